From an optimization exercise on the open Yosys and OpenROAD flow, aimed at small area, a short achievable clock period and few clock cycles; shortcuts taken in it are not production practice. Where RTL was checked, it was by simulation tests only, not by an equivalence proof against the original. Runs are listed by start time; runs that overlapped did not see each other's results, and the first one shown may already differ from the original design. The series may have gaps, and a smaller design here may also do less where the tests do not look. No functional check of the RTL was part of runs 3 to 11, 17, 20 to 23, 30 to 32, 36 and 37. The flow treats the clock pin as an ideal source, which a real chip does not have.

$ cat design.v
package egress_stamper_pkg;
    localparam int PACKET_XFER_LEN = 32;
    localparam int LEN_MSB  = 31;
    localparam int LEN_LSB  = 24;
    localparam int DEST_MSB = 15;
    localparam int DEST_LSB = 8;
    localparam int SRC_MSB  = 15;
    localparam int SRC_LSB  = 8;
    localparam int MIN_PKT_BYTES = 24;
    localparam int END_TIME_IDX  = 5;
    typedef enum logic [1:0] {
        IDLE,
        COLLECT,
        WAIT_SPACE,
        EMIT
    } state_t;
    function automatic logic len_legal(input logic [7:0] len, input int max_words);
        len_legal = (len[1:0] == 2'b00) &&
                    ({24'd0, len} >= MIN_PKT_BYTES) &&
                    ({26'd0, len[7:2]} <= max_words);
    endfunction
endpackage
module pkt_word_ram #(
    parameter int DATA_W = 32,
    parameter int DEPTH  = 64,
    localparam int AW    = $clog2(DEPTH)
) (
    input  logic              clk,
    input  logic              we,
    input  logic [AW-1:0]     waddr,
    input  logic [DATA_W-1:0] wdata,
    input  logic [AW-1:0]     raddr,
    output logic [DATA_W-1:0] rdata
);
    logic [DATA_W-1:0] mem [DEPTH];
    always_ff @(posedge clk) begin
        if (we) begin
            mem[waddr] <= wdata;
        end
    end
    always_ff @(posedge clk) begin
        rdata <= mem[raddr];
    end
endmodule
module egress_stamper #(
    parameter int PACKET_XFER_LEN = egress_stamper_pkg::PACKET_XFER_LEN,
    parameter int MAX_WORDS       = 64
) (
    input  logic                       clk,
    input  logic                       reset,
    input  logic                       in_valid,
    input  logic                       in_sop,
    input  logic [PACKET_XFER_LEN-1:0] in_data,
    output logic                       in_ready,
    input  logic [31:0]                counter,
    input  logic                       egress_full,
    output logic                       out_write_en,
    output logic [PACKET_XFER_LEN-1:0] out_data,
    output logic                       busy,
    output logic                       drop_pulse,
    output logic [15:0]                drop_count
);
    localparam int AW = $clog2(MAX_WORDS);
    egress_stamper_pkg::state_t state, state_nxt;
    logic [7:0] words_total;
    logic [7:0] wr_idx, wr_idx_nxt;
    logic [7:0] emit_idx;
    logic [7:0] rd_next;
    logic       hdr_load;
    logic       xfer;
    logic       sop_legal;
    logic [1:0] drop_inc;
    logic                       ram_we;
    logic [AW-1:0]              ram_waddr;
    logic [AW-1:0]              ram_raddr;
    logic [PACKET_XFER_LEN-1:0] ram_q_p1;
    function automatic logic [15:0] sat_add16(input logic [15:0] a, input logic [1:0] inc);
        logic [16:0] s;
        s = {1'b0, a} + {15'b0, inc};
        sat_add16 = s[16] ? 16'hFFFF : s[15:0];
    endfunction
    assign in_ready  = (state == egress_stamper_pkg::IDLE) || (state == egress_stamper_pkg::COLLECT);
    assign busy      = (state != egress_stamper_pkg::IDLE);
    assign xfer      = in_valid && in_ready;
    assign sop_legal = egress_stamper_pkg::len_legal(in_data[egress_stamper_pkg::LEN_MSB:egress_stamper_pkg::LEN_LSB], MAX_WORDS);
    assign rd_next   = emit_idx + 8'd1;
    always_comb begin
        state_nxt  = state;
        wr_idx_nxt = wr_idx;
        hdr_load   = 1'b0;
        drop_inc   = 2'd0;
        ram_we     = 1'b0;
        ram_waddr  = wr_idx[AW-1:0];
        ram_raddr  = '0;
        case (state)
            egress_stamper_pkg::IDLE: begin
                if (xfer && in_sop) begin
                    if (sop_legal) begin
                        ram_we     = 1'b1;
                        ram_waddr  = '0;
                        hdr_load   = 1'b1;
                        wr_idx_nxt = 8'd1;
                        state_nxt  = egress_stamper_pkg::COLLECT;
                    end else begin
                        drop_inc = 2'd1;
                    end
                end
            end
            egress_stamper_pkg::COLLECT: begin
                if (xfer && in_sop) begin
                    if (sop_legal) begin
                        drop_inc   = 2'd1;
                        ram_we     = 1'b1;
                        ram_waddr  = '0;
                        hdr_load   = 1'b1;
                        wr_idx_nxt = 8'd1;
                    end else begin
                        drop_inc  = 2'd2;
                        state_nxt = egress_stamper_pkg::IDLE;
                    end
                end else if (xfer) begin
                    ram_we     = 1'b1;
                    wr_idx_nxt = wr_idx + 8'd1;
                    if (wr_idx == words_total - 8'd1) begin
                        state_nxt = egress_stamper_pkg::WAIT_SPACE;
                    end
                end
            end
            egress_stamper_pkg::WAIT_SPACE: begin
                if (!egress_full) begin
                    state_nxt = egress_stamper_pkg::EMIT;
                end
            end
            egress_stamper_pkg::EMIT: begin
                ram_raddr = rd_next[AW-1:0];
                if (emit_idx == words_total - 8'd1) begin
                    state_nxt = egress_stamper_pkg::IDLE;
                end
            end
            default: state_nxt = egress_stamper_pkg::IDLE;
        endcase
    end
    pkt_word_ram #(
        .DATA_W(PACKET_XFER_LEN),
        .DEPTH (MAX_WORDS)
    ) u_ram (
        .clk  (clk),
        .we   (ram_we),
        .waddr(ram_waddr),
        .wdata(in_data),
        .raddr(ram_raddr),
        .rdata(ram_q_p1)
    );
    always_ff @(posedge clk) begin
        if (reset) begin
            state      <= egress_stamper_pkg::IDLE;
            emit_idx   <= 8'd0;
            drop_pulse <= 1'b0;
            drop_count <= 16'd0;
        end else begin
            state      <= state_nxt;
            emit_idx   <= (state == egress_stamper_pkg::EMIT) ? emit_idx + 8'd1 : 8'd0;
            drop_pulse <= (drop_inc != 2'd0);
            drop_count <= sat_add16(drop_count, drop_inc);
        end
    end
    always_ff @(posedge clk) begin
        wr_idx <= wr_idx_nxt;
        if (hdr_load) begin
            words_total <= {2'b00, in_data[egress_stamper_pkg::LEN_MSB:egress_stamper_pkg::LEN_LSB+2]};
        end
    end
    always_ff @(posedge clk) begin
        if (reset) begin
            out_write_en <= 1'b0;
            out_data     <= '0;
        end else if (state == egress_stamper_pkg::EMIT) begin
            out_write_en <= (emit_idx == 8'd0);
            out_data     <= (emit_idx == 8'(egress_stamper_pkg::END_TIME_IDX)) ? PACKET_XFER_LEN'(counter) : ram_q_p1;
        end else begin
            out_write_en <= 1'b0;
            out_data     <= '0;
        end
    end
endmodule
$ cat run.sh
#!/bin/bash
# synth_recipe.tcl (not shown) runs the flow's synth.tcl, then flattens the netlist and writes it again
# the make line also repeats each setting of config.mk as NAME=value (left out here)
make -C /OpenROAD-flow-scripts/flow DESIGN_CONFIG=/design/flow/config.mk WORK_HOME=/design/flow/orfs CLKGATE_MAP_FILE= SYNTH_SCRIPT=/design/flow/synth_recipe.tcl finish
$ cat config.mk
export PLATFORM = sky130hd
export DESIGN_NAME = egress_stamper
export DESIGN_NICKNAME = egress_stamper
export VERILOG_FILES = /design/flow/design.v
export SDC_FILE = /design/flow/constraint.sdc
export NUM_CORES = 4
export LEC_CHECK = 0
export CAP_MARGIN = 20
export CORE_MARGIN = 2
export CORE_UTILIZATION = 40
export SLEW_MARGIN = 20
$ cat constraint.sdc
create_clock -name core_clock -period 4.0 [get_ports {clk}]
set_input_delay 0.8000 -clock core_clock [delete_from_list [all_inputs] [get_ports {clk}]]
set_output_delay 0.8000 -clock core_clock [all_outputs]
set_load 0.01 [all_outputs]
==> results of run 1 <==
[worst paths after layout]
| path | startpoint | endpoint | slack [ns] |
|---|---|---|---|
| setup reg to reg | emit_idx[1] | u_ram.rdata[18] | 0.30 |
| hold reg to reg | u_ram.rdata[16] | out_data[16] | 0.45 |
| setup / recovery | emit_idx[1] | u_ram.rdata[18] | 0.30 |
| hold / removal | in_data[10] | u_ram.mem[14][10] | 0.27 |
[flip-flops by register name, summed over array words and instances, names as in the netlist, named ones only]
name and flops:
wr_idx 8, drop_count 16, u_ram.rdata 32, out_data 32, u_ram.mem 2048, emit_idx 8
state 1, words_total 6, drop_pulse 1, out_write_en 1
[cell families after synthesis]
group / Yosys count / share of synthesized area, %
mux: 386 / 5.38
buf+inv: 411 / 2.11
compound gates: 1180 / 9.70
simple gates: 1279 / 6.75
fa+ha+maj: 8 / 0.127
xor+xnor: 33 / 0.374
flops: 2154 / 75.6
[cell usage after synthesis (11+ instances only)]
cell type,n,area (µm²)
a2111oi_0,12,105
a211o_1,39,342
a211oi_1,124,931
a21oi_1,158,791
a221oi_1,44,385
a22o_1,15,131
a22oi_1,52,390
a311oi_1,44,385
a31oi_1,142,888
a32oi_1,15,131
and3_1,33,206
buf_1,37,139
buf_2,94,470
buf_4,29,218
clkbuf_1,235,882
dfxtp_1,92,1840
edfxtp_1,2062,61900
inv_1,13,48.8
mux2_2,57,642
mux2i_1,279,2790
mux4_2,48,1080
nand2_1,667,2500
nand2b_1,15,93.8
nand3_1,199,996
nor2_1,162,608
nor2b_1,36,225
nor3_1,48,240
nor4_1,38,238
o2111ai_1,15,131
o211ai_1,48,360
o21ai_0,151,756
o221ai_1,68,596
o22a_1,28,245
o22ai_1,123,769
o31ai_1,27,203
o32a_1,11,110
o32ai_1,19,166
or3_1,33,206
xnor2_1,19,166
xor2_1,12,105
[routing by layer]
| layer | track usage, % | vias up | routed length (µm) |
|---|---|---|---|
| met1 | 33.4 | 27089 | 108000 |
| li1 | - | 22237 | - |
| met2 | 37.6 | 2724 | 122000 |
| met5 | 0 | - | 27 |
| met4 | 8.17 | 4 | 9200 |
| met3 | 4.18 | 433 | 23200 |
[cells in the final DEF (no fill, tap or decap), drive strengths merged, types with 15 or more instances in the layout]
cell type | synthesis | routed
a211o | 39 | 39
a211oi | 124 | 124
a21oi | 159 | 159
a221oi | 44 | 44
a22o | 15 | 15
a22oi | 52 | 52
a311oi | 44 | 44
a31oi | 142 | 142
a32oi | 15 | 15
and3 | 33 | 33
buf | 162 | 402
bufinv | 0 | 20
clkbuf | 235 | 279
clkdlybuf4s50 | 0 | 88
clkinv | 0 | 80
dfxtp | 92 | 92
edfxtp | 2062 | 2062
inv | 14 | 18
mux2 | 59 | 59
mux2i | 279 | 279
mux4 | 48 | 48
nand2 | 668 | 668
nand2b | 15 | 15
nand3 | 200 | 200
nor2 | 163 | 163
nor2b | 36 | 36
nor3 | 50 | 50
nor4 | 38 | 38
o2111ai | 15 | 15
o211ai | 48 | 48
o21ai | 160 | 160
o221ai | 68 | 68
o22a | 28 | 28
o22ai | 123 | 123
o31ai | 27 | 27
o32ai | 19 | 19
or3 | 33 | 33
xnor2 | 20 | 20
[worst max-delay path: stages, from the launching register on]
cell and delay [ns]:
dfxtp_1 0.42, ha_1 0.48, xor2_4 0.20, buf_12 0.26, nand3_2 0.57, o22ai_1 0.36, a211oi_1 0.12, a211o_1 0.30
a31oi_1 0.49, o22ai_1 0.24
[cell type report]
| cell class | instances | area (µm²) |
|---|---|---|
| sequential | 2154 | 63800 |
| inverter | 14 | 57.6 |
| antenna | 1 | 2.50 |
| clock buffer | 279 | 5860 |
| tap | 2805 | 3510 |
| timing repair buffer | 490 | 5210 |
| fill | 17809 | 111000 |
| multi-input combinational | 2886 | 19500 |
| clock inverter | 117 | 1140 |
[stage by stage]
stage / util (%) / worst slack, ns
detailed placement: 43.9 / -0.320
floorplan: - / 0.0952
CTS: 47.2 / 0.340
global placement: 43.9 / -0.317
global route: 47.3 / 0.193
finish: 47.3 / 0.300
==> impl_metrics.toml, run 1 <==
[outcome]
outcome = "finished clean"

[timing]
fmax_mhz = 270
drv_slew = 0
worst_clock_skew_ns = 0.0379
setup-violations-final = 0
hold_violations = 0
period_share_pct = 92.5
maxSlewHeadroom_pct = 27.8
tightest_slew_ns = 1.08
fin_tns_setup_ns = 0
rsz0062_at_grt = "no"
hold_ws_ns = 0.275
fin_crit_ns = 3.70

[yosys]
syn_area_per_cell_um2 = 15.5
synthCells = 5451
synthFlopType = "edfxtp_1"
ys_ff_latch = 2154
synth_edf_count = 2062
synthDistinctLibCells = 76
ys_seq_area_share_pct = 75.6
syn_nets = 5528
synthArstFlopShare_pct = 0
synth_area_mm2 = 0.0844
yosysWarnings = 2

[clock_network]
post-cts-setup-buffers = 0
htree_levels = 4
cts_buffer_depth = 3
cts_buffers = 215
cts_tree = "done"
ctsResizeCount = 0
postCtsHoldBufs = 0
cts.sinks = 2154
clock_latency_ns = 0.86
cts-root-buf = "clkbuf_16"
clk_pin_slew_ns = 0.06

[route]
antenna_left = 0
viasPerCell = 6.00
drc_errors = 0
detailedRoute.firstIterationViolations = 6567
drt-total-wl_um = 262000
vias = 52487
firstDrtPassIters = 5
post_drt_wl_per_cell_um = 30.0

[grt]
grt_max_degree = 119
overflow = 0
antenna_found_initial = 4
grt_usage_pct = 23.8
grt_pass1_vias = 50479
grt_pass1_wl_um = 373000

[floorplan]
die_w_um = 463
boundaryPins = 121
rows = 168
dieHeight_um = 463
start_util_pct = 40.3
die_area_mm2 = 0.215
core-area_mm2 = 0.210

[place]
placed_cell_area_mm2 = 0.0920
hpwl_um = 155000
dp_cells = 8349
gp_congestion = 0.856
port_buffers = 120

[critical_path]
crit_path_max_fanout = 23
worstSetupStartpointType = "register"
worstPathRequired_ns = 4.65
crit_arrival_ns = 4.35
reg2reg_depth = 9
end_kind = "register"
criticalPathCategory = "reg2reg"

[cells_and_area]
stdcell_count = 8746
layout-drive-gt1-share_pct = 15.3
final_nets = 5838
design_area_mm2 = 0.0990
area_delta_synth_final_pct = 17.3

[hold_path]
holdPathStages = 1
min_path_type = "in2reg"

[job]
drv_cap = 0
Testbench counts, summed over its fixed seeds: cycles 56,773.
Power of run 1 is not shown: the default activity estimate is doubtful for this run.
==> run 2: changes to the inputs <==
==> design.v (replaced) <==
package egress_stamper_pkg;
    localparam int PACKET_XFER_LEN = 32;
    localparam int LEN_MSB  = 31;
    localparam int LEN_LSB  = 24;
    localparam int DEST_MSB = 15;
    localparam int DEST_LSB = 8;
    localparam int SRC_MSB  = 15;
    localparam int SRC_LSB  = 8;
    localparam int MIN_PKT_BYTES = 24;
    localparam int END_TIME_IDX  = 5;
    localparam int RING_SLOTS = 63;
    function automatic logic len_legal(input logic [7:0] len);
        len_legal = (len[1:0] == 2'b00) && (len[7:2] >= 6'd6);
    endfunction
endpackage
module pkt_ring #(
    parameter int DATA_W = 32,
    parameter int SLOTS  = 63
) (
    input  logic              clk,
    input  logic              we,
    input  logic [DATA_W-1:0] wdata,
    output logic [DATA_W-1:0] rdata
);
    logic [DATA_W-1:0] stage [SLOTS];
    always_ff @(posedge clk) begin
        stage[0] <= we ? wdata : stage[SLOTS-1];
        for (int i = 1; i < SLOTS; i++) begin
            stage[i] <= stage[i-1];
        end
    end
    assign rdata = stage[SLOTS-2];
endmodule
module egress_stamper #(
    parameter int PACKET_XFER_LEN = egress_stamper_pkg::PACKET_XFER_LEN,
    parameter int MAX_WORDS       = 64
) (
    input  logic                       clk,
    input  logic                       reset,
    input  logic                       in_valid,
    input  logic                       in_sop,
    input  logic [PACKET_XFER_LEN-1:0] in_data,
    output logic                       in_ready,
    input  logic [31:0]                counter,
    input  logic                       egress_full,
    output logic                       out_write_en,
    output logic [PACKET_XFER_LEN-1:0] out_data,
    output logic                       busy,
    output logic                       drop_pulse,
    output logic [15:0]                drop_count
);
    localparam int L = egress_stamper_pkg::RING_SLOTS;
    function automatic logic [5:0] inc_slot(input logic [5:0] s);
        inc_slot = (s == 6'(L - 1)) ? 6'd0 : s + 6'd1;
    endfunction
    function automatic logic [15:0] sat_add16(input logic [15:0] a, input logic [1:0] inc);
        logic [16:0] s;
        s = {1'b0, a} + {15'b0, inc};
        sat_add16 = s[16] ? 16'hFFFF : s[15:0];
    endfunction
    logic [5:0] ph, rs;
    logic       collecting;      
    logic [5:0] cs;              
    logic [5:0] widx;            
    logic [5:0] nlast;           
    logic [5:0] tail;            
    logic [5:0] nh;              
    logic [3:0] npk;             
    logic [5:0] bleft;           
    logic [2:0] bidx;            
    logic       ef_q;            
    logic       dvalid;
    logic [5:0] dstart, dend;
    logic [PACKET_XFER_LEN-1:0] tap;
    logic acc, sop_legal, cnow, start, hdr_at, skip;
    logic [1:0] drop_inc;
    assign busy      = collecting || (npk != 4'd0) || (bleft != 6'd0);
    assign in_ready  = !busy ||
                       (!(dvalid && !collecting) && (ph == tail) &&
                        ((bleft != 6'd0) || (tail != nh)));
    assign acc       = in_valid && in_ready;
    assign sop_legal = egress_stamper_pkg::len_legal(in_data[31:24]);
    assign cnow      = acc && !in_sop && collecting && (widx == nlast);
    assign skip      = (bleft == 6'd0) && dvalid && (nh == dstart);
    assign hdr_at    = (bleft == 6'd0) && (rs == nh) && !(dvalid && (nh == dstart));
    assign start     = hdr_at && ((npk != 4'd0) || cnow) && (!egress_full || !ef_q);
    pkt_ring #(
        .DATA_W(PACKET_XFER_LEN),
        .SLOTS (L)
    ) u_ring (
        .clk  (clk),
        .we   (in_ready),
        .wdata(in_data),
        .rdata(tap)
    );
    always_comb begin
        drop_inc = 2'd0;
        if (acc && in_sop) begin
            if (collecting) drop_inc = sop_legal ? 2'd1 : 2'd2;
            else if (!sop_legal) drop_inc = 2'd1;
        end
    end
    always_ff @(posedge clk) begin
        ef_q <= egress_full;
        if (reset) begin
            ph         <= 6'd0;
            rs         <= 6'd1;
            collecting <= 1'b0;
            npk        <= 4'd0;
            bleft      <= 6'd0;
            dvalid     <= 1'b0;
            drop_pulse <= 1'b0;
            drop_count <= 16'd0;
            out_write_en <= 1'b0;
            out_data     <= '0;
        end else begin
            ph <= rs;
            rs <= inc_slot(rs);
            drop_pulse <= (drop_inc != 2'd0);
            drop_count <= sat_add16(drop_count, drop_inc);
            out_write_en <= start;
            if (start) begin
                out_data <= tap;
                bleft    <= tap[31:26] - 6'd1;
                bidx     <= 3'd1;
            end else if (bleft != 6'd0) begin
                out_data <= (bidx == 3'(egress_stamper_pkg::END_TIME_IDX)) ? counter : tap;
                bleft    <= bleft - 6'd1;
                if (bidx != 3'd7) bidx <= bidx + 3'd1;
                if (bleft == 6'd1) nh <= inc_slot(rs);
            end else begin
                out_data <= '0;
            end
            npk <= npk + (cnow ? 4'd1 : 4'd0) - (start ? 4'd1 : 4'd0);
            if (skip) begin
                nh     <= dend;
                dvalid <= 1'b0;
            end
            if (acc && in_sop) begin
                if (sop_legal) begin
                    if (collecting) begin
                        if (skip || (!dvalid && npk == 4'd0 && bleft == 6'd0)) begin
                            nh     <= ph;
                            dvalid <= 1'b0;
                        end else if (dvalid) begin
                            dend <= ph;
                        end else begin
                            dvalid <= 1'b1;
                            dstart <= cs;
                            dend   <= ph;
                        end
                    end else if (!busy) begin
                        nh     <= ph;
                        dvalid <= 1'b0;
                    end
                    collecting <= 1'b1;
                    cs         <= ph;
                    widx       <= 6'd1;
                    nlast      <= in_data[31:26] - 6'd1;
                    tail       <= rs;
                end else if (collecting) begin
                    collecting <= 1'b0;
                    tail       <= cs;
                end
            end else if (acc && collecting) begin
                tail <= rs;
                widx <= widx + 6'd1;
                if (widx == nlast) collecting <= 1'b0;
            end
        end
    end
endmodule
==> run 2 against run 1 <==
  * Still clean
  * Final cell count is 47% lower
  * Sequential cell count is 18 lower
  * Synthesized cell count is 52% lower
  * Clock skew is 0.0090 ns lower
  * Wire length is 77% lower
  * Via count is 66% lower
  * Utilization is 1.1 points higher
  * Non-clock buffer count is 340 lower
  * Global-route usage is 13 points lower
  * Clock-buffer cell count is 7 lower
  * Area after synthesis is 45% lower
  * First-iteration DRC count is 87% lower
==> impl_metrics.toml, run 2 <==
[critical_path]
end_kind = "output port"
worstPathRequired_ns = 3.20
worstSetupStartpointType = "register"
reg2reg_depth = 16
rr_startpoint = "bleft[0]"
crit_arrival_ns = 3.03
reg2reg_to = "drop_count[10]"
crit_path_max_fanout = 7
regToRegSetupSlack_ns = 0.30
criticalPathCategory = "reg2out"

[yosys]
yosysWarnings = 3
synthFlopType = "dfxtp_1"
ys_ff_latch = 2136
synthDistinctLibCells = 60
yosysMostFrequentCell = "dfxtp_1"
syn_nets = 2728
ys_top_cells_by_area = "dfxtp_1, edfxtp_1, mux2_2"
synth_edf_count = 45
post-synth-top-area-fraction_pct = 89.7
ys_seq_area_share_pct = 92.6
synthCells = 2636
synthArstFlopShare_pct = 0
synth_area_mm2 = 0.0467
synthTopCellsByCount = "dfxtp_1, nand2_1, edfxtp_1"
syn_area_per_cell_um2 = 17.7
yosysTopAreaCell = "dfxtp_1"

[hold_path]
hold_end = "u_ring.stage[45][3]"
worstHoldStart = "u_ring.stage[44][3]"
min_path_type = "reg2reg"
holdPathStages = 0

[floorplan]
start_util_pct = 40.2
core-area_mm2 = 0.116
boundaryPins = 121
die_area_mm2 = 0.119
rows = 125
die_w_um = 346
dieHeight_um = 346

[timing]
fin_crit_ns = 3.83
rsz0062_at_grt = "no"
tightest_slew_ns = 0.927
maxSlewHeadroom_pct = 38.2
worst_clock_skew_ns = 0.0289
hold_violations = 0
setup-violations-final = 0
fmax_mhz = 261
fin_tns_setup_ns = 0
period_share_pct = 95.6
drv_slew = 0

[clock_network]
clock_latency_ns = 0.75
cts.sinks = 2136
cts_tree = "done"
htree_levels = 4
cts-root-buf = "clkbuf_16"
cts_buffers = 182
cts_buffer_depth = 3
clk_pin_slew_ns = 0.06

[outcome]
outcome = "finished clean"

[route]
vias = 18103
firstDrtPassIters = 5
drc_errors = 0
post_drt_wl_per_cell_um = 13.3
detailedRoute.firstIterationViolations = 864
drt-total-wl_um = 61300
viasPerCell = 3.93
antenna_left = 0

[cells_and_area]
top_regs = "u_ring.stage (2016), out_data (32), drop_count (16)"
layout-drive-gt1-share_pct = 12.9
area_delta_synth_final_pct = 20.3
fin_util_pct = 48.4
most-common-layout-cells = "dfxtp_1, clkbuf_16, clkdlybuf4s50_1"
layout_commonest_cell = "dfxtp_1"
top_register = "u_ring.stage"
largest_reg_flops = 2016
final_nets = 3026

[place]
hpwl_um = 32800
gp_congestion = 0.794
port_buffers = 120

[job]
drv_cap = 0

[grt]
grt_pass1_vias = 18252
antenna_found_initial = 5
grt_max_degree = 72
grt_usage_pct = 10.5
overflow = 0
grt_pass1_wl_um = 99600
==> run 2: layout make-up <==
class | count | area, µm²
Timing Repair Buffer | 150 | 1450
Sequential cell | 2136 | 43200
Clock buffer | 272 | 5440
Multi-Input combinational cell | 438 | 3260
Tap cell | 1524 | 1910
Fill cell | 9687 | 59900
Inverter | 26 | 97.6
Antenna cell | 1 | 2.50
Clock inverter | 62 | 793
==> run 2: cells by family (layout without fill, tap and decap cells) <==
group           after synthesis  in the layout  share of synthesized area (%)
flops                      2136           2136                           92.6
simple gates                180            180                           1.97
xor+xnor                     59             59                           1.11
other cells                   0              1                              0
compound gates              129            129                           1.95
fa+ha+maj                    23             23                          0.649
buf+inv                      62            510                          0.592
mux                          47             47                           1.19
==> run 2: worst max-delay path by stage <==
stage	from	end	slack (ns)	cells past startpoint
CTS	bleft[0]	in_ready	0.10	8
global placement	in_data[26]	drop_count[13]	0.11	15
global route	bleft[0]	in_ready	0.007	8
floorplan	bleft[0]	drop_count[10]	0.06	17
finish	bleft[0]	in_ready	0.17	8
detailed placement	in_data[26]	drop_count[10]	0.01	15
==> run 2: through the flow <==
step | cells | setup slack (ns) | cell area (µm²) | hold slack (ns)
2_1_floorplan | 2636 | 0.0616 | 46700 | 0.310
3_3_place_gp | 4271 | 0.105 | 49900 | 0.310
3_5_place_dp | 4271 | 0.0138 | 49900 | 0.312
4_1_cts | 4607 | 0.105 | 56100 | 0.304
5_1_grt | 4608 | 0.00695 | 56200 | 0.303
6_report | 4609 | 0.174 | 56200 | 0.302
==> run 2: metal layers <==
layer	up-vias	track usage (%)	part of all wire, %
met2	358	13.5	37
met1	8527	15.7	54
met5	-	0	0.016
met3	132	3.42	6.6
li1	9084	-	-
met4	2	5.03	2.8
==> run 2: critical path: stages, from the launching register on <==
cell and delay (ns):
dfxtp_1 0.32, inv_1 0.10, ha_2 0.22, or3b_4 0.44, nor4_4 0.28, a211oi_2 0.13, or2_2 0.32, buf_4 0.18
dlygate4sd2_1 0.29
==> run 2: repair_timing <==
item | CTS | global route
hold buffers | 0 | 0
resized for setup | 6 | 0
endpoints found under the setup margin | 1 | 0
setup buffers | 2 | 0
endpoints found under the hold margin | 0 | 0
Testbench counts for the RTL of run 2, summed over its fixed seeds: cycles 29,379.
Power of run 2 is not shown: the default activity estimate is doubtful for this run.
==> run 3: changes to the inputs <==
==> design.v (replaced) <==
package egress_stamper_pkg;
    localparam int PACKET_XFER_LEN = 32;
    localparam int LEN_MSB  = 31;
    localparam int LEN_LSB  = 24;
    localparam int DEST_MSB = 15;
    localparam int DEST_LSB = 8;
    localparam int SRC_MSB  = 15;
    localparam int SRC_LSB  = 8;
    localparam int MIN_PKT_BYTES = 24;
    localparam int END_TIME_IDX  = 5;
    localparam int RING_SLOTS = 63;
    function automatic logic len_legal(input logic [7:0] len);
        len_legal = (len[1:0] == 2'b00) && (len[7:2] >= 6'd6);
    endfunction
endpackage
module pkt_ring #(
    parameter int DATA_W = 32,
    parameter int SLOTS  = 63
) (
    input  logic              clk,
    input  logic              we,
    input  logic [DATA_W-1:0] wdata,
    output logic [DATA_W-1:0] rdata
);
    logic [DATA_W-1:0] stage [SLOTS];
    always_ff @(posedge clk) begin
        stage[0] <= we ? wdata : stage[SLOTS-1];
        for (int i = 1; i < SLOTS; i++) begin
            stage[i] <= stage[i-1];
        end
    end
    assign rdata = stage[SLOTS-2];
endmodule
module egress_stamper #(
    parameter int PACKET_XFER_LEN = egress_stamper_pkg::PACKET_XFER_LEN,
    parameter int MAX_WORDS       = 64
) (
    input  logic                       clk,
    input  logic                       reset,
    input  logic                       in_valid,
    input  logic                       in_sop,
    input  logic [PACKET_XFER_LEN-1:0] in_data,
    output logic                       in_ready,
    input  logic [31:0]                counter,
    input  logic                       egress_full,
    output logic                       out_write_en,
    output logic [PACKET_XFER_LEN-1:0] out_data,
    output logic                       busy,
    output logic                       drop_pulse,
    output logic [15:0]                drop_count
);
    localparam int L = egress_stamper_pkg::RING_SLOTS;
    function automatic logic [5:0] inc_slot(input logic [5:0] s);
        inc_slot = (s == 6'(L - 1)) ? 6'd0 : s + 6'd1;
    endfunction
    function automatic logic [15:0] sat_add16(input logic [15:0] a, input logic [1:0] inc);
        logic [16:0] s;
        s = {1'b0, a} + {15'b0, inc};
        sat_add16 = s[16] ? 16'hFFFF : s[15:0];
    endfunction
    logic [5:0] ph, rs, rs2;       
    logic       collecting;        
    logic [5:0] cs;                
    logic [5:0] wrem;              
    logic [5:0] tail;              
    logic [5:0] nh;                
    logic [3:0] npk;               
    logic [5:0] bleft;             
    logic [2:0] bidx;              
    logic       ef_q;              
    logic       dvalid;
    logic [5:0] dstart, dend;
    logic [PACKET_XFER_LEN-1:0] tap;
    logic bl_nz, bl_gt1, bl_one, npk_nz, npk_gt1, last_w;
    logic dead_at_nh, skip, hdr_at, rs_eq_nh, rs_eq_cs, rs_eq_tail, rs_eq_dend;
    logic sel_tap_b, sel_ctr_b;
    assign bl_nz      = (bleft != 6'd0);
    assign bl_gt1     = (bleft[5:1] != 5'd0);
    assign bl_one     = (bleft == 6'd1);
    assign npk_nz     = (npk != 4'd0);
    assign npk_gt1    = (npk[3:1] != 3'd0);
    assign last_w     = (wrem == 6'd1);
    assign rs_eq_nh   = (rs == nh);
    assign rs_eq_cs   = (rs == cs);
    assign rs_eq_tail = (rs == tail);
    assign rs_eq_dend = (rs == dend);
    assign dead_at_nh = dvalid && (nh == dstart);
    assign skip       = !bl_nz && dead_at_nh;
    assign hdr_at     = !bl_nz && rs_eq_nh && !dead_at_nh;
    assign sel_ctr_b  = bl_nz && (bidx == 3'(egress_stamper_pkg::END_TIME_IDX));
    assign sel_tap_b  = bl_nz && !(bidx == 3'(egress_stamper_pkg::END_TIME_IDX));
    logic acc, sop_legal, sop_acc, dat_acc, cnow, start, egress_ok;
    logic hdr_new, abort_legal, abort_bad;
    assign acc         = in_valid && in_ready;
    assign sop_legal   = egress_stamper_pkg::len_legal(in_data[31:24]);
    assign sop_acc     = acc && in_sop;
    assign dat_acc     = acc && !in_sop && collecting;
    assign cnow        = dat_acc && last_w;
    assign hdr_new     = sop_acc && sop_legal;
    assign abort_legal = hdr_new && collecting;
    assign abort_bad   = sop_acc && !sop_legal && collecting;
    assign egress_ok   = !egress_full || !ef_q;
    assign start       = hdr_at && (npk_nz || cnow) && egress_ok;
    logic       collecting_n, dvalid_n, bl_nz_n, npk_nz_n, busy_n, in_ready_n;
    logic       tail_is_rs_n, nh_is_rs_n, direct_hdr;
    logic [5:0] tail_n, nh_n, dstart_n, dend_n;
    logic [1:0] drop_inc;
    logic [15:0] dc_p1, dc_p2;
    always_comb begin
        nh_n     = nh;
        dvalid_n = dvalid;
        dstart_n = dstart;
        dend_n   = dend;
        if (bl_one) nh_n = rs2;                
        if (skip) begin
            nh_n     = dend;
            dvalid_n = 1'b0;
        end
        tail_n       = tail;
        collecting_n = collecting;
        if (hdr_new) begin
            if (collecting) begin
                if (skip || (!dvalid && !npk_nz && !bl_nz)) begin
                    nh_n     = ph;
                    dvalid_n = 1'b0;
                end else if (dvalid) begin
                    dend_n = ph;
                end else begin
                    dvalid_n = 1'b1;
                    dstart_n = cs;
                    dend_n   = ph;
                end
            end else if (!busy) begin
                nh_n     = ph;
                dvalid_n = 1'b0;
            end
            collecting_n = 1'b1;
            tail_n       = rs;
        end else if (abort_bad) begin
            collecting_n = 1'b0;
            tail_n       = cs;
        end else if (dat_acc) begin
            tail_n = rs;
            if (last_w) collecting_n = 1'b0;
        end
    end
    assign tail_is_rs_n = (hdr_new || dat_acc) ||
                          (abort_bad ? rs_eq_cs : rs_eq_tail);
    assign direct_hdr = hdr_new && (collecting ? (skip || (!dvalid && !npk_nz && !bl_nz)) : !busy);
    assign nh_is_rs_n = direct_hdr ? 1'b0 : skip ? rs_eq_dend : (!bl_one && rs_eq_nh);
    assign bl_nz_n  = start || bl_gt1;
    assign npk_nz_n = npk_gt1 || (npk_nz && !(start && !cnow)) || (!npk_nz && cnow && !start);
    assign busy_n   = collecting_n || npk_nz_n || bl_nz_n;
    assign in_ready_n = !busy_n ||
                        (!(dvalid_n && !collecting_n) && tail_is_rs_n && (bl_nz_n || !nh_is_rs_n));
    always_comb begin
        drop_inc = 2'd0;
        if (sop_acc) begin
            if (collecting) drop_inc = sop_legal ? 2'd1 : 2'd2;
            else if (!sop_legal) drop_inc = 2'd1;
        end
    end
    assign dc_p1 = sat_add16(drop_count, 2'd1);
    assign dc_p2 = sat_add16(drop_count, 2'd2);
    pkt_ring #(
        .DATA_W(PACKET_XFER_LEN),
        .SLOTS (L)
    ) u_ring (
        .clk  (clk),
        .we   (in_ready),
        .wdata(in_data),
        .rdata(tap)
    );
    always_ff @(posedge clk) begin
        ef_q <= egress_full;
        if (reset) begin
            ph           <= 6'd0;
            rs           <= 6'd1;
            rs2          <= 6'd2;
            collecting   <= 1'b0;
            npk          <= 4'd0;
            bleft        <= 6'd0;
            dvalid       <= 1'b0;
            drop_pulse   <= 1'b0;
            drop_count   <= 16'd0;
            out_write_en <= 1'b0;
            out_data     <= '0;
            busy         <= 1'b0;
            in_ready     <= 1'b1;
        end else begin
            ph  <= rs;
            rs  <= rs2;
            rs2 <= inc_slot(rs2);
            drop_pulse <= (drop_inc != 2'd0);
            case (drop_inc)
                2'd1:    drop_count <= dc_p1;
                2'd2:    drop_count <= dc_p2;
                default: drop_count <= drop_count;
            endcase
            out_write_en <= start;
            out_data     <= (tap & {PACKET_XFER_LEN{start || sel_tap_b}}) |
                            (PACKET_XFER_LEN'(counter) & {PACKET_XFER_LEN{sel_ctr_b}});
            if (start) begin
                bleft <= tap[31:26] - 6'd1;
                bidx  <= 3'd1;
            end else if (bl_nz) begin
                bleft <= bleft - 6'd1;
                if (bidx != 3'd7) bidx <= bidx + 3'd1;
            end
            npk <= npk + (cnow ? 4'd1 : 4'd0) - (start ? 4'd1 : 4'd0);
            nh         <= nh_n;
            dvalid     <= dvalid_n;
            dstart     <= dstart_n;
            dend       <= dend_n;
            tail       <= tail_n;
            collecting <= collecting_n;
            busy       <= busy_n;
            in_ready   <= in_ready_n;
        end
        if (hdr_new) begin
            cs   <= ph;
            wrem <= in_data[31:26] - 6'd1;
        end else if (dat_acc) begin
            wrem <= wrem - 6'd1;
        end
    end
endmodule
--- a/config.mk
+++ b/config.mk
@@ -5,7 +5,9 @@
 export SDC_FILE = /design/flow/constraint.sdc
 export NUM_CORES = 4
 export LEC_CHECK = 0
+export ABC_CLOCK_PERIOD_IN_PS = 1800
 export CAP_MARGIN = 20
 export CORE_MARGIN = 2
 export CORE_UTILIZATION = 40
+export SETUP_SLACK_MARGIN = 2.0
 export SLEW_MARGIN = 20
==> run 3 against run 2 <==
  * Still clean on timing, DRC and antenna
  * First-iteration DRC count shrank 9.5%
  * Area after synthesis is essentially flat
  * Register-to-register slack gained 0.81 ns
  * Hold slack gained 0.0032 ns
  * Critical path depth grew 4
  * Die area is essentially flat
  * Fmax grew 32%
==> impl_metrics.toml, run 3 <==
[grt]
antenna_found_initial = 6
grt_pass1_wl_um = 101000
grt_util_met1_pct = 15.3
use_met2_pct = 14.4
grt_max_degree = 47
grt_pass1_vias = 18540
grt_usage_pct = 10.6
top_usage_layer = "met1"
overflow = 0
grt_util_met3_pct = 3.37

[clock_network]
cts-root-buf = "clkbuf_16"
htree_levels = 4
cts_buffer_depth = 3
cts_tree = "done"
clk_pin_slew_ns = 0.06
postCtsHoldBufs = 0
cts_buffers = 188
clock_latency_ns = 0.75
cts.sinks = 2138

[timing]
fmax_mhz = 346
period_share_pct = 72.3
tightest_slew_ns = 0.721
fin_crit_ns = 2.89
worst_clock_skew_ns = 0.0293
drv_slew = 0
maxSlewHeadroom_pct = 51.8
fin_tns_setup_ns = 0
rsz0062_at_grt = "yes"
hold_violations = 0
setup-violations-final = 0

[yosys]
yosysWarnings = 3
yosysMostFrequentCell = "dfxtp_1"
yosysTopAreaCell = "dfxtp_1"
synthAdderAreaFrac_pct = 0.687
synth_xor_xnor_area_share_pct = 0.920
synthTopCellsByCount = "dfxtp_1, nor2_1, nand2_1"
synthFlopType = "dfxtp_1"
synthCells = 2677
syn_nets = 2771
synth_mux_area_share_pct = 1.00
ys_top_cells_by_area = "dfxtp_1, edfxtp_1, mux2_2"
ys_seq_area_share_pct = 92.6
synthDistinctLibCells = 62
synth_area_mm2 = 0.0467
synth-compound-area-share_pct = 1.91
post-synth-top-area-fraction_pct = 90.1
ys_ff_latch = 2138
synth_edf_count = 39
synth_comb_area_leader = "simple AND/OR/NAND/NOR gates"
synthArstFlopShare_pct = 0
syn_area_per_cell_um2 = 17.4
synthSimpleGateAreaFrac_pct = 2.34

[cells_and_area]
final_nets = 3143
top_regs = "u_ring.stage (2016), out_data (32), drop_count (16)"
layout-drive-gt1-share_pct = 20.7
area_delta_synth_final_pct = 24.0
top_register = "u_ring.stage"
most-common-layout-cells = "dfxtp_1, clkbuf_16, nor2_1"
layout_commonest_cell = "dfxtp_1"
largest_reg_flops = 2016

[critical_path]
rr_startpoint = "wrem[2]"
regToRegSetupSlack_ns = 1.11
end_kind = "register"
crit_arrival_ns = 3.56
slowest_delay_ns = 0.52
worstPathRequired_ns = 4.67
worstSetupStartpointType = "register"
reg2reg_depth = 12
path_cells = "or3_4 -> nor4_4 -> nor2_2 -> or4b_4 -> clkinv_4 -> ha_4 -> inv_4 -> ha_4 -> a21oi_2 -> nor2_1 -> or3_1 -> a21oi_1"
crit_path_max_fanout = 3
critPathSlowestCell = "or4b_4"
crit_path_frequent_cell = "ha_4"
criticalPathCategory = "reg2reg"
reg2reg_to = "npk[3]"

[floorplan]
die_area_mm2 = 0.119
rows = 125
start_util_pct = 40.3
boundaryPins = 121
core-area_mm2 = 0.116
die_w_um = 346
dieHeight_um = 346

[hold_path]
min_path_type = "reg2reg"
worstHoldStart = "u_ring.stage[12][7]"
hold_end = "u_ring.stage[13][7]"
holdPathStages = 0

[route]
viasPerCell = 3.90
vias = 18468
antenna_left = 0
firstDrtPassIters = 4
post_drt_wl_per_cell_um = 13.4
detailedRoute.firstIterationViolations = 782
drt-total-wl_um = 63500
drc_errors = 0

[place]
gp_congestion = 0.719
hpwl_um = 30900
port_buffers = 120

[outcome]
outcome = "finished clean"

[job]
drv_cap = 0
-- run 3: changes by cell type after synthesis, sizes merged, moves of 6 or more --
cell,previous run,this run
mux2,46,38
nor2,34,93
o21ai,43,22
a22oi,0,34
nor3,22,15
edfxtp,45,39
a32oi,31,0
dfxtp,2091,2099
xnor2,35,21
nor2b,9,17
a21oi,27,41
-- run 3: critical path, delay by kind of cell, from the launching register on --
| family | cells | cell delay (ns) |
|---|---|---|
| adder cells (fa/ha/maj) | 2 | 0.32 |
| AO/OA/AOI/OAI | 2 | 0.23 |
| flip-flops | 1 | 0.38 |
| buffers and inverters | 2 | 0.11 |
| AND/OR/NAND/NOR | 6 | 1.76 |
-- run 3: worst max-delay path by stage --
stage | startpoint | end | slack, ns | depth (start not counted)
floorplan | in_valid | npk[1] | 0.95 | 12
global placement | in_data[26] | drop_count[12] | 0.27 | 16
detailed placement | in_data[26] | drop_count[12] | 0.24 | 16
CTS | wrem[2] | npk[3] | 1.07 | 12
global route | wrem[2] | npk[3] | 1.00 | 12
finish | wrem[2] | npk[3] | 1.11 | 12
-- run 3: logic make-up after synthesis --
kind of cell,Yosys count
flip-flops,2138
XOR/XNOR,49
AND/OR/NAND/NOR,231
multiplexers,42
adder cells (fa/ha/maj),25
buffers and inverters,60
AO/OA/AOI/OAI,132
-- run 3: cell type report --
type	count	area [µm²]
antenna	1	2.50
clock buffer	271	5510
clock inverter	75	982
fill	9500	58000
inverter	28	130
multi-input combinational	482	3980
sequential	2138	43300
tap	1524	1910
timing repair buffer	211	2060
-- run 3: stage by stage --
step	instances	area (µm²)	hold WS (ns)	setup slack, ns	util, %
6_report	4730	57900	0.305	1.11	49.9
5_1_grt	4729	57900	0.305	1.00	49.9
4_1_cts	4710	57300	0.307	1.07	49.4
3_5_place_dp	4303	50100	0.312	0.242	43.2
3_3_place_gp	4303	50100	0.310	0.274	43.2
2_1_floorplan	2677	47000	0.310	0.952	-
-- run 3: timing repair --
item / in CTS / in global routing
cloned: 3 / 2
pin swaps: 37 / 47
endpoints found under the setup margin: 155 / 149
gates resized for setup: 367 / 104
setup buffers: 58 / 17
-- run 3: per-layer routing --
layer | part of all wire [%] | routed length (µm) | vias to the layer above
met2 | 40 | 25100 | 359
met5 | 0.035 | 22 | -
met1 | 52 | 32800 | 8602
met3 | 5.5 | 3520 | 166
met4 | 3.1 | 1990 | 4
li1 | - | - | 9337
Power of run 3 is not shown: the default activity estimate is doubtful for this run.
==> run 4: changes to the inputs <==
--- a/config.mk
+++ b/config.mk
@@ -5,9 +5,7 @@
 export SDC_FILE = /design/flow/constraint.sdc
 export NUM_CORES = 4
 export LEC_CHECK = 0
-export ABC_CLOCK_PERIOD_IN_PS = 1800
 export CAP_MARGIN = 20
 export CORE_MARGIN = 2
 export CORE_UTILIZATION = 40
-export SETUP_SLACK_MARGIN = 2.0
 export SLEW_MARGIN = 20
==> run 4 against run 3 <==
  * Critical path depth shrank 10
  * Clock skew is essentially flat
  * Wire length shrank 8.2%
  * Clock-buffer cell count shrank 12
  * Sequential share of layout area grew 1.5 points
  * Cell area shrank 2.2%
  * Register-to-register slack lost 0.29 ns
  * First-iteration DRC count grew 8.3%
  * Die area is the same
  * Utilization shrank 1.1 points
  * Hold slack gained 0.0018 ns
==> impl_metrics.toml, run 4 <==
[place]
placed_cell_area_mm2 = 0.0499
gp_congestion = 0.736
port_buffers = 120
hpwl_um = 30700

[critical_path]
critPathSlowestCell = "clkdlybuf4s50_1"
worstPathRequired_ns = 3.20
worstSetupStartpointType = "register"
reg2reg_to = "npk[3]"
end_kind = "output port"
regToRegSetupSlack_ns = 0.82
crit_path_max_fanout = 34
slowest_delay_ns = 0.68
criticalPathCategory = "reg2out"
reg2reg_depth = 12
critPathBufInv = 2
crit_arrival_ns = 2.40
rr_startpoint = "wrem[2]"
path_cells = "buf_4 -> clkdlybuf4s50_1"
crit_family = "buffers and inverters"

[cells_and_area]
largest_reg_flops = 2016
top_register = "u_ring.stage"
top_regs = "u_ring.stage (2016), out_data (32), drop_count (16)"
area_delta_synth_final_pct = 21.3
fin_util_pct = 48.8
layout-drive-gt1-share_pct = 12.9
layout_commonest_cell = "dfxtp_1"
final_nets = 3089
most-common-layout-cells = "dfxtp_1, clkbuf_16, clkdlybuf4s50_1"
design_area_mm2 = 0.0566

[clock_network]
post-cts-setup-buffers = 0
htree_levels = 4
cts_tree = "done"
cts.sinks = 2138
cts-root-buf = "clkbuf_16"
cts_buffers = 187
cts_buffer_depth = 3
ctsResizeCount = 0
clk_pin_slew_ns = 0.07
clock_latency_ns = 0.75
postCtsHoldBufs = 0

[yosys]
synth-compound-area-share_pct = 1.91
synth_xor_xnor_area_share_pct = 0.920
synthCells = 2677
ys_top_cells_by_area = "dfxtp_1, edfxtp_1, mux2_2"
synth_comb_area_leader = "simple AND/OR/NAND/NOR gates"
synthFlopType = "dfxtp_1"
synthArstFlopShare_pct = 0
yosysMostFrequentCell = "dfxtp_1"
synthAdderAreaFrac_pct = 0.687
yosysTopAreaCell = "dfxtp_1"
yosysWarnings = 3
synthDistinctLibCells = 62
syn_area_per_cell_um2 = 17.4
post-synth-top-area-fraction_pct = 90.1
syn_nets = 2771
ys_ff_latch = 2138
ys_seq_area_share_pct = 92.6
synthSimpleGateAreaFrac_pct = 2.34
synth_area_mm2 = 0.0467
synth_mux_area_share_pct = 1.00
synth_edf_count = 39
synthTopCellsByCount = "dfxtp_1, nor2_1, nand2_1"

[timing]
tightest_slew_ns = 0.933
drv_slew = 0
rsz0062_at_grt = "no"
period_share_pct = 80.0
fmax_mhz = 313
fin_crit_ns = 3.20
setup-violations-final = 0
hold_violations = 0
maxSlewHeadroom_pct = 37.7
fin_tns_setup_ns = 0
worst_clock_skew_ns = 0.0296

[hold_path]
holdPathStages = 0
worstHoldStart = "u_ring.stage[50][17]"
min_path_type = "reg2reg"
hold_end = "u_ring.stage[51][17]"

[job]
drv_cap = 0

[floorplan]
dieHeight_um = 346
core-area_mm2 = 0.116
rows = 125
start_util_pct = 40.3
die_w_um = 346
boundaryPins = 121
die_area_mm2 = 0.119

[grt]
antenna_found_initial = 5
grt_usage_pct = 9.96
overflow = 0
grt_pass1_wl_um = 95700
grt_pass1_vias = 18187
grt_max_degree = 37

[route]
antenna_left = 0
post_drt_wl_per_cell_um = 12.4
drc_errors = 0
firstDrtPassIters = 5
viasPerCell = 3.88
vias = 18146
drt-total-wl_um = 58200
detailedRoute.firstIterationViolations = 847

[outcome]
outcome = "finished clean"
run 4: cell counts after synthesis:
No cell type changed its count.
run 4: how the worst max path moves through the flow:
stage,depth (start not counted),start,slack (ns),endpoint
finish,2,in_ready,0.80,in_ready
global route,15,in_data[26],0.50,drop_count[15]
CTS,2,in_ready,0.70,in_ready
detailed placement,15,in_data[26],-0.04,drop_count[15]
global placement,15,in_data[26],0.005,drop_count[15]
floorplan,15,in_data[26],0.54,drop_count[12]
run 4: worst reg2reg max path, cell delays in order, from the launching register on:
cell and delay [ns]:
edfxtp_1 0.44, or3_4 0.44, nor4_4 0.31, nor2_1 0.10
or4b_1 0.59, clkinv_2 0.11, ha_1 0.14, inv_1 0.07
ha_1 0.27, a21oi_1 0.14, nor2_1 0.06, or3_1 0.30
a21oi_1 0.13
run 4: kinds of logic (layout without fill, tap and decap cells):
logic type,Yosys count,count (layout)
AOI/OAI and AO/OA,132,132
xor gates and xnor gates,49,49
adders and majority gates,25,25
buffers and inverters,60,534
DFF,2138,2138
muxes,42,42
other,0,2
and+or+nand+nor,231,231
run 4: routing by layer:
metal	track usage [%]	wire [µm]
met1	14.7	31500
met2	13.1	22000
met3	2.99	3030
met4	4.93	1720
met5	0	25
run 4: layout make-up:
cell class,count,area [µm²]
Tap cell,1524,1910
Fill cell,9578,59300
Clock buffer,259,5390
Multi-Input combinational cell,479,3220
Timing Repair Buffer,161,1510
Inverter,28,106
Antenna cell,2,5.00
Clock inverter,86,1250
Sequential cell,2138,43200
run 4: through the flow:
stage	setup WS, ns	cells	hold slack (ns)
2_1_floorplan	0.543	2677	0.310
3_3_place_gp	0.00465	4330	0.310
3_5_place_dp	-0.0444	4330	0.312
4_1_cts	0.700	4675	0.307
5_1_grt	0.505	4675	0.305
6_report	0.802	4677	0.307
Power of run 4 is not shown: the default activity estimate is doubtful for this run.
==> run 5: changes to the inputs <==
==> design.v (replaced) <==
package egress_stamper_pkg;
    localparam int PACKET_XFER_LEN = 32;
    localparam int LEN_MSB  = 31;
    localparam int LEN_LSB  = 24;
    localparam int DEST_MSB = 15;
    localparam int DEST_LSB = 8;
    localparam int SRC_MSB  = 15;
    localparam int SRC_LSB  = 8;
    localparam int MIN_PKT_BYTES = 24;
    localparam int END_TIME_IDX  = 5;
    localparam int RING_SLOTS = 63;
    function automatic logic len_legal(input logic [7:0] len);
        len_legal = (len[1:0] == 2'b00) && (len[7:2] >= 6'd6);
    endfunction
endpackage
module pkt_ring #(
    parameter int DATA_W = 32,
    parameter int SLOTS  = 63
) (
    input  logic              clk,
    input  logic              we,
    input  logic [DATA_W-1:0] wdata,
    output logic [DATA_W-1:0] rdata
);
    logic [DATA_W-1:0] stage [SLOTS];
    always_ff @(posedge clk) begin
        stage[0] <= we ? wdata : stage[SLOTS-1];
        for (int i = 1; i < SLOTS; i++) begin
            stage[i] <= stage[i-1];
        end
    end
    assign rdata = stage[SLOTS-2];
endmodule
module egress_stamper #(
    parameter int PACKET_XFER_LEN = egress_stamper_pkg::PACKET_XFER_LEN,
    parameter int MAX_WORDS       = 64
) (
    input  logic                       clk,
    input  logic                       reset,
    input  logic                       in_valid,
    input  logic                       in_sop,
    input  logic [PACKET_XFER_LEN-1:0] in_data,
    output logic                       in_ready,
    input  logic [31:0]                counter,
    input  logic                       egress_full,
    output logic                       out_write_en,
    output logic [PACKET_XFER_LEN-1:0] out_data,
    output logic                       busy,
    output logic                       drop_pulse,
    output logic [15:0]                drop_count
);
    localparam int L = egress_stamper_pkg::RING_SLOTS;
    function automatic logic [5:0] inc_slot(input logic [5:0] s);
        inc_slot = (s == 6'(L - 1)) ? 6'd0 : s + 6'd1;
    endfunction
    function automatic logic [15:0] sat_add16(input logic [15:0] a, input logic [1:0] inc);
        logic [16:0] s;
        s = {1'b0, a} + {15'b0, inc};
        sat_add16 = s[16] ? 16'hFFFF : s[15:0];
    endfunction
    logic [5:0] ph, rs, rs2;       
    logic       collecting;        
    logic [5:0] cs;                
    logic [5:0] wrem;              
    logic       lastq;             
    logic [5:0] tail;              
    logic [5:0] nh;                
    logic       hdr_at;            
    logic [3:0] npk;               
    logic       npk_nz, npk_gt1;   
    logic [5:0] bleft;             
    logic       bl_nz;             
    logic [2:0] bidx;              
    logic       tapsel, ctrsel;    
    logic       ef_q;              
    logic       dvalid;
    logic [5:0] dstart, dend;
    logic [PACKET_XFER_LEN-1:0] tap;
    logic bl_gt1, bl_one, bidx4, w2, npk1, npk2, npk3p;
    logic rs_eq_tail, rs_eq_nh, rs_eq_dend, rs2_eq_nh, rs2_eq_dend, rs2_eq_cs, rs2_eq_dstart;
    logic nh_eq_cs, nh_eq_dstart, skip;
    assign bl_gt1        = (bleft[5:1] != 5'd0);
    assign bl_one        = bl_nz && !bl_gt1;
    assign bidx4         = (bidx == 3'(egress_stamper_pkg::END_TIME_IDX - 1));
    assign w2            = (wrem == 6'd2);
    assign npk1          = (npk == 4'd1);
    assign npk2          = (npk == 4'd2);
    assign npk3p         = npk_gt1 && !npk2;
    assign rs_eq_tail    = (rs == tail);
    assign rs_eq_nh      = (rs == nh);
    assign rs_eq_dend    = (rs == dend);
    assign rs2_eq_nh     = (rs2 == nh);
    assign rs2_eq_dend   = (rs2 == dend);
    assign rs2_eq_cs     = (rs2 == cs);
    assign rs2_eq_dstart = (rs2 == dstart);
    assign nh_eq_cs      = (nh == cs);
    assign nh_eq_dstart  = (nh == dstart);
    assign skip          = !bl_nz && dvalid && nh_eq_dstart;
    logic acc, sop_legal, sop_acc, dat_acc, cnow, start, egress_ok;
    logic hdr_new, abort_legal, abort_bad, direct_hdr, keep_dead;
    assign acc         = in_valid && in_ready;
    assign sop_legal   = egress_stamper_pkg::len_legal(in_data[31:24]);
    assign sop_acc     = acc && in_sop;
    assign dat_acc     = acc && !in_sop && collecting;
    assign cnow        = dat_acc && lastq;
    assign hdr_new     = sop_acc && sop_legal;
    assign abort_legal = hdr_new && collecting;
    assign abort_bad   = sop_acc && !sop_legal && collecting;
    assign egress_ok   = !egress_full || !ef_q;
    assign start       = hdr_at && egress_ok && (npk_nz || cnow);
    assign direct_hdr  = hdr_new && (collecting ? (!npk_nz && !bl_nz) : !busy);
    assign keep_dead   = abort_legal && !direct_hdr;
    logic       collecting_n, dvalid_n, bl_nz_n, npk_nz_n, npk_gt1_n, busy_n, in_ready_n;
    logic       tail_is_rs_n, nh_is_rs_n, dead_n, hdr_at_n, lastq_n;
    logic [5:0] tail_n, nh_n;
    logic [1:0] drop_inc;
    logic [15:0] dc_p1, dc_p2;
    assign nh_n = direct_hdr ? ph : skip ? dend : bl_one ? rs2 : nh;
    assign dvalid_n = !direct_hdr && !skip && (dvalid || abort_legal);
    assign tail_n = (hdr_new || dat_acc) ? rs : abort_bad ? cs : tail;
    assign collecting_n = hdr_new || (collecting && !abort_bad && !cnow);
    assign lastq_n = !sop_acc && (dat_acc ? w2 : lastq);
    assign bl_nz_n   = start || bl_gt1;
    assign npk_nz_n  = npk_gt1 || (npk_nz && !(start && !cnow)) || (!npk_nz && cnow && !start);
    assign npk_gt1_n = npk3p || (npk2 && !(start && !cnow)) || (npk1 && cnow && !start);
    assign busy_n    = collecting_n || npk_nz_n || bl_nz_n;
    assign tail_is_rs_n = hdr_new || dat_acc || rs_eq_tail;
    assign nh_is_rs_n   = direct_hdr ? 1'b0 : skip ? rs_eq_dend : (!bl_one && rs_eq_nh);
    assign in_ready_n = !busy_n ||
                        (!(sop_acc && collecting) && !(dvalid && !skip) &&
                         tail_is_rs_n && (bl_nz_n || !nh_is_rs_n));
    assign dead_n   = keep_dead ? (bl_one ? rs2_eq_cs : nh_eq_cs) :
                      (dvalid && !skip && (bl_one ? rs2_eq_dstart : nh_eq_dstart));
    assign hdr_at_n = !bl_nz_n && !direct_hdr &&
                      (skip ? rs2_eq_dend : ((bl_one || rs2_eq_nh) && !dead_n));
    always_comb begin
        drop_inc = 2'd0;
        if (sop_acc) begin
            if (collecting) drop_inc = sop_legal ? 2'd1 : 2'd2;
            else if (!sop_legal) drop_inc = 2'd1;
        end
    end
    assign dc_p1 = sat_add16(drop_count, 2'd1);
    assign dc_p2 = sat_add16(drop_count, 2'd2);
    pkt_ring #(
        .DATA_W(PACKET_XFER_LEN),
        .SLOTS (L)
    ) u_ring (
        .clk  (clk),
        .we   (in_ready),
        .wdata(in_data),
        .rdata(tap)
    );
    always_ff @(posedge clk) begin
        ef_q <= egress_full;
        if (reset) begin
            ph           <= 6'd0;
            rs           <= 6'd1;
            rs2          <= 6'd2;
            collecting   <= 1'b0;
            lastq        <= 1'b0;
            npk          <= 4'd0;
            npk_nz       <= 1'b0;
            npk_gt1      <= 1'b0;
            bleft        <= 6'd0;
            bl_nz        <= 1'b0;
            tapsel       <= 1'b0;
            ctrsel       <= 1'b0;
            hdr_at       <= 1'b0;
            dvalid       <= 1'b0;
            drop_pulse   <= 1'b0;
            drop_count   <= 16'd0;
            out_write_en <= 1'b0;
            out_data     <= '0;
            busy         <= 1'b0;
            in_ready     <= 1'b1;
        end else begin
            ph  <= rs;
            rs  <= rs2;
            rs2 <= inc_slot(rs2);
            drop_pulse <= (drop_inc != 2'd0);
            case (drop_inc)
                2'd1:    drop_count <= dc_p1;
                2'd2:    drop_count <= dc_p2;
                default: drop_count <= drop_count;
            endcase
            out_write_en <= start;
            out_data     <= (tap & {PACKET_XFER_LEN{start || tapsel}}) |
                            (PACKET_XFER_LEN'(counter) & {PACKET_XFER_LEN{ctrsel}});
            tapsel <= start || (bl_gt1 && !bidx4);
            ctrsel <= bl_gt1 && bidx4;
            if (start) begin
                bleft <= tap[31:26] - 6'd1;
                bidx  <= 3'd1;
            end else if (bl_nz) begin
                bleft <= bleft - 6'd1;
                if (bidx != 3'd7) bidx <= bidx + 3'd1;
            end
            bl_nz   <= bl_nz_n;
            npk     <= npk + (cnow ? 4'd1 : 4'd0) - (start ? 4'd1 : 4'd0);
            npk_nz  <= npk_nz_n;
            npk_gt1 <= npk_gt1_n;
            nh         <= nh_n;
            hdr_at     <= hdr_at_n;
            dvalid     <= dvalid_n;
            tail       <= tail_n;
            collecting <= collecting_n;
            lastq      <= lastq_n;
            busy       <= busy_n;
            in_ready   <= in_ready_n;
        end
        if (keep_dead) begin
            dstart <= cs;
            dend   <= ph;
        end
        if (hdr_new) begin
            cs   <= ph;
            wrem <= in_data[31:26] - 6'd1;
        end else if (dat_acc) begin
            wrem <= wrem - 6'd1;
        end
    end
endmodule
--- a/config.mk
+++ b/config.mk
@@ -5,7 +5,9 @@
 export SDC_FILE = /design/flow/constraint.sdc
 export NUM_CORES = 4
 export LEC_CHECK = 0
+export ABC_CLOCK_PERIOD_IN_PS = 1800
 export CAP_MARGIN = 20
 export CORE_MARGIN = 2
 export CORE_UTILIZATION = 40
+export SETUP_SLACK_MARGIN = 2.0
 export SLEW_MARGIN = 20
==> run 5 against run 4 <==
  * Hold slack lost 0.016 ns
  * Critical endpoint is now drop_count[8]
  * Non-clock buffer count grew 43
  * Largest cell class unchanged
  * Clock skew grew 0.015 ns
  * Wire length grew 6.6%
  * Fmax grew 41%
  * Sequential cell count grew 7
  * Worst setup slack gained 0.93 ns
  * Clock-buffer cell count grew 20
  * Die area grew 0.55%
  * Utilization grew 0.81 points
  * Cell area grew 1.9%
  * Area after synthesis grew 0.56%
==> impl_metrics.toml, run 5 <==
[cells_and_area]
top_regs = "u_ring.stage (2016), out_data (32), drop_count (16)"
fin_util_pct = 49.6
final_nets = 3144
layout_commonest_cell = "dfxtp_1"
largest_reg_flops = 2016
area_delta_synth_final_pct = 22.9
top_register = "u_ring.stage"
most-common-layout-cells = "dfxtp_1, clkbuf_16, nor2_1"
design_area_mm2 = 0.0577
layout-drive-gt1-share_pct = 19.0

[outcome]
outcome = "finished clean"

[timing]
worst_clock_skew_ns = 0.0447
fin_crit_ns = 2.27
rsz0062_at_grt = "yes"
maxSlewHeadroom_pct = 44.8
worst_slack_ns = 1.73
setup-violations-final = 0
drv_slew = 0
fin_tns_setup_ns = 0
tightest_slew_ns = 0.828
fmax_mhz = 441
hold_violations = 0
period_share_pct = 56.7

[critical_path]
crit_arrival_ns = 2.87
criticalPathCategory = "in2reg"
crit_path_max_fanout = 5
worstSetupStartpointType = "input port"
worstPathRequired_ns = 4.60
end_kind = "register"

[route]
detailedRoute.firstIterationViolations = 999
antenna_left = 0
post_drt_wl_per_cell_um = 13.1
viasPerCell = 3.95
drc_errors = 0
vias = 18695
drt-total-wl_um = 62100
firstDrtPassIters = 5

[yosys]
ys_seq_area_share_pct = 92.4
yosysMostFrequentCell = "dfxtp_1"
syn_nets = 2779
synthDistinctLibCells = 61
syn_area_per_cell_um2 = 17.4
synthArstFlopShare_pct = 0
yosysWarnings = 3
synthFlopType = "dfxtp_1"
post-synth-top-area-fraction_pct = 89.9
yosysTopAreaCell = "dfxtp_1"
synth_edf_count = 39
synth_area_mm2 = 0.0469
synthCells = 2690
synthTopCellsByCount = "dfxtp_1, nor2_1, edfxtp_1"
ys_ff_latch = 2145
ys_top_cells_by_area = "dfxtp_1, edfxtp_1, mux2_2"

[clock_network]
clock_latency_ns = 0.77
cts_tree = "done"
cts.sinks = 2145
cts_buffers = 193
cts-root-buf = "clkbuf_16"
htree_levels = 4
cts_buffer_depth = 3
clk_pin_slew_ns = 0.06

[grt]
grt_max_degree = 54
grt_pass1_wl_um = 99600
grt_pass1_vias = 18724
overflow = 0
grt_usage_pct = 10.4
antenna_found_initial = 5

[place]
dp_slack_ns = 0.281
gp_congestion = 0.834
hpwl_um = 31200
port_buffers = 120
placed_cell_area_mm2 = 0.0502

[floorplan]
start_util_pct = 40.4
die_area_mm2 = 0.120
dieHeight_um = 346
core-area_mm2 = 0.116
die_w_um = 346
rows = 125
boundaryPins = 121

[hold_path]
min_path_type = "reg2reg"

[job]
drv_cap = 0
[run 5: cell count changes in the layout (fill, tap and decap cells not counted), sizes merged, moves of 13 or more]
cell           before  now
clkbuf            259  280
xnor2              21   37
clkdlybuf4s50     119   58
mux2i               4   17
bufinv             26    9
nand2              51   33
buf                42  141
[run 5: logic make-up after synthesis]
group | Yosys count | synth area share, %
xor+xnor | 67 | 1.25
flops | 2145 | 92.4
buf+inv | 65 | 0.560
compound gates | 124 | 1.77
fa+ha+maj | 20 | 0.549
mux | 54 | 1.25
simple gates | 215 | 2.26
[run 5: metrics by stage]
stage                     hold slack (ns)  cells
final                               0.291   4735
after global routing                0.293   4733
after CTS                           0.283   4710
after detailed placement            0.312   4307
after global placement              0.310   4307
after floorplan                     0.310   2690
[run 5: metal layers]
metal	track usage, %	share of wire [%]	vias to the layer above
li1	-	-	9378
met1	15.3	53	8745
met2	13.6	38	404
met3	3.34	6.0	166
met4	5.14	3.0	2
met5	0	0.011	-
[run 5: path summary, 6_finish.rpt]
kind                        startpoint              endpoint  slack [ns]  cells after the start
setup / recovery           in_data[28]         drop_count[8]        1.73                     13
hold / removal    u_ring.stage[24][22]  u_ring.stage[25][22]        0.29                      0
setup reg to reg              in_ready                npk[1]        1.83                     10
hold reg to reg   u_ring.stage[24][22]  u_ring.stage[25][22]        0.29                      0
[run 5: cell type report]
cell class,count,area [µm²]
diodes,2,5.00
flip-flops and latches,2145,43400
fillers,9552,58500
multi-input cells,481,3810
clock buffers,279,5640
repair buffers,204,1890
clock inverters,70,872
inverters,30,120
well taps,1524,1910
[run 5: timing repair]
action,4_1_cts,5_1_grt
pin swaps,31,30
hold buffers,0,0
setup buffers,53,22
gates cloned,1,1
gates resized for setup,332,74
setup endpoints to repair,139,123
[run 5: worst max-delay path: stages]
cell	delay, ns
buf_8	0.11
a2111oi_4	0.40
nor3_2	0.10
inv_1	0.10
ha_4	0.21
nand2_4	0.07
ha_4	0.13
mux2_4	0.30
and3_4	0.18
and2_4	0.18
nand2_2	0.05
mux2i_1	0.19
nor2_1	0.06
Power of run 5 is not shown: the default activity estimate is doubtful for this run.
==> run 6: changes to the inputs <==
--- a/config.mk
+++ b/config.mk
@@ -8,6 +8,7 @@
 export ABC_CLOCK_PERIOD_IN_PS = 1800
 export CAP_MARGIN = 20
 export CORE_MARGIN = 2
-export CORE_UTILIZATION = 40
+export CORE_UTILIZATION = 55
+export CTS_BUF_LIST = sky130_fd_sc_hd__clkbuf_4 sky130_fd_sc_hd__clkbuf_8
 export SETUP_SLACK_MARGIN = 2.0
 export SLEW_MARGIN = 20
==> run 6 against run 5 <==
  * Clock-buffer cell count is 204 higher
  * Via count is 3.6% higher
  * Global-route usage is 4.9 points higher
  * Sequential share of layout area is 0.79 points higher
  * Still clean on timing, DRC and antenna
  * Cell area is 1.0% lower
  * Highest routed layer unchanged
  * Register-to-register slack worse by 0.07 ns
==> impl_metrics.toml, run 6 <==
[critical_path]
worstPathRequired_ns = 4.74
rr_startpoint = "in_ready"
criticalPathCategory = "reg2reg"
worstSetupStartpointType = "register"
end_kind = "register"
crit_arrival_ns = 2.98
regToRegSetupSlack_ns = 1.76
crit_path_max_fanout = 5
slowest_delay_ns = 0.35
path_cells = "buf_6 -> and2_4 -> and3_4 -> o21ai_4 -> inv_6 -> mux2i_2 -> ha_2 -> nand2_2 -> nor3_4 -> xor2_1 -> nor2_1 -> a211oi_2"
critPathSlowestCell = "dfxtp_4"
critPathBufInv = 2
reg2reg_to = "bleft[4]"
reg2reg_depth = 12
crit_family = "simple AND/OR/NAND/NOR gates"

[route]
antenna_left = 0
viasPerCell = 4.28
drc_errors = 0
drt-total-wl_um = 65600
vias = 19368
firstDrtPassIters = 4
post_drt_wl_per_cell_um = 14.5
detailedRoute.firstIterationViolations = 722

[grt]
grt_pass1_wl_um = 106000
overflow = 0
grt_max_degree = 68
grt_usage_pct = 15.3
antenna_found_initial = 5
grt_pass1_vias = 20545

[floorplan]
die_area_mm2 = 0.0877
die_w_um = 296
core-area_mm2 = 0.0849
boundaryPins = 121
rows = 107
dieHeight_um = 296
start_util_pct = 55.3

[clock_network]
cts-root-buf = "clkbuf_8"
cts.sinks = 2145
cts_buffer_depth = 4
clock_latency_ns = 0.92
htree_levels = 5
cts_tree = "done"
clk_pin_slew_ns = 0.06
cts_buffers = 317
postCtsHoldBufs = 0

[cells_and_area]
area_delta_synth_final_pct = 21.7
final_nets = 3262
layout-drive-gt1-share_pct = 24.6
top_regs = "u_ring.stage (2016), out_data (32), drop_count (16)"
largest_reg_flops = 2016
stdcell_count = 4528
layout_commonest_cell = "dfxtp_1"
top_register = "u_ring.stage"
most-common-layout-cells = "dfxtp_1, clkbuf_8, clkbuf_4"

[hold_path]
min_path_type = "reg2reg"
holdPathStages = 0
hold_end = "u_ring.stage[50][28]"
worstHoldStart = "u_ring.stage[49][28]"

[yosys]
synthTopCellsByCount = "dfxtp_1, nor2_1, edfxtp_1"
yosysMostFrequentCell = "dfxtp_1"
yosysWarnings = 3
synthArstFlopShare_pct = 0
syn_area_per_cell_um2 = 17.4
synth_edf_count = 39
ys_ff_latch = 2145
synthFlopType = "dfxtp_1"
syn_nets = 2779
post-synth-top-area-fraction_pct = 89.9
ys_seq_area_share_pct = 92.4
synthCells = 2690
synth_area_mm2 = 0.0469
ys_top_cells_by_area = "dfxtp_1, edfxtp_1, mux2_2"
synthDistinctLibCells = 61
yosysTopAreaCell = "dfxtp_1"

[timing]
setup-violations-final = 0
hold_violations = 0
fin_tns_setup_ns = 0
tightest_slew_ns = 1.05
drv_slew = 0
maxSlewHeadroom_pct = 30.0
fmax_mhz = 447
worst_clock_skew_ns = 0.0694
fin_crit_ns = 2.24
period_share_pct = 56.0
rsz0062_at_grt = "yes"

[outcome]
outcome = "finished clean"

[job]
drv_cap = 0

[place]
dp_cells = 3927
hpwl_um = 33500
port_buffers = 120
gp_congestion = 0.781
## run 6: cells by family after synthesis
logic type	share of synthesized area (%)
AO/OA/AOI/OAI	1.77
buffers and inverters	0.560
XOR/XNOR	1.25
flip-flops	92.4
multiplexers	1.25
AND/OR/NAND/NOR	2.26
adder cells (fa/ha/maj)	0.549
## run 6: worst max-delay path by stage
stage,slack [ns],to,from,cells past startpoint
after floorplan,1.01,drop_count[13],in_data[28],13
after global placement,0.18,drop_count[13],in_data[28],14
after detailed placement,0.13,drop_count[13],in_data[28],14
after CTS,1.73,drop_count[7],drop_count[7],1
after global routing,1.65,bleft[4],in_ready,12
final,1.76,bleft[4],in_ready,12
## run 6: repair_timing
item | in CTS | in global routing
setup buffers | 55 | 14
hold endpoints to repair | 0 | 0
endpoints found under the setup margin | 132 | 85
gates cloned | 2 | 0
pin swaps | 44 | 21
resized for setup | 364 | 47
## run 6: layout make-up
class                      count  area [µm²]
clock inverter                45         383
timing repair inverter         1        3.75
inverter                      30         123
tap                         1144        1430
clock buffer                 483        6050
sequential                  2145       43400
timing repair buffer         198        1830
fill                        5882       27800
antenna                        2        5.00
multi-input combinational    480        3830
## run 6: metrics by stage
step / utilization (%) / hold slack (ns) / setup WS (ns) / cell area (µm²)
floorplan: - / 0.310 / 1.01 / 47200
global placement: 58.6 / 0.310 / 0.184 / 49700
detailed placement: 58.6 / 0.312 / 0.132 / 49700
CTS: 66.9 / 0.193 / 1.73 / 56800
global route: 67.2 / 0.212 / 1.65 / 57100
finish: 67.2 / 0.258 / 1.76 / 57100
## run 6: metal layers
layer  routed length (µm)  GRT usage, %
met1                33100          21.6
met2                27100          21.1
met3                 3040          4.35
met4                 2340          8.99
met5                   12             0
## run 6: worst register-to-register path, stage by stage (launching register included)
cell,delay (ns)
dfxtp_4,0.35
buf_6,0.12
and2_4,0.13
and3_4,0.16
o21ai_4,0.22
inv_6,0.08
mux2i_2,0.19
ha_2,0.23
nand2_2,0.09
nor3_4,0.13
xor2_1,0.18
nor2_1,0.10
a211oi_2,0.17
Power of run 6 is not shown: the default activity estimate is doubtful for this run.
==> run 7: changes to the inputs <==
--- a/config.mk
+++ b/config.mk
@@ -9,6 +9,8 @@
 export CAP_MARGIN = 20
 export CORE_MARGIN = 2
 export CORE_UTILIZATION = 55
-export CTS_BUF_LIST = sky130_fd_sc_hd__clkbuf_4 sky130_fd_sc_hd__clkbuf_8
+export CTS_BUF_LIST = sky130_fd_sc_hd__clkbuf_4 sky130_fd_sc_hd__clkbuf_8 sky130_fd_sc_hd__clkbuf_16
+export CTS_CLUSTER_DIAMETER = 100
+export CTS_CLUSTER_SIZE = 30
 export SETUP_SLACK_MARGIN = 2.0
 export SLEW_MARGIN = 20
==> run 7 against run 6 <==
  * Synthesized cell count unchanged
  * Critical endpoint is now drop_count[12]
  * Worst setup slack worse by 0.21 ns
  * Clock-buffer cell count down 397
  * Largest cell class unchanged
  * Die area unchanged
==> impl_metrics.toml, run 7 <==
[critical_path]
worstSetupStartpointType = "input port"
end_kind = "register"
crit_start = "in_data[27]"
criticalPathCategory = "in2reg"
crit_path_frequent_cell = "ha_4"
path_cells = "buf_8 -> a2111oi_4 -> nor3_2 -> inv_2 -> ha_4 -> nand2_4 -> ha_4 -> mux2_4 -> and3_4 -> and2_4 -> a41oi_1 -> a211oi_2"
crit_path_max_fanout = 4
critPathSlowestCell = "a2111oi_4"
crit_path_end = "drop_count[12]"
crit_arrival_ns = 2.95
worstPathRequired_ns = 4.50
reg2reg_depth = 12
rr_startpoint = "in_ready"
slowest_delay_ns = 0.41
regToRegSetupSlack_ns = 1.80
reg2reg_to = "bleft[4]"

[route]
firstDrtPassIters = 4
viasPerCell = 4.35
drc_errors = 0
antenna_left = 0
drt-total-wl_um = 61300
detailedRoute.firstIterationViolations = 664
vias = 17831
post_drt_wl_per_cell_um = 14.9

[yosys]
post-synth-top-area-fraction_pct = 89.9
syn_nets = 2779
ys_top_cells_by_area = "dfxtp_1, edfxtp_1, mux2_2"
synthCells = 2690
synthTopCellsByCount = "dfxtp_1, nor2_1, edfxtp_1"
synth_edf_count = 39
synthFlopType = "dfxtp_1"
yosysWarnings = 3
syn_area_per_cell_um2 = 17.4
yosysTopAreaCell = "dfxtp_1"
ys_ff_latch = 2145
yosysMostFrequentCell = "dfxtp_1"
synthDistinctLibCells = 61
synth_area_mm2 = 0.0469
synthArstFlopShare_pct = 0
ys_seq_area_share_pct = 92.4

[cells_and_area]
layout_commonest_cell = "dfxtp_1"
area_delta_synth_final_pct = 12.6
design_area_mm2 = 0.0528
largest_reg_flops = 2016
layout-drive-gt1-share_pct = 13.6
most-common-layout-cells = "dfxtp_1, nor2_1, clkbuf_16"
top_register = "u_ring.stage"
final_nets = 3035
top_regs = "u_ring.stage (2016), out_data (32), drop_count (16)"

[clock_network]
clk_pin_slew_ns = 0.11
postCtsHoldBufs = 0
clock_latency_ns = 0.66
cts_buffer_depth = 3
cts_tree = "done"
htree_levels = 3
cts_buffers = 82
cts-root-buf = "clkbuf_16"
cts.sinks = 2145

[timing]
fin_tns_setup_ns = 0
fmax_mhz = 409
maxSlewHeadroom_pct = 28.3
setup-violations-final = 0
period_share_pct = 61.1
hold_violations = 0
worst_clock_skew_ns = 0.0276
fin_crit_ns = 2.44
tightest_slew_ns = 1.08
rsz0062_at_grt = "yes"
drv_slew = 0

[floorplan]
die_w_um = 296
die_area_mm2 = 0.0877
boundaryPins = 121
core-area_mm2 = 0.0849
start_util_pct = 55.3
rows = 107
dieHeight_um = 296

[outcome]
outcome = "finished clean"

[place]
hpwl_um = 33500
port_buffers = 120
gp_congestion = 0.781
placed_cell_area_mm2 = 0.0497

[grt]
antenna_found_initial = 5
grt_pass1_wl_um = 97400
grt_pass1_vias = 17984
grt_usage_pct = 14.1
grt_max_degree = 68
overflow = 0

[hold_path]
holdPathStages = 0
min_path_type = "reg2reg"

[job]
drv_cap = 0
-- run 7: cell types whose count changed in the layout (fill, tap and decap cells not counted), sizes merged --
cell / delta
diode: -1
bufinv: -4
clkdlybuf4s15: +2
clkinv: -26
inv: -2
dlymetal6s2s: -1
buf: +10
clkbuf: -397
dlygate4sd2: -2
clkinvlp: -6
-- run 7: cell families (layout without fill, tap and decap cells) --
family | count (synthesis) | in the layout | synth area share (%)
fa+ha+maj | 20 | 20 | 0.549
simple gates | 215 | 215 | 2.26
xor+xnor | 67 | 67 | 1.25
flops | 2145 | 2145 | 92.4
buf+inv | 65 | 331 | 0.560
compound gates | 124 | 124 | 1.77
mux | 54 | 54 | 1.25
other cells | 0 | 1 | 0
-- run 7: stage by stage --
| stage | instances | util [%] | setup WS (ns) | hold slack, ns |
|---|---|---|---|---|
| 6_report | 4101 | 62.2 | 1.56 | 0.311 |
| 5_1_grt | 4100 | 62.2 | 1.51 | 0.311 |
| 4_1_cts | 4082 | 61.9 | 1.62 | 0.314 |
| 3_5_place_dp | 3927 | 58.6 | 0.132 | 0.312 |
| 3_3_place_gp | 3927 | 58.6 | 0.184 | 0.310 |
| 2_1_floorplan | 2690 | - | 1.01 | 0.310 |
-- run 7: worst max-delay path, delay by kind of cell --
| kind | cells | cell delay (ns) |
|---|---|---|
| buffers and inverters | 2 | 0.22 |
| AND/OR/NAND/NOR | 4 | 0.53 |
| adder cells (fa/ha/maj) | 2 | 0.36 |
| multiplexers | 1 | 0.30 |
| AO/OA/AOI/OAI | 3 | 0.74 |
-- run 7: layout make-up --
| cell class | instances | area (µm²) |
|---|---|---|
| sequential | 2145 | 43400 |
| fill | 6271 | 32000 |
| multi-input combinational | 480 | 3850 |
| clock buffer | 86 | 2100 |
| timing repair buffer | 207 | 1780 |
| tap | 1144 | 1430 |
| clock inverter | 8 | 125 |
| inverter | 30 | 123 |
| antenna | 1 | 2.50 |
-- run 7: metal layers --
layer	routed length (µm)	GRT usage, %	up-vias
met3	2540	2.74	116
met4	1890	5.17	4
met1	31800	21.2	8459
li1	-	-	8998
met2	25000	20.2	254
met5	24	0	-
-- run 7: repair_timing --
item	in CTS	in global routing
gates cloned	1	0
endpoints found under the setup margin	158	62
resized for setup	349	45
pin swaps	39	20
endpoints found under the hold margin	0	0
setup buffers	60	18
-- run 7: worst min-delay path by stage --
stage / to / start
2_1_floorplan: u_ring.stage[10][0] / u_ring.stage[9][0]
3_3_place_gp: u_ring.stage[59][21] / u_ring.stage[58][21]
3_5_place_dp: u_ring.stage[10][20] / u_ring.stage[9][20]
4_1_cts: u_ring.stage[59][0] / u_ring.stage[58][0]
5_1_grt: u_ring.stage[59][0] / u_ring.stage[58][0]
6_report: u_ring.stage[59][0] / u_ring.stage[58][0]
Power of run 7 is not shown: the default activity estimate is doubtful for this run.
==> run 8: changes to the inputs <==
--- a/design.v
+++ b/design.v
@@ -53,11 +53,6 @@
     function automatic logic [5:0] inc_slot(input logic [5:0] s);
         inc_slot = (s == 6'(L - 1)) ? 6'd0 : s + 6'd1;
     endfunction
-    function automatic logic [15:0] sat_add16(input logic [15:0] a, input logic [1:0] inc);
-        logic [16:0] s;
-        s = {1'b0, a} + {15'b0, inc};
-        sat_add16 = s[16] ? 16'hFFFF : s[15:0];
-    endfunction
     logic [5:0] ph, rs, rs2;       
     logic       collecting;        
     logic [5:0] cs;                
@@ -66,9 +61,8 @@
     logic [5:0] tail;              
     logic [5:0] nh;                
     logic       hdr_at;            
-    logic [3:0] npk;               
-    logic       npk_nz, npk_gt1;   
-    logic [5:0] bleft;             
+    logic [9:0] npkt;              
+    logic [5:0] bcnt;              
     logic       bl_nz;             
     logic [2:0] bidx;              
     logic       tapsel, ctrsel;    
@@ -76,16 +70,14 @@
     logic       dvalid;
     logic [5:0] dstart, dend;
     logic [PACKET_XFER_LEN-1:0] tap;
-    logic bl_gt1, bl_one, bidx4, w2, npk1, npk2, npk3p;
+    logic bl_gt1, bl_one, bidx4, w2, npk_nz;
     logic rs_eq_tail, rs_eq_nh, rs_eq_dend, rs2_eq_nh, rs2_eq_dend, rs2_eq_cs, rs2_eq_dstart;
     logic nh_eq_cs, nh_eq_dstart, skip;
-    assign bl_gt1        = (bleft[5:1] != 5'd0);
+    assign bl_gt1        = (bcnt[5:2] != 4'd0) || (bcnt[1:0] == 2'd3);
     assign bl_one        = bl_nz && !bl_gt1;
     assign bidx4         = (bidx == 3'(egress_stamper_pkg::END_TIME_IDX - 1));
     assign w2            = (wrem == 6'd2);
-    assign npk1          = (npk == 4'd1);
-    assign npk2          = (npk == 4'd2);
-    assign npk3p         = npk_gt1 && !npk2;
+    assign npk_nz        = npkt[0];
     assign rs_eq_tail    = (rs == tail);
     assign rs_eq_nh      = (rs == nh);
     assign rs_eq_dend    = (rs == dend);
@@ -110,7 +102,10 @@
     assign start       = hdr_at && egress_ok && (npk_nz || cnow);
     assign direct_hdr  = hdr_new && (collecting ? (!npk_nz && !bl_nz) : !busy);
     assign keep_dead   = abort_legal && !direct_hdr;
-    logic       collecting_n, dvalid_n, bl_nz_n, npk_nz_n, npk_gt1_n, busy_n, in_ready_n;
+    logic       collecting_n, dvalid_n, bl_nz_n, busy_n, in_ready_n, we_n;
+    logic       npk_up, npk_dn;
+    logic [9:0] npkt_n;
+    logic       we;                
     logic       tail_is_rs_n, nh_is_rs_n, dead_n, hdr_at_n, lastq_n;
     logic [5:0] tail_n, nh_n;
     logic [1:0] drop_inc;
@@ -121,11 +116,13 @@
     assign collecting_n = hdr_new || (collecting && !abort_bad && !cnow);
     assign lastq_n = !sop_acc && (dat_acc ? w2 : lastq);
     assign bl_nz_n   = start || bl_gt1;
-    assign npk_nz_n  = npk_gt1 || (npk_nz && !(start && !cnow)) || (!npk_nz && cnow && !start);
-    assign npk_gt1_n = npk3p || (npk2 && !(start && !cnow)) || (npk1 && cnow && !start);
-    assign busy_n    = collecting_n || npk_nz_n || bl_nz_n;
+    assign npk_up = cnow && !start;
+    assign npk_dn = start && !cnow;
+    assign npkt_n = npk_up ? {npkt[8:0], 1'b1} : npk_dn ? {1'b0, npkt[9:1]} : npkt;
+    assign busy_n = collecting_n || npkt_n[0] || bl_nz_n;
     assign tail_is_rs_n = hdr_new || dat_acc || rs_eq_tail;
     assign nh_is_rs_n   = direct_hdr ? 1'b0 : skip ? rs_eq_dend : (!bl_one && rs_eq_nh);
+    assign we_n       = !busy_n || (tail_is_rs_n && (bl_nz_n || !nh_is_rs_n));
     assign in_ready_n = !busy_n ||
                         (!(sop_acc && collecting) && !(dvalid && !skip) &&
                          tail_is_rs_n && (bl_nz_n || !nh_is_rs_n));
@@ -140,14 +137,18 @@
             else if (!sop_legal) drop_inc = 2'd1;
         end
     end
-    assign dc_p1 = sat_add16(drop_count, 2'd1);
-    assign dc_p2 = sat_add16(drop_count, 2'd2);
+    logic [16:0] dc_s1;
+    logic [15:0] dc_h2;
+    assign dc_s1 = {1'b0, drop_count} + 17'd1;
+    assign dc_h2 = {1'b0, drop_count[15:1]} + 16'd1;
+    assign dc_p1 = dc_s1[16] ? 16'hFFFF : dc_s1[15:0];
+    assign dc_p2 = dc_h2[15] ? 16'hFFFF : {dc_h2[14:0], drop_count[0]};
     pkt_ring #(
         .DATA_W(PACKET_XFER_LEN),
         .SLOTS (L)
     ) u_ring (
         .clk  (clk),
-        .we   (in_ready),
+        .we   (we),
         .wdata(in_data),
         .rdata(tap)
     );
@@ -159,10 +160,8 @@
             rs2          <= 6'd2;
             collecting   <= 1'b0;
             lastq        <= 1'b0;
-            npk          <= 4'd0;
-            npk_nz       <= 1'b0;
-            npk_gt1      <= 1'b0;
-            bleft        <= 6'd0;
+            npkt         <= '0;
+            bcnt         <= 6'd0;
             bl_nz        <= 1'b0;
             tapsel       <= 1'b0;
             ctrsel       <= 1'b0;
@@ -174,6 +173,7 @@
             out_data     <= '0;
             busy         <= 1'b0;
             in_ready     <= 1'b1;
+            we           <= 1'b1;
         end else begin
             ph  <= rs;
             rs  <= rs2;
@@ -190,16 +190,14 @@
             tapsel <= start || (bl_gt1 && !bidx4);
             ctrsel <= bl_gt1 && bidx4;
             if (start) begin
-                bleft <= tap[31:26] - 6'd1;
-                bidx  <= 3'd1;
+                bcnt <= tap[31:26];
+                bidx <= 3'd1;
             end else if (bl_nz) begin
-                bleft <= bleft - 6'd1;
+                bcnt <= bcnt - 6'd1;
                 if (bidx != 3'd7) bidx <= bidx + 3'd1;
             end
             bl_nz   <= bl_nz_n;
-            npk     <= npk + (cnow ? 4'd1 : 4'd0) - (start ? 4'd1 : 4'd0);
-            npk_nz  <= npk_nz_n;
-            npk_gt1 <= npk_gt1_n;
+            npkt    <= npkt_n;
             nh         <= nh_n;
             hdr_at     <= hdr_at_n;
             dvalid     <= dvalid_n;
@@ -208,6 +206,7 @@
             lastq      <= lastq_n;
             busy       <= busy_n;
             in_ready   <= in_ready_n;
+            we         <= we_n;
         end
         if (keep_dead) begin
             dstart <= cs;
==> run 8 against run 7 <==
  * Clock-buffer cell count grew 1
  * Non-clock buffer count grew 7
  * Cell area grew 0.79%
  * Final cell count grew 1.4%
  * Sequential cell count grew 5
  * Highest routed layer is now met4
==> impl_metrics.toml, run 8 <==
[clock_network]
cts_tree = "done"
cts.sinks = 2150
cts_buffers = 82
clock_latency_ns = 0.67
htree_levels = 3
cts_buffer_depth = 3
clk_pin_slew_ns = 0.11
cts-root-buf = "clkbuf_16"

[floorplan]
rows = 107
boundaryPins = 121
die_w_um = 297
dieHeight_um = 297
die_area_mm2 = 0.0882
start_util_pct = 55.4
core-area_mm2 = 0.0851

[timing]
worst_clock_skew_ns = 0.0236
period_share_pct = 58.6
fin_tns_setup_ns = 0
tightest_slew_ns = 1.08
hold_violations = 0
fin_crit_ns = 2.34
drv_slew = 0
fmax_mhz = 427
rsz0062_at_grt = "yes"
setup-violations-final = 0
maxSlewHeadroom_pct = 27.8

[yosys]
synth_comb_area_leader = "simple AND/OR/NAND/NOR gates"
yosysWarnings = 3
synth_mux_area_share_pct = 1.23
yosysMostFrequentCell = "dfxtp_1"
synthAdderAreaFrac_pct = 0.424
synthArstFlopShare_pct = 0
syn_nets = 2833
synthDistinctLibCells = 61
ys_ff_latch = 2150
synth_area_mm2 = 0.0472
synthFlopType = "dfxtp_1"
yosysTopAreaCell = "dfxtp_1"
synth_edf_count = 39
synth_xor_xnor_area_share_pct = 1.10
synthSimpleGateAreaFrac_pct = 2.70
synthCells = 2748
ys_seq_area_share_pct = 92.0
ys_top_cells_by_area = "dfxtp_1, edfxtp_1, mux2_2"
post-synth-top-area-fraction_pct = 89.6
syn_area_per_cell_um2 = 17.2
synthTopCellsByCount = "dfxtp_1, nor2_1, nand2_1"
synth-compound-area-share_pct = 1.94

[grt]
grt_pass1_wl_um = 98700
grt_pass1_vias = 18515
overflow = 0
antenna_found_initial = 1
grt_max_degree = 61
grt_usage_pct = 13.7

[critical_path]
worstSetupStartpointType = "input port"
end_kind = "register"
criticalPathCategory = "in2reg"
crit_path_max_fanout = 6
worstPathRequired_ns = 4.56
crit_arrival_ns = 2.91

[route]
antenna_left = 0
drc_errors = 0
routed-wl-met2_um = 25800
firstDrtPassIters = 4
post_drt_wl_per_cell_um = 14.5
viasPerCell = 4.36
drt-total-wl_um = 60400
met1_length_um = 31100
topRoutingLayerUsed = "met4"
detailedRoute.firstIterationViolations = 821
vias = 18139
wl_met3_um = 1750

[place]
hpwl_um = 32900
gp_congestion = 0.756
port_buffers = 120

[cells_and_area]
top_regs = "u_ring.stage (2016), out_data (32), drop_count (16)"
most-common-layout-cells = "dfxtp_1, nor2_1, clkbuf_16"
antenna_cells = 0
top_register = "u_ring.stage"
layout-drive-gt1-share_pct = 13.9
largest_reg_flops = 2016
area_delta_synth_final_pct = 12.9
final_nets = 3085
layout_commonest_cell = "dfxtp_1"
fillers = 6247

[outcome]
outcome = "finished clean"

[hold_path]
min_path_type = "in2reg"

[job]
drv_cap = 0
## run 8: timing repair
| item | CTS | global route |
|---|---|---|
| gates resized for setup | 382 | 53 |
| setup buffers | 58 | 25 |
| pin swaps | 27 | 25 |
| hold buffers | 0 | 0 |
| setup endpoints to repair | 170 | 67 |
| gates cloned | 1 | 0 |
## run 8: worst max-delay path, cell delays in order
cell	delay (ns)
buf_8	0.10
a2111oi_4	0.38
nor3_4	0.08
inv_2	0.11
ha_4	0.21
nand2_4	0.08
ha_4	0.18
mux2_4	0.34
and2_4	0.16
nor2b_4	0.14
nor2b_4	0.13
o21bai_1	0.12
a31oi_1	0.05
## run 8: path summary, 6_finish.rpt
| check | start | to | slack (ns) | cells past startpoint |
|---|---|---|---|---|
| worst max-delay path | in_data[27] | drop_count[6] | 1.66 | 13 |
| worst min-delay path | egress_full | ef_q | 0.28 | 1 |
| worst max register to register | bcnt[1] | hdr_at | 1.79 | 8 |
| worst min register to register | u_ring.stage[30][26] | u_ring.stage[31][26] | 0.32 | 0 |
## run 8: stage by stage
stage / cell area (µm²) / hold slack, ns / cells / setup WS [ns] / utilization (%)
3_5_place_dp: 50000 / 0.312 / 3976 / 0.171 / 58.7
6_report: 53300 / 0.282 / 4157 / 1.66 / 62.5
4_1_cts: 52800 / 0.318 / 4132 / 1.75 / 62.1
3_3_place_gp: 50000 / 0.310 / 3976 / 0.216 / 58.7
5_1_grt: 53300 / 0.244 / 4157 / 1.67 / 62.5
2_1_floorplan: 47600 / 0.310 / 2748 / 1.09 / -
## run 8: cells by family (layout without fill, tap and decap cells)
group | after synthesis | count (layout)
buffers and inverters | 67 | 332
AOI/OAI and AO/OA | 139 | 139
muxes | 53 | 53
adders and majority gates | 16 | 16
xor gates and xnor gates | 59 | 59
DFF | 2150 | 2150
and+or+nand+nor | 264 | 264
## run 8: layout make-up
| type | instances | area [µm²] | share of cell area [%] |
|---|---|---|---|
| multi-input combinational | 531 | 4070 | 7.65 |
| tap | 1144 | 1430 | 2.69 |
| clock inverter | 10 | 168 | 0.315 |
| clock buffer | 87 | 2110 | 3.96 |
| timing repair buffer | 214 | 1870 | 3.52 |
| inverter | 21 | 86.3 | 0.162 |
| sequential | 2150 | 43500 | 81.7 |
## run 8: routing by layer
metal	up-vias	GRT usage [%]
li1	9162	-
met1	8637	20.4
met2	216	20.3
met3	124	2.49
met4	0	4.79
met5	-	0
Power of run 8 is not shown: the default activity estimate is doubtful for this run.
==> run 9: changes to the inputs <==
==> config.mk (replaced) <==
export PLATFORM = sky130hd
export DESIGN_NAME = egress_stamper
export DESIGN_NICKNAME = egress_stamper
export VERILOG_FILES = /design/flow/design.v
export SDC_FILE = /design/flow/constraint.sdc
export NUM_CORES = 4
export LEC_CHECK = 0
export ABC_CLOCK_PERIOD_IN_PS = 1500
export CAP_MARGIN = 20
export CORE_MARGIN = 2
export CORE_UTILIZATION = 55
export CTS_BUF_LIST = sky130_fd_sc_hd__clkbuf_8 sky130_fd_sc_hd__clkbuf_16
export CTS_CLUSTER_DIAMETER = 80
export CTS_CLUSTER_SIZE = 20
export SETUP_SLACK_MARGIN = 2.3
export SLEW_MARGIN = 20
==> run 9 against run 8 <==
  * First-iteration DRC count increased by 8.3%
  * Critical endpoint unchanged
  * Still clean
  * Area after synthesis is the same
  * Cell area rose by 3.6%
  * Synthesized cell count stayed put
==> impl_metrics.toml, run 9 <==
[outcome]
outcome = "finished clean"

[floorplan]
start_util_pct = 55.4
dieHeight_um = 297
rows = 107
die_w_um = 297
core-area_mm2 = 0.0851
die_area_mm2 = 0.0882
boundaryPins = 121

[critical_path]
crit_path_max_fanout = 3
worstPathRequired_ns = 4.57
criticalPathCategory = "in2reg"
critPathSlowestCell = "a2111oi_4"
reg2reg_depth = 8
worstSetupStartpointType = "input port"
crit_arrival_ns = 2.87
slowest_delay_ns = 0.41
path_cells = "buf_8 -> a2111oi_4 -> nor3_4 -> inv_2 -> ha_4 -> nand2_4 -> inv_2 -> ha_4 -> mux2_4 -> and2_4 -> nor2b_4 -> nor2b_4 -> o21bai_1 -> a31oi_1"
end_kind = "register"

[yosys]
synthTopCellsByCount = "dfxtp_1, nor2_1, nand2_1"
synthCells = 2748
ys_ff_latch = 2150
yosysMostFrequentCell = "dfxtp_1"
synth_area_mm2 = 0.0472
ys_seq_area_share_pct = 92.0
synthArstFlopShare_pct = 0
yosysWarnings = 3
synth_edf_count = 39
ys_top_cells_by_area = "dfxtp_1, edfxtp_1, mux2_2"
synthDistinctLibCells = 61
synthFlopType = "dfxtp_1"
post-synth-top-area-fraction_pct = 89.6
syn_area_per_cell_um2 = 17.2
syn_nets = 2833
yosysTopAreaCell = "dfxtp_1"

[cells_and_area]
multi_input_area_mm2 = 0.00449
area_delta_synth_final_pct = 17.0
regArea_mm2 = 0.0435
layout-drive-gt1-share_pct = 18.4
layout_commonest_cell = "dfxtp_1"
stdcell_count = 4240
final_nets = 3162
top_regs = "u_ring.stage (2016), out_data (32), drop_count (16)"
fillers = 6023
most-common-layout-cells = "dfxtp_1, clkbuf_16, nor2_1"
top_register = "u_ring.stage"
largest_reg_flops = 2016

[route]
drt-total-wl_um = 65900
firstDrtPassIters = 5
vias = 18799
wl_met3_um = 2350
post_drt_wl_per_cell_um = 15.5
routed-wl-met2_um = 27900
antenna_left = 0
detailedRoute.firstIterationViolations = 889
drc_errors = 0
met1_length_um = 33800
viasPerCell = 4.43
topRoutingLayerUsed = "met4"

[place]
dp_cells = 3976
port_buffers = 120
hpwl_um = 34400
dp_slack_ns = 0.334
gp_congestion = 0.792

[clock_network]
cts.sinks = 2150
htree_levels = 3
cts_tree = "done"
cts_buffers = 118
clock_latency_ns = 0.69
clk_pin_slew_ns = 0.08
postCtsHoldBufs = 0
cts-root-buf = "clkbuf_16"
cts_buffer_depth = 3

[timing]
fmax_mhz = 434
hold_violations = 0
tightest_slew_ns = 0.904
rsz0062_at_grt = "yes"
maxSlewHeadroom_pct = 39.7
drv_slew = 0
worst_slack_ns = 1.70
worst_clock_skew_ns = 0.0396
fin_crit_ns = 2.30
setup-violations-final = 0
fin_tns_setup_ns = 0
period_share_pct = 57.6

[job]
drv_cap = 0

[grt]
grt_pass1_vias = 19579
grt_pass1_wl_um = 107000
overflow = 0
antenna_found_initial = 3
grt_max_degree = 59
grt_usage_pct = 15.1

[hold_path]
min_path_type = "reg2reg"
holdPathStages = 0
run 9: cell types whose count changed in the layout (fill, tap and decap cells not counted), sizes merged:
cell,delta
clkbuf,+35
inv,+5
clkinv,+2
buf,+40
clkdlybuf4s15,+1
diode,+1
dlymetal6s2s,-1
run 9: final timing paths:
check / start / end / slack [ns]
max: in_data[27] / drop_count[6] / 1.70
min: u_ring.stage[52][23] / u_ring.stage[53][23] / 0.31
max reg2reg: bcnt[1] / hdr_at / 1.80
min reg2reg: u_ring.stage[52][23] / u_ring.stage[53][23] / 0.31
run 9: what timing repair did:
item                                    in CTS  in global routing
cloned                                       4                  1
gates resized for setup                    444                 97
pin swaps                                   53                 47
endpoints found under the setup margin     193                156
setup buffers                               99                 21
run 9: logic make-up (layout without fill, tap and decap cells):
| family | count (synthesis) | after routing | synth area share [%] |
|---|---|---|---|
| flip-flops | 2150 | 2150 | 92.0 |
| AND/OR/NAND/NOR | 264 | 264 | 2.70 |
| buffers and inverters | 67 | 414 | 0.570 |
| AO/OA/AOI/OAI | 139 | 139 | 1.94 |
| other | 0 | 1 | 0 |
| XOR/XNOR | 59 | 59 | 1.10 |
| multiplexers | 53 | 53 | 1.23 |
| adder cells (fa/ha/maj) | 16 | 16 | 0.424 |
run 9: final cells by class:
type                       instances  area share [%]
antenna                            1         0.00453
clock inverter                    17           0.315
tap                             1144            2.59
multi-input combinational        531            8.14
clock buffer                     121            5.47
timing repair buffer             255            4.47
sequential                      2150            78.9
inverter                          21           0.161
run 9: per-stage QoR:
| stage | instance area, µm² | hold WS (ns) | util [%] |
|---|---|---|---|
| after floorplan | 47800 | 0.310 | - |
| after global placement | 50200 | 0.310 | 58.9 |
| after detailed placement | 50200 | 0.312 | 58.9 |
| after CTS | 54600 | 0.307 | 64.2 |
| after global routing | 55200 | 0.302 | 64.8 |
| final | 55200 | 0.306 | 64.8 |
run 9: metal layers:
metal / vias to the layer above / global-route usage (%)
met5: - / 0
met4: 0 / 5.53
met3: 155 / 2.82
met2: 339 / 22.1
met1: 8961 / 22.6
li1: 9344 / -
run 9: worst max-delay path: cells and delay by family:
kind                       cells  cell delay [ns]
and+or+nand+nor                5             0.56
muxes                          1             0.33
AOI/OAI and AO/OA              3             0.62
buffers and inverters          3             0.28
adders and majority gates      2             0.30
Power of run 9 is not shown: the default activity estimate is doubtful for this run.
==> run 10: changes to the inputs <==
--- a/design.v
+++ b/design.v
@@ -76,7 +76,7 @@
     assign bl_gt1        = (bcnt[5:2] != 4'd0) || (bcnt[1:0] == 2'd3);
     assign bl_one        = bl_nz && !bl_gt1;
     assign bidx4         = (bidx == 3'(egress_stamper_pkg::END_TIME_IDX - 1));
-    assign w2            = (wrem == 6'd2);
+    assign w2            = (wrem == 6'd3);
     assign npk_nz        = npkt[0];
     assign rs_eq_tail    = (rs == tail);
     assign rs_eq_nh      = (rs == nh);
@@ -99,7 +99,7 @@
     assign abort_legal = hdr_new && collecting;
     assign abort_bad   = sop_acc && !sop_legal && collecting;
     assign egress_ok   = !egress_full || !ef_q;
-    assign start       = hdr_at && egress_ok && (npk_nz || cnow);
+    assign start       = hdr_at && !bl_nz && egress_ok && (npk_nz || cnow);
     assign direct_hdr  = hdr_new && (collecting ? (!npk_nz && !bl_nz) : !busy);
     assign keep_dead   = abort_legal && !direct_hdr;
     logic       collecting_n, dvalid_n, bl_nz_n, busy_n, in_ready_n, we_n;
@@ -108,8 +108,6 @@
     logic       we;                
     logic       tail_is_rs_n, nh_is_rs_n, dead_n, hdr_at_n, lastq_n;
     logic [5:0] tail_n, nh_n;
-    logic [1:0] drop_inc;
-    logic [15:0] dc_p1, dc_p2;
     assign nh_n = direct_hdr ? ph : skip ? dend : bl_one ? rs2 : nh;
     assign dvalid_n = !direct_hdr && !skip && (dvalid || abort_legal);
     assign tail_n = (hdr_new || dat_acc) ? rs : abort_bad ? cs : tail;
@@ -119,7 +117,7 @@
     assign npk_up = cnow && !start;
     assign npk_dn = start && !cnow;
     assign npkt_n = npk_up ? {npkt[8:0], 1'b1} : npk_dn ? {1'b0, npkt[9:1]} : npkt;
-    assign busy_n = collecting_n || npkt_n[0] || bl_nz_n;
+    assign busy_n = bl_gt1 || npk_nz || (collecting ? !abort_bad : hdr_new);
     assign tail_is_rs_n = hdr_new || dat_acc || rs_eq_tail;
     assign nh_is_rs_n   = direct_hdr ? 1'b0 : skip ? rs_eq_dend : (!bl_one && rs_eq_nh);
     assign we_n       = !busy_n || (tail_is_rs_n && (bl_nz_n || !nh_is_rs_n));
@@ -128,21 +126,22 @@
                          tail_is_rs_n && (bl_nz_n || !nh_is_rs_n));
     assign dead_n   = keep_dead ? (bl_one ? rs2_eq_cs : nh_eq_cs) :
                       (dvalid && !skip && (bl_one ? rs2_eq_dstart : nh_eq_dstart));
-    assign hdr_at_n = !bl_nz_n && !direct_hdr &&
+    assign hdr_at_n = !direct_hdr &&
                       (skip ? rs2_eq_dend : ((bl_one || rs2_eq_nh) && !dead_n));
+    logic drop_any, drop_two, dc_sat, dc_sat_n;
+    logic [15:0] dc_m1, dc_m2;
+    assign drop_any = sop_acc && (collecting || !sop_legal);
+    assign drop_two = sop_acc && collecting && !sop_legal;
     always_comb begin
-        drop_inc = 2'd0;
-        if (sop_acc) begin
-            if (collecting) drop_inc = sop_legal ? 2'd1 : 2'd2;
-            else if (!sop_legal) drop_inc = 2'd1;
-        end
+        dc_m1[0] = 1'b1;
+        dc_m2[0] = 1'b0;
+        dc_m2[1] = 1'b1;
+        for (int i = 1; i < 16; i++) dc_m1[i] = dc_m1[i-1] && drop_count[i-1];
+        for (int i = 2; i < 16; i++) dc_m2[i] = dc_m2[i-1] && drop_count[i-1];
     end
-    logic [16:0] dc_s1;
-    logic [15:0] dc_h2;
-    assign dc_s1 = {1'b0, drop_count} + 17'd1;
-    assign dc_h2 = {1'b0, drop_count[15:1]} + 16'd1;
-    assign dc_p1 = dc_s1[16] ? 16'hFFFF : dc_s1[15:0];
-    assign dc_p2 = dc_h2[15] ? 16'hFFFF : {dc_h2[14:0], drop_count[0]};
+    assign dc_sat_n = dc_sat ||
+                      (drop_any && (drop_count == 16'hFFFD)) ||
+                      (drop_two && (drop_count == 16'hFFFC));
     pkt_ring #(
         .DATA_W(PACKET_XFER_LEN),
         .SLOTS (L)
@@ -169,6 +168,7 @@
             dvalid       <= 1'b0;
             drop_pulse   <= 1'b0;
             drop_count   <= 16'd0;
+            dc_sat       <= 1'b0;
             out_write_en <= 1'b0;
             out_data     <= '0;
             busy         <= 1'b0;
@@ -178,12 +178,11 @@
             ph  <= rs;
             rs  <= rs2;
             rs2 <= inc_slot(rs2);
-            drop_pulse <= (drop_inc != 2'd0);
-            case (drop_inc)
-                2'd1:    drop_count <= dc_p1;
-                2'd2:    drop_count <= dc_p2;
-                default: drop_count <= drop_count;
-            endcase
+            drop_pulse <= drop_any;
+            dc_sat     <= dc_sat_n;
+            if (drop_any) begin
+                drop_count <= dc_sat ? 16'hFFFF : (drop_count ^ (drop_two ? dc_m2 : dc_m1));
+            end
             out_write_en <= start;
             out_data     <= (tap & {PACKET_XFER_LEN{start || tapsel}}) |
                             (PACKET_XFER_LEN'(counter) & {PACKET_XFER_LEN{ctrsel}});
@@ -214,7 +213,7 @@
         end
         if (hdr_new) begin
             cs   <= ph;
-            wrem <= in_data[31:26] - 6'd1;
+            wrem <= in_data[31:26];
         end else if (dat_acc) begin
             wrem <= wrem - 6'd1;
         end
==> config.mk (replaced) <==
export PLATFORM = sky130hd
export DESIGN_NAME = egress_stamper
export DESIGN_NICKNAME = egress_stamper
export VERILOG_FILES = /design/flow/design.v
export SDC_FILE = /design/flow/constraint.sdc
export NUM_CORES = 4
export LEC_CHECK = 0
export ABC_CLOCK_PERIOD_IN_PS = 1800
export CAP_MARGIN = 20
export CORE_MARGIN = 2
export CORE_UTILIZATION = 55
export CTS_BUF_LIST = sky130_fd_sc_hd__clkbuf_4 sky130_fd_sc_hd__clkbuf_8 sky130_fd_sc_hd__clkbuf_16
export CTS_CLUSTER_DIAMETER = 100
export CTS_CLUSTER_SIZE = 30
export SETUP_SLACK_MARGIN = 2.0
export SLEW_MARGIN = 20
==> run 10 against run 9 <==
  * Sequential cell count is 1 higher
  * Hold slack better by 0.0059 ns
  * Wire length is 9.0% lower
  * Synthesized cell count is 2.0% lower
  * Register-to-register slack better by 0.12 ns
  * Cell area is 5.4% lower
  * Critical path depth is 13 lower
  * Global-route usage is 1.4 points lower
  * Non-clock buffer count is 73 lower
  * Final cell count is 3.9% lower
==> impl_metrics.toml, run 10 <==
[clock_network]
cts_tree = "done"
clock_latency_ns = 0.66
cts.sinks = 2151
clk_pin_slew_ns = 0.11
cts-root-buf = "clkbuf_16"
htree_levels = 3
cts_buffers = 82
cts_buffer_depth = 3

[yosys]
synthCells = 2693
yosysMostFrequentCell = "dfxtp_1"
ys_ff_latch = 2151
synth_area_mm2 = 0.0468
syn_area_per_cell_um2 = 17.4
ys_top_cells_by_area = "dfxtp_1, edfxtp_1, mux2_2"
post-synth-top-area-fraction_pct = 90.3
syn_nets = 2774
synthArstFlopShare_pct = 0
synthTopCellsByCount = "dfxtp_1, nor2_1, a21oi_1"
yosysWarnings = 3
synthFlopType = "dfxtp_1"
synthDistinctLibCells = 53
yosysTopAreaCell = "dfxtp_1"
synth_edf_count = 39
ys_seq_area_share_pct = 92.8

[cells_and_area]
top_regs = "u_ring.stage (2016), out_data (32), drop_count (16)"
top_register = "u_ring.stage"
fillers = 6103
final_nets = 2996
area_delta_synth_final_pct = 11.5
largest_reg_flops = 2016
layout-drive-gt1-share_pct = 11.3
regArea_mm2 = 0.0435
multi_input_area_mm2 = 0.00334
most-common-layout-cells = "dfxtp_1, nor2_1, clkbuf_16"
layout_commonest_cell = "dfxtp_1"

[grt]
grt_usage_pct = 13.8
grt_pass1_wl_um = 95600
grt_pass1_vias = 17860
antenna_found_initial = 2
grt_max_degree = 67
overflow = 0

[floorplan]
die_w_um = 296
boundaryPins = 121
die_area_mm2 = 0.0875
core-area_mm2 = 0.0847
start_util_pct = 55.2
dieHeight_um = 296
rows = 107

[timing]
fin_crit_ns = 2.16
setup-violations-final = 0
hold_violations = 0
tightest_slew_ns = 1.12
rsz0062_at_grt = "yes"
maxSlewHeadroom_pct = 25.1
fin_tns_setup_ns = 0
period_share_pct = 53.9
worst_clock_skew_ns = 0.0310
fmax_mhz = 464
drv_slew = 0

[job]
drv_cap = 0

[route]
drc_errors = 0
antenna_left = 0
drt-total-wl_um = 60000
post_drt_wl_per_cell_um = 14.7
viasPerCell = 4.35
vias = 17711
firstDrtPassIters = 5
detailedRoute.firstIterationViolations = 711

[critical_path]
criticalPathCategory = "reg2out"
critPathSlowestCell = "dfxtp_2"
critPathBufInv = 1
worstSetupStartpointType = "register"
crit_family = "flip-flops"
slowest_delay_ns = 0.41
crit_path_max_fanout = 5
worstPathRequired_ns = 3.20
end_kind = "output port"
crit_arrival_ns = 1.36
path_cells = "dlygate4sd2_1"

[place]
gp_congestion = 0.756
hpwl_um = 32000
port_buffers = 120

[outcome]
outcome = "finished clean"

[hold_path]
min_path_type = "reg2reg"
run 10: cell families after synthesis:
family,count (synthesis),synth area share (%)
AO/OA/AOI/OAI,128,1.76
XOR/XNOR,64,1.20
adder cells (fa/ha/maj),12,0.321
buffers and inverters,68,0.567
flip-flops,2151,92.8
multiplexers,52,1.20
AND/OR/NAND/NOR,218,2.15
run 10: per-layer routing:
metal | global-route usage, % | vias to the layer above | part of all wire, %
met4 | 4.16 | 0 | 2.6
met5 | 0 | - | 0
met2 | 20.0 | 262 | 41
li1 | - | 8889 | -
met1 | 21.0 | 8447 | 53
met3 | 2.53 | 113 | 3.6
run 10: cell type report:
type                       instances  share of cell area (%)
sequential                      2151                    83.3
multi-input combinational        476                    6.40
clock buffer                      88                    4.05
timing repair buffer             182                    3.04
tap                             1144                    2.74
clock inverter                     8                   0.242
inverter                          22                   0.182
antenna                            2                 0.00958
run 10: stage by stage:
step / cells / instance area (µm²) / worst slack [ns] / utilization (%) / hold slack [ns]
6_report: 4073 / 52200 / 1.84 / 61.6 / 0.312
3_5_place_dp: 3916 / 49400 / 0.345 / 58.3 / 0.312
3_3_place_gp: 3916 / 49400 / 0.410 / 58.3 / 0.310
2_1_floorplan: 2693 / 46900 / 1.29 / - / 0.310
5_1_grt: 4071 / 52200 / 1.77 / 61.6 / 0.323
4_1_cts: 4052 / 51900 / 1.80 / 61.2 / 0.316
run 10: what timing repair did:
item,4_1_cts,5_1_grt
hold buffers,0,0
pin swaps,9,24
endpoints found under the setup margin,162,82
resized for setup,289,67
gates cloned,3,0
setup buffers,37,19
run 10: worst paths after layout:
check / to / start / slack (ns) / cells past startpoint
worst min register to register: u_ring.stage[55][22] / u_ring.stage[54][22] / 0.31 / 0
worst min-delay path: u_ring.stage[55][22] / u_ring.stage[54][22] / 0.31 / 0
worst max register to register: drop_count[15] / in_ready / 1.92 / 9
worst max-delay path: drop_count[0] / drop_count[0] / 1.84 / 1
Power of run 10 is not shown: the default activity estimate is doubtful for this run.
==> run 11: changes to the inputs <==
==> config.mk (replaced) <==
export PLATFORM = sky130hd
export DESIGN_NAME = egress_stamper
export DESIGN_NICKNAME = egress_stamper
export VERILOG_FILES = /design/flow/design.v
export SDC_FILE = /design/flow/constraint.sdc
export NUM_CORES = 4
export LEC_CHECK = 0
export ABC_CLOCK_PERIOD_IN_PS = 1800
export CAP_MARGIN = 20
export CORE_MARGIN = 2
export CORE_UTILIZATION = 60
export CTS_BUF_LIST = sky130_fd_sc_hd__clkbuf_8 sky130_fd_sc_hd__clkbuf_16
export CTS_CLUSTER_DIAMETER = 60
export CTS_CLUSTER_SIZE = 24
export SETUP_SLACK_MARGIN = 2.2
export SLEW_MARGIN = 20
==> run 11 against run 10 <==
  * Still clean
  * Area after synthesis stayed put
  * Sequential share of layout area is 2.5 points lower
  * First-iteration DRC count is 7.5% higher
  * Synthesized cell count stayed put
  * Global-route usage is 0.97 points higher
  * Die area is 8.2% lower
  * Cell area is 3.1% higher
  * Critical path depth is 11 higher
  * Non-clock buffer count is 39 higher
  * Wire length is 1.7% lower
  * Fmax is 4.4% lower
  * Final cell count is 0.83% lower
  * Largest cell class unchanged
==> impl_metrics.toml, run 11 <==
[critical_path]
critPathSlowestCell = "or4b_4"
reg2reg_to = "drop_count[15]"
crit_family = "simple AND/OR/NAND/NOR gates"
path_cells = "buf_8 -> a2111oi_4 -> buf_6 -> or2_4 -> a21oi_2 -> or4b_4 -> nor2_4 -> ha_4 -> nor2_4 -> nor2_4 -> o32ai_4 -> nor2_1"
regToRegSetupSlack_ns = 1.85
rr_startpoint = "drop_count[2]"
critPathBufInv = 2
end_kind = "register"
worstSetupStartpointType = "input port"
crit_path_max_fanout = 3
crit_path_frequent_cell = "nor2_4"
crit_arrival_ns = 2.83
criticalPathCategory = "in2reg"
reg2reg_depth = 9
slowest_delay_ns = 0.51
worstPathRequired_ns = 4.57

[clock_network]
cts_buffers = 104
cts_tree = "done"
clk_pin_slew_ns = 0.09
cts_buffer_depth = 3
htree_levels = 3
cts-root-buf = "clkbuf_16"
cts.sinks = 2151
clock_latency_ns = 0.65

[cells_and_area]
antenna_cells = 0
layout-drive-gt1-share_pct = 15.8
area_delta_synth_final_pct = 15.0
top_regs = "u_ring.stage (2016), out_data (32), drop_count (16)"
most-common-layout-cells = "dfxtp_1, clkbuf_16, nor2_1"
largest_reg_flops = 2016
top_register = "u_ring.stage"
final_nets = 3058
layout_commonest_cell = "dfxtp_1"

[hold_path]
min_path_type = "reg2reg"
worstHoldStart = "u_ring.stage[13][21]"
holdPathStages = 0
hold_end = "u_ring.stage[14][21]"

[yosys]
synth_area_mm2 = 0.0468
yosysWarnings = 3
post-synth-top-area-fraction_pct = 90.3
ys_ff_latch = 2151
ys_top_cells_by_area = "dfxtp_1, edfxtp_1, mux2_2"
synth_edf_count = 39
synthCells = 2693
synthFlopType = "dfxtp_1"
synthDistinctLibCells = 53
yosysMostFrequentCell = "dfxtp_1"
syn_area_per_cell_um2 = 17.4
syn_nets = 2774
ys_seq_area_share_pct = 92.8
synthArstFlopShare_pct = 0
yosysTopAreaCell = "dfxtp_1"
synthTopCellsByCount = "dfxtp_1, nor2_1, a21oi_1"

[route]
vias = 18044
drt-total-wl_um = 59000
firstDrtPassIters = 4
antenna_left = 0
post_drt_wl_per_cell_um = 14.6
drc_errors = 0
viasPerCell = 4.47
detailedRoute.firstIterationViolations = 764

[place]
gp_congestion = 0.766
port_buffers = 120
hpwl_um = 31000

[outcome]
outcome = "finished clean"

[timing]
fmax_mhz = 443
hold_violations = 0
setup-violations-final = 0
tightest_slew_ns = 0.835
fin_tns_setup_ns = 0
rsz0062_at_grt = "yes"
drv_slew = 0
maxSlewHeadroom_pct = 44.3
worst_clock_skew_ns = 0.0187
fin_crit_ns = 2.26
period_share_pct = 56.4

[grt]
antenna_found_initial = 1
overflow = 0
grt_pass1_vias = 18322
grt_max_degree = 65
grt_pass1_wl_um = 96200
grt_usage_pct = 14.7

[floorplan]
boundaryPins = 121
core-area_mm2 = 0.0773
die_area_mm2 = 0.0803
die_w_um = 283
rows = 102
dieHeight_um = 283
start_util_pct = 60.5

[job]
drv_cap = 0
## run 11: logic make-up (layout without fill, tap and decap cells)
family                     Yosys count  after routing  synth area share [%]
muxes                               52             52                  1.20
buffers and inverters               68            373                 0.567
AOI/OAI and AO/OA                  128            128                  1.76
and+or+nand+nor                    218            219                  2.15
xor gates and xnor gates            64             64                  1.20
DFF                               2151           2151                  92.8
adders and majority gates           12             12                 0.321
## run 11: worst reg2reg max path, cell delays in order, from the launching register on
cell and delay, ns:
dfxtp_4 0.38, and3_1 0.23, nand3_2 0.17, or4b_4 0.58, nor2_4 0.15, ha_4 0.18
nor2_4 0.04, nor2_4 0.14, o32ai_4 0.10, nor2_1 0.11
## run 11: layer usage
metal	GRT usage, %	vias to the layer above	wire length, µm
li1	-	9031	-
met1	22.2	8568	30300
met2	21.1	316	24300
met3	3.05	129	2570
met4	5.60	0	1840
met5	0	-	0
## run 11: worst max path at each step
stage                                 to  cells past startpoint        start
after global placement    drop_count[15]                     11  in_data[28]
after detailed placement  drop_count[15]                     11  in_data[28]
after floorplan           drop_count[15]                     10  in_data[28]
after global routing      drop_count[15]                     12  in_data[28]
after CTS                 drop_count[15]                     11  in_data[27]
final                     drop_count[15]                     12  in_data[28]
## run 11: stage by stage
step	utilization [%]	setup slack, ns	area [µm²]	hold slack (ns)	cells
6_report	69.6	1.74	53800	0.318	4039
5_1_grt	69.6	1.74	53800	0.328	4039
4_1_cts	68.7	1.75	53200	0.310	4006
3_5_place_dp	63.9	0.352	49500	0.312	3814
3_3_place_gp	63.9	0.496	49500	0.310	3814
2_1_floorplan	-	1.29	47100	0.310	2693
## run 11: cell type report
cell class                 count  area, µm²
timing repair inverter         2       15.0
inverter                      22       95.1
clock buffer                 108       2680
tap                         1040       1300
timing repair buffer         221       2210
multi-input combinational    475       3720
fill                        5088      23500
sequential                  2151      43500
clock inverter                20        288
## run 11: what timing repair did
| action | CTS | global route |
|---|---|---|
| gates cloned | 6 | 1 |
| hold buffers | 0 | 0 |
| endpoints found under the hold margin | 0 | 0 |
| setup buffers | 58 | 32 |
| endpoints found under the setup margin | 194 | 173 |
| resized for setup | 358 | 118 |
| pin swaps | 32 | 47 |
Power of run 11 is not shown: the default activity estimate is doubtful for this run.
==> run 12: changes to the inputs <==
--- a/design.v
+++ b/design.v
@@ -68,11 +68,9 @@
     logic       tapsel, ctrsel;    
     logic       ef_q;              
     logic       dvalid;
-    logic [5:0] dstart, dend;
     logic [PACKET_XFER_LEN-1:0] tap;
     logic bl_gt1, bl_one, bidx4, w2, npk_nz;
-    logic rs_eq_tail, rs_eq_nh, rs_eq_dend, rs2_eq_nh, rs2_eq_dend, rs2_eq_cs, rs2_eq_dstart;
-    logic nh_eq_cs, nh_eq_dstart, skip;
+    logic rs_eq_tail, rs_eq_nh, rs_eq_cs, rs2_eq_nh, rs2_eq_cs, skip;
     assign bl_gt1        = (bcnt[5:2] != 4'd0) || (bcnt[1:0] == 2'd3);
     assign bl_one        = bl_nz && !bl_gt1;
     assign bidx4         = (bidx == 3'(egress_stamper_pkg::END_TIME_IDX - 1));
@@ -80,14 +78,10 @@
     assign npk_nz        = npkt[0];
     assign rs_eq_tail    = (rs == tail);
     assign rs_eq_nh      = (rs == nh);
-    assign rs_eq_dend    = (rs == dend);
+    assign rs_eq_cs      = (rs == cs);
     assign rs2_eq_nh     = (rs2 == nh);
-    assign rs2_eq_dend   = (rs2 == dend);
     assign rs2_eq_cs     = (rs2 == cs);
-    assign rs2_eq_dstart = (rs2 == dstart);
-    assign nh_eq_cs      = (nh == cs);
-    assign nh_eq_dstart  = (nh == dstart);
-    assign skip          = !bl_nz && dvalid && nh_eq_dstart;
+    assign skip          = dvalid && !bl_nz && !npk_nz;
     logic acc, sop_legal, sop_acc, dat_acc, cnow, start, egress_ok;
     logic hdr_new, abort_legal, abort_bad, direct_hdr, keep_dead;
     assign acc         = in_valid && in_ready;
@@ -106,9 +100,9 @@
     logic       npk_up, npk_dn;
     logic [9:0] npkt_n;
     logic       we;                
-    logic       tail_is_rs_n, nh_is_rs_n, dead_n, hdr_at_n, lastq_n;
+    logic       tail_is_rs_n, nh_is_rs_n, hdr_at_n, lastq_n;
     logic [5:0] tail_n, nh_n;
-    assign nh_n = direct_hdr ? ph : skip ? dend : bl_one ? rs2 : nh;
+    assign nh_n = direct_hdr ? ph : skip ? cs : bl_one ? rs2 : nh;
     assign dvalid_n = !direct_hdr && !skip && (dvalid || abort_legal);
     assign tail_n = (hdr_new || dat_acc) ? rs : abort_bad ? cs : tail;
     assign collecting_n = hdr_new || (collecting && !abort_bad && !cnow);
@@ -119,15 +113,12 @@
     assign npkt_n = npk_up ? {npkt[8:0], 1'b1} : npk_dn ? {1'b0, npkt[9:1]} : npkt;
     assign busy_n = bl_gt1 || npk_nz || (collecting ? !abort_bad : hdr_new);
     assign tail_is_rs_n = hdr_new || dat_acc || rs_eq_tail;
-    assign nh_is_rs_n   = direct_hdr ? 1'b0 : skip ? rs_eq_dend : (!bl_one && rs_eq_nh);
+    assign nh_is_rs_n   = direct_hdr ? 1'b0 : skip ? rs_eq_cs : (!bl_one && rs_eq_nh);
     assign we_n       = !busy_n || (tail_is_rs_n && (bl_nz_n || !nh_is_rs_n));
     assign in_ready_n = !busy_n ||
                         (!(sop_acc && collecting) && !(dvalid && !skip) &&
                          tail_is_rs_n && (bl_nz_n || !nh_is_rs_n));
-    assign dead_n   = keep_dead ? (bl_one ? rs2_eq_cs : nh_eq_cs) :
-                      (dvalid && !skip && (bl_one ? rs2_eq_dstart : nh_eq_dstart));
-    assign hdr_at_n = !direct_hdr &&
-                      (skip ? rs2_eq_dend : ((bl_one || rs2_eq_nh) && !dead_n));
+    assign hdr_at_n = !direct_hdr && (skip ? rs2_eq_cs : (bl_one || rs2_eq_nh));
     logic drop_any, drop_two, dc_sat, dc_sat_n;
     logic [15:0] dc_m1, dc_m2;
     assign drop_any = sop_acc && (collecting || !sop_legal);
@@ -207,10 +198,6 @@
             in_ready   <= in_ready_n;
             we         <= we_n;
         end
-        if (keep_dead) begin
-            dstart <= cs;
-            dend   <= ph;
-        end
         if (hdr_new) begin
             cs   <= ph;
             wrem <= in_data[31:26];
==> flow/run.sh (new file) <==
#!/bin/bash
# The standard layout (standard.sh), with three changes to how it is
# made: resizing may swap a cell for one of another footprint, ports are
# buffered with buf_4 rather than a delay cell, and the clock tree uses no
# dummy loads. The whole output goes to standard.log; ORFS keeps each
# step's log under orfs/logs.
set -euo pipefail
sed -e 's#CLKGATE_MAP_FILE= #CLKGATE_MAP_FILE= MATCH_CELL_FOOTPRINT=0 #' standard.sh > standard_mod.sh
grep -q 'MATCH_CELL_FOOTPRINT=0' standard_mod.sh
export BUFFER_PORTS_ARGS="-buffer_cell sky130_fd_sc_hd__buf_4"
export CTS_ARGS="-sink_clustering_enable -repair_clock_nets -dont_use_dummy_load -sink_clustering_size 30 -sink_clustering_max_diameter 100 -buf_list {sky130_fd_sc_hd__clkbuf_4 sky130_fd_sc_hd__clkbuf_8 sky130_fd_sc_hd__clkbuf_16}"
bash standard_mod.sh > standard.log 2>&1
==> standard.sh (new file) <==
#!/bin/bash
# synth_recipe.tcl (not shown) runs the flow's synth.tcl, then flattens the netlist and writes it again
# the make line also repeats each setting of config.mk as NAME=value (left out here)
make -C /OpenROAD-flow-scripts/flow DESIGN_CONFIG=/design/flow/config.mk WORK_HOME=/design/flow/orfs CLKGATE_MAP_FILE= SYNTH_SCRIPT=/design/flow/synth_recipe.tcl "${@:-finish}"
==> config.mk (replaced) <==
export PLATFORM = sky130hd
export DESIGN_NAME = egress_stamper
export DESIGN_NICKNAME = egress_stamper
export VERILOG_FILES = /design/flow/design.v
export SDC_FILE = /design/flow/constraint.sdc
export NUM_CORES = 4
export LEC_CHECK = 0
export ABC_CLOCK_PERIOD_IN_PS = 1800
export CAP_MARGIN = 20
export CORE_MARGIN = 2
export CORE_UTILIZATION = 55
export CTS_BUF_LIST = sky130_fd_sc_hd__clkbuf_4 sky130_fd_sc_hd__clkbuf_8 sky130_fd_sc_hd__clkbuf_16
export CTS_CLUSTER_DIAMETER = 100
export CTS_CLUSTER_SIZE = 30
export SETUP_SLACK_MARGIN = 2.0
export SLEW_MARGIN = 20
removed: run.sh
==> run 12 against run 11 <==
  * Utilization shrank 8.6 points
  * Final cell count down 3.4%
  * Worst setup slack gained 0.17 ns
  * Fmax rose by 8.3%
  * Clock skew rose by 0.053 ns
  * First-iteration DRC count increased by 4.3%
  * Global-route usage decreased by 1.7 points
  * Via count fell by 5.9%
  * Critical path type unchanged
  * Largest cell class unchanged
  * Highest routed layer unchanged
==> impl_metrics.toml, run 12 <==
[timing]
tightest_slew_ns = 1.04
fin_tns_setup_ns = 0
fin_crit_ns = 2.08
rsz0062_at_grt = "yes"
period_share_pct = 52.1
setup-violations-final = 0
maxSlewHeadroom_pct = 30.7
drv_slew = 0
fmax_mhz = 480
worst_clock_skew_ns = 0.0717
worst_slack_ns = 1.92
hold_violations = 0

[clock_network]
cts.sinks = 2139
cts_buffer_depth = 3
postCtsHoldBufs = 0
cts_buffers = 81
htree_levels = 3
clk_pin_slew_ns = 0.10
cts-root-buf = "clkbuf_16"
clock_latency_ns = 0.65
cts_tree = "done"

[cells_and_area]
most-common-layout-cells = "dfxtp_1, buf_4, nor2_1"
multi_input_area_mm2 = 0.00312
regArea_mm2 = 0.0431
fin_util_pct = 61.0
fillers = 6059
area_delta_synth_final_pct = 10.1
final_nets = 2902
layout-drive-gt1-share_pct = 12.2
stdcell_count = 3901
top_regs = "u_ring.stage (2016), out_data (32), drop_count (16)"
top_register = "u_ring.stage"
largest_reg_flops = 2016
layout_commonest_cell = "dfxtp_1"

[yosys]
synthTopCellsByCount = "dfxtp_1, nor2_1, a21oi_1"
yosysMostFrequentCell = "dfxtp_1"
synthCells = 2617
ys_seq_area_share_pct = 93.1
synthArstFlopShare_pct = 0
syn_nets = 2698
ys_top_cells_by_area = "dfxtp_1, edfxtp_1, mux2_2"
synth_edf_count = 27
ys_ff_latch = 2139
synth_area_mm2 = 0.0463
synthDistinctLibCells = 65
yosysWarnings = 3
syn_area_per_cell_um2 = 17.7
yosysTopAreaCell = "dfxtp_1"
synthFlopType = "dfxtp_1"
post-synth-top-area-fraction_pct = 91.4

[place]
gp_congestion = 0.749
port_buffers = 120
dp_slack_ns = 1.19
hpwl_um = 30900
dp_cells = 3785

[route]
drc_errors = 0
met1_length_um = 29700
post_drt_wl_per_cell_um = 14.2
wl_met3_um = 2190
viasPerCell = 4.35
routed-wl-met2_um = 22000
detailedRoute.firstIterationViolations = 797
firstDrtPassIters = 5
topRoutingLayerUsed = "met4"
antenna_left = 0
drt-total-wl_um = 55500
vias = 16975

[floorplan]
rows = 106
boundaryPins = 121
dieHeight_um = 294
die_w_um = 294
core-area_mm2 = 0.0834
start_util_pct = 55.5
die_area_mm2 = 0.0865

[grt]
antenna_found_initial = 0
grt_pass1_wl_um = 90800
overflow = 0
grt_usage_pct = 13.0
grt_max_degree = 48
grt_pass1_vias = 17401

[job]
drv_cap = 0

[critical_path]
crit_arrival_ns = 2.58
end_kind = "register"
worstSetupStartpointType = "input port"
criticalPathCategory = "in2reg"
crit_path_max_fanout = 4
worstPathRequired_ns = 4.49

[outcome]
outcome = "finished clean"

[hold_path]
min_path_type = "in2reg"
run 12: cell types whose count changed after synthesis, moves of 6 or more:
cell and delta:
a21oi_1 -6, nand2_1 -23, edfxtp_1 -12, xnor2_1 -6, nand3_1 -7, xor2_1 -12
mux2_2 +6, clkbuf_1 -15, inv_1 -7
run 12: what timing repair did:
item                                    4_1_cts  5_1_grt
pin swaps                                    10        9
endpoints found under the setup margin       72       19
setup buffers                                19       14
gates resized for setup                      40       12
run 12: layout make-up:
class                           instances  share of cell area (%)
Antenna cell                            2                 0.00983
Sequential cell                      2139                    84.7
Tap cell                             1080                    2.65
Clock buffer                           81                    3.98
Multi-Input combinational cell        427                    6.13
Inverter                               16                   0.128
Timing Repair Buffer                  156                    2.37
run 12: path summary, 6_finish.rpt:
kind / from / endpoint / slack [ns] / cells after the start
worst max register to register: drop_count[7] / drop_count[15] / 2.03 / 10
worst min-delay path: egress_full / ef_q / 0.28 / 1
worst min register to register: u_ring.stage[44][28] / u_ring.stage[45][28] / 0.30 / 0
worst max-delay path: in_data[28] / drop_count[15] / 1.92 / 11
run 12: cells by family after synthesis:
| kind of cell | synth area share, % |
|---|---|
| adders and majority gates | 0.324 |
| AOI/OAI and AO/OA | 2.04 |
| muxes | 1.23 |
| xor gates and xnor gates | 0.871 |
| buffers and inverters | 0.449 |
| DFF | 93.1 |
| and+or+nand+nor | 1.96 |
run 12: stage by stage:
step	cell area, µm²	hold slack [ns]
after CTS	50800	0.225
final	50900	0.278
after global routing	50900	0.234
after global placement	48500	0.310
after detailed placement	48500	0.312
after floorplan	46400	0.310
run 12: critical path: stages:
cell and delay [ns]:
buf_4 0.13, a2111o_1 0.43, nand2_2 0.11, nand3_4 0.08, a211o_1 0.33, nor2_2 0.11
ha_2 0.18, nor2_1 0.05, nor2_1 0.11, nor2_1 0.05, a311oi_1 0.19
run 12: routing by layer:
layer / GRT usage [%] / vias up
met5: 0 / -
met1: 19.6 / 8027
met4: 4.90 / 0
met3: 2.40 / 103
met2: 18.9 / 237
li1: - / 8608
Testbench counts for the RTL of run 12, summed over its fixed seeds: cycles 29,379.
Power of run 12 is not shown: the default activity estimate is doubtful for this run.
==> run 13: changes to the inputs <==
==> run.sh (new file) <==
#!/bin/bash
# synth_recipe.tcl (not shown) runs the flow's synth.tcl, then flattens the netlist and writes it again
# the make line also repeats each setting of config.mk as NAME=value (left out here)
make -C /OpenROAD-flow-scripts/flow DESIGN_CONFIG=/design/flow/config.mk WORK_HOME=/design/flow/orfs CLKGATE_MAP_FILE= SYNTH_SCRIPT=/design/flow/synth_recipe.tcl finish
removed: flow/run.sh
removed: standard.sh
==> run 13 against run 12 <==
  * Area after synthesis is the same
  * Worst setup slack improved by 0.052 ns
  * Global-route usage is 0.32 points higher
  * Wire length rose by 2.3%
==> impl_metrics.toml, run 13 <==
[yosys]
post-synth-top-area-fraction_pct = 91.4
syn_area_per_cell_um2 = 17.7
syn_nets = 2698
synth_area_mm2 = 0.0463
yosysMostFrequentCell = "dfxtp_1"
ys_ff_latch = 2139
synthCells = 2617
ys_top_cells_by_area = "dfxtp_1, edfxtp_1, mux2_2"
ys_seq_area_share_pct = 93.1
synth_edf_count = 27
synthFlopType = "dfxtp_1"
yosysWarnings = 3
synthArstFlopShare_pct = 0
yosysTopAreaCell = "dfxtp_1"
synthDistinctLibCells = 65
synthTopCellsByCount = "dfxtp_1, nor2_1, a21oi_1"

[hold_path]
hold_end = "u_ring.stage[1][31]"
min_path_type = "reg2reg"
worstHoldStart = "u_ring.stage[0][31]"
holdPathStages = 0

[cells_and_area]
area_delta_synth_final_pct = 10.8
top_regs = "u_ring.stage (2016), out_data (32), drop_count (16)"
final_nets = 2912
top_register = "u_ring.stage"
layout-drive-gt1-share_pct = 11.2
fillers = 5994
layout_commonest_cell = "dfxtp_1"
design_area_mm2 = 0.0513
largest_reg_flops = 2016
most-common-layout-cells = "dfxtp_1, clkbuf_16, nor2_1"

[clock_network]
postCtsHoldBufs = 0
clock_latency_ns = 0.66
cts_buffers = 81
cts.sinks = 2139
cts_tree = "done"
cts-root-buf = "clkbuf_16"
cts_buffer_depth = 3
clk_pin_slew_ns = 0.11
htree_levels = 3

[floorplan]
die_w_um = 294
dieHeight_um = 294
die_area_mm2 = 0.0865
boundaryPins = 121
core-area_mm2 = 0.0834
rows = 106
start_util_pct = 55.5

[grt]
grt_pass1_wl_um = 92700
grt_pass1_vias = 17431
grt_max_degree = 54
antenna_found_initial = 1
grt_usage_pct = 13.4
overflow = 0

[route]
drt-total-wl_um = 56700
firstDrtPassIters = 4
antenna_left = 0
detailedRoute.firstIterationViolations = 842
drc_errors = 0
vias = 17046
viasPerCell = 4.34
post_drt_wl_per_cell_um = 14.5

[place]
placed_cell_area_mm2 = 0.0488
hpwl_um = 31300
gp_congestion = 0.760
port_buffers = 120
dp_slack_ns = 0.723

[critical_path]
worstSetupStartpointType = "register"
crit_path_max_fanout = 2
critPathSlowestCell = "dfxtp_2"
criticalPathCategory = "reg2out"
end_kind = "output port"
crit_arrival_ns = 1.23
critPathBufInv = 2
path_cells = "buf_4 -> buf_2"
regToRegSetupSlack_ns = 2.01
rr_startpoint = "drop_count[9]"
worstPathRequired_ns = 3.20
slowest_delay_ns = 0.34
reg2reg_depth = 10
reg2reg_to = "drop_count[15]"
crit_family = "flip-flops"

[timing]
maxSlewHeadroom_pct = 27.2
rsz0062_at_grt = "yes"
tightest_slew_ns = 1.09
setup-violations-final = 0
drv_slew = 0
worst_clock_skew_ns = 0.0254
fin_crit_ns = 2.03
fmax_mhz = 492
hold_violations = 0
period_share_pct = 50.8
fin_tns_setup_ns = 0
worst_slack_ns = 1.97

[outcome]
outcome = "finished clean"

[job]
drv_cap = 0
==> run 13: cell types whose count changed in the layout (fill, tap and decap cells not counted), moves of 8 or more <==
cell / change
clkdlybuf4s50_1: +58
buf_6: +8
dfxtp_2: +9
buf_2: +45
dfxtp_1: -10
buf_4: -102
==> run 13: worst register-to-register path, stage by stage, from the launching register on <==
cell	delay [ns]
dfxtp_2	0.37
and4_4	0.25
and2_4	0.14
nand4_1	0.11
a211o_1	0.32
nor2_2	0.11
ha_2	0.19
nor2_2	0.04
nor2_1	0.12
nor2_1	0.06
a311oi_1	0.20
==> run 13: area by class of cell <==
cell class              instances  area [µm²]  share of cell area (%)
flip-flops and latches       2139       43200                    84.2
clock buffers                  90        2150                    4.19
inverters                      16        62.6                   0.122
repair buffers                166        1340                    2.61
multi-input cells             427        3130                    6.10
diodes                          1        2.50                 0.00488
well taps                    1080        1350                    2.64
clock inverters                 6        91.3                   0.178
==> run 13: through the flow <==
step                      hold slack, ns  instances  util, %
after floorplan                    0.310       2617        -
after global placement             0.309       3785     58.5
after detailed placement           0.312       3785     58.5
after CTS                          0.312       3909     61.3
after global routing               0.316       3924     61.5
final                              0.319       3925     61.5
==> run 13: how the worst max path moves through the flow <==
stage	startpoint	endpoint	slack (ns)	depth (start not counted)
after detailed placement	in_data[28]	drop_count[15]	0.72	11
final	drop_count[10]	drop_count[10]	1.97	2
after floorplan	in_data[28]	drop_count[15]	1.52	10
after global routing	drop_count[9]	drop_count[15]	1.90	10
after CTS	drop_count[2]	drop_count[2]	1.88	1
after global placement	in_data[28]	drop_count[15]	0.72	11
==> run 13: logic make-up (layout without fill, tap and decap cells) <==
logic type / after synthesis / in the layout / synth area share [%]
compound gates: 131 / 131 / 2.04
xor+xnor: 46 / 46 / 0.871
fa+ha+maj: 12 / 12 / 0.324
buf+inv: 51 / 278 / 0.449
flops: 2139 / 2139 / 93.1
mux: 52 / 52 / 1.23
other cells: 0 / 1 / 0
simple gates: 186 / 186 / 1.96
==> run 13: routing by layer <==
layer / track usage [%] / wire [µm] / up-vias
li1: - / - / 8655
met1: 20.5 / 30400 / 8074
met2: 19.0 / 22600 / 220
met4: 4.73 / 1470 / 0
met3: 2.41 / 2220 / 97
met5: 0 / 0 / -
==> run 13: repair_timing <==
item,4_1_cts,5_1_grt
gates resized for setup,300,21
pin swaps,15,11
setup endpoints to repair,152,36
setup buffers,28,15
hold endpoints to repair,0,0
Power of run 13 is not shown: the default activity estimate is doubtful for this run.
==> run 14: changes to the inputs <==
--- a/design.v
+++ b/design.v
@@ -97,7 +97,6 @@
     assign direct_hdr  = hdr_new && (collecting ? (!npk_nz && !bl_nz) : !busy);
     assign keep_dead   = abort_legal && !direct_hdr;
     logic       collecting_n, dvalid_n, bl_nz_n, busy_n, in_ready_n, we_n;
-    logic       npk_up, npk_dn;
     logic [9:0] npkt_n;
     logic       we;                
     logic       tail_is_rs_n, nh_is_rs_n, hdr_at_n, lastq_n;
@@ -108,9 +107,8 @@
     assign collecting_n = hdr_new || (collecting && !abort_bad && !cnow);
     assign lastq_n = !sop_acc && (dat_acc ? w2 : lastq);
     assign bl_nz_n   = start || bl_gt1;
-    assign npk_up = cnow && !start;
-    assign npk_dn = start && !cnow;
-    assign npkt_n = npk_up ? {npkt[8:0], 1'b1} : npk_dn ? {1'b0, npkt[9:1]} : npkt;
+    assign npkt_n = start ? (cnow ? npkt : {1'b0, npkt[9:1]}) :
+                            (cnow ? {npkt[8:0], 1'b1} : npkt);
     assign busy_n = bl_gt1 || npk_nz || (collecting ? !abort_bad : hdr_new);
     assign tail_is_rs_n = hdr_new || dat_acc || rs_eq_tail;
     assign nh_is_rs_n   = direct_hdr ? 1'b0 : skip ? rs_eq_cs : (!bl_one && rs_eq_nh);
--- a/config.mk
+++ b/config.mk
@@ -12,5 +12,5 @@
 export CTS_BUF_LIST = sky130_fd_sc_hd__clkbuf_4 sky130_fd_sc_hd__clkbuf_8 sky130_fd_sc_hd__clkbuf_16
 export CTS_CLUSTER_DIAMETER = 100
 export CTS_CLUSTER_SIZE = 30
-export SETUP_SLACK_MARGIN = 2.0
+export SETUP_SLACK_MARGIN = 2.4
 export SLEW_MARGIN = 20
==> run 14 against run 13 <==
  * Synthesized cell count about the same
  * Register-to-register slack better by 0.08 ns
  * Cell area up 2.4%
  * Sequential share of layout area down 1.9 points
  * Utilization up 1.5 points
  * Fmax up 3.5%
  * Via count up 2.2%
  * Worst setup slack better by 0.068 ns
  * First-iteration DRC count up 5.7%
  * Clock-buffer cell count up 1
==> impl_metrics.toml, run 14 <==
[floorplan]
boundaryPins = 121
start_util_pct = 55.4
die_w_um = 294
core-area_mm2 = 0.0834
rows = 106
die_area_mm2 = 0.0863
dieHeight_um = 294

[grt]
grt_pass1_wl_um = 95000
antenna_found_initial = 3
grt_max_degree = 56
grt_usage_pct = 13.6
grt_pass1_vias = 18025
overflow = 0

[timing]
drv_slew = 0
setup-violations-final = 0
worst_clock_skew_ns = 0.0269
hold_ws_ns = 0.314
maxSlewHeadroom_pct = 48.1
rsz0062_at_grt = "yes"
fin_tns_setup_ns = 0
tightest_slew_ns = 0.779
period_share_pct = 49.1
fin_crit_ns = 1.96
hold_violations = 0
fmax_mhz = 510

[yosys]
synthFlopType = "dfxtp_1"
synthDistinctLibCells = 59
yosysWarnings = 3
ys_ff_latch = 2139
synthArstFlopShare_pct = 0
yosysMostFrequentCell = "dfxtp_1"
synthTopCellsByCount = "dfxtp_1, nor2_1, a22oi_1"
yosysTopAreaCell = "dfxtp_1"
syn_area_per_cell_um2 = 17.7
syn_nets = 2696
synthCells = 2616
ys_seq_area_share_pct = 93.3
synth_edf_count = 27
ys_top_cells_by_area = "dfxtp_1, edfxtp_1, mux2_2"
synth_area_mm2 = 0.0462
post-synth-top-area-fraction_pct = 91.5

[clock_network]
clk_pin_slew_ns = 0.12
cts-root-buf = "clkbuf_16"
cts_buffers = 81
cts_buffer_depth = 3
cts.sinks = 2139
htree_levels = 3
cts_tree = "done"
clock_latency_ns = 0.66

[cells_and_area]
antenna_cells = 0
largest_reg_flops = 2016
top_register = "u_ring.stage"
area_delta_synth_final_pct = 13.7
top_regs = "u_ring.stage (2016), out_data (32), drop_count (16)"
layout_commonest_cell = "dfxtp_1"
layout-drive-gt1-share_pct = 16.2
fin_util_pct = 63.0
most-common-layout-cells = "dfxtp_1, clkbuf_16, nor2_1"
final_nets = 2952

[route]
drt-total-wl_um = 58400
detailedRoute.firstIterationViolations = 890
vias = 17414
post_drt_wl_per_cell_um = 14.7
drc_errors = 0
viasPerCell = 4.39
antenna_left = 0
firstDrtPassIters = 4

[place]
hpwl_um = 30900
gp_congestion = 0.790
port_buffers = 120

[critical_path]
crit_arrival_ns = 1.16
worstPathRequired_ns = 3.20
end_kind = "output port"
crit_family = "flip-flops"
worstSetupStartpointType = "register"
critPathSlowestCell = "dfxtp_4"
critPathBufInv = 1
reg2reg_depth = 10
reg2reg_to = "drop_count[15]"
crit_path_max_fanout = 4
criticalPathCategory = "reg2out"
path_cells = "buf_6"
slowest_delay_ns = 0.38
regToRegSetupSlack_ns = 2.09
rr_startpoint = "drop_count[5]"

[hold_path]
worstHoldStart = "u_ring.stage[57][28]"
hold_end = "u_ring.stage[58][28]"
holdPathStages = 0
min_path_type = "reg2reg"

[outcome]
outcome = "finished clean"

[job]
drv_cap = 0
## run 14: changes by cell type after synthesis, moves of 5 or more
| cell | change |
|---|---|
| buf_1 | -5 |
| clkbuf_1 | +5 |
| nand3_1 | +7 |
| or3_1 | +5 |
| nor2_1 | -15 |
| a22oi_1 | +6 |
| a21oi_1 | -5 |
| mux2i_1 | -8 |
| nand2_1 | +8 |
## run 14: routing by layer
layer	vias up	track usage [%]	wire [µm]
met3	115	2.61	2230
met4	2	4.57	1580
li1	8743	-	-
met2	275	19.8	24000
met5	-	0	13
met1	8279	20.5	30600
## run 14: layout make-up
class	instances	area (µm²)
clock buffer	91	2170
clock inverter	5	88.8
fill	5977	30900
inverter	19	73.8
multi-input combinational	424	3610
sequential	2139	43200
tap	1080	1350
timing repair buffer	207	2030
## run 14: logic make-up after synthesis
kind of cell | Yosys count | synth area share (%)
mux | 44 | 1.06
xor+xnor | 45 | 0.853
buf+inv | 54 | 0.504
simple gates | 188 | 1.95
compound gates | 135 | 2.06
fa+ha+maj | 11 | 0.298
flops | 2139 | 93.3
## run 14: worst reg2reg max path: stages (launching register included)
cell,delay (ns)
dfxtp_2,0.38
and4_4,0.25
nand2_1,0.12
nor3_4,0.20
nand3_2,0.13
nor2_4,0.15
ha_4,0.14
nor2_1,0.04
nor2_1,0.10
nor2_1,0.05
a311oi_1,0.26
## run 14: worst max path at each step
stage / start / endpoint / slack, ns / cells past startpoint
2_1_floorplan: in_data[28] / drop_count[14] / 1.75 / 8
3_3_place_gp: in_valid / out_data[31] / 0.88 / 7
5_1_grt: drop_count[2] / drop_count[2] / 1.98 / 1
6_report: drop_count[10] / drop_count[10] / 2.04 / 1
3_5_place_dp: in_data[28] / in_ready / 0.79 / 6
4_1_cts: out_data[1] / out_data[1] / 1.99 / 1
## run 14: what timing repair did
| item | CTS | global route |
|---|---|---|
| gates cloned | 3 | 1 |
| pin swaps | 53 | 43 |
| setup buffers | 63 | 15 |
| resized for setup | 411 | 78 |
| setup endpoints to repair | 191 | 161 |
| hold buffers | 0 | 0 |
## run 14: through the flow
step	cells	instance area (µm²)	setup slack [ns]
after floorplan	2616	46500	1.75
after global placement	3787	48900	0.882
after detailed placement	3787	48900	0.794
after CTS	3949	52100	1.99
after global routing	3965	52500	1.98
final	3965	52500	2.04
Testbench counts for the RTL of run 14, summed over its fixed seeds: cycles 29,379.
Power of run 14 is not shown: the default activity estimate is doubtful for this run.
==> run 15: changes to the inputs <==
--- a/config.mk
+++ b/config.mk
@@ -12,5 +12,5 @@
 export CTS_BUF_LIST = sky130_fd_sc_hd__clkbuf_4 sky130_fd_sc_hd__clkbuf_8 sky130_fd_sc_hd__clkbuf_16
 export CTS_CLUSTER_DIAMETER = 100
 export CTS_CLUSTER_SIZE = 30
-export SETUP_SLACK_MARGIN = 2.4
+export SETUP_SLACK_MARGIN = 2.0
 export SLEW_MARGIN = 20
==> run 15 against run 14 <==
  * Die area unchanged
  * Worst setup slack got worse by 0.022 ns
  * Register-to-register slack improved by 0.02 ns
  * Sequential share of layout area rose by 2.0 points
  * Global-route usage down 0.46 points
  * Utilization decreased by 1.6 points
  * Synthesized cell count did not move
==> impl_metrics.toml, run 15 <==
[grt]
antenna_found_initial = 1
grt_pass1_wl_um = 91700
grt_pass1_vias = 17243
overflow = 0
grt_usage_pct = 13.2
grt_max_degree = 50

[timing]
worst_clock_skew_ns = 0.0218
maxSlewHeadroom_pct = 30.0
rsz0062_at_grt = "yes"
hold_violations = 0
drv_slew = 0
fin_tns_setup_ns = 0
tightest_slew_ns = 1.05
fmax_mhz = 504
fin_crit_ns = 1.98
period_share_pct = 49.6
setup-violations-final = 0

[yosys]
ys_seq_area_share_pct = 93.3
post-synth-top-area-fraction_pct = 91.5
synth_edf_count = 27
yosysWarnings = 3
syn_nets = 2696
syn_area_per_cell_um2 = 17.7
yosysMostFrequentCell = "dfxtp_1"
synthCells = 2616
yosysTopAreaCell = "dfxtp_1"
ys_ff_latch = 2139
synth_area_mm2 = 0.0462
synthArstFlopShare_pct = 0
ys_top_cells_by_area = "dfxtp_1, edfxtp_1, mux2_2"
synthFlopType = "dfxtp_1"
synthTopCellsByCount = "dfxtp_1, nor2_1, a22oi_1"
synthDistinctLibCells = 59

[floorplan]
boundaryPins = 121
dieHeight_um = 294
core-area_mm2 = 0.0834
die_w_um = 294
die_area_mm2 = 0.0863
start_util_pct = 55.4
rows = 106

[route]
viasPerCell = 4.37
drt-total-wl_um = 55900
routed-wl-met2_um = 21900
detailedRoute.firstIterationViolations = 858
met1_length_um = 30500
wl_met3_um = 2340
topRoutingLayerUsed = "met4"
antenna_left = 0
firstDrtPassIters = 5
drc_errors = 0
post_drt_wl_per_cell_um = 14.3
vias = 17100

[critical_path]
criticalPathCategory = "reg2out"
reg2reg_depth = 5
crit_family = "flip-flops"
end_kind = "output port"
critPathSlowestCell = "dfxtp_4"
crit_arrival_ns = 1.18
worstSetupStartpointType = "register"
critPathBufInv = 1
worstPathRequired_ns = 3.20
crit_path_max_fanout = 6
reg2reg_to = "in_ready"
rr_startpoint = "cs[1]"
regToRegSetupSlack_ns = 2.11
path_cells = "buf_2"
slowest_delay_ns = 0.41
crit_start = "drop_count[8]"

[place]
dp_cells = 3785
gp_congestion = 0.801
hpwl_um = 29800
port_buffers = 120

[clock_network]
clock_latency_ns = 0.64
cts-root-buf = "clkbuf_16"
postCtsHoldBufs = 0
cts_tree = "done"
htree_levels = 3
cts_buffer_depth = 3
cts_buffers = 81
cts.sinks = 2139
clk_pin_slew_ns = 0.11

[cells_and_area]
largest_reg_flops = 2016
final_nets = 2904
layout-drive-gt1-share_pct = 10.8
top_register = "u_ring.stage"
stdcell_count = 3917
layout_commonest_cell = "dfxtp_1"
most-common-layout-cells = "dfxtp_1, clkbuf_16, nor2_1"
multi_input_area_mm2 = 0.00305
fillers = 5996
area_delta_synth_final_pct = 10.9
regArea_mm2 = 0.0432
top_regs = "u_ring.stage (2016), out_data (32), drop_count (16)"

[job]
drv_cap = 0

[hold_path]
holdPathStages = 0
worstHoldStart = "u_ring.stage[22][9]"
min_path_type = "reg2reg"
hold_end = "u_ring.stage[23][9]"

[outcome]
outcome = "finished clean"
## run 15: repair_timing
action	4_1_cts	5_1_grt
gates resized for setup	276	30
setup endpoints to repair	137	65
setup buffers	28	6
gates cloned	2	0
pin swaps	7	9
## run 15: worst max-delay path by stage
| stage | endpoint | slack, ns | cells after the start |
|---|---|---|---|
| detailed placement | nh[3] | 0.81 | 6 |
| CTS | drop_count[8] | 1.84 | 1 |
| global placement | in_ready | 0.90 | 6 |
| floorplan | drop_count[14] | 1.75 | 8 |
| global route | drop_count[15] | 1.93 | 10 |
| finish | drop_count[8] | 2.02 | 1 |
## run 15: logic make-up after synthesis
group                    synth area share, %
AO/OA/AOI/OAI                           2.06
XOR/XNOR                               0.853
AND/OR/NAND/NOR                         1.95
adder cells (fa/ha/maj)                0.298
flip-flops                              93.3
multiplexers                            1.06
buffers and inverters                  0.504
## run 15: worst register-to-register path: stages, from the launching register on
cell       delay (ns)
edfxtp_1         0.53
xor2_1           0.19
nor4_1           0.36
nand4_1          0.21
a2111oi_2        0.40
nor3_1           0.10
## run 15: routing by layer
| layer | up-vias | track usage (%) |
|---|---|---|
| met1 | 8107 | 20.8 |
| met2 | 257 | 18.2 |
| met5 | - | 0 |
| met4 | 0 | 4.27 |
| met3 | 86 | 2.42 |
| li1 | 8650 | - |
## run 15: per-stage QoR
stage               util, %  setup WS [ns]  hold slack (ns)  cell area, µm²
floorplan                 -           1.75            0.310           46300
global placement       58.4          0.904            0.310           48700
detailed placement     58.4          0.810            0.312           48700
CTS                    61.3           1.84            0.322           51100
global route           61.4           1.93            0.325           51200
finish                 61.4           2.02            0.321           51200
## run 15: layout make-up
type / instances / share of cell area, %
diodes: 1 / 0.00488
clock buffers: 88 / 4.13
clock inverters: 7 / 0.232
inverters: 19 / 0.139
multi-input cells: 423 / 5.95
flip-flops and latches: 2139 / 84.2
well taps: 1080 / 2.64
repair buffers: 160 / 2.67
Power of run 15 is not shown: the default activity estimate is doubtful for this run.
==> run 16: changes to the inputs <==
--- a/config.mk
+++ b/config.mk
@@ -9,8 +9,8 @@
 export CAP_MARGIN = 20
 export CORE_MARGIN = 2
 export CORE_UTILIZATION = 55
-export CTS_BUF_LIST = sky130_fd_sc_hd__clkbuf_4 sky130_fd_sc_hd__clkbuf_8 sky130_fd_sc_hd__clkbuf_16
-export CTS_CLUSTER_DIAMETER = 100
-export CTS_CLUSTER_SIZE = 30
+export CTS_BUF_LIST = sky130_fd_sc_hd__clkbuf_8 sky130_fd_sc_hd__clkbuf_16
+export CTS_CLUSTER_DIAMETER = 50
+export CTS_CLUSTER_SIZE = 40
 export SETUP_SLACK_MARGIN = 2.0
 export SLEW_MARGIN = 20
==> run 16 against run 15 <==
  * Still clean on timing, DRC and antenna
  * Register-to-register slack worse by 0.02 ns
  * Fmax up 0.24%
  * Non-clock buffer count down 7
  * Critical path depth unchanged
  * Wire length up 0.67%
  * Hold slack worse by 0.019 ns
  * Worst setup slack better by 0.0047 ns
  * Via count up 2.8%
  * Final cell count up 3.7%
  * Cell area up 4.9%
==> impl_metrics.toml, run 16 <==
[clock_network]
htree_levels = 4
clk_pin_slew_ns = 0.08
cts.sinks = 2139
cts_buffers = 132
cts_buffer_depth = 3
cts-root-buf = "clkbuf_16"
postCtsHoldBufs = 0
clock_latency_ns = 0.72
cts_tree = "done"

[grt]
grt_max_degree = 50
grt_pass1_vias = 17904
antenna_found_initial = 0
overflow = 0
grt_usage_pct = 13.4
grt_pass1_wl_um = 92900

[timing]
worst_slack_ns = 2.02
setup-violations-final = 0
tightest_slew_ns = 1.09
period_share_pct = 49.5
hold_ws_ns = 0.303
fmax_mhz = 505
hold_violations = 0
rsz0062_at_grt = "yes"
maxSlewHeadroom_pct = 27.1
fin_crit_ns = 1.98
worst_clock_skew_ns = 0.0349
fin_tns_setup_ns = 0
drv_slew = 0

[cells_and_area]
layout_commonest_cell = "dfxtp_1"
layout-drive-gt1-share_pct = 15.0
area_delta_synth_final_pct = 16.3
fillers = 5768
most-common-layout-cells = "dfxtp_1, clkbuf_16, nor2_1"
regArea_mm2 = 0.0432
largest_reg_flops = 2016
multi_input_area_mm2 = 0.00305
top_regs = "u_ring.stage (2016), out_data (32), drop_count (16)"
top_register = "u_ring.stage"
stdcell_count = 4061
final_nets = 2948

[floorplan]
die_w_um = 294
core-area_mm2 = 0.0834
die_area_mm2 = 0.0863
rows = 106
dieHeight_um = 294
boundaryPins = 121
start_util_pct = 55.4

[hold_path]
min_path_type = "reg2reg"

[yosys]
post-synth-top-area-fraction_pct = 91.5
synth_area_mm2 = 0.0462
ys_ff_latch = 2139
synthCells = 2616
ys_top_cells_by_area = "dfxtp_1, edfxtp_1, mux2_2"
syn_area_per_cell_um2 = 17.7
synthFlopType = "dfxtp_1"
synth_edf_count = 27
yosysTopAreaCell = "dfxtp_1"
yosysWarnings = 3
yosysMostFrequentCell = "dfxtp_1"
syn_nets = 2696
synthDistinctLibCells = 59
ys_seq_area_share_pct = 93.3
synthTopCellsByCount = "dfxtp_1, nor2_1, a22oi_1"
synthArstFlopShare_pct = 0

[critical_path]
criticalPathCategory = "reg2out"
path_cells = "buf_6"
crit_arrival_ns = 1.18
end_kind = "output port"
critPathBufInv = 1
worstPathRequired_ns = 3.20
slowest_delay_ns = 0.37
critPathSlowestCell = "dfxtp_4"
crit_family = "flip-flops"
worstSetupStartpointType = "register"
crit_path_max_fanout = 3

[route]
detailedRoute.firstIterationViolations = 851
drc_errors = 0
firstDrtPassIters = 5
antenna_left = 0
vias = 17580
viasPerCell = 4.33
drt-total-wl_um = 56300
post_drt_wl_per_cell_um = 13.9

[place]
port_buffers = 120
dp_cells = 3785
gp_congestion = 0.801
dp_slack_ns = 0.810
hpwl_um = 29800

[job]
drv_cap = 0

[outcome]
outcome = "finished clean"
[run 16: changes by cell type in the layout (fill, tap and decap cells not counted), moves of 7 or more]
cell        change
clkbuf_16      +56
buf_2          -29
buf_6          +28
inv_6          +18
clkinv_8       +12
clkinvlp_4     +12
inv_8          +12
clkinv_4       +10
dfxtp_1        -10
dfxtp_2        +10
inv_1          +10
clkbuf_8        +7
clkinv_2        +7
[run 16: routing by layer]
metal	vias to the layer above	track usage [%]	wire, µm
met5	-	0	0
met3	118	3.07	2560
li1	8864	-	-
met1	8271	20.5	30100
met4	0	6.12	1520
met2	327	18.1	22100
[run 16: timing repair]
action | 4_1_cts | 5_1_grt
pin swaps | 3 | 15
setup buffers | 22 | 7
setup endpoints to repair | 131 | 111
gates resized for setup | 288 | 54
[run 16: path summary, 6_finish.rpt]
| check | endpoint | slack (ns) | start | cells past startpoint |
|---|---|---|---|---|
| hold / removal | u_ring.stage[17][8] | 0.30 | u_ring.stage[16][8] | 0 |
| setup reg to reg | in_ready | 2.09 | cs[0] | 5 |
| hold reg to reg | u_ring.stage[17][8] | 0.30 | u_ring.stage[16][8] | 0 |
| setup / recovery | drop_count[9] | 2.02 | drop_count[9] | 1 |
[run 16: layout make-up]
type,count,area share (%)
antenna,3,0.0140
clock buffer,146,6.65
clock inverter,98,2.07
inverter,19,0.133
multi-input combinational,423,5.67
sequential,2139,80.4
tap,1080,2.52
timing repair buffer,153,2.59
[run 16: logic make-up after synthesis]
group / after synthesis / share of synthesized area (%)
buffers and inverters: 54 / 0.504
XOR/XNOR: 45 / 0.853
adder cells (fa/ha/maj): 11 / 0.298
flip-flops: 2139 / 93.3
AO/OA/AOI/OAI: 135 / 2.06
multiplexers: 44 / 1.06
AND/OR/NAND/NOR: 188 / 1.95
[run 16: stage by stage]
step | utilization (%) | area [µm²]
after CTS | 64.2 | 53500
after detailed placement | 58.4 | 48700
final | 64.4 | 53700
after global routing | 64.4 | 53700
after floorplan | - | 46300
after global placement | 58.4 | 48700
Power of run 16 is not shown: the default activity estimate is doubtful for this run.
==> run 17: changes to the inputs <==
--- a/design.v
+++ b/design.v
@@ -18,18 +18,22 @@
     parameter int SLOTS  = 63
 ) (
     input  logic              clk,
-    input  logic              we,
+    input  logic              we0,      
+    input  logic              we1,      
     input  logic [DATA_W-1:0] wdata,
-    output logic [DATA_W-1:0] rdata
+    output logic [DATA_W-1:0] rdata0,   
+    output logic [DATA_W-1:0] rdata1    
 );
     logic [DATA_W-1:0] stage [SLOTS];
     always_ff @(posedge clk) begin
-        stage[0] <= we ? wdata : stage[SLOTS-1];
-        for (int i = 1; i < SLOTS; i++) begin
+        stage[0] <= we0 ? wdata : stage[SLOTS-1];
+        stage[1] <= we1 ? wdata : stage[0];
+        for (int i = 2; i < SLOTS; i++) begin
             stage[i] <= stage[i-1];
         end
     end
-    assign rdata = stage[SLOTS-2];
+    assign rdata0 = stage[SLOTS-2];
+    assign rdata1 = stage[SLOTS-1];
 endmodule
 module egress_stamper #(
     parameter int PACKET_XFER_LEN = egress_stamper_pkg::PACKET_XFER_LEN,
@@ -68,7 +72,9 @@
     logic       tapsel, ctrsel;    
     logic       ef_q;              
     logic       dvalid;
-    logic [PACKET_XFER_LEN-1:0] tap;
+    logic       mode;
+    logic       hold;              
+    logic [PACKET_XFER_LEN-1:0] tap0, tap1, tap;
     logic bl_gt1, bl_one, bidx4, w2, npk_nz;
     logic rs_eq_tail, rs_eq_nh, rs_eq_cs, rs2_eq_nh, rs2_eq_cs, skip;
     assign bl_gt1        = (bcnt[5:2] != 4'd0) || (bcnt[1:0] == 2'd3);
@@ -94,11 +100,13 @@
     assign abort_bad   = sop_acc && !sop_legal && collecting;
     assign egress_ok   = !egress_full || !ef_q;
     assign start       = hdr_at && !bl_nz && egress_ok && (npk_nz || cnow);
+    assign hold        = !mode && hdr_at && !bl_nz && !egress_ok && (npk_nz || cnow);
+    assign tap         = mode ? tap1 : tap0;
     assign direct_hdr  = hdr_new && (collecting ? (!npk_nz && !bl_nz) : !busy);
     assign keep_dead   = abort_legal && !direct_hdr;
     logic       collecting_n, dvalid_n, bl_nz_n, busy_n, in_ready_n, we_n;
     logic [9:0] npkt_n;
-    logic       we;                
+    logic       we0, we1;          
     logic       tail_is_rs_n, nh_is_rs_n, hdr_at_n, lastq_n;
     logic [5:0] tail_n, nh_n;
     assign nh_n = direct_hdr ? ph : skip ? cs : bl_one ? rs2 : nh;
@@ -112,11 +120,11 @@
     assign busy_n = bl_gt1 || npk_nz || (collecting ? !abort_bad : hdr_new);
     assign tail_is_rs_n = hdr_new || dat_acc || rs_eq_tail;
     assign nh_is_rs_n   = direct_hdr ? 1'b0 : skip ? rs_eq_cs : (!bl_one && rs_eq_nh);
-    assign we_n       = !busy_n || (tail_is_rs_n && (bl_nz_n || !nh_is_rs_n));
+    assign we_n       = !busy_n || (!hold && tail_is_rs_n && (bl_nz_n || !nh_is_rs_n));
     assign in_ready_n = !busy_n ||
-                        (!(sop_acc && collecting) && !(dvalid && !skip) &&
+                        (!hold && !(sop_acc && collecting) && !(dvalid && !skip) &&
                          tail_is_rs_n && (bl_nz_n || !nh_is_rs_n));
-    assign hdr_at_n = !direct_hdr && (skip ? rs2_eq_cs : (bl_one || rs2_eq_nh));
+    assign hdr_at_n = hold || (!direct_hdr && (skip ? rs2_eq_cs : (bl_one || rs2_eq_nh)));
     logic drop_any, drop_two, dc_sat, dc_sat_n;
     logic [15:0] dc_m1, dc_m2;
     assign drop_any = sop_acc && (collecting || !sop_legal);
@@ -136,9 +144,11 @@
         .SLOTS (L)
     ) u_ring (
         .clk  (clk),
-        .we   (we),
-        .wdata(in_data),
-        .rdata(tap)
+        .we0   (we0),
+        .we1   (we1),
+        .wdata (in_data),
+        .rdata0(tap0),
+        .rdata1(tap1)
     );
     always_ff @(posedge clk) begin
         ef_q <= egress_full;
@@ -162,18 +172,24 @@
             out_data     <= '0;
             busy         <= 1'b0;
             in_ready     <= 1'b1;
-            we           <= 1'b1;
+            we0          <= 1'b1;
+            we1          <= 1'b0;
+            mode         <= 1'b0;
         end else begin
-            ph  <= rs;
-            rs  <= rs2;
-            rs2 <= inc_slot(rs2);
+            if (!hold) begin
+                ph  <= rs;
+                rs  <= rs2;
+                rs2 <= inc_slot(rs2);
+            end
+            if (hold) mode <= 1'b1;
             drop_pulse <= drop_any;
             dc_sat     <= dc_sat_n;
             if (drop_any) begin
                 drop_count <= dc_sat ? 16'hFFFF : (drop_count ^ (drop_two ? dc_m2 : dc_m1));
             end
             out_write_en <= start;
-            out_data     <= (tap & {PACKET_XFER_LEN{start || tapsel}}) |
+            out_data     <= (tap0 & {PACKET_XFER_LEN{(start || tapsel) && !mode}}) |
+                            (tap1 & {PACKET_XFER_LEN{(start || tapsel) && mode}}) |
                             (PACKET_XFER_LEN'(counter) & {PACKET_XFER_LEN{ctrsel}});
             tapsel <= start || (bl_gt1 && !bidx4);
             ctrsel <= bl_gt1 && bidx4;
@@ -194,7 +210,8 @@
             lastq      <= lastq_n;
             busy       <= busy_n;
             in_ready   <= in_ready_n;
-            we         <= we_n;
+            we0        <= we_n && !(mode || hold);
+            we1        <= we_n && (mode || hold);
         end
         if (hdr_new) begin
             cs   <= ph;
--- a/config.mk
+++ b/config.mk
@@ -9,8 +9,8 @@
 export CAP_MARGIN = 20
 export CORE_MARGIN = 2
 export CORE_UTILIZATION = 55
-export CTS_BUF_LIST = sky130_fd_sc_hd__clkbuf_8 sky130_fd_sc_hd__clkbuf_16
-export CTS_CLUSTER_DIAMETER = 50
-export CTS_CLUSTER_SIZE = 40
+export CTS_BUF_LIST = sky130_fd_sc_hd__clkbuf_4 sky130_fd_sc_hd__clkbuf_8 sky130_fd_sc_hd__clkbuf_16
+export CTS_CLUSTER_DIAMETER = 100
+export CTS_CLUSTER_SIZE = 30
 export SETUP_SLACK_MARGIN = 2.0
 export SLEW_MARGIN = 20
==> run 17 against run 16 <==
  * Sequential share of layout area increased by 2.0 points
  * Largest cell class unchanged
  * Utilization decreased by 2.8 points
  * Hold slack improved by 0.0074 ns
  * Critical path depth increased by 7
  * Worst setup slack improved by 0.0094 ns
  * First-iteration DRC count decreased by 0.12%
  * Non-clock buffer count increased by 14
  * Still clean on timing, DRC and antenna
==> impl_metrics.toml, run 17 <==
[outcome]
outcome = "finished clean"

[job]
drv_cap = 0

[timing]
fmax_mhz = 507
hold_violations = 0
maxSlewHeadroom_pct = 27.6
tightest_slew_ns = 1.09
period_share_pct = 49.3
fin_tns_setup_ns = 0
fin_crit_ns = 1.97
drv_slew = 0
setup-violations-final = 0
rsz0062_at_grt = "yes"
worst_clock_skew_ns = 0.0436

[clock_network]
cts.sinks = 2141
clock_latency_ns = 0.67
cts_buffers = 81
cts_tree = "done"
clk_pin_slew_ns = 0.11
cts-root-buf = "clkbuf_16"
htree_levels = 3
cts_buffer_depth = 3

[critical_path]
regToRegSetupSlack_ns = 2.07
criticalPathCategory = "in2reg"
crit_start = "in_data[27]"
crit_arrival_ns = 2.54
worstSetupStartpointType = "input port"
end_kind = "register"
worstPathRequired_ns = 4.57
reg2reg_depth = 6
crit_path_max_fanout = 5
crit_path_end = "drop_count[10]"
reg2reg_to = "nh[4]"
rr_startpoint = "bcnt[0]"

[yosys]
syn_nets = 2820
synthTopCellsByCount = "dfxtp_1, mux2_2, nand2_1"
synthCells = 2740
synthArstFlopShare_pct = 0
synth_area_mm2 = 0.0472
synthFlopType = "dfxtp_1"
yosysMostFrequentCell = "dfxtp_1"
synthDistinctLibCells = 64
ys_top_cells_by_area = "dfxtp_1, mux2_2, edfxtp_1"
synth_edf_count = 27
yosysWarnings = 3
ys_ff_latch = 2141
syn_area_per_cell_um2 = 17.2
ys_seq_area_share_pct = 91.4
yosysTopAreaCell = "dfxtp_1"
post-synth-top-area-fraction_pct = 89.7

[cells_and_area]
area_delta_synth_final_pct = 11.2
design_area_mm2 = 0.0525
top_register = "u_ring.stage"
final_nets = 3012
layout_commonest_cell = "dfxtp_1"
fillers = 6302
top_regs = "u_ring.stage (2016), out_data (32), drop_count (16)"
antenna_cells = 0
most-common-layout-cells = "dfxtp_1, clkbuf_16, mux2_2"
fin_util_pct = 61.6
layout-drive-gt1-share_pct = 12.7
regArea_mm2 = 0.0432
multi_input_area_mm2 = 0.00407
largest_reg_flops = 2016

[grt]
grt_max_degree = 63
grt_pass1_vias = 18513
grt_pass1_wl_um = 101000
overflow = 0
grt_usage_pct = 14.2
antenna_found_initial = 3

[place]
port_buffers = 120
placed_cell_area_mm2 = 0.0499
hpwl_um = 34300
gp_congestion = 0.747

[floorplan]
dieHeight_um = 297
start_util_pct = 55.4
die_w_um = 297
die_area_mm2 = 0.0882
rows = 107
core-area_mm2 = 0.0851
boundaryPins = 121

[route]
post_drt_wl_per_cell_um = 15.2
viasPerCell = 4.46
firstDrtPassIters = 5
drc_errors = 0
detailedRoute.firstIterationViolations = 850
vias = 18241
drt-total-wl_um = 62000
antenna_left = 0

[hold_path]
min_path_type = "reg2reg"
[run 17: worst max-delay path, cell delays in order]
cell and delay (ns):
buf_4 0.14, a2111o_1 0.54, a21oi_4 0.20, buf_6 0.13, inv_4 0.05, a211oi_4 0.27, a311oi_2 0.14, a311oi_1 0.27
[run 17: cell type report]
cell class              count  area share [%]
multi-input cells         525            7.76
repair buffers            167            2.84
clock inverters             6           0.198
inverters                  16           0.119
well taps                1144            2.73
flip-flops and latches   2141            82.3
clock buffers              88            4.03
[run 17: cell families after synthesis]
logic type | synth area share, %
AOI/OAI and AO/OA | 2.14
xor gates and xnor gates | 0.854
adders and majority gates | 0.292
buffers and inverters | 0.652
DFF | 91.4
muxes | 2.19
and+or+nand+nor | 2.49
[run 17: what timing repair did]
item | in CTS | in global routing
cloned | 1 | 0
hold buffers | 0 | 0
setup endpoints to repair | 187 | 57
setup buffers | 36 | 2
pin swaps | 16 | 13
gates resized for setup | 314 | 26
[run 17: worst min path at each step]
stage,start,end,cells after the start,slack (ns)
floorplan,u_ring.stage[9][0],u_ring.stage[10][0],0,0.31
global placement,u_ring.stage[12][4],u_ring.stage[13][4],0,0.31
detailed placement,u_ring.stage[17][0],u_ring.stage[18][0],0,0.31
CTS,u_ring.stage[35][9],u_ring.stage[36][9],0,0.31
global route,u_ring.stage[35][9],u_ring.stage[36][9],0,0.32
finish,u_ring.stage[35][9],u_ring.stage[36][9],0,0.31
[run 17: per-stage QoR]
step | hold WS, ns | worst slack [ns] | instances
6_report | 0.310 | 2.03 | 4087
3_3_place_gp | 0.310 | 0.792 | 3954
4_1_cts | 0.305 | 1.98 | 4085
2_1_floorplan | 0.310 | 1.72 | 2740
5_1_grt | 0.323 | 1.96 | 4087
3_5_place_dp | 0.312 | 0.751 | 3954
[run 17: routing by layer]
layer  routed length (µm)  track usage (%)  vias to the layer above
li1                     -                -                     9131
met1                32700             21.6                     8709
met2                24900             20.2                      272
met3                 2480             2.88                      127
met4                 1910             4.89                        2
met5                   12                0                        -
Power of run 17 is not shown: the default activity estimate is doubtful for this run.
==> run 18: changes to the inputs <==
==> design.v: back to that of run 14 <==
--- a/config.mk
+++ b/config.mk
@@ -12,5 +12,5 @@
 export CTS_BUF_LIST = sky130_fd_sc_hd__clkbuf_4 sky130_fd_sc_hd__clkbuf_8 sky130_fd_sc_hd__clkbuf_16
 export CTS_CLUSTER_DIAMETER = 100
 export CTS_CLUSTER_SIZE = 30
-export SETUP_SLACK_MARGIN = 2.0
+export SETUP_SLACK_MARGIN = 1.7
 export SLEW_MARGIN = 20
==> run 18 against run 17 <==
  * Still clean on timing, DRC and antenna
  * Global-route usage is 1.1 points lower
  * Non-clock buffer count is 37 lower
  * Final cell count is 5.0% lower
  * Area after synthesis is 2.1% lower
  * Cell area is 3.1% lower
  * Synthesized cell count is 4.5% lower
  * Die area is 2.1% lower
  * Hold slack better by 0.0074 ns
  * Wire length is 10% lower
  * Critical path depth is 1 lower
  * Highest routed layer unchanged
==> impl_metrics.toml, run 18 <==
[yosys]
synth_xor_xnor_area_share_pct = 0.853
synthTopCellsByCount = "dfxtp_1, nor2_1, a22oi_1"
yosysTopAreaCell = "dfxtp_1"
synth_comb_area_leader = "compound AO/OA/AOI/OAI gates"
ys_ff_latch = 2139
synth_mux_area_share_pct = 1.06
syn_nets = 2696
ys_top_cells_by_area = "dfxtp_1, edfxtp_1, mux2_2"
synth_area_mm2 = 0.0462
synthArstFlopShare_pct = 0
synthFlopType = "dfxtp_1"
yosysMostFrequentCell = "dfxtp_1"
synthDistinctLibCells = 59
synth_edf_count = 27
syn_area_per_cell_um2 = 17.7
synth-compound-area-share_pct = 2.06
post-synth-top-area-fraction_pct = 91.5
ys_seq_area_share_pct = 93.3
yosysWarnings = 3
synthSimpleGateAreaFrac_pct = 1.95
synthAdderAreaFrac_pct = 0.298
synthCells = 2616

[cells_and_area]
fillers = 6114
layout-drive-gt1-share_pct = 6.46
most-common-layout-cells = "dfxtp_1, clkbuf_16, nor2_1"
largest_reg_flops = 2016
multi_input_area_mm2 = 0.00292
area_delta_synth_final_pct = 10.1
antenna_cells = 0
top_register = "u_ring.stage"
top_regs = "u_ring.stage (2016), out_data (32), drop_count (16)"
final_nets = 2874
layout_commonest_cell = "dfxtp_1"
regArea_mm2 = 0.0431

[critical_path]
worstSetupStartpointType = "input port"
path_cells = "clkdlybuf4s50_1 -> and3_2 -> nand3_1 -> nor2_2 -> nor3b_1 -> nor2_2 -> buf_4"
crit_arrival_ns = 2.60
slowest_delay_ns = 0.57
crit_path_max_fanout = 7
crit_family = "simple AND/OR/NAND/NOR gates"
criticalPathCategory = "in2reg"
critPathBufInv = 2
end_kind = "register"
worstPathRequired_ns = 4.38
crit_path_frequent_cell = "nor2_2"
critPathSlowestCell = "clkdlybuf4s50_1"

[outcome]
outcome = "finished clean"

[route]
vias = 16963
firstDrtPassIters = 5
antenna_left = 0
drt-total-wl_um = 55700
drc_errors = 0
viasPerCell = 4.37
post_drt_wl_per_cell_um = 14.3
detailedRoute.firstIterationViolations = 856

[timing]
setup-violations-final = 0
drv_slew = 0
fin_crit_ns = 2.22
period_share_pct = 55.6
maxSlewHeadroom_pct = 28.8
worst_clock_skew_ns = 0.0265
fin_tns_setup_ns = 0
tightest_slew_ns = 1.07
hold_violations = 0
rsz0062_at_grt = "no"
fmax_mhz = 450

[clock_network]
clk_pin_slew_ns = 0.11
cts_tree = "done"
htree_levels = 3
cts-root-buf = "clkbuf_16"
cts_buffers = 81
clock_latency_ns = 0.66
postCtsHoldBufs = 0
cts_buffer_depth = 3
cts.sinks = 2139

[floorplan]
rows = 106
die_w_um = 294
die_area_mm2 = 0.0863
start_util_pct = 55.4
core-area_mm2 = 0.0834
boundaryPins = 121
dieHeight_um = 294

[grt]
grt_max_degree = 60
grt_pass1_wl_um = 90800
overflow = 0
grt_usage_pct = 13.1
antenna_found_initial = 3
grt_pass1_vias = 17399

[place]
port_buffers = 120
hpwl_um = 31000
gp_congestion = 0.800

[hold_path]
min_path_type = "reg2reg"

[job]
drv_cap = 0
[run 18: what timing repair did]
item,in CTS,in global routing
resized for setup,67,13
setup buffers,0,4
pin swaps,0,4
endpoints found under the setup margin,89,67
[run 18: kinds of logic (layout without fill, tap and decap cells)]
family                     count (synthesis)  in the layout
AOI/OAI and AO/OA                        135            135
xor gates and xnor gates                  45             45
adders and majority gates                 11             11
buffers and inverters                     54            241
DFF                                     2139           2139
muxes                                     44             44
and+or+nand+nor                          188            188
[run 18: area by class of cell]
type | count | share of cell area [%]
Multi-Input combinational cell | 423 | 5.74
Timing Repair Buffer | 130 | 2.42
Inverter | 19 | 0.140
Tap cell | 1080 | 2.66
Clock buffer | 85 | 4.08
Sequential cell | 2139 | 84.8
Clock inverter | 7 | 0.194
[run 18: metrics by stage]
step | cell area [µm²] | hold slack (ns) | worst slack, ns | utilization (%) | instances
2_1_floorplan | 46200 | 0.310 | 1.70 | - | 2616
4_1_cts | 50800 | 0.319 | 1.51 | 60.9 | 3879
5_1_grt | 50900 | 0.317 | 1.70 | 61.0 | 3883
3_5_place_dp | 48600 | 0.312 | 0.805 | 58.3 | 3787
6_report | 50900 | 0.318 | 1.78 | 61.0 | 3883
3_3_place_gp | 48600 | 0.310 | 0.818 | 58.3 | 3787
[run 18: layer usage]
layer	share of wire [%]	global-route usage, %	vias up
met5	0.013	0	-
met4	3.4	5.48	2
met3	3.7	2.30	126
met2	40	18.4	270
met1	53	19.9	8001
li1	-	-	8564
[run 18: path summary, 6_finish.rpt]
| kind | startpoint | end | slack (ns) | cells past startpoint |
|---|---|---|---|---|
| max | in_valid | nh[4] | 1.78 | 7 |
| min reg2reg | u_ring.stage[22][7] | u_ring.stage[23][7] | 0.32 | 0 |
| min | u_ring.stage[22][7] | u_ring.stage[23][7] | 0.32 | 0 |
| max reg2reg | bl_nz | in_ready | 1.88 | 5 |
Testbench counts for the RTL of run 18, summed over its fixed seeds: cycles 29,379.
Power of run 18 is not shown: the default activity estimate is doubtful for this run.
==> run 19: changes to the inputs <==
--- a/config.mk
+++ b/config.mk
@@ -12,5 +12,5 @@
 export CTS_BUF_LIST = sky130_fd_sc_hd__clkbuf_4 sky130_fd_sc_hd__clkbuf_8 sky130_fd_sc_hd__clkbuf_16
 export CTS_CLUSTER_DIAMETER = 100
 export CTS_CLUSTER_SIZE = 30
-export SETUP_SLACK_MARGIN = 1.7
+export SETUP_SLACK_MARGIN = 1.9
 export SLEW_MARGIN = 20
==> run 19 against run 18 <==
  * Cell area up 0.43%
  * Sequential share of layout area down 0.29 points
  * Via count up 1.3%
  * Fmax up 5.6%
  * Non-clock buffer count up 15
  * Hold slack about the same
  * Critical path type unchanged
==> impl_metrics.toml, run 19 <==
[cells_and_area]
fillers = 6130
layout-drive-gt1-share_pct = 9.00
area_delta_synth_final_pct = 10.6
most-common-layout-cells = "dfxtp_1, clkbuf_16, nor2_1"
antenna_cells = 0
largest_reg_flops = 2016
top_regs = "u_ring.stage (2016), out_data (32), drop_count (16)"
layout_commonest_cell = "dfxtp_1"
final_nets = 2889
multi_input_area_mm2 = 0.00302
top_register = "u_ring.stage"
regArea_mm2 = 0.0431

[grt]
grt_max_degree = 63
grt_pass1_wl_um = 91600
grt_pass1_vias = 17328
grt_usage_pct = 13.1
overflow = 0
antenna_found_initial = 3

[place]
hpwl_um = 30400
port_buffers = 120
gp_congestion = 0.785

[clock_network]
htree_levels = 3
cts_buffer_depth = 3
cts_buffers = 81
cts-root-buf = "clkbuf_16"
clk_pin_slew_ns = 0.12
cts_tree = "done"
cts.sinks = 2139
clock_latency_ns = 0.66

[timing]
tightest_slew_ns = 1.08
fmax_mhz = 475
maxSlewHeadroom_pct = 28.3
fin_tns_setup_ns = 0
worst_clock_skew_ns = 0.0213
hold_violations = 0
rsz0062_at_grt = "yes"
setup-violations-final = 0
fin_crit_ns = 2.11
drv_slew = 0
period_share_pct = 52.6

[route]
antenna_left = 0
post_drt_wl_per_cell_um = 14.2
firstDrtPassIters = 5
viasPerCell = 4.41
drc_errors = 0
drt-total-wl_um = 55600
vias = 17191
detailedRoute.firstIterationViolations = 841

[yosys]
ys_ff_latch = 2139
ys_seq_area_share_pct = 93.3
syn_nets = 2696
synthFlopType = "dfxtp_1"
yosysMostFrequentCell = "dfxtp_1"
yosysWarnings = 3
synthTopCellsByCount = "dfxtp_1, nor2_1, a22oi_1"
post-synth-top-area-fraction_pct = 91.5
ys_top_cells_by_area = "dfxtp_1, edfxtp_1, mux2_2"
yosysTopAreaCell = "dfxtp_1"
synthCells = 2616
synthDistinctLibCells = 59
synthArstFlopShare_pct = 0
synth_edf_count = 27
synth_area_mm2 = 0.0462
syn_area_per_cell_um2 = 17.7

[floorplan]
dieHeight_um = 294
start_util_pct = 55.4
die_area_mm2 = 0.0863
die_w_um = 294
core-area_mm2 = 0.0834
boundaryPins = 121
rows = 106

[critical_path]
critPathSlowestCell = "clkdlybuf4s50_1"
end_kind = "register"
crit_family = "compound AO/OA/AOI/OAI gates"
critPathBufInv = 1
slowest_delay_ns = 0.54
worstPathRequired_ns = 4.56
crit_path_max_fanout = 11
worstSetupStartpointType = "input port"
crit_arrival_ns = 2.67
path_cells = "clkdlybuf4s50_1 -> or3_1 -> o21a_1 -> o21ai_4 -> o21ai_0 -> a31oi_1"
criticalPathCategory = "in2reg"

[hold_path]
min_path_type = "reg2reg"

[outcome]
outcome = "finished clean"

[job]
drv_cap = 0
-- run 19: logic make-up (layout without fill, tap and decap cells) --
family / Yosys count / after routing / synth area share [%]
compound gates: 135 / 135 / 2.06
flops: 2139 / 2139 / 93.3
fa+ha+maj: 11 / 11 / 0.298
simple gates: 188 / 188 / 1.95
mux: 44 / 44 / 1.06
buf+inv: 54 / 260 / 0.504
xor+xnor: 45 / 45 / 0.853
-- run 19: metal layers --
layer	global-route usage, %	vias to the layer above	part of all wire [%]	wire length [µm]
met4	4.33	2	2.8	1570
met3	2.71	122	4.0	2200
met1	20.4	8175	54	30100
met2	18.3	283	39	21700
met5	0	-	0.013	7
li1	-	8609	-	-
-- run 19: final cells by class --
type | count | share of cell area [%]
flip-flops and latches | 2139 | 84.5
multi-input cells | 423 | 5.91
clock buffers | 89 | 4.12
well taps | 1080 | 2.65
repair buffers | 145 | 2.50
clock inverters | 7 | 0.198
inverters | 19 | 0.140
-- run 19: worst paths after layout --
check                       startpoint              endpoint  slack (ns)  cells after the start
setup reg to reg        drop_count[10]        drop_count[15]        2.01                     11
setup / recovery           in_data[25]         drop_count[8]        1.89                      6
hold reg to reg   u_ring.stage[59][22]  u_ring.stage[60][22]        0.32                      0
hold / removal    u_ring.stage[59][22]  u_ring.stage[60][22]        0.32                      0
-- run 19: repair_timing --
item / in CTS / in global routing
setup endpoints to repair: 130 / 86
hold buffers: 0 / 0
setup buffers: 17 / 4
pin swaps: 4 / 8
resized for setup: 163 / 54
-- run 19: stage by stage --
step                cell area, µm²  hold WS (ns)  instances  setup WS [ns]  utilization [%]
global placement             48700         0.310       3785          0.817             58.4
CTS                          51100         0.326       3898           1.66             61.2
finish                       51100         0.318       3902           1.89             61.2
detailed placement           48700         0.312       3785          0.706             58.4
global route                 51100         0.329       3902           1.84             61.2
floorplan                    46300         0.310       2616           1.75                -
Power of run 19 is not shown: the default activity estimate is doubtful for this run.
==> run 20: changes to the inputs <==
--- a/design.v
+++ b/design.v
@@ -18,18 +18,22 @@
     parameter int SLOTS  = 63
 ) (
     input  logic              clk,
-    input  logic              we,
+    input  logic              we0,      
+    input  logic              we1,      
     input  logic [DATA_W-1:0] wdata,
-    output logic [DATA_W-1:0] rdata
+    output logic [DATA_W-1:0] rdata0,   
+    output logic [DATA_W-1:0] rdata1    
 );
     logic [DATA_W-1:0] stage [SLOTS];
     always_ff @(posedge clk) begin
-        stage[0] <= we ? wdata : stage[SLOTS-1];
-        for (int i = 1; i < SLOTS; i++) begin
+        stage[0] <= we0 ? wdata : stage[SLOTS-1];
+        stage[1] <= we1 ? wdata : stage[0];
+        for (int i = 2; i < SLOTS; i++) begin
             stage[i] <= stage[i-1];
         end
     end
-    assign rdata = stage[SLOTS-2];
+    assign rdata0 = stage[SLOTS-2];
+    assign rdata1 = stage[SLOTS-1];
 endmodule
 module egress_stamper #(
     parameter int PACKET_XFER_LEN = egress_stamper_pkg::PACKET_XFER_LEN,
@@ -60,15 +64,18 @@
     logic       lastq;             
     logic [5:0] tail;              
     logic [5:0] nh;                
-    logic       hdr_at;            
+    logic       hdr_at0, hdr_at1;  
     logic [9:0] npkt;              
     logic [5:0] bcnt;              
     logic       bl_nz;             
     logic [2:0] bidx;              
-    logic       tapsel, ctrsel;    
+    logic       tapsel0, tapsel1;  
+    logic       ctrsel;            
     logic       ef_q;              
     logic       dvalid;
-    logic [PACKET_XFER_LEN-1:0] tap;
+    logic       mode;
+    logic       hold;              
+    logic [PACKET_XFER_LEN-1:0] tap0, tap1, tap;
     logic bl_gt1, bl_one, bidx4, w2, npk_nz;
     logic rs_eq_tail, rs_eq_nh, rs_eq_cs, rs2_eq_nh, rs2_eq_cs, skip;
     assign bl_gt1        = (bcnt[5:2] != 4'd0) || (bcnt[1:0] == 2'd3);
@@ -93,12 +100,18 @@
     assign abort_legal = hdr_new && collecting;
     assign abort_bad   = sop_acc && !sop_legal && collecting;
     assign egress_ok   = !egress_full || !ef_q;
-    assign start       = hdr_at && !bl_nz && egress_ok && (npk_nz || cnow);
+    logic start0, start1, can_start;
+    assign can_start   = !bl_nz && (npk_nz || cnow);
+    assign start0      = hdr_at0 && can_start && egress_ok;
+    assign start1      = hdr_at1 && can_start && egress_ok;
+    assign start       = start0 || start1;
+    assign hold        = hdr_at0 && can_start && !egress_ok;
+    assign tap         = mode ? tap1 : tap0;
     assign direct_hdr  = hdr_new && (collecting ? (!npk_nz && !bl_nz) : !busy);
     assign keep_dead   = abort_legal && !direct_hdr;
-    logic       collecting_n, dvalid_n, bl_nz_n, busy_n, in_ready_n, we_n;
+    logic       collecting_n, dvalid_n, bl_nz_n, busy_n, in_ready_n, we_n, mode_n;
     logic [9:0] npkt_n;
-    logic       we;                
+    logic       we0, we1;          
     logic       tail_is_rs_n, nh_is_rs_n, hdr_at_n, lastq_n;
     logic [5:0] tail_n, nh_n;
     assign nh_n = direct_hdr ? ph : skip ? cs : bl_one ? rs2 : nh;
@@ -110,13 +123,14 @@
     assign npkt_n = start ? (cnow ? npkt : {1'b0, npkt[9:1]}) :
                             (cnow ? {npkt[8:0], 1'b1} : npkt);
     assign busy_n = bl_gt1 || npk_nz || (collecting ? !abort_bad : hdr_new);
+    assign mode_n = hold || (mode && busy_n);
     assign tail_is_rs_n = hdr_new || dat_acc || rs_eq_tail;
     assign nh_is_rs_n   = direct_hdr ? 1'b0 : skip ? rs_eq_cs : (!bl_one && rs_eq_nh);
-    assign we_n       = !busy_n || (tail_is_rs_n && (bl_nz_n || !nh_is_rs_n));
+    assign we_n       = !busy_n || (!hold && tail_is_rs_n && (bl_nz_n || !nh_is_rs_n));
     assign in_ready_n = !busy_n ||
-                        (!(sop_acc && collecting) && !(dvalid && !skip) &&
+                        (!hold && !(sop_acc && collecting) && !(dvalid && !skip) &&
                          tail_is_rs_n && (bl_nz_n || !nh_is_rs_n));
-    assign hdr_at_n = !direct_hdr && (skip ? rs2_eq_cs : (bl_one || rs2_eq_nh));
+    assign hdr_at_n = hold || (!direct_hdr && (skip ? rs2_eq_cs : (bl_one || rs2_eq_nh)));
     logic drop_any, drop_two, dc_sat, dc_sat_n;
     logic [15:0] dc_m1, dc_m2;
     assign drop_any = sop_acc && (collecting || !sop_legal);
@@ -136,9 +150,11 @@
         .SLOTS (L)
     ) u_ring (
         .clk  (clk),
-        .we   (we),
-        .wdata(in_data),
-        .rdata(tap)
+        .we0   (we0),
+        .we1   (we1),
+        .wdata (in_data),
+        .rdata0(tap0),
+        .rdata1(tap1)
     );
     always_ff @(posedge clk) begin
         ef_q <= egress_full;
@@ -151,9 +167,11 @@
             npkt         <= '0;
             bcnt         <= 6'd0;
             bl_nz        <= 1'b0;
-            tapsel       <= 1'b0;
+            tapsel0      <= 1'b0;
+            tapsel1      <= 1'b0;
             ctrsel       <= 1'b0;
-            hdr_at       <= 1'b0;
+            hdr_at0      <= 1'b0;
+            hdr_at1      <= 1'b0;
             dvalid       <= 1'b0;
             drop_pulse   <= 1'b0;
             drop_count   <= 16'd0;
@@ -162,20 +180,27 @@
             out_data     <= '0;
             busy         <= 1'b0;
             in_ready     <= 1'b1;
-            we           <= 1'b1;
+            we0          <= 1'b1;
+            we1          <= 1'b0;
+            mode         <= 1'b0;
         end else begin
-            ph  <= rs;
-            rs  <= rs2;
-            rs2 <= inc_slot(rs2);
+            if (!hold) begin
+                ph  <= rs;
+                rs  <= rs2;
+                rs2 <= inc_slot(rs2);
+            end
+            mode <= mode_n;
             drop_pulse <= drop_any;
             dc_sat     <= dc_sat_n;
             if (drop_any) begin
                 drop_count <= dc_sat ? 16'hFFFF : (drop_count ^ (drop_two ? dc_m2 : dc_m1));
             end
             out_write_en <= start;
-            out_data     <= (tap & {PACKET_XFER_LEN{start || tapsel}}) |
+            out_data     <= (tap0 & {PACKET_XFER_LEN{start0 || tapsel0}}) |
+                            (tap1 & {PACKET_XFER_LEN{start1 || tapsel1}}) |
                             (PACKET_XFER_LEN'(counter) & {PACKET_XFER_LEN{ctrsel}});
-            tapsel <= start || (bl_gt1 && !bidx4);
+            tapsel0 <= start0 || (bl_gt1 && !bidx4 && !mode);
+            tapsel1 <= start1 || (bl_gt1 && !bidx4 && mode);
             ctrsel <= bl_gt1 && bidx4;
             if (start) begin
                 bcnt <= tap[31:26];
@@ -187,14 +212,16 @@
             bl_nz   <= bl_nz_n;
             npkt    <= npkt_n;
             nh         <= nh_n;
-            hdr_at     <= hdr_at_n;
+            hdr_at0    <= hdr_at_n && !mode_n;
+            hdr_at1    <= hdr_at_n && mode_n;
             dvalid     <= dvalid_n;
             tail       <= tail_n;
             collecting <= collecting_n;
             lastq      <= lastq_n;
             busy       <= busy_n;
             in_ready   <= in_ready_n;
-            we         <= we_n;
+            we0        <= we_n && !mode_n;
+            we1        <= we_n && mode_n;
         end
         if (hdr_new) begin
             cs   <= ph;
--- a/config.mk
+++ b/config.mk
@@ -12,5 +12,5 @@
 export CTS_BUF_LIST = sky130_fd_sc_hd__clkbuf_4 sky130_fd_sc_hd__clkbuf_8 sky130_fd_sc_hd__clkbuf_16
 export CTS_CLUSTER_DIAMETER = 100
 export CTS_CLUSTER_SIZE = 30
-export SETUP_SLACK_MARGIN = 1.9
+export SETUP_SLACK_MARGIN = 2.0
 export SLEW_MARGIN = 20
==> run 20 against run 19 <==
  * Critical path type unchanged
  * Non-clock buffer count is 29 higher
  * Critical path depth up 5
  * Highest routed layer is now met4
  * Area after synthesis grew 1.7%
  * Hold slack lost 0.0019 ns
  * Critical endpoint is now drop_count[15]
==> impl_metrics.toml, run 20 <==
[route]
topRoutingLayerUsed = "met4"
wl_met3_um = 2930
drt-total-wl_um = 63400
post_drt_wl_per_cell_um = 15.6
antenna_left = 0
detailedRoute.firstIterationViolations = 991
vias = 18102
viasPerCell = 4.45
drc_errors = 0
routed-wl-met2_um = 26000
met1_length_um = 32500
firstDrtPassIters = 7

[cells_and_area]
top_regs = "u_ring.stage (2016), out_data (32), drop_count (16)"
most-common-layout-cells = "dfxtp_1, clkbuf_16, mux2_2"
top_register = "u_ring.stage"
final_nets = 2991
area_delta_synth_final_pct = 11.5
fin_util_pct = 61.7
largest_reg_flops = 2016
fillers = 6266
layout_commonest_cell = "dfxtp_1"
layout-drive-gt1-share_pct = 12.0

[timing]
hold_violations = 0
drv_slew = 0
rsz0062_at_grt = "yes"
tightest_slew_ns = 0.997
maxSlewHeadroom_pct = 33.6
fmax_mhz = 453
period_share_pct = 55.2
setup-violations-final = 0
worst_clock_skew_ns = 0.0261
fin_crit_ns = 2.21
fin_tns_setup_ns = 0

[grt]
overflow = 0
grt_pass1_vias = 18020
antenna_found_initial = 9
grt_max_degree = 57
grt_pass1_wl_um = 97900
grt_usage_pct = 14.2

[clock_network]
cts_tree = "done"
postCtsHoldBufs = 0
cts_buffers = 82
cts.sinks = 2143
cts_buffer_depth = 3
htree_levels = 3
cts-root-buf = "clkbuf_16"
clock_latency_ns = 0.65
clk_pin_slew_ns = 0.11

[outcome]
outcome = "finished clean"

[place]
port_buffers = 120
gp_congestion = 0.768
hpwl_um = 34900

[yosys]
synthTopCellsByCount = "dfxtp_1, mux2_2, nor2_1"
synthFlopType = "dfxtp_1"
synthArstFlopShare_pct = 0
synth_area_mm2 = 0.0470
yosysTopAreaCell = "dfxtp_1"
synth_edf_count = 27
syn_nets = 2786
synthDistinctLibCells = 60
post-synth-top-area-fraction_pct = 90.2
yosysWarnings = 3
synthCells = 2706
syn_area_per_cell_um2 = 17.4
ys_ff_latch = 2143
ys_top_cells_by_area = "dfxtp_1, edfxtp_1, mux2_2"
yosysMostFrequentCell = "dfxtp_1"
ys_seq_area_share_pct = 91.9

[critical_path]
slowest_delay_ns = 0.41
crit_path_frequent_cell = "nor2_1"
crit_arrival_ns = 2.76
worstSetupStartpointType = "input port"
path_cells = "buf_8 -> a2111oi_4 -> buf_4 -> o211ai_1 -> a2111o_1 -> nor2_1 -> ha_2 -> nor2_2 -> nor2_1 -> nor2_1 -> a311oi_1"
crit_path_max_fanout = 4
end_kind = "register"
critPathSlowestCell = "a2111o_1"
criticalPathCategory = "in2reg"
worstPathRequired_ns = 4.55
regToRegSetupSlack_ns = 1.88

[floorplan]
die_w_um = 296
boundaryPins = 121
die_area_mm2 = 0.0878
core-area_mm2 = 0.0849
dieHeight_um = 296
start_util_pct = 55.4
rows = 107

[hold_path]
min_path_type = "reg2reg"

[job]
drv_cap = 0
run 20: cell types whose count changed after synthesis, sizes merged, moves of 6 or more:
cell    before  now
mux2        38   70
nor2        74   64
nand3       15    9
nor2b       17    6
nand2       31   59
a21oi       38   47
a22oi       41    9
a211oi       3   18
a222oi       0   32
clkbuf      26   45
run 20: cells by family (layout without fill, tap and decap cells):
logic type	Yosys count	in the layout	synth area share (%)
other	0	3	0
adder cells (fa/ha/maj)	11	11	0.293
multiplexers	76	76	1.81
AND/OR/NAND/NOR	188	188	1.85
flip-flops	2143	2143	91.9
AO/OA/AOI/OAI	166	166	2.66
buffers and inverters	73	290	0.594
XOR/XNOR	49	49	0.913
run 20: what timing repair did:
item,CTS,global route
endpoints found under the setup margin,175,87
pin swaps,11,19
setup buffers,25,18
cloned,0,3
gates resized for setup,324,29
endpoints found under the hold margin,0,0
run 20: path summary, 6_finish.rpt:
kind	startpoint	end	depth (start not counted)
worst max-delay path	in_data[28]	drop_count[15]	11
worst min-delay path	u_ring.stage[59][20]	u_ring.stage[60][20]	0
worst max register to register	drop_count[10]	drop_count[15]	9
worst min register to register	u_ring.stage[59][20]	u_ring.stage[60][20]	0
run 20: metrics by stage:
step | std cells | area, µm² | setup WS, ns | hold WS, ns
global route | 4067 | 52400 | 1.74 | 0.297
global placement | 3925 | 49500 | 0.594 | 0.310
detailed placement | 3925 | 49500 | 0.489 | 0.312
CTS | 4046 | 52000 | 1.85 | 0.314
finish | 4070 | 52400 | 1.79 | 0.316
floorplan | 2706 | 47100 | 1.38 | 0.310
run 20: cell type report:
type / count / area, µm² / share of cell area (%)
Clock buffer: 88 / 2170 / 4.14
Multi-Input combinational cell: 490 / 3770 / 7.19
Sequential cell: 2143 / 43300 / 82.5
Clock inverter: 8 / 114 / 0.217
Tap cell: 1144 / 1430 / 2.73
Timing Repair Buffer: 174 / 1580 / 3.02
Antenna cell: 3 / 7.51 / 0.0143
Inverter: 20 / 78.8 / 0.150
run 20: routing by layer:
layer	GRT usage, %	up-vias
met5	0	-
met2	20.7	329
met1	21.4	8608
li1	-	9038
met4	4.84	0
met3	2.68	127
run 20: worst max-delay path, delay by kind of cell:
kind                     cells  cell delay, ns
AO/OA/AOI/OAI                4            1.14
AND/OR/NAND/NOR              4            0.31
buffers and inverters        2            0.31
adder cells (fa/ha/maj)      1            0.20
Power of run 20 is not shown: the default activity estimate is doubtful for this run.
==> run 21: changes to the inputs <==
--- a/config.mk
+++ b/config.mk
@@ -12,5 +12,5 @@
 export CTS_BUF_LIST = sky130_fd_sc_hd__clkbuf_4 sky130_fd_sc_hd__clkbuf_8 sky130_fd_sc_hd__clkbuf_16
 export CTS_CLUSTER_DIAMETER = 100
 export CTS_CLUSTER_SIZE = 30
-export SETUP_SLACK_MARGIN = 2.0
+export SETUP_SLACK_MARGIN = 2.1
 export SLEW_MARGIN = 20
==> run 21 against run 20 <==
  * Non-clock buffer count is 4 higher
  * Via count is 0.23% higher
  * Largest cell class unchanged
  * Worst setup slack worse by 0.041 ns
  * Still clean
  * Clock skew is 0.0062 ns lower
==> impl_metrics.toml, run 21 <==
[outcome]
outcome = "finished clean"

[cells_and_area]
top_register = "u_ring.stage"
final_nets = 2995
most-common-layout-cells = "dfxtp_1, clkbuf_16, mux2_2"
largest_reg_flops = 2016
top_regs = "u_ring.stage (2016), out_data (32), drop_count (16)"
layout-drive-gt1-share_pct = 12.9
layout_commonest_cell = "dfxtp_1"
area_delta_synth_final_pct = 11.7

[clock_network]
clock_latency_ns = 0.65
cts_buffers = 81
cts.sinks = 2143
cts-root-buf = "clkbuf_16"
cts_buffer_depth = 3
cts_tree = "done"
clk_pin_slew_ns = 0.12
htree_levels = 3

[yosys]
ys_seq_area_share_pct = 91.9
synth_comb_area_leader = "compound AO/OA/AOI/OAI gates"
synthFlopType = "dfxtp_1"
yosysTopAreaCell = "dfxtp_1"
synth_xor_xnor_area_share_pct = 0.913
synthArstFlopShare_pct = 0
synth_mux_area_share_pct = 1.81
yosysWarnings = 3
synth_edf_count = 27
synthSimpleGateAreaFrac_pct = 1.85
ys_top_cells_by_area = "dfxtp_1, edfxtp_1, mux2_2"
synthAdderAreaFrac_pct = 0.293
synthCells = 2706
synthTopCellsByCount = "dfxtp_1, mux2_2, nor2_1"
yosysMostFrequentCell = "dfxtp_1"
synthDistinctLibCells = 60
syn_area_per_cell_um2 = 17.4
synth-compound-area-share_pct = 2.66
syn_nets = 2786
ys_ff_latch = 2143
synth_area_mm2 = 0.0470
post-synth-top-area-fraction_pct = 90.2

[critical_path]
reg2reg_depth = 9
worstPathRequired_ns = 4.56
crit_path_max_fanout = 3
crit_arrival_ns = 2.81
criticalPathCategory = "in2reg"
regToRegSetupSlack_ns = 1.84
reg2reg_to = "drop_count[15]"
worstSetupStartpointType = "input port"
end_kind = "register"
rr_startpoint = "drop_count[10]"

[floorplan]
rows = 107
dieHeight_um = 296
die_w_um = 296
die_area_mm2 = 0.0878
start_util_pct = 55.4
core-area_mm2 = 0.0849
boundaryPins = 121

[timing]
tightest_slew_ns = 1.05
rsz0062_at_grt = "yes"
worst_clock_skew_ns = 0.0199
drv_slew = 0
maxSlewHeadroom_pct = 30.0
fmax_mhz = 444
setup-violations-final = 0
fin_tns_setup_ns = 0
period_share_pct = 56.3
hold_violations = 0
fin_crit_ns = 2.25

[route]
antenna_left = 0
routed-wl-met2_um = 26300
met1_length_um = 31800
topRoutingLayerUsed = "met5"
detailedRoute.firstIterationViolations = 1126
vias = 18143
drt-total-wl_um = 62500
viasPerCell = 4.45
post_drt_wl_per_cell_um = 15.3
drc_errors = 0
firstDrtPassIters = 7
wl_met3_um = 3060

[grt]
grt_pass1_wl_um = 99600
overflow = 0
antenna_found_initial = 5
grt_usage_pct = 14.3
grt_pass1_vias = 18096
grt_max_degree = 54

[job]
drv_cap = 0

[hold_path]
min_path_type = "reg2reg"
worstHoldStart = "u_ring.stage[43][29]"
hold_end = "u_ring.stage[44][29]"
holdPathStages = 0

[place]
port_buffers = 120
gp_congestion = 0.807
hpwl_um = 34500
[run 21: worst max path at each step]
stage,startpoint,end,slack (ns)
after floorplan,in_data[28],drop_count[15],1.38
after global placement,in_data[28],drop_count[15],0.69
after detailed placement,in_data[28],drop_count[15],0.60
after CTS,in_data[27],drop_count[15],1.83
after global routing,drop_count[10],drop_count[15],1.75
final,in_data[28],drop_count[15],1.75
[run 21: through the flow]
stage                     area, µm²  cells  utilization (%)  worst slack [ns]  hold slack [ns]
after global placement        49600   3926             58.4             0.694            0.310
after detailed placement      49600   3926             58.4             0.599            0.312
after global routing          52500   4071             61.8              1.75            0.312
after CTS                     52200   4051             61.5              1.83            0.316
final                         52500   4073             61.8              1.75            0.315
after floorplan               47200   2706                -              1.38            0.310
[run 21: repair_timing]
action | in CTS | in global routing
gates cloned | 2 | 0
setup buffers | 29 | 19
pin swaps | 15 | 18
hold buffers | 0 | 0
endpoints found under the setup margin | 182 | 120
resized for setup | 355 | 37
[run 21: critical path: stages]
cell,delay (ns)
buf_8,0.10
a2111oi_4,0.45
o211ai_1,0.21
a2111o_1,0.43
nor2_1,0.12
ha_2,0.20
nor2_2,0.04
nor2_1,0.11
nor2_1,0.06
a311oi_1,0.28
[run 21: cells by family after synthesis]
group                    Yosys count
flip-flops                      2143
AND/OR/NAND/NOR                  188
multiplexers                      76
AO/OA/AOI/OAI                    166
XOR/XNOR                          49
buffers and inverters             73
adder cells (fa/ha/maj)           11
[run 21: cell type report]
type | instances | area (µm²)
diodes | 3 | 7.51
clock buffers | 88 | 2140
clock inverters | 6 | 86.3
fillers | 6133 | 32400
inverters | 20 | 78.8
multi-input cells | 491 | 3820
flip-flops and latches | 2143 | 43300
well taps | 1144 | 1430
repair buffers | 178 | 1670
[run 21: layer usage]
metal	vias to the layer above	track usage [%]
met5	-	0
met4	4	4.04
met3	103	3.18
met2	323	21.1
met1	8663	21.4
li1	9050	-
Power of run 21 is not shown: the default activity estimate is doubtful for this run.
==> run 22: changes to the inputs <==
--- a/design.v
+++ b/design.v
@@ -131,20 +131,23 @@
                         (!hold && !(sop_acc && collecting) && !(dvalid && !skip) &&
                          tail_is_rs_n && (bl_nz_n || !nh_is_rs_n));
     assign hdr_at_n = hold || (!direct_hdr && (skip ? rs2_eq_cs : (bl_one || rs2_eq_nh)));
-    logic drop_any, drop_two, dc_sat, dc_sat_n;
-    logic [15:0] dc_m1, dc_m2;
+    logic drop_any, dc_sat, dc_sat_n;
+    logic [15:0] dc_m1, dc_m2, dc_p1, dc_p2, dc_if_legal, dc_if_bad;
     assign drop_any = sop_acc && (collecting || !sop_legal);
-    assign drop_two = sop_acc && collecting && !sop_legal;
     always_comb begin
         dc_m1[0] = 1'b1;
         dc_m2[0] = 1'b0;
         dc_m2[1] = 1'b1;
-        for (int i = 1; i < 16; i++) dc_m1[i] = dc_m1[i-1] && drop_count[i-1];
-        for (int i = 2; i < 16; i++) dc_m2[i] = dc_m2[i-1] && drop_count[i-1];
+        for (int i = 1; i < 16; i++) dc_m1[i] = &(drop_count | ~((16'd1 << i) - 16'd1));
+        for (int i = 2; i < 16; i++) dc_m2[i] = &(drop_count | ~((16'd1 << i) - 16'd2));
     end
+    assign dc_p1 = dc_sat ? 16'hFFFF : (drop_count ^ dc_m1);
+    assign dc_p2 = dc_sat ? 16'hFFFF : (drop_count ^ dc_m2);
+    assign dc_if_legal = collecting ? dc_p1 : drop_count;
+    assign dc_if_bad   = collecting ? dc_p2 : dc_p1;
     assign dc_sat_n = dc_sat ||
-                      (drop_any && (drop_count == 16'hFFFD)) ||
-                      (drop_two && (drop_count == 16'hFFFC));
+                      (sop_acc && (collecting || !sop_legal) && (drop_count == 16'hFFFD)) ||
+                      (sop_acc && collecting && !sop_legal && (drop_count == 16'hFFFC));
     pkt_ring #(
         .DATA_W(PACKET_XFER_LEN),
         .SLOTS (L)
@@ -192,8 +195,8 @@
             mode <= mode_n;
             drop_pulse <= drop_any;
             dc_sat     <= dc_sat_n;
-            if (drop_any) begin
-                drop_count <= dc_sat ? 16'hFFFF : (drop_count ^ (drop_two ? dc_m2 : dc_m1));
+            if (sop_acc) begin
+                drop_count <= sop_legal ? dc_if_legal : dc_if_bad;
             end
             out_write_en <= start;
             out_data     <= (tap0 & {PACKET_XFER_LEN{start0 || tapsel0}}) |
--- a/config.mk
+++ b/config.mk
@@ -12,5 +12,5 @@
 export CTS_BUF_LIST = sky130_fd_sc_hd__clkbuf_4 sky130_fd_sc_hd__clkbuf_8 sky130_fd_sc_hd__clkbuf_16
 export CTS_CLUSTER_DIAMETER = 100
 export CTS_CLUSTER_SIZE = 30
-export SETUP_SLACK_MARGIN = 2.1
+export SETUP_SLACK_MARGIN = 2.0
 export SLEW_MARGIN = 20
==> run 22 against run 21 <==
  * Wire length grew 2.0%
  * Critical endpoint is now tail[0]
  * Critical path type unchanged
  * First-iteration DRC count grew 5.2%
  * Area after synthesis rose by 0.79%
  * Cell area grew 0.12%
==> impl_metrics.toml, run 22 <==
[yosys]
ys_seq_area_share_pct = 91.2
syn_nets = 2856
ys_top_cells_by_area = "dfxtp_1, mux2_2, edfxtp_1"
syn_area_per_cell_um2 = 17.1
synthSimpleGateAreaFrac_pct = 2.34
synthDistinctLibCells = 64
synth_mux_area_share_pct = 1.95
ys_ff_latch = 2143
synth_comb_area_leader = "compound AO/OA/AOI/OAI gates"
synth-compound-area-share_pct = 2.63
synth_edf_count = 27
post-synth-top-area-fraction_pct = 89.5
yosysMostFrequentCell = "dfxtp_1"
synthCells = 2768
synth_xor_xnor_area_share_pct = 0.758
yosysWarnings = 3
synthAdderAreaFrac_pct = 0.502
synthFlopType = "dfxtp_1"
synthTopCellsByCount = "dfxtp_1, nor2_1, mux2_2"
synth_area_mm2 = 0.0474
synthArstFlopShare_pct = 0
yosysTopAreaCell = "dfxtp_1"

[timing]
fin_crit_ns = 2.00
setup-violations-final = 0
hold_violations = 0
maxSlewHeadroom_pct = 39.3
rsz0062_at_grt = "yes"
fin_tns_setup_ns = 0
worst_clock_skew_ns = 0.0177
fmax_mhz = 499
tightest_slew_ns = 0.911
drv_slew = 0
period_share_pct = 50.1

[clock_network]
cts_buffers = 82
cts.sinks = 2143
cts-root-buf = "clkbuf_16"
clock_latency_ns = 0.66
htree_levels = 3
cts_buffer_depth = 3
cts_tree = "done"
postCtsHoldBufs = 0
clk_pin_slew_ns = 0.11

[floorplan]
die_w_um = 297
die_area_mm2 = 0.0885
core-area_mm2 = 0.0853
boundaryPins = 121
dieHeight_um = 297
start_util_pct = 55.5
rows = 107

[route]
viasPerCell = 4.51
antenna_left = 0
drt-total-wl_um = 63700
drc_errors = 0
vias = 18584
detailedRoute.firstIterationViolations = 1185
firstDrtPassIters = 6
post_drt_wl_per_cell_um = 15.5

[grt]
grt_pass1_wl_um = 102000
grt_pass1_vias = 18666
grt_usage_pct = 14.4
overflow = 0
antenna_found_initial = 3
grt_max_degree = 66

[job]
drv_cap = 0

[critical_path]
crit_family = "simple AND/OR/NAND/NOR gates"
critPathBufInv = 3
end_kind = "register"
path_cells = "clkbuf_4 -> a2111oi_4 -> buf_4 -> or4_4 -> buf_12 -> nand2_8 -> mux2_2"
worstPathRequired_ns = 4.41
critPathSlowestCell = "or4_4"
crit_path_max_fanout = 12
criticalPathCategory = "in2reg"
crit_arrival_ns = 2.41
slowest_delay_ns = 0.57
worstSetupStartpointType = "input port"

[cells_and_area]
top_regs = "u_ring.stage (2016), out_data (32), drop_count (16)"
layout-drive-gt1-share_pct = 12.6
antenna_cells = 0
fillers = 6274
most-common-layout-cells = "dfxtp_1, clkbuf_16, mux2_2"
final_nets = 3051
top_register = "u_ring.stage"
area_delta_synth_final_pct = 11.0
layout_commonest_cell = "dfxtp_1"
largest_reg_flops = 2016
stdcell_count = 4117

[place]
hpwl_um = 35400
gp_congestion = 0.781
port_buffers = 120
dp_cells = 3983

[outcome]
outcome = "finished clean"

[hold_path]
min_path_type = "reg2reg"
[run 22: cell count changes after synthesis, moves of 5 or more]
cell	before	now
nand2_1	59	64
nor2b_1	6	0
xor2_1	21	26
a21oi_1	47	52
xnor2_1	28	15
nand3_1	9	27
buf_2	1	11
clkbuf_1	42	37
o21ai_0	16	21
and3_1	3	9
nor2_1	64	76
a211oi_1	17	12
ha_1	11	19
[run 22: logic make-up (layout without fill, tap and decap cells)]
kind of cell | after synthesis | after routing
adders and majority gates | 19 | 19
DFF | 2143 | 2143
xor gates and xnor gates | 41 | 41
buffers and inverters | 76 | 279
muxes | 83 | 83
and+or+nand+nor | 236 | 237
AOI/OAI and AO/OA | 170 | 171
[run 22: final cells by class]
type                       instances  area, µm²  share of cell area (%)
inverter                          17       76.3                   0.145
clock inverter                     7        121                   0.231
clock buffer                      87       2140                    4.08
sequential                      2143      43300                    82.3
tap                             1144       1430                    2.72
multi-input combinational        551       4130                    7.85
timing repair buffer             168       1390                    2.64
[run 22: per-layer routing]
layer	GRT usage, %	up-vias	routed length, µm
li1	-	9251	-
met1	21.0	8917	32100
met2	21.2	303	26700
met3	3.35	113	3080
met4	4.81	0	1800
met5	0	-	0
[run 22: path summary, 6_finish.rpt]
kind / start / cells after the start / end / slack (ns)
min reg2reg: u_ring.stage[29][21] / 0 / u_ring.stage[30][21] / 0.32
max: in_data[27] / 7 / tail[0] / 2.00
min: u_ring.stage[29][21] / 0 / u_ring.stage[30][21] / 0.32
max reg2reg: drop_count[6] / 8 / drop_count[10] / 2.01
[run 22: metrics by stage]
step | instance area (µm²) | utilization, % | hold slack (ns) | worst slack, ns
after floorplan | 47600 | - | 0.310 | 1.69
after global placement | 49900 | 58.5 | 0.310 | 0.556
after detailed placement | 49900 | 58.5 | 0.312 | 0.562
after CTS | 52400 | 61.4 | 0.318 | 1.90
after global routing | 52500 | 61.6 | 0.317 | 1.96
final | 52500 | 61.6 | 0.320 | 2.00
[run 22: what timing repair did]
| action | 4_1_cts | 5_1_grt |
|---|---|---|
| endpoints found under the setup margin | 176 | 84 |
| setup buffers | 31 | 7 |
| cloned | 1 | 1 |
| gates resized for setup | 312 | 40 |
| pin swaps | 9 | 5 |
Power of run 22 is not shown: the default activity estimate is doubtful for this run.
==> run 23: changes to the inputs <==
--- a/config.mk
+++ b/config.mk
@@ -8,7 +8,7 @@
 export ABC_CLOCK_PERIOD_IN_PS = 1800
 export CAP_MARGIN = 20
 export CORE_MARGIN = 2
-export CORE_UTILIZATION = 55
+export CORE_UTILIZATION = 50
 export CTS_BUF_LIST = sky130_fd_sc_hd__clkbuf_4 sky130_fd_sc_hd__clkbuf_8 sky130_fd_sc_hd__clkbuf_16
 export CTS_CLUSTER_DIAMETER = 100
 export CTS_CLUSTER_SIZE = 30
==> run 23 against run 22 <==
  * Wire length grew 1.4%
  * Critical endpoint is now out_data[13]
  * Fmax shrank 1.4%
  * Global-route usage shrank 1.1 points
  * First-iteration DRC count shrank 13%
  * Critical path depth shrank 6
  * Die area grew 9.9%
  * Still clean on timing, DRC and antenna
  * Final cell count grew 3.0%
==> impl_metrics.toml, run 23 <==
[outcome]
outcome = "finished clean"

[yosys]
syn_area_per_cell_um2 = 17.1
ys_seq_area_share_pct = 91.2
synthTopCellsByCount = "dfxtp_1, nor2_1, mux2_2"
ys_ff_latch = 2143
yosysWarnings = 3
synth_edf_count = 27
synthArstFlopShare_pct = 0
synthCells = 2768
synthFlopType = "dfxtp_1"
yosysTopAreaCell = "dfxtp_1"
synth_area_mm2 = 0.0474
post-synth-top-area-fraction_pct = 89.5
synthDistinctLibCells = 64
ys_top_cells_by_area = "dfxtp_1, mux2_2, edfxtp_1"
syn_nets = 2856
yosysMostFrequentCell = "dfxtp_1"

[timing]
fin_tns_setup_ns = 0
maxSlewHeadroom_pct = 31.9
fin_crit_ns = 2.03
tightest_slew_ns = 1.02
drv_slew = 0
rsz0062_at_grt = "yes"
worst_clock_skew_ns = 0.0237
period_share_pct = 50.8
setup-violations-final = 0
fmax_mhz = 492
hold_violations = 0

[cells_and_area]
area_delta_synth_final_pct = 11.9
layout-drive-gt1-share_pct = 13.2
top_register = "u_ring.stage"
final_nets = 3061
fillers = 7343
largest_reg_flops = 2016
top_regs = "u_ring.stage (2016), out_data (32), drop_count (16)"
most-common-layout-cells = "dfxtp_1, clkbuf_16, mux2_2"
layout_commonest_cell = "dfxtp_1"

[critical_path]
crit_arrival_ns = 1.23
worstSetupStartpointType = "register"
worstPathRequired_ns = 3.20
critPathSlowestCell = "dfxtp_4"
path_cells = "buf_6"
criticalPathCategory = "reg2out"
end_kind = "output port"
slowest_delay_ns = 0.43
crit_family = "flip-flops"
critPathBufInv = 1
crit_path_max_fanout = 1

[grt]
antenna_found_initial = 4
grt_pass1_vias = 18729
grt_usage_pct = 13.2
overflow = 0
grt_max_degree = 38
grt_pass1_wl_um = 103000

[place]
gp_congestion = 0.758
hpwl_um = 35600
port_buffers = 120

[floorplan]
boundaryPins = 121
die_w_um = 312
die_area_mm2 = 0.0972
start_util_pct = 50.6
rows = 112
core-area_mm2 = 0.0936
dieHeight_um = 312

[route]
firstDrtPassIters = 5
antenna_left = 0
viasPerCell = 4.36
vias = 18482
drc_errors = 0
post_drt_wl_per_cell_um = 15.2
drt-total-wl_um = 64600
detailedRoute.firstIterationViolations = 1029

[clock_network]
clock_latency_ns = 0.68
clk_pin_slew_ns = 0.10
cts.sinks = 2143
cts_buffers = 83
cts_tree = "done"
cts-root-buf = "clkbuf_16"
postCtsHoldBufs = 0
htree_levels = 3
cts_buffer_depth = 3

[hold_path]
min_path_type = "reg2reg"

[job]
drv_cap = 0
## run 23: cell counts after synthesis
Identical to the previous run, type by type.
## run 23: final timing paths
kind | from | to | slack, ns | cells after the start
worst max register to register | in_ready | in_ready | 2.07 | 8
worst min-delay path | u_ring.stage[21][1] | u_ring.stage[22][1] | 0.31 | 0
worst max-delay path | out_data[13] | out_data[13] | 1.97 | 1
worst min register to register | u_ring.stage[21][1] | u_ring.stage[22][1] | 0.31 | 0
## run 23: routing by layer
layer / track usage (%) / part of all wire, % / vias up
met4: 4.75 / 3.1 / 4
met1: 19.7 / 52 / 8809
li1: - / - / 9276
met2: 19.2 / 41 / 268
met5: 0 / 0.043 / -
met3: 2.58 / 3.7 / 125
## run 23: area by class of cell
class	count	area (µm²)	area share, %
Clock inverter	9	158	0.298
Timing Repair Buffer	178	1600	3.02
Tap cell	1254	1570	2.96
Sequential cell	2143	43300	81.7
Clock buffer	89	2160	4.07
Antenna cell	1	2.50	0.00472
Multi-Input combinational cell	550	4150	7.83
Inverter	17	76.3	0.144
## run 23: logic make-up after synthesis
kind of cell / after synthesis / share of synthesized area [%]
AO/OA/AOI/OAI: 170 / 2.63
XOR/XNOR: 41 / 0.758
adder cells (fa/ha/maj): 19 / 0.502
buffers and inverters: 76 / 0.661
flip-flops: 2143 / 91.2
multiplexers: 83 / 1.95
AND/OR/NAND/NOR: 236 / 2.34
## run 23: per-stage QoR
step	instance area [µm²]	utilization (%)	worst slack [ns]	hold slack [ns]	std cells
global placement	50100	53.5	0.561	0.310	4092
finish	53000	56.6	1.97	0.311	4241
floorplan	47600	-	1.69	0.310	2768
CTS	52700	56.3	1.92	0.312	4227
detailed placement	50100	53.5	0.550	0.312	4092
global route	53000	56.6	1.91	0.310	4241
## run 23: repair_timing
action	CTS	global route
setup endpoints to repair	188	119
setup buffers	37	12
cloned	0	1
pin swaps	7	12
gates resized for setup	336	47
Power of run 23 is not shown: the default activity estimate is doubtful for this run.
==> run 24: changes to the inputs <==
==> design.v: back to that of run 14 <==
==> flow/run.sh (new file) <==
#!/bin/bash
# The standard layout (standard.sh) with two changes to how it is made:
# ports are buffered with buf_2 cells rather than delay cells, and the clock
# tree gets no dummy loads. standard.sh's whole output goes to standard.log;
# ORFS keeps each step's own log under orfs/logs.
set -euo pipefail
export BUFFER_PORTS_ARGS="-buffer_cell sky130_fd_sc_hd__buf_2"
export CTS_ARGS="-sink_clustering_enable -repair_clock_nets -dont_use_dummy_load -sink_clustering_size 30 -sink_clustering_max_diameter 100 -buf_list {sky130_fd_sc_hd__clkbuf_4 sky130_fd_sc_hd__clkbuf_8 sky130_fd_sc_hd__clkbuf_16}"
bash standard.sh > standard.log 2>&1
==> standard.sh (new file) <==
#!/bin/bash
# synth_recipe.tcl (not shown) runs the flow's synth.tcl, then flattens the netlist and writes it again
# the make line also repeats each setting of config.mk as NAME=value (left out here)
make -C /OpenROAD-flow-scripts/flow DESIGN_CONFIG=/design/flow/config.mk WORK_HOME=/design/flow/orfs CLKGATE_MAP_FILE= SYNTH_SCRIPT=/design/flow/synth_recipe.tcl "${@:-finish}"
--- a/config.mk
+++ b/config.mk
@@ -8,7 +8,7 @@
 export ABC_CLOCK_PERIOD_IN_PS = 1800
 export CAP_MARGIN = 20
 export CORE_MARGIN = 2
-export CORE_UTILIZATION = 50
+export CORE_UTILIZATION = 55
 export CTS_BUF_LIST = sky130_fd_sc_hd__clkbuf_4 sky130_fd_sc_hd__clkbuf_8 sky130_fd_sc_hd__clkbuf_16
 export CTS_CLUSTER_DIAMETER = 100
 export CTS_CLUSTER_SIZE = 30
removed: run.sh
==> run 24 against run 23 <==
  * Sequential share of layout area up 4.0 points
  * Final cell count shrank 8.6%
  * First-iteration DRC count shrank 26%
  * Non-clock buffer count is 45 lower
  * Utilization rose by 3.8 points
  * Hold slack lost 0.013 ns
  * Clock skew increased by 0.051 ns
  * Critical path type is now in2reg
  * Still clean on timing, DRC and antenna
  * Fmax rose by 3.2%
  * Via count fell by 8.7%
  * Global-route usage decreased by 0.22 points
  * Register-to-register slack hardly changed
==> impl_metrics.toml, run 24 <==
[outcome]
outcome = "finished clean"

[clock_network]
cts_buffers = 81
cts_tree = "done"
cts_buffer_depth = 3
cts.sinks = 2139
cts-root-buf = "clkbuf_16"
htree_levels = 3
clock_latency_ns = 0.64
clk_pin_slew_ns = 0.12

[timing]
worst_clock_skew_ns = 0.0750
period_share_pct = 49.2
hold_violations = 0
setup-violations-final = 0
fmax_mhz = 508
maxSlewHeadroom_pct = 31.4
tightest_slew_ns = 1.03
fin_tns_setup_ns = 0
rsz0062_at_grt = "yes"
drv_slew = 0
fin_crit_ns = 1.97

[cells_and_area]
multi_input_area_mm2 = 0.00302
fillers = 6044
top_register = "u_ring.stage"
layout-drive-gt1-share_pct = 11.2
area_delta_synth_final_pct = 8.99
most-common-layout-cells = "dfxtp_1, buf_2, clkbuf_16"
regArea_mm2 = 0.0431
largest_reg_flops = 2016
top_regs = "u_ring.stage (2016), out_data (32), drop_count (16)"
final_nets = 2877
layout_commonest_cell = "dfxtp_1"

[yosys]
synthArstFlopShare_pct = 0
synth_edf_count = 27
synthTopCellsByCount = "dfxtp_1, nor2_1, a22oi_1"
ys_seq_area_share_pct = 93.3
synthFlopType = "dfxtp_1"
syn_nets = 2696
ys_ff_latch = 2139
post-synth-top-area-fraction_pct = 91.5
yosysTopAreaCell = "dfxtp_1"
yosysWarnings = 3
ys_top_cells_by_area = "dfxtp_1, edfxtp_1, mux2_2"
synthCells = 2616
syn_area_per_cell_um2 = 17.7
yosysMostFrequentCell = "dfxtp_1"
synthDistinctLibCells = 59
synth_area_mm2 = 0.0462

[critical_path]
rr_startpoint = "bcnt[5]"
end_kind = "register"
crit_path_end = "drop_count[15]"
crit_arrival_ns = 2.53
reg2reg_depth = 6
worstSetupStartpointType = "input port"
regToRegSetupSlack_ns = 2.06
crit_path_max_fanout = 4
criticalPathCategory = "in2reg"
reg2reg_to = "nh[1]"
worstPathRequired_ns = 4.56
crit_start = "in_data[27]"

[route]
antenna_left = 0
post_drt_wl_per_cell_um = 14.2
drc_errors = 0
viasPerCell = 4.35
detailedRoute.firstIterationViolations = 759
drt-total-wl_um = 55200
vias = 16865
firstDrtPassIters = 4

[floorplan]
dieHeight_um = 294
die_area_mm2 = 0.0863
start_util_pct = 55.4
die_w_um = 294
rows = 106
boundaryPins = 121
core-area_mm2 = 0.0834

[place]
gp_congestion = 0.798
port_buffers = 120
hpwl_um = 30400

[grt]
grt_usage_pct = 13.0
grt_pass1_wl_um = 90700
grt_max_degree = 56
antenna_found_initial = 0
grt_pass1_vias = 17209
overflow = 0

[job]
drv_cap = 0

[hold_path]
min_path_type = "in2reg"
run 24: cell types whose count changed in the layout (fill, tap and decap cells not counted), moves of 17 or more:
| cell | before | now |
|---|---|---|
| mux2_2 | 73 | 38 |
| a22oi_1 | 8 | 41 |
| nor2b_1 | 0 | 17 |
| buf_4 | 51 | 18 |
| dfxtp_1 | 2064 | 2089 |
| clkdlybuf4s50_1 | 57 | 0 |
| nand2_1 | 57 | 31 |
| buf_6 | 33 | 1 |
| dfxtp_2 | 37 | 13 |
| a222oi_1 | 32 | 0 |
| buf_2 | 27 | 113 |
run 24: layout make-up:
type | count | share of cell area, %
antenna | 2 | 0.00994
tap | 1080 | 2.68
multi-input combinational | 423 | 6.00
timing repair buffer | 133 | 1.45
clock buffer | 81 | 4.03
sequential | 2139 | 85.7
inverter | 19 | 0.142
run 24: worst min path at each step:
stage,end,cells after the start,from
2_1_floorplan,u_ring.stage[10][0],0,u_ring.stage[9][0]
3_3_place_gp,u_ring.stage[60][27],0,u_ring.stage[59][27]
3_5_place_dp,u_ring.stage[11][30],0,u_ring.stage[10][30]
4_1_cts,ef_q,1,egress_full
5_1_grt,ef_q,1,egress_full
6_report,ef_q,1,egress_full
run 24: repair_timing:
| action | CTS | global route |
|---|---|---|
| setup endpoints to repair | 92 | 45 |
| resized for setup | 39 | 18 |
| setup buffers | 6 | 3 |
| cloned | 0 | 0 |
| pin swaps | 2 | 5 |
| hold buffers | 0 | 0 |
run 24: worst max-delay path, cell delays in order:
cell and delay (ns):
buf_2 0.14, a2111o_1 0.50, nand2_1 0.11, a31o_2 0.15
nand3_2 0.10, nor2_2 0.10, ha_2 0.19, nor2_1 0.05
nor2_1 0.10, nor2_1 0.06, a311oi_2 0.22
run 24: layer usage:
metal  track usage (%)  part of all wire, %  vias up  wire length, µm
li1                  -                    -     8570                -
met1              20.5                   55     7973            30200
met2              18.0                   39      226            21500
met3              2.45                  4.1       96             2280
met4              4.36                  2.3        0             1290
met5                 0                    0        -                0
run 24: cell families after synthesis:
logic type | Yosys count | synth area share, %
AO/OA/AOI/OAI | 135 | 2.06
XOR/XNOR | 45 | 0.853
adder cells (fa/ha/maj) | 11 | 0.298
buffers and inverters | 54 | 0.504
flip-flops | 2139 | 93.3
multiplexers | 44 | 1.06
AND/OR/NAND/NOR | 188 | 1.95
run 24: stage by stage:
stage / setup WS, ns / hold slack [ns] / utilization, % / instance area (µm²) / cells
6_report: 2.03 / 0.298 / 60.4 / 50400 / 3877
5_1_grt: 1.94 / 0.262 / 60.4 / 50300 / 3875
4_1_cts: 1.99 / 0.252 / 60.3 / 50300 / 3872
3_5_place_dp: 1.09 / 0.312 / 57.7 / 48100 / 3785
3_3_place_gp: 1.25 / 0.310 / 57.7 / 48100 / 3785
2_1_floorplan: 1.75 / 0.310 / - / 46300 / 2616
Testbench counts for the RTL of run 24, summed over its fixed seeds: cycles 29,379.
Power of run 24 is not shown: the default activity estimate is doubtful for this run.
==> run 25: changes to the inputs <==
==> run.sh (new file) <==
#!/bin/bash
# synth_recipe.tcl (not shown) runs the flow's synth.tcl, then flattens the netlist and writes it again
# the make line also repeats each setting of config.mk as NAME=value (left out here)
make -C /OpenROAD-flow-scripts/flow DESIGN_CONFIG=/design/flow/config.mk WORK_HOME=/design/flow/orfs CLKGATE_MAP_FILE= SYNTH_SCRIPT=/design/flow/synth_recipe.tcl finish
--- a/config.mk
+++ b/config.mk
@@ -12,5 +12,5 @@
 export CTS_BUF_LIST = sky130_fd_sc_hd__clkbuf_4 sky130_fd_sc_hd__clkbuf_8 sky130_fd_sc_hd__clkbuf_16
 export CTS_CLUSTER_DIAMETER = 100
 export CTS_CLUSTER_SIZE = 30
-export SETUP_SLACK_MARGIN = 2.0
+export SETUP_SLACK_MARGIN = 2.2
 export SLEW_MARGIN = 20
removed: flow/run.sh
removed: standard.sh
==> run 25 against run 24 <==
  * Utilization grew 2.1 points
  * Via count is 3.2% higher
  * Fmax is 1.6% higher
  * First-iteration DRC count rose by 31%
  * Clock skew fell by 0.049 ns
  * Sequential cell count is the same
  * Critical path depth shrank 10
==> impl_metrics.toml, run 25 <==
[critical_path]
path_cells = "buf_6"
end_kind = "output port"
slowest_delay_ns = 0.38
critPathSlowestCell = "dfxtp_4"
worstPathRequired_ns = 3.20
crit_family = "flip-flops"
critPathBufInv = 1
crit_arrival_ns = 1.14
criticalPathCategory = "reg2out"
worstSetupStartpointType = "register"
reg2reg_depth = 11
path_depth = 1
crit_path_max_fanout = 2

[yosys]
yosysWarnings = 3
yosysTopAreaCell = "dfxtp_1"
synth_area_mm2 = 0.0462
synth_xor_xnor_area_share_pct = 0.853
ys_ff_latch = 2139
synthAdderAreaFrac_pct = 0.298
synth-compound-area-share_pct = 2.06
yosysMostFrequentCell = "dfxtp_1"
ys_seq_area_share_pct = 93.3
synthTopCellsByCount = "dfxtp_1, nor2_1, a22oi_1"
syn_nets = 2696
syn_area_per_cell_um2 = 17.7
synth_mux_area_share_pct = 1.06
synthFlopType = "dfxtp_1"
synth_comb_area_leader = "compound AO/OA/AOI/OAI gates"
synthSimpleGateAreaFrac_pct = 1.95
synthDistinctLibCells = 59
synthCells = 2616
synthArstFlopShare_pct = 0
synth_edf_count = 27
ys_top_cells_by_area = "dfxtp_1, edfxtp_1, mux2_2"
post-synth-top-area-fraction_pct = 91.5

[cells_and_area]
top_regs = "u_ring.stage (2016), out_data (32), drop_count (16)"
most-common-layout-cells = "dfxtp_1, clkbuf_16, nor2_1"
layout-drive-gt1-share_pct = 14.4
fin_util_pct = 62.4
regArea_mm2 = 0.0432
fillers = 5932
layout_commonest_cell = "dfxtp_1"
antenna_cells = 0
final_nets = 2950
top_register = "u_ring.stage"
largest_reg_flops = 2016
stdcell_count = 3957
area_delta_synth_final_pct = 12.7
multi_input_area_mm2 = 0.00338
design_area_mm2 = 0.0521

[route]
viasPerCell = 4.40
firstDrtPassIters = 5
post_drt_wl_per_cell_um = 14.6
vias = 17407
drc_errors = 0
detailedRoute.firstIterationViolations = 992
antenna_left = 0
drt-total-wl_um = 57700

[grt]
grt_pass1_wl_um = 92200
antenna_found_initial = 2
overflow = 0
grt_usage_pct = 13.2
grt_pass1_vias = 17597
grt_max_degree = 54

[outcome]
outcome = "finished clean"

[hold_path]
min_path_type = "reg2reg"
holdPathStages = 0

[timing]
hold_violations = 0
fin_tns_setup_ns = 0
maxSlewHeadroom_pct = 53.7
period_share_pct = 48.4
fin_crit_ns = 1.94
setup-violations-final = 0
fmax_mhz = 516
rsz0062_at_grt = "yes"
drv_slew = 0
worst_clock_skew_ns = 0.0257
tightest_slew_ns = 0.695

[place]
port_buffers = 120
dp_cells = 3787
hpwl_um = 30200
placed_cell_area_mm2 = 0.0489
gp_congestion = 0.829

[floorplan]
die_area_mm2 = 0.0863
die_w_um = 294
dieHeight_um = 294
core-area_mm2 = 0.0834
rows = 106
boundaryPins = 121
start_util_pct = 55.4

[clock_network]
cts_buffer_depth = 3
cts-root-buf = "clkbuf_16"
clock_latency_ns = 0.64
cts_tree = "done"
cts.sinks = 2139
cts_buffers = 81
htree_levels = 3
clk_pin_slew_ns = 0.12

[job]
drv_cap = 0
run 25: cell count changes in the layout (fill, tap and decap cells not counted), moves of 5 or more:
cell / change
clkdlybuf4s50_1: +58
dfxtp_2: +21
buf_4: +47
buf_6: +46
dfxtp_1: -25
a22oi_2: +30
clkbuf_4: +5
a22oi_1: -30
buf_2: -91
run 25: final timing paths:
kind                            start  slack [ns]                  end
setup / recovery             in_ready        2.06             in_ready
hold / removal    u_ring.stage[8][27]        0.31  u_ring.stage[9][27]
setup reg to reg        drop_count[7]        2.08       drop_count[15]
hold reg to reg   u_ring.stage[8][27]        0.31  u_ring.stage[9][27]
run 25: kinds of logic after synthesis:
group | after synthesis
adder cells (fa/ha/maj) | 11
XOR/XNOR | 45
multiplexers | 44
buffers and inverters | 54
flip-flops | 2139
AO/OA/AOI/OAI | 135
AND/OR/NAND/NOR | 188
run 25: per-layer routing:
metal  global-route usage, %  up-vias  share of wire (%)
met5                       0        -                  0
met4                    4.87        0                2.4
met3                    2.61       96                4.8
met2                    18.3      318                 40
met1                    20.3     8262                 53
li1                        -     8731                  -
run 25: repair_timing:
| item | 4_1_cts | 5_1_grt |
|---|---|---|
| endpoints found under the setup margin | 182 | 103 |
| cloned | 1 | 2 |
| pin swaps | 23 | 29 |
| hold buffers | 0 | 0 |
| gates resized for setup | 363 | 58 |
| setup buffers | 47 | 30 |
run 25: area by class of cell:
type,count,share of cell area (%)
clock buffers,87,4.01
clock inverters,3,0.132
inverters,19,0.142
repair buffers,205,3.70
well taps,1080,2.59
multi-input cells,424,6.48
flip-flops and latches,2139,82.9
run 25: through the flow:
step	hold slack [ns]	setup WS, ns
after detailed placement	0.312	0.634
after global placement	0.311	0.760
after CTS	0.307	2.02
final	0.314	2.06
after global routing	0.317	1.97
after floorplan	0.310	1.75
Power of run 25 is not shown: the default activity estimate is doubtful for this run.
==> run 26: changes to the inputs <==
--- a/config.mk
+++ b/config.mk
@@ -12,5 +12,5 @@
 export CTS_BUF_LIST = sky130_fd_sc_hd__clkbuf_4 sky130_fd_sc_hd__clkbuf_8 sky130_fd_sc_hd__clkbuf_16
 export CTS_CLUSTER_DIAMETER = 100
 export CTS_CLUSTER_SIZE = 30
-export SETUP_SLACK_MARGIN = 2.2
+export SETUP_SLACK_MARGIN = 2.1
 export SLEW_MARGIN = 20
==> run 26 against run 25 <==
  * First-iteration DRC count down 21%
  * Sequential share of layout area up 0.88 points
  * Hold slack better by 0.0066 ns
  * Via count down 1.1%
  * Fmax down 1.1%
  * Critical endpoint is now drop_count[5]
==> impl_metrics.toml, run 26 <==
[critical_path]
slowest_delay_ns = 0.40
reg2reg_depth = 10
path_depth = 1
crit_arrival_ns = 1.16
crit_path_max_fanout = 3
reg2reg_to = "drop_count[15]"
worstSetupStartpointType = "register"
rr_startpoint = "drop_count[5]"
criticalPathCategory = "reg2out"
end_kind = "output port"
critPathSlowestCell = "dfxtp_4"
worstPathRequired_ns = 3.20
crit_family = "flip-flops"
path_cells = "buf_6"
crit_path_end = "drop_count[5]"
crit_start = "drop_count[5]"
regToRegSetupSlack_ns = 2.10
critPathBufInv = 1

[clock_network]
cts.sinks = 2139
postCtsHoldBufs = 0
cts_buffers = 81
cts-root-buf = "clkbuf_16"
clock_latency_ns = 0.66
cts_tree = "done"
clk_pin_slew_ns = 0.11
cts_buffer_depth = 3
htree_levels = 3

[route]
antenna_left = 0
firstDrtPassIters = 5
routed-wl-met2_um = 23900
vias = 17222
detailedRoute.firstIterationViolations = 781
post_drt_wl_per_cell_um = 14.7
topRoutingLayerUsed = "met5"
wl_met3_um = 2240
viasPerCell = 4.39
met1_length_um = 30100
drc_errors = 0
drt-total-wl_um = 57700

[cells_and_area]
most-common-layout-cells = "dfxtp_1, clkbuf_16, nor2_1"
top_regs = "u_ring.stage (2016), out_data (32), drop_count (16)"
area_delta_synth_final_pct = 11.5
layout-drive-gt1-share_pct = 11.7
largest_reg_flops = 2016
design_area_mm2 = 0.0515
layout_commonest_cell = "dfxtp_1"
final_nets = 2913
fillers = 6029
fin_util_pct = 61.8
top_register = "u_ring.stage"

[yosys]
synthDistinctLibCells = 59
synthFlopType = "dfxtp_1"
ys_top_cells_by_area = "dfxtp_1, edfxtp_1, mux2_2"
ys_ff_latch = 2139
yosysMostFrequentCell = "dfxtp_1"
synthTopCellsByCount = "dfxtp_1, nor2_1, a22oi_1"
syn_area_per_cell_um2 = 17.7
synth_edf_count = 27
ys_seq_area_share_pct = 93.3
synth_area_mm2 = 0.0462
yosysTopAreaCell = "dfxtp_1"
yosysWarnings = 3
synthArstFlopShare_pct = 0
synthCells = 2616
syn_nets = 2696
post-synth-top-area-fraction_pct = 91.5

[floorplan]
rows = 106
die_area_mm2 = 0.0863
dieHeight_um = 294
start_util_pct = 55.4
core-area_mm2 = 0.0834
die_w_um = 294
boundaryPins = 121

[place]
gp_congestion = 0.761
placed_cell_area_mm2 = 0.0487
hpwl_um = 31700
port_buffers = 120

[timing]
drv_slew = 0
tightest_slew_ns = 0.803
hold_ws_ns = 0.320
maxSlewHeadroom_pct = 46.4
hold_violations = 0
fmax_mhz = 510
fin_crit_ns = 1.96
worst_clock_skew_ns = 0.0227
period_share_pct = 49.0
rsz0062_at_grt = "yes"
setup-violations-final = 0
fin_tns_setup_ns = 0

[grt]
grt_pass1_wl_um = 94400
grt_pass1_vias = 17628
antenna_found_initial = 7
grt_usage_pct = 13.7
overflow = 0
grt_max_degree = 68

[job]
drv_cap = 0

[hold_path]
min_path_type = "reg2reg"

[outcome]
outcome = "finished clean"
[run 26: layer usage]
metal / GRT usage (%) / vias to the layer above
met2: 20.1 / 235
met3: 2.67 / 96
li1: - / 8660
met4: 4.17 / 2
met1: 20.5 / 8229
met5: 0 / -
[run 26: final cells by class]
cell class / count / area [µm²] / area share (%)
antenna: 1 / 2.50 / 0.00486
clock buffer: 87 / 2160 / 4.19
clock inverter: 5 / 85.1 / 0.165
inverter: 19 / 71.3 / 0.138
multi-input combinational: 424 / 3100 / 6.02
sequential: 2139 / 43200 / 83.8
tap: 1080 / 1350 / 2.62
timing repair buffer: 168 / 1570 / 3.04
[run 26: how the worst min path moves through the flow]
| stage | from | to | slack (ns) | depth (start not counted) |
|---|---|---|---|---|
| CTS | u_ring.stage[38][25] | u_ring.stage[39][25] | 0.32 | 0 |
| detailed placement | u_ring.stage[9][24] | u_ring.stage[10][24] | 0.31 | 0 |
| finish | u_ring.stage[21][23] | u_ring.stage[22][23] | 0.32 | 0 |
| global placement | u_ring.stage[42][23] | u_ring.stage[43][23] | 0.31 | 0 |
| floorplan | u_ring.stage[9][0] | u_ring.stage[10][0] | 0.31 | 0 |
| global route | u_ring.stage[32][20] | u_ring.stage[33][20] | 0.33 | 0 |
[run 26: kinds of logic after synthesis]
family	share of synthesized area [%]
multiplexers	1.06
AO/OA/AOI/OAI	2.06
AND/OR/NAND/NOR	1.95
flip-flops	93.3
adder cells (fa/ha/maj)	0.298
XOR/XNOR	0.853
buffers and inverters	0.504
[run 26: timing repair]
action                                  in CTS  in global routing
gates resized for setup                    335                 41
endpoints found under the setup margin     162                 68
pin swaps                                    9                  8
setup buffers                               28                 12
cloned                                       3                  0
[run 26: per-stage QoR]
stage                     setup WS, ns  std cells
after floorplan                   1.75       2616
after global placement           0.863       3787
after detailed placement         0.871       3787
after CTS                         1.99       3910
after global routing              1.97       3922
final                             2.04       3923
Power of run 26 is not shown: the default activity estimate is doubtful for this run.
==> run 27: changes to the inputs <==
==> flow/run.sh (new file) <==
#!/bin/bash
# The standard layout (standard.sh) with two changes to how it is made:
# ports are buffered with buf_2 cells rather than delay cells, and the clock
# tree gets no dummy loads. standard.sh's whole output goes to standard.log;
# ORFS keeps each step's own log under orfs/logs.
set -euo pipefail
export BUFFER_PORTS_ARGS="-buffer_cell sky130_fd_sc_hd__buf_2"
export CTS_ARGS="-sink_clustering_enable -repair_clock_nets -dont_use_dummy_load -sink_clustering_size 30 -sink_clustering_max_diameter 100 -buf_list {sky130_fd_sc_hd__clkbuf_4 sky130_fd_sc_hd__clkbuf_8 sky130_fd_sc_hd__clkbuf_16}"
bash standard.sh > standard.log 2>&1
==> standard.sh (new file) <==
#!/bin/bash
# synth_recipe.tcl (not shown) runs the flow's synth.tcl, then flattens the netlist and writes it again
# the make line also repeats each setting of config.mk as NAME=value (left out here)
make -C /OpenROAD-flow-scripts/flow DESIGN_CONFIG=/design/flow/config.mk WORK_HOME=/design/flow/orfs CLKGATE_MAP_FILE= SYNTH_SCRIPT=/design/flow/synth_recipe.tcl "${@:-finish}"
removed: run.sh
==> run 27 against run 26 <==
  * Sequential cell count stayed put
  * Sequential share of layout area is 1.0 points higher
  * Wire length is 0.68% lower
  * Via count is 0.15% lower
  * Hold slack worse by 0.033 ns
  * Clock-buffer cell count is 6 lower
  * First-iteration DRC count is 3.2% higher
  * Synthesized cell count stayed put
  * Fmax is 1.9% higher
  * Register-to-register slack hardly changed
  * Cell area is 1.2% lower
==> impl_metrics.toml, run 27 <==
[grt]
antenna_found_initial = 11
grt_usage_pct = 13.5
grt_pass1_vias = 17447
overflow = 0
grt_max_degree = 56
grt_pass1_wl_um = 92800

[clock_network]
cts_buffer_depth = 3
cts-root-buf = "clkbuf_16"
cts_buffers = 81
clk_pin_slew_ns = 0.10
cts.sinks = 2139
cts_tree = "done"
htree_levels = 3
clock_latency_ns = 0.64

[timing]
hold_violations = 0
period_share_pct = 48.0
tightest_slew_ns = 1.07
drv_slew = 0
fmax_mhz = 520
worst_clock_skew_ns = 0.0564
fin_tns_setup_ns = 0
maxSlewHeadroom_pct = 28.6
setup-violations-final = 0
rsz0062_at_grt = "yes"
fin_crit_ns = 1.92

[hold_path]
min_path_type = "reg2reg"
holdPathStages = 0

[yosys]
ys_top_cells_by_area = "dfxtp_1, edfxtp_1, mux2_2"
yosysTopAreaCell = "dfxtp_1"
synth_edf_count = 27
synthArstFlopShare_pct = 0
ys_seq_area_share_pct = 93.3
synthFlopType = "dfxtp_1"
synth_area_mm2 = 0.0462
synthCells = 2616
syn_nets = 2696
post-synth-top-area-fraction_pct = 91.5
yosysMostFrequentCell = "dfxtp_1"
synthDistinctLibCells = 59
ys_ff_latch = 2139
syn_area_per_cell_um2 = 17.7
yosysWarnings = 3
synthTopCellsByCount = "dfxtp_1, nor2_1, a22oi_1"

[place]
hpwl_um = 32200
gp_congestion = 0.727
port_buffers = 120

[cells_and_area]
top_register = "u_ring.stage"
layout_commonest_cell = "dfxtp_1"
area_delta_synth_final_pct = 10.1
final_nets = 2915
top_regs = "u_ring.stage (2016), out_data (32), drop_count (16)"
antenna_cells = 0
layout-drive-gt1-share_pct = 13.2
largest_reg_flops = 2016
most-common-layout-cells = "dfxtp_1, buf_2, clkbuf_16"

[critical_path]
crit_family = "compound AO/OA/AOI/OAI gates"
reg2reg_depth = 9
worstSetupStartpointType = "input port"
path_depth = 9
slowest_delay_ns = 0.46
criticalPathCategory = "in2reg"
crit_path_max_fanout = 4
end_kind = "register"
path_cells = "buf_2 -> a2111o_1 -> nand2_1 -> a31o_4 -> nand3_2 -> nor2_2 -> ha_2 -> nor3_2 -> nor3_1"
crit_arrival_ns = 2.39
critPathSlowestCell = "a2111o_1"
worstPathRequired_ns = 4.47
regToRegSetupSlack_ns = 2.09
critPathBufInv = 1

[route]
firstDrtPassIters = 4
post_drt_wl_per_cell_um = 14.6
viasPerCell = 4.39
vias = 17197
detailedRoute.firstIterationViolations = 806
antenna_left = 0
drc_errors = 0
drt-total-wl_um = 57300

[job]
drv_cap = 0

[floorplan]
rows = 106
core-area_mm2 = 0.0834
boundaryPins = 121
dieHeight_um = 294
start_util_pct = 55.4
die_w_um = 294
die_area_mm2 = 0.0863

[outcome]
outcome = "finished clean"
==> run 27: cell counts after synthesis <==
Identical to the previous run, type by type.
==> run 27: worst reg2reg max path, stage by stage, from the launching register on <==
cell and delay, ns:
dfxtp_4 0.38, buf_6 0.10, nand4_1 0.11, or2_4 0.29
nor3_4 0.14, nand3_2 0.10, nor2_2 0.13, ha_2 0.28
nor3_2 0.17, nor3_1 0.07
==> run 27: layer usage <==
metal	routed length (µm)	GRT usage, %	vias up
met5	0	0	-
met4	1430	4.57	0
met3	2490	2.32	111
met2	22900	19.4	265
met1	30500	20.7	8163
li1	-	-	8658
==> run 27: cells by family (layout without fill, tap and decap cells) <==
logic type               Yosys count  count (layout)  synth area share, %
AND/OR/NAND/NOR                  188             188                 1.95
XOR/XNOR                          45              45                0.853
multiplexers                      44              44                 1.06
AO/OA/AOI/OAI                    135             135                 2.06
buffers and inverters             54             271                0.504
flip-flops                      2139            2139                 93.3
adder cells (fa/ha/maj)           11              11                0.298
==> run 27: path summary, 6_finish.rpt <==
check                                             to                  from
worst min register to register  u_ring.stage[28][29]  u_ring.stage[27][29]
worst max-delay path                  drop_count[14]           in_data[27]
worst max register to register        drop_count[14]         drop_count[8]
worst min-delay path            u_ring.stage[28][29]  u_ring.stage[27][29]
==> run 27: through the flow <==
stage / setup WS, ns / area, µm² / utilization, % / hold slack [ns] / cells
after floorplan: 1.75 / 46300 / - / 0.310 / 2616
after global placement: 0.863 / 48100 / 57.7 / 0.310 / 3784
after detailed placement: 0.805 / 48100 / 57.7 / 0.312 / 3784
after CTS: 2.03 / 50600 / 60.7 / 0.282 / 3895
after global routing: 1.97 / 50900 / 61.0 / 0.292 / 3913
final: 2.08 / 50900 / 61.0 / 0.287 / 3913
==> run 27: layout make-up <==
cell class	instances	area (µm²)
Inverter	19	71.3
Sequential cell	2139	43200
Fill cell	6116	32500
Timing Repair Buffer	171	1180
Multi-Input combinational cell	423	3080
Clock buffer	81	2030
Tap cell	1080	1350
==> run 27: repair_timing <==
item                       in CTS  in global routing
setup buffers                  30                 18
pin swaps                       9                  9
hold buffers                    0                  0
hold endpoints to repair        0                  0
setup endpoints to repair     143                 70
resized for setup              99                 28
Power of run 27 is not shown: the default activity estimate is doubtful for this run.
==> run 28: changes to the inputs <==
==> flow/run.sh (replaced) <==
#!/bin/bash
# The standard layout (standard.sh) with two changes to how it is made:
# ports are buffered with buf_2 cells rather than delay cells, and the clock
# tree gets no dummy loads. standard.sh's whole output goes to standard.log;
# ORFS keeps each step's own log under orfs/logs.
set -euo pipefail
export BUFFER_PORTS_ARGS="-buffer_cell sky130_fd_sc_hd__buf_2"
export CTS_ARGS="-sink_clustering_enable -repair_clock_nets -dont_use_dummy_load -sink_clustering_size 26 -sink_clustering_max_diameter 80 -buf_list {sky130_fd_sc_hd__clkbuf_4 sky130_fd_sc_hd__clkbuf_8 sky130_fd_sc_hd__clkbuf_16}"
bash standard.sh > standard.log 2>&1
--- a/config.mk
+++ b/config.mk
@@ -8,9 +8,9 @@
 export ABC_CLOCK_PERIOD_IN_PS = 1800
 export CAP_MARGIN = 20
 export CORE_MARGIN = 2
-export CORE_UTILIZATION = 55
+export CORE_UTILIZATION = 65
 export CTS_BUF_LIST = sky130_fd_sc_hd__clkbuf_4 sky130_fd_sc_hd__clkbuf_8 sky130_fd_sc_hd__clkbuf_16
-export CTS_CLUSTER_DIAMETER = 100
-export CTS_CLUSTER_SIZE = 30
+export CTS_CLUSTER_DIAMETER = 80
+export CTS_CLUSTER_SIZE = 26
 export SETUP_SLACK_MARGIN = 2.1
 export SLEW_MARGIN = 20
==> run 28 against run 27 <==
  * Wire length rose by 1.2%
  * Critical path depth rose by 1
  * Area after synthesis did not move
  * Global-route usage rose by 2.6 points
  * First-iteration DRC count rose by 6.1%
  * Cell area rose by 0.31%
  * Critical path type is now reg2reg
  * Still clean on timing, DRC and antenna
  * Register-to-register slack got worse by 0.04 ns
==> impl_metrics.toml, run 28 <==
[critical_path]
crit_path_max_fanout = 4
end_kind = "register"
rr_startpoint = "drop_count[7]"
criticalPathCategory = "reg2reg"
worstSetupStartpointType = "register"
worstPathRequired_ns = 4.49
crit_arrival_ns = 2.44
crit_start = "drop_count[7]"

[cells_and_area]
stdcell_count = 3786
top_register = "u_ring.stage"
area_delta_synth_final_pct = 10.5
final_nets = 2927
most-common-layout-cells = "dfxtp_1, clkbuf_16, buf_2"
layout-drive-gt1-share_pct = 13.6
fillers = 4393
top_regs = "u_ring.stage (2016), out_data (32), drop_count (16)"
layout_commonest_cell = "dfxtp_1"
largest_reg_flops = 2016

[floorplan]
die_area_mm2 = 0.0732
dieHeight_um = 271
core-area_mm2 = 0.0701
die_w_um = 271
rows = 97
boundaryPins = 121
start_util_pct = 65.9

[timing]
fmax_mhz = 514
period_share_pct = 48.7
setup-violations-final = 0
rsz0062_at_grt = "yes"
hold_violations = 0
fin_tns_setup_ns = 0
drv_slew = 0
maxSlewHeadroom_pct = 35.2
tightest_slew_ns = 0.972
fin_crit_ns = 1.95
worst_clock_skew_ns = 0.0688

[yosys]
yosysTopAreaCell = "dfxtp_1"
ys_ff_latch = 2139
synthFlopType = "dfxtp_1"
yosysMostFrequentCell = "dfxtp_1"
synthDistinctLibCells = 59
synthCells = 2616
yosysWarnings = 3
post-synth-top-area-fraction_pct = 91.5
syn_nets = 2696
synth_area_mm2 = 0.0462
ys_top_cells_by_area = "dfxtp_1, edfxtp_1, mux2_2"
synth_edf_count = 27
syn_area_per_cell_um2 = 17.7
synthArstFlopShare_pct = 0
synthTopCellsByCount = "dfxtp_1, nor2_1, a22oi_1"
ys_seq_area_share_pct = 93.3

[route]
detailedRoute.firstIterationViolations = 855
vias = 17255
drt-total-wl_um = 58000
drc_errors = 0
firstDrtPassIters = 6
viasPerCell = 4.56
antenna_left = 0
post_drt_wl_per_cell_um = 15.3

[clock_network]
clk_pin_slew_ns = 0.10
htree_levels = 3
cts_tree = "done"
postCtsHoldBufs = 0
cts_buffer_depth = 3
cts-root-buf = "clkbuf_16"
cts_buffers = 93
cts.sinks = 2139
clock_latency_ns = 0.66

[place]
dp_cells = 3646
gp_congestion = 0.754
hpwl_um = 31700
port_buffers = 120

[hold_path]
min_path_type = "reg2reg"
worstHoldStart = "u_ring.stage[30][28]"

[grt]
overflow = 0
grt_pass1_vias = 17735
grt_pass1_wl_um = 94300
grt_usage_pct = 16.1
antenna_found_initial = 2
grt_max_degree = 65

[outcome]
outcome = "finished clean"

[job]
drv_cap = 0
## run 28: cell counts after synthesis
No cell type changed its count.
## run 28: cells by family after synthesis
| group | synth area share (%) |
|---|---|
| AOI/OAI and AO/OA | 2.06 |
| xor gates and xnor gates | 0.853 |
| adders and majority gates | 0.298 |
| buffers and inverters | 0.504 |
| DFF | 93.3 |
| muxes | 1.06 |
| and+or+nand+nor | 1.95 |
## run 28: routing by layer
metal	track usage [%]	vias to the layer above	routed length, µm
met1	24.0	8188	29500
met4	5.51	2	1540
li1	-	8673	-
met5	0	-	9
met2	24.1	281	24900
met3	2.89	111	2060
## run 28: metrics by stage
stage / cell area, µm² / hold slack (ns) / setup slack [ns] / util [%]
final: 51000 / 0.295 / 2.05 / 72.8
after global routing: 51000 / 0.297 / 1.93 / 72.8
after CTS: 50700 / 0.286 / 2.03 / 72.3
after detailed placement: 47900 / 0.312 / 1.17 / 68.3
after global placement: 47900 / 0.310 / 1.32 / 68.3
after floorplan: 46300 / 0.310 / 1.75 / -
## run 28: critical path, cell delays in order, from the launching register on
cell and delay [ns]:
dfxtp_2 0.37, nand4_1 0.16, or2_4 0.30, nor3_2 0.20, nand3_2 0.11, nor2_2 0.11
ha_2 0.18, nor2_1 0.04, nor2_1 0.09, nor2_1 0.05, a311oi_1 0.22
## run 28: path summary, 6_finish.rpt
kind | end | slack, ns | cells past startpoint
setup / recovery | drop_count[15] | 2.05 | 10
hold / removal | u_ring.stage[31][28] | 0.29 | 0
setup reg to reg | drop_count[15] | 2.05 | 10
hold reg to reg | u_ring.stage[31][28] | 0.29 | 0
## run 28: cell type report
class	instances	area [µm²]	share of cell area, %
clock buffer	93	2330	4.56
multi-input combinational	423	3060	5.99
antenna	1	2.50	0.00490
inverter	19	71.3	0.140
sequential	2139	43200	84.6
timing repair buffer	171	1240	2.44
tap	940	1180	2.30
## run 28: repair_timing
action | 4_1_cts | 5_1_grt
gates resized for setup | 71 | 54
setup endpoints to repair | 130 | 80
pin swaps | 4 | 17
setup buffers | 25 | 21
Power of run 28 is not shown: the default activity estimate is doubtful for this run.
==> run 29: changes to the inputs <==
==> flow/run.sh (replaced) <==
#!/bin/bash
# The standard layout (standard.sh) with two changes to how it is made:
# ports are buffered with buf_2 cells rather than delay cells, and the clock
# tree gets no dummy loads. standard.sh's whole output goes to standard.log;
# ORFS keeps each step's own log under orfs/logs.
set -euo pipefail
export BUFFER_PORTS_ARGS="-buffer_cell sky130_fd_sc_hd__buf_2"
export CTS_ARGS="-sink_clustering_enable -repair_clock_nets -dont_use_dummy_load -sink_clustering_size 30 -sink_clustering_max_diameter 100 -buf_list {sky130_fd_sc_hd__clkbuf_4 sky130_fd_sc_hd__clkbuf_8 sky130_fd_sc_hd__clkbuf_16}"
bash standard.sh > standard.log 2>&1
--- a/config.mk
+++ b/config.mk
@@ -8,9 +8,9 @@
 export ABC_CLOCK_PERIOD_IN_PS = 1800
 export CAP_MARGIN = 20
 export CORE_MARGIN = 2
-export CORE_UTILIZATION = 65
+export CORE_UTILIZATION = 55
 export CTS_BUF_LIST = sky130_fd_sc_hd__clkbuf_4 sky130_fd_sc_hd__clkbuf_8 sky130_fd_sc_hd__clkbuf_16
-export CTS_CLUSTER_DIAMETER = 80
-export CTS_CLUSTER_SIZE = 26
-export SETUP_SLACK_MARGIN = 2.1
+export CTS_CLUSTER_DIAMETER = 100
+export CTS_CLUSTER_SIZE = 30
+export SETUP_SLACK_MARGIN = 2.15
 export SLEW_MARGIN = 20
==> run 29 against run 28 <==
  * Cell area up 0.32%
  * Fmax down 4.1%
  * Highest routed layer is now met4
  * Sequential share of layout area down 0.26 points
  * Final cell count up 3.6%
  * Register-to-register slack about the same
  * Critical path type is now in2reg
  * Still clean
  * Clock-buffer cell count down 12
==> impl_metrics.toml, run 29 <==
[place]
dp_cells = 3785
port_buffers = 120
hpwl_um = 30200
dp_slack_ns = 0.838
gp_congestion = 0.795

[route]
vias = 17220
firstDrtPassIters = 7
met1_length_um = 29700
detailedRoute.firstIterationViolations = 939
topRoutingLayerUsed = "met4"
wl_met3_um = 2550
post_drt_wl_per_cell_um = 14.2
viasPerCell = 4.39
drc_errors = 0
routed-wl-met2_um = 22000
drt-total-wl_um = 55800
antenna_left = 0

[cells_and_area]
layout_commonest_cell = "dfxtp_1"
top_regs = "u_ring.stage (2016), out_data (32), drop_count (16)"
most-common-layout-cells = "dfxtp_1, buf_2, clkbuf_16"
fillers = 6008
final_nets = 2923
largest_reg_flops = 2016
layout-drive-gt1-share_pct = 14.8
top_register = "u_ring.stage"
area_delta_synth_final_pct = 10.8
antenna_cells = 0
stdcell_count = 3921

[clock_network]
cts_buffers = 81
cts.sinks = 2139
clk_pin_slew_ns = 0.11
clock_latency_ns = 0.65
cts_buffer_depth = 3
cts-root-buf = "clkbuf_16"
cts_tree = "done"
postCtsHoldBufs = 0
htree_levels = 3

[floorplan]
die_w_um = 294
start_util_pct = 55.4
core-area_mm2 = 0.0834
boundaryPins = 121
dieHeight_um = 294
die_area_mm2 = 0.0863
rows = 106

[yosys]
yosysTopAreaCell = "dfxtp_1"
ys_top_cells_by_area = "dfxtp_1, edfxtp_1, mux2_2"
synthFlopType = "dfxtp_1"
ys_ff_latch = 2139
yosysWarnings = 3
synth_area_mm2 = 0.0462
syn_area_per_cell_um2 = 17.7
synthCells = 2616
ys_seq_area_share_pct = 93.3
synth_edf_count = 27
yosysMostFrequentCell = "dfxtp_1"
post-synth-top-area-fraction_pct = 91.5
synthTopCellsByCount = "dfxtp_1, nor2_1, a22oi_1"
synthArstFlopShare_pct = 0
synthDistinctLibCells = 59
syn_nets = 2696

[timing]
maxSlewHeadroom_pct = 54.9
worst_clock_skew_ns = 0.0477
fin_crit_ns = 2.03
hold_violations = 0
fmax_mhz = 492
setup-violations-final = 0
rsz0062_at_grt = "yes"
period_share_pct = 50.8
fin_tns_setup_ns = 0
worst_slack_ns = 1.97
hold_ws_ns = 0.271
drv_slew = 0
tightest_slew_ns = 0.677

[grt]
antenna_found_initial = 2
grt_usage_pct = 13.0
grt_pass1_vias = 17428
overflow = 0
grt_max_degree = 48
grt_pass1_wl_um = 91200

[hold_path]
min_path_type = "reg2reg"
holdPathStages = 0
worstHoldStart = "u_ring.stage[51][10]"
hold_end = "u_ring.stage[52][10]"

[job]
drv_cap = 0

[critical_path]
worstPathRequired_ns = 4.50
criticalPathCategory = "in2reg"
worstSetupStartpointType = "input port"
reg2reg_to = "drop_count[15]"
reg2reg_depth = 10
crit_path_max_fanout = 3
crit_arrival_ns = 2.53
rr_startpoint = "drop_count[10]"
end_kind = "register"
regToRegSetupSlack_ns = 2.05

[outcome]
outcome = "finished clean"
-- run 29: cell types whose count changed in the layout (fill, tap and decap cells not counted), moves of 4 or more --
cell	change
buf_4	+4
dfxtp_2	-5
a22oi_1	-30
nand3_1	-4
a22oi_2	+30
clkbuf_16	-12
-- run 29: worst max-delay path by stage --
stage	start	endpoint	slack [ns]	depth (start not counted)
2_1_floorplan	in_data[28]	drop_count[14]	1.75	8
3_3_place_gp	in_data[24]	nh[1]	1.05	6
3_5_place_dp	in_valid	nh[4]	0.84	6
4_1_cts	drop_count[7]	drop_count[7]	2.01	1
5_1_grt	in_data[28]	drop_count[15]	1.96	11
6_report	in_data[28]	drop_count[15]	1.97	11
-- run 29: critical path: stages --
cell      delay, ns
buf_8          0.10
a2111o_1       0.50
nand2_2        0.11
a31o_2         0.16
nand3_2        0.10
nor2_2         0.11
ha_2           0.19
nor2_1         0.04
nor2_1         0.11
nor2_1         0.06
a311oi_1       0.25
-- run 29: cells by family after synthesis --
family,Yosys count,share of synthesized area (%)
DFF,2139,93.3
and+or+nand+nor,188,1.95
AOI/OAI and AO/OA,135,2.06
buffers and inverters,54,0.504
xor gates and xnor gates,45,0.853
muxes,44,1.06
adders and majority gates,11,0.298
-- run 29: layout make-up --
cell class                      instances  area, µm²  area share (%)
Timing Repair Buffer                  178       1300            2.54
Inverter                               19       71.3           0.139
Tap cell                             1080       1350            2.64
Sequential cell                      2139      43200            84.3
Multi-Input combinational cell        424       3290            6.42
Clock buffer                           81       2030            3.96
-- run 29: layer usage --
layer	vias to the layer above	track usage [%]
met3	124	2.32
met1	8091	20.2
met4	0	4.72
li1	8681	-
met5	-	0
met2	324	18.2
-- run 29: what timing repair did --
action | in CTS | in global routing
pin swaps | 11 | 18
gates cloned | 0 | 1
setup endpoints to repair | 157 | 113
gates resized for setup | 81 | 52
setup buffers | 34 | 20
-- run 29: metrics by stage --
stage,instance area (µm²),utilization (%)
6_report,51200,61.4
5_1_grt,51200,61.4
4_1_cts,50800,60.9
3_5_place_dp,48300,57.9
3_3_place_gp,48300,57.9
2_1_floorplan,46500,-
Power of run 29 is not shown: the default activity estimate is doubtful for this run.
==> run 30: changes to the inputs <==
--- a/design.v
+++ b/design.v
@@ -53,7 +53,8 @@
     function automatic logic [5:0] inc_slot(input logic [5:0] s);
         inc_slot = (s == 6'(L - 1)) ? 6'd0 : s + 6'd1;
     endfunction
-    logic [5:0] ph, rs, rs2;       
+    logic [5:0] ph, rs;            
+    logic [5:0] rs_inc;            
     logic       collecting;        
     logic [5:0] cs;                
     logic [5:0] wrem;              
@@ -70,7 +71,7 @@
     logic       dvalid;
     logic [PACKET_XFER_LEN-1:0] tap;
     logic bl_gt1, bl_one, bidx4, w2, npk_nz;
-    logic rs_eq_tail, rs_eq_nh, rs_eq_cs, rs2_eq_nh, rs2_eq_cs, skip;
+    logic rs_eq_tail, rs_eq_nh, rs_eq_cs, skip;
     assign bl_gt1        = (bcnt[5:2] != 4'd0) || (bcnt[1:0] == 2'd3);
     assign bl_one        = bl_nz && !bl_gt1;
     assign bidx4         = (bidx == 3'(egress_stamper_pkg::END_TIME_IDX - 1));
@@ -79,8 +80,8 @@
     assign rs_eq_tail    = (rs == tail);
     assign rs_eq_nh      = (rs == nh);
     assign rs_eq_cs      = (rs == cs);
-    assign rs2_eq_nh     = (rs2 == nh);
-    assign rs2_eq_cs     = (rs2 == cs);
+    assign rs_inc        = inc_slot(rs);
+    assign hdr_at        = rs_eq_nh;
     assign skip          = dvalid && !bl_nz && !npk_nz;
     logic acc, sop_legal, sop_acc, dat_acc, cnow, start, egress_ok;
     logic hdr_new, abort_legal, abort_bad, direct_hdr, keep_dead;
@@ -99,9 +100,9 @@
     logic       collecting_n, dvalid_n, bl_nz_n, busy_n, in_ready_n, we_n;
     logic [9:0] npkt_n;
     logic       we;                
-    logic       tail_is_rs_n, nh_is_rs_n, hdr_at_n, lastq_n;
+    logic       tail_is_rs_n, nh_is_rs_n, lastq_n;
     logic [5:0] tail_n, nh_n;
-    assign nh_n = direct_hdr ? ph : skip ? cs : bl_one ? rs2 : nh;
+    assign nh_n = direct_hdr ? ph : skip ? cs : bl_one ? rs_inc : nh;
     assign dvalid_n = !direct_hdr && !skip && (dvalid || abort_legal);
     assign tail_n = (hdr_new || dat_acc) ? rs : abort_bad ? cs : tail;
     assign collecting_n = hdr_new || (collecting && !abort_bad && !cnow);
@@ -116,7 +117,6 @@
     assign in_ready_n = !busy_n ||
                         (!(sop_acc && collecting) && !(dvalid && !skip) &&
                          tail_is_rs_n && (bl_nz_n || !nh_is_rs_n));
-    assign hdr_at_n = !direct_hdr && (skip ? rs2_eq_cs : (bl_one || rs2_eq_nh));
     logic drop_any, drop_two, dc_sat, dc_sat_n;
     logic [15:0] dc_m1, dc_m2;
     assign drop_any = sop_acc && (collecting || !sop_legal);
@@ -145,7 +145,6 @@
         if (reset) begin
             ph           <= 6'd0;
             rs           <= 6'd1;
-            rs2          <= 6'd2;
             collecting   <= 1'b0;
             lastq        <= 1'b0;
             npkt         <= '0;
@@ -153,7 +152,6 @@
             bl_nz        <= 1'b0;
             tapsel       <= 1'b0;
             ctrsel       <= 1'b0;
-            hdr_at       <= 1'b0;
             dvalid       <= 1'b0;
             drop_pulse   <= 1'b0;
             drop_count   <= 16'd0;
@@ -165,8 +163,7 @@
             we           <= 1'b1;
         end else begin
             ph  <= rs;
-            rs  <= rs2;
-            rs2 <= inc_slot(rs2);
+            rs  <= rs_inc;
             drop_pulse <= drop_any;
             dc_sat     <= dc_sat_n;
             if (drop_any) begin
@@ -187,7 +184,6 @@
             bl_nz   <= bl_nz_n;
             npkt    <= npkt_n;
             nh         <= nh_n;
-            hdr_at     <= hdr_at_n;
             dvalid     <= dvalid_n;
             tail       <= tail_n;
             collecting <= collecting_n;
--- a/config.mk
+++ b/config.mk
@@ -12,5 +12,5 @@
 export CTS_BUF_LIST = sky130_fd_sc_hd__clkbuf_4 sky130_fd_sc_hd__clkbuf_8 sky130_fd_sc_hd__clkbuf_16
 export CTS_CLUSTER_DIAMETER = 100
 export CTS_CLUSTER_SIZE = 30
-export SETUP_SLACK_MARGIN = 2.15
+export SETUP_SLACK_MARGIN = 2.1
 export SLEW_MARGIN = 20
==> run 30 against run 29 <==
  * First-iteration DRC count fell by 25%
  * Wire length rose by 1.4%
  * Register-to-register slack got worse by 0.07 ns
  * Clock-buffer cell count did not move
  * Cell area fell by 0.32%
  * Largest cell class unchanged
==> impl_metrics.toml, run 30 <==
[outcome]
outcome = "finished clean"

[floorplan]
dieHeight_um = 293
die_w_um = 293
rows = 105
start_util_pct = 55.7
boundaryPins = 121
core-area_mm2 = 0.0824
die_area_mm2 = 0.0857

[timing]
tightest_slew_ns = 0.866
worst_clock_skew_ns = 0.0842
fin_tns_setup_ns = 0
fmax_mhz = 489
fin_crit_ns = 2.05
maxSlewHeadroom_pct = 42.3
worst_slack_ns = 1.95
drv_slew = 0
hold_violations = 0
setup-violations-final = 0
rsz0062_at_grt = "yes"
period_share_pct = 51.2

[cells_and_area]
antenna_cells = 0
area_delta_synth_final_pct = 11.3
multi_input_area_mm2 = 0.00323
top_register = "u_ring.stage"
regArea_mm2 = 0.0430
layout_commonest_cell = "dfxtp_1"
stdcell_count = 3884
largest_reg_flops = 2016
fillers = 5867
final_nets = 2896
most-common-layout-cells = "dfxtp_1, buf_2, clkbuf_16"
layout-drive-gt1-share_pct = 16.0
top_regs = "u_ring.stage (2016), out_data (32), drop_count (16)"

[yosys]
synth_edf_count = 27
synthAdderAreaFrac_pct = 0.300
synth_mux_area_share_pct = 0.930
synth-compound-area-share_pct = 1.99
synthDistinctLibCells = 55
yosysWarnings = 3
yosysTopAreaCell = "dfxtp_1"
synthSimpleGateAreaFrac_pct = 1.95
synth_comb_area_leader = "compound AO/OA/AOI/OAI gates"
ys_ff_latch = 2132
synth_area_mm2 = 0.0459
synthFlopType = "dfxtp_1"
synthArstFlopShare_pct = 0
yosysMostFrequentCell = "dfxtp_1"
synth_xor_xnor_area_share_pct = 0.647
ys_seq_area_share_pct = 93.7
synthTopCellsByCount = "dfxtp_1, nor2_1, a22oi_1"
post-synth-top-area-fraction_pct = 91.9
ys_top_cells_by_area = "dfxtp_1, edfxtp_1, mux2_2"
synthCells = 2590
syn_nets = 2670
syn_area_per_cell_um2 = 17.7

[critical_path]
worstPathRequired_ns = 4.47
path_cells = "buf_8 -> a2111oi_4 -> buf_6 -> o311a_4 -> o21a_4 -> inv_2 -> nor2_2 -> ha_2 -> or2_4 -> a21oi_2 -> a311oi_1"
crit_arrival_ns = 2.51
crit_path_max_fanout = 4
criticalPathCategory = "in2reg"
slowest_delay_ns = 0.35
critPathSlowestCell = "a2111oi_4"
end_kind = "register"
critPathBufInv = 3
worstSetupStartpointType = "input port"
crit_family = "compound AO/OA/AOI/OAI gates"

[clock_network]
clk_pin_slew_ns = 0.10
clock_latency_ns = 0.64
postCtsHoldBufs = 0
cts_buffer_depth = 3
cts_tree = "done"
htree_levels = 3
cts_buffers = 81
cts.sinks = 2132
cts-root-buf = "clkbuf_16"

[hold_path]
min_path_type = "reg2reg"

[route]
post_drt_wl_per_cell_um = 14.6
vias = 16873
drc_errors = 0
viasPerCell = 4.34
drt-total-wl_um = 56500
antenna_left = 0
firstDrtPassIters = 5
detailedRoute.firstIterationViolations = 706

[job]
drv_cap = 0

[grt]
antenna_found_initial = 1
grt_usage_pct = 13.5
grt_max_degree = 65
grt_pass1_vias = 17205
grt_pass1_wl_um = 92700
overflow = 0

[place]
dp_slack_ns = 1.09
port_buffers = 120
dp_cells = 3751
gp_congestion = 0.738
hpwl_um = 31100
==> run 30: changes by cell type in the layout (fill, tap and decap cells not counted), moves of 9 or more <==
cell / delta
dfxtp_1: -15
a21oi_2: +12
dfxtp_2: +10
o21ai_1: +9
xnor2_1: -9
==> run 30: stage by stage <==
step / util, % / area (µm²) / hold WS [ns]
5_1_grt: 62.0 / 51000 / 0.268
3_3_place_gp: 58.3 / 48000 / 0.310
3_5_place_dp: 58.3 / 48000 / 0.312
2_1_floorplan: - / 46300 / 0.310
6_report: 62.0 / 51000 / 0.260
4_1_cts: 61.4 / 50600 / 0.253
==> run 30: cell type report <==
| type | count | area share (%) |
|---|---|---|
| Multi-Input combinational cell | 403 | 6.33 |
| Inverter | 22 | 0.162 |
| Clock buffer | 81 | 3.97 |
| Tap cell | 1070 | 2.62 |
| Sequential cell | 2132 | 84.3 |
| Timing Repair Buffer | 176 | 2.59 |
==> run 30: cell families (layout without fill, tap and decap cells) <==
| family | count (synthesis) | count (layout) |
|---|---|---|
| AND/OR/NAND/NOR | 183 | 185 |
| flip-flops | 2132 | 2132 |
| AO/OA/AOI/OAI | 135 | 136 |
| multiplexers | 38 | 38 |
| buffers and inverters | 58 | 279 |
| adder cells (fa/ha/maj) | 11 | 11 |
| XOR/XNOR | 33 | 33 |
==> run 30: metal layers <==
| metal | track usage (%) | up-vias | wire length, µm |
|---|---|---|---|
| met4 | 4.20 | 0 | 1230 |
| met3 | 2.38 | 99 | 2190 |
| met2 | 19.3 | 205 | 22900 |
| li1 | - | 8587 | - |
| met1 | 20.9 | 7982 | 30200 |
| met5 | 0 | - | 0 |
==> run 30: path summary, 6_finish.rpt <==
check                             from              endpoint  slack (ns)  depth (start not counted)
setup / recovery           in_data[28]        drop_count[15]        1.95                         11
hold reg to reg   u_ring.stage[46][31]  u_ring.stage[47][31]        0.26                          0
hold / removal    u_ring.stage[46][31]  u_ring.stage[47][31]        0.26                          0
setup reg to reg                 nh[3]               bcnt[4]        1.98                          7
==> run 30: timing repair <==
item,in CTS,in global routing
setup endpoints to repair,151,130
cloned,2,1
resized for setup,82,75
pin swaps,18,34
setup buffers,30,19
Power of run 30 is not shown: the default activity estimate is doubtful for this run.
==> run 31: changes to the inputs <==
--- a/design.v
+++ b/design.v
@@ -18,18 +18,22 @@
     parameter int SLOTS  = 63
 ) (
     input  logic              clk,
-    input  logic              we,
+    input  logic              we0,      
+    input  logic              we1,      
     input  logic [DATA_W-1:0] wdata,
-    output logic [DATA_W-1:0] rdata
+    output logic [DATA_W-1:0] rdata0,   
+    output logic [DATA_W-1:0] rdata1    
 );
     logic [DATA_W-1:0] stage [SLOTS];
     always_ff @(posedge clk) begin
-        stage[0] <= we ? wdata : stage[SLOTS-1];
-        for (int i = 1; i < SLOTS; i++) begin
+        stage[0] <= we0 ? wdata : stage[SLOTS-1];
+        stage[1] <= we1 ? wdata : stage[0];
+        for (int i = 2; i < SLOTS; i++) begin
             stage[i] <= stage[i-1];
         end
     end
-    assign rdata = stage[SLOTS-2];
+    assign rdata0 = stage[SLOTS-2];
+    assign rdata1 = stage[SLOTS-1];
 endmodule
 module egress_stamper #(
     parameter int PACKET_XFER_LEN = egress_stamper_pkg::PACKET_XFER_LEN,
@@ -66,10 +70,13 @@
     logic [5:0] bcnt;              
     logic       bl_nz;             
     logic [2:0] bidx;              
-    logic       tapsel, ctrsel;    
+    logic       tapsel0, tapsel1;  
+    logic       ctrsel;            
     logic       ef_q;              
     logic       dvalid;
-    logic [PACKET_XFER_LEN-1:0] tap;
+    logic       mode;
+    logic       hold;              
+    logic [PACKET_XFER_LEN-1:0] tap0, tap1, tap;
     logic bl_gt1, bl_one, bidx4, w2, npk_nz;
     logic rs_eq_tail, rs_eq_nh, rs_eq_cs, skip;
     assign bl_gt1        = (bcnt[5:2] != 4'd0) || (bcnt[1:0] == 2'd3);
@@ -94,12 +101,18 @@
     assign abort_legal = hdr_new && collecting;
     assign abort_bad   = sop_acc && !sop_legal && collecting;
     assign egress_ok   = !egress_full || !ef_q;
-    assign start       = hdr_at && !bl_nz && egress_ok && (npk_nz || cnow);
+    logic start0, start1, can_start;
+    assign can_start   = hdr_at && !bl_nz && (npk_nz || cnow);
+    assign start       = can_start && egress_ok;
+    assign start0      = start && !mode;
+    assign start1      = start && mode;
+    assign hold        = can_start && !egress_ok && !mode;
+    assign tap         = mode ? tap1 : tap0;
     assign direct_hdr  = hdr_new && (collecting ? (!npk_nz && !bl_nz) : !busy);
     assign keep_dead   = abort_legal && !direct_hdr;
-    logic       collecting_n, dvalid_n, bl_nz_n, busy_n, in_ready_n, we_n;
+    logic       collecting_n, dvalid_n, bl_nz_n, busy_n, in_ready_n, we_n, mode_n;
+    logic       we0, we1;          
     logic [9:0] npkt_n;
-    logic       we;                
     logic       tail_is_rs_n, nh_is_rs_n, lastq_n;
     logic [5:0] tail_n, nh_n;
     assign nh_n = direct_hdr ? ph : skip ? cs : bl_one ? rs_inc : nh;
@@ -111,12 +124,13 @@
     assign npkt_n = start ? (cnow ? npkt : {1'b0, npkt[9:1]}) :
                             (cnow ? {npkt[8:0], 1'b1} : npkt);
     assign busy_n = bl_gt1 || npk_nz || (collecting ? !abort_bad : hdr_new);
+    assign mode_n = hold || (mode && busy_n);
     assign tail_is_rs_n = hdr_new || dat_acc || rs_eq_tail;
     assign nh_is_rs_n   = direct_hdr ? 1'b0 : skip ? rs_eq_cs : (!bl_one && rs_eq_nh);
-    assign we_n       = !busy_n || (tail_is_rs_n && (bl_nz_n || !nh_is_rs_n));
-    assign in_ready_n = !busy_n ||
+    assign we_n       = !busy_n || (!hold && tail_is_rs_n && (bl_nz_n || !nh_is_rs_n));
+    assign in_ready_n = !busy_n || (!hold &&
                         (!(sop_acc && collecting) && !(dvalid && !skip) &&
-                         tail_is_rs_n && (bl_nz_n || !nh_is_rs_n));
+                         tail_is_rs_n && (bl_nz_n || !nh_is_rs_n)));
     logic drop_any, drop_two, dc_sat, dc_sat_n;
     logic [15:0] dc_m1, dc_m2;
     assign drop_any = sop_acc && (collecting || !sop_legal);
@@ -136,9 +150,11 @@
         .SLOTS (L)
     ) u_ring (
         .clk  (clk),
-        .we   (we),
-        .wdata(in_data),
-        .rdata(tap)
+        .we0   (we0),
+        .we1   (we1),
+        .wdata (in_data),
+        .rdata0(tap0),
+        .rdata1(tap1)
     );
     always_ff @(posedge clk) begin
         ef_q <= egress_full;
@@ -150,7 +166,9 @@
             npkt         <= '0;
             bcnt         <= 6'd0;
             bl_nz        <= 1'b0;
-            tapsel       <= 1'b0;
+            tapsel0      <= 1'b0;
+            tapsel1      <= 1'b0;
+            mode         <= 1'b0;
             ctrsel       <= 1'b0;
             dvalid       <= 1'b0;
             drop_pulse   <= 1'b0;
@@ -160,19 +178,25 @@
             out_data     <= '0;
             busy         <= 1'b0;
             in_ready     <= 1'b1;
-            we           <= 1'b1;
+            we0          <= 1'b1;
+            we1          <= 1'b0;
         end else begin
-            ph  <= rs;
-            rs  <= rs_inc;
+            if (!hold) begin
+                ph <= rs;
+                rs <= rs_inc;
+            end
+            mode <= mode_n;
             drop_pulse <= drop_any;
             dc_sat     <= dc_sat_n;
             if (drop_any) begin
                 drop_count <= dc_sat ? 16'hFFFF : (drop_count ^ (drop_two ? dc_m2 : dc_m1));
             end
             out_write_en <= start;
-            out_data     <= (tap & {PACKET_XFER_LEN{start || tapsel}}) |
+            out_data     <= (tap0 & {PACKET_XFER_LEN{start0 || tapsel0}}) |
+                            (tap1 & {PACKET_XFER_LEN{start1 || tapsel1}}) |
                             (PACKET_XFER_LEN'(counter) & {PACKET_XFER_LEN{ctrsel}});
-            tapsel <= start || (bl_gt1 && !bidx4);
+            tapsel0 <= start0 || (bl_gt1 && !bidx4 && !mode);
+            tapsel1 <= start1 || (bl_gt1 && !bidx4 && mode);
             ctrsel <= bl_gt1 && bidx4;
             if (start) begin
                 bcnt <= tap[31:26];
@@ -190,7 +214,8 @@
             lastq      <= lastq_n;
             busy       <= busy_n;
             in_ready   <= in_ready_n;
-            we         <= we_n;
+            we0        <= we_n && !mode_n;
+            we1        <= we_n && mode_n;
         end
         if (hdr_new) begin
             cs   <= ph;
==> run 31 against run 30 <==
  * Still clean on timing, DRC and antenna
  * Utilization shrank 0.44 points
  * Hold slack gained 0.022 ns
  * Clock-buffer cell count is the same
  * Wire length grew 12%
  * First-iteration DRC count grew 36%
  * Area after synthesis grew 2.2%
  * Worst setup slack gained 0.056 ns
  * Critical path type unchanged
  * Largest cell class unchanged
  * Highest routed layer is now met5
==> impl_metrics.toml, run 31 <==
[outcome]
outcome = "finished clean"

[hold_path]
worstHoldStart = "u_ring.stage[19][2]"
min_path_type = "reg2reg"

[route]
routed-wl-met2_um = 25700
topRoutingLayerUsed = "met5"
detailedRoute.firstIterationViolations = 961
vias = 18220
antenna_left = 0
met1_length_um = 32200
drc_errors = 0
firstDrtPassIters = 5
wl_met3_um = 3190
post_drt_wl_per_cell_um = 15.5
drt-total-wl_um = 63300
viasPerCell = 4.47

[critical_path]
worstPathRequired_ns = 4.54
crit_path_max_fanout = 3
crit_arrival_ns = 2.53
criticalPathCategory = "in2reg"
crit_path_frequent_cell = "a2111oi_4"
critPathSlowestCell = "a2111oi_4"
crit_family = "compound AO/OA/AOI/OAI gates"
critPathBufInv = 1
slowest_delay_ns = 0.38
worstSetupStartpointType = "input port"
path_cells = "buf_8 -> a2111oi_4 -> or3_4 -> nand3_4 -> a2111oi_4 -> ha_2 -> or2_2 -> a21oi_1 -> a311oi_1"
end_kind = "register"
rr_startpoint = "in_ready"
crit_start = "in_data[28]"

[grt]
grt_pass1_wl_um = 99500
grt_max_degree = 63
grt_usage_pct = 14.5
grt_pass1_vias = 18131
antenna_found_initial = 9
overflow = 0

[job]
drv_cap = 0

[cells_and_area]
top_regs = "u_ring.stage (2016), out_data (32), drop_count (16)"
design_area_mm2 = 0.0522
most-common-layout-cells = "dfxtp_1, clkbuf_16, buf_2"
largest_reg_flops = 2016
final_nets = 3012
area_delta_synth_final_pct = 11.4
layout-drive-gt1-share_pct = 15.9
top_register = "u_ring.stage"
layout_commonest_cell = "dfxtp_1"

[floorplan]
rows = 107
die_area_mm2 = 0.0876
start_util_pct = 55.2
dieHeight_um = 296
core-area_mm2 = 0.0849
boundaryPins = 121
die_w_um = 296

[yosys]
yosysTopAreaCell = "dfxtp_1"
syn_nets = 2792
synthArstFlopShare_pct = 0
synthFlopType = "dfxtp_1"
ys_seq_area_share_pct = 91.7
syn_area_per_cell_um2 = 17.3
post-synth-top-area-fraction_pct = 90.0
ys_top_cells_by_area = "dfxtp_1, edfxtp_1, mux2_2"
yosysWarnings = 3
yosysMostFrequentCell = "dfxtp_1"
synthDistinctLibCells = 66
synth_edf_count = 27
synthCells = 2712
synth_area_mm2 = 0.0469
synthTopCellsByCount = "dfxtp_1, nand2_1, nor2_1"
ys_ff_latch = 2135

[place]
placed_cell_area_mm2 = 0.0489
hpwl_um = 36100
dp_slack_ns = 1.15
port_buffers = 120
gp_congestion = 0.774

[timing]
drv_slew = 0
rsz0062_at_grt = "yes"
worst_clock_skew_ns = 0.0647
tightest_slew_ns = 1.06
hold_violations = 0
hold_ws_ns = 0.282
fin_crit_ns = 1.99
setup-violations-final = 0
fin_tns_setup_ns = 0
fmax_mhz = 502
maxSlewHeadroom_pct = 29.0
worst_slack_ns = 2.01
period_share_pct = 49.8

[clock_network]
cts-root-buf = "clkbuf_16"
clock_latency_ns = 0.65
htree_levels = 3
cts_buffers = 81
cts_tree = "done"
cts.sinks = 2135
cts_buffer_depth = 3
clk_pin_slew_ns = 0.11
postCtsHoldBufs = 0
[run 31: area by class of cell]
type | count | area [µm²]
Sequential cell | 2135 | 43100
Fill cell | 6200 | 32700
Multi-Input combinational cell | 514 | 4040
Clock buffer | 81 | 2030
Timing Repair Buffer | 183 | 1510
Tap cell | 1144 | 1430
Inverter | 17 | 68.8
Antenna cell | 1 | 2.50
[run 31: cells by family after synthesis]
kind of cell / share of synthesized area, %
AO/OA/AOI/OAI: 2.92
buffers and inverters: 0.627
adder cells (fa/ha/maj): 0.294
multiplexers: 1.67
flip-flops: 91.7
AND/OR/NAND/NOR: 2.11
XOR/XNOR: 0.651
[run 31: layer usage]
layer  global-route usage, %  up-vias
met3                    3.70      132
met2                    20.7      292
met5                       0        -
li1                        -     9087
met1                    21.5     8703
met4                    5.10        6
[run 31: worst reg2reg max path: stages (launching register included)]
cell	delay, ns
dfxtp_4	0.39
buf_4	0.16
a41oi_4	0.22
nor3_4	0.09
buf_12	0.14
buf_12	0.13
a21oi_4	0.14
nor2_4	0.07
buf_4	0.17
a221o_1	0.33
[run 31: stage by stage]
stage | instances | utilization [%]
CTS | 4062 | 61.2
floorplan | 2712 | -
detailed placement | 3934 | 57.6
global route | 4075 | 61.5
finish | 4075 | 61.5
global placement | 3934 | 57.6
[run 31: path summary, 6_finish.rpt]
check,slack (ns),end,cells after the start
setup / recovery,2.01,drop_count[15],9
hold / removal,0.28,u_ring.stage[20][2],0
setup reg to reg,2.01,out_data[1],9
hold reg to reg,0.28,u_ring.stage[20][2],0
[run 31: repair_timing]
item	4_1_cts	5_1_grt
cloned	3	1
setup buffers	44	11
pin swaps	28	28
setup endpoints to repair	168	156
gates resized for setup	146	51
Power of run 31 is not shown: the default activity estimate is doubtful for this run.
==> run 32: changes to the inputs <==
==> design.v (replaced) <==
package egress_stamper_pkg;
    localparam int PACKET_XFER_LEN = 32;
    localparam int LEN_MSB  = 31;
    localparam int LEN_LSB  = 24;
    localparam int DEST_MSB = 15;
    localparam int DEST_LSB = 8;
    localparam int SRC_MSB  = 15;
    localparam int SRC_LSB  = 8;
    localparam int MIN_PKT_BYTES = 24;
    localparam int END_TIME_IDX  = 5;
    localparam int RING_SLOTS = 63;
    function automatic logic len_legal(input logic [7:0] len);
        len_legal = (len[1:0] == 2'b00) && (len[7:2] >= 6'd6);
    endfunction
endpackage
module pkt_ring #(
    parameter int DATA_W = 32,
    parameter int SLOTS  = 63
) (
    input  logic              clk,
    input  logic              we,
    input  logic [DATA_W-1:0] wdata,
    output logic [DATA_W-1:0] rdata
);
    logic [DATA_W-1:0] stage [SLOTS];
    always_ff @(posedge clk) begin
        stage[0] <= we ? wdata : stage[SLOTS-1];
        for (int i = 1; i < SLOTS; i++) begin
            stage[i] <= stage[i-1];
        end
    end
    assign rdata = stage[SLOTS-2];
endmodule
module egress_stamper #(
    parameter int PACKET_XFER_LEN = egress_stamper_pkg::PACKET_XFER_LEN,
    parameter int MAX_WORDS       = 64
) (
    input  logic                       clk,
    input  logic                       reset,
    input  logic                       in_valid,
    input  logic                       in_sop,
    input  logic [PACKET_XFER_LEN-1:0] in_data,
    output logic                       in_ready,
    input  logic [31:0]                counter,
    input  logic                       egress_full,
    output logic                       out_write_en,
    output logic [PACKET_XFER_LEN-1:0] out_data,
    output logic                       busy,
    output logic                       drop_pulse,
    output logic [15:0]                drop_count
);
    localparam int L = egress_stamper_pkg::RING_SLOTS;
    function automatic logic [5:0] inc_slot(input logic [5:0] s);
        inc_slot = (s == 6'(L - 1)) ? 6'd0 : s + 6'd1;
    endfunction
    logic [5:0] ph, rs, rs2;       
    logic       collecting;        
    logic [5:0] cs;                
    logic [5:0] wrem;              
    logic       lastq;             
    logic [5:0] tail;              
    logic [5:0] nh;                
    logic       hdr_at;            
    logic [9:0] npkt;              
    logic [5:0] bcnt;              
    logic       bl_nz;             
    logic [2:0] bidx;              
    logic       tapsel, ctrsel;    
    logic       ef_q;              
    logic       dvalid;
    logic [PACKET_XFER_LEN-1:0] tap;
    logic bl_gt1, bl_one, bidx4, w2, npk_nz;
    logic rs_eq_tail, rs_eq_nh, rs_eq_cs, rs2_eq_nh, rs2_eq_cs, skip;
    assign bl_gt1        = (bcnt[5:2] != 4'd0) || (bcnt[1:0] == 2'd3);
    assign bl_one        = bl_nz && !bl_gt1;
    assign bidx4         = (bidx == 3'(egress_stamper_pkg::END_TIME_IDX - 1));
    assign w2            = (wrem == 6'd3);
    assign npk_nz        = npkt[0];
    assign rs_eq_tail    = (rs == tail);
    assign rs_eq_nh      = (rs == nh);
    assign rs_eq_cs      = (rs == cs);
    assign rs2_eq_nh     = (rs2 == nh);
    assign rs2_eq_cs     = (rs2 == cs);
    assign skip          = dvalid && !bl_nz && !npk_nz;
    logic acc, sop_legal, sop_acc, dat_acc, cnow, start, egress_ok;
    logic hdr_new, abort_legal, abort_bad, direct_hdr, keep_dead;
    assign acc         = in_valid && in_ready;
    assign sop_legal   = egress_stamper_pkg::len_legal(in_data[31:24]);
    assign sop_acc     = acc && in_sop;
    assign dat_acc     = acc && !in_sop && collecting;
    assign cnow        = dat_acc && lastq;
    assign hdr_new     = sop_acc && sop_legal;
    assign abort_legal = hdr_new && collecting;
    assign abort_bad   = sop_acc && !sop_legal && collecting;
    assign egress_ok   = !egress_full || !ef_q;
    assign start       = hdr_at && !bl_nz && egress_ok && (npk_nz || cnow);
    assign direct_hdr  = hdr_new && (collecting ? (!npk_nz && !bl_nz) : !busy);
    assign keep_dead   = abort_legal && !direct_hdr;
    logic       collecting_n, dvalid_n, bl_nz_n, busy_n, in_ready_n, we_n;
    logic [9:0] npkt_n;
    logic       we;                
    logic       tail_is_rs_n, nh_is_rs_n, hdr_at_n, lastq_n;
    logic [5:0] tail_n, nh_n;
    assign nh_n = direct_hdr ? ph : skip ? cs : bl_one ? rs2 : nh;
    assign dvalid_n = !direct_hdr && !skip && (dvalid || abort_legal);
    assign tail_n = (hdr_new || dat_acc) ? rs : abort_bad ? cs : tail;
    assign collecting_n = hdr_new || (collecting && !abort_bad && !cnow);
    assign lastq_n = !sop_acc && (dat_acc ? w2 : lastq);
    assign bl_nz_n   = start || bl_gt1;
    assign npkt_n = start ? (cnow ? npkt : {1'b0, npkt[9:1]}) :
                            (cnow ? {npkt[8:0], 1'b1} : npkt);
    assign busy_n = bl_gt1 || npk_nz || (collecting ? !abort_bad : hdr_new);
    assign tail_is_rs_n = hdr_new || dat_acc || rs_eq_tail;
    assign nh_is_rs_n   = direct_hdr ? 1'b0 : skip ? rs_eq_cs : (!bl_one && rs_eq_nh);
    assign we_n       = !busy_n || (tail_is_rs_n && (bl_nz_n || !nh_is_rs_n));
    assign in_ready_n = !busy_n ||
                        (!(sop_acc && collecting) && !(dvalid && !skip) &&
                         tail_is_rs_n && (bl_nz_n || !nh_is_rs_n));
    assign hdr_at_n = !direct_hdr && (skip ? rs2_eq_cs : (bl_one || rs2_eq_nh));
    logic drop_any, dc_sat, dc_sat_n;
    logic [15:0] dc_m1, dc_m2, dc_p1, dc_p2, dc_if_legal, dc_if_bad;
    assign drop_any = sop_acc && (collecting || !sop_legal);
    always_comb begin
        dc_m1[0] = 1'b1;
        dc_m2[0] = 1'b0;
        dc_m2[1] = 1'b1;
        for (int i = 1; i < 16; i++) dc_m1[i] = &(drop_count | ~((16'd1 << i) - 16'd1));
        for (int i = 2; i < 16; i++) dc_m2[i] = &(drop_count | ~((16'd1 << i) - 16'd2));
    end
    assign dc_p1 = dc_sat ? 16'hFFFF : (drop_count ^ dc_m1);
    assign dc_p2 = dc_sat ? 16'hFFFF : (drop_count ^ dc_m2);
    assign dc_if_legal = collecting ? dc_p1 : drop_count;
    assign dc_if_bad   = collecting ? dc_p2 : dc_p1;
    assign dc_sat_n = dc_sat ||
                      (sop_acc && (collecting || !sop_legal) && (drop_count == 16'hFFFD)) ||
                      (sop_acc && collecting && !sop_legal && (drop_count == 16'hFFFC));
    pkt_ring #(
        .DATA_W(PACKET_XFER_LEN),
        .SLOTS (L)
    ) u_ring (
        .clk  (clk),
        .we   (we),
        .wdata(in_data),
        .rdata(tap)
    );
    always_ff @(posedge clk) begin
        ef_q <= egress_full;
        if (reset) begin
            ph           <= 6'd0;
            rs           <= 6'd1;
            rs2          <= 6'd2;
            collecting   <= 1'b0;
            lastq        <= 1'b0;
            npkt         <= '0;
            bcnt         <= 6'd0;
            bl_nz        <= 1'b0;
            tapsel       <= 1'b0;
            ctrsel       <= 1'b0;
            hdr_at       <= 1'b0;
            dvalid       <= 1'b0;
            drop_pulse   <= 1'b0;
            drop_count   <= 16'd0;
            dc_sat       <= 1'b0;
            out_write_en <= 1'b0;
            out_data     <= '0;
            busy         <= 1'b0;
            in_ready     <= 1'b1;
            we           <= 1'b1;
        end else begin
            ph  <= rs;
            rs  <= rs2;
            rs2 <= inc_slot(rs2);
            drop_pulse <= drop_any;
            dc_sat     <= dc_sat_n;
            if (sop_acc) begin
                drop_count <= sop_legal ? dc_if_legal : dc_if_bad;
            end
            out_write_en <= start;
            out_data     <= (tap & {PACKET_XFER_LEN{start || tapsel}}) |
                            (PACKET_XFER_LEN'(counter) & {PACKET_XFER_LEN{ctrsel}});
            tapsel <= start || (bl_gt1 && !bidx4);
            ctrsel <= bl_gt1 && bidx4;
            if (start) begin
                bcnt <= tap[31:26];
                bidx <= 3'd1;
            end else if (bl_nz) begin
                bcnt <= bcnt - 6'd1;
                if (bidx != 3'd7) bidx <= bidx + 3'd1;
            end
            bl_nz   <= bl_nz_n;
            npkt    <= npkt_n;
            nh         <= nh_n;
            hdr_at     <= hdr_at_n;
            dvalid     <= dvalid_n;
            tail       <= tail_n;
            collecting <= collecting_n;
            lastq      <= lastq_n;
            busy       <= busy_n;
            in_ready   <= in_ready_n;
            we         <= we_n;
        end
        if (hdr_new) begin
            cs   <= ph;
            wrem <= in_data[31:26];
        end else if (dat_acc) begin
            wrem <= wrem - 6'd1;
        end
    end
endmodule
==> run 32 against run 31 <==
  * First-iteration DRC count decreased by 9.7%
  * Clock skew increased by 0.0024 ns
  * Wire length decreased by 4.7%
  * Critical path depth decreased by 2
  * Global-route usage decreased by 0.42 points
  * Hold slack got worse by 0.0027 ns
  * Die area decreased by 0.70%
  * Fmax increased by 1.0%
  * Utilization increased by 0.15 points
  * Sequential share of layout area increased by 1.1 points
  * Area after synthesis decreased by 0.72%
==> impl_metrics.toml, run 32 <==
[grt]
overflow = 0
grt_usage_pct = 14.1
grt_pass1_wl_um = 97100
antenna_found_initial = 3
grt_pass1_vias = 17886
grt_max_degree = 50

[timing]
fin_tns_setup_ns = 0
period_share_pct = 49.3
fin_crit_ns = 1.97
tightest_slew_ns = 0.811
fmax_mhz = 507
hold_violations = 0
setup-violations-final = 0
worst_clock_skew_ns = 0.0672
rsz0062_at_grt = "yes"
drv_slew = 0
hold_ws_ns = 0.279
maxSlewHeadroom_pct = 45.9

[cells_and_area]
most-common-layout-cells = "dfxtp_1, buf_2, clkbuf_16"
fillers = 6111
top_regs = "u_ring.stage (2016), out_data (32), drop_count (16)"
largest_reg_flops = 2016
layout-drive-gt1-share_pct = 13.9
area_delta_synth_final_pct = 10.9
fin_util_pct = 61.7
top_register = "u_ring.stage"
layout_commonest_cell = "dfxtp_1"
final_nets = 2978

[critical_path]
worstPathRequired_ns = 4.49
crit_path_max_fanout = 4
end_kind = "register"
crit_arrival_ns = 2.46
worstSetupStartpointType = "input port"
criticalPathCategory = "in2reg"

[floorplan]
start_util_pct = 55.6
dieHeight_um = 295
core-area_mm2 = 0.0837
rows = 106
die_area_mm2 = 0.0870
die_w_um = 295
boundaryPins = 121

[clock_network]
cts-root-buf = "clkbuf_16"
cts.sinks = 2139
cts_buffer_depth = 3
cts_tree = "done"
clock_latency_ns = 0.66
cts_buffers = 82
clk_pin_slew_ns = 0.10
htree_levels = 3

[route]
drt-total-wl_um = 60300
viasPerCell = 4.39
firstDrtPassIters = 5
detailedRoute.firstIterationViolations = 868
post_drt_wl_per_cell_um = 15.0
drc_errors = 0
antenna_left = 0
vias = 17660

[yosys]
synthDistinctLibCells = 68
yosysWarnings = 3
ys_top_cells_by_area = "dfxtp_1, edfxtp_1, mux2_2"
syn_nets = 2747
yosysMostFrequentCell = "dfxtp_1"
ys_seq_area_share_pct = 92.6
post-synth-top-area-fraction_pct = 90.8
synth_area_mm2 = 0.0466
yosysTopAreaCell = "dfxtp_1"
ys_ff_latch = 2139
synth_edf_count = 27
synthFlopType = "dfxtp_1"
synthArstFlopShare_pct = 0
synthTopCellsByCount = "dfxtp_1, nor2_1, nand2_1"
syn_area_per_cell_um2 = 17.5
synthCells = 2659

[place]
hpwl_um = 32200
port_buffers = 120
gp_congestion = 0.757

[job]
drv_cap = 0

[hold_path]
min_path_type = "reg2reg"

[outcome]
outcome = "finished clean"
## run 32: worst paths after layout
path	start	end	slack [ns]	cells past startpoint
max	in_data[28]	drop_count[15]	2.03	7
min	u_ring.stage[20][8]	u_ring.stage[21][8]	0.28	0
max reg2reg	collecting	bidx[0]	2.14	4
min reg2reg	u_ring.stage[20][8]	u_ring.stage[21][8]	0.28	0
## run 32: worst max-delay path: stages
cell	delay (ns)
buf_8	0.10
a2111o_2	0.52
a21boi_2	0.17
buf_6	0.13
mux2i_4	0.26
a41oi_2	0.14
o41ai_2	0.36
## run 32: metrics by stage
step / area [µm²] / instances / worst slack [ns]
after floorplan: 46600 / 2659 / 1.72
after global placement: 48500 / 3881 / 1.28
after detailed placement: 48500 / 3881 / 1.21
after CTS: 51200 / 3992 / 2.00
after global routing: 51600 / 4022 / 1.98
final: 51600 / 4025 / 2.03
## run 32: logic make-up (layout without fill, tap and decap cells)
logic type	Yosys count	after routing	share of synthesized area, %
flops	2139	2139	92.6
simple gates	194	194	2.04
compound gates	160	162	2.44
buf+inv	59	286	0.535
mux	49	49	1.17
xor+xnor	39	39	0.734
fa+ha+maj	19	19	0.511
other cells	0	3	0
## run 32: timing repair
| action | 4_1_cts | 5_1_grt |
|---|---|---|
| setup buffers | 28 | 29 |
| gates cloned | 1 | 1 |
| hold buffers | 0 | 0 |
| hold endpoints to repair | 0 | 0 |
| setup endpoints to repair | 116 | 79 |
| pin swaps | 7 | 17 |
| gates resized for setup | 105 | 50 |
## run 32: metal layers
metal | part of all wire, % | global-route usage [%] | up-vias
met5 | 0 | 0 | -
met4 | 2.7 | 4.73 | 0
met3 | 3.2 | 2.28 | 110
met2 | 41 | 20.2 | 262
met1 | 54 | 21.7 | 8417
li1 | - | - | 8871
## run 32: area by class of cell
cell class                      count  area [µm²]  share of cell area, %
Inverter                           22        95.1                  0.184
Multi-Input combinational cell    463        3450                   6.68
Tap cell                         1134        1420                   2.75
Sequential cell                  2139       43200                   83.7
Timing Repair Buffer              182        1400                   2.71
Antenna cell                        3        7.51                 0.0145
Clock buffer                       82        2050                   3.98
Power of run 32 is not shown: the default activity estimate is doubtful for this run.
==> run 33: changes to the inputs <==
--- a/design.v
+++ b/design.v
@@ -117,23 +117,20 @@
                         (!(sop_acc && collecting) && !(dvalid && !skip) &&
                          tail_is_rs_n && (bl_nz_n || !nh_is_rs_n));
     assign hdr_at_n = !direct_hdr && (skip ? rs2_eq_cs : (bl_one || rs2_eq_nh));
-    logic drop_any, dc_sat, dc_sat_n;
-    logic [15:0] dc_m1, dc_m2, dc_p1, dc_p2, dc_if_legal, dc_if_bad;
+    logic drop_any, drop_two, dc_sat, dc_sat_n;
+    logic [15:0] dc_m1, dc_m2;
     assign drop_any = sop_acc && (collecting || !sop_legal);
+    assign drop_two = sop_acc && collecting && !sop_legal;
     always_comb begin
         dc_m1[0] = 1'b1;
         dc_m2[0] = 1'b0;
         dc_m2[1] = 1'b1;
-        for (int i = 1; i < 16; i++) dc_m1[i] = &(drop_count | ~((16'd1 << i) - 16'd1));
-        for (int i = 2; i < 16; i++) dc_m2[i] = &(drop_count | ~((16'd1 << i) - 16'd2));
+        for (int i = 1; i < 16; i++) dc_m1[i] = dc_m1[i-1] && drop_count[i-1];
+        for (int i = 2; i < 16; i++) dc_m2[i] = dc_m2[i-1] && drop_count[i-1];
     end
-    assign dc_p1 = dc_sat ? 16'hFFFF : (drop_count ^ dc_m1);
-    assign dc_p2 = dc_sat ? 16'hFFFF : (drop_count ^ dc_m2);
-    assign dc_if_legal = collecting ? dc_p1 : drop_count;
-    assign dc_if_bad   = collecting ? dc_p2 : dc_p1;
     assign dc_sat_n = dc_sat ||
-                      (sop_acc && (collecting || !sop_legal) && (drop_count == 16'hFFFD)) ||
-                      (sop_acc && collecting && !sop_legal && (drop_count == 16'hFFFC));
+                      (drop_any && (drop_count == 16'hFFFD)) ||
+                      (drop_two && (drop_count == 16'hFFFC));
     pkt_ring #(
         .DATA_W(PACKET_XFER_LEN),
         .SLOTS (L)
@@ -172,8 +169,8 @@
             rs2 <= inc_slot(rs2);
             drop_pulse <= drop_any;
             dc_sat     <= dc_sat_n;
-            if (sop_acc) begin
-                drop_count <= sop_legal ? dc_if_legal : dc_if_bad;
+            if (drop_any) begin
+                drop_count <= dc_sat ? 16'hFFFF : (drop_count ^ (drop_two ? dc_m2 : dc_m1));
             end
             out_write_en <= start;
             out_data     <= (tap & {PACKET_XFER_LEN{start || tapsel}}) |
--- a/config.mk
+++ b/config.mk
@@ -8,7 +8,7 @@
 export ABC_CLOCK_PERIOD_IN_PS = 1800
 export CAP_MARGIN = 20
 export CORE_MARGIN = 2
-export CORE_UTILIZATION = 55
+export CORE_UTILIZATION = 50
 export CTS_BUF_LIST = sky130_fd_sc_hd__clkbuf_4 sky130_fd_sc_hd__clkbuf_8 sky130_fd_sc_hd__clkbuf_16
 export CTS_CLUSTER_DIAMETER = 100
 export CTS_CLUSTER_SIZE = 30
==> run 33 against run 32 <==
  * Global-route usage down 2.0 points
  * Sequential share of layout area grew 0.64 points
  * Area after synthesis fell by 0.76%
  * Non-clock buffer count unchanged
  * Clock-buffer cell count down 1
  * Highest routed layer is now met5
  * Hold slack better by 0.011 ns
  * Die area increased by 9.0%
  * Register-to-register slack lost 0.14 ns
==> impl_metrics.toml, run 33 <==
[cells_and_area]
fillers = 7072
most-common-layout-cells = "dfxtp_1, clkbuf_16, buf_2"
top_register = "u_ring.stage"
layout-drive-gt1-share_pct = 13.9
area_delta_synth_final_pct = 10.8
final_nets = 2926
largest_reg_flops = 2016
top_regs = "u_ring.stage (2016), out_data (32), drop_count (16)"
layout_commonest_cell = "dfxtp_1"
fin_util_pct = 55.9

[timing]
rsz0062_at_grt = "yes"
hold_violations = 0
fin_crit_ns = 2.03
maxSlewHeadroom_pct = 28.7
setup-violations-final = 0
drv_slew = 0
period_share_pct = 50.8
fmax_mhz = 492
worst_clock_skew_ns = 0.0596
tightest_slew_ns = 1.07
fin_tns_setup_ns = 0

[grt]
grt_util_met1_pct = 18.1
grt_usage_pct = 12.1
grt_max_degree = 50
grt_pass1_vias = 17525
antenna_found_initial = 2
overflow = 0
top_usage_layer = "met1"
grt_pass1_wl_um = 92800
grt_util_met3_pct = 2.45
use_met2_pct = 17.6

[yosys]
syn_nets = 2696
synth_comb_area_leader = "compound AO/OA/AOI/OAI gates"
synth_edf_count = 27
synthAdderAreaFrac_pct = 0.298
synth_mux_area_share_pct = 1.06
syn_area_per_cell_um2 = 17.7
synthTopCellsByCount = "dfxtp_1, nor2_1, a22oi_1"
post-synth-top-area-fraction_pct = 91.5
yosysMostFrequentCell = "dfxtp_1"
synth_area_mm2 = 0.0462
synthCells = 2616
synthSimpleGateAreaFrac_pct = 1.95
yosysTopAreaCell = "dfxtp_1"
synthArstFlopShare_pct = 0
ys_top_cells_by_area = "dfxtp_1, edfxtp_1, mux2_2"
synthFlopType = "dfxtp_1"
synth_xor_xnor_area_share_pct = 0.853
ys_seq_area_share_pct = 93.3
yosysWarnings = 3
ys_ff_latch = 2139
synth-compound-area-share_pct = 2.06
synthDistinctLibCells = 59

[critical_path]
worstPathRequired_ns = 4.55
crit_path_max_fanout = 4
worstSetupStartpointType = "input port"
criticalPathCategory = "in2reg"
end_kind = "register"
crit_arrival_ns = 2.58

[place]
port_buffers = 120
gp_congestion = 0.754
hpwl_um = 31300

[clock_network]
htree_levels = 3
clk_pin_slew_ns = 0.11
cts.sinks = 2139
cts_buffer_depth = 3
cts-root-buf = "clkbuf_16"
clock_latency_ns = 0.66
cts_tree = "done"
cts_buffers = 81

[route]
drt-total-wl_um = 56700
firstDrtPassIters = 5
drc_errors = 0
post_drt_wl_per_cell_um = 14.1
detailedRoute.firstIterationViolations = 1009
vias = 17259
antenna_left = 0
viasPerCell = 4.28

[floorplan]
die_area_mm2 = 0.0948
dieHeight_um = 308
die_w_um = 308
boundaryPins = 121
core-area_mm2 = 0.0917
start_util_pct = 50.4
rows = 111

[hold_path]
min_path_type = "reg2reg"

[job]
drv_cap = 0

[outcome]
outcome = "finished clean"
run 33: changes by cell type in the layout (fill, tap and decap cells not counted), moves of 5 or more:
cell     previous run  this run
ha_1               18         9
nand2_1            42        27
nor2b_1            12        17
and3_1              7         1
buf_12              6         1
buf_6              42        48
dfxtp_4            19        13
mux2_4              5         0
xnor2_1            18        28
dfxtp_2            24        33
run 33: cell type report:
cell class                      count  area, µm²  area share, %
Sequential cell                  2139      43200           84.3
Multi-Input combinational cell    423       3080           6.01
Clock buffer                       81       2030           3.96
Tap cell                         1186       1480           2.90
Timing Repair Buffer              182       1360           2.66
Inverter                           19       71.3          0.139
Antenna cell                        1       2.50        0.00489
run 33: path summary, 6_finish.rpt:
check / startpoint / to / slack [ns] / depth (start not counted)
hold reg to reg: u_ring.stage[17][2] / u_ring.stage[18][2] / 0.29 / 0
setup / recovery: in_data[28] / dc_sat / 1.97 / 13
hold / removal: u_ring.stage[17][2] / u_ring.stage[18][2] / 0.29 / 0
setup reg to reg: drop_count[8] / dc_sat / 2.00 / 13
run 33: worst max-delay path, stage by stage:
cell	delay, ns
buf_2	0.13
a2111o_1	0.48
nand2_2	0.10
a31o_4	0.16
nand3_2	0.08
buf_4	0.14
buf_6	0.10
buf_6	0.10
buf_6	0.10
buf_6	0.10
buf_6	0.10
buf_6	0.10
o22ai_2	0.08
run 33: cell families (layout without fill, tap and decap cells):
kind of cell               Yosys count  after routing
muxes                               44             44
DFF                               2139           2139
adders and majority gates           11             11
buffers and inverters               54            282
AOI/OAI and AO/OA                  135            135
xor gates and xnor gates            45             45
other                                0              1
and+or+nand+nor                    188            188
run 33: per-stage QoR:
step / hold slack (ns) / cell area, µm² / worst slack (ns) / instances
5_1_grt: 0.270 / 51200 / 1.89 / 4030
2_1_floorplan: 0.310 / 46300 / 1.75 / 2616
6_report: 0.290 / 51200 / 1.97 / 4031
3_5_place_dp: 0.312 / 48200 / 0.833 / 3890
3_3_place_gp: 0.310 / 48200 / 1.05 / 3890
4_1_cts: 0.262 / 50800 / 1.95 / 4007
run 33: repair_timing:
action                     4_1_cts  5_1_grt
pin swaps                       12       15
setup endpoints to repair      144      117
hold buffers                     0        0
gates resized for setup         88       54
setup buffers                   36       23
gates cloned                     0        0
run 33: layer usage:
metal | part of all wire [%] | vias to the layer above
li1 | - | 8684
met1 | 52 | 8192
met2 | 41 | 266
met3 | 4.4 | 115
met4 | 2.9 | 2
met5 | 0.019 | -
Testbench counts for the RTL of run 33, summed over its fixed seeds: cycles 29,379.
Power of run 33 is not shown: the default activity estimate is doubtful for this run.
==> run 34: changes to the inputs <==
==> flow/run.sh (replaced) <==
#!/bin/bash
# The standard layout (standard.sh) with two changes to how it is made:
# ports are buffered with buf_2 cells rather than delay cells, and the clock
# tree gets no dummy loads. standard.sh's whole output goes to standard.log;
# ORFS keeps each step's own log under orfs/logs.
set -euo pipefail
export BUFFER_PORTS_ARGS="-buffer_cell sky130_fd_sc_hd__buf_2"
export CTS_ARGS="-sink_clustering_enable -repair_clock_nets -dont_use_dummy_load -sink_clustering_size 20 -sink_clustering_max_diameter 80 -buf_list {sky130_fd_sc_hd__clkbuf_8}"
bash standard.sh > standard.log 2>&1
--- a/config.mk
+++ b/config.mk
@@ -8,7 +8,7 @@
 export ABC_CLOCK_PERIOD_IN_PS = 1800
 export CAP_MARGIN = 20
 export CORE_MARGIN = 2
-export CORE_UTILIZATION = 50
+export CORE_UTILIZATION = 55
 export CTS_BUF_LIST = sky130_fd_sc_hd__clkbuf_4 sky130_fd_sc_hd__clkbuf_8 sky130_fd_sc_hd__clkbuf_16
 export CTS_CLUSTER_DIAMETER = 100
 export CTS_CLUSTER_SIZE = 30
==> run 34 against run 33 <==
  * Sequential cell count stayed put
  * Register-to-register slack improved by 0.08 ns
  * Synthesized cell count stayed put
  * Wire length up 1.8%
  * Critical endpoint is now drop_count[10]
  * Clock skew grew 0.0098 ns
  * Utilization up 4.6 points
  * Clock-buffer cell count grew 36
  * First-iteration DRC count shrank 25%
==> impl_metrics.toml, run 34 <==
[outcome]
outcome = "finished clean"

[cells_and_area]
largest_reg_flops = 2016
layout_commonest_cell = "dfxtp_1"
most-common-layout-cells = "dfxtp_1, clkbuf_8, buf_2"
top_register = "u_ring.stage"
area_delta_synth_final_pct = 9.20
final_nets = 2950
fillers = 6196
top_regs = "u_ring.stage (2016), out_data (32), drop_count (16)"
layout-drive-gt1-share_pct = 14.3

[timing]
fin_crit_ns = 2.03
period_share_pct = 50.9
worst_clock_skew_ns = 0.0693
maxSlewHeadroom_pct = 28.8
setup-violations-final = 0
hold_violations = 0
rsz0062_at_grt = "yes"
fin_tns_setup_ns = 0
drv_slew = 0
tightest_slew_ns = 1.07
fmax_mhz = 491

[yosys]
synthTopCellsByCount = "dfxtp_1, nor2_1, a22oi_1"
yosysMostFrequentCell = "dfxtp_1"
ys_ff_latch = 2139
synthFlopType = "dfxtp_1"
ys_seq_area_share_pct = 93.3
synth_area_mm2 = 0.0462
post-synth-top-area-fraction_pct = 91.5
synthCells = 2616
yosysWarnings = 3
synthArstFlopShare_pct = 0
synth_edf_count = 27
syn_area_per_cell_um2 = 17.7
syn_nets = 2696
ys_top_cells_by_area = "dfxtp_1, edfxtp_1, mux2_2"
yosysTopAreaCell = "dfxtp_1"
synthDistinctLibCells = 59

[grt]
grt_max_degree = 56
antenna_found_initial = 9
grt_pass1_vias = 17917
grt_pass1_wl_um = 94000
grt_usage_pct = 13.7
overflow = 0

[clock_network]
cts_tree = "done"
htree_levels = 3
cts_buffer_depth = 3
clock_latency_ns = 0.75
cts.sinks = 2139
cts_buffers = 117
cts-root-buf = "clkbuf_8"
clk_pin_slew_ns = 0.12

[hold_path]
worstHoldStart = "egress_full"
min_path_type = "in2reg"

[route]
post_drt_wl_per_cell_um = 14.6
vias = 17383
antenna_left = 0
firstDrtPassIters = 4
drt-total-wl_um = 57700
detailedRoute.firstIterationViolations = 758
viasPerCell = 4.40
drc_errors = 0

[place]
gp_congestion = 0.727
port_buffers = 120
hpwl_um = 32200

[critical_path]
crit_path_max_fanout = 4
path_cells = "buf_6"
rr_startpoint = "drop_count[9]"
end_kind = "output port"
crit_family = "flip-flops"
critPathBufInv = 1
regToRegSetupSlack_ns = 2.08
criticalPathCategory = "reg2out"
slowest_delay_ns = 0.39
worstSetupStartpointType = "register"
crit_arrival_ns = 1.23
critPathSlowestCell = "dfxtp_2"
worstPathRequired_ns = 3.20
crit_start = "drop_count[10]"

[floorplan]
start_util_pct = 55.4
rows = 106
die_area_mm2 = 0.0863
die_w_um = 294
dieHeight_um = 294
boundaryPins = 121
core-area_mm2 = 0.0834

[job]
drv_cap = 0
run 34: routing by layer:
metal | wire length [µm] | vias to the layer above | track usage (%)
li1 | - | 8702 | -
met1 | 29800 | 8225 | 20.4
met2 | 23000 | 321 | 19.2
met3 | 3290 | 133 | 3.33
met4 | 1670 | 2 | 5.36
met5 | 13 | - | 0
run 34: repair_timing:
item | CTS | global route
cloned | 0 | 0
endpoints found under the setup margin | 155 | 68
setup buffers | 28 | 19
resized for setup | 101 | 24
hold buffers | 0 | 0
pin swaps | 4 | 7
run 34: metrics by stage:
stage | setup WS (ns) | hold slack, ns | cells | util [%] | area, µm²
after global placement | 0.863 | 0.310 | 3784 | 57.7 | 48100
after detailed placement | 0.805 | 0.312 | 3784 | 57.7 | 48100
after CTS | 1.88 | 0.165 | 3929 | 60.2 | 50200
after floorplan | 1.75 | 0.310 | 2616 | - | 46300
final | 1.97 | 0.265 | 3949 | 60.5 | 50400
after global routing | 1.88 | 0.198 | 3949 | 60.5 | 50400
run 34: layout make-up:
| cell class | instances | area [µm²] | area share [%] |
|---|---|---|---|
| multi-input combinational | 423 | 3050 | 6.05 |
| sequential | 2139 | 43200 | 85.6 |
| inverter | 19 | 71.3 | 0.141 |
| tap | 1080 | 1350 | 2.68 |
| clock buffer | 117 | 1610 | 3.19 |
| timing repair buffer | 170 | 1180 | 2.34 |
| antenna | 1 | 2.50 | 0.00496 |
run 34: worst paths after layout:
check,to,cells past startpoint
worst max register to register,drop_count[14],9
worst min-delay path,ef_q,1
worst min register to register,u_ring.stage[12][27],0
worst max-delay path,drop_count[10],1
run 34: cells by family (layout without fill, tap and decap cells):
family / Yosys count / count (layout) / synth area share (%)
xor gates and xnor gates: 45 / 45 / 0.853
and+or+nand+nor: 188 / 188 / 1.95
DFF: 2139 / 2139 / 93.3
buffers and inverters: 54 / 306 / 0.504
muxes: 44 / 44 / 1.06
adders and majority gates: 11 / 11 / 0.298
AOI/OAI and AO/OA: 135 / 135 / 2.06
other: 0 / 1 / 0
Power of run 34 is not shown: the default activity estimate is doubtful for this run.
==> run 35: changes to the inputs <==
--- a/flow/run.sh
+++ b/flow/run.sh
@@ -5,5 +5,5 @@
 # ORFS keeps each step's own log under orfs/logs.
 set -euo pipefail
 export BUFFER_PORTS_ARGS="-buffer_cell sky130_fd_sc_hd__buf_2"
-export CTS_ARGS="-sink_clustering_enable -repair_clock_nets -dont_use_dummy_load -sink_clustering_size 20 -sink_clustering_max_diameter 80 -buf_list {sky130_fd_sc_hd__clkbuf_8}"
+export CTS_ARGS="-sink_clustering_enable -repair_clock_nets -dont_use_dummy_load -sink_clustering_size 30 -sink_clustering_max_diameter 100 -buf_list {sky130_fd_sc_hd__clkbuf_4 sky130_fd_sc_hd__clkbuf_8 sky130_fd_sc_hd__clkbuf_16}"
 bash standard.sh > standard.log 2>&1
--- a/config.mk
+++ b/config.mk
@@ -5,6 +5,7 @@
 export SDC_FILE = /design/flow/constraint.sdc
 export NUM_CORES = 4
 export LEC_CHECK = 0
+export ABC_AREA = 1
 export ABC_CLOCK_PERIOD_IN_PS = 1800
 export CAP_MARGIN = 20
 export CORE_MARGIN = 2
==> run 35 against run 34 <==
  * Synthesized cell count up 5.0%
  * Fmax up 4.9%
  * Die area about the same
  * Register-to-register slack better by 0.05 ns
==> impl_metrics.toml, run 35 <==
[floorplan]
dieHeight_um = 294
boundaryPins = 121
start_util_pct = 55.4
die_area_mm2 = 0.0863
rows = 106
die_w_um = 294
core-area_mm2 = 0.0834

[outcome]
outcome = "finished clean"

[yosys]
synth_area_mm2 = 0.0462
synthFlopType = "dfxtp_1"
synthCells = 2746
ys_seq_area_share_pct = 93.3
synthDistinctLibCells = 37
syn_area_per_cell_um2 = 16.8
synthArstFlopShare_pct = 0
syn_nets = 2826
ys_top_cells_by_area = "dfxtp_1, edfxtp_1, nand2_1"
ys_ff_latch = 2139
synthTopCellsByCount = "dfxtp_1, nand2_1, inv_1"
yosysWarnings = 3
yosysTopAreaCell = "dfxtp_1"
yosysMostFrequentCell = "dfxtp_1"
synth_edf_count = 27
post-synth-top-area-fraction_pct = 91.5

[route]
met1_length_um = 30600
firstDrtPassIters = 7
detailedRoute.firstIterationViolations = 922
topRoutingLayerUsed = "met5"
drt-total-wl_um = 58300
wl_met3_um = 3270
vias = 17670
post_drt_wl_per_cell_um = 14.4
viasPerCell = 4.37
antenna_left = 0
drc_errors = 0
routed-wl-met2_um = 22900

[cells_and_area]
stdcell_count = 4042
top_regs = "u_ring.stage (2016), out_data (32), drop_count (16)"
regArea_mm2 = 0.0432
final_nets = 3042
area_delta_synth_final_pct = 10.3
largest_reg_flops = 2016
top_register = "u_ring.stage"
most-common-layout-cells = "dfxtp_1, nand2_1, buf_2"
fillers = 6140
layout_commonest_cell = "dfxtp_1"
layout-drive-gt1-share_pct = 11.9
multi_input_area_mm2 = 0.00291

[hold_path]
worstHoldStart = "u_ring.stage[24][8]"
min_path_type = "reg2reg"

[critical_path]
crit_start = "drop_count[6]"
end_kind = "output port"
crit_arrival_ns = 1.14
rr_startpoint = "collecting"
crit_path_max_fanout = 2
critPathSlowestCell = "dfxtp_4"
crit_family = "flip-flops"
criticalPathCategory = "reg2out"
worstSetupStartpointType = "register"
path_cells = "buf_8"
slowest_delay_ns = 0.37
worstPathRequired_ns = 3.20
critPathBufInv = 1

[clock_network]
cts_buffers = 81
postCtsHoldBufs = 0
clk_pin_slew_ns = 0.11
cts_tree = "done"
cts-root-buf = "clkbuf_16"
htree_levels = 3
clock_latency_ns = 0.64
cts.sinks = 2139
cts_buffer_depth = 3

[timing]
fmax_mhz = 515
maxSlewHeadroom_pct = 43.1
tightest_slew_ns = 0.853
fin_crit_ns = 1.94
hold_violations = 0
rsz0062_at_grt = "yes"
worst_clock_skew_ns = 0.0407
fin_tns_setup_ns = 0
setup-violations-final = 0
drv_slew = 0
period_share_pct = 48.5

[place]
hpwl_um = 32500
gp_congestion = 0.777
port_buffers = 120
dp_cells = 3923

[grt]
grt_usage_pct = 13.5
overflow = 0
grt_pass1_wl_um = 93700
grt_pass1_vias = 17743
grt_max_degree = 60
antenna_found_initial = 5

[job]
drv_cap = 0
[run 35: cell families after synthesis]
family	share of synthesized area [%]
flops	93.3
simple gates	2.71
compound gates	1.65
buf+inv	0.867
mux	0.731
xor+xnor	0.474
fa+ha+maj	0.298
[run 35: worst paths after layout]
check / slack, ns / end / cells after the start
min: 0.30 / u_ring.stage[25][8] / 0
max: 2.06 / drop_count[6] / 1
max reg2reg: 2.13 / bidx[2] / 7
min reg2reg: 0.30 / u_ring.stage[25][8] / 0
[run 35: area by class of cell]
class	instances	area share (%)
timing repair buffer	161	2.35
tap	1080	2.65
antenna	2	0.00982
multi-input combinational	505	5.72
inverter	74	0.560
clock buffer	81	3.98
sequential	2139	84.7
[run 35: routing by layer]
layer  GRT usage (%)  vias up
li1                -     8939
met1            20.6     8324
met2            18.9      296
met3            3.28      109
met4            4.54        2
met5               0        -
[run 35: metrics by stage]
step	utilization, %	setup WS (ns)	cell area (µm²)	hold WS (ns)
after floorplan	-	1.84	46300	0.310
after global placement	57.7	0.915	48200	0.310
after detailed placement	57.7	0.805	48200	0.312
after CTS	60.7	1.99	50600	0.271
after global routing	61.1	1.98	50900	0.287
final	61.1	2.06	51000	0.297
[run 35: what timing repair did]
action,CTS,global route
endpoints found under the setup margin,133,118
setup buffers,18,17
gates cloned,0,1
resized for setup,80,44
pin swaps,3,10
Power of run 35 is not shown: the default activity estimate is doubtful for this run.
==> run 36: changes to the inputs <==
==> design.v: back to that of run 31 <==
==> run 36 against run 35 <==
  * Final cell count up 8.4%
  * Clock-buffer cell count unchanged
  * First-iteration DRC count is 6.1% higher
  * Sequential share of layout area is 3.3 points lower
  * Synthesized cell count is 9.2% higher
  * Die area up 2.2%
  * Global-route usage up 0.99 points
  * Sequential cell count decreased by 4
  * Largest cell class unchanged
  * Highest routed layer unchanged
==> impl_metrics.toml, run 36 <==
[timing]
maxSlewHeadroom_pct = 41.4
hold_violations = 0
drv_slew = 0
rsz0062_at_grt = "yes"
fmax_mhz = 505
fin_crit_ns = 1.98
worst_clock_skew_ns = 0.0668
fin_tns_setup_ns = 0
tightest_slew_ns = 0.879
period_share_pct = 49.5
setup-violations-final = 0

[cells_and_area]
layout-drive-gt1-share_pct = 16.2
layout_commonest_cell = "dfxtp_1"
area_delta_synth_final_pct = 12.0
top_register = "u_ring.stage"
fillers = 6328
multi_input_area_mm2 = 0.00430
fin_util_pct = 62.2
most-common-layout-cells = "dfxtp_1, nand2_1, inv_1"
top_regs = "u_ring.stage (2016), out_data (32), drop_count (16)"
largest_reg_flops = 2016
regArea_mm2 = 0.0431
final_nets = 3318

[yosys]
syn_nets = 3078
syn_area_per_cell_um2 = 15.8
ys_seq_area_share_pct = 91.1
ys_top_cells_by_area = "dfxtp_1, nand2_1, edfxtp_1"
yosysTopAreaCell = "dfxtp_1"
yosysWarnings = 3
synthArstFlopShare_pct = 0
synthTopCellsByCount = "dfxtp_1, nand2_1, inv_1"
post-synth-top-area-fraction_pct = 89.3
synthFlopType = "dfxtp_1"
synth_edf_count = 27
ys_ff_latch = 2135
synthCells = 2998
yosysMostFrequentCell = "dfxtp_1"
synth_area_mm2 = 0.0472
synthDistinctLibCells = 36

[clock_network]
cts_buffer_depth = 3
clock_latency_ns = 0.65
htree_levels = 3
postCtsHoldBufs = 0
cts_tree = "done"
cts_buffers = 81
cts.sinks = 2135
cts-root-buf = "clkbuf_16"
clk_pin_slew_ns = 0.10

[critical_path]
reg2reg_to = "out_data[6]"
critPathBufInv = 1
crit_arrival_ns = 1.18
crit_start = "out_data[24]"
slowest_delay_ns = 0.39
rr_startpoint = "rs[2]"
reg2reg_depth = 14
path_cells = "buf_6"
end_kind = "output port"
crit_path_max_fanout = 1
worstPathRequired_ns = 3.20
worstSetupStartpointType = "register"
crit_path_end = "out_data[24]"
crit_family = "flip-flops"
critPathSlowestCell = "dfxtp_4"
path_depth = 1
regToRegSetupSlack_ns = 2.08
criticalPathCategory = "reg2out"

[route]
detailedRoute.firstIterationViolations = 978
post_drt_wl_per_cell_um = 14.8
viasPerCell = 4.41
vias = 19342
antenna_left = 0
drc_errors = 0
firstDrtPassIters = 6
drt-total-wl_um = 64900

[grt]
grt_max_degree = 37
grt_pass1_wl_um = 103000
grt_usage_pct = 14.5
grt_pass1_vias = 19280
grt_util_met3_pct = 2.84
antenna_found_initial = 2
grt_util_met1_pct = 21.3
use_met2_pct = 21.4
overflow = 0
top_usage_layer = "met2"

[floorplan]
die_area_mm2 = 0.0882
boundaryPins = 121
start_util_pct = 55.5
core-area_mm2 = 0.0851
rows = 107
dieHeight_um = 297
die_w_um = 297

[hold_path]
holdPathStages = 0
min_path_type = "reg2reg"

[place]
hpwl_um = 34400
gp_congestion = 0.791
port_buffers = 120

[job]
drv_cap = 0

[outcome]
outcome = "finished clean"
## run 36: changes by cell type in the layout (fill, tap and decap cells not counted), sizes merged, moves of 5 or more
| cell | change |
|---|---|
| nand2 | +148 |
| nand3 | +54 |
| a221oi | -5 |
| a211oi | -5 |
| o21ai | +15 |
| inv | +59 |
| mux2 | +22 |
| a31oi | -7 |
| buf | +29 |
| xor2 | -5 |
| a21oi | -10 |
## run 36: per-layer routing
metal / routed length (µm) / vias up / share of wire, %
met5: 12 / - / 0.019
met4: 1840 / 2 / 2.8
met3: 2700 / 127 / 4.2
met2: 27600 / 319 / 43
met1: 32700 / 9198 / 50
li1: - / 9696 / -
## run 36: worst min path at each step
stage                               startpoint                    to  slack, ns
final                     u_ring.stage[24][30]  u_ring.stage[25][30]       0.29
after global routing               egress_full                  ef_q       0.29
after CTS                          egress_full                  ef_q       0.28
after detailed placement    u_ring.stage[9][0]   u_ring.stage[10][0]       0.31
after global placement    u_ring.stage[11][25]  u_ring.stage[12][25]       0.31
after floorplan             u_ring.stage[9][0]   u_ring.stage[10][0]       0.31
## run 36: per-stage QoR
stage / std cells / setup slack, ns / hold WS [ns] / cell area [µm²]
finish: 4381 / 2.02 / 0.290 / 52900
global route: 4380 / 1.96 / 0.291 / 52900
CTS: 4348 / 1.97 / 0.276 / 52100
detailed placement: 4227 / 0.884 / 0.312 / 49200
global placement: 4226 / 0.993 / 0.310 / 49200
floorplan: 2998 / 1.83 / 0.310 / 47300
## run 36: cell families (layout without fill, tap and decap cells)
| family | count (synthesis) | count (layout) | synth area share, % |
|---|---|---|---|
| DFF | 2135 | 2135 | 91.1 |
| and+or+nand+nor | 485 | 492 | 4.27 |
| buffers and inverters | 178 | 409 | 1.50 |
| AOI/OAI and AO/OA | 121 | 121 | 1.34 |
| muxes | 52 | 52 | 1.24 |
| xor gates and xnor gates | 16 | 16 | 0.297 |
| adders and majority gates | 11 | 11 | 0.291 |
| other | 0 | 1 | 0 |
## run 36: final cells by class
cell class | instances | area share [%]
Inverter | 135 | 1.02
Sequential cell | 2135 | 81.5
Antenna cell | 1 | 0.00473
Timing Repair inverter | 1 | 0.00946
Clock buffer | 81 | 3.83
Timing Repair Buffer | 192 | 2.85
Multi-Input combinational cell | 692 | 8.13
Tap cell | 1144 | 2.70
## run 36: repair_timing
action	CTS	global route
gates resized for setup	136	142
setup buffers	33	29
cloned	7	3
pin swaps	13	60
setup endpoints to repair	156	137
Power of run 36 is not shown: the default activity estimate is doubtful for this run.
==> run 37: changes to the inputs <==
==> design.v: back to that of run 30 <==
==> run 37 against run 36 <==
  * Still clean
  * Fmax grew 3.3%
  * Clock-buffer cell count is the same
  * Register-to-register slack is essentially flat
  * Clock skew rose by 0.021 ns
  * Sequential cell count fell by 3
  * Area after synthesis fell by 2.1%
  * Synthesized cell count down 7.4%
  * Global-route usage down 1.3 points
  * Sequential share of layout area increased by 3.3 points
  * Highest routed layer is now met4
==> impl_metrics.toml, run 37 <==
[clock_network]
clk_pin_slew_ns = 0.11
cts.sinks = 2132
htree_levels = 3
cts_buffer_depth = 3
cts_buffers = 81
cts-root-buf = "clkbuf_16"
cts_tree = "done"
clock_latency_ns = 0.66

[timing]
worst_clock_skew_ns = 0.0883
tightest_slew_ns = 0.725
maxSlewHeadroom_pct = 51.7
rsz0062_at_grt = "yes"
fmax_mhz = 521
drv_slew = 0
hold_violations = 0
fin_crit_ns = 1.92
fin_tns_setup_ns = 0
setup-violations-final = 0
period_share_pct = 47.9

[yosys]
ys_ff_latch = 2132
synthCells = 2775
synthArstFlopShare_pct = 0
synth_area_mm2 = 0.0462
synth_comb_area_leader = "simple AND/OR/NAND/NOR gates"
synthDistinctLibCells = 41
synth_edf_count = 27
synthTopCellsByCount = "dfxtp_1, nand2_1, inv_1"
yosysTopAreaCell = "dfxtp_1"
synthFlopType = "dfxtp_1"
syn_nets = 2855
synthSimpleGateAreaFrac_pct = 3.30
post-synth-top-area-fraction_pct = 91.1
yosysMostFrequentCell = "dfxtp_1"
ys_seq_area_share_pct = 92.9
synth_xor_xnor_area_share_pct = 0.360
synth-compound-area-share_pct = 1.41
yosysWarnings = 3
synthAdderAreaFrac_pct = 0.298
syn_area_per_cell_um2 = 16.7
ys_top_cells_by_area = "dfxtp_1, edfxtp_1, nand2_1"
synth_mux_area_share_pct = 0.731

[route]
vias = 17534
post_drt_wl_per_cell_um = 14.2
drc_errors = 0
viasPerCell = 4.33
detailedRoute.firstIterationViolations = 842
firstDrtPassIters = 5
drt-total-wl_um = 57600
antenna_left = 0

[critical_path]
path_cells = "xnor2_1 -> nand3_1 -> nor2_4 -> nand3_4 -> buf_12 -> a211oi_4"
reg2reg_depth = 6
end_kind = "register"
slowest_delay_ns = 0.40
rr_startpoint = "nh[5]"
crit_family = "simple AND/OR/NAND/NOR gates"
worstPathRequired_ns = 4.31
criticalPathCategory = "reg2reg"
regToRegSetupSlack_ns = 2.08
reg2reg_to = "bidx[2]"
critPathBufInv = 1
crit_arrival_ns = 2.23
worstSetupStartpointType = "register"
crit_path_max_fanout = 7
critPathSlowestCell = "edfxtp_1"

[outcome]
outcome = "finished clean"

[hold_path]
worstHoldStart = "u_ring.stage[23][22]"
hold_end = "u_ring.stage[24][22]"
holdPathStages = 0
min_path_type = "reg2reg"

[grt]
overflow = 0
grt_max_degree = 50
grt_usage_pct = 13.2
grt_pass1_wl_um = 92100
grt_pass1_vias = 17519
antenna_found_initial = 3

[cells_and_area]
layout_commonest_cell = "dfxtp_1"
multi_input_area_mm2 = 0.00302
top_register = "u_ring.stage"
regArea_mm2 = 0.0430
layout-drive-gt1-share_pct = 11.7
antenna_cells = 0
most-common-layout-cells = "dfxtp_1, nand2_1, buf_2"
fillers = 6178
top_regs = "u_ring.stage (2016), out_data (32), drop_count (16)"
area_delta_synth_final_pct = 9.80
final_nets = 3055
largest_reg_flops = 2016

[floorplan]
dieHeight_um = 294
core-area_mm2 = 0.0834
start_util_pct = 55.4
rows = 106
die_w_um = 294
die_area_mm2 = 0.0864
boundaryPins = 121

[place]
gp_congestion = 0.768
hpwl_um = 31600
port_buffers = 120

[job]
drv_cap = 0
## run 37: cell types whose count changed in the layout (fill, tap and decap cells not counted), moves of 21 or more
cell,previous run,this run
nand2_2,27,5
o21ai_0,52,31
mux2_2,52,30
inv_1,113,66
nand2_1,267,206
nand3_2,31,1
buf_4,58,27
## run 37: metrics by stage
stage | cells | utilization (%) | setup WS, ns | hold WS (ns) | instance area, µm²
after floorplan | 2775 | - | 1.83 | 0.310 | 46400
after global placement | 3945 | 57.7 | 1.22 | 0.310 | 48200
after detailed placement | 3945 | 57.7 | 1.16 | 0.312 | 48200
after CTS | 4044 | 60.6 | 2.03 | 0.242 | 50600
after global routing | 4053 | 60.9 | 2.00 | 0.240 | 50800
final | 4053 | 60.9 | 2.08 | 0.295 | 50800
## run 37: how the worst max path moves through the flow
stage                             start             to  slack [ns]  depth (start not counted)
after floorplan                  in_sop        bidx[0]        1.83                          6
after global placement      in_data[28]        tail[4]        1.22                         10
after detailed placement    in_data[28]        tail[4]        1.16                         10
after CTS                 drop_count[2]  drop_count[2]        2.03                          1
after global routing              nh[1]        bidx[2]        2.00                          8
final                             nh[5]        bidx[2]        2.08                          6
## run 37: layout make-up
type	count	area share (%)
repair buffers	149	2.08
flip-flops and latches	2132	84.7
clock buffers	81	3.99
multi-input cells	536	5.95
inverters	75	0.574
well taps	1080	2.66
## run 37: cells by family (layout without fill, tap and decap cells)
group           count (synthesis)  in the layout
flops                        2132           2132
buf+inv                       109            305
fa+ha+maj                      11             11
simple gates                  352            354
xor+xnor                       19             19
mux                            30             30
compound gates                122            122
## run 37: layer usage
metal | up-vias | wire, µm | GRT usage [%] | share of wire [%]
li1 | 8967 | - | - | -
met1 | 8223 | 31100 | 20.6 | 54
met2 | 254 | 23000 | 18.8 | 40
met3 | 90 | 2230 | 2.60 | 3.9
met4 | 0 | 1290 | 3.73 | 2.2
met5 | - | 0 | 0 | 0
## run 37: timing repair
item | in CTS | in global routing
hold buffers | 0 | 0
setup endpoints to repair | 133 | 115
endpoints found under the hold margin | 0 | 0
pin swaps | 5 | 6
gates resized for setup | 68 | 33
cloned | 0 | 2
setup buffers | 18 | 7
## run 37: worst register-to-register path, stage by stage, from the launching register on
cell      delay, ns
edfxtp_1       0.40
xnor2_1        0.23
nand3_1        0.15
nor2_4         0.19
nand3_4        0.13
buf_12         0.20
a211oi_4       0.31
Power of run 37 is not shown: the default activity estimate is doubtful for this run.
==> run 38: changes to the inputs <==
==> design.v: back to that of run 14 <==
==> run.sh (new file) <==
#!/bin/bash
# synth_recipe.tcl (not shown) runs the flow's synth.tcl, then flattens the netlist and writes it again
# the make line also repeats each setting of config.mk as NAME=value (left out here)
make -C /OpenROAD-flow-scripts/flow DESIGN_CONFIG=/design/flow/config.mk WORK_HOME=/design/flow/orfs CLKGATE_MAP_FILE= SYNTH_SCRIPT=/design/flow/synth_recipe.tcl finish
removed: flow/run.sh
removed: standard.sh
==> run 38 against run 37 <==
  * Still clean
  * Area after synthesis is essentially flat
  * Sequential cell count grew 7
  * Cell area grew 1.6%
  * Worst setup slack lost 0.063 ns
  * Sequential share of layout area shrank 1.1 points
  * Non-clock buffer count grew 19
  * Clock skew shrank 0.065 ns
  * First-iteration DRC count grew 3.9%
  * Global-route usage grew 0.43 points
  * Via count grew 0.71%
  * Largest cell class unchanged
  * Highest routed layer is now met5
==> impl_metrics.toml, run 38 <==
[cells_and_area]
layout_commonest_cell = "dfxtp_1"
fin_util_pct = 61.9
multi_input_area_mm2 = 0.00298
area_delta_synth_final_pct = 11.7
layout-drive-gt1-share_pct = 10.9
final_nets = 3050
top_register = "u_ring.stage"
regArea_mm2 = 0.0432
most-common-layout-cells = "dfxtp_1, nand2_1, clkbuf_16"
top_regs = "u_ring.stage (2016), out_data (32), drop_count (16)"
fillers = 6062
largest_reg_flops = 2016

[critical_path]
crit_family = "flip-flops"
worstPathRequired_ns = 3.20
crit_start = "drop_count[7]"
rr_startpoint = "in_ready"
end_kind = "output port"
reg2reg_depth = 7
critPathBufInv = 1
path_depth = 1
criticalPathCategory = "reg2out"
slowest_delay_ns = 0.40
critPathSlowestCell = "dfxtp_4"
worstSetupStartpointType = "register"
crit_path_max_fanout = 2
path_cells = "buf_8"
crit_arrival_ns = 1.18

[hold_path]
min_path_type = "reg2reg"
holdPathStages = 0
worstHoldStart = "u_ring.stage[12][30]"

[grt]
grt_pass1_vias = 17955
antenna_found_initial = 3
grt_usage_pct = 13.7
grt_max_degree = 57
grt_pass1_wl_um = 94900
overflow = 0

[yosys]
synthDistinctLibCells = 37
yosysWarnings = 3
synth_xor_xnor_area_share_pct = 0.474
ys_seq_area_share_pct = 93.3
syn_area_per_cell_um2 = 16.8
synthCells = 2746
synthSimpleGateAreaFrac_pct = 2.71
synth_mux_area_share_pct = 0.731
post-synth-top-area-fraction_pct = 91.5
synthAdderAreaFrac_pct = 0.298
synth-compound-area-share_pct = 1.65
synthArstFlopShare_pct = 0
yosysMostFrequentCell = "dfxtp_1"
synth_area_mm2 = 0.0462
yosysTopAreaCell = "dfxtp_1"
synthFlopType = "dfxtp_1"
syn_nets = 2826
synth_comb_area_leader = "simple AND/OR/NAND/NOR gates"
ys_top_cells_by_area = "dfxtp_1, edfxtp_1, nand2_1"
ys_ff_latch = 2139
synth_edf_count = 27
synthTopCellsByCount = "dfxtp_1, nand2_1, inv_1"

[timing]
maxSlewHeadroom_pct = 37.1
period_share_pct = 49.5
setup-violations-final = 0
fin_crit_ns = 1.98
rsz0062_at_grt = "yes"
fmax_mhz = 505
drv_slew = 0
hold_violations = 0
worst_clock_skew_ns = 0.0233
fin_tns_setup_ns = 0
tightest_slew_ns = 0.943

[floorplan]
boundaryPins = 121
rows = 106
die_area_mm2 = 0.0863
die_w_um = 294
core-area_mm2 = 0.0834
start_util_pct = 55.4
dieHeight_um = 294

[place]
port_buffers = 120
gp_congestion = 0.776
hpwl_um = 32500

[clock_network]
postCtsHoldBufs = 0
cts-root-buf = "clkbuf_16"
clk_pin_slew_ns = 0.11
cts_buffer_depth = 3
cts_buffers = 81
cts.sinks = 2139
htree_levels = 3
cts_tree = "done"
clock_latency_ns = 0.65

[route]
met1_length_um = 30200
wl_met3_um = 3180
topRoutingLayerUsed = "met5"
antenna_left = 0
firstDrtPassIters = 5
viasPerCell = 4.34
routed-wl-met2_um = 23400
post_drt_wl_per_cell_um = 14.3
vias = 17659
drc_errors = 0
detailedRoute.firstIterationViolations = 875
drt-total-wl_um = 58100

[job]
drv_cap = 0

[outcome]
outcome = "finished clean"
==> run 38: worst paths after layout <==
| path | to | slack, ns |
|---|---|---|
| worst max-delay path | drop_count[7] | 2.02 |
| worst min-delay path | u_ring.stage[13][30] | 0.32 |
| worst max register to register | bidx[2] | 2.12 |
| worst min register to register | u_ring.stage[13][30] | 0.32 |
==> run 38: cells by family after synthesis <==
kind of cell / Yosys count
AOI/OAI and AO/OA: 138
and+or+nand+nor: 300
adders and majority gates: 11
buffers and inverters: 103
DFF: 2139
muxes: 30
xor gates and xnor gates: 25
==> run 38: through the flow <==
step	std cells	hold WS [ns]	setup WS, ns	area (µm²)
6_report	4066	0.318	2.02	51600
4_1_cts	4042	0.307	1.98	51200
3_3_place_gp	3924	0.310	0.824	48800
5_1_grt	4064	0.329	1.97	51600
3_5_place_dp	3924	0.312	0.694	48800
2_1_floorplan	2746	0.310	1.84	46300
==> run 38: cell type report <==
type	instances	area share [%]
Sequential cell	2139	83.7
Tap cell	1080	2.62
Inverter	74	0.570
Timing Repair inverter	1	0.0145
Timing Repair Buffer	168	2.99
Clock buffer	90	4.16
Clock inverter	7	0.187
Multi-Input combinational cell	505	5.78
Antenna cell	2	0.00970
==> run 38: layer usage <==
metal,vias up,track usage [%]
met1,8305,20.8
met5,-,0
met3,102,2.98
met2,282,19.3
li1,8968,-
met4,2,4.79
==> run 38: what timing repair did <==
action                                 4_1_cts  5_1_grt
setup buffers                               21       20
endpoints found under the hold margin        0        0
pin swaps                                    8       22
setup endpoints to repair                  148      111
resized for setup                          323       57
gates cloned                                 0        2
Testbench counts for the RTL of run 38, summed over its fixed seeds: cycles 29,379.
Power of run 38 is not shown: the default activity estimate is doubtful for this run.
==> run 39: changes to the inputs <==
==> flow/run.sh (new file) <==
#!/bin/bash
# The standard layout (standard.sh) with two changes to how it is made:
# ports are buffered with buf_2 cells rather than delay cells, and the clock
# tree gets no dummy loads. standard.sh's whole output goes to standard.log;
# ORFS keeps each step's own log under orfs/logs.
set -euo pipefail
export BUFFER_PORTS_ARGS="-buffer_cell sky130_fd_sc_hd__buf_2"
export CTS_ARGS="-sink_clustering_enable -repair_clock_nets -dont_use_dummy_load -sink_clustering_size 30 -sink_clustering_max_diameter 100 -buf_list {sky130_fd_sc_hd__clkbuf_4 sky130_fd_sc_hd__clkbuf_8 sky130_fd_sc_hd__clkbuf_16}"
bash standard.sh > standard.log 2>&1
==> standard.sh (new file) <==
#!/bin/bash
# synth_recipe.tcl (not shown) runs the flow's synth.tcl, then flattens the netlist and writes it again
# the make line also repeats each setting of config.mk as NAME=value (left out here)
make -C /OpenROAD-flow-scripts/flow DESIGN_CONFIG=/design/flow/config.mk WORK_HOME=/design/flow/orfs CLKGATE_MAP_FILE= SYNTH_SCRIPT=/design/flow/synth_recipe.tcl "${@:-finish}"
--- a/config.mk
+++ b/config.mk
@@ -13,5 +13,5 @@
 export CTS_BUF_LIST = sky130_fd_sc_hd__clkbuf_4 sky130_fd_sc_hd__clkbuf_8 sky130_fd_sc_hd__clkbuf_16
 export CTS_CLUSTER_DIAMETER = 100
 export CTS_CLUSTER_SIZE = 30
-export SETUP_SLACK_MARGIN = 2.1
+export SETUP_SLACK_MARGIN = 2.2
 export SLEW_MARGIN = 20
removed: run.sh
==> run 39 against run 38 <==
  * Register-to-register slack better by 0.06 ns
  * Cell area shrank 0.70%
  * Global-route usage up 0.054 points
  * Utilization fell by 0.43 points
  * Sequential cell count unchanged
  * Final cell count fell by 0.34%
  * Highest routed layer unchanged
==> impl_metrics.toml, run 39 <==
[yosys]
yosysMostFrequentCell = "dfxtp_1"
synth_area_mm2 = 0.0462
post-synth-top-area-fraction_pct = 91.5
syn_nets = 2826
syn_area_per_cell_um2 = 16.8
synthCells = 2746
ys_top_cells_by_area = "dfxtp_1, edfxtp_1, nand2_1"
synthArstFlopShare_pct = 0
synthTopCellsByCount = "dfxtp_1, nand2_1, inv_1"
ys_seq_area_share_pct = 93.3
synthDistinctLibCells = 37
synthFlopType = "dfxtp_1"
yosysWarnings = 3
ys_ff_latch = 2139
synth_edf_count = 27
yosysTopAreaCell = "dfxtp_1"

[grt]
grt_max_degree = 62
grt_usage_pct = 13.7
grt_pass1_vias = 17598
overflow = 0
antenna_found_initial = 6
grt_pass1_wl_um = 94200

[floorplan]
die_w_um = 294
dieHeight_um = 294
start_util_pct = 55.4
core-area_mm2 = 0.0834
rows = 106
boundaryPins = 121
die_area_mm2 = 0.0863

[timing]
setup-violations-final = 0
hold_violations = 0
fin_tns_setup_ns = 0
fin_crit_ns = 1.93
rsz0062_at_grt = "yes"
tightest_slew_ns = 0.907
period_share_pct = 48.3
worst_clock_skew_ns = 0.0669
fmax_mhz = 518
drv_slew = 0
maxSlewHeadroom_pct = 39.6

[route]
detailedRoute.firstIterationViolations = 790
firstDrtPassIters = 5
drt-total-wl_um = 59300
antenna_left = 0
drc_errors = 0
post_drt_wl_per_cell_um = 14.6
vias = 17660
viasPerCell = 4.36

[clock_network]
cts-root-buf = "clkbuf_16"
postCtsHoldBufs = 0
cts.sinks = 2139
cts_buffers = 82
htree_levels = 3
cts_buffer_depth = 3
clk_pin_slew_ns = 0.11
cts_tree = "done"
clock_latency_ns = 0.65

[cells_and_area]
final_nets = 3052
top_regs = "u_ring.stage (2016), out_data (32), drop_count (16)"
most-common-layout-cells = "dfxtp_1, nand2_1, buf_2"
layout-drive-gt1-share_pct = 13.2
area_delta_synth_final_pct = 10.9
largest_reg_flops = 2016
top_register = "u_ring.stage"
layout_commonest_cell = "dfxtp_1"

[outcome]
outcome = "finished clean"

[critical_path]
worstPathRequired_ns = 3.20
crit_arrival_ns = 1.13
end_kind = "output port"
crit_path_max_fanout = 3
criticalPathCategory = "reg2out"
slowest_delay_ns = 0.38
crit_start = "drop_count[8]"
critPathSlowestCell = "dfxtp_4"
critPathBufInv = 1
rr_startpoint = "in_ready"
crit_family = "flip-flops"
path_cells = "buf_6"
worstSetupStartpointType = "register"

[place]
port_buffers = 120
gp_congestion = 0.765
hpwl_um = 32800

[hold_path]
min_path_type = "in2reg"
worstHoldStart = "egress_full"

[job]
drv_cap = 0
-- run 39: cell counts after synthesis --
Identical to the previous run, type by type.
-- run 39: area by class of cell --
class	instances	area, µm²
flip-flops and latches	2139	43200
fillers	6071	32200
multi-input cells	505	3070
clock buffers	82	2050
well taps	1080	1350
repair buffers	170	1300
inverters	74	283
diodes	2	5.00
-- run 39: metal layers --
| metal | vias to the layer above | global-route usage [%] | part of all wire [%] |
|---|---|---|---|
| met5 | - | 0 | 0.046 |
| met4 | 4 | 4.70 | 2.5 |
| met3 | 99 | 2.69 | 4.4 |
| met2 | 253 | 19.8 | 40 |
| met1 | 8335 | 20.8 | 53 |
| li1 | 8969 | - | - |
-- run 39: final timing paths --
path | endpoint | slack (ns) | cells past startpoint
max | drop_count[8] | 2.07 | 1
min | ef_q | 0.28 | 1
max reg2reg | out_data[2] | 2.18 | 10
min reg2reg | u_ring.stage[24][18] | 0.28 | 0
-- run 39: what timing repair did --
| item | 4_1_cts | 5_1_grt |
|---|---|---|
| setup buffers | 29 | 16 |
| hold endpoints to repair | 0 | 0 |
| resized for setup | 83 | 83 |
| pin swaps | 12 | 26 |
| setup endpoints to repair | 132 | 124 |
| gates cloned | 1 | 1 |
-- run 39: metrics by stage --
stage               util (%)  cells  worst slack [ns]  instance area, µm²  hold WS, ns
global placement        57.8   3921             0.956               48200        0.310
CTS                     60.9   4033              2.01               50800        0.233
detailed placement      57.8   3921             0.893               48200        0.312
floorplan                  -   2746              1.84               46400        0.310
finish                  61.4   4052              2.07               51200        0.278
global route            61.4   4051              2.01               51200        0.243
-- run 39: kinds of logic after synthesis --
kind of cell,synth area share (%)
flops,93.3
mux,0.731
simple gates,2.71
xor+xnor,0.474
fa+ha+maj,0.298
buf+inv,0.867
compound gates,1.65
Power of run 39 is not shown: the default activity estimate is doubtful for this run.

-- port drivers added, routing unchanged --
In the flow no input, the clock included, has a driving cell. The finished layouts below were timed again as built, in two steps.
Step 1: set_driving_cell puts a clkbuf_16 on clk and a buf_2 on each other input, an assumption about the parent block.
Step 2 adds t to the input delays and takes it off the output delays; t is the mean of the earliest and latest rising clock arrival at the registers after step 1. Input paths then give back, and output paths get back, about the clock's delay inside the block.
Slacks: ideal / step 1 / step 2; pairs: ideal / step 1.
| run | shift t [ns] | setup slack, ns | worst slew at a driven data input, ns |
|---|---|---|---|
| run 1 | 0.925 | 0.300 / 0.300 / -0.293 | 0.09 |
| run 2 | 0.805 | 0.174 / 0.106 / 0.043 | 0.13 |
| run 3 | 0.806 | 1.109 / 1.109 / 0.608 | 0.15 |
| run 4 | 0.800 | 0.802 / 0.725 / -0.076 | 0.17 |
| run 5 | 0.804 | 1.730 / 1.724 / 0.920 | 0.11 |
| run 6 | 0.933 | 1.762 / 1.762 / 0.854 | 0.10 |
| run 7 | 0.711 | 1.556 / 1.583 / 0.872 | 0.11 |
| run 8 | 0.723 | 1.657 / 1.667 / 0.944 | 0.07 |
| run 9 | 0.740 | 1.695 / 1.711 / 0.971 | 0.06 |
| run 10 | 0.704 | 1.843 / 1.785 / 1.145 | 0.08 |
| run 11 | 0.712 | 1.745 / 1.770 / 1.058 | 0.06 |
| run 12 | 0.677 | 1.917 / 1.924 / 1.247 | 0.08 |
| run 13 | 0.705 | 1.969 / 1.909 / 1.291 | 0.09 |
| run 14 | 0.706 | 2.038 / 1.975 / 1.394 | 0.08 |
| run 15 | 0.696 | 2.015 / 1.954 / 1.418 | 0.08 |
| run 16 | 0.760 | 2.020 / 1.959 / 1.309 | 0.08 |
| run 17 | 0.712 | 2.029 / 1.975 / 1.348 | 0.20 |
| run 18 | 0.705 | 1.776 / 1.759 / 1.096 | 0.06 |
| run 19 | 0.708 | 1.894 / 1.870 / 1.220 | 0.08 |
| run 20 | 0.704 | 1.791 / 1.812 / 1.109 | 0.12 |
| run 21 | 0.702 | 1.750 / 1.771 / 1.070 | 0.09 |
| run 22 | 0.706 | 1.998 / 1.957 / 1.326 | 0.09 |
| run 23 | 0.734 | 1.969 / 1.902 / 1.322 | 0.11 |
| run 24 | 0.669 | 2.033 / 1.981 / 1.410 | 0.07 |
| run 25 | 0.691 | 2.063 / 2.000 / 1.415 | 0.07 |
| run 26 | 0.707 | 2.041 / 1.978 / 1.406 | 0.08 |
| run 27 | 0.673 | 2.078 / 2.020 / 1.409 | 0.09 |
| run 28 | 0.685 | 2.053 / 2.001 / 1.395 | 0.08 |
| run 29 | 0.681 | 1.969 / 1.992 / 1.311 | 0.08 |
| run 30 | 0.664 | 1.953 / 1.976 / 1.312 | 0.09 |
| run 31 | 0.673 | 2.009 / 1.997 / 1.340 | 0.11 |
| run 32 | 0.685 | 2.030 / 2.003 / 1.363 | 0.06 |
| run 33 | 0.695 | 1.969 / 1.913 / 1.319 | 0.11 |
| run 34 | 0.770 | 1.965 / 1.906 / 1.285 | 0.09 |
| run 35 | 0.686 | 2.060 / 2.000 / 1.486 | 0.10 |
| run 36 | 0.682 | 2.020 / 1.958 / 1.459 | 0.12 |
| run 37 | 0.677 | 2.082 / 2.036 / 1.553 | 0.08 |
| run 38 | 0.701 | 2.020 / 1.960 / 1.410 | 0.09 |
| run 39 | 0.683 | 2.069 / 2.005 / 1.556 | 0.11 |
With both steps, setup timing fails in run 1 and run 4, where it was met with ideal ports. The setup slack of run 6, which loses most, moves by 0.000 ns with the drivers and by -0.908 ns with both steps.
